This is an optimization exercise on Yosys and OpenROAD, whose aim is small area, a short achievable clock period and few clock cycles per item, not a production implementation. At most, simulation tests tie the RTL to the original design; equivalence was not proved. Runs are listed by start time; runs that overlapped did not see each other's results, and the first one shown may already differ from the original design. The series may have gaps, and a smaller design here may also do less where the tests do not look. Function not checked in runs 1, 3 to 6, 9, 11, 13 to 16 and 18: the RTL went through the layout flow alone.

==> design/flow/design.v <==
package des_tables_pkg;
  typedef logic [63:0] block_t;
  typedef logic [31:0] half_t;
  typedef logic [27:0] cd_t;
  typedef logic [47:0] subkey_t;
  typedef logic [5:0]  sbox_in_t;
  typedef logic [3:0]  nibble_t;
  typedef logic [4:0]  round_t;
  typedef struct packed {
    block_t key;
    block_t block;
    logic   decrypt;
  } des_job_t;
  localparam int N_ROUNDS = 16;
  localparam logic [64*7-1:0] IP_TABLE = {
    7'd58, 7'd50, 7'd42, 7'd34, 7'd26, 7'd18, 7'd10, 7'd2, 7'd60, 7'd52, 7'd44, 7'd36,
    7'd28, 7'd20, 7'd12, 7'd4, 7'd62, 7'd54, 7'd46, 7'd38, 7'd30, 7'd22, 7'd14, 7'd6,
    7'd64, 7'd56, 7'd48, 7'd40, 7'd32, 7'd24, 7'd16, 7'd8, 7'd57, 7'd49, 7'd41, 7'd33,
    7'd25, 7'd17, 7'd9, 7'd1, 7'd59, 7'd51, 7'd43, 7'd35, 7'd27, 7'd19, 7'd11, 7'd3,
    7'd61, 7'd53, 7'd45, 7'd37, 7'd29, 7'd21, 7'd13, 7'd5, 7'd63, 7'd55, 7'd47, 7'd39,
    7'd31, 7'd23, 7'd15, 7'd7
  };
  localparam logic [64*7-1:0] FP_TABLE = {
    7'd40, 7'd8, 7'd48, 7'd16, 7'd56, 7'd24, 7'd64, 7'd32, 7'd39, 7'd7, 7'd47, 7'd15,
    7'd55, 7'd23, 7'd63, 7'd31, 7'd38, 7'd6, 7'd46, 7'd14, 7'd54, 7'd22, 7'd62, 7'd30,
    7'd37, 7'd5, 7'd45, 7'd13, 7'd53, 7'd21, 7'd61, 7'd29, 7'd36, 7'd4, 7'd44, 7'd12,
    7'd52, 7'd20, 7'd60, 7'd28, 7'd35, 7'd3, 7'd43, 7'd11, 7'd51, 7'd19, 7'd59, 7'd27,
    7'd34, 7'd2, 7'd42, 7'd10, 7'd50, 7'd18, 7'd58, 7'd26, 7'd33, 7'd1, 7'd41, 7'd9,
    7'd49, 7'd17, 7'd57, 7'd25
  };
  localparam logic [48*6-1:0] E_TABLE = {
    6'd32, 6'd1, 6'd2, 6'd3, 6'd4, 6'd5, 6'd4, 6'd5, 6'd6, 6'd7, 6'd8, 6'd9,
    6'd8, 6'd9, 6'd10, 6'd11, 6'd12, 6'd13, 6'd12, 6'd13, 6'd14, 6'd15, 6'd16, 6'd17,
    6'd16, 6'd17, 6'd18, 6'd19, 6'd20, 6'd21, 6'd20, 6'd21, 6'd22, 6'd23, 6'd24, 6'd25,
    6'd24, 6'd25, 6'd26, 6'd27, 6'd28, 6'd29, 6'd28, 6'd29, 6'd30, 6'd31, 6'd32, 6'd1
  };
  localparam logic [32*6-1:0] P_TABLE = {
    6'd16, 6'd7, 6'd20, 6'd21, 6'd29, 6'd12, 6'd28, 6'd17, 6'd1, 6'd15, 6'd23, 6'd26,
    6'd5, 6'd18, 6'd31, 6'd10, 6'd2, 6'd8, 6'd24, 6'd14, 6'd32, 6'd27, 6'd3, 6'd9,
    6'd19, 6'd13, 6'd30, 6'd6, 6'd22, 6'd11, 6'd4, 6'd25
  };
  localparam logic [56*7-1:0] PC1_TABLE = {
    7'd57, 7'd49, 7'd41, 7'd33, 7'd25, 7'd17, 7'd9, 7'd1, 7'd58, 7'd50, 7'd42, 7'd34,
    7'd26, 7'd18, 7'd10, 7'd2, 7'd59, 7'd51, 7'd43, 7'd35, 7'd27, 7'd19, 7'd11, 7'd3,
    7'd60, 7'd52, 7'd44, 7'd36, 7'd63, 7'd55, 7'd47, 7'd39, 7'd31, 7'd23, 7'd15, 7'd7,
    7'd62, 7'd54, 7'd46, 7'd38, 7'd30, 7'd22, 7'd14, 7'd6, 7'd61, 7'd53, 7'd45, 7'd37,
    7'd29, 7'd21, 7'd13, 7'd5, 7'd28, 7'd20, 7'd12, 7'd4
  };
  localparam logic [48*6-1:0] PC2_TABLE = {
    6'd14, 6'd17, 6'd11, 6'd24, 6'd1, 6'd5, 6'd3, 6'd28, 6'd15, 6'd6, 6'd21, 6'd10,
    6'd23, 6'd19, 6'd12, 6'd4, 6'd26, 6'd8, 6'd16, 6'd7, 6'd27, 6'd20, 6'd13, 6'd2,
    6'd41, 6'd52, 6'd31, 6'd37, 6'd47, 6'd55, 6'd30, 6'd40, 6'd51, 6'd45, 6'd33, 6'd48,
    6'd44, 6'd49, 6'd39, 6'd56, 6'd34, 6'd53, 6'd46, 6'd42, 6'd50, 6'd36, 6'd29, 6'd32
  };
  localparam logic [16*2-1:0] SHIFT_SCHED = {
    2'd1, 2'd1, 2'd2, 2'd2, 2'd2, 2'd2, 2'd2, 2'd2, 2'd1, 2'd2, 2'd2, 2'd2,
    2'd2, 2'd2, 2'd2, 2'd1
  };
  localparam logic [512*4-1:0] SBOX = {
    4'd14, 4'd0, 4'd4, 4'd15, 4'd13, 4'd7, 4'd1, 4'd4, 4'd2, 4'd14, 4'd15, 4'd2,
    4'd11, 4'd13, 4'd8, 4'd1, 4'd3, 4'd10, 4'd10, 4'd6, 4'd6, 4'd12, 4'd12, 4'd11,
    4'd5, 4'd9, 4'd9, 4'd5, 4'd0, 4'd3, 4'd7, 4'd8, 4'd4, 4'd15, 4'd1, 4'd12,
    4'd14, 4'd8, 4'd8, 4'd2, 4'd13, 4'd4, 4'd6, 4'd9, 4'd2, 4'd1, 4'd11, 4'd7,
    4'd15, 4'd5, 4'd12, 4'd11, 4'd9, 4'd3, 4'd7, 4'd14, 4'd3, 4'd10, 4'd10, 4'd0,
    4'd5, 4'd6, 4'd0, 4'd13, 4'd15, 4'd3, 4'd1, 4'd13, 4'd8, 4'd4, 4'd14, 4'd7,
    4'd6, 4'd15, 4'd11, 4'd2, 4'd3, 4'd8, 4'd4, 4'd14, 4'd9, 4'd12, 4'd7, 4'd0,
    4'd2, 4'd1, 4'd13, 4'd10, 4'd12, 4'd6, 4'd0, 4'd9, 4'd5, 4'd11, 4'd10, 4'd5,
    4'd0, 4'd13, 4'd14, 4'd8, 4'd7, 4'd10, 4'd11, 4'd1, 4'd10, 4'd3, 4'd4, 4'd15,
    4'd13, 4'd4, 4'd1, 4'd2, 4'd5, 4'd11, 4'd8, 4'd6, 4'd12, 4'd7, 4'd6, 4'd12,
    4'd9, 4'd0, 4'd3, 4'd5, 4'd2, 4'd14, 4'd15, 4'd9, 4'd10, 4'd13, 4'd0, 4'd7,
    4'd9, 4'd0, 4'd14, 4'd9, 4'd6, 4'd3, 4'd3, 4'd4, 4'd15, 4'd6, 4'd5, 4'd10,
    4'd1, 4'd2, 4'd13, 4'd8, 4'd12, 4'd5, 4'd7, 4'd14, 4'd11, 4'd12, 4'd4, 4'd11,
    4'd2, 4'd15, 4'd8, 4'd1, 4'd13, 4'd1, 4'd6, 4'd10, 4'd4, 4'd13, 4'd9, 4'd0,
    4'd8, 4'd6, 4'd15, 4'd9, 4'd3, 4'd8, 4'd0, 4'd7, 4'd11, 4'd4, 4'd1, 4'd15,
    4'd2, 4'd14, 4'd12, 4'd3, 4'd5, 4'd11, 4'd10, 4'd5, 4'd14, 4'd2, 4'd7, 4'd12,
    4'd7, 4'd13, 4'd13, 4'd8, 4'd14, 4'd11, 4'd3, 4'd5, 4'd0, 4'd6, 4'd6, 4'd15,
    4'd9, 4'd0, 4'd10, 4'd3, 4'd1, 4'd4, 4'd2, 4'd7, 4'd8, 4'd2, 4'd5, 4'd12,
    4'd11, 4'd1, 4'd12, 4'd10, 4'd4, 4'd14, 4'd15, 4'd9, 4'd10, 4'd3, 4'd6, 4'd15,
    4'd9, 4'd0, 4'd0, 4'd6, 4'd12, 4'd10, 4'd11, 4'd1, 4'd7, 4'd13, 4'd13, 4'd8,
    4'd15, 4'd9, 4'd1, 4'd4, 4'd3, 4'd5, 4'd14, 4'd11, 4'd5, 4'd12, 4'd2, 4'd7,
    4'd8, 4'd2, 4'd4, 4'd14, 4'd2, 4'd14, 4'd12, 4'd11, 4'd4, 4'd2, 4'd1, 4'd12,
    4'd7, 4'd4, 4'd10, 4'd7, 4'd11, 4'd13, 4'd6, 4'd1, 4'd8, 4'd5, 4'd5, 4'd0,
    4'd3, 4'd15, 4'd15, 4'd10, 4'd13, 4'd3, 4'd0, 4'd9, 4'd14, 4'd8, 4'd9, 4'd6,
    4'd4, 4'd11, 4'd2, 4'd8, 4'd1, 4'd12, 4'd11, 4'd7, 4'd10, 4'd1, 4'd13, 4'd14,
    4'd7, 4'd2, 4'd8, 4'd13, 4'd15, 4'd6, 4'd9, 4'd15, 4'd12, 4'd0, 4'd5, 4'd9,
    4'd6, 4'd10, 4'd3, 4'd4, 4'd0, 4'd5, 4'd14, 4'd3, 4'd12, 4'd10, 4'd1, 4'd15,
    4'd10, 4'd4, 4'd15, 4'd2, 4'd9, 4'd7, 4'd2, 4'd12, 4'd6, 4'd9, 4'd8, 4'd5,
    4'd0, 4'd6, 4'd13, 4'd1, 4'd3, 4'd13, 4'd4, 4'd14, 4'd14, 4'd0, 4'd7, 4'd11,
    4'd5, 4'd3, 4'd11, 4'd8, 4'd9, 4'd4, 4'd14, 4'd3, 4'd15, 4'd2, 4'd5, 4'd12,
    4'd2, 4'd9, 4'd8, 4'd5, 4'd12, 4'd15, 4'd3, 4'd10, 4'd7, 4'd11, 4'd0, 4'd14,
    4'd4, 4'd1, 4'd10, 4'd7, 4'd1, 4'd6, 4'd13, 4'd0, 4'd11, 4'd8, 4'd6, 4'd13,
    4'd4, 4'd13, 4'd11, 4'd0, 4'd2, 4'd11, 4'd14, 4'd7, 4'd15, 4'd4, 4'd0, 4'd9,
    4'd8, 4'd1, 4'd13, 4'd10, 4'd3, 4'd14, 4'd12, 4'd3, 4'd9, 4'd5, 4'd7, 4'd12,
    4'd5, 4'd2, 4'd10, 4'd15, 4'd6, 4'd8, 4'd1, 4'd6, 4'd1, 4'd6, 4'd4, 4'd11,
    4'd11, 4'd13, 4'd13, 4'd8, 4'd12, 4'd1, 4'd3, 4'd4, 4'd7, 4'd10, 4'd14, 4'd7,
    4'd10, 4'd9, 4'd15, 4'd5, 4'd6, 4'd0, 4'd8, 4'd15, 4'd0, 4'd14, 4'd5, 4'd2,
    4'd9, 4'd3, 4'd2, 4'd12, 4'd13, 4'd1, 4'd2, 4'd15, 4'd8, 4'd13, 4'd4, 4'd8,
    4'd6, 4'd10, 4'd15, 4'd3, 4'd11, 4'd7, 4'd1, 4'd4, 4'd10, 4'd12, 4'd9, 4'd5,
    4'd3, 4'd6, 4'd14, 4'd11, 4'd5, 4'd0, 4'd0, 4'd14, 4'd12, 4'd9, 4'd7, 4'd2,
    4'd7, 4'd2, 4'd11, 4'd1, 4'd4, 4'd14, 4'd1, 4'd7, 4'd9, 4'd4, 4'd12, 4'd10,
    4'd14, 4'd8, 4'd2, 4'd13, 4'd0, 4'd15, 4'd6, 4'd12, 4'd10, 4'd9, 4'd13, 4'd0,
    4'd15, 4'd3, 4'd3, 4'd5, 4'd5, 4'd6, 4'd8, 4'd11
  };
endpackage
package des_bus_pkg;
  typedef logic [2:0]  wb_adr_t;
  typedef logic [31:0] wb_word_t;
  typedef struct packed {
    logic     cyc;
    logic     stb;
    logic     we;
    wb_adr_t  adr;
    wb_word_t dat;
  } wb_req_t;
  typedef struct packed {
    logic     ack;
    wb_word_t dat;
  } wb_rsp_t;
  localparam wb_adr_t ADR_KEY_HI  = 3'd0;
  localparam wb_adr_t ADR_KEY_LO  = 3'd1;
  localparam wb_adr_t ADR_DATA_HI = 3'd2;
  localparam wb_adr_t ADR_DATA_LO = 3'd3;
  localparam wb_adr_t ADR_CTRL    = 3'd4;
  localparam wb_adr_t ADR_STATUS  = 3'd5;
  localparam wb_adr_t ADR_RES_HI  = 3'd6;
  localparam wb_adr_t ADR_RES_LO  = 3'd7;
  localparam int CTRL_START   = 0;
  localparam int CTRL_DECRYPT = 1;
  localparam int STAT_BUSY = 0;
  localparam int STAT_DONE = 1;
endpackage
`timescale 1ns/10ps
module des_key_sched (
  input  logic                    clk,
  input  logic                    rst,
  input  logic                    load,
  input  des_tables_pkg::block_t  key,
  input  logic                    decrypt,
  input  des_tables_pkg::round_t  round,
  output des_tables_pkg::subkey_t subkey
);
  des_tables_pkg::cd_t        c_q;
  des_tables_pkg::cd_t        d_q;
  des_tables_pkg::cd_t        c_rot;
  des_tables_pkg::cd_t        d_rot;
  logic       dec_q;
  int         shift;
  logic [55:0] pc1_out;
  logic [55:0] cd_rot;
  function automatic logic [27:0] rotate(input logic [27:0] v, input int n, input logic right);
    if (right) rotate = (v >> n) | (v << (28 - n));
    else rotate = (v << n) | (v >> (28 - n));
  endfunction
  always_comb begin
    for (int j = 0; j < 56; j++) pc1_out[55 - j] = key[64 - int'(des_tables_pkg::PC1_TABLE[(55 - j) * 7 +: 7])];
  end
  always_comb begin
    shift = 0;
    if (round != '0) begin
      if (!dec_q) shift = int'(des_tables_pkg::SHIFT_SCHED[(16 - int'(round)) * 2 +: 2]);
      else if (round > 5'd1) shift = int'(des_tables_pkg::SHIFT_SCHED[(int'(round) - 2) * 2 +: 2]);
    end
    c_rot  = rotate(c_q, shift, dec_q);
    d_rot  = rotate(d_q, shift, dec_q);
    cd_rot = {c_rot, d_rot};
    for (int j = 0; j < 48; j++) subkey[47 - j] = cd_rot[56 - int'(des_tables_pkg::PC2_TABLE[(47 - j) * 6 +: 6])];
  end
  always_ff @(posedge clk) begin
    if (load) begin
      c_q <= pc1_out[55:28];
      d_q <= pc1_out[27:0];
    end else begin
      c_q <= c_rot;
      d_q <= d_rot;
    end
  end
  always_ff @(posedge clk) begin
    if (rst) dec_q <= 1'b0;
    else if (load) dec_q <= decrypt;
  end
endmodule
`timescale 1ns/10ps
module des_round_f (
  input  des_tables_pkg::half_t   r,
  input  des_tables_pkg::subkey_t subkey,
  output des_tables_pkg::half_t   f_out
);
  des_tables_pkg::subkey_t  expanded;
  des_tables_pkg::subkey_t  mixed;
  des_tables_pkg::half_t    s_out;
  logic [7:0][5:0]          idx;
  always_comb begin
    for (int j = 0; j < 48; j++) expanded[47 - j] = r[32 - int'(des_tables_pkg::E_TABLE[(47 - j) * 6 +: 6])];
  end
  assign mixed = expanded ^ subkey;
  always_comb begin
    for (int i = 0; i < 8; i++) begin
      idx[i] = mixed[47 - 6 * i -: 6];
      s_out[31 - 4 * i -: 4] = des_tables_pkg::SBOX[(511 - (i * 64 + int'(idx[i]))) * 4 +: 4];
    end
  end
  always_comb begin
    for (int j = 0; j < 32; j++) f_out[31 - j] = s_out[32 - int'(des_tables_pkg::P_TABLE[(31 - j) * 6 +: 6])];
  end
endmodule
`timescale 1ns/10ps
module des_engine (
  input  logic                     clk,
  input  logic                     rst,
  input  logic                     start,
  input  des_tables_pkg::des_job_t job,
  output des_tables_pkg::block_t   result,
  output logic                     busy,
  output logic                     done
);
  typedef enum logic {
    IDLE,
    RUN
  } engine_state_t;
  engine_state_t state;
  des_tables_pkg::round_t        round_q;
  des_tables_pkg::half_t         l_q;
  des_tables_pkg::half_t         r_q;
  des_tables_pkg::half_t         f_val;
  des_tables_pkg::half_t         r_next;
  des_tables_pkg::subkey_t       subkey;
  des_tables_pkg::block_t        ip_out;
  des_tables_pkg::block_t        fp_out;
  des_tables_pkg::block_t        preout;
  logic          accept;
  assign busy   = (state == RUN);
  assign accept = start && (state == IDLE);
  des_key_sched key_sched_inst (
    .clk     (clk),
    .rst     (rst),
    .load    (accept),
    .key     (job.key),
    .decrypt (job.decrypt),
    .round   (round_q),
    .subkey  (subkey)
  );
  des_round_f round_f_inst (
    .r      (r_q),
    .subkey (subkey),
    .f_out  (f_val)
  );
  assign r_next = l_q ^ f_val;
  assign preout = {r_next, r_q};
  always_comb begin
    for (int j = 0; j < 64; j++) begin
      ip_out[63 - j] = job.block[64 - int'(des_tables_pkg::IP_TABLE[(63 - j) * 7 +: 7])];
      fp_out[63 - j] = preout[64 - int'(des_tables_pkg::FP_TABLE[(63 - j) * 7 +: 7])];
    end
  end
  always_ff @(posedge clk) begin
    if (accept) begin
      l_q <= ip_out[63:32];
      r_q <= ip_out[31:0];
    end else if (state == RUN) begin
      l_q <= r_q;
      r_q <= r_next;
    end
  end
  always_ff @(posedge clk) begin
    if (rst) begin
      state   <= IDLE;
      round_q <= '0;
      done    <= 1'b0;
      result  <= '0;
    end else begin
      case (state)
        IDLE: begin
          if (start) begin
            state   <= RUN;
            round_q <= des_tables_pkg::round_t'(1);
            done    <= 1'b0;
          end
        end
        RUN: begin
          if (round_q == des_tables_pkg::round_t'(des_tables_pkg::N_ROUNDS)) begin
            state   <= IDLE;
            round_q <= '0;
            done    <= 1'b1;
            result  <= fp_out;
          end else begin
            round_q <= round_q + des_tables_pkg::round_t'(1);
          end
        end
        default: state <= IDLE;
      endcase
    end
  end
endmodule
`timescale 1ns/10ps
module des_wb_regs (
  input  logic                     clk,
  input  logic                     rst,
  input  des_bus_pkg::wb_req_t     wb_req,
  output des_bus_pkg::wb_rsp_t     wb_rsp,
  output logic                     start,
  output des_tables_pkg::des_job_t job,
  input  des_tables_pkg::block_t   result,
  input  logic                     busy,
  input  logic                     done
);
  des_bus_pkg::wb_word_t key_hi;
  des_bus_pkg::wb_word_t key_lo;
  des_bus_pkg::wb_word_t data_hi;
  des_bus_pkg::wb_word_t data_lo;
  logic     decrypt_q;
  logic     ack_q;
  des_bus_pkg::wb_word_t dat_q;
  des_bus_pkg::wb_word_t rd_word;
  logic     access;
  logic     wr;
  assign access = wb_req.cyc && wb_req.stb && !ack_q;
  assign wr     = access && wb_req.we;
  always_comb begin
    rd_word = '0;
    case (wb_req.adr)
      des_bus_pkg::ADR_KEY_HI:  rd_word = key_hi;
      des_bus_pkg::ADR_KEY_LO:  rd_word = key_lo;
      des_bus_pkg::ADR_DATA_HI: rd_word = data_hi;
      des_bus_pkg::ADR_DATA_LO: rd_word = data_lo;
      des_bus_pkg::ADR_CTRL:    rd_word[des_bus_pkg::CTRL_DECRYPT] = decrypt_q;
      des_bus_pkg::ADR_STATUS: begin
        rd_word[des_bus_pkg::STAT_BUSY] = busy;
        rd_word[des_bus_pkg::STAT_DONE] = done;
      end
      des_bus_pkg::ADR_RES_HI:  rd_word = result[63:32];
      des_bus_pkg::ADR_RES_LO:  rd_word = result[31:0];
      default:     rd_word = '0;
    endcase
  end
  always_ff @(posedge clk) begin
    if (rst) begin
      key_hi    <= '0;
      key_lo    <= '0;
      data_hi   <= '0;
      data_lo   <= '0;
      decrypt_q <= 1'b0;
      ack_q     <= 1'b0;
      dat_q     <= '0;
      start     <= 1'b0;
    end else begin
      ack_q <= access;
      start <= 1'b0;
      if (access) dat_q <= rd_word;
      if (wr) begin
        case (wb_req.adr)
          des_bus_pkg::ADR_KEY_HI:  key_hi  <= wb_req.dat;
          des_bus_pkg::ADR_KEY_LO:  key_lo  <= wb_req.dat;
          des_bus_pkg::ADR_DATA_HI: data_hi <= wb_req.dat;
          des_bus_pkg::ADR_DATA_LO: data_lo <= wb_req.dat;
          des_bus_pkg::ADR_CTRL: begin
            decrypt_q <= wb_req.dat[des_bus_pkg::CTRL_DECRYPT];
            start     <= wb_req.dat[des_bus_pkg::CTRL_START];
          end
          default: ;
        endcase
      end
    end
  end
  assign job.key     = {key_hi, key_lo};
  assign job.block   = {data_hi, data_lo};
  assign job.decrypt = decrypt_q;
  assign wb_rsp.ack = ack_q;
  assign wb_rsp.dat = dat_q;
endmodule
`timescale 1ns/10ps
module des_top (
  input  logic        clk,
  input  logic        rst,
  input  logic        wb_cyc_i,
  input  logic        wb_stb_i,
  input  logic        wb_we_i,
  input  logic [2:0]  wb_adr_i,
  input  logic [31:0] wb_dat_i,
  output logic        wb_ack_o,
  output logic [31:0] wb_dat_o
);
  des_bus_pkg::wb_req_t wb_req;
  des_bus_pkg::wb_rsp_t wb_rsp;
  des_tables_pkg::des_job_t job;
  des_tables_pkg::block_t   result;
  logic     start;
  logic     busy;
  logic     done;
  assign wb_req   = {wb_cyc_i, wb_stb_i, wb_we_i, wb_adr_i, wb_dat_i};
  assign wb_ack_o = wb_rsp.ack;
  assign wb_dat_o = wb_rsp.dat;
  des_wb_regs wb_regs_inst (
    .clk    (clk),
    .rst    (rst),
    .wb_req (wb_req),
    .wb_rsp (wb_rsp),
    .start  (start),
    .job    (job),
    .result (result),
    .busy   (busy),
    .done   (done)
  );
  des_engine engine_inst (
    .clk    (clk),
    .rst    (rst),
    .start  (start),
    .job    (job),
    .result (result),
    .busy   (busy),
    .done   (done)
  );
endmodule
==> design/flow/run.sh <==
#!/bin/bash
# synth_recipe.tcl (not shown) runs the flow's synth.tcl, then flattens the netlist and writes it again
# the make line also repeats each setting of config.mk as NAME=value (left out here)
make -C /OpenROAD-flow-scripts/flow DESIGN_CONFIG=/design/flow/config.mk WORK_HOME=/design/flow/orfs CLKGATE_MAP_FILE= SYNTH_SCRIPT=/design/flow/synth_recipe.tcl finish
==> design/flow/config.mk <==
export PLATFORM = sky130hd
export DESIGN_NAME = des_top
export DESIGN_NICKNAME = des_top
export VERILOG_FILES = /design/flow/design.v
export SDC_FILE = /design/flow/constraint.sdc
export NUM_CORES = 4
export LEC_CHECK = 0
export CAP_MARGIN = 20
export CORE_MARGIN = 2
export CORE_UTILIZATION = 40
export SLEW_MARGIN = 20
==> design/flow/constraint.sdc <==
create_clock -name core_clock -period 6.5 [get_ports {clk}]
set_input_delay 1.3000 -clock core_clock [delete_from_list [all_inputs] [get_ports {clk}]]
set_output_delay 1.3000 -clock core_clock [all_outputs]
set_load 0.01 [all_outputs]
==> out/qor.txt, run 1 <==
Status = timing/DRC/antenna clean
Largest net degree at the start of global routing = 116
Global-route wire length before repair = 154000 um
Yosys Warn Count = 4
Area grow syn2layout = 12.5%
Post-Route WL = 102000 um
Initial core utilization = 40.3%
Data arrival, critical path = 6.56 ns
DRT met1 WL = 42900 um
Mean cell area of the mapped netlist = 7.88 sq um
Routed wl met3 = 10400 um
GRT overflow = 0
Via Count = 25.5k
Core area = 62700 sq um
CTS tree = done
Final Skew = 0.0368 ns
Clock Pin Slew Worst Setup and Hold Paths = 0.06 ns
Cells after DPL = 3977
Crit. End Element = flip-flop
Via density = 6.27
WL met2 = 44100 um
Post-Place Setup Slack = -0.0272 ns
Hold Path Class = flip-flop to flip-flop
CTS root buffer = clkbuf_16
Vias in the first global route = 23.9k
Post-synth cell types = 107
CTS H-Tree Depth = 2
Drt first pass iters = 7
Placed Area = 27000 sq um
Ys async rst share = 0%
Number of flops mapped to enable cells by yosys = 64
First DRT Iteration DRCs = 3340
#FFs+latches synth = 355
Layout Cells excl Fill = 4059
Proportion of layout cells with a drive suffix above 1 = 11.0%
WS Path Type = flip-flop to flip-flop
Req. time, crit path = 6.81 ns
Seq/Total Area, Yosys = 30.7%
Main area contributors after synthesis = dfxtp_1 23%, nand2_1 9.5%, edfxtp_1 7.6%
Worst slew margin = 37.3%
WL per Instance = 25.2 um
Ys flop type = dfxtp_1
Final Cell Area = 28400 sq um
Synth area leader = dfxtp_1
Final Hold Vio Count = 0
Die Wd = 255 um
Final setup vio count = 0
Worst setup SP type = flip-flop
Final setup margin = 0.250 ns
Die Ht = 255 um
Worst-Skew Late Latency = 0.60 ns
Mapped Area = 25300 sq um
Top Metal Used = met5
Row cnt = 92
Worst-Margin Slew = 0.940 ns
GRT Overall Usage = 30.3%
Antenna viol nets, final = 0
Post-synth top area share = 23.1%
F_max = 160 MHz
Nets = 3288
Post-route DRC = 0
Die ar. = 65200 sq um
Worst-path maximum fanout = 13
Max Slew Vio Count = 0
Post-Syn Nets = 3314
Post-synth top cells = 638 x nand2_1, 311 x a21oi_1, 291 x dfxtp_1
Port bufs = 72
Max-cap violations = 0
# IOs = 73
Gate count of the mapped netlist = 3205
Initial antenna violation count = 2
Hpwl dp = 71400 um
Count leader, synth = nand2_1
CTS Buffer Depth = 3
Final min period = 6.25 ns
Clock sink count = 355
CTS Buf Count = 42
RePlAce Congestion = 0.967
Fraction of the cycle the final worst path needs = 96.1%
registers in the layout, indices dropped and copies added, names as in the netlist:
| signal | count |
|---|---|
| engine_inst.result | 64 |
| engine_inst.l_q | 32 |
| engine_inst.r_q | 32 |
| wb_regs_inst.dat_q | 32 |
| wb_regs_inst.data_hi | 32 |
| wb_regs_inst.data_lo | 32 |
| wb_regs_inst.key_hi | 32 |
| wb_regs_inst.key_lo | 32 |
| engine_inst.key_sched_inst.c_q | 28 |
| engine_inst.key_sched_inst.d_q | 28 |
| engine_inst.round_q | 5 |
| engine_inst.done | 1 |
| engine_inst.key_sched_inst.dec_q | 1 |
| engine_inst.state | 1 |
| wb_regs_inst.ack_q | 1 |
| wb_regs_inst.decrypt_q | 1 |
| wb_regs_inst.start | 1 |
routing by layer:
metal	up-vias	GRT usage, %
met4	4	12.8
met3	226	6.90
met5	-	0
met2	1377	45.7
li1	11578	-
met1	12274	41.5
kinds of logic (layout without fill, tap and decap cells):
kind of cell | count (synthesis) | after routing | share of synthesized area (%)
AO/OA/AOI/OAI | 904 | 904 | 24.2
adder cells (fa/ha/maj) | 69 | 69 | 3.42
buffers and inverters | 344 | 351 | 5.59
flip-flops | 355 | 355 | 30.7
XOR/XNOR | 95 | 95 | 3.85
other | 0 | 1 | 0
AND/OR/NAND/NOR | 1217 | 1217 | 21.4
multiplexers | 221 | 221 | 10.9
placed cells by master (no fill, tap or decap), types with 69 or more instances in the layout:
master    instances
a211oi_1         73
a21oi_1         311
buf_4           123
dfxtp_1         289
inv_1            69
mux2i_1         140
nand2_1         637
nor2_1          244
o211ai_1         70
o21ai_0         122
worst max-delay path: stages (launching register included):
cell and delay [ns]:
dfxtp_2 0.45, inv_1 0.11, ha_1 0.40, o21ai_0 0.11, and3b_1 0.27, o41a_4 0.50, nor3_4 0.19, inv_4 0.05
ha_1 0.41, nor2_4 0.27, buf_4 0.17, nand2_1 0.05, mux2_2 0.28, a32oi_2 0.43, xnor2_2 0.22, inv_1 0.17
ha_2 0.41, mux4_2 0.50, nor2b_1 0.15, a211oi_1 0.33, buf_4 0.20, xnor2_1 0.16, a21oi_1 0.11
worst paths after layout:
kind                     startpoint                     end  slack, ns  cells after the start
min          engine_inst.result[27]  engine_inst.result[27]       0.45                      2
max          engine_inst.round_q[2]      engine_inst.r_q[9]       0.25                     22
max reg2reg  engine_inst.round_q[2]      engine_inst.r_q[9]       0.25                     22
min reg2reg  engine_inst.result[27]  engine_inst.result[27]       0.45                      2
cell type report:
cell class | instances | area, sq um
Clock buffer | 64 | 1220
Inverter | 76 | 288
Clock inverter | 13 | 118
Antenna cell | 1 | 2.50
Fill cell | 6167 | 34300
Multi-Input combinational cell | 2506 | 16300
Timing Repair Buffer | 198 | 1700
Sequential cell | 355 | 7750
Tap cell | 846 | 1060
metrics by stage:
step	setup TNS, ns	util, %	hold WS [ns]
global placement	0	43.0	0.438
floorplan	0	-	0.431
CTS	0	45.2	0.454
detailed placement	-0.0272	43.0	0.446
global route	-0.000106	45.3	0.469
finish	0	45.3	0.454
timing repair:
action / in CTS / in global routing
hold buffers: 0 / 0
endpoints found under the setup margin: 2 / 22
pin swaps: 0 / 1
gates resized for setup: 1 / 9
setup buffers: 0 / 4
Power of run 1 is not shown: the default activity estimate is doubtful for this run.
==> run 2, diff against run 1 <==
--- a/design/flow/design.v
+++ b/design/flow/design.v
@@ -133,49 +133,42 @@
 module des_key_sched (
   input  logic                    clk,
-  input  logic                    rst,
-  input  logic                    load,
+  input  logic                    idle,
+  input  logic                    first,
   input  des_tables_pkg::block_t  key,
   input  logic                    decrypt,
-  input  des_tables_pkg::round_t  round,
+  input  logic                    one,
   output des_tables_pkg::subkey_t subkey
 );
-  des_tables_pkg::cd_t        c_q;
-  des_tables_pkg::cd_t        d_q;
-  des_tables_pkg::cd_t        c_rot;
-  des_tables_pkg::cd_t        d_rot;
-  logic       dec_q;
-  int         shift;
+  des_tables_pkg::cd_t c_q;
+  des_tables_pkg::cd_t d_q;
+  des_tables_pkg::cd_t c_nx;
+  des_tables_pkg::cd_t d_nx;
   logic [55:0] pc1_out;
-  logic [55:0] cd_rot;
-  function automatic logic [27:0] rotate(input logic [27:0] v, input int n, input logic right);
-    if (right) rotate = (v >> n) | (v << (28 - n));
-    else rotate = (v << n) | (v >> (28 - n));
-  endfunction
+  logic [55:0] cd;
   always_comb begin
     for (int j = 0; j < 56; j++) pc1_out[55 - j] = key[64 - int'(des_tables_pkg::PC1_TABLE[(55 - j) * 7 +: 7])];
   end
   always_comb begin
-    shift = 0;
-    if (round != '0) begin
-      if (!dec_q) shift = int'(des_tables_pkg::SHIFT_SCHED[(16 - int'(round)) * 2 +: 2]);
-      else if (round > 5'd1) shift = int'(des_tables_pkg::SHIFT_SCHED[(int'(round) - 2) * 2 +: 2]);
-    end
-    c_rot  = rotate(c_q, shift, dec_q);
-    d_rot  = rotate(d_q, shift, dec_q);
-    cd_rot = {c_rot, d_rot};
-    for (int j = 0; j < 48; j++) subkey[47 - j] = cd_rot[56 - int'(des_tables_pkg::PC2_TABLE[(47 - j) * 6 +: 6])];
-  end
-  always_ff @(posedge clk) begin
-    if (load) begin
-      c_q <= pc1_out[55:28];
-      d_q <= pc1_out[27:0];
+    if (idle) begin
+      c_nx = pc1_out[55:28];
+      d_nx = pc1_out[27:0];
+    end else if (first) begin
+      c_nx = decrypt ? c_q : {c_q[26:0], c_q[27]};
+      d_nx = decrypt ? d_q : {d_q[26:0], d_q[27]};
+    end else if (decrypt) begin
+      c_nx = one ? {c_q[0], c_q[27:1]} : {c_q[1:0], c_q[27:2]};
+      d_nx = one ? {d_q[0], d_q[27:1]} : {d_q[1:0], d_q[27:2]};
     end else begin
-      c_q <= c_rot;
-      d_q <= d_rot;
+      c_nx = one ? {c_q[26:0], c_q[27]} : {c_q[25:0], c_q[27:26]};
+      d_nx = one ? {d_q[26:0], d_q[27]} : {d_q[25:0], d_q[27:26]};
     end
   end
   always_ff @(posedge clk) begin
-    if (rst) dec_q <= 1'b0;
-    else if (load) dec_q <= decrypt;
+    c_q <= c_nx;
+    d_q <= d_nx;
+  end
+  assign cd = {c_q, d_q};
+  always_comb begin
+    for (int j = 0; j < 48; j++) subkey[47 - j] = cd[56 - int'(des_tables_pkg::PC2_TABLE[(47 - j) * 6 +: 6])];
   end
 endmodule
@@ -209,33 +202,36 @@
   input  logic                     rst,
   input  logic                     start,
+  input  logic                     decrypt,
   input  des_tables_pkg::des_job_t job,
   output des_tables_pkg::block_t   result,
+  output logic                     running,
   output logic                     busy,
   output logic                     done
 );
-  typedef enum logic {
-    IDLE,
-    RUN
-  } engine_state_t;
-  engine_state_t state;
-  des_tables_pkg::round_t        round_q;
-  des_tables_pkg::half_t         l_q;
-  des_tables_pkg::half_t         r_q;
-  des_tables_pkg::half_t         f_val;
-  des_tables_pkg::half_t         r_next;
-  des_tables_pkg::subkey_t       subkey;
-  des_tables_pkg::block_t        ip_out;
-  des_tables_pkg::block_t        fp_out;
-  des_tables_pkg::block_t        preout;
-  logic          accept;
-  assign busy   = (state == RUN);
-  assign accept = start && (state == IDLE);
+  logic        run_q;
+  logic        done_q;
+  logic        valid_q;
+  logic [3:0]  cnt_q;
+  des_tables_pkg::half_t   l_q;
+  des_tables_pkg::half_t   r_q;
+  des_tables_pkg::half_t   f_val;
+  des_tables_pkg::subkey_t subkey;
+  des_tables_pkg::block_t  ip_out;
+  des_tables_pkg::block_t  preout;
+  des_tables_pkg::block_t  fp_out;
+  logic        near_end;
+  logic        one;
+  assign running  = run_q;
+  assign near_end = (cnt_q[3:1] == 3'b111);
+  assign busy     = run_q && !near_end;
+  assign done     = done_q || (run_q && near_end);
+  assign one      = (cnt_q == 4'd0) || (cnt_q == 4'd7) || (cnt_q == 4'd14);
   des_key_sched key_sched_inst (
     .clk     (clk),
-    .rst     (rst),
-    .load    (accept),
+    .idle    (!run_q && !start),
+    .first   (start),
     .key     (job.key),
-    .decrypt (job.decrypt),
-    .round   (round_q),
+    .decrypt (decrypt),
+    .one     (one),
     .subkey  (subkey)
   );
@@ -245,6 +241,5 @@
     .f_out  (f_val)
   );
-  assign r_next = l_q ^ f_val;
-  assign preout = {r_next, r_q};
+  assign preout = {r_q, l_q};
   always_comb begin
     for (int j = 0; j < 64; j++) begin
@@ -253,40 +248,30 @@
     end
   end
+  assign result = valid_q ? fp_out : '0;
   always_ff @(posedge clk) begin
-    if (accept) begin
+    if (start) begin
       l_q <= ip_out[63:32];
       r_q <= ip_out[31:0];
-    end else if (state == RUN) begin
+    end else if (run_q) begin
       l_q <= r_q;
-      r_q <= r_next;
+      r_q <= l_q ^ f_val;
     end
   end
   always_ff @(posedge clk) begin
+    if (start) cnt_q <= '0;
+    else if (run_q) cnt_q <= cnt_q + 4'd1;
+  end
+  always_ff @(posedge clk) begin
     if (rst) begin
-      state   <= IDLE;
-      round_q <= '0;
-      done    <= 1'b0;
-      result  <= '0;
-    end else begin
-      case (state)
-        IDLE: begin
-          if (start) begin
-            state   <= RUN;
-            round_q <= des_tables_pkg::round_t'(1);
-            done    <= 1'b0;
-          end
-        end
-        RUN: begin
-          if (round_q == des_tables_pkg::round_t'(des_tables_pkg::N_ROUNDS)) begin
-            state   <= IDLE;
-            round_q <= '0;
-            done    <= 1'b1;
-            result  <= fp_out;
-          end else begin
-            round_q <= round_q + des_tables_pkg::round_t'(1);
-          end
-        end
-        default: state <= IDLE;
-      endcase
+      run_q   <= 1'b0;
+      done_q  <= 1'b0;
+      valid_q <= 1'b0;
+    end else if (start) begin
+      run_q   <= 1'b1;
+      done_q  <= 1'b0;
+      valid_q <= 1'b1;
+    end else if (run_q && cnt_q == 4'd15) begin
+      run_q   <= 1'b0;
+      done_q  <= 1'b1;
     end
   end
@@ -299,6 +284,8 @@
   output des_bus_pkg::wb_rsp_t     wb_rsp,
   output logic                     start,
+  output logic                     job_decrypt,
   output des_tables_pkg::des_job_t job,
   input  des_tables_pkg::block_t   result,
+  input  logic                     running,
   input  logic                     busy,
   input  logic                     done
@@ -314,6 +301,9 @@
   logic     access;
   logic     wr;
+  logic     accept;
   assign access = wb_req.cyc && wb_req.stb && !ack_q;
   assign wr     = access && wb_req.we;
+  assign accept = wr && (wb_req.adr == des_bus_pkg::ADR_CTRL) &&
+                  wb_req.dat[des_bus_pkg::CTRL_START] && !running;
   always_comb begin
     rd_word = '0;
@@ -333,4 +323,8 @@
     endcase
   end
+  always_ff @(posedge clk) dat_q <= rd_word;
+  always_ff @(posedge clk) begin
+    if (accept) job_decrypt <= wb_req.dat[des_bus_pkg::CTRL_DECRYPT];
+  end
   always_ff @(posedge clk) begin
     if (rst) begin
@@ -341,10 +335,8 @@
       decrypt_q <= 1'b0;
       ack_q     <= 1'b0;
-      dat_q     <= '0;
       start     <= 1'b0;
     end else begin
       ack_q <= access;
-      start <= 1'b0;
-      if (access) dat_q <= rd_word;
+      start <= accept;
       if (wr) begin
         case (wb_req.adr)
@@ -353,8 +345,5 @@
           des_bus_pkg::ADR_DATA_HI: data_hi <= wb_req.dat;
           des_bus_pkg::ADR_DATA_LO: data_lo <= wb_req.dat;
-          des_bus_pkg::ADR_CTRL: begin
-            decrypt_q <= wb_req.dat[des_bus_pkg::CTRL_DECRYPT];
-            start     <= wb_req.dat[des_bus_pkg::CTRL_START];
-          end
+          des_bus_pkg::ADR_CTRL:    decrypt_q <= wb_req.dat[des_bus_pkg::CTRL_DECRYPT];
           default: ;
         endcase
@@ -385,4 +374,6 @@
   des_tables_pkg::block_t   result;
   logic     start;
+  logic     job_decrypt;
+  logic     running;
   logic     busy;
   logic     done;
@@ -391,22 +382,26 @@
   assign wb_dat_o = wb_rsp.dat;
   des_wb_regs wb_regs_inst (
-    .clk    (clk),
-    .rst    (rst),
-    .wb_req (wb_req),
-    .wb_rsp (wb_rsp),
-    .start  (start),
-    .job    (job),
-    .result (result),
-    .busy   (busy),
-    .done   (done)
+    .clk         (clk),
+    .rst         (rst),
+    .wb_req      (wb_req),
+    .wb_rsp      (wb_rsp),
+    .start       (start),
+    .job_decrypt (job_decrypt),
+    .job         (job),
+    .result      (result),
+    .running     (running),
+    .busy        (busy),
+    .done        (done)
   );
   des_engine engine_inst (
-    .clk    (clk),
-    .rst    (rst),
-    .start  (start),
-    .job    (job),
-    .result (result),
-    .busy   (busy),
-    .done   (done)
+    .clk     (clk),
+    .rst     (rst),
+    .start   (start),
+    .decrypt (job_decrypt),
+    .job     (job),
+    .result  (result),
+    .running (running),
+    .busy    (busy),
+    .done    (done)
   );
 endmodule
==> run 2 against run 1 <==
Against the previous run: still clean; clock skew is 0.025 ns lower; final cell count is 31% lower; design area is 22% lower; maximum frequency is 57% higher; critical path depth is 14 lower; first-iteration DRC count is 48% lower; via count is 32% lower; non-clock buffer count is 82 lower; clock-buffer cell count is 22 lower; global-route usage is 4.6 points lower; register-to-register slack better by 2.3 ns; hold slack worse by 0.0095 ns; largest cell class unchanged.
==> out/qor.txt, run 2 <==
Hpwl dp = 46200 um
Gate count of the mapped netlist = 2143
Crit. End Element = flip-flop
F_max = 251 MHz
Die Wd = 227 um
Reg2reg start = engine_inst.r_q[15]
Crit path buffers/inverters = 1
#FFs+latches synth = 291
Post-CTS Resized = 0
Vias in the first global route = 16.2k
CTS H-Tree Depth = 1
Fraction of the cycle the final worst path needs = 61.2%
Mean cell area of the mapped netlist = 9.29 sq um
Post-synth top area share = 18.3%
Worst-path cell with the longest stage delay = xnor2_1
Worst Reg-to-Reg Cells = 8
Area grow syn2layout = 11.6%
Die ar. = 51600 sq um
Fillers = 4727
Number of hold buffers added after cts = 0
Post-Syn Nets = 2243
Hold Path Class = flip-flop to flip-flop
Hold path startpoint = wb_regs_inst.ack_q
Main area contributors after synthesis = edfxtp_1 18%, dfxtp_1 17%, mux4_2 11%
Die Ht = 227 um
Final min period = 3.98 ns
Drt first pass iters = 6
Antenna Cells = 0
Register area = 7040 sq um
Final Skew = 0.0117 ns
Clock Pin Slew Worst Setup and Hold Paths = 0.07 ns
CTS Buf Count = 30
Yosys Warn Count = 4
Worst r2r dst = engine_inst.r_q[31]
Status = timing/DRC/antenna clean
Multi-input logic area = 12100 sq um
Hold endpoint = wb_regs_inst.ack_q
Reg2reg setup slack = 2.52 ns
Worst-Skew Late Latency = 0.58 ns
Final Hold Vio Count = 0
GRT overflow = 0
Most common cell after layout, fill and taps aside = nand2_1
Most frequent CP cell = a21oi_1
CTS Buffer Depth = 3
Initial antenna violation count = 5
Worst-Margin Slew = 1.15 ns
Global-route wire length before repair = 101000 um
Initial core utilization = 40.6%
Clock sink count = 291
Core area = 49100 sq um
Worst path max stage delay = 0.90 ns
# IOs = 73
CTS tree = done
RSZ-0062 raised after global routing = false
Proportion of layout cells with a drive suffix above 1 = 13.0%
Via density = 6.13
Max-cap violations = 0
Ys flop type = dfxtp_1
Crit-path cells = xnor2_1 > clkinv_1 > ha_1 > a21oi_1 > a221oi_1 > o311ai_1 > a21oi_1 > a311oi_1
Worst slew margin = 23.1%
Max Slew Vio Count = 0
Finished Core Util = 45.3%
Smallest hold slack = 0.444 ns
Final setup margin = 2.52 ns
WS Path Type = flip-flop to flip-flop
Mapped Area = 19900 sq um
Via Count = 17.2k
Post-Place Setup Slack = 2.43 ns
Row cnt = 81
Worst setup SP type = flip-flop
RePlAce Congestion = 0.883
Req. time, crit path = 6.90 ns
Post-CTS Setup Inserts = 0
GRT Overall Usage = 25.7%
Seq/Total Area, Yosys = 35.4%
WL per Instance = 23.8 um
Post-Route WL = 66800 um
Setup_tns = 0 ns
Worst-path maximum fanout = 12
Ys async rst share = 0%
Final setup vio count = 0
WHS Path Cells = 1
Post-route DRC = 0
CTS root buffer = clkbuf_16
Antenna viol nets, final = 0
Commonest non-fill, non-tap cells in the layout = 380 x nand2_1, 193 x a21oi_1, 168 x dfxtp_1
Largest net degree at the start of global routing = 205
Nets = 2221
Post-synth top cells = 381 x nand2_1, 193 x a21oi_1, 170 x dfxtp_1
Port bufs = 72
Data arrival, critical path = 4.38 ns
Post-synth cell types = 75
Count leader, synth = nand2_1
First DRT Iteration DRCs = 1730
Synth area leader = edfxtp_1
Number of flops mapped to enable cells by yosys = 121
Largest delay share family, worst path = compound AO/OA/AOI/OAI gates
[run 2: layout make-up]
type | count | share of cell area (%)
Timing Repair Buffer | 116 | 4.73
Clock buffer | 42 | 4.05
Inverter | 56 | 0.958
Tap cell | 664 | 3.74
Multi-Input combinational cell | 1626 | 54.3
Clock inverter | 14 | 0.462
Sequential cell | 291 | 31.7
[run 2: how the worst max path moves through the flow]
stage	end	slack [ns]	startpoint	cells after the start
after CTS	engine_inst.r_q[31]	2.62	engine_inst.r_q[15]	8
after global placement	wb_regs_inst.dat_q[30]	2.52	wb_adr_i[0]	7
after floorplan	engine_inst.key_sched_inst.c_q[0]	3.39	wb_regs_inst.job_decrypt	4
after global routing	engine_inst.r_q[31]	2.16	engine_inst.r_q[15]	8
after detailed placement	wb_regs_inst.data_hi[9]	2.43	wb_adr_i[1]	7
final	engine_inst.r_q[31]	2.52	engine_inst.r_q[15]	8
[run 2: logic make-up (layout without fill, tap and decap cells)]
family	count (synthesis)	after routing	share of synthesized area, %
AO/OA/AOI/OAI	519	519	16.5
buffers and inverters	226	228	4.37
adder cells (fa/ha/maj)	60	60	3.77
multiplexers	293	293	21.2
flip-flops	291	291	35.4
XOR/XNOR	106	106	5.09
AND/OR/NAND/NOR	648	648	13.7
[run 2: metrics by stage]
stage	cells	cell area, sq um
after global routing	2809	22200
after floorplan	2143	19900
after CTS	2808	22200
after detailed placement	2752	21200
final	2809	22200
after global placement	2752	21200
[run 2: metal layers]
layer	GRT usage, %	share of wire [%]	vias to the layer above
li1	-	-	7796
met1	35.2	42	8457
met2	39.3	45	811
met3	5.90	9.7	142
met4	10.7	4.0	6
met5	0	0.052	-
Testbench counts for the RTL of run 2, summed over its fixed seeds: cycles 8,512, items 384.
Power of run 2 is not shown: the default activity estimate is doubtful for this run.
==> run 3, diff against run 2 <==
--- a/design/flow/design.v
+++ b/design/flow/design.v
@@ -149,17 +149,18 @@
     for (int j = 0; j < 56; j++) pc1_out[55 - j] = key[64 - int'(des_tables_pkg::PC1_TABLE[(55 - j) * 7 +: 7])];
   end
+  logic left;
+  logic by1;
+  assign left = first || !decrypt;
+  assign by1  = first ? decrypt : one;
   always_comb begin
     if (idle) begin
-      c_nx = pc1_out[55:28];
-      d_nx = pc1_out[27:0];
-    end else if (first) begin
-      c_nx = decrypt ? c_q : {c_q[26:0], c_q[27]};
-      d_nx = decrypt ? d_q : {d_q[26:0], d_q[27]};
-    end else if (decrypt) begin
-      c_nx = one ? {c_q[0], c_q[27:1]} : {c_q[1:0], c_q[27:2]};
-      d_nx = one ? {d_q[0], d_q[27:1]} : {d_q[1:0], d_q[27:2]};
+      c_nx = {pc1_out[28], pc1_out[55:29]};
+      d_nx = {pc1_out[0], pc1_out[27:1]};
+    end else if (left) begin
+      c_nx = by1 ? {c_q[26:0], c_q[27]} : {c_q[25:0], c_q[27:26]};
+      d_nx = by1 ? {d_q[26:0], d_q[27]} : {d_q[25:0], d_q[27:26]};
     end else begin
-      c_nx = one ? {c_q[26:0], c_q[27]} : {c_q[25:0], c_q[27:26]};
-      d_nx = one ? {d_q[26:0], d_q[27]} : {d_q[25:0], d_q[27:26]};
+      c_nx = by1 ? {c_q[0], c_q[27:1]} : {c_q[1:0], c_q[27:2]};
+      d_nx = by1 ? {d_q[0], d_q[27:1]} : {d_q[1:0], d_q[27:2]};
     end
   end
--- a/design/flow/config.mk
+++ b/design/flow/config.mk
@@ -9,3 +9,4 @@
 export CORE_MARGIN = 2
 export CORE_UTILIZATION = 40
+export SETUP_SLACK_MARGIN = 3.8
 export SLEW_MARGIN = 20
==> run 3 against run 2 <==
Against the previous run: still clean; via count rose by 5.7%; non-clock buffer count grew 108; clock-buffer cell count rose by 5; critical endpoint is now engine_inst.r_q[21].
==> out/qor.txt, run 3 <==
Placed Area = 19800 sq um
Hold path startpoint = wb_regs_inst.ack_q
Fraction of the cycle the final worst path needs = 48.4%
Commonest non-fill, non-tap cells in the layout = 330 x nand2_1, 325 x nor2_1, 223 x dfxtp_1
Register area = 6480 sq um
Crit path buffers/inverters = 1
Reg2reg setup slack = 3.36 ns
Finished Core Util = 50.3%
Seq/Total Area, Yosys = 35.0%
Hpwl dp = 46500 um
Post-synth top cells = 334 x nand2_1, 331 x nor2_1, 226 x dfxtp_1
Antenna viol nets, final = 0
Worst path max stage delay = 0.58 ns
Final min period = 3.14 ns
Vias in the first global route = 16.4k
Most common cell after layout, fill and taps aside = nand2_1
Post-synth top area share = 24.4%
Post-synth cell types = 78
Port bufs = 72
Worst r2r dst = engine_inst.r_q[21]
Crit-path cells = xor2_4 > inv_4 > ha_4 > or2_4 > mux4_2 > mux4_2 > xor2_4 > mux2_4
CTS tree = done
Post-Syn Nets = 2359
Clock sink count = 291
Crit. End Element = flip-flop
Layout Cells excl Fill = 2970
Die Wd = 219 um
Worst slew margin = 23.8%
Cells after DPL = 2801
Ys async rst share = 0%
Hold endpoint = wb_regs_inst.ack_q
Gate count of the mapped netlist = 2259
Final setup vio count = 0
CTS root buffer = clkbuf_16
Via Count = 18.2k
Number of flops mapped to enable cells by yosys = 65
Mapped Area = 18500 sq um
GRT overflow = 0
Drt first pass iters = 5
Multi-input logic area = 12500 sq um
Status = timing/DRC/antenna clean
Main area contributors after synthesis = dfxtp_1 24%, edfxtp_1 11%, nand2_1 6.8%
Post-route DRC = 0
# IOs = 73
Synth area leader = dfxtp_1
Hold Path Class = flip-flop to flip-flop
#FFs+latches synth = 291
Clock Pin Slew Worst Setup and Hold Paths = 0.07 ns
Worst-path maximum fanout = 4
Final Hold Vio Count = 0
GRT Overall Usage = 28.0%
Final Skew = 0.0269 ns
Worst-Skew Late Latency = 0.60 ns
Initial core utilization = 40.6%
Area grow syn2layout = 23.8%
Req. time, crit path = 6.83 ns
Yosys Warn Count = 4
Reg2reg start = engine_inst.r_q[8]
F_max = 318 MHz
CTS Buf Count = 29
Via density = 6.12
Max Slew Vio Count = 0
Number of hold buffers added after cts = 0
Initial antenna violation count = 0
Ys flop type = dfxtp_1
Final Cell Area = 22900 sq um
Setup_tns = 0 ns
Post-Route WL = 69400 um
Fillers = 4267
Worst-Margin Slew = 1.14 ns
Worst-path cell with the longest stage delay = mux4_2
Die ar. = 48000 sq um
Mean cell area of the mapped netlist = 8.20 sq um
WL per Instance = 23.4 um
Count leader, synth = nand2_1
Max-cap violations = 0
Antenna Cells = 0
Nets = 2447
Die Ht = 219 um
CTS H-Tree Depth = 1
RSZ-0062 raised after global routing = true
Data arrival, critical path = 3.48 ns
Global-route wire length before repair = 103000 um
First DRT Iteration DRCs = 2030
RePlAce Congestion = 0.901
Largest delay share family, worst path = multiplexers
WHS Path Cells = 1
Row cnt = 78
WS Path Type = flip-flop to flip-flop
Worst Reg-to-Reg Cells = 8
Largest net degree at the start of global routing = 94
Worst setup SP type = flip-flop
Proportion of layout cells with a drive suffix above 1 = 18.9%
CTS Buffer Depth = 3
Core area = 45600 sq um
## run 3: changes by cell type after synthesis, sizes merged, moves of 9 or more
cell	change
nor2	+192
or3	+112
o21ai	-67
mux2i	-61
mux4	-60
a31oi	+56
dfxtp	+56
edfxtp	-56
nand2	-47
nor3b	-19
buf	-10
nor3	+10
a21oi	-9
## run 3: metrics by stage
stage / hold WS (ns) / setup slack (ns)
3_3_place_gp: 0.421 / 2.65
4_1_cts: 0.436 / 3.32
3_5_place_dp: 0.431 / 2.63
5_1_grt: 0.486 / 3.32
2_1_floorplan: 0.436 / 3.54
6_report: 0.435 / 3.36
## run 3: how the worst max path moves through the flow
stage	from	end	slack, ns	cells past startpoint
floorplan	engine_inst.r_q[7]	engine_inst.r_q[21]	3.54	8
global placement	wb_cyc_i	wb_regs_inst.data_lo[6]	2.65	7
detailed placement	wb_adr_i[1]	wb_regs_inst.data_hi[9]	2.63	8
CTS	engine_inst.r_q[8]	engine_inst.r_q[21]	3.32	8
global route	engine_inst.r_q[8]	engine_inst.r_q[21]	3.32	8
finish	engine_inst.r_q[8]	engine_inst.r_q[21]	3.36	8
## run 3: final cells by class
class / instances / area share (%)
clock inverters: 7 / 0.327
inverters: 53 / 1.06
repair buffers: 224 / 8.74
well taps: 600 / 3.27
multi-input cells: 1748 / 54.4
clock buffers: 47 / 3.91
flip-flops and latches: 291 / 28.3
## run 3: cells by family (layout without fill, tap and decap cells)
logic type	count (synthesis)	after routing	share of synthesized area, %
AO/OA/AOI/OAI	496	496	17.4
buffers and inverters	220	331	4.49
XOR/XNOR	106	106	5.45
adder cells (fa/ha/maj)	60	60	4.05
multiplexers	169	169	12.0
flip-flops	291	291	35.0
AND/OR/NAND/NOR	917	917	21.7
## run 3: routing by layer
layer	routed length (um)	vias to the layer above	global-route usage, %	part of all wire [%]
li1	-	8262	-	-
met4	1840	0	8.13	2.7
met5	0	-	0	0
met2	31400	984	43.1	45
met1	29200	8838	40.0	42
met3	6970	102	4.85	10
## run 3: timing repair
action	in CTS	in global routing
setup buffers	88	27
gates resized for setup	177	99
pin swaps	41	42
endpoints found under the setup margin	282	178
Power of run 3 is not shown: the default activity estimate is doubtful for this run.
==> run 4, diff against run 3 <==
--- a/design/flow/config.mk
+++ b/design/flow/config.mk
@@ -6,4 +6,5 @@
 export NUM_CORES = 4
 export LEC_CHECK = 0
+export ABC_CLOCK_PERIOD_IN_PS = 2700
 export CAP_MARGIN = 20
 export CORE_MARGIN = 2
==> run 4 against run 3 <==
Against the previous run: still clean on timing, DRC and antenna; synthesized area stayed put; non-clock buffer count stayed put; worst setup slack stayed put; routed wire length stayed put; design area stayed put; clock-buffer cell count stayed put; clock skew stayed put; utilization stayed put; sequential share of layout area stayed put; sequential cell count stayed put; hold slack stayed put; critical path type unchanged.
==> out/qor.txt, run 4 <==
Core area = 45600 sq um
Gate count of the mapped netlist = 2259
Antenna viol nets, final = 0
Final Skew = 0.0269 ns
Post-synth cell types = 78
Final Cell Area = 22900 sq um
Proportion of layout cells with a drive suffix above 1 = 18.9%
Worst-path cell with the longest stage delay = mux4_2
Hold endpoint = wb_regs_inst.ack_q
Mapped Area = 18500 sq um
RSZ-0062 raised after global routing = true
Number of hold buffers added after cts = 0
Worst path max stage delay = 0.58 ns
Die Ht = 219 um
Largest delay share family, worst path = multiplexers
First DRT Iteration DRCs = 2030
F_max = 318 MHz
Crit path buffers/inverters = 1
WHS Path Cells = 1
Global-route wire length before repair = 103000 um
Met2 Track Usage GR = 43.1%
RePlAce Congestion = 0.901
CTS tree = done
# IOs = 73
Number of flops mapped to enable cells by yosys = 65
Clock sink count = 291
Post-Syn Nets = 2359
Data arrival, critical path = 3.48 ns
Worst setup SP type = flip-flop
Final Hold Vio Count = 0
GRT Overall Usage = 28.0%
#FFs+latches synth = 291
Req. time, crit path = 6.83 ns
Via density = 6.12
Post-route DRC = 0
Worst-Margin Slew = 1.14 ns
Post-Place Setup Slack = 2.63 ns
Final min period = 3.14 ns
CTS Buf Count = 29
Post-Route WL = 69400 um
Post-synth top cells = 334 x nand2_1, 331 x nor2_1, 226 x dfxtp_1
Synth area leader = dfxtp_1
Max Slew Vio Count = 0
CTS root buffer = clkbuf_16
Crit-path cells = xor2_4 > inv_4 > ha_4 > or2_4 > mux4_2 > mux4_2 > xor2_4 > mux2_4
Worst Reg-to-Reg Cells = 8
Routing usage on met1 = 40.0%
Die ar. = 48000 sq um
Vias in the first global route = 16.4k
Hpwl dp = 46500 um
Worst slew margin = 23.8%
Post-synth top area share = 24.4%
Placed Area = 19800 sq um
Worst-path maximum fanout = 4
Port bufs = 72
WS Path Type = flip-flop to flip-flop
Antenna Cells = 0
Count leader, synth = nand2_1
GRT overflow = 0
Initial antenna violation count = 0
Drt first pass iters = 5
Reg2reg start = engine_inst.r_q[8]
Max-cap violations = 0
Worst-Skew Late Latency = 0.60 ns
CTS H-Tree Depth = 1
Area grow syn2layout = 23.8%
Final setup margin = 3.36 ns
Seq/Total Area, Yosys = 35.0%
Busiest grt layer = met2
CTS Buffer Depth = 3
Final setup vio count = 0
Worst r2r dst = engine_inst.r_q[21]
Largest net degree at the start of global routing = 94
Status = timing/DRC/antenna clean
Fraction of the cycle the final worst path needs = 48.4%
Reg2reg setup slack = 3.36 ns
Yosys Warn Count = 4
GR Layer Usage met3 = 4.85%
Mean cell area of the mapped netlist = 8.20 sq um
Main area contributors after synthesis = dfxtp_1 24%, edfxtp_1 11%, nand2_1 6.8%
Commonest non-fill, non-tap cells in the layout = 330 x nand2_1, 325 x nor2_1, 223 x dfxtp_1
Initial core utilization = 40.6%
Die Wd = 219 um
Row cnt = 78
Ys flop type = dfxtp_1
Via Count = 18.2k
Smallest hold slack = 0.435 ns
Clock Pin Slew Worst Setup and Hold Paths = 0.07 ns
Most common cell after layout, fill and taps aside = nand2_1
Ys async rst share = 0%
Fillers = 4267
Crit. End Element = flip-flop
WL per Instance = 23.4 um
Hold path startpoint = wb_regs_inst.ack_q
Hold Path Class = flip-flop to flip-flop
Setup_tns = 0 ns
Nets = 2447
[run 4: cell counts after synthesis]
No cell type changed its count.
[run 4: worst max-delay path by stage]
| stage | start | end | slack (ns) | cells after the start |
|---|---|---|---|---|
| after floorplan | engine_inst.r_q[7] | engine_inst.r_q[21] | 3.54 | 8 |
| after global placement | wb_cyc_i | wb_regs_inst.data_lo[6] | 2.65 | 7 |
| after detailed placement | wb_adr_i[1] | wb_regs_inst.data_hi[9] | 2.63 | 8 |
| after CTS | engine_inst.r_q[8] | engine_inst.r_q[21] | 3.32 | 8 |
| after global routing | engine_inst.r_q[8] | engine_inst.r_q[21] | 3.32 | 8 |
| final | engine_inst.r_q[8] | engine_inst.r_q[21] | 3.36 | 8 |
[run 4: metrics by stage]
step / util (%) / std cells
after floorplan: - / 2259
after global placement: 43.5 / 2801
after detailed placement: 43.5 / 2801
after CTS: 48.9 / 2943
after global routing: 50.3 / 2970
final: 50.3 / 2970
[run 4: timing repair]
item | CTS | global route
pin swaps | 41 | 42
setup endpoints to repair | 282 | 178
setup buffers | 88 | 27
gates resized for setup | 177 | 99
[run 4: cell families after synthesis]
group	synth area share [%]
compound gates	17.4
xor+xnor	5.45
fa+ha+maj	4.05
buf+inv	4.49
flops	35.0
mux	12.0
simple gates	21.7
[run 4: area by class of cell]
type | instances | area, sq um | area share [%]
Timing Repair Buffer | 224 | 2000 | 8.74
Clock buffer | 47 | 896 | 3.91
Sequential cell | 291 | 6480 | 28.3
Tap cell | 600 | 751 | 3.27
Clock inverter | 7 | 75.1 | 0.327
Inverter | 53 | 243 | 1.06
Multi-Input combinational cell | 1748 | 12500 | 54.4
[run 4: routing by layer]
layer	up-vias	wire length [um]	share of wire [%]
li1	8262	-	-
met1	8838	29200	42
met2	984	31400	45
met3	102	6970	10
met4	0	1840	2.7
met5	-	0	0
Power of run 4 is not shown: the default activity estimate is doubtful for this run.
==> run 5, diff against run 4 <==
--- a/design/flow/design.v
+++ b/design/flow/design.v
@@ -151,18 +151,22 @@
   logic left;
   logic by1;
+  logic s_ld, s_l1, s_l2, s_r1, s_r2;
   assign left = first || !decrypt;
   assign by1  = first ? decrypt : one;
-  always_comb begin
-    if (idle) begin
-      c_nx = {pc1_out[28], pc1_out[55:29]};
-      d_nx = {pc1_out[0], pc1_out[27:1]};
-    end else if (left) begin
-      c_nx = by1 ? {c_q[26:0], c_q[27]} : {c_q[25:0], c_q[27:26]};
-      d_nx = by1 ? {d_q[26:0], d_q[27]} : {d_q[25:0], d_q[27:26]};
-    end else begin
-      c_nx = by1 ? {c_q[0], c_q[27:1]} : {c_q[1:0], c_q[27:2]};
-      d_nx = by1 ? {d_q[0], d_q[27:1]} : {d_q[1:0], d_q[27:2]};
-    end
-  end
+  assign s_ld = idle;
+  assign s_l1 = !idle && left && by1;
+  assign s_l2 = !idle && left && !by1;
+  assign s_r1 = !idle && !left && by1;
+  assign s_r2 = !idle && !left && !by1;
+  assign c_nx = ({28{s_ld}} & {pc1_out[28], pc1_out[55:29]}) |
+                ({28{s_l1}} & {c_q[26:0], c_q[27]}) |
+                ({28{s_l2}} & {c_q[25:0], c_q[27:26]}) |
+                ({28{s_r1}} & {c_q[0], c_q[27:1]}) |
+                ({28{s_r2}} & {c_q[1:0], c_q[27:2]});
+  assign d_nx = ({28{s_ld}} & {pc1_out[0], pc1_out[27:1]}) |
+                ({28{s_l1}} & {d_q[26:0], d_q[27]}) |
+                ({28{s_l2}} & {d_q[25:0], d_q[27:26]}) |
+                ({28{s_r1}} & {d_q[0], d_q[27:1]}) |
+                ({28{s_r2}} & {d_q[1:0], d_q[27:2]});
   always_ff @(posedge clk) begin
     c_q <= c_nx;
@@ -206,4 +210,5 @@
   input  des_tables_pkg::des_job_t job,
   output des_tables_pkg::block_t   result,
+  output logic                     valid,
   output logic                     running,
   output logic                     busy,
@@ -217,4 +222,7 @@
   des_tables_pkg::half_t   r_q;
   des_tables_pkg::half_t   f_val;
+  des_tables_pkg::half_t   r_base;
+  des_tables_pkg::half_t   l_nx;
+  des_tables_pkg::half_t   r_nx;
   des_tables_pkg::subkey_t subkey;
   des_tables_pkg::block_t  ip_out;
@@ -249,13 +257,12 @@
     end
   end
-  assign result = valid_q ? fp_out : '0;
+  assign result = fp_out;
+  assign valid  = valid_q;
+  assign r_base = start ? ip_out[31:0] : (run_q ? l_q : r_q);
+  assign l_nx   = start ? ip_out[63:32] : (run_q ? r_q : l_q);
+  assign r_nx   = r_base ^ (f_val & {32{run_q}});
   always_ff @(posedge clk) begin
-    if (start) begin
-      l_q <= ip_out[63:32];
-      r_q <= ip_out[31:0];
-    end else if (run_q) begin
-      l_q <= r_q;
-      r_q <= l_q ^ f_val;
-    end
+    l_q <= l_nx;
+    r_q <= r_nx;
   end
   always_ff @(posedge clk) begin
@@ -288,4 +295,5 @@
   output des_tables_pkg::des_job_t job,
   input  des_tables_pkg::block_t   result,
+  input  logic                     valid,
   input  logic                     running,
   input  logic                     busy,
@@ -300,7 +308,10 @@
   des_bus_pkg::wb_word_t dat_q;
   des_bus_pkg::wb_word_t rd_word;
+  des_bus_pkg::wb_word_t wdat;
   logic     access;
   logic     wr;
   logic     accept;
+  logic [7:0] sel;
+  logic [7:0] wsel;
   assign access = wb_req.cyc && wb_req.stb && !ack_q;
   assign wr     = access && wb_req.we;
@@ -308,19 +319,18 @@
                   wb_req.dat[des_bus_pkg::CTRL_START] && !running;
   always_comb begin
-    rd_word = '0;
-    case (wb_req.adr)
-      des_bus_pkg::ADR_KEY_HI:  rd_word = key_hi;
-      des_bus_pkg::ADR_KEY_LO:  rd_word = key_lo;
-      des_bus_pkg::ADR_DATA_HI: rd_word = data_hi;
-      des_bus_pkg::ADR_DATA_LO: rd_word = data_lo;
-      des_bus_pkg::ADR_CTRL:    rd_word[des_bus_pkg::CTRL_DECRYPT] = decrypt_q;
-      des_bus_pkg::ADR_STATUS: begin
-        rd_word[des_bus_pkg::STAT_BUSY] = busy;
-        rd_word[des_bus_pkg::STAT_DONE] = done;
-      end
-      des_bus_pkg::ADR_RES_HI:  rd_word = result[63:32];
-      des_bus_pkg::ADR_RES_LO:  rd_word = result[31:0];
-      default:     rd_word = '0;
-    endcase
+    for (int a = 0; a < 8; a++) sel[a] = (wb_req.adr == 3'(a));
+  end
+  always_comb begin
+    rd_word = ({32{sel[des_bus_pkg::ADR_KEY_HI]}}  & key_hi) |
+              ({32{sel[des_bus_pkg::ADR_KEY_LO]}}  & key_lo) |
+              ({32{sel[des_bus_pkg::ADR_DATA_HI]}} & data_hi) |
+              ({32{sel[des_bus_pkg::ADR_DATA_LO]}} & data_lo) |
+              ({32{sel[des_bus_pkg::ADR_RES_HI] && valid}} & result[63:32]) |
+              ({32{sel[des_bus_pkg::ADR_RES_LO] && valid}} & result[31:0]);
+    rd_word[des_bus_pkg::CTRL_DECRYPT] = rd_word[des_bus_pkg::CTRL_DECRYPT] |
+                                         (sel[des_bus_pkg::ADR_CTRL] && decrypt_q) |
+                                         (sel[des_bus_pkg::ADR_STATUS] && done);
+    rd_word[des_bus_pkg::STAT_BUSY] = rd_word[des_bus_pkg::STAT_BUSY] |
+                                      (sel[des_bus_pkg::ADR_STATUS] && busy);
   end
   always_ff @(posedge clk) dat_q <= rd_word;
@@ -328,11 +338,17 @@
     if (accept) job_decrypt <= wb_req.dat[des_bus_pkg::CTRL_DECRYPT];
   end
+  assign wdat = rst ? '0 : wb_req.dat;
+  always_comb begin
+    for (int a = 0; a < 8; a++) wsel[a] = rst || (wr && sel[a]);
+  end
+  always_ff @(posedge clk) begin
+    if (wsel[des_bus_pkg::ADR_KEY_HI])  key_hi  <= wdat;
+    if (wsel[des_bus_pkg::ADR_KEY_LO])  key_lo  <= wdat;
+    if (wsel[des_bus_pkg::ADR_DATA_HI]) data_hi <= wdat;
+    if (wsel[des_bus_pkg::ADR_DATA_LO]) data_lo <= wdat;
+    if (wsel[des_bus_pkg::ADR_CTRL])    decrypt_q <= wdat[des_bus_pkg::CTRL_DECRYPT];
+  end
   always_ff @(posedge clk) begin
     if (rst) begin
-      key_hi    <= '0;
-      key_lo    <= '0;
-      data_hi   <= '0;
-      data_lo   <= '0;
-      decrypt_q <= 1'b0;
       ack_q     <= 1'b0;
       start     <= 1'b0;
@@ -340,14 +356,4 @@
       ack_q <= access;
       start <= accept;
-      if (wr) begin
-        case (wb_req.adr)
-          des_bus_pkg::ADR_KEY_HI:  key_hi  <= wb_req.dat;
-          des_bus_pkg::ADR_KEY_LO:  key_lo  <= wb_req.dat;
-          des_bus_pkg::ADR_DATA_HI: data_hi <= wb_req.dat;
-          des_bus_pkg::ADR_DATA_LO: data_lo <= wb_req.dat;
-          des_bus_pkg::ADR_CTRL:    decrypt_q <= wb_req.dat[des_bus_pkg::CTRL_DECRYPT];
-          default: ;
-        endcase
-      end
     end
   end
@@ -377,4 +383,5 @@
   logic     job_decrypt;
   logic     running;
+  logic     valid;
   logic     busy;
   logic     done;
@@ -391,4 +398,5 @@
     .job         (job),
     .result      (result),
+    .valid       (valid),
     .running     (running),
     .busy        (busy),
@@ -402,4 +410,5 @@
     .job     (job),
     .result  (result),
+    .valid   (valid),
     .running (running),
     .busy    (busy),
--- a/design/flow/config.mk
+++ b/design/flow/config.mk
@@ -6,8 +6,7 @@
 export NUM_CORES = 4
 export LEC_CHECK = 0
-export ABC_CLOCK_PERIOD_IN_PS = 2700
 export CAP_MARGIN = 20
 export CORE_MARGIN = 2
 export CORE_UTILIZATION = 40
-export SETUP_SLACK_MARGIN = 3.8
+export SETUP_SLACK_MARGIN = 4.0
 export SLEW_MARGIN = 20
==> run 5 against run 4 <==
Against the previous run: still clean; design area increased by 3.3%; hold slack improved by 0.014 ns; synthesized cell count decreased by 19%; largest cell class unchanged; highest routed layer unchanged.
==> out/qor.txt, run 5 <==
Most frequent CP cell = mux4_2
CTS Buf Count = 34
Via density = 6.26
Post-synth cell types = 72
Post-route DRC = 0
Core area = 45400 sq um
Hold Path Class = flip-flop to flip-flop
Row cnt = 78
Fraction of the cycle the final worst path needs = 41.9%
RePlAce Congestion = 0.899
Final setup vio count = 0
Die ar. = 47600 sq um
Post-Syn Nets = 1927
Area grow syn2layout = 29.0%
Post-synth top area share = 26.5%
Setup_tns = 0 ns
Worst setup SP type = flip-flop
CTS H-Tree Depth = 2
Die Ht = 218 um
Reg2reg start = engine_inst.r_q[7]
Antenna Cells = 0
Nets = 2061
Crit-path cells = xor2_4 > inv_4 > ha_4 > or2_4 > mux4_2 > mux4_2 > xor2_1 > o22ai_1 > a21oi_1
Post-Route WL = 65200 um
Count leader, synth = nand2_1
Crit. End Element = flip-flop
Req. time, crit path = 6.87 ns
Hold endpoint = wb_regs_inst.ack_q
Worst-Margin Slew = 0.861 ns
Main area contributors after synthesis = edfxtp_1 26%, dfxtp_1 14%, mux2i_1 6.7%
Seq/Total Area, Yosys = 40.6%
Final min period = 2.72 ns
Worst r2r dst = engine_inst.r_q[21]
#FFs+latches synth = 291
WL per Instance = 25.2 um
Yosys Warn Count = 4
Most common cell after layout, fill and taps aside = nand2_1
Ys async rst share = 0%
Die Wd = 218 um
Fillers = 3955
Post-synth top cells = 189 x nand2_1, 162 x edfxtp_1, 129 x dfxtp_1
Worst Reg-to-Reg Cells = 9
Initial core utilization = 40.5%
Final Skew = 0.0148 ns
WHS Path Cells = 1
CTS root buffer = clkbuf_16
Largest net degree at the start of global routing = 62
Mean cell area of the mapped netlist = 10.0 sq um
Initial antenna violation count = 0
Mapped Area = 18400 sq um
Antenna viol nets, final = 0
CTS Buffer Depth = 3
Clock Pin Slew Worst Setup and Hold Paths = 0.06 ns
Worst-path maximum fanout = 4
Synth area leader = edfxtp_1
Commonest non-fill, non-tap cells in the layout = 186 x nand2_1, 162 x edfxtp_1, 139 x buf_4
GRT Overall Usage = 26.1%
Worst-Skew Late Latency = 0.50 ns
Data arrival, critical path = 3.09 ns
Drt first pass iters = 6
Clock sink count = 291
CTS tree = done
GRT overflow = 0
Proportion of layout cells with a drive suffix above 1 = 27.7%
WS Path Type = flip-flop to flip-flop
RSZ-0062 raised after global routing = true
# IOs = 73
Max-cap violations = 0
First DRT Iteration DRCs = 2000
Final Hold Vio Count = 0
Via Count = 16.2k
Worst slew margin = 42.2%
Number of flops mapped to enable cells by yosys = 162
Hpwl dp = 40600 um
Worst path max stage delay = 0.58 ns
Worst-path cell with the longest stage delay = mux4_2
F_max = 367 MHz
Port bufs = 72
Gate count of the mapped netlist = 1827
Max Slew Vio Count = 0
Hold path startpoint = wb_regs_inst.ack_q
Ys flop type = edfxtp_1
Status = timing/DRC/antenna clean
Global-route wire length before repair = 94600 um
Vias in the first global route = 14.8k
Reg2reg setup slack = 3.78 ns
## run 5: metal layers
layer  track usage [%]  vias to the layer above  part of all wire (%)
met5                 0                        -                     0
met4              7.76                        0                   2.9
met3              3.83                      105                   9.5
met2              41.3                      852                    46
met1              36.9                     8048                    41
li1                  -                     7174                     -
## run 5: logic make-up (layout without fill, tap and decap cells)
kind of cell,Yosys count,after routing,share of synthesized area [%]
AOI/OAI and AO/OA,507,513,19.9
DFF,291,291,40.6
xor gates and xnor gates,131,132,6.86
buffers and inverters,215,366,4.77
adders and majority gates,60,60,4.09
muxes,192,192,13.1
and+or+nand+nor,431,431,10.8
## run 5: critical path: cells and delay by family, from the launching register on
family	cells	cell delay [ns]
buffers and inverters	1	0.09
DFF	1	0.39
and+or+nand+nor	1	0.24
AOI/OAI and AO/OA	2	0.21
xor gates and xnor gates	2	0.43
muxes	2	1.04
adders and majority gates	1	0.18
## run 5: timing repair
item,CTS,global route
hold buffers,0,0
pin swaps,51,87
endpoints found under the setup margin,309,179
setup buffers,79,70
cloned,7,1
gates resized for setup,223,150
## run 5: worst max-delay path by stage
stage | startpoint | end | slack, ns | cells after the start
floorplan | engine_inst.r_q[7] | engine_inst.r_q[21] | 3.87 | 10
global placement | wb_adr_i[0] | wb_regs_inst.data_lo[23] | 2.70 | 6
detailed placement | wb_adr_i[0] | wb_regs_inst.data_lo[15] | 2.59 | 6
CTS | engine_inst.r_q[8] | engine_inst.r_q[21] | 3.75 | 9
global route | engine_inst.r_q[12] | engine_inst.r_q[24] | 3.72 | 8
finish | engine_inst.r_q[7] | engine_inst.r_q[21] | 3.78 | 9
## run 5: through the flow
step | cells | hold WS (ns) | util (%) | setup slack (ns) | area, sq um
after floorplan | 1827 | 0.442 | - | 3.87 | 18800
after global placement | 2368 | 0.438 | 43.5 | 2.70 | 19700
after detailed placement | 2368 | 0.442 | 43.5 | 2.59 | 19700
after CTS | 2514 | 0.446 | 49.4 | 3.75 | 22400
after global routing | 2585 | 0.461 | 52.2 | 3.72 | 23700
final | 2585 | 0.450 | 52.2 | 3.78 | 23700
## run 5: final cells by class
cell class	count	area, sq um	area share, %
Clock buffer	43	906	3.82
Tap cell	600	751	3.17
Inverter	53	241	1.02
Sequential cell	291	7590	32.0
Timing Repair Buffer	252	2350	9.90
Multi-Input combinational cell	1328	11600	49.1
Timing Repair inverter	1	7.51	0.0317
Clock inverter	17	209	0.882
Power of run 5 is not shown: the default activity estimate is doubtful for this run.
==> run 6, diff against run 5 <==
--- a/design/flow/config.mk
+++ b/design/flow/config.mk
@@ -8,5 +8,6 @@
 export CAP_MARGIN = 20
 export CORE_MARGIN = 2
-export CORE_UTILIZATION = 40
+export CORE_UTILIZATION = 65
+export CTS_BUF_LIST = sky130_fd_sc_hd__clkbuf_4 sky130_fd_sc_hd__clkbuf_8
 export SETUP_SLACK_MARGIN = 4.0
 export SLEW_MARGIN = 20
==> run 6 against run 5 <==
Against the previous run: design area down 2.6%; die area decreased by 38%; synthesized area unchanged; utilization grew 31 points; final cell count down 7.8%; worst setup slack lost 0.086 ns; via count increased by 4.6%; first-iteration DRC count rose by 26%; largest cell class unchanged.
==> out/qor.txt, run 6 <==
Final setup margin = 3.69 ns
Nets = 2067
Worst Reg-to-Reg Cells = 6
Main area contributors after synthesis = edfxtp_1 26%, dfxtp_1 14%, mux2i_1 6.7%
Yosys Warn Count = 4
Die Ht = 172 um
Global-route wire length before repair = 92700 um
Number of hold buffers added after cts = 0
Hold Path Class = flip-flop to flip-flop
Port bufs = 72
Most common cell after layout, fill and taps aside = nand2_1
CTS H-Tree Depth = 2
WL per Instance = 26.9 um
CTS Buf Count = 47
Worst-path maximum fanout = 10
CTS tree = done
Antenna viol nets, final = 0
F_max = 356 MHz
Seq/Total Area, Yosys = 40.6%
First DRT Iteration DRCs = 2522
Post-synth top cells = 189 x nand2_1, 162 x edfxtp_1, 129 x dfxtp_1
Post-route DRC = 0
Initial core utilization = 66.1%
Vias in the first global route = 15.7k
Max-cap violations = 0
Count leader, synth = nand2_1
#FFs+latches synth = 291
Register area = 7580 sq um
Worst-Margin Slew = 0.900 ns
Worst r2r dst = engine_inst.r_q[24]
Mean cell area of the mapped netlist = 10.0 sq um
WS Path Type = flip-flop to flip-flop
Mapped Area = 18400 sq um
Final min period = 2.81 ns
Initial antenna violation count = 0
Final Cell Area = 23100 sq um
Post-Route WL = 64100 um
Post-synth cell types = 72
Via density = 7.10
Post-synth top area share = 26.5%
Drt first pass iters = 6
Number of flops mapped to enable cells by yosys = 162
Largest net degree at the start of global routing = 58
Antenna Cells = 0
Worst slew margin = 39.8%
Proportion of layout cells with a drive suffix above 1 = 28.7%
Commonest non-fill, non-tap cells in the layout = 187 x nand2_1, 162 x edfxtp_1, 132 x buf_4
Final setup vio count = 0
Status = timing/DRC/antenna clean
Hold endpoint = wb_regs_inst.ack_q
Hpwl dp = 37700 um
# IOs = 73
Via Count = 16.9k
Reg2reg setup slack = 3.69 ns
Ys flop type = edfxtp_1
Ys async rst share = 0%
Area grow syn2layout = 25.7%
Req. time, crit path = 6.97 ns
Worst setup SP type = flip-flop
RSZ-0062 raised after global routing = true
Post-Place Setup Slack = 2.66 ns
Setup_tns = 0 ns
Fraction of the cycle the final worst path needs = 43.2%
CTS root buffer = clkbuf_8
RePlAce Congestion = 0.977
Core area = 27800 sq um
Row cnt = 61
Synth area leader = edfxtp_1
Clock sink count = 291
Die ar. = 29600 sq um
Final Skew = 0.0513 ns
Data arrival, critical path = 3.28 ns
GRT overflow = 0
Final Hold Vio Count = 0
WHS Path Cells = 1
Fillers = 1631
Clock Pin Slew Worst Setup and Hold Paths = 0.06 ns
Reg2reg start = engine_inst.r_q[13]
Placed Area = 19500 sq um
GRT Overall Usage = 41.5%
Worst-Skew Late Latency = 0.58 ns
Hold path startpoint = wb_regs_inst.ack_q
Die Wd = 172 um
CTS Buffer Depth = 3
Post-Syn Nets = 1927
Crit. End Element = flip-flop
Max Slew Vio Count = 0
Gate count of the mapped netlist = 1827
Multi-input logic area = 11500 sq um
[run 6: cell counts after synthesis]
No cell type changed its count.
[run 6: how the worst max path moves through the flow]
stage	from	to	slack [ns]	cells past startpoint
after floorplan	engine_inst.r_q[7]	engine_inst.r_q[21]	3.87	10
after global placement	wb_adr_i[0]	wb_regs_inst.data_lo[26]	2.70	6
after detailed placement	wb_adr_i[0]	wb_regs_inst.data_lo[26]	2.66	6
after CTS	engine_inst.r_q[8]	engine_inst.r_q[21]	3.73	9
after global routing	engine_inst.r_q[13]	engine_inst.r_q[24]	3.65	6
final	engine_inst.r_q[13]	engine_inst.r_q[24]	3.69	6
[run 6: critical path, cell delays in order, from the launching register on]
cell     delay (ns)
dfxtp_2        0.40
xnor2_2        0.58
mux4_2         0.58
mux4_2         0.62
xnor2_1        0.22
o22ai_1        0.11
a21oi_1        0.18
[run 6: kinds of logic after synthesis]
group / count (synthesis) / synth area share, %
xor gates and xnor gates: 131 / 6.86
buffers and inverters: 215 / 4.77
muxes: 192 / 13.1
AOI/OAI and AO/OA: 507 / 19.9
and+or+nand+nor: 431 / 10.8
adders and majority gates: 60 / 4.09
DFF: 291 / 40.6
[run 6: stage by stage]
stage / utilization, % / hold slack (ns) / cells
floorplan: - / 0.442 / 1827
global placement: 70.0 / 0.438 / 2145
detailed placement: 70.1 / 0.440 / 2146
CTS: 79.5 / 0.441 / 2324
global route: 83.1 / 0.469 / 2384
finish: 83.1 / 0.442 / 2384
[run 6: repair_timing]
action                     CTS  global route
pin swaps                   50            50
gates resized for setup    242           124
setup endpoints to repair  301           249
setup buffers               83            58
cloned                       7             2
[run 6: area by class of cell]
cell class                      count  share of cell area [%]
Inverter                           53                    1.10
Tap cell                          378                    2.05
Clock inverter                     11                   0.342
Clock buffer                       77                    4.08
Multi-Input combinational cell   1328                    49.7
Timing Repair Buffer              244                    9.83
Timing Repair inverter              2                  0.0542
Sequential cell                   291                    32.8
[run 6: layer usage]
metal  global-route usage, %  routed length, um
met5                       0                  0
met4                    21.3               4080
met3                    9.86               8240
met2                    64.7              29000
met1                    54.3              22800
Power of run 6 is not shown: the default activity estimate is doubtful for this run.
==> run 7, diff against run 6 <==
--- a/design/flow/design.v
+++ b/design/flow/design.v
@@ -187,19 +187,1107 @@
   des_tables_pkg::subkey_t  mixed;
   des_tables_pkg::half_t    s_out;
-  logic [7:0][5:0]          idx;
   always_comb begin
     for (int j = 0; j < 48; j++) expanded[47 - j] = r[32 - int'(des_tables_pkg::E_TABLE[(47 - j) * 6 +: 6])];
   end
   assign mixed = expanded ^ subkey;
-  always_comb begin
-    for (int i = 0; i < 8; i++) begin
-      idx[i] = mixed[47 - 6 * i -: 6];
-      s_out[31 - 4 * i -: 4] = des_tables_pkg::SBOX[(511 - (i * 64 + int'(idx[i]))) * 4 +: 4];
-    end
-  end
+  des_sbox1 sbox1_inst (
+    .x0(mixed[47]), .x1(mixed[46]), .x2(mixed[45]), .x3(mixed[44]), .x4(mixed[43]), .x5(mixed[42]),
+    .z0(s_out[31]), .z1(s_out[30]), .z2(s_out[29]), .z3(s_out[28])
+  );
+  des_sbox2 sbox2_inst (
+    .x0(mixed[41]), .x1(mixed[40]), .x2(mixed[39]), .x3(mixed[38]), .x4(mixed[37]), .x5(mixed[36]),
+    .z0(s_out[27]), .z1(s_out[26]), .z2(s_out[25]), .z3(s_out[24])
+  );
+  des_sbox3 sbox3_inst (
+    .x0(mixed[35]), .x1(mixed[34]), .x2(mixed[33]), .x3(mixed[32]), .x4(mixed[31]), .x5(mixed[30]),
+    .z0(s_out[23]), .z1(s_out[22]), .z2(s_out[21]), .z3(s_out[20])
+  );
+  des_sbox4 sbox4_inst (
+    .x0(mixed[29]), .x1(mixed[28]), .x2(mixed[27]), .x3(mixed[26]), .x4(mixed[25]), .x5(mixed[24]),
+    .z0(s_out[19]), .z1(s_out[18]), .z2(s_out[17]), .z3(s_out[16])
+  );
+  des_sbox5 sbox5_inst (
+    .x0(mixed[23]), .x1(mixed[22]), .x2(mixed[21]), .x3(mixed[20]), .x4(mixed[19]), .x5(mixed[18]),
+    .z0(s_out[15]), .z1(s_out[14]), .z2(s_out[13]), .z3(s_out[12])
+  );
+  des_sbox6 sbox6_inst (
+    .x0(mixed[17]), .x1(mixed[16]), .x2(mixed[15]), .x3(mixed[14]), .x4(mixed[13]), .x5(mixed[12]),
+    .z0(s_out[11]), .z1(s_out[10]), .z2(s_out[9]), .z3(s_out[8])
+  );
+  des_sbox7 sbox7_inst (
+    .x0(mixed[11]), .x1(mixed[10]), .x2(mixed[9]), .x3(mixed[8]), .x4(mixed[7]), .x5(mixed[6]),
+    .z0(s_out[7]), .z1(s_out[6]), .z2(s_out[5]), .z3(s_out[4])
+  );
+  des_sbox8 sbox8_inst (
+    .x0(mixed[5]), .x1(mixed[4]), .x2(mixed[3]), .x3(mixed[2]), .x4(mixed[1]), .x5(mixed[0]),
+    .z0(s_out[3]), .z1(s_out[2]), .z2(s_out[1]), .z3(s_out[0])
+  );
   always_comb begin
     for (int j = 0; j < 32; j++) f_out[31 - j] = s_out[32 - int'(des_tables_pkg::P_TABLE[(31 - j) * 6 +: 6])];
   end
 endmodule
+module des_sbox1 ( 
+    x0, x1, x2, x3, x4, x5,
+    z0, z1, z2, z3  );
+  input  x0, x1, x2, x3, x4, x5;
+  output z0, z1, z2, z3;
+  wire new_n11, new_n12, new_n13, new_n14, new_n15, new_n16, new_n17,
+    new_n18, new_n19, new_n20, new_n21, new_n22, new_n23, new_n24, new_n25,
+    new_n26, new_n27, new_n28, new_n29, new_n30, new_n31, new_n32, new_n33,
+    new_n34, new_n35, new_n36, new_n37, new_n38, new_n39, new_n40, new_n41,
+    new_n42, new_n43, new_n44, new_n45, new_n46, new_n47, new_n48, new_n49,
+    new_n50, new_n51, new_n52, new_n54, new_n55, new_n56, new_n57, new_n58,
+    new_n59, new_n60, new_n61, new_n62, new_n63, new_n64, new_n65, new_n66,
+    new_n67, new_n68, new_n69, new_n70, new_n71, new_n72, new_n73, new_n74,
+    new_n75, new_n76, new_n77, new_n78, new_n79, new_n80, new_n81, new_n83,
+    new_n84, new_n85, new_n86, new_n87, new_n88, new_n89, new_n90, new_n91,
+    new_n92, new_n93, new_n94, new_n95, new_n96, new_n97, new_n98, new_n99,
+    new_n100, new_n101, new_n102, new_n103, new_n104, new_n106, new_n107,
+    new_n108, new_n109, new_n110, new_n111, new_n112, new_n113, new_n114,
+    new_n115, new_n116, new_n117, new_n118, new_n119, new_n120, new_n121,
+    new_n122, new_n123, new_n124;
+  assign new_n11 = x4 & ~x5;
+  assign new_n12 = ~x4 & x5;
+  assign new_n13 = ~new_n11 & ~new_n12;
+  assign new_n14 = ~x0 & x2;
+  assign new_n15 = ~x3 & new_n14;
+  assign new_n16 = ~x1 & x3;
+  assign new_n17 = ~x0 & x3;
+  assign new_n18 = ~x1 & new_n17;
+  assign new_n19 = x4 & ~new_n18;
+  assign new_n20 = ~x5 & ~new_n19;
+  assign new_n21 = new_n16 & ~new_n20;
+  assign new_n22 = ~new_n15 & ~new_n21;
+  assign new_n23 = new_n13 & ~new_n22;
+  assign new_n24 = x3 & ~x4;
+  assign new_n25 = x1 & ~x3;
+  assign new_n26 = ~new_n16 & ~new_n25;
+  assign new_n27 = ~new_n13 & new_n26;
+  assign new_n28 = ~new_n24 & ~new_n27;
+  assign new_n29 = x2 & ~new_n28;
+  assign new_n30 = ~x0 & ~x1;
+  assign new_n31 = new_n29 & ~new_n30;
+  assign new_n32 = x0 & ~x5;
+  assign new_n33 = ~x0 & x5;
+  assign new_n34 = ~new_n32 & ~new_n33;
+  assign new_n35 = new_n26 & ~new_n34;
+  assign new_n36 = x0 & ~x2;
+  assign new_n37 = x1 & ~new_n12;
+  assign new_n38 = ~x3 & x5;
+  assign new_n39 = x4 & ~new_n38;
+  assign new_n40 = new_n37 & ~new_n39;
+  assign new_n41 = new_n36 & ~new_n40;
+  assign new_n42 = new_n35 & new_n41;
+  assign new_n43 = ~x1 & ~x2;
+  assign new_n44 = ~new_n36 & ~new_n43;
+  assign new_n45 = x0 & ~x1;
+  assign new_n46 = ~new_n32 & ~new_n45;
+  assign new_n47 = ~new_n13 & new_n46;
+  assign new_n48 = ~new_n44 & new_n47;
+  assign new_n49 = ~new_n36 & new_n40;
+  assign new_n50 = ~new_n48 & ~new_n49;
+  assign new_n51 = ~new_n42 & new_n50;
+  assign new_n52 = ~new_n31 & new_n51;
+  assign z0 = ~new_n23 & new_n52;
+  assign new_n54 = ~new_n36 & ~new_n45;
+  assign new_n55 = x3 & ~new_n14;
+  assign new_n56 = new_n54 & new_n55;
+  assign new_n57 = ~x3 & ~new_n54;
+  assign new_n58 = ~x5 & new_n43;
+  assign new_n59 = ~new_n57 & ~new_n58;
+  assign new_n60 = ~new_n56 & new_n59;
+  assign new_n61 = x5 & new_n18;
+  assign new_n62 = ~x4 & ~new_n61;
+  assign new_n63 = new_n60 & new_n62;
+  assign new_n64 = x0 & x3;
+  assign new_n65 = ~new_n43 & new_n64;
+  assign new_n66 = x4 & x5;
+  assign new_n67 = new_n43 & ~new_n64;
+  assign new_n68 = new_n66 & ~new_n67;
+  assign new_n69 = ~new_n65 & new_n68;
+  assign new_n70 = ~x0 & ~new_n38;
+  assign new_n71 = ~new_n13 & new_n70;
+  assign new_n72 = ~new_n28 & new_n71;
+  assign new_n73 = x1 & new_n36;
+  assign new_n74 = new_n11 & ~new_n73;
+  assign new_n75 = ~new_n72 & new_n74;
+  assign new_n76 = ~new_n69 & ~new_n75;
+  assign new_n77 = ~new_n63 & new_n76;
+  assign new_n78 = ~x3 & new_n29;
+  assign new_n79 = ~new_n15 & ~new_n33;
+  assign new_n80 = new_n40 & ~new_n79;
+  assign new_n81 = ~new_n78 & ~new_n80;
+  assign z1 = new_n77 | ~new_n81;
+  assign new_n83 = ~x2 & new_n11;
+  assign new_n84 = ~new_n60 & new_n83;
+  assign new_n85 = ~new_n14 & new_n35;
+  assign new_n86 = ~x4 & ~new_n85;
+  assign new_n87 = new_n38 & new_n45;
+  assign new_n88 = new_n19 & ~new_n87;
+  assign new_n89 = ~new_n86 & ~new_n88;
+  assign new_n90 = ~new_n37 & ~new_n87;
+  assign new_n91 = ~x5 & ~new_n24;
+  assign new_n92 = ~new_n64 & new_n91;
+  assign new_n93 = x2 & ~new_n92;
+  assign new_n94 = ~new_n90 & new_n93;
+  assign new_n95 = ~x3 & new_n36;
+  assign new_n96 = ~new_n16 & ~new_n95;
+  assign new_n97 = new_n12 & ~new_n67;
+  assign new_n98 = ~new_n96 & new_n97;
+  assign new_n99 = ~new_n94 & ~new_n98;
+  assign new_n100 = ~new_n89 & new_n99;
+  assign new_n101 = ~new_n84 & new_n100;
+  assign new_n102 = new_n17 & new_n58;
+  assign new_n103 = new_n14 & new_n25;
+  assign new_n104 = ~new_n102 & ~new_n103;
+  assign z2 = new_n101 & new_n104;
+  assign new_n106 = new_n95 & new_n101;
+  assign new_n107 = x0 & ~new_n25;
+  assign new_n108 = new_n66 & new_n107;
+  assign new_n109 = ~x3 & ~x4;
+  assign new_n110 = new_n32 & new_n109;
+  assign new_n111 = ~new_n108 & ~new_n110;
+  assign new_n112 = ~new_n21 & new_n111;
+  assign new_n113 = ~new_n72 & new_n112;
+  assign new_n114 = x2 & ~new_n113;
+  assign new_n115 = x1 & ~x5;
+  assign new_n116 = ~new_n17 & new_n115;
+  assign new_n117 = ~new_n18 & ~new_n73;
+  assign new_n118 = ~new_n116 & new_n117;
+  assign new_n119 = ~x4 & ~new_n118;
+  assign new_n120 = ~x2 & x4;
+  assign new_n121 = new_n35 & new_n120;
+  assign new_n122 = new_n104 & ~new_n121;
+  assign new_n123 = ~new_n119 & new_n122;
+  assign new_n124 = ~new_n114 & new_n123;
+  assign z3 = new_n106 | ~new_n124;
+endmodule
+module des_sbox2 ( 
+    x0, x1, x2, x3, x4, x5,
+    z0, z1, z2, z3  );
+  input  x0, x1, x2, x3, x4, x5;
+  output z0, z1, z2, z3;
+  wire new_n11, new_n12, new_n13, new_n14, new_n15, new_n16, new_n17,
+    new_n18, new_n19, new_n20, new_n21, new_n22, new_n23, new_n24, new_n25,
+    new_n26, new_n27, new_n28, new_n29, new_n30, new_n31, new_n32, new_n33,
+    new_n34, new_n35, new_n36, new_n37, new_n38, new_n39, new_n40, new_n41,
+    new_n42, new_n43, new_n44, new_n45, new_n46, new_n47, new_n48, new_n49,
+    new_n50, new_n52, new_n53, new_n54, new_n55, new_n56, new_n57, new_n58,
+    new_n59, new_n60, new_n61, new_n62, new_n63, new_n64, new_n65, new_n66,
+    new_n67, new_n68, new_n69, new_n71, new_n72, new_n73, new_n74, new_n75,
+    new_n76, new_n77, new_n78, new_n79, new_n80, new_n81, new_n82, new_n83,
+    new_n84, new_n85, new_n86, new_n87, new_n88, new_n89, new_n90, new_n91,
+    new_n92, new_n93, new_n94, new_n96, new_n97, new_n98, new_n99,
+    new_n100, new_n101, new_n102, new_n103, new_n104, new_n105, new_n106,
+    new_n107, new_n108, new_n109, new_n110, new_n111, new_n112, new_n113,
+    new_n114, new_n115, new_n116, new_n117, new_n118;
+  assign new_n11 = ~x2 & ~x5;
+  assign new_n12 = ~x0 & ~x4;
+  assign new_n13 = x0 & x4;
+  assign new_n14 = ~new_n12 & ~new_n13;
+  assign new_n15 = ~x3 & new_n14;
+  assign new_n16 = new_n11 & new_n15;
+  assign new_n17 = x2 & x5;
+  assign new_n18 = ~x0 & new_n17;
+  assign new_n19 = ~x1 & ~x3;
+  assign new_n20 = x1 & x3;
+  assign new_n21 = ~new_n19 & ~new_n20;
+  assign new_n22 = new_n18 & ~new_n21;
+  assign new_n23 = x0 & ~x5;
+  assign new_n24 = x3 & x4;
+  assign new_n25 = new_n23 & ~new_n24;
+  assign new_n26 = ~new_n18 & new_n21;
+  assign new_n27 = ~new_n25 & ~new_n26;
+  assign new_n28 = ~new_n22 & new_n27;
+  assign new_n29 = x4 & ~new_n11;
+  assign new_n30 = ~new_n28 & new_n29;
+  assign new_n31 = ~new_n16 & ~new_n30;
+  assign new_n32 = ~new_n11 & ~new_n17;
+  assign new_n33 = new_n12 & ~new_n32;
+  assign new_n34 = new_n14 & new_n32;
+  assign new_n35 = ~new_n33 & ~new_n34;
+  assign new_n36 = ~x4 & new_n35;
+  assign new_n37 = ~x1 & ~new_n36;
+  assign new_n38 = ~x2 & x3;
+  assign new_n39 = new_n23 & new_n38;
+  assign new_n40 = ~x4 & ~new_n39;
+  assign new_n41 = x3 & new_n17;
+  assign new_n42 = ~x3 & ~new_n17;
+  assign new_n43 = ~new_n41 & ~new_n42;
+  assign new_n44 = new_n40 & new_n43;
+  assign new_n45 = ~x1 & new_n17;
+  assign new_n46 = ~new_n39 & ~new_n45;
+  assign new_n47 = x4 & ~new_n46;
+  assign new_n48 = x1 & ~new_n47;
+  assign new_n49 = ~new_n44 & new_n48;
+  assign new_n50 = ~new_n37 & ~new_n49;
+  assign z0 = new_n31 & ~new_n50;
+  assign new_n52 = x4 & new_n25;
+  assign new_n53 = new_n35 & ~new_n52;
+  assign new_n54 = ~x4 & x5;
+  assign new_n55 = x1 & ~new_n54;
+  assign new_n56 = ~new_n53 & new_n55;
+  assign new_n57 = x3 & ~new_n14;
+  assign new_n58 = ~new_n15 & ~new_n57;
+  assign new_n59 = x1 & new_n54;
+  assign new_n60 = ~x1 & ~x5;
+  assign new_n61 = ~new_n17 & ~new_n60;
+  assign new_n62 = ~new_n59 & new_n61;
+  assign new_n63 = ~new_n58 & ~new_n62;
+  assign new_n64 = ~x0 & x3;
+  assign new_n65 = ~x1 & ~x2;
+  assign new_n66 = x5 & new_n65;
+  assign new_n67 = ~new_n64 & new_n66;
+  assign new_n68 = ~new_n15 & new_n67;
+  assign new_n69 = ~new_n63 & ~new_n68;
+  assign z1 = ~new_n56 & new_n69;
+  assign new_n71 = ~x0 & ~new_n24;
+  assign new_n72 = ~x2 & ~new_n71;
+  assign new_n73 = ~x3 & ~x4;
+  assign new_n74 = x2 & new_n71;
+  assign new_n75 = ~new_n73 & ~new_n74;
+  assign new_n76 = ~new_n72 & new_n75;
+  assign new_n77 = new_n60 & ~new_n76;
+  assign new_n78 = new_n31 & new_n77;
+  assign new_n79 = x1 & ~x5;
+  assign new_n80 = new_n76 & new_n79;
+  assign new_n81 = ~x4 & new_n19;
+  assign new_n82 = x0 & ~x2;
+  assign new_n83 = ~new_n38 & ~new_n82;
+  assign new_n84 = ~new_n81 & new_n83;
+  assign new_n85 = new_n19 & new_n82;
+  assign new_n86 = x5 & ~new_n85;
+  assign new_n87 = ~new_n57 & new_n86;
+  assign new_n88 = ~new_n84 & new_n87;
+  assign new_n89 = x0 & ~x3;
+  assign new_n90 = x2 & ~new_n89;
+  assign new_n91 = new_n59 & new_n90;
+  assign new_n92 = ~new_n47 & ~new_n91;
+  assign new_n93 = ~new_n88 & new_n92;
+  assign new_n94 = ~new_n80 & new_n93;
+  assign z2 = new_n78 | ~new_n94;
+  assign new_n96 = x1 & ~x2;
+  assign new_n97 = ~new_n19 & ~new_n96;
+  assign new_n98 = ~new_n50 & ~new_n97;
+  assign new_n99 = ~x0 & ~x5;
+  assign new_n100 = x2 & new_n57;
+  assign new_n101 = new_n99 & ~new_n100;
+  assign new_n102 = ~new_n98 & new_n101;
+  assign new_n103 = new_n96 & ~new_n99;
+  assign new_n104 = new_n45 & ~new_n89;
+  assign new_n105 = ~new_n103 & ~new_n104;
+  assign new_n106 = x4 & ~new_n105;
+  assign new_n107 = ~new_n59 & ~new_n82;
+  assign new_n108 = ~x4 & new_n82;
+  assign new_n109 = ~x3 & ~new_n108;
+  assign new_n110 = ~new_n107 & new_n109;
+  assign new_n111 = ~new_n21 & new_n25;
+  assign new_n112 = x0 & x2;
+  assign new_n113 = x1 & ~new_n112;
+  assign new_n114 = x3 & new_n54;
+  assign new_n115 = ~new_n113 & new_n114;
+  assign new_n116 = ~new_n111 & ~new_n115;
+  assign new_n117 = ~new_n110 & new_n116;
+  assign new_n118 = ~new_n106 & new_n117;
+  assign z3 = ~new_n102 & new_n118;
+endmodule
+module des_sbox3 ( 
+    x0, x1, x2, x3, x4, x5,
+    z0, z1, z2, z3  );
+  input  x0, x1, x2, x3, x4, x5;
+  output z0, z1, z2, z3;
+  wire new_n11, new_n12, new_n13, new_n14, new_n15, new_n16, new_n17,
+    new_n18, new_n19, new_n20, new_n21, new_n22, new_n23, new_n24, new_n25,
+    new_n26, new_n27, new_n28, new_n29, new_n30, new_n31, new_n32, new_n33,
+    new_n34, new_n35, new_n36, new_n37, new_n38, new_n39, new_n40, new_n41,
+    new_n42, new_n43, new_n44, new_n45, new_n46, new_n47, new_n48, new_n49,
+    new_n50, new_n52, new_n53, new_n54, new_n55, new_n56, new_n57, new_n58,
+    new_n59, new_n60, new_n61, new_n62, new_n63, new_n64, new_n65, new_n66,
+    new_n67, new_n68, new_n70, new_n71, new_n72, new_n73, new_n74, new_n75,
+    new_n76, new_n77, new_n78, new_n79, new_n80, new_n81, new_n82, new_n83,
+    new_n84, new_n85, new_n86, new_n87, new_n88, new_n90, new_n91, new_n92,
+    new_n93, new_n94, new_n95, new_n96, new_n97, new_n98, new_n99,
+    new_n100, new_n101, new_n102, new_n103, new_n104, new_n105, new_n106,
+    new_n107;
+  assign new_n11 = ~x0 & ~x4;
+  assign new_n12 = x0 & x4;
+  assign new_n13 = ~new_n11 & ~new_n12;
+  assign new_n14 = x2 & ~new_n13;
+  assign new_n15 = x1 & x2;
+  assign new_n16 = new_n13 & ~new_n15;
+  assign new_n17 = ~new_n14 & ~new_n16;
+  assign new_n18 = ~x3 & x5;
+  assign new_n19 = ~x1 & x5;
+  assign new_n20 = x1 & ~x5;
+  assign new_n21 = ~new_n19 & ~new_n20;
+  assign new_n22 = ~x0 & new_n21;
+  assign new_n23 = new_n18 & ~new_n22;
+  assign new_n24 = new_n17 & new_n23;
+  assign new_n25 = ~x3 & ~new_n13;
+  assign new_n26 = x1 & x4;
+  assign new_n27 = ~x1 & ~x4;
+  assign new_n28 = ~new_n26 & ~new_n27;
+  assign new_n29 = new_n25 & new_n28;
+  assign new_n30 = x3 & x5;
+  assign new_n31 = ~new_n29 & ~new_n30;
+  assign new_n32 = new_n17 & ~new_n31;
+  assign new_n33 = x3 & ~new_n13;
+  assign new_n34 = new_n19 & new_n33;
+  assign new_n35 = ~new_n23 & ~new_n34;
+  assign new_n36 = ~new_n29 & ~new_n35;
+  assign new_n37 = ~new_n32 & ~new_n36;
+  assign new_n38 = ~new_n24 & ~new_n37;
+  assign new_n39 = ~x2 & x4;
+  assign new_n40 = ~new_n11 & ~new_n39;
+  assign new_n41 = ~x1 & ~new_n40;
+  assign new_n42 = ~x5 & ~new_n41;
+  assign new_n43 = x3 & ~new_n42;
+  assign new_n44 = ~x0 & ~x1;
+  assign new_n45 = ~x3 & ~new_n44;
+  assign new_n46 = ~new_n17 & ~new_n45;
+  assign new_n47 = ~new_n43 & new_n46;
+  assign new_n48 = ~x3 & new_n42;
+  assign new_n49 = new_n17 & new_n48;
+  assign new_n50 = ~new_n47 & ~new_n49;
+  assign z0 = ~new_n38 & new_n50;
+  assign new_n52 = x0 & ~new_n21;
+  assign new_n53 = ~new_n22 & ~new_n52;
+  assign new_n54 = ~new_n30 & ~new_n53;
+  assign new_n55 = ~x2 & ~x4;
+  assign new_n56 = ~x3 & x4;
+  assign new_n57 = ~new_n55 & ~new_n56;
+  assign new_n58 = new_n54 & ~new_n57;
+  assign new_n59 = ~x3 & ~new_n19;
+  assign new_n60 = ~x1 & ~new_n18;
+  assign new_n61 = ~x0 & ~x2;
+  assign new_n62 = ~new_n60 & new_n61;
+  assign new_n63 = ~new_n59 & new_n62;
+  assign new_n64 = new_n14 & new_n30;
+  assign new_n65 = ~new_n11 & ~new_n57;
+  assign new_n66 = ~new_n64 & ~new_n65;
+  assign new_n67 = ~new_n63 & new_n66;
+  assign new_n68 = ~new_n54 & new_n67;
+  assign z1 = ~new_n58 & ~new_n68;
+  assign new_n70 = x2 & x4;
+  assign new_n71 = ~new_n55 & ~new_n70;
+  assign new_n72 = x1 & ~new_n71;
+  assign new_n73 = new_n54 & new_n72;
+  assign new_n74 = x3 & ~x5;
+  assign new_n75 = ~new_n12 & new_n74;
+  assign new_n76 = ~new_n23 & ~new_n75;
+  assign new_n77 = new_n71 & ~new_n76;
+  assign new_n78 = ~new_n25 & ~new_n70;
+  assign new_n79 = new_n60 & ~new_n74;
+  assign new_n80 = ~new_n78 & new_n79;
+  assign new_n81 = x2 & new_n11;
+  assign new_n82 = ~new_n18 & new_n81;
+  assign new_n83 = new_n21 & ~new_n70;
+  assign new_n84 = ~new_n11 & new_n30;
+  assign new_n85 = new_n83 & new_n84;
+  assign new_n86 = ~new_n82 & ~new_n85;
+  assign new_n87 = ~new_n80 & new_n86;
+  assign new_n88 = ~new_n77 & new_n87;
+  assign z2 = new_n73 | ~new_n88;
+  assign new_n90 = new_n26 & new_n38;
+  assign new_n91 = ~new_n24 & ~new_n33;
+  assign new_n92 = new_n83 & ~new_n91;
+  assign new_n93 = x2 & ~new_n28;
+  assign new_n94 = new_n48 & ~new_n93;
+  assign new_n95 = ~new_n21 & ~new_n39;
+  assign new_n96 = ~x0 & ~new_n83;
+  assign new_n97 = ~new_n95 & new_n96;
+  assign new_n98 = ~new_n14 & ~new_n55;
+  assign new_n99 = x3 & new_n11;
+  assign new_n100 = new_n19 & ~new_n99;
+  assign new_n101 = ~new_n98 & new_n100;
+  assign new_n102 = new_n74 & new_n93;
+  assign new_n103 = ~new_n17 & new_n102;
+  assign new_n104 = ~new_n101 & ~new_n103;
+  assign new_n105 = ~new_n97 & new_n104;
+  assign new_n106 = ~new_n94 & new_n105;
+  assign new_n107 = ~new_n92 & new_n106;
+  assign z3 = new_n90 | ~new_n107;
+endmodule
+module des_sbox4 ( 
+    x0, x1, x2, x3, x4, x5,
+    z0, z1, z2, z3  );
+  input  x0, x1, x2, x3, x4, x5;
+  output z0, z1, z2, z3;
+  wire new_n11, new_n12, new_n13, new_n14, new_n15, new_n16, new_n17,
+    new_n18, new_n19, new_n20, new_n21, new_n22, new_n23, new_n24, new_n25,
+    new_n26, new_n27, new_n28, new_n29, new_n30, new_n31, new_n32, new_n33,
+    new_n34, new_n35, new_n36, new_n37, new_n38, new_n39, new_n40, new_n41,
+    new_n42, new_n43, new_n44, new_n45, new_n46, new_n47, new_n48, new_n49,
+    new_n50, new_n51, new_n52, new_n53, new_n54, new_n55, new_n56, new_n57,
+    new_n58, new_n59, new_n60, new_n61, new_n63, new_n64, new_n65, new_n66,
+    new_n67, new_n68, new_n69, new_n70, new_n71, new_n72, new_n73, new_n74,
+    new_n75, new_n76, new_n77, new_n78, new_n79, new_n80, new_n81, new_n82,
+    new_n83, new_n84, new_n86, new_n87, new_n88, new_n89, new_n90, new_n91,
+    new_n92, new_n93, new_n94, new_n95, new_n96, new_n97, new_n98, new_n99,
+    new_n100, new_n101, new_n103, new_n104, new_n105, new_n106, new_n107,
+    new_n108, new_n109, new_n110, new_n111, new_n112, new_n113, new_n114,
+    new_n115;
+  assign new_n11 = ~x2 & x4;
+  assign new_n12 = ~x0 & ~x3;
+  assign new_n13 = x0 & x3;
+  assign new_n14 = ~new_n12 & ~new_n13;
+  assign new_n15 = new_n11 & new_n14;
+  assign new_n16 = x1 & ~new_n14;
+  assign new_n17 = ~x1 & new_n14;
+  assign new_n18 = ~new_n16 & ~new_n17;
+  assign new_n19 = x3 & x4;
+  assign new_n20 = x2 & ~new_n19;
+  assign new_n21 = new_n18 & new_n20;
+  assign new_n22 = ~new_n15 & ~new_n21;
+  assign new_n23 = ~x5 & ~new_n22;
+  assign new_n24 = ~x4 & x5;
+  assign new_n25 = x0 & x2;
+  assign new_n26 = ~x5 & ~new_n25;
+  assign new_n27 = ~x0 & ~x2;
+  assign new_n28 = x5 & ~new_n27;
+  assign new_n29 = new_n19 & ~new_n28;
+  assign new_n30 = ~new_n26 & new_n29;
+  assign new_n31 = x4 & ~x5;
+  assign new_n32 = x2 & ~x4;
+  assign new_n33 = ~new_n31 & ~new_n32;
+  assign new_n34 = ~x3 & x4;
+  assign new_n35 = ~x0 & x1;
+  assign new_n36 = ~new_n24 & new_n35;
+  assign new_n37 = ~new_n34 & new_n36;
+  assign new_n38 = new_n33 & new_n37;
+  assign new_n39 = ~new_n30 & ~new_n38;
+  assign new_n40 = ~new_n24 & new_n39;
+  assign new_n41 = new_n16 & ~new_n40;
+  assign new_n42 = ~x0 & ~x5;
+  assign new_n43 = ~new_n25 & ~new_n42;
+  assign new_n44 = new_n33 & ~new_n43;
+  assign new_n45 = ~x3 & new_n44;
+  assign new_n46 = x1 & x3;
+  assign new_n47 = ~x1 & ~x3;
+  assign new_n48 = ~new_n46 & ~new_n47;
+  assign new_n49 = new_n11 & new_n48;
+  assign new_n50 = ~x0 & ~x1;
+  assign new_n51 = ~new_n34 & new_n50;
+  assign new_n52 = x1 & ~x3;
+  assign new_n53 = ~x2 & ~x4;
+  assign new_n54 = ~new_n52 & new_n53;
+  assign new_n55 = ~new_n51 & ~new_n54;
+  assign new_n56 = x1 & ~new_n42;
+  assign new_n57 = ~new_n28 & ~new_n56;
+  assign new_n58 = ~new_n55 & ~new_n57;
+  assign new_n59 = ~new_n49 & ~new_n58;
+  assign new_n60 = ~new_n45 & new_n59;
+  assign new_n61 = ~new_n41 & new_n60;
+  assign z0 = ~new_n23 & new_n61;
+  assign new_n63 = x3 & ~x4;
+  assign new_n64 = ~x5 & ~new_n63;
+  assign new_n65 = ~new_n22 & ~new_n64;
+  assign new_n66 = x0 & x1;
+  assign new_n67 = new_n26 & ~new_n66;
+  assign new_n68 = ~x3 & ~x4;
+  assign new_n69 = ~new_n28 & new_n68;
+  assign new_n70 = ~new_n67 & new_n69;
+  assign new_n71 = ~new_n50 & ~new_n66;
+  assign new_n72 = new_n44 & ~new_n71;
+  assign new_n73 = x5 & new_n49;
+  assign new_n74 = ~new_n72 & ~new_n73;
+  assign new_n75 = ~new_n70 & new_n74;
+  assign new_n76 = x2 & new_n14;
+  assign new_n77 = new_n31 & ~new_n49;
+  assign new_n78 = ~new_n76 & new_n77;
+  assign new_n79 = x5 & new_n53;
+  assign new_n80 = ~new_n14 & new_n79;
+  assign new_n81 = ~new_n31 & ~new_n80;
+  assign new_n82 = new_n46 & ~new_n81;
+  assign new_n83 = ~new_n78 & ~new_n82;
+  assign new_n84 = new_n75 & new_n83;
+  assign z1 = new_n65 | ~new_n84;
+  assign new_n86 = new_n32 & ~new_n48;
+  assign new_n87 = ~new_n71 & ~new_n86;
+  assign new_n88 = x5 & ~new_n87;
+  assign new_n89 = new_n25 & ~new_n86;
+  assign new_n90 = new_n88 & ~new_n89;
+  assign new_n91 = ~x2 & ~new_n68;
+  assign new_n92 = new_n18 & new_n91;
+  assign new_n93 = ~x4 & new_n76;
+  assign new_n94 = ~new_n92 & ~new_n93;
+  assign new_n95 = ~new_n86 & ~new_n88;
+  assign new_n96 = new_n94 & new_n95;
+  assign new_n97 = ~new_n90 & ~new_n96;
+  assign new_n98 = ~new_n24 & ~new_n78;
+  assign new_n99 = new_n52 & ~new_n98;
+  assign new_n100 = new_n39 & ~new_n80;
+  assign new_n101 = ~new_n99 & new_n100;
+  assign z2 = ~new_n97 & new_n101;
+  assign new_n103 = x5 & ~new_n94;
+  assign new_n104 = ~new_n31 & ~new_n70;
+  assign new_n105 = new_n16 & ~new_n104;
+  assign new_n106 = x2 & x4;
+  assign new_n107 = new_n52 & new_n106;
+  assign new_n108 = ~new_n44 & ~new_n107;
+  assign new_n109 = ~new_n45 & ~new_n108;
+  assign new_n110 = ~x1 & ~new_n27;
+  assign new_n111 = ~new_n25 & new_n110;
+  assign new_n112 = new_n64 & new_n111;
+  assign new_n113 = ~new_n86 & ~new_n112;
+  assign new_n114 = ~new_n109 & new_n113;
+  assign new_n115 = ~new_n105 & new_n114;
+  assign z3 = ~new_n103 & new_n115;
+endmodule
+module des_sbox5 ( 
+    x0, x1, x2, x3, x4, x5,
+    z0, z1, z2, z3  );
+  input  x0, x1, x2, x3, x4, x5;
+  output z0, z1, z2, z3;
+  wire new_n11, new_n12, new_n13, new_n14, new_n15, new_n16, new_n17,
+    new_n18, new_n19, new_n20, new_n21, new_n22, new_n23, new_n24, new_n25,
+    new_n26, new_n27, new_n28, new_n29, new_n30, new_n31, new_n32, new_n33,
+    new_n34, new_n35, new_n36, new_n37, new_n38, new_n39, new_n40, new_n41,
+    new_n42, new_n43, new_n44, new_n45, new_n46, new_n47, new_n48, new_n49,
+    new_n50, new_n51, new_n52, new_n53, new_n54, new_n55, new_n56, new_n57,
+    new_n58, new_n59, new_n60, new_n61, new_n62, new_n63, new_n65, new_n66,
+    new_n67, new_n68, new_n69, new_n70, new_n71, new_n72, new_n73, new_n74,
+    new_n75, new_n76, new_n77, new_n78, new_n79, new_n80, new_n81, new_n82,
+    new_n83, new_n84, new_n85, new_n86, new_n87, new_n88, new_n89, new_n90,
+    new_n91, new_n92, new_n93, new_n94, new_n95, new_n96, new_n97, new_n99,
+    new_n100, new_n101, new_n102, new_n103, new_n104, new_n105, new_n106,
+    new_n107, new_n108, new_n109, new_n110, new_n111, new_n112, new_n113,
+    new_n114, new_n115, new_n116, new_n117, new_n118, new_n120, new_n121,
+    new_n122, new_n123, new_n124, new_n125, new_n126, new_n127, new_n128,
+    new_n129, new_n130, new_n131, new_n132, new_n133, new_n134;
+  assign new_n11 = ~x3 & ~x5;
+  assign new_n12 = ~x4 & ~new_n11;
+  assign new_n13 = x3 & ~x5;
+  assign new_n14 = ~x2 & ~new_n13;
+  assign new_n15 = ~new_n12 & new_n14;
+  assign new_n16 = x0 & ~x1;
+  assign new_n17 = new_n12 & ~new_n14;
+  assign new_n18 = new_n16 & ~new_n17;
+  assign new_n19 = ~new_n15 & new_n18;
+  assign new_n20 = x0 & x3;
+  assign new_n21 = ~x0 & x1;
+  assign new_n22 = ~new_n16 & ~new_n21;
+  assign new_n23 = x1 & ~x4;
+  assign new_n24 = x2 & ~x5;
+  assign new_n25 = ~new_n23 & new_n24;
+  assign new_n26 = new_n22 & new_n25;
+  assign new_n27 = new_n20 & new_n26;
+  assign new_n28 = x0 & x1;
+  assign new_n29 = ~x3 & x5;
+  assign new_n30 = x2 & x4;
+  assign new_n31 = ~x2 & ~x4;
+  assign new_n32 = ~new_n30 & ~new_n31;
+  assign new_n33 = new_n29 & new_n32;
+  assign new_n34 = new_n28 & new_n33;
+  assign new_n35 = ~x1 & x4;
+  assign new_n36 = ~new_n23 & ~new_n35;
+  assign new_n37 = ~x0 & new_n11;
+  assign new_n38 = ~new_n36 & new_n37;
+  assign new_n39 = x1 & new_n30;
+  assign new_n40 = ~x0 & new_n29;
+  assign new_n41 = new_n39 & new_n40;
+  assign new_n42 = ~new_n38 & ~new_n41;
+  assign new_n43 = ~new_n34 & new_n42;
+  assign new_n44 = ~new_n27 & new_n43;
+  assign new_n45 = ~new_n19 & new_n44;
+  assign new_n46 = ~x4 & ~x5;
+  assign new_n47 = x4 & x5;
+  assign new_n48 = ~new_n46 & ~new_n47;
+  assign new_n49 = x1 & new_n48;
+  assign new_n50 = x2 & ~x4;
+  assign new_n51 = ~new_n49 & ~new_n50;
+  assign new_n52 = x3 & ~new_n51;
+  assign new_n53 = ~x0 & new_n52;
+  assign new_n54 = ~new_n11 & ~new_n46;
+  assign new_n55 = new_n28 & ~new_n54;
+  assign new_n56 = x3 & x5;
+  assign new_n57 = x4 & new_n56;
+  assign new_n58 = ~new_n16 & new_n57;
+  assign new_n59 = ~x1 & new_n29;
+  assign new_n60 = ~new_n58 & ~new_n59;
+  assign new_n61 = ~new_n55 & new_n60;
+  assign new_n62 = ~x2 & ~new_n61;
+  assign new_n63 = ~new_n53 & ~new_n62;
+  assign z0 = ~new_n45 | ~new_n63;
+  assign new_n65 = ~x2 & ~new_n29;
+  assign new_n66 = ~x4 & ~new_n65;
+  assign new_n67 = ~new_n13 & ~new_n66;
+  assign new_n68 = x2 & x3;
+  assign new_n69 = ~new_n48 & new_n68;
+  assign new_n70 = ~new_n67 & ~new_n69;
+  assign new_n71 = ~new_n22 & ~new_n70;
+  assign new_n72 = new_n31 & new_n56;
+  assign new_n73 = ~new_n69 & ~new_n72;
+  assign new_n74 = ~new_n16 & new_n73;
+  assign new_n75 = ~new_n71 & ~new_n74;
+  assign new_n76 = x2 & new_n49;
+  assign new_n77 = ~new_n20 & new_n76;
+  assign new_n78 = ~new_n32 & new_n37;
+  assign new_n79 = ~new_n41 & ~new_n78;
+  assign new_n80 = ~new_n77 & new_n79;
+  assign new_n81 = ~new_n75 & new_n80;
+  assign new_n82 = ~new_n12 & new_n28;
+  assign new_n83 = new_n14 & ~new_n49;
+  assign new_n84 = ~new_n31 & ~new_n83;
+  assign new_n85 = ~new_n82 & ~new_n84;
+  assign new_n86 = new_n33 & new_n85;
+  assign new_n87 = ~x0 & ~x3;
+  assign new_n88 = x4 & new_n65;
+  assign new_n89 = ~new_n87 & new_n88;
+  assign new_n90 = x3 & ~new_n47;
+  assign new_n91 = new_n21 & ~new_n50;
+  assign new_n92 = new_n90 & new_n91;
+  assign new_n93 = ~new_n89 & ~new_n92;
+  assign new_n94 = ~x1 & x5;
+  assign new_n95 = ~new_n52 & ~new_n94;
+  assign new_n96 = ~new_n93 & new_n95;
+  assign new_n97 = ~new_n86 & ~new_n96;
+  assign z1 = new_n81 & new_n97;
+  assign new_n99 = ~x0 & ~x4;
+  assign new_n100 = ~new_n73 & new_n99;
+  assign new_n101 = ~x1 & ~new_n48;
+  assign new_n102 = ~x3 & ~new_n101;
+  assign new_n103 = new_n16 & new_n50;
+  assign new_n104 = ~x2 & new_n21;
+  assign new_n105 = ~new_n87 & ~new_n104;
+  assign new_n106 = ~new_n103 & new_n105;
+  assign new_n107 = ~new_n102 & ~new_n106;
+  assign new_n108 = ~new_n39 & ~new_n88;
+  assign new_n109 = ~x3 & new_n28;
+  assign new_n110 = new_n108 & new_n109;
+  assign new_n111 = ~new_n107 & ~new_n110;
+  assign new_n112 = ~new_n100 & new_n111;
+  assign new_n113 = ~new_n74 & ~new_n108;
+  assign new_n114 = new_n29 & new_n76;
+  assign new_n115 = ~new_n32 & new_n59;
+  assign new_n116 = ~new_n26 & ~new_n115;
+  assign new_n117 = ~new_n114 & new_n116;
+  assign new_n118 = ~new_n113 & new_n117;
+  assign z2 = ~new_n112 | ~new_n118;
+  assign new_n120 = new_n22 & new_n56;
+  assign new_n121 = ~new_n48 & new_n87;
+  assign new_n122 = x2 & ~new_n121;
+  assign new_n123 = ~new_n120 & new_n122;
+  assign new_n124 = ~new_n85 & ~new_n123;
+  assign new_n125 = new_n16 & ~new_n56;
+  assign new_n126 = ~new_n26 & ~new_n125;
+  assign new_n127 = new_n12 & ~new_n126;
+  assign new_n128 = new_n11 & new_n30;
+  assign new_n129 = ~new_n57 & ~new_n128;
+  assign new_n130 = x0 & ~new_n129;
+  assign new_n131 = ~new_n36 & new_n40;
+  assign new_n132 = ~new_n92 & ~new_n131;
+  assign new_n133 = ~new_n130 & new_n132;
+  assign new_n134 = ~new_n127 & new_n133;
+  assign z3 = new_n124 | ~new_n134;
+endmodule
+module des_sbox6 ( 
+    x0, x1, x2, x3, x4, x5,
+    z0, z1, z2, z3  );
+  input  x0, x1, x2, x3, x4, x5;
+  output z0, z1, z2, z3;
+  wire new_n11, new_n12, new_n13, new_n14, new_n15, new_n16, new_n17,
+    new_n18, new_n19, new_n20, new_n21, new_n22, new_n23, new_n24, new_n25,
+    new_n26, new_n27, new_n28, new_n29, new_n30, new_n31, new_n32, new_n33,
+    new_n34, new_n35, new_n36, new_n37, new_n38, new_n39, new_n40, new_n41,
+    new_n42, new_n43, new_n44, new_n45, new_n46, new_n47, new_n48, new_n49,
+    new_n50, new_n51, new_n52, new_n54, new_n55, new_n56, new_n57, new_n58,
+    new_n59, new_n60, new_n61, new_n62, new_n63, new_n64, new_n65, new_n66,
+    new_n67, new_n68, new_n69, new_n70, new_n71, new_n72, new_n73, new_n74,
+    new_n75, new_n76, new_n77, new_n78, new_n79, new_n80, new_n81, new_n82,
+    new_n83, new_n84, new_n86, new_n87, new_n88, new_n89, new_n90, new_n91,
+    new_n92, new_n93, new_n94, new_n95, new_n96, new_n97, new_n98, new_n99,
+    new_n100, new_n101, new_n102, new_n103, new_n104, new_n105, new_n106,
+    new_n107, new_n108, new_n109, new_n110, new_n111, new_n112, new_n113,
+    new_n114, new_n115, new_n116, new_n118, new_n119, new_n120, new_n121,
+    new_n122, new_n123, new_n124, new_n125, new_n126, new_n127, new_n128;
+  assign new_n11 = x4 & ~x5;
+  assign new_n12 = x1 & ~x2;
+  assign new_n13 = x3 & ~x4;
+  assign new_n14 = x2 & ~x4;
+  assign new_n15 = x0 & x5;
+  assign new_n16 = ~x0 & ~x5;
+  assign new_n17 = ~new_n15 & ~new_n16;
+  assign new_n18 = new_n14 & new_n17;
+  assign new_n19 = ~new_n13 & ~new_n18;
+  assign new_n20 = ~new_n12 & new_n19;
+  assign new_n21 = ~new_n11 & ~new_n20;
+  assign new_n22 = x0 & x3;
+  assign new_n23 = ~x0 & ~x3;
+  assign new_n24 = ~new_n22 & ~new_n23;
+  assign new_n25 = new_n11 & ~new_n12;
+  assign new_n26 = ~new_n24 & ~new_n25;
+  assign new_n27 = ~new_n21 & new_n26;
+  assign new_n28 = x2 & x5;
+  assign new_n29 = ~x1 & ~x4;
+  assign new_n30 = new_n28 & new_n29;
+  assign new_n31 = x5 & new_n12;
+  assign new_n32 = ~new_n25 & ~new_n31;
+  assign new_n33 = ~new_n30 & new_n32;
+  assign new_n34 = new_n24 & ~new_n33;
+  assign new_n35 = ~x1 & x3;
+  assign new_n36 = x1 & ~x3;
+  assign new_n37 = ~new_n35 & ~new_n36;
+  assign new_n38 = x4 & x5;
+  assign new_n39 = new_n37 & new_n38;
+  assign new_n40 = ~x1 & ~x2;
+  assign new_n41 = ~new_n36 & ~new_n40;
+  assign new_n42 = ~x4 & ~x5;
+  assign new_n43 = ~new_n41 & new_n42;
+  assign new_n44 = ~new_n39 & ~new_n43;
+  assign new_n45 = x1 & new_n28;
+  assign new_n46 = ~x1 & ~x5;
+  assign new_n47 = ~new_n45 & ~new_n46;
+  assign new_n48 = ~new_n44 & ~new_n47;
+  assign new_n49 = x0 & x2;
+  assign new_n50 = new_n13 & new_n49;
+  assign new_n51 = ~new_n48 & ~new_n50;
+  assign new_n52 = ~new_n34 & new_n51;
+  assign z0 = new_n27 | ~new_n52;
+  assign new_n54 = ~x0 & x2;
+  assign new_n55 = x3 & new_n54;
+  assign new_n56 = ~new_n33 & new_n55;
+  assign new_n57 = x1 & new_n42;
+  assign new_n58 = new_n49 & new_n57;
+  assign new_n59 = ~new_n56 & ~new_n58;
+  assign new_n60 = ~x1 & ~x3;
+  assign new_n61 = x0 & ~x2;
+  assign new_n62 = new_n60 & ~new_n61;
+  assign new_n63 = ~new_n60 & new_n61;
+  assign new_n64 = ~new_n62 & ~new_n63;
+  assign new_n65 = ~new_n35 & ~new_n64;
+  assign new_n66 = ~x2 & ~x4;
+  assign new_n67 = ~x5 & ~new_n66;
+  assign new_n68 = new_n65 & new_n67;
+  assign new_n69 = ~new_n17 & new_n60;
+  assign new_n70 = new_n17 & ~new_n60;
+  assign new_n71 = ~new_n69 & ~new_n70;
+  assign new_n72 = new_n66 & new_n71;
+  assign new_n73 = ~x3 & x4;
+  assign new_n74 = ~new_n13 & ~new_n73;
+  assign new_n75 = ~x1 & new_n49;
+  assign new_n76 = new_n74 & new_n75;
+  assign new_n77 = ~new_n72 & ~new_n76;
+  assign new_n78 = ~new_n68 & new_n77;
+  assign new_n79 = new_n59 & new_n78;
+  assign new_n80 = new_n38 & ~new_n41;
+  assign new_n81 = new_n64 & new_n80;
+  assign new_n82 = x0 & ~new_n13;
+  assign new_n83 = new_n45 & ~new_n82;
+  assign new_n84 = ~new_n81 & ~new_n83;
+  assign z1 = new_n79 & new_n84;
+  assign new_n86 = ~x2 & ~x3;
+  assign new_n87 = ~x5 & new_n86;
+  assign new_n88 = ~new_n79 & new_n87;
+  assign new_n89 = ~new_n15 & ~new_n61;
+  assign new_n90 = ~new_n74 & new_n89;
+  assign new_n91 = new_n15 & new_n66;
+  assign new_n92 = x1 & ~new_n91;
+  assign new_n93 = ~new_n90 & new_n92;
+  assign new_n94 = ~new_n31 & ~new_n93;
+  assign new_n95 = ~new_n19 & ~new_n94;
+  assign new_n96 = new_n42 & ~new_n49;
+  assign new_n97 = new_n29 & ~new_n96;
+  assign new_n98 = ~new_n71 & new_n97;
+  assign new_n99 = new_n11 & new_n12;
+  assign new_n100 = ~x2 & x4;
+  assign new_n101 = new_n23 & new_n100;
+  assign new_n102 = ~new_n99 & ~new_n101;
+  assign new_n103 = ~new_n65 & ~new_n102;
+  assign new_n104 = x4 & new_n28;
+  assign new_n105 = ~new_n96 & ~new_n104;
+  assign new_n106 = ~new_n12 & new_n37;
+  assign new_n107 = ~new_n105 & new_n106;
+  assign new_n108 = ~new_n54 & ~new_n61;
+  assign new_n109 = x4 & new_n35;
+  assign new_n110 = ~new_n108 & new_n109;
+  assign new_n111 = new_n49 & new_n73;
+  assign new_n112 = ~new_n110 & ~new_n111;
+  assign new_n113 = ~new_n107 & new_n112;
+  assign new_n114 = ~new_n103 & new_n113;
+  assign new_n115 = ~new_n98 & new_n114;
+  assign new_n116 = ~new_n95 & new_n115;
+  assign z2 = ~new_n88 & new_n116;
+  assign new_n118 = new_n59 & new_n93;
+  assign new_n119 = ~new_n23 & new_n46;
+  assign new_n120 = ~x1 & ~new_n14;
+  assign new_n121 = ~new_n55 & new_n120;
+  assign new_n122 = ~new_n119 & ~new_n121;
+  assign new_n123 = ~new_n118 & new_n122;
+  assign new_n124 = x0 & ~new_n44;
+  assign new_n125 = new_n11 & new_n35;
+  assign new_n126 = ~new_n54 & new_n125;
+  assign new_n127 = ~new_n101 & ~new_n126;
+  assign new_n128 = ~new_n124 & new_n127;
+  assign z3 = new_n123 | ~new_n128;
+endmodule
+module des_sbox7 ( 
+    x0, x1, x2, x3, x4, x5,
+    z0, z1, z2, z3  );
+  input  x0, x1, x2, x3, x4, x5;
+  output z0, z1, z2, z3;
+  wire new_n11, new_n12, new_n13, new_n14, new_n15, new_n16, new_n17,
+    new_n18, new_n19, new_n20, new_n21, new_n22, new_n23, new_n24, new_n25,
+    new_n26, new_n27, new_n28, new_n29, new_n30, new_n31, new_n32, new_n33,
+    new_n34, new_n35, new_n36, new_n37, new_n38, new_n39, new_n40, new_n41,
+    new_n42, new_n43, new_n44, new_n45, new_n46, new_n47, new_n48, new_n49,
+    new_n50, new_n51, new_n52, new_n53, new_n55, new_n56, new_n57, new_n58,
+    new_n59, new_n60, new_n61, new_n62, new_n63, new_n64, new_n65, new_n66,
+    new_n67, new_n68, new_n69, new_n70, new_n71, new_n72, new_n73, new_n74,
+    new_n75, new_n76, new_n77, new_n78, new_n80, new_n81, new_n82, new_n83,
+    new_n84, new_n85, new_n86, new_n87, new_n88, new_n89, new_n90, new_n91,
+    new_n92, new_n93, new_n94, new_n95, new_n96, new_n97, new_n98, new_n99,
+    new_n100, new_n102, new_n103, new_n104, new_n105, new_n106, new_n107,
+    new_n108, new_n109, new_n110, new_n111, new_n112, new_n113, new_n114,
+    new_n115, new_n116, new_n117, new_n118, new_n119, new_n120, new_n121,
+    new_n122;
+  assign new_n11 = x0 & x3;
+  assign new_n12 = ~x4 & ~x5;
+  assign new_n13 = new_n11 & new_n12;
+  assign new_n14 = ~x3 & x4;
+  assign new_n15 = x3 & ~x4;
+  assign new_n16 = ~new_n14 & ~new_n15;
+  assign new_n17 = ~x0 & new_n16;
+  assign new_n18 = x0 & ~new_n16;
+  assign new_n19 = ~new_n17 & ~new_n18;
+  assign new_n20 = x5 & new_n19;
+  assign new_n21 = ~new_n13 & ~new_n20;
+  assign new_n22 = x2 & ~new_n21;
+  assign new_n23 = ~x2 & ~x3;
+  assign new_n24 = x2 & x3;
+  assign new_n25 = ~x0 & ~new_n24;
+  assign new_n26 = ~new_n23 & ~new_n25;
+  assign new_n27 = ~x5 & ~new_n17;
+  assign new_n28 = ~new_n26 & new_n27;
+  assign new_n29 = x5 & new_n16;
+  assign new_n30 = ~x2 & new_n29;
+  assign new_n31 = x1 & ~new_n30;
+  assign new_n32 = ~new_n28 & new_n31;
+  assign new_n33 = ~new_n22 & new_n32;
+  assign new_n34 = x2 & ~x5;
+  assign new_n35 = x3 & new_n34;
+  assign new_n36 = ~x3 & ~new_n34;
+  assign new_n37 = ~new_n35 & ~new_n36;
+  assign new_n38 = x0 & ~new_n37;
+  assign new_n39 = ~x2 & x5;
+  assign new_n40 = ~x0 & ~new_n39;
+  assign new_n41 = ~new_n34 & new_n40;
+  assign new_n42 = ~x4 & ~new_n41;
+  assign new_n43 = ~new_n38 & new_n42;
+  assign new_n44 = x0 & new_n39;
+  assign new_n45 = ~new_n35 & ~new_n44;
+  assign new_n46 = ~new_n41 & new_n45;
+  assign new_n47 = x4 & ~new_n46;
+  assign new_n48 = ~x1 & ~new_n47;
+  assign new_n49 = ~new_n43 & new_n48;
+  assign new_n50 = ~new_n33 & ~new_n49;
+  assign new_n51 = x0 & ~x2;
+  assign new_n52 = x3 & x4;
+  assign new_n53 = new_n51 & new_n52;
+  assign z0 = new_n50 | new_n53;
+  assign new_n55 = ~new_n25 & ~new_n35;
+  assign new_n56 = new_n16 & ~new_n55;
+  assign new_n57 = x4 & x5;
+  assign new_n58 = ~new_n12 & ~new_n57;
+  assign new_n59 = x2 & ~new_n58;
+  assign new_n60 = ~x2 & new_n58;
+  assign new_n61 = ~new_n59 & ~new_n60;
+  assign new_n62 = x0 & ~new_n61;
+  assign new_n63 = ~new_n56 & ~new_n62;
+  assign new_n64 = ~x1 & ~new_n63;
+  assign new_n65 = new_n12 & new_n51;
+  assign new_n66 = ~new_n57 & ~new_n65;
+  assign new_n67 = x3 & ~new_n66;
+  assign new_n68 = ~x0 & x2;
+  assign new_n69 = ~new_n57 & new_n68;
+  assign new_n70 = ~new_n51 & ~new_n69;
+  assign new_n71 = ~new_n11 & new_n58;
+  assign new_n72 = new_n70 & new_n71;
+  assign new_n73 = ~new_n58 & new_n68;
+  assign new_n74 = new_n14 & new_n51;
+  assign new_n75 = ~new_n73 & ~new_n74;
+  assign new_n76 = ~new_n72 & new_n75;
+  assign new_n77 = ~new_n67 & new_n76;
+  assign new_n78 = x1 & ~new_n77;
+  assign z1 = new_n64 | new_n78;
+  assign new_n80 = x4 & ~x5;
+  assign new_n81 = ~x3 & ~new_n80;
+  assign new_n82 = ~x0 & ~new_n81;
+  assign new_n83 = ~new_n14 & new_n61;
+  assign new_n84 = new_n14 & ~new_n61;
+  assign new_n85 = ~new_n83 & ~new_n84;
+  assign new_n86 = ~new_n82 & ~new_n85;
+  assign new_n87 = ~new_n23 & ~new_n35;
+  assign new_n88 = x4 & ~new_n39;
+  assign new_n89 = ~new_n87 & new_n88;
+  assign new_n90 = new_n87 & ~new_n88;
+  assign new_n91 = ~x0 & ~new_n90;
+  assign new_n92 = ~new_n89 & new_n91;
+  assign new_n93 = x1 & ~new_n92;
+  assign new_n94 = ~new_n86 & new_n93;
+  assign new_n95 = ~new_n70 & new_n81;
+  assign new_n96 = new_n85 & new_n95;
+  assign new_n97 = ~new_n65 & ~new_n70;
+  assign new_n98 = ~new_n81 & ~new_n97;
+  assign new_n99 = ~x1 & ~new_n98;
+  assign new_n100 = ~new_n96 & new_n99;
+  assign z2 = ~new_n94 & ~new_n100;
+  assign new_n102 = ~x5 & ~new_n19;
+  assign new_n103 = x0 & ~x1;
+  assign new_n104 = ~x0 & x1;
+  assign new_n105 = ~new_n103 & ~new_n104;
+  assign new_n106 = new_n15 & new_n105;
+  assign new_n107 = ~x0 & new_n14;
+  assign new_n108 = ~new_n106 & ~new_n107;
+  assign new_n109 = x5 & ~new_n108;
+  assign new_n110 = new_n29 & new_n103;
+  assign new_n111 = x2 & ~new_n110;
+  assign new_n112 = ~new_n109 & new_n111;
+  assign new_n113 = ~new_n102 & new_n112;
+  assign new_n114 = ~new_n82 & ~new_n108;
+  assign new_n115 = ~x5 & ~new_n14;
+  assign new_n116 = new_n105 & ~new_n115;
+  assign new_n117 = ~new_n114 & new_n116;
+  assign new_n118 = ~x5 & new_n14;
+  assign new_n119 = ~new_n105 & ~new_n118;
+  assign new_n120 = ~new_n29 & new_n119;
+  assign new_n121 = ~x2 & ~new_n120;
+  assign new_n122 = ~new_n117 & new_n121;
+  assign z3 = ~new_n113 & ~new_n122;
+endmodule
+module des_sbox8 ( 
+    x0, x1, x2, x3, x4, x5,
+    z0, z1, z2, z3  );
+  input  x0, x1, x2, x3, x4, x5;
+  output z0, z1, z2, z3;
+  wire new_n11, new_n12, new_n13, new_n14, new_n15, new_n16, new_n17,
+    new_n18, new_n19, new_n20, new_n21, new_n22, new_n23, new_n24, new_n25,
+    new_n26, new_n27, new_n28, new_n29, new_n30, new_n31, new_n32, new_n33,
+    new_n34, new_n35, new_n36, new_n37, new_n38, new_n39, new_n40, new_n41,
+    new_n42, new_n43, new_n44, new_n45, new_n46, new_n47, new_n48, new_n49,
+    new_n50, new_n51, new_n52, new_n53, new_n54, new_n55, new_n56, new_n57,
+    new_n58, new_n59, new_n60, new_n61, new_n63, new_n64, new_n65, new_n66,
+    new_n67, new_n68, new_n69, new_n70, new_n71, new_n72, new_n73, new_n74,
+    new_n75, new_n76, new_n77, new_n78, new_n79, new_n80, new_n81, new_n82,
+    new_n83, new_n84, new_n85, new_n86, new_n88, new_n89, new_n90, new_n91,
+    new_n92, new_n93, new_n94, new_n95, new_n96, new_n97, new_n98, new_n99,
+    new_n100, new_n101, new_n102, new_n104, new_n105, new_n106, new_n107,
+    new_n108, new_n109, new_n110, new_n111, new_n112, new_n113, new_n114,
+    new_n115, new_n116, new_n117, new_n118, new_n119, new_n120, new_n121,
+    new_n122;
+  assign new_n11 = x4 & ~x5;
+  assign new_n12 = ~x4 & x5;
+  assign new_n13 = ~new_n11 & ~new_n12;
+  assign new_n14 = ~x3 & ~new_n13;
+  assign new_n15 = x2 & new_n14;
+  assign new_n16 = x2 & ~x4;
+  assign new_n17 = ~x2 & x4;
+  assign new_n18 = ~new_n16 & ~new_n17;
+  assign new_n19 = ~x0 & x3;
+  assign new_n20 = new_n18 & new_n19;
+  assign new_n21 = ~new_n15 & ~new_n20;
+  assign new_n22 = x1 & ~new_n21;
+  assign new_n23 = ~x0 & ~x1;
+  assign new_n24 = ~new_n17 & ~new_n23;
+  assign new_n25 = x3 & x5;
+  assign new_n26 = ~x0 & ~x2;
+  assign new_n27 = new_n25 & ~new_n26;
+  assign new_n28 = ~new_n24 & new_n27;
+  assign new_n29 = ~new_n22 & ~new_n28;
+  assign new_n30 = x0 & x1;
+  assign new_n31 = x2 & new_n30;
+  assign new_n32 = x1 & ~x4;
+  assign new_n33 = ~x2 & ~new_n32;
+  assign new_n34 = x4 & new_n23;
+  assign new_n35 = ~new_n30 & ~new_n34;
+  assign new_n36 = new_n33 & new_n35;
+  assign new_n37 = ~new_n31 & ~new_n36;
+  assign new_n38 = ~x3 & x5;
+  assign new_n39 = ~new_n37 & new_n38;
+  assign new_n40 = ~x3 & ~x4;
+  assign new_n41 = x0 & new_n40;
+  assign new_n42 = ~new_n34 & ~new_n41;
+  assign new_n43 = ~x3 & ~x5;
+  assign new_n44 = ~new_n30 & ~new_n43;
+  assign new_n45 = new_n16 & ~new_n44;
+  assign new_n46 = new_n42 & ~new_n45;
+  assign new_n47 = ~x2 & x5;
+  assign new_n48 = x2 & ~x5;
+  assign new_n49 = ~new_n47 & ~new_n48;
+  assign new_n50 = ~new_n42 & ~new_n49;
+  assign new_n51 = ~new_n46 & ~new_n50;
+  assign new_n52 = ~x1 & x3;
+  assign new_n53 = ~x3 & new_n30;
+  assign new_n54 = ~new_n52 & ~new_n53;
+  assign new_n55 = new_n11 & ~new_n54;
+  assign new_n56 = x0 & ~x2;
+  assign new_n57 = ~x1 & new_n56;
+  assign new_n58 = new_n13 & new_n57;
+  assign new_n59 = ~new_n55 & ~new_n58;
+  assign new_n60 = ~new_n51 & new_n59;
+  assign new_n61 = ~new_n39 & new_n60;
+  assign z0 = new_n29 & new_n61;
+  assign new_n63 = x2 & new_n29;
+  assign new_n64 = ~new_n13 & new_n19;
+  assign new_n65 = ~new_n63 & new_n64;
+  assign new_n66 = ~x4 & new_n54;
+  assign new_n67 = new_n51 & new_n66;
+  assign new_n68 = ~x2 & ~x5;
+  assign new_n69 = x2 & ~new_n13;
+  assign new_n70 = ~new_n68 & ~new_n69;
+  assign new_n71 = x1 & ~new_n25;
+  assign new_n72 = new_n70 & new_n71;
+  assign new_n73 = ~new_n25 & ~new_n43;
+  assign new_n74 = ~x1 & new_n18;
+  assign new_n75 = ~new_n73 & new_n74;
+  assign new_n76 = x0 & new_n52;
+  assign new_n77 = new_n13 & new_n76;
+  assign new_n78 = ~x0 & ~x3;
+  assign new_n79 = x5 & ~new_n78;
+  assign new_n80 = ~x5 & ~new_n30;
+  assign new_n81 = new_n17 & ~new_n80;
+  assign new_n82 = ~new_n79 & new_n81;
+  assign new_n83 = ~new_n77 & ~new_n82;
+  assign new_n84 = ~new_n75 & new_n83;
+  assign new_n85 = ~new_n72 & new_n84;
+  assign new_n86 = ~new_n67 & new_n85;
+  assign z1 = new_n65 | ~new_n86;
+  assign new_n88 = ~new_n11 & ~new_n47;
+  assign new_n89 = ~new_n19 & ~new_n88;
+  assign new_n90 = ~new_n23 & ~new_n89;
+  assign new_n91 = ~new_n34 & ~new_n90;
+  assign new_n92 = ~new_n16 & new_n54;
+  assign new_n93 = ~new_n91 & new_n92;
+  assign new_n94 = x2 & new_n53;
+  assign new_n95 = ~new_n76 & ~new_n94;
+  assign new_n96 = ~new_n49 & ~new_n95;
+  assign new_n97 = x5 & new_n30;
+  assign new_n98 = ~new_n23 & ~new_n97;
+  assign new_n99 = new_n16 & ~new_n98;
+  assign new_n100 = new_n14 & new_n56;
+  assign new_n101 = ~new_n99 & ~new_n100;
+  assign new_n102 = ~new_n96 & new_n101;
+  assign z2 = new_n93 | ~new_n102;
+  assign new_n104 = x4 & x5;
+  assign new_n105 = ~new_n43 & ~new_n78;
+  assign new_n106 = ~new_n104 & new_n105;
+  assign new_n107 = ~new_n37 & ~new_n106;
+  assign new_n108 = new_n19 & ~new_n33;
+  assign new_n109 = ~new_n70 & new_n108;
+  assign new_n110 = ~x4 & ~new_n23;
+  assign new_n111 = ~new_n44 & new_n110;
+  assign new_n112 = ~new_n49 & new_n111;
+  assign new_n113 = new_n23 & ~new_n40;
+  assign new_n114 = x3 & x4;
+  assign new_n115 = ~new_n68 & ~new_n114;
+  assign new_n116 = new_n113 & new_n115;
+  assign new_n117 = x0 & new_n114;
+  assign new_n118 = new_n49 & new_n117;
+  assign new_n119 = ~new_n94 & ~new_n118;
+  assign new_n120 = ~new_n116 & new_n119;
+  assign new_n121 = ~new_n112 & new_n120;
+  assign new_n122 = ~new_n109 & new_n121;
+  assign z3 = new_n107 | ~new_n122;
+endmodule
 `timescale 1ns/10ps
 module des_engine (
--- a/design/flow/config.mk
+++ b/design/flow/config.mk
@@ -8,6 +8,5 @@
 export CAP_MARGIN = 20
 export CORE_MARGIN = 2
-export CORE_UTILIZATION = 65
-export CTS_BUF_LIST = sky130_fd_sc_hd__clkbuf_4 sky130_fd_sc_hd__clkbuf_8
+export CORE_UTILIZATION = 40
 export SETUP_SLACK_MARGIN = 4.0
 export SLEW_MARGIN = 20
==> run 7 against run 6 <==
Against the previous run: sequential cell count unchanged; sequential share of layout area up 2.0 points; synthesized cell count fell by 3.7%; utilization shrank 31 points; final cell count rose by 2.6%; global-route usage shrank 16 points; maximum frequency up 12%; die area rose by 51%; critical path type unchanged.
==> out/qor.txt, run 7 <==
Via density = 6.34
Vias in the first global route = 14.5k
Clock sink count = 291
Drt first pass iters = 7
Worst-Margin Slew = 0.758 ns
Worst slew margin = 49.4%
Die ar. = 44600 sq um
#FFs+latches synth = 291
Count leader, synth = edfxtp_1
Ys async rst share = 0%
Fraction of the cycle the final worst path needs = 38.6%
Post-synth top cells = 162 x edfxtp_1, 149 x nand2_1, 135 x o21ai_0
Commonest non-fill, non-tap cells in the layout = 162 x edfxtp_1, 148 x nand2_1, 131 x o21ai_0
Hold Path Class = flip-flop to flip-flop
Final Hold Vio Count = 0
Worst r2r dst = engine_inst.r_q[7]
Final min period = 2.51 ns
Initial core utilization = 40.7%
F_max = 399 MHz
Row cnt = 75
Reg2reg setup slack = 3.99 ns
CTS Buf Count = 31
WL per Instance = 24.1 um
Post-Route WL = 58900 um
CTS tree = done
Register area = 7630 sq um
CTS H-Tree Depth = 1
Setup_tns = 0 ns
Mean cell area of the mapped netlist = 9.75 sq um
Worst path max stage delay = 0.41 ns
Mapped Area = 17200 sq um
Core area = 42100 sq um
Worst-path cell with the longest stage delay = dfxtp_4
Finished Core Util = 52.0%
WS Path Type = flip-flop to flip-flop
Die Wd = 211 um
Main area contributors after synthesis = edfxtp_1 28%, dfxtp_1 15%, mux2i_1 4.9%
Seq/Total Area, Yosys = 43.4%
Area grow syn2layout = 27.7%
Gate count of the mapped netlist = 1759
Worst-path maximum fanout = 5
Placed Area = 18400 sq um
GRT Overall Usage = 25.2%
# IOs = 73
Post-Syn Nets = 1847
CTS Buffer Depth = 3
Fillers = 3657
Most common cell after layout, fill and taps aside = edfxtp_1
Post-synth top area share = 28.4%
RSZ-0062 raised after global routing = true
Status = timing/DRC/antenna clean
Port bufs = 72
Proportion of layout cells with a drive suffix above 1 = 26.0%
Antenna Cells = 0
Max Slew Vio Count = 0
Post-route DRC = 0
Die Ht = 211 um
Final Skew = 0.0203 ns
Number of flops mapped to enable cells by yosys = 162
Multi-input logic area = 10400 sq um
First DRT Iteration DRCs = 1864
CTS root buffer = clkbuf_16
Synth area leader = edfxtp_1
Number of hold buffers added after cts = 0
Crit-path cells = xor2_4 > ha_4 > nand2_4 > and3_4 > a221o_1 > a2111oi_4 > buf_6 > mux2i_4 > a21oi_2
Data arrival, critical path = 2.95 ns
Global-route wire length before repair = 87300 um
Crit. Startpoint = engine_inst.r_q[14]
Ys flop type = edfxtp_1
Final setup vio count = 0
Reg2reg start = engine_inst.r_q[14]
Post-synth cell types = 72
Crit. End Element = flip-flop
Via Count = 15.5k
End of the critical path = engine_inst.r_q[7]
Worst Reg-to-Reg Cells = 9
Nets = 1969
Req. time, crit path = 6.94 ns
Worst setup SP type = flip-flop
Worst-Skew Late Latency = 0.58 ns
Largest net degree at the start of global routing = 85
Initial antenna violation count = 0
Max-cap violations = 0
RePlAce Congestion = 0.920
Final Cell Area = 21900 sq um
Antenna viol nets, final = 0
Hpwl dp = 36600 um
GRT overflow = 0
Clock Pin Slew Worst Setup and Hold Paths = 0.06 ns
Yosys Warn Count = 4
## run 7: cell types whose count changed in the layout (fill, tap and decap cells not counted), moves of 19 or more
cell,delta
nand2_1,-39
clkbuf_16,+31
dfxtp_1,-23
clkbuf_4,-19
mux2i_1,-39
a211oi_1,-24
mux4_2,-32
a21oi_1,+37
clkbuf_8,-58
o21ai_0,+46
nor2_1,+31
## run 7: layout make-up
type	instances	area share, %
Clock buffer	36	3.67
Inverter	42	0.954
Timing Repair Buffer	217	8.97
Tap cell	539	3.08
Clock inverter	22	0.885
Multi-Input combinational cell	1298	47.6
Sequential cell	291	34.8
## run 7: logic make-up after synthesis
| logic type | after synthesis | share of synthesized area [%] |
|---|---|---|
| AOI/OAI and AO/OA | 566 | 23.0 |
| xor gates and xnor gates | 119 | 6.66 |
| adders and majority gates | 49 | 3.56 |
| buffers and inverters | 180 | 4.18 |
| DFF | 291 | 43.4 |
| muxes | 132 | 8.05 |
| and+or+nand+nor | 422 | 11.2 |
## run 7: timing repair
action / in CTS / in global routing
resized for setup: 274 / 110
setup buffers: 67 / 53
pin swaps: 39 / 45
gates cloned: 6 / 4
setup endpoints to repair: 300 / 158
## run 7: worst max-delay path, delay by kind of cell, from the launching register on
kind | cells | cell delay (ns)
buf+inv | 1 | 0.19
flops | 1 | 0.41
xor+xnor | 1 | 0.33
compound gates | 3 | 0.76
mux | 1 | 0.23
fa+ha+maj | 1 | 0.21
simple gates | 2 | 0.24
## run 7: per-stage QoR
stage / hold slack [ns] / instances / setup slack [ns]
6_report: 0.444 / 2445 / 3.99
5_1_grt: 0.489 / 2445 / 3.88
4_1_cts: 0.453 / 2388 / 3.85
3_5_place_dp: 0.441 / 2257 / 2.64
3_3_place_gp: 0.437 / 2256 / 2.66
2_1_floorplan: 0.418 / 1759 / 3.94
## run 7: worst min-delay path by stage
stage                                       from                     to  cells after the start
after detailed placement  wb_regs_inst.key_lo[0]  wb_regs_inst.dat_q[0]                      2
after global placement        wb_regs_inst.ack_q     wb_regs_inst.ack_q                      1
after global routing          wb_regs_inst.ack_q     wb_regs_inst.ack_q                      1
after CTS                     wb_regs_inst.ack_q     wb_regs_inst.ack_q                      1
after floorplan           wb_regs_inst.key_lo[0]  wb_regs_inst.dat_q[0]                      2
final                         wb_regs_inst.ack_q     wb_regs_inst.ack_q                      1
## run 7: layer usage
| metal | routed length, um | GRT usage [%] |
|---|---|---|
| met1 | 24700 | 35.0 |
| met2 | 28200 | 41.9 |
| met3 | 4610 | 3.03 |
| met4 | 1340 | 6.27 |
| met5 | 0 | 0 |
Testbench counts for the RTL of run 7, summed over its fixed seeds: cycles 8,512, items 384.
Power of run 7 is not shown: the default activity estimate is doubtful for this run.
==> run 8, diff against run 7 <==
==> design/flow/flow/run.sh (new file) <==
#!/bin/bash
# Standard layout, with plain buffers on the ports instead of the delay cells
# buffer_ports picks by default.
set -euo pipefail
export BUFFER_PORTS_ARGS="-buffer_cell sky130_fd_sc_hd__buf_2"
bash standard.sh finish > make_finish.log 2>&1
==> design/flow/standard.sh (new file) <==
#!/bin/bash
# synth_recipe.tcl (not shown) runs the flow's synth.tcl, then flattens the netlist and writes it again
# the make line also repeats each setting of config.mk as NAME=value (left out here)
make -C /OpenROAD-flow-scripts/flow DESIGN_CONFIG=/design/flow/config.mk WORK_HOME=/design/flow/orfs CLKGATE_MAP_FILE= SYNTH_SCRIPT=/design/flow/synth_recipe.tcl "${@:-finish}"
removed: design/flow/run.sh
==> run 8 against run 7 <==
Against the previous run: still clean; synthesized area did not move; sequential share of layout area rose by 0.70 points; clock-buffer cell count rose by 13; critical path type unchanged.
==> out/qor.txt, run 8 <==
CTS root buffer = clkbuf_16
Hold Path Class = flip-flop to flip-flop
CTS Buf Count = 35
Hpwl dp = 35500 um
Die Ht = 211 um
Antenna viol nets, final = 0
Post-route DRC = 0
Via density = 6.33
Largest delay share family, worst path = compound AO/OA/AOI/OAI gates
Clock sink count = 291
Gate count of the mapped netlist = 1759
Max Slew Vio Count = 0
Simple-gate share of the synthesized area = 11.2%
Yosys Warn Count = 4
Port bufs = 72
Crit path buffers/inverters = 2
Worst-path cell with the longest stage delay = dfxtp_4
Main area contributors after synthesis = edfxtp_1 28%, dfxtp_1 15%, mux2i_1 4.9%
Worst-Margin Slew = 0.818 ns
Req. time, crit path = 6.90 ns
Global-route wire length before repair = 87900 um
Placed Area = 18000 sq um
CTS tree = done
CTS Buffer Depth = 3
Worst-Skew Late Latency = 0.55 ns
F_max = 395 MHz
Xor/xnor share of the synthesized area = 6.66%
Nets = 1951
Drt first pass iters = 6
RSZ-0062 raised after global routing = true
Row cnt = 75
First DRT Iteration DRCs = 1946
#FFs+latches synth = 291
Largest net degree at the start of global routing = 73
Adder-Cell Fraction of Synth Area = 3.56%
Vias in the first global route = 14.3k
Ys async rst share = 0%
Worst path max stage delay = 0.38 ns
Count leader, synth = edfxtp_1
WL per Instance = 24.0 um
Largest family of logic cells by synthesized area = compound AO/OA/AOI/OAI gates
Status = timing/DRC/antenna clean
Final Hold Vio Count = 0
Proportion of layout cells with a drive suffix above 1 = 27.7%
Synth area leader = edfxtp_1
Most common cell after layout, fill and taps aside = edfxtp_1
Initial antenna violation count = 0
Commonest non-fill, non-tap cells in the layout = 162 x edfxtp_1, 148 x nand2_1, 133 x o21ai_0
Final Cell Area = 21400 sq um
Initial core utilization = 40.7%
Via Count = 15.4k
Most frequent CP cell = ha_4
Mean cell area of the mapped netlist = 9.75 sq um
Fraction of the cycle the final worst path needs = 39.0%
Seq/Total Area, Yosys = 43.4%
Mux cell area share after synthesis = 8.05%
CTS H-Tree Depth = 2
Final setup vio count = 0
Register area = 7620 sq um
Post-synth top area share = 28.4%
Die Wd = 211 um
Multi-input logic area = 10400 sq um
Crit. End Element = flip-flop
Data arrival, critical path = 2.93 ns
WS Path Type = flip-flop to flip-flop
Core area = 42100 sq um
Compound-cell area share of the yosys netlist = 23.0%
Final Skew = 0.0257 ns
Post-synth cell types = 72
Number of flops mapped to enable cells by yosys = 162
Reg2reg setup slack = 3.97 ns
Clock Pin Slew Worst Setup and Hold Paths = 0.06 ns
GRT Overall Usage = 25.7%
Number of hold buffers added after cts = 0
Worst slew margin = 45.1%
Mapped Area = 17200 sq um
Crit-path cells = xnor2_4 > inv_2 > ha_4 > ha_4 > a211oi_1 > o221ai_1 > nand3b_1 > a2111oi_4 > buf_6 > mux2i_1 > a21oi_1
GRT overflow = 0
Worst setup SP type = flip-flop
Post-synth top cells = 162 x edfxtp_1, 149 x nand2_1, 135 x o21ai_0
Antenna Cells = 0
Max-cap violations = 0
Setup_tns = 0 ns
Post-Route WL = 58400 um
Post-Syn Nets = 1847
Fillers = 3706
RePlAce Congestion = 0.937
Final min period = 2.53 ns
Worst-path maximum fanout = 5
Area grow syn2layout = 24.9%
# IOs = 73
Ys flop type = edfxtp_1
Die ar. = 44600 sq um
-- run 8: cell counts after synthesis --
Identical to the previous run, type by type.
-- run 8: layout make-up --
cell class,count,area share (%)
Inverter,42,0.957
Clock buffer,49,4.57
Tap cell,539,3.15
Multi-Input combinational cell,1294,48.5
Sequential cell,291,35.5
Timing Repair Buffer,199,6.45
Clock inverter,15,0.823
-- run 8: what timing repair did --
item	CTS	global route
setup endpoints to repair	214	131
gates resized for setup	157	115
setup buffers	41	62
pin swaps	35	35
gates cloned	6	0
-- run 8: cells by family after synthesis --
family	Yosys count
AND/OR/NAND/NOR	422
AO/OA/AOI/OAI	566
buffers and inverters	180
adder cells (fa/ha/maj)	49
multiplexers	132
flip-flops	291
XOR/XNOR	119
-- run 8: through the flow --
| step | std cells | setup WS, ns | util (%) | hold WS [ns] |
|---|---|---|---|---|
| 3_3_place_gp | 2256 | 2.84 | 42.8 | 0.427 |
| 5_1_grt | 2429 | 3.84 | 50.9 | 0.471 |
| 6_report | 2429 | 3.97 | 50.9 | 0.445 |
| 4_1_cts | 2367 | 3.84 | 48.4 | 0.449 |
| 3_5_place_dp | 2256 | 2.83 | 42.8 | 0.438 |
| 2_1_floorplan | 1759 | 3.94 | - | 0.418 |
-- run 8: worst paths after layout --
kind | startpoint | to | cells past startpoint
setup / recovery | engine_inst.r_q[19] | engine_inst.r_q[26] | 11
hold / removal | wb_regs_inst.ack_q | wb_regs_inst.ack_q | 1
hold reg to reg | wb_regs_inst.ack_q | wb_regs_inst.ack_q | 1
setup reg to reg | engine_inst.r_q[19] | engine_inst.r_q[26] | 11
-- run 8: layer usage --
metal / global-route usage [%] / wire [um] / part of all wire, %
met2: 40.0 / 26700 / 46
met1: 35.8 / 24300 / 42
met5: 0 / 0 / 0
met3: 3.90 / 5240 / 9.0
met4: 10.1 / 2180 / 3.7
Power of run 8 is not shown: the default activity estimate is doubtful for this run.
==> run 9, diff against run 8 <==
--- a/design/flow/design.v
+++ b/design/flow/design.v
@@ -138,5 +138,5 @@
   input  logic                    decrypt,
   input  logic                    one,
-  output des_tables_pkg::subkey_t subkey
+  output des_tables_pkg::subkey_t subkey_nx
 );
   des_tables_pkg::cd_t c_q;
@@ -173,22 +173,15 @@
     d_q <= d_nx;
   end
-  assign cd = {c_q, d_q};
+  assign cd = {c_nx, d_nx};
   always_comb begin
-    for (int j = 0; j < 48; j++) subkey[47 - j] = cd[56 - int'(des_tables_pkg::PC2_TABLE[(47 - j) * 6 +: 6])];
+    for (int j = 0; j < 48; j++) subkey_nx[47 - j] = cd[56 - int'(des_tables_pkg::PC2_TABLE[(47 - j) * 6 +: 6])];
   end
 endmodule
 `timescale 1ns/10ps
 module des_round_f (
-  input  des_tables_pkg::half_t   r,
-  input  des_tables_pkg::subkey_t subkey,
+  input  des_tables_pkg::subkey_t mixed,
   output des_tables_pkg::half_t   f_out
 );
-  des_tables_pkg::subkey_t  expanded;
-  des_tables_pkg::subkey_t  mixed;
   des_tables_pkg::half_t    s_out;
-  always_comb begin
-    for (int j = 0; j < 48; j++) expanded[47 - j] = r[32 - int'(des_tables_pkg::E_TABLE[(47 - j) * 6 +: 6])];
-  end
-  assign mixed = expanded ^ subkey;
   des_sbox1 sbox1_inst (
     .x0(mixed[47]), .x1(mixed[46]), .x2(mixed[45]), .x3(mixed[44]), .x4(mixed[43]), .x5(mixed[42]),
@@ -1313,5 +1306,10 @@
   des_tables_pkg::half_t   l_nx;
   des_tables_pkg::half_t   r_nx;
-  des_tables_pkg::subkey_t subkey;
+  des_tables_pkg::subkey_t subkey_nx;
+  des_tables_pkg::subkey_t x_q;
+  des_tables_pkg::subkey_t x_nx;
+  des_tables_pkg::subkey_t e_base;
+  des_tables_pkg::subkey_t e_f;
+  des_tables_pkg::half_t   f_gated;
   des_tables_pkg::block_t  ip_out;
   des_tables_pkg::block_t  preout;
@@ -1331,9 +1329,8 @@
     .decrypt (decrypt),
     .one     (one),
-    .subkey  (subkey)
+    .subkey_nx (subkey_nx)
   );
   des_round_f round_f_inst (
-    .r      (r_q),
-    .subkey (subkey),
+    .mixed  (x_q),
     .f_out  (f_val)
   );
@@ -1349,8 +1346,17 @@
   assign r_base = start ? ip_out[31:0] : (run_q ? l_q : r_q);
   assign l_nx   = start ? ip_out[63:32] : (run_q ? r_q : l_q);
-  assign r_nx   = r_base ^ (f_val & {32{run_q}});
+  assign f_gated = f_val & {32{run_q}};
+  assign r_nx    = r_base ^ f_gated;
+  always_comb begin
+    for (int j = 0; j < 48; j++) begin
+      e_base[47 - j] = r_base[32 - int'(des_tables_pkg::E_TABLE[(47 - j) * 6 +: 6])];
+      e_f[47 - j]    = f_gated[32 - int'(des_tables_pkg::E_TABLE[(47 - j) * 6 +: 6])];
+    end
+  end
+  assign x_nx = e_base ^ subkey_nx ^ e_f;
   always_ff @(posedge clk) begin
     l_q <= l_nx;
     r_q <= r_nx;
+    x_q <= x_nx;
   end
   always_ff @(posedge clk) begin
==> run 9 against run 8 <==
Against the previous run: still clean on timing, DRC and antenna; final cell count up 3.5%; sequential share of layout area up 2.9 points; global-route usage down 1.7 points; hold slack gained 0.028 ns; clock-buffer cell count up 1; design area up 3.8%; first-iteration DRC count decreased by 0.82%; via count is 0.62% lower; worst setup slack worse by 0.016 ns; synthesized cell count rose by 1.1%; critical path type unchanged; highest routed layer unchanged.
==> out/qor.txt, run 9 <==
Status = timing/DRC/antenna clean
Post-Route WL = 59800 um
Hold Path Class = flip-flop to flip-flop
Worst slew margin = 54.4%
Synth area leader = edfxtp_1
WL per Instance = 23.8 um
Antenna viol nets, final = 0
F_max = 392 MHz
Nets = 1990
Port bufs = 72
CTS Buf Count = 35
Die Ht = 218 um
Commonest non-fill, non-tap cells in the layout = 183 x nand2_1, 162 x edfxtp_1, 124 x dfxtp_1
Finished Core Util = 49.1%
Post-synth top area share = 26.6%
Clock Pin Slew Worst Setup and Hold Paths = 0.06 ns
Max FFs per register = 48
Mapped Area = 18300 sq um
Worst-path maximum fanout = 6
Fillers = 4119
Register area = 8560 sq um
Proportion of layout cells with a drive suffix above 1 = 27.2%
Via density = 6.08
Yosys Warn Count = 4
Core area = 45300 sq um
Seq/Total Area, Yosys = 46.0%
Worst setup SP type = flip-flop
Reg with most FFs = engine_inst.x_q
Area grow syn2layout = 21.8%
Final min period = 2.55 ns
Largest net degree at the start of global routing = 66
Max-cap violations = 0
WS Path Type = flip-flop to flip-flop
Placed Area = 19000 sq um
CTS H-Tree Depth = 2
CTS Buffer Depth = 3
GRT overflow = 0
Mean cell area of the mapped netlist = 10.3 sq um
Initial antenna violation count = 0
Clock sink count = 339
Fraction of the cycle the final worst path needs = 39.2%
Global-route wire length before repair = 87000 um
RSZ-0062 raised after global routing = true
GRT Overall Usage = 24.0%
Gate count of the mapped netlist = 1778
Ys async rst share = 0%
Die Wd = 218 um
Number of flops mapped to enable cells by yosys = 162
Row cnt = 78
Post-synth cell types = 100
Ys flop type = dfxtp_1
Post-synth top cells = 183 x nand2_1, 177 x dfxtp_1, 162 x edfxtp_1
Worst-Skew Late Latency = 0.54 ns
Via Count = 15.3k
Worst-Margin Slew = 0.684 ns
CTS root buffer = clkbuf_16
Reg2reg start = engine_inst.x_q[0]
Final Hold Vio Count = 0
Number of hold buffers added after cts = 0
Main area contributors after synthesis = edfxtp_1 27%, dfxtp_1 19%, ha_1 4.4%
Crit. Startpoint = engine_inst.x_q[0]
Hold path startpoint = wb_regs_inst.key_hi[16]
Crit. End Element = flip-flop
Multi-input logic area = 9960 sq um
Count leader, synth = nand2_1
Final setup vio count = 0
Req. time, crit path = 6.94 ns
Antenna Cells = 0
Hpwl dp = 36600 um
Most common cell after layout, fill and taps aside = nand2_1
CTS tree = done
# IOs = 73
Final Cell Area = 22300 sq um
#FFs+latches synth = 339
Data arrival, critical path = 2.99 ns
Max Slew Vio Count = 0
RePlAce Congestion = 0.880
Initial core utilization = 40.4%
Drt first pass iters = 9
Final Skew = 0.0279 ns
Setup_tns = 0 ns
Die ar. = 47400 sq um
Post-route DRC = 0
Vias in the first global route = 14.2k
First DRT Iteration DRCs = 1930
Post-Syn Nets = 1882
-- run 9: cell types whose count changed after synthesis, moves of 32 or more --
cell	change
nor2b_1	+32
clkbuf_1	-47
o21ai_0	-69
a221o_1	-56
a222oi_1	+56
inv_1	+41
mux2i_1	-44
nand2_1	+34
dfxtp_1	+48
-- run 9: metal layers --
layer,global-route usage (%),wire length (um),up-vias
met5,0,0,-
met4,10.1,2300,0
met3,5.22,5430,119
met2,37.2,26900,789
met1,32.3,25200,7472
li1,-,-,6899
-- run 9: cell type report --
| cell class | count | area share [%] |
|---|---|---|
| multi-input combinational | 1252 | 44.7 |
| sequential | 339 | 38.4 |
| timing repair buffer | 184 | 6.46 |
| clock buffer | 50 | 4.60 |
| tap | 600 | 3.37 |
| inverter | 74 | 1.34 |
| clock inverter | 14 | 1.03 |
-- run 9: final timing paths --
kind,end,slack (ns),cells past startpoint
max reg2reg,engine_inst.x_q[8],3.95,10
max,engine_inst.x_q[8],3.95,10
min reg2reg,wb_regs_inst.dat_q[16],0.47,2
min,wb_regs_inst.dat_q[16],0.47,2
-- run 9: logic make-up (layout without fill, tap and decap cells) --
kind of cell | count (synthesis) | after routing | synth area share [%]
muxes | 128 | 128 | 7.86
and+or+nand+nor | 487 | 491 | 12.9
xor gates and xnor gates | 94 | 94 | 4.63
adders and majority gates | 65 | 65 | 4.44
buffers and inverters | 195 | 322 | 4.72
AOI/OAI and AO/OA | 470 | 474 | 19.4
DFF | 339 | 339 | 46.0
-- run 9: what timing repair did --
action                     4_1_cts  5_1_grt
setup buffers                   23       70
resized for setup              148       96
pin swaps                       28       56
setup endpoints to repair      284      169
cloned                           9        3
-- run 9: critical path: stages, from the launching register on --
cell        delay [ns]
dfxtp_4           0.39
clkinvlp_4        0.16
ha_4              0.34
nor2_1            0.05
a22o_1            0.19
a21oi_2           0.17
a2111oi_2         0.11
o41ai_4           0.52
xor2_1            0.24
buf_4             0.16
xor2_1            0.13
-- run 9: stage by stage --
step	hold WS, ns	std cells	setup WS [ns]
floorplan	0.440	1778	3.95
global placement	0.449	2344	3.01
detailed placement	0.469	2344	2.99
CTS	0.477	2440	3.87
global route	0.510	2513	3.83
finish	0.474	2513	3.95
Power of run 9 is not shown: the default activity estimate is doubtful for this run.
==> run 10, diff against run 9 <==
==> design/flow/design.v: back to that of run 7 <==
--- a/design/flow/config.mk
+++ b/design/flow/config.mk
@@ -9,4 +9,7 @@
 export CORE_MARGIN = 2
 export CORE_UTILIZATION = 40
+export CTS_CLUSTER_DIAMETER = 100
+export CTS_CLUSTER_SIZE = 30
 export SETUP_SLACK_MARGIN = 4.0
 export SLEW_MARGIN = 20
+export TNS_END_PERCENT = 0
==> run 10 against run 9 <==
Against the previous run: final cell count shrank 8.0%; non-clock buffer count decreased by 55; routed wire length decreased by 7.0%; hold slack lost 0.030 ns; synthesized cell count shrank 1.1%; via count is 3.1% lower; first-iteration DRC count shrank 5.6%; maximum frequency decreased by 5.7%; sequential share of layout area grew 0.39 points; critical path type unchanged.
==> out/qor.txt, run 10 <==
Nets = 1856
CTS tree = done
Reg2reg setup slack = 3.80 ns
Gate count of the mapped netlist = 1759
First DRT Iteration DRCs = 1822
Post-Route WL = 55600 um
Req. time, crit path = 6.88 ns
Smallest hold slack = 0.444 ns
Worst-Margin Slew = 1.03 ns
Worst-Skew Late Latency = 0.52 ns
Global-route wire length before repair = 83700 um
Crit. End Element = flip-flop
Clock sink count = 291
Yosys Warn Count = 4
F_max = 370 MHz
WS Path Type = flip-flop to flip-flop
Post-synth top cells = 162 x edfxtp_1, 149 x nand2_1, 135 x o21ai_0
Most common cell after layout, fill and taps aside = edfxtp_1
Drt first pass iters = 6
RePlAce Congestion = 0.932
Final min period = 2.70 ns
Worst-path maximum fanout = 14
Initial core utilization = 40.7%
DRT met1 WL = 23400 um
Hold Path Class = flip-flop to flip-flop
Post-synth cell types = 72
Hpwl dp = 37100 um
Mapped Area = 17200 sq um
# IOs = 73
Vias in the first global route = 13.8k
Row cnt = 75
Final setup vio count = 0
Data arrival, critical path = 3.08 ns
CTS H-Tree Depth = 1
Post-Syn Nets = 1847
Die Ht = 211 um
WHS Path Cells = 1
Antenna viol nets, final = 0
Max Slew Vio Count = 0
Reg2reg start = engine_inst.r_q[29]
Final Skew = 0.0294 ns
Proportion of layout cells with a drive suffix above 1 = 19.1%
Number of flops mapped to enable cells by yosys = 162
Area grow syn2layout = 13.0%
Die Wd = 211 um
Largest net degree at the start of global routing = 72
Core area = 42100 sq um
WL met2 = 24500 um
Worst slew margin = 31.6%
Max-cap violations = 0
Hold endpoint = wb_regs_inst.ack_q
Count leader, synth = edfxtp_1
Synth area leader = edfxtp_1
Via Count = 14.8k
Worst Reg-to-Reg Cells = 8
CTS Buf Count = 13
Commonest non-fill, non-tap cells in the layout = 162 x edfxtp_1, 149 x nand2_1, 135 x o21ai_0
Setup_tns = 0 ns
Seq/Total Area, Yosys = 43.4%
Worst setup SP type = flip-flop
Number of hold buffers added after cts = 0
Status = timing/DRC/antenna clean
GRT overflow = 0
Fraction of the cycle the final worst path needs = 41.6%
GRT Overall Usage = 24.4%
Initial antenna violation count = 1
Hold path startpoint = wb_regs_inst.ack_q
Ys flop type = edfxtp_1
Mean cell area of the mapped netlist = 9.75 sq um
Post-synth top area share = 28.4%
Routed wl met3 = 5720 um
Main area contributors after synthesis = edfxtp_1 28%, dfxtp_1 15%, mux2i_1 4.9%
Post-route DRC = 0
WL per Instance = 24.1 um
Port bufs = 72
Die ar. = 44600 sq um
Final Hold Vio Count = 0
Worst r2r dst = engine_inst.r_q[15]
#FFs+latches synth = 291
RSZ-0062 raised after global routing = true
CTS root buffer = clkbuf_16
Clock Pin Slew Worst Setup and Hold Paths = 0.12 ns
CTS Buffer Depth = 3
Top Metal Used = met4
Ys async rst share = 0%
Fillers = 3920
Via density = 6.40
run 10: cell families after synthesis:
| logic type | Yosys count | synth area share, % |
|---|---|---|
| flip-flops | 291 | 43.4 |
| AO/OA/AOI/OAI | 566 | 23.0 |
| XOR/XNOR | 119 | 6.66 |
| buffers and inverters | 180 | 4.18 |
| AND/OR/NAND/NOR | 422 | 11.2 |
| adder cells (fa/ha/maj) | 49 | 3.56 |
| multiplexers | 132 | 8.05 |
run 10: worst max-delay path, cell delays in order, from the launching register on:
cell       delay (ns)
dfxtp_1          0.61
xnor2_2          0.30
a211oi_1         0.30
nor3_1           0.07
a2111oi_0        0.49
o22ai_1          0.36
xor2_1           0.24
o22ai_1          0.16
a21oi_1          0.06
run 10: what timing repair did:
action,in CTS,in global routing
cloned,3,0
resized for setup,118,18
setup buffers,30,3
pin swaps,20,2
setup endpoints to repair,216,207
run 10: through the flow:
step / utilization [%] / instance area, sq um / setup slack, ns / std cells
finish: 46.0 / 19400 / 3.80 / 2313
global route: 46.0 / 19400 / 3.67 / 2312
CTS: 45.7 / 19300 / 3.84 / 2309
detailed placement: 42.7 / 18000 / 2.94 / 2256
global placement: 42.7 / 18000 / 2.99 / 2255
floorplan: - / 17300 / 3.90 / 1759
run 10: per-layer routing:
metal / track usage [%] / vias to the layer above
met1: 34.3 / 7205
li1: - / 6697
met3: 4.82 / 99
met2: 37.4 / 811
met4: 8.81 / 0
met5: 0 / -
run 10: cell type report:
cell class	instances	area [sq um]	share of cell area [%]
Multi-Input combinational cell	1291	9840	50.7
Sequential cell	291	7530	38.8
Timing Repair Buffer	129	812	4.19
Tap cell	539	674	3.48
Clock buffer	17	340	1.75
Inverter	42	174	0.897
Clock inverter	3	22.5	0.116
Antenna cell	1	2.50	0.0129
run 10: worst max-delay path by stage:
stage	from	end	slack [ns]	cells after the start
floorplan	engine_inst.r_q[3]	engine_inst.r_q[10]	3.90	11
global placement	engine_inst.r_q[11]	engine_inst.r_q[21]	2.99	11
detailed placement	engine_inst.r_q[11]	engine_inst.r_q[21]	2.94	11
CTS	engine_inst.r_q[17]	engine_inst.r_q[12]	3.84	11
global route	engine_inst.r_q[29]	engine_inst.r_q[1]	3.67	8
finish	engine_inst.r_q[29]	engine_inst.r_q[15]	3.80	8
Testbench counts for the RTL of run 10, summed over its fixed seeds: cycles 8,512, items 384.
Power of run 10 is not shown: the default activity estimate is doubtful for this run.
==> run 11, diff against run 10 <==
--- a/design/flow/design.v
+++ b/design/flow/design.v
@@ -138,5 +138,6 @@
   input  logic                    decrypt,
   input  logic                    one,
-  output des_tables_pkg::subkey_t subkey
+  output des_tables_pkg::subkey_t subkey,
+  output des_tables_pkg::subkey_t subkey_nx
 );
   des_tables_pkg::cd_t c_q;
@@ -146,4 +147,5 @@
   logic [55:0] pc1_out;
   logic [55:0] cd;
+  logic [55:0] cd_q;
   always_comb begin
     for (int j = 0; j < 56; j++) pc1_out[55 - j] = key[64 - int'(des_tables_pkg::PC1_TABLE[(55 - j) * 7 +: 7])];
@@ -173,22 +175,19 @@
     d_q <= d_nx;
   end
-  assign cd = {c_q, d_q};
+  assign cd   = {c_nx, d_nx};
+  assign cd_q = {c_q, d_q};
   always_comb begin
-    for (int j = 0; j < 48; j++) subkey[47 - j] = cd[56 - int'(des_tables_pkg::PC2_TABLE[(47 - j) * 6 +: 6])];
+    for (int j = 0; j < 48; j++) begin
+      subkey_nx[47 - j] = cd[56 - int'(des_tables_pkg::PC2_TABLE[(47 - j) * 6 +: 6])];
+      subkey[47 - j]    = cd_q[56 - int'(des_tables_pkg::PC2_TABLE[(47 - j) * 6 +: 6])];
+    end
   end
 endmodule
 `timescale 1ns/10ps
 module des_round_f (
-  input  des_tables_pkg::half_t   r,
-  input  des_tables_pkg::subkey_t subkey,
+  input  des_tables_pkg::subkey_t mixed,
   output des_tables_pkg::half_t   f_out
 );
-  des_tables_pkg::subkey_t  expanded;
-  des_tables_pkg::subkey_t  mixed;
   des_tables_pkg::half_t    s_out;
-  always_comb begin
-    for (int j = 0; j < 48; j++) expanded[47 - j] = r[32 - int'(des_tables_pkg::E_TABLE[(47 - j) * 6 +: 6])];
-  end
-  assign mixed = expanded ^ subkey;
   des_sbox1 sbox1_inst (
     .x0(mixed[47]), .x1(mixed[46]), .x2(mixed[45]), .x3(mixed[44]), .x4(mixed[43]), .x5(mixed[42]),
@@ -1308,10 +1307,17 @@
   logic [3:0]  cnt_q;
   des_tables_pkg::half_t   l_q;
-  des_tables_pkg::half_t   r_q;
+  des_tables_pkg::half_t   r_cur;    
+  des_tables_pkg::subkey_t subkey;
+  des_tables_pkg::subkey_t x_key;
+  des_tables_pkg::subkey_t e_mix;
   des_tables_pkg::half_t   f_val;
   des_tables_pkg::half_t   r_base;
   des_tables_pkg::half_t   l_nx;
-  des_tables_pkg::half_t   r_nx;
-  des_tables_pkg::subkey_t subkey;
+  des_tables_pkg::subkey_t subkey_nx;
+  des_tables_pkg::subkey_t x_q;
+  des_tables_pkg::subkey_t x_nx;
+  des_tables_pkg::subkey_t e_base;
+  des_tables_pkg::subkey_t e_f;
+  des_tables_pkg::half_t   f_gated;
   des_tables_pkg::block_t  ip_out;
   des_tables_pkg::block_t  preout;
@@ -1331,12 +1337,12 @@
     .decrypt (decrypt),
     .one     (one),
-    .subkey  (subkey)
+    .subkey    (subkey),
+    .subkey_nx (subkey_nx)
   );
   des_round_f round_f_inst (
-    .r      (r_q),
-    .subkey (subkey),
+    .mixed  (x_q),
     .f_out  (f_val)
   );
-  assign preout = {r_q, l_q};
+  assign preout = {r_cur, l_q};
   always_comb begin
     for (int j = 0; j < 64; j++) begin
@@ -1347,10 +1353,23 @@
   assign result = fp_out;
   assign valid  = valid_q;
-  assign r_base = start ? ip_out[31:0] : (run_q ? l_q : r_q);
-  assign l_nx   = start ? ip_out[63:32] : (run_q ? r_q : l_q);
-  assign r_nx   = r_base ^ (f_val & {32{run_q}});
+  assign r_base = start ? ip_out[31:0] : (run_q ? l_q : r_cur);
+  assign l_nx   = start ? ip_out[63:32] : (run_q ? r_cur : l_q);
+  assign f_gated = f_val & {32{run_q}};
+  assign x_key = x_q ^ subkey;
+  always_comb begin
+    r_cur = '0;
+    for (int j = 0; j < 48; j++) r_cur[32 - int'(des_tables_pkg::E_TABLE[(47 - j) * 6 +: 6])] = x_key[47 - j];
+  end
+  always_comb begin
+    for (int j = 0; j < 48; j++) begin
+      e_base[47 - j] = r_base[32 - int'(des_tables_pkg::E_TABLE[(47 - j) * 6 +: 6])];
+      e_f[47 - j]    = f_gated[32 - int'(des_tables_pkg::E_TABLE[(47 - j) * 6 +: 6])];
+    end
+  end
+  assign e_mix = e_base ^ subkey_nx;
+  assign x_nx  = e_mix ^ e_f;
   always_ff @(posedge clk) begin
     l_q <= l_nx;
-    r_q <= r_nx;
+    x_q <= x_nx;
   end
   always_ff @(posedge clk) begin
--- a/design/flow/config.mk
+++ b/design/flow/config.mk
@@ -9,7 +9,4 @@
 export CORE_MARGIN = 2
 export CORE_UTILIZATION = 40
-export CTS_CLUSTER_DIAMETER = 100
-export CTS_CLUSTER_SIZE = 30
 export SETUP_SLACK_MARGIN = 4.0
 export SLEW_MARGIN = 20
-export TNS_END_PERCENT = 0
==> run 11 against run 10 <==
Against the previous run: synthesized area increased by 3.3%; critical endpoint is now engine_inst.x_q[18]; maximum frequency is 7.9% higher; non-clock buffer count is 30 higher; sequential cell count grew 16; still clean; final cell count up 5.8%; synthesized cell count grew 0.45%; routed wire length up 1.5%; clock skew decreased by 0.0067 ns.
==> out/qor.txt, run 11 <==
Status = timing/DRC/antenna clean
Die ar. = 46000 sq um
Count leader, synth = edfxtp_1
RePlAce Congestion = 0.891
Via density = 6.01
Req. time, crit path = 6.94 ns
Largest family of logic cells by synthesized area = compound AO/OA/AOI/OAI gates
Clock Pin Slew Worst Setup and Hold Paths = 0.07 ns
Simple-gate share of the synthesized area = 12.1%
Post-synth top area share = 27.5%
Post-synth cell types = 88
Antenna viol nets, final = 0
Die Wd = 214 um
Max Slew Vio Count = 0
Post-Syn Nets = 1871
Worst Reg-to-Reg Cells = 10
Hold path startpoint = wb_regs_inst.ack_q
Initial antenna violation count = 1
CTS root buffer = clkbuf_16
First DRT Iteration DRCs = 1750
Synth area leader = edfxtp_1
Worst-path maximum fanout = 5
CTS Buffer Depth = 3
Max FFs per register = 48
Final setup vio count = 0
Worst setup SP type = flip-flop
GRT overflow = 0
WL per Instance = 23.1 um
Crit-path cells = clkinvlp_4 > ha_4 > and3b_1 > a31oi_1 > o221ai_2 > a221oi_2 > buf_4 > mux2i_1 > a221o_1 > xnor2_1
Final min period = 2.50 ns
Xor/xnor share of the synthesized area = 6.36%
Core area = 43900 sq um
# IOs = 73
Worst path max stage delay = 0.44 ns
Mux cell area share after synthesis = 7.45%
Via Count = 14.7k
Yosys Warn Count = 4
Worst slew margin = 49.7%
WS Path Type = flip-flop to flip-flop
Hpwl dp = 37300 um
Final Hold Vio Count = 0
Compound-cell area share of the yosys netlist = 21.0%
Fraction of the cycle the final worst path needs = 38.5%
Worst r2r dst = engine_inst.x_q[18]
Main area contributors after synthesis = edfxtp_1 27%, dfxtp_1 16%, a22oi_1 6.7%
Global-route wire length before repair = 84400 um
Post-Route WL = 56500 um
Adder-Cell Fraction of Synth Area = 4.63%
Reg with most FFs = engine_inst.x_q
Proportion of layout cells with a drive suffix above 1 = 21.8%
Setup_tns = 0 ns
RSZ-0062 raised after global routing = true
CTS H-Tree Depth = 1
Crit. Startpoint = engine_inst.x_q[0]
Post-synth top cells = 162 x edfxtp_1, 158 x a22oi_1, 152 x nand2_1
Final setup margin = 4.00 ns
Seq/Total Area, Yosys = 43.8%
Commonest non-fill, non-tap cells in the layout = 162 x edfxtp_1, 157 x a22oi_1, 149 x nand2_1
Data arrival, critical path = 2.94 ns
Gate count of the mapped netlist = 1767
F_max = 399 MHz
Nets = 1935
Most common cell after layout, fill and taps aside = edfxtp_1
End of the critical path = engine_inst.x_q[18]
GRT Overall Usage = 23.2%
Post-Place Setup Slack = 3.01 ns
Final Skew = 0.0228 ns
Crit. End Element = flip-flop
Post-route DRC = 0
Port bufs = 72
Area grow syn2layout = 17.6%
Largest net degree at the start of global routing = 66
Worst-path cell with the longest stage delay = a221o_1
Reg2reg start = engine_inst.x_q[0]
Hold Path Class = flip-flop to flip-flop
Mean cell area of the mapped netlist = 10.0 sq um
Mapped Area = 17700 sq um
#FFs+latches synth = 307
CTS Buf Count = 28
Row cnt = 77
Worst-Skew Late Latency = 0.56 ns
CTS tree = done
Max-cap violations = 0
Worst-Margin Slew = 0.747 ns
Vias in the first global route = 13.8k
Number of flops mapped to enable cells by yosys = 162
Clock sink count = 307
Initial core utilization = 40.3%
Fillers = 4126
Die Ht = 214 um
Reg2reg setup slack = 4.00 ns
Ys async rst share = 0%
Drt first pass iters = 6
Ys flop type = edfxtp_1
-- run 11: layer usage --
layer | vias up | routed length [um] | GRT usage (%)
li1 | 6726 | - | -
met5 | - | 0 | 0
met4 | 0 | 1450 | 5.46
met1 | 7290 | 25300 | 33.8
met2 | 617 | 25700 | 36.9
met3 | 75 | 4030 | 2.52
-- run 11: final cells by class --
class	instances	area (sq um)	share of cell area (%)
Tap cell	592	741	3.56
Clock inverter	19	282	1.35
Inverter	65	259	1.24
Timing Repair Buffer	159	1180	5.65
Sequential cell	307	7890	37.9
Antenna cell	1	2.50	0.0120
Multi-Input combinational cell	1270	9710	46.6
Clock buffer	33	771	3.70
-- run 11: cells by family (layout without fill, tap and decap cells) --
| family | count (synthesis) | count (layout) |
|---|---|---|
| AOI/OAI and AO/OA | 504 | 508 |
| xor gates and xnor gates | 127 | 127 |
| adders and majority gates | 66 | 66 |
| buffers and inverters | 195 | 276 |
| DFF | 307 | 307 |
| muxes | 128 | 128 |
| other | 0 | 1 |
| and+or+nand+nor | 440 | 441 |
-- run 11: how the worst min path moves through the flow --
| stage | to | slack (ns) | cells after the start |
|---|---|---|---|
| after floorplan | engine_inst.valid_q | 0.44 | 2 |
| after detailed placement | wb_regs_inst.ack_q | 0.43 | 1 |
| final | wb_regs_inst.ack_q | 0.44 | 1 |
| after global placement | wb_regs_inst.ack_q | 0.42 | 1 |
| after global routing | wb_regs_inst.ack_q | 0.46 | 1 |
| after CTS | wb_regs_inst.ack_q | 0.44 | 1 |
-- run 11: per-stage QoR --
stage	instance area (sq um)	std cells	hold WS [ns]	utilization, %
2_1_floorplan	17800	1767	0.435	-
3_3_place_gp	18500	2320	0.424	42.1
3_5_place_dp	18500	2320	0.433	42.1
4_1_cts	20300	2418	0.442	46.1
5_1_grt	20800	2445	0.457	47.4
6_report	20800	2446	0.443	47.4
-- run 11: repair_timing --
| item | CTS | global route |
|---|---|---|
| hold endpoints to repair | 0 | 0 |
| hold buffers | 0 | 0 |
| cloned | 5 | 2 |
| resized for setup | 110 | 72 |
| endpoints found under the setup margin | 200 | 68 |
| pin swaps | 20 | 25 |
| setup buffers | 41 | 25 |
-- run 11: worst max-delay path, delay by kind of cell, from the launching register on --
family	cells	cell delay (ns)
and+or+nand+nor	1	0.16
DFF	1	0.38
AOI/OAI and AO/OA	4	0.92
buffers and inverters	2	0.36
xor gates and xnor gates	1	0.15
muxes	1	0.07
adders and majority gates	1	0.32
Power of run 11 is not shown: the default activity estimate is doubtful for this run.
==> run 12, diff against run 11 <==
==> design/flow/design.v: back to that of run 7 <==
--- a/design/flow/config.mk
+++ b/design/flow/config.mk
@@ -11,2 +11,3 @@
 export SETUP_SLACK_MARGIN = 4.0
 export SLEW_MARGIN = 20
+export TNS_END_PERCENT = 0
==> run 12 against run 11 <==
Against the previous run: clock skew decreased by 0.0064 ns; still clean; via count increased by 2.0%; synthesized cell count shrank 0.45%; register-to-register slack got worse by 0.20 ns; critical endpoint is now engine_inst.r_q[24]; first-iteration DRC count up 2.1%; utilization decreased by 0.088 points; final cell count shrank 4.1%.
==> out/qor.txt, run 12 <==
Fraction of the cycle the final worst path needs = 41.6%
Drt first pass iters = 6
# IOs = 73
Die Wd = 211 um
Post-Route WL = 56100 um
Final min period = 2.70 ns
Core area = 42100 sq um
Nets = 1873
Commonest non-fill, non-tap cells in the layout = 162 x edfxtp_1, 149 x nand2_1, 135 x o21ai_0
Area grow syn2layout = 16.2%
Antenna viol nets, final = 0
Setup_tns = 0 ns
Max-cap violations = 0
GRT overflow = 0
#FFs+latches synth = 291
CTS H-Tree Depth = 1
F_max = 370 MHz
Worst-path cell with the longest stage delay = dfxtp_1
Via Count = 15.0k
Max Slew Vio Count = 0
Vias in the first global route = 13.9k
Post-synth cell types = 72
Worst setup SP type = flip-flop
Count leader, synth = edfxtp_1
CTS Buffer Depth = 3
Post-Place Setup Slack = 2.94 ns
Initial core utilization = 40.7%
Worst-Skew Late Latency = 0.57 ns
Fillers = 3864
Clock Pin Slew Worst Setup and Hold Paths = 0.06 ns
Post-synth top area share = 28.4%
RePlAce Congestion = 0.932
Final setup margin = 3.80 ns
Data arrival, critical path = 3.10 ns
Port bufs = 72
Gate count of the mapped netlist = 1759
Hpwl dp = 37100 um
Mapped Area = 17200 sq um
First DRT Iteration DRCs = 1786
WS Path Type = flip-flop to flip-flop
RSZ-0062 raised after global routing = true
Global-route wire length before repair = 85300 um
Initial antenna violation count = 0
Row cnt = 75
Crit path buffers/inverters = 1
Number of hold buffers added after cts = 0
Worst-path maximum fanout = 5
Clock sink count = 291
CTS root buffer = clkbuf_16
Worst-Margin Slew = 0.963 ns
Final Hold Vio Count = 0
CTS Buf Count = 29
WL per Instance = 23.9 um
Worst slew margin = 35.8%
Proportion of layout cells with a drive suffix above 1 = 20.3%
CTS tree = done
Synth area leader = edfxtp_1
Crit. End Element = flip-flop
Hold Path Class = flip-flop to flip-flop
Finished Core Util = 47.3%
Placed Area = 18000 sq um
GRT Overall Usage = 24.7%
Worst path max stage delay = 0.52 ns
Largest net degree at the start of global routing = 72
Reg2reg setup slack = 3.80 ns
Seq/Total Area, Yosys = 43.4%
Largest delay share family, worst path = compound AO/OA/AOI/OAI gates
Post-Syn Nets = 1847
Die Ht = 211 um
Final setup vio count = 0
Status = timing/DRC/antenna clean
Antenna Cells = 0
Post-synth top cells = 162 x edfxtp_1, 149 x nand2_1, 135 x o21ai_0
Crit-path cells = xor2_4 > buf_4 > ha_1 > a221o_1 > a31oi_1 > nand3_1 > xor2_1 > o22ai_1 > a21oi_1
Post-route DRC = 0
Most common cell after layout, fill and taps aside = edfxtp_1
Ys async rst share = 0%
Via density = 6.39
Final Cell Area = 19900 sq um
Final Skew = 0.0164 ns
Number of flops mapped to enable cells by yosys = 162
Req. time, crit path = 6.90 ns
Main area contributors after synthesis = edfxtp_1 28%, dfxtp_1 15%, mux2i_1 4.9%
Die ar. = 44600 sq um
Mean cell area of the mapped netlist = 9.75 sq um
Ys flop type = edfxtp_1
Yosys Warn Count = 4
-- run 12: cell count changes after synthesis, moves of 21 or more --
cell,before,now
o211ai_1,46,18
o211ai_2,28,1
clkbuf_1,83,104
o21ai_0,77,135
nor2b_1,59,34
a22oi_1,158,97
inv_1,64,32
a221o_1,5,58
mux2_2,27,48
a21oi_1,58,98
-- run 12: kinds of logic (layout without fill, tap and decap cells) --
logic type | Yosys count | in the layout | synth area share [%]
adders and majority gates | 49 | 49 | 3.56
AOI/OAI and AO/OA | 566 | 568 | 23.0
and+or+nand+nor | 422 | 422 | 11.2
DFF | 291 | 291 | 43.4
muxes | 132 | 132 | 8.05
buffers and inverters | 180 | 226 | 4.18
xor gates and xnor gates | 119 | 119 | 6.66
-- run 12: layer usage --
layer	wire length, um	up-vias	track usage (%)
li1	-	6733	-
met1	24100	7335	35.4
met2	25500	848	39.1
met3	5130	82	3.66
met4	1390	0	6.65
met5	0	-	0
-- run 12: repair_timing --
item                       4_1_cts  5_1_grt
setup endpoints to repair      216      181
gates resized for setup        132       11
pin swaps                       20        1
gates cloned                     2        0
setup buffers                   31        4
-- run 12: layout make-up --
class | instances | area, sq um | share of cell area, %
clock buffer | 37 | 756 | 3.79
multi-input combinational | 1290 | 9870 | 49.5
sequential | 291 | 7530 | 37.8
tap | 539 | 674 | 3.38
inverter | 42 | 178 | 0.891
clock inverter | 16 | 106 | 0.533
timing repair buffer | 131 | 827 | 4.15
-- run 12: metrics by stage --
stage,instances,hold WS [ns]
6_report,2346,0.438
5_1_grt,2346,0.479
4_1_cts,2342,0.436
3_5_place_dp,2256,0.427
3_3_place_gp,2255,0.429
2_1_floorplan,1759,0.418
-- run 12: final timing paths --
path | start | end | cells after the start
worst max-delay path | engine_inst.key_sched_inst.d_q[25] | engine_inst.r_q[24] | 9
worst min-delay path | wb_regs_inst.ack_q | wb_regs_inst.ack_q | 1
worst max register to register | engine_inst.key_sched_inst.d_q[25] | engine_inst.r_q[24] | 9
worst min register to register | wb_regs_inst.ack_q | wb_regs_inst.ack_q | 1
-- run 12: worst register-to-register path: stages, from the launching register on --
cell and delay [ns]:
dfxtp_1 0.52, xor2_4 0.24, buf_4 0.15, ha_1 0.28, a221o_1 0.37, a31oi_1 0.24, nand3_1 0.29, xor2_1 0.23
o22ai_1 0.14, a21oi_1 0.06
Testbench counts for the RTL of run 12, summed over its fixed seeds: cycles 8,512, items 384.
Power of run 12 is not shown: the default activity estimate is doubtful for this run.
==> run 13, diff against run 12 <==
--- a/design/flow/design.v
+++ b/design/flow/design.v
@@ -133,10 +133,8 @@
 module des_key_sched (
   input  logic                    clk,
-  input  logic                    idle,
-  input  logic                    first,
+  input  logic [4:0]              sel,
   input  des_tables_pkg::block_t  key,
-  input  logic                    decrypt,
-  input  logic                    one,
-  output des_tables_pkg::subkey_t subkey
+  output des_tables_pkg::subkey_t subkey,
+  output des_tables_pkg::subkey_t subkey_nx
 );
   des_tables_pkg::cd_t c_q;
@@ -146,17 +144,10 @@
   logic [55:0] pc1_out;
   logic [55:0] cd;
+  logic [55:0] cd_q;
   always_comb begin
     for (int j = 0; j < 56; j++) pc1_out[55 - j] = key[64 - int'(des_tables_pkg::PC1_TABLE[(55 - j) * 7 +: 7])];
   end
-  logic left;
-  logic by1;
   logic s_ld, s_l1, s_l2, s_r1, s_r2;
-  assign left = first || !decrypt;
-  assign by1  = first ? decrypt : one;
-  assign s_ld = idle;
-  assign s_l1 = !idle && left && by1;
-  assign s_l2 = !idle && left && !by1;
-  assign s_r1 = !idle && !left && by1;
-  assign s_r2 = !idle && !left && !by1;
+  assign {s_ld, s_l1, s_l2, s_r1, s_r2} = sel;
   assign c_nx = ({28{s_ld}} & {pc1_out[28], pc1_out[55:29]}) |
                 ({28{s_l1}} & {c_q[26:0], c_q[27]}) |
@@ -173,22 +164,19 @@
     d_q <= d_nx;
   end
-  assign cd = {c_q, d_q};
+  assign cd   = {c_nx, d_nx};
+  assign cd_q = {c_q, d_q};
   always_comb begin
-    for (int j = 0; j < 48; j++) subkey[47 - j] = cd[56 - int'(des_tables_pkg::PC2_TABLE[(47 - j) * 6 +: 6])];
+    for (int j = 0; j < 48; j++) begin
+      subkey_nx[47 - j] = cd[56 - int'(des_tables_pkg::PC2_TABLE[(47 - j) * 6 +: 6])];
+      subkey[47 - j]    = cd_q[56 - int'(des_tables_pkg::PC2_TABLE[(47 - j) * 6 +: 6])];
+    end
   end
 endmodule
 `timescale 1ns/10ps
 module des_round_f (
-  input  des_tables_pkg::half_t   r,
-  input  des_tables_pkg::subkey_t subkey,
+  input  des_tables_pkg::subkey_t mixed,
   output des_tables_pkg::half_t   f_out
 );
-  des_tables_pkg::subkey_t  expanded;
-  des_tables_pkg::subkey_t  mixed;
   des_tables_pkg::half_t    s_out;
-  always_comb begin
-    for (int j = 0; j < 48; j++) expanded[47 - j] = r[32 - int'(des_tables_pkg::E_TABLE[(47 - j) * 6 +: 6])];
-  end
-  assign mixed = expanded ^ subkey;
   des_sbox1 sbox1_inst (
     .x0(mixed[47]), .x1(mixed[46]), .x2(mixed[45]), .x3(mixed[44]), .x4(mixed[43]), .x5(mixed[42]),
@@ -1295,5 +1283,6 @@
   input  logic                     rst,
   input  logic                     start,
-  input  logic                     decrypt,
+  input  logic                     start_nx,
+  input  logic                     decrypt_nx,
   input  des_tables_pkg::des_job_t job,
   output des_tables_pkg::block_t   result,
@@ -1308,35 +1297,57 @@
   logic [3:0]  cnt_q;
   des_tables_pkg::half_t   l_q;
-  des_tables_pkg::half_t   r_q;
+  des_tables_pkg::half_t   r_cur;    
+  des_tables_pkg::subkey_t subkey;
+  des_tables_pkg::subkey_t x_key;
+  des_tables_pkg::subkey_t e_mix;
   des_tables_pkg::half_t   f_val;
   des_tables_pkg::half_t   r_base;
   des_tables_pkg::half_t   l_nx;
-  des_tables_pkg::half_t   r_nx;
-  des_tables_pkg::subkey_t subkey;
+  des_tables_pkg::subkey_t subkey_nx;
+  des_tables_pkg::subkey_t x_q;
+  des_tables_pkg::subkey_t x_nx;
+  des_tables_pkg::subkey_t e_base;
+  des_tables_pkg::subkey_t e_f;
+  des_tables_pkg::half_t   f_gated;
   des_tables_pkg::block_t  ip_out;
   des_tables_pkg::block_t  preout;
   des_tables_pkg::block_t  fp_out;
   logic        near_end;
-  logic        one;
+  logic        run_nx;
+  logic [3:0]  cnt_nx;
+  logic        one_nx;
+  logic        idle_nx;
+  logic        left_nx;
+  logic        by1_nx;
+  logic [4:0]  ksel_q;
   assign running  = run_q;
   assign near_end = (cnt_q[3:1] == 3'b111);
   assign busy     = run_q && !near_end;
   assign done     = done_q || (run_q && near_end);
-  assign one      = (cnt_q == 4'd0) || (cnt_q == 4'd7) || (cnt_q == 4'd14);
+  assign cnt_nx  = start ? 4'd0 : (run_q ? cnt_q + 4'd1 : cnt_q);
+  assign run_nx  = !rst && (start || (run_q && cnt_q != 4'd15));
+  assign one_nx  = (cnt_nx == 4'd0) || (cnt_nx == 4'd7) || (cnt_nx == 4'd14);
+  assign idle_nx = !run_nx && !start_nx;
+  assign left_nx = start_nx || !decrypt_nx;
+  assign by1_nx  = start_nx ? decrypt_nx : one_nx;
+  always_ff @(posedge clk) begin
+    ksel_q <= {idle_nx,
+               !idle_nx && left_nx && by1_nx,
+               !idle_nx && left_nx && !by1_nx,
+               !idle_nx && !left_nx && by1_nx,
+               !idle_nx && !left_nx && !by1_nx};
+  end
   des_key_sched key_sched_inst (
     .clk     (clk),
-    .idle    (!run_q && !start),
-    .first   (start),
+    .sel     (ksel_q),
     .key     (job.key),
-    .decrypt (decrypt),
-    .one     (one),
-    .subkey  (subkey)
+    .subkey    (subkey),
+    .subkey_nx (subkey_nx)
   );
   des_round_f round_f_inst (
-    .r      (r_q),
-    .subkey (subkey),
+    .mixed  (x_q),
     .f_out  (f_val)
   );
-  assign preout = {r_q, l_q};
+  assign preout = {r_cur, l_q};
   always_comb begin
     for (int j = 0; j < 64; j++) begin
@@ -1347,15 +1358,25 @@
   assign result = fp_out;
   assign valid  = valid_q;
-  assign r_base = start ? ip_out[31:0] : (run_q ? l_q : r_q);
-  assign l_nx   = start ? ip_out[63:32] : (run_q ? r_q : l_q);
-  assign r_nx   = r_base ^ (f_val & {32{run_q}});
-  always_ff @(posedge clk) begin
-    l_q <= l_nx;
-    r_q <= r_nx;
+  assign r_base = start ? ip_out[31:0] : (run_q ? l_q : r_cur);
+  assign l_nx   = start ? ip_out[63:32] : (run_q ? r_cur : l_q);
+  assign f_gated = f_val & {32{run_q}};
+  assign x_key = x_q ^ subkey;
+  always_comb begin
+    r_cur = '0;
+    for (int j = 0; j < 48; j++) r_cur[32 - int'(des_tables_pkg::E_TABLE[(47 - j) * 6 +: 6])] = x_key[47 - j];
+  end
+  always_comb begin
+    for (int j = 0; j < 48; j++) begin
+      e_base[47 - j] = r_base[32 - int'(des_tables_pkg::E_TABLE[(47 - j) * 6 +: 6])];
+      e_f[47 - j]    = f_gated[32 - int'(des_tables_pkg::E_TABLE[(47 - j) * 6 +: 6])];
+    end
   end
+  assign e_mix = e_base ^ subkey_nx;
+  assign x_nx  = e_mix ^ e_f;
   always_ff @(posedge clk) begin
-    if (start) cnt_q <= '0;
-    else if (run_q) cnt_q <= cnt_q + 4'd1;
+    l_q <= l_nx;
+    x_q <= x_nx;
   end
+  always_ff @(posedge clk) cnt_q <= cnt_nx;
   always_ff @(posedge clk) begin
     if (rst) begin
@@ -1380,5 +1401,6 @@
   output des_bus_pkg::wb_rsp_t     wb_rsp,
   output logic                     start,
-  output logic                     job_decrypt,
+  output logic                     start_nx,
+  output logic                     decrypt_nx,
   output des_tables_pkg::des_job_t job,
   input  des_tables_pkg::block_t   result,
@@ -1423,7 +1445,8 @@
   end
   always_ff @(posedge clk) dat_q <= rd_word;
-  always_ff @(posedge clk) begin
-    if (accept) job_decrypt <= wb_req.dat[des_bus_pkg::CTRL_DECRYPT];
-  end
+  logic job_decrypt;
+  assign decrypt_nx = accept ? wb_req.dat[des_bus_pkg::CTRL_DECRYPT] : job_decrypt;
+  assign start_nx   = accept && !rst;
+  always_ff @(posedge clk) job_decrypt <= decrypt_nx;
   assign wdat = rst ? '0 : wb_req.dat;
   always_comb begin
@@ -1469,5 +1492,6 @@
   des_tables_pkg::block_t   result;
   logic     start;
-  logic     job_decrypt;
+  logic     start_nx;
+  logic     decrypt_nx;
   logic     running;
   logic     valid;
@@ -1483,5 +1507,6 @@
     .wb_rsp      (wb_rsp),
     .start       (start),
-    .job_decrypt (job_decrypt),
+    .start_nx    (start_nx),
+    .decrypt_nx  (decrypt_nx),
     .job         (job),
     .result      (result),
@@ -1495,5 +1520,6 @@
     .rst     (rst),
     .start   (start),
-    .decrypt (job_decrypt),
+    .start_nx   (start_nx),
+    .decrypt_nx (decrypt_nx),
     .job     (job),
     .result  (result),
--- a/design/flow/config.mk
+++ b/design/flow/config.mk
@@ -11,3 +11,2 @@
 export SETUP_SLACK_MARGIN = 4.0
 export SLEW_MARGIN = 20
-export TNS_END_PERCENT = 0
==> run 13 against run 12 <==
Against the previous run: global-route usage shrank 0.85 points; clock-buffer cell count grew 6; register-to-register slack gained 0.21 ns; utilization shrank 0.58 points; synthesized cell count shrank 0.68%; maximum frequency grew 8.4%; synthesized area grew 1.2%; design area grew 0.77%; critical path depth is the same; sequential share of layout area grew 2.0 points; final cell count grew 1.9%.
==> out/qor.txt, run 13 <==
Placed Area = 18200 sq um
WHS Path Cells = 1
Data arrival, critical path = 2.94 ns
WS Path Type = flip-flop to flip-flop
Die ar. = 45100 sq um
CTS tree = done
Clock Pin Slew Worst Setup and Hold Paths = 0.06 ns
Worst-Margin Slew = 0.716 ns
Number of hold buffers added after cts = 0
CTS Buffer Depth = 3
Worst slew margin = 52.3%
Drt first pass iters = 9
Register area = 7980 sq um
Ys flop type = edfxtp_1
Hpwl dp = 38600 um
Vias in the first global route = 13.5k
Setup_tns = 0 ns
Port bufs = 72
Die Ht = 212 um
Die Wd = 212 um
Initial core utilization = 40.4%
Antenna Cells = 0
Max-cap violations = 0
Hold Path Class = flip-flop to flip-flop
Final Cell Area = 20100 sq um
Worst-path maximum fanout = 5
Gate count of the mapped netlist = 1747
Max Slew Vio Count = 0
Cells after DPL = 2296
Initial antenna violation count = 0
Yosys Warn Count = 4
Post-Route WL = 55100 um
Synth area leader = edfxtp_1
Fraction of the cycle the final worst path needs = 38.4%
Ys async rst share = 0%
Main area contributors after synthesis = edfxtp_1 28%, dfxtp_1 17%, ha_1 4.7%
Worst setup SP type = flip-flop
GRT Overall Usage = 23.9%
Nets = 1887
Final min period = 2.49 ns
Antenna viol nets, final = 0
First DRT Iteration DRCs = 2175
Largest net degree at the start of global routing = 67
Busiest grt layer = met2
Crit. End Element = flip-flop
GR Layer Usage met3 = 3.53%
RePlAce Congestion = 0.885
Fillers = 4027
Post-synth cell types = 80
Count leader, synth = edfxtp_1
GRT overflow = 0
Mapped Area = 17400 sq um
Final setup vio count = 0
Max FFs per register = 48
Post-Syn Nets = 1852
Via density = 6.09
CTS Buf Count = 31
Clock sink count = 312
Worst-Skew Late Latency = 0.56 ns
Core area = 43000 sq um
F_max = 401 MHz
Post-synth top area share = 27.8%
Number of flops mapped to enable cells by yosys = 161
Proportion of layout cells with a drive suffix above 1 = 19.5%
Via Count = 14.6k
Row cnt = 76
Met2 Track Usage GR = 36.8%
WL per Instance = 23.1 um
Final Skew = 0.00975 ns
#FFs+latches synth = 312
Reg with most FFs = engine_inst.x_q
Post-synth top cells = 161 x edfxtp_1, 151 x dfxtp_1, 145 x nand2_1
Status = timing/DRC/antenna clean
Routing usage on met1 = 34.5%
Commonest non-fill, non-tap cells in the layout = 161 x edfxtp_1, 145 x nand2_1, 110 x o21ai_0
Global-route wire length before repair = 82700 um
# IOs = 73
Final Hold Vio Count = 0
Area grow syn2layout = 15.8%
CTS root buffer = clkbuf_16
Seq/Total Area, Yosys = 45.3%
Most common cell after layout, fill and taps aside = edfxtp_1
RSZ-0062 raised after global routing = true
Mean cell area of the mapped netlist = 9.94 sq um
Req. time, crit path = 6.95 ns
Worst Reg-to-Reg Cells = 9
CTS H-Tree Depth = 1
Post-route DRC = 0
Layout Cells excl Fill = 2391
Multi-input logic area = 9160 sq um
## run 13: cell count changes in the layout (fill, tap and decap cells not counted), sizes merged, moves of 10 or more
cell,change
inv,+28
mux2i,-28
ha,+17
a222oi,+62
nand2b,+10
a221o,-53
dfxtp,+22
xor2,+11
a22o,+11
o22ai,-19
nand3,-52
o21ai,-21
nor3,-12
nor2b,+17
## run 13: area by class of cell
type                       count  share of cell area (%)
multi-input combinational   1236                    45.6
timing repair buffer         133                    4.32
inverter                      68                    1.36
clock inverter                14                   0.990
clock buffer                  43                    4.38
sequential                   312                    39.7
tap                          585                    3.64
## run 13: kinds of logic (layout without fill, tap and decap cells)
group,after synthesis,count (layout),synth area share (%)
buffers and inverters,199,258,4.51
XOR/XNOR,128,128,6.46
multiplexers,99,99,6.02
adder cells (fa/ha/maj),68,68,4.86
AO/OA/AOI/OAI,519,519,21.1
AND/OR/NAND/NOR,422,422,11.8
flip-flops,312,312,45.3
## run 13: worst max-delay path, stage by stage (launching register included)
cell and delay (ns):
dfxtp_4 0.40, inv_4 0.05, ha_4 0.22, or3_1 0.34
a222oi_1 0.46, a2111oi_4 0.05, buf_4 0.18, xor2_1 0.14
a221o_1 0.40, xnor2_1 0.14
## run 13: layer usage
metal  up-vias  share of wire (%)
met3        85                9.1
li1       6648                  -
met4         0                3.2
met2       745                 44
met5         -                  0
met1      7084                 43
## run 13: timing repair
action | 4_1_cts | 5_1_grt
gates resized for setup | 77 | 78
pin swaps | 15 | 14
endpoints found under the setup margin | 176 | 78
setup buffers | 18 | 20
## run 13: metrics by stage
stage | setup slack [ns] | utilization (%) | hold slack, ns
floorplan | 3.41 | - | 0.427
global placement | 2.58 | 42.3 | 0.412
detailed placement | 2.48 | 42.3 | 0.428
CTS | 3.77 | 45.7 | 0.435
global route | 3.94 | 46.8 | 0.443
finish | 4.01 | 46.8 | 0.430
## run 13: worst paths after layout
path                                          start             endpoint  slack (ns)
worst max register to register  engine_inst.x_q[14]  engine_inst.x_q[43]        4.01
worst min register to register   wb_regs_inst.ack_q   wb_regs_inst.ack_q        0.43
worst min-delay path             wb_regs_inst.ack_q   wb_regs_inst.ack_q        0.43
worst max-delay path            engine_inst.x_q[14]  engine_inst.x_q[43]        4.01
Power of run 13 is not shown: the default activity estimate is doubtful for this run.
==> run 14, diff against run 13 <==
--- a/design/flow/config.mk
+++ b/design/flow/config.mk
@@ -9,4 +9,4 @@
 export CORE_MARGIN = 2
 export CORE_UTILIZATION = 40
-export SETUP_SLACK_MARGIN = 4.0
+export SETUP_SLACK_MARGIN = 4.3
 export SLEW_MARGIN = 20
==> run 14 against run 13 <==
Against the previous run: synthesized cell count stayed put; synthesized area stayed put; worst setup slack worse by 0.11 ns; sequential cell count stayed put.
==> out/qor.txt, run 14 <==
Max-cap violations = 0
Port bufs = 72
Status = timing/DRC/antenna clean
# IOs = 73
Worst-Margin Slew = 0.668 ns
Fillers = 3914
Count leader, synth = edfxtp_1
Post-route DRC = 0
Mapped Area = 17400 sq um
GRT Overall Usage = 25.1%
Main area contributors after synthesis = edfxtp_1 28%, dfxtp_1 17%, ha_1 4.7%
CTS Buf Count = 31
CTS Buffer Depth = 3
RePlAce Congestion = 0.876
WS Path Type = flip-flop to flip-flop
Number of hold buffers added after cts = 0
Finished Core Util = 50.4%
Setup_tns = 0 ns
Most common cell after layout, fill and taps aside = edfxtp_1
Gate count of the mapped netlist = 1747
Ys flop type = edfxtp_1
Worst-path maximum fanout = 4
Post-Syn Nets = 1852
Final setup vio count = 0
Antenna viol nets, final = 0
Global-route wire length before repair = 86800 um
Max FFs per register = 48
GRT overflow = 0
Worst slew margin = 55.5%
Area grow syn2layout = 24.7%
Register area = 8060 sq um
Worst setup SP type = flip-flop
Die ar. = 45100 sq um
Worst-Skew Late Latency = 0.57 ns
Layout Cells excl Fill = 2468
Post-Route WL = 59700 um
Final Hold Vio Count = 0
First DRT Iteration DRCs = 2185
Post-synth top area share = 27.8%
Reg with most FFs = engine_inst.x_q
Post-Place Setup Slack = 2.53 ns
Die Ht = 212 um
Antenna Cells = 0
F_max = 385 MHz
Clock Pin Slew Worst Setup and Hold Paths = 0.06 ns
Fraction of the cycle the final worst path needs = 40.0%
Proportion of layout cells with a drive suffix above 1 = 27.5%
CTS H-Tree Depth = 1
Number of flops mapped to enable cells by yosys = 161
Final Skew = 0.0229 ns
Core area = 43000 sq um
RSZ-0062 raised after global routing = true
Cells after DPL = 2297
Yosys Warn Count = 4
Post-synth cell types = 80
Multi-input logic area = 9540 sq um
Data arrival, critical path = 3.03 ns
Crit. End Element = flip-flop
#FFs+latches synth = 312
WL per Instance = 24.2 um
Die Wd = 212 um
Post-synth top cells = 161 x edfxtp_1, 151 x dfxtp_1, 145 x nand2_1
Max Slew Vio Count = 0
CTS root buffer = clkbuf_16
CTS tree = done
Synth area leader = edfxtp_1
Row cnt = 76
Final min period = 2.60 ns
Commonest non-fill, non-tap cells in the layout = 161 x edfxtp_1, 143 x nand2_1, 101 x a22oi_1, 101 x buf_4
Req. time, crit path = 6.93 ns
Crit. Startpoint = engine_inst.x_q[14]
Final setup margin = 3.90 ns
Hold path startpoint = wb_regs_inst.key_hi[8]
Ys async rst share = 0%
Clock sink count = 312
Seq/Total Area, Yosys = 45.3%
Via density = 6.16
Largest net degree at the start of global routing = 67
Via Count = 15.2k
Hold Path Class = flip-flop to flip-flop
Mean cell area of the mapped netlist = 9.94 sq um
Initial antenna violation count = 0
Drt first pass iters = 10
Reg2reg start = engine_inst.x_q[14]
Initial core utilization = 40.4%
Vias in the first global route = 14.0k
Hpwl dp = 38200 um
Nets = 1964
run 14: cell counts after synthesis:
Identical to the previous run, type by type.
run 14: final timing paths:
kind / endpoint / slack [ns] / depth (start not counted)
min reg2reg: wb_regs_inst.dat_q[8] / 0.49 / 2
min: wb_regs_inst.dat_q[8] / 0.49 / 2
max reg2reg: engine_inst.x_q[43] / 3.90 / 9
max: engine_inst.x_q[43] / 3.90 / 9
run 14: per-stage QoR:
step / hold WS [ns] / area [sq um]
after floorplan: 0.427 / 17700
after global placement: 0.412 / 18300
after detailed placement: 0.419 / 18300
after CTS: 0.490 / 20700
after global routing: 0.518 / 21600
final: 0.494 / 21600
run 14: routing by layer:
metal  GRT usage (%)  share of wire [%]
met5               0                  0
met4            7.60                3.5
met3            3.12                9.2
met2            39.8                 45
met1            35.9                 42
run 14: cells by family (layout without fill, tap and decap cells):
logic type               Yosys count  count (layout)  synth area share, %
adder cells (fa/ha/maj)           68              68                 4.86
AND/OR/NAND/NOR                  422             422                 11.8
buffers and inverters            199             335                 4.51
XOR/XNOR                         128             128                 6.46
AO/OA/AOI/OAI                    519             519                 21.1
multiplexers                      99              99                 6.02
flip-flops                       312             312                 45.3
run 14: what timing repair did:
item,4_1_cts,5_1_grt
endpoints found under the setup margin,292,235
resized for setup,246,99
setup buffers,64,38
endpoints found under the hold margin,0,0
pin swaps,42,45
cloned,2,10
run 14: critical path, cell delays in order (launching register included):
cell	delay, ns
dfxtp_4	0.39
inv_4	0.05
ha_4	0.21
or3_1	0.34
a222oi_1	0.44
a2111oi_4	0.10
buf_4	0.19
xor2_1	0.16
a221o_1	0.39
xnor2_2	0.18
run 14: final cells by class:
type	count	area share, %
multi-input combinational	1236	44.1
sequential	312	37.2
timing repair buffer	210	9.34
clock buffer	41	3.94
tap	585	3.38
inverter	68	1.45
clock inverter	16	0.619
Power of run 14 is not shown: the default activity estimate is doubtful for this run.
==> run 15, diff against run 14 <==
--- a/design/flow/design.v
+++ b/design/flow/design.v
@@ -1424,4 +1424,7 @@
   logic [7:0] sel;
   logic [7:0] wsel;
+  logic       wr_q;
+  des_bus_pkg::wb_adr_t  wadr_q;
+  des_bus_pkg::wb_word_t wdat_q;
   assign access = wb_req.cyc && wb_req.stb && !ack_q;
   assign wr     = access && wb_req.we;
@@ -1449,7 +1452,13 @@
   assign start_nx   = accept && !rst;
   always_ff @(posedge clk) job_decrypt <= decrypt_nx;
-  assign wdat = rst ? '0 : wb_req.dat;
+  always_ff @(posedge clk) begin
+    wr_q   <= wr && !rst;
+    wadr_q <= wb_req.adr;
+    wdat_q <= wb_req.dat;
+  end
+  assign wdat = rst ? '0 : wdat_q;
   always_comb begin
-    for (int a = 0; a < 8; a++) wsel[a] = rst || (wr && sel[a]);
+    for (int a = 0; a < 4; a++) wsel[a] = rst || (wr_q && (wadr_q == 3'(a)));
+    for (int a = 4; a < 8; a++) wsel[a] = rst || (wr && sel[a]);
   end
   always_ff @(posedge clk) begin
@@ -1458,5 +1467,5 @@
     if (wsel[des_bus_pkg::ADR_DATA_HI]) data_hi <= wdat;
     if (wsel[des_bus_pkg::ADR_DATA_LO]) data_lo <= wdat;
-    if (wsel[des_bus_pkg::ADR_CTRL])    decrypt_q <= wdat[des_bus_pkg::CTRL_DECRYPT];
+    if (wsel[des_bus_pkg::ADR_CTRL])    decrypt_q <= !rst && wb_req.dat[des_bus_pkg::CTRL_DECRYPT];
   end
   always_ff @(posedge clk) begin
==> run 15 against run 14 <==
Against the previous run: register-to-register slack better by 0.13 ns; critical path depth unchanged; critical path type unchanged; die area up 3.3%; routed wire length down 4.7%; design area up 0.60%; highest routed layer unchanged; clock-buffer cell count up 2; first-iteration DRC count down 5.2%; sequential cell count up 36; utilization down 1.1 points.
==> out/qor.txt, run 15 <==
Initial core utilization = 40.6%
F_max = 404 MHz
Worst-Margin Slew = 0.703 ns
Post-route DRC = 0
Hold Path Class = flip-flop to flip-flop
Post-Syn Nets = 1866
Proportion of layout cells with a drive suffix above 1 = 25.7%
First DRT Iteration DRCs = 2071
WL per Instance = 23.0 um
Die ar. = 46600 sq um
Row cnt = 77
Most common cell after layout, fill and taps aside = edfxtp_1
# IOs = 73
RSZ-0062 raised after global routing = true
Final Hold Vio Count = 0
Core area = 44200 sq um
Worst-Skew Late Latency = 0.53 ns
Crit. Startpoint = engine_inst.x_q[14]
GRT Overall Usage = 23.3%
CTS Buf Count = 35
Worst Reg-to-Reg Cells = 9
Ys flop type = dfxtp_1
Count leader, synth = dfxtp_1
Worst-path maximum fanout = 3
Reg2reg setup slack = 4.03 ns
CTS tree = done
Die Wd = 216 um
Max-cap violations = 0
CTS root buffer = clkbuf_16
Global-route wire length before repair = 84500 um
Post-Route WL = 56900 um
Commonest non-fill, non-tap cells in the layout = 161 x edfxtp_1, 156 x a22oi_1, 152 x nand2_1
Main area contributors after synthesis = edfxtp_1 27%, dfxtp_1 21%, a22oi_1 6.6%
Antenna Cells = 0
Yosys Warn Count = 4
Setup_tns = 0 ns
Fraction of the cycle the final worst path needs = 38.1%
CTS H-Tree Depth = 2
Port bufs = 72
Drt first pass iters = 10
Hold endpoint = engine_inst.ksel_q[0]
Finished Core Util = 49.2%
Gate count of the mapped netlist = 1761
Fillers = 3934
Final min period = 2.47 ns
Reg with most FFs = engine_inst.x_q
Crit. End Element = flip-flop
Number of hold buffers added after cts = 0
Worst setup SP type = flip-flop
Synth area leader = edfxtp_1
Via Count = 15.0k
Worst slew margin = 53.1%
Vias in the first global route = 13.9k
GRT overflow = 0
RePlAce Congestion = 0.911
Seq/Total Area, Yosys = 47.8%
Clock Pin Slew Worst Setup and Hold Paths = 0.06 ns
Via density = 6.07
Largest net degree at the start of global routing = 73
Final setup vio count = 0
Nets = 1958
Reg2reg start = engine_inst.x_q[14]
Max Slew Vio Count = 0
Ys async rst share = 0%
Antenna viol nets, final = 0
Hold path startpoint = wb_regs_inst.job_decrypt
Req. time, crit path = 6.91 ns
Data arrival, critical path = 2.89 ns
Final Skew = 0.0221 ns
WS Path Type = flip-flop to flip-flop
Hpwl dp = 36700 um
Mapped Area = 17900 sq um
Clock sink count = 348
Post-synth top cells = 187 x dfxtp_1, 161 x edfxtp_1, 157 x a22oi_1
Status = timing/DRC/antenna clean
Mean cell area of the mapped netlist = 10.2 sq um
Number of flops mapped to enable cells by yosys = 161
Die Ht = 216 um
Post-synth top area share = 26.9%
Post-synth cell types = 84
Initial antenna violation count = 1
CTS Buffer Depth = 3
Smallest hold slack = 0.468 ns
#FFs+latches synth = 348
Max FFs per register = 48
Area grow syn2layout = 21.4%
Worst r2r dst = engine_inst.x_q[43]
WHS Path Cells = 2
run 15: cell types whose count changed in the layout (fill, tap and decap cells not counted), moves of 16 or more:
cell,change
a21oi_1,-17
a22oi_1,+55
dfxtp_1,+43
mux2i_1,-16
nand3_1,+25
o21ai_0,-23
o21ai_1,-16
run 15: worst max path at each step:
stage                                         end  slack (ns)  depth (start not counted)
after floorplan             engine_inst.ksel_q[3]        3.71                          6
after global placement    wb_regs_inst.key_lo[12]        3.34                          3
after detailed placement  wb_regs_inst.key_lo[23]        3.27                          3
after CTS                     engine_inst.x_q[43]        4.04                          9
after global routing          engine_inst.x_q[43]        3.91                          9
final                         engine_inst.x_q[43]        4.03                          9
run 15: area by class of cell:
class / instances / area, sq um / area share (%)
clock inverters: 20 / 205 / 0.942
flip-flops and latches: 348 / 8770 / 40.3
inverters: 61 / 254 / 1.17
multi-input cells: 1222 / 9400 / 43.2
clock buffers: 43 / 980 / 4.50
repair buffers: 185 / 1420 / 6.53
well taps: 592 / 741 / 3.40
run 15: routing by layer:
| layer | GRT usage, % | vias up | share of wire [%] |
|---|---|---|---|
| met2 | 36.0 | 810 | 45 |
| met4 | 7.06 | 0 | 3.0 |
| met1 | 33.3 | 7244 | 43 |
| li1 | - | 6825 | - |
| met5 | 0 | - | 0 |
| met3 | 3.90 | 118 | 9.0 |
run 15: repair_timing:
action | 4_1_cts | 5_1_grt
setup buffers | 57 | 41
hold endpoints to repair | 0 | 0
endpoints found under the setup margin | 260 | 168
pin swaps | 39 | 57
gates resized for setup | 181 | 87
run 15: kinds of logic after synthesis:
| logic type | count (synthesis) | synth area share [%] |
|---|---|---|
| DFF | 348 | 47.8 |
| xor gates and xnor gates | 128 | 6.25 |
| AOI/OAI and AO/OA | 496 | 20.2 |
| buffers and inverters | 191 | 4.21 |
| and+or+nand+nor | 457 | 12.4 |
| muxes | 74 | 4.45 |
| adders and majority gates | 67 | 4.65 |
run 15: stage by stage:
step           instances  worst slack (ns)  cell area (sq um)
2_1_floorplan       1761              3.71              18100
3_3_place_gp        2310              3.34              18700
3_5_place_dp        2310              3.27              18700
4_1_cts             2430              4.04              21100
5_1_grt             2471              3.91              21800
6_report            2471              4.03              21800
run 15: critical path: stages, from the launching register on:
cell and delay (ns):
dfxtp_4 0.39, inv_4 0.05, ha_4 0.21, or3_1 0.36, a222oi_1 0.48, a2111oi_4 0.05, buf_4 0.18, xor2_1 0.14
a221o_1 0.36, xnor2_1 0.14
Power of run 15 is not shown: the default activity estimate is doubtful for this run.
==> run 16, diff against run 15 <==
--- a/design/flow/design.v
+++ b/design/flow/design.v
@@ -1373,5 +1373,9 @@
   end
   assign e_mix = e_base ^ subkey_nx;
-  assign x_nx  = e_mix ^ e_f;
+  des_xmix xmix_inst (
+    .early (e_mix),
+    .late  (e_f),
+    .mixed (x_nx)
+  );
   always_ff @(posedge clk) begin
     l_q <= l_nx;
@@ -1394,4 +1398,11 @@
   end
 endmodule
+module des_xmix (
+  input  des_tables_pkg::subkey_t early,
+  input  des_tables_pkg::subkey_t late,
+  output des_tables_pkg::subkey_t mixed
+);
+  assign mixed = early ^ late;
+endmodule
 `timescale 1ns/10ps
 module des_wb_regs (
==> design/flow/flow/run.sh (replaced) <==
#!/bin/bash
# Standard layout, with two changes: plain buffers on the ports instead of the
# delay cells buffer_ports picks by default, and the module holding the last
# xor of the round kept apart while Yosys and ABC map the logic, so the late
# S-box outputs meet one xor gate. synth_recipe.tcl flattens it afterwards.
set -euo pipefail
export BUFFER_PORTS_ARGS="-buffer_cell sky130_fd_sc_hd__buf_2"
export SYNTH_KEEP_MODULES="des_xmix"
bash standard.sh finish > make_finish.log 2>&1
--- a/design/flow/config.mk
+++ b/design/flow/config.mk
@@ -9,4 +9,4 @@
 export CORE_MARGIN = 2
 export CORE_UTILIZATION = 40
-export SETUP_SLACK_MARGIN = 4.3
+export SETUP_SLACK_MARGIN = 4.0
 export SLEW_MARGIN = 20
==> run 16 against run 15 <==
Against the previous run: clock-buffer cell count up 5; sequential share of layout area up 2.5 points; die area up 1.2%; still clean; largest cell class unchanged; highest routed layer unchanged; hold slack better by 0.0039 ns; global-route usage down 1.4 points; final cell count down 3.7%; critical endpoint is now wb_dat_o[29]; critical path depth down 8; register-to-register slack better by 0.07 ns; synthesized area up 1.2%; first-iteration DRC count up 1.8%.
==> out/qor.txt, run 16 <==
Status = timing/DRC/antenna clean
Die ar. = 47100 sq um
WL per Instance = 22.4 um
Post-route DRC = 0
#FFs+latches synth = 348
Most common cell after layout, fill and taps aside = edfxtp_1
Ys flop type = dfxtp_1
Port bufs = 72
Commonest non-fill, non-tap cells in the layout = 161 x edfxtp_1, 159 x a22oi_1, 152 x dfxtp_1
Nets = 1857
Via Count = 14.4k
Antenna viol nets, final = 0
Yosys Warn Count = 4
Proportion of layout cells with a drive suffix above 1 = 13.8%
Hold Path Class = flip-flop to flip-flop
Mapped Area = 18100 sq um
Post-synth top area share = 26.6%
WL met2 = 24100 um
First DRT Iteration DRCs = 2109
Hpwl dp = 36100 um
Post-Syn Nets = 1865
Setup_tns = 0 ns
Worst-path cell with the longest stage delay = dfxtp_1
Post-synth top cells = 187 x dfxtp_1, 161 x edfxtp_1, 159 x a22oi_1
Final min period = 2.42 ns
Main area contributors after synthesis = edfxtp_1 27%, dfxtp_1 21%, a22oi_1 6.6%
Drt first pass iters = 9
Worst-path maximum fanout = 1
Fraction of the cycle the final worst path needs = 37.2%
Multi-input logic area = 8870 sq um
Gate count of the mapped netlist = 1760
Final Skew = 0.0195 ns
Worst-Margin Slew = 1.03 ns
CTS root buffer = clkbuf_16
Core area = 45100 sq um
Crit. End Element = output port
Reg with most FFs = engine_inst.x_q
Largest delay share family, worst path = flip-flops
Ys async rst share = 0%
Post-Route WL = 53200 um
Worst slew margin = 30.9%
Synth area leader = edfxtp_1
F_max = 413 MHz
Crit-path cells = buf_2
# IOs = 73
Seq/Total Area, Yosys = 47.3%
Row cnt = 78
Smallest hold slack = 0.472 ns
Worst path max stage delay = 0.42 ns
RePlAce Congestion = 0.895
Count leader, synth = dfxtp_1
Antenna Cells = 0
GRT Overall Usage = 21.9%
Register area = 8640 sq um
Req. time, crit path = 5.20 ns
Max-cap violations = 0
Vias in the first global route = 13.4k
Die Wd = 217 um
CTS H-Tree Depth = 2
Via density = 6.04
Mean cell area of the mapped netlist = 10.3 sq um
CTS Buf Count = 36
Number of flops mapped to enable cells by yosys = 161
Final setup vio count = 0
Crit path buffers/inverters = 1
Area grow syn2layout = 11.3%
Clock Pin Slew Worst Setup and Hold Paths = 0.06 ns
Fillers = 4201
Top Metal Used = met4
DRT met1 WL = 23700 um
Die Ht = 217 um
Clock sink count = 348
CTS tree = done
Post-synth cell types = 84
Final Hold Vio Count = 0
Routed wl met3 = 4240 um
Initial antenna violation count = 0
RSZ-0062 raised after global routing = true
Worst setup SP type = flip-flop
Data arrival, critical path = 1.12 ns
Initial core utilization = 40.3%
CTS Buffer Depth = 3
Worst-Skew Late Latency = 0.54 ns
GRT overflow = 0
Max Slew Vio Count = 0
Max FFs per register = 48
WS Path Type = flip-flop to output port
Global-route wire length before repair = 80500 um
Largest net degree at the start of global routing = 62
[run 16: cell type report]
| class | instances | area share [%] |
|---|---|---|
| well taps | 600 | 3.72 |
| repair buffers | 86 | 2.44 |
| clock buffers | 48 | 5.15 |
| clock inverters | 18 | 0.874 |
| inverters | 59 | 1.10 |
| flip-flops and latches | 348 | 42.8 |
| multi-input cells | 1221 | 43.9 |
[run 16: logic make-up (layout without fill, tap and decap cells)]
kind of cell    Yosys count  count (layout)  synth area share (%)
fa+ha+maj                67              67                  4.59
simple gates            423             423                  11.6
xor+xnor                142             142                  6.85
mux                      82              82                  4.83
flops                   348             348                  47.3
buf+inv                 191             211                  4.44
compound gates          507             507                  20.4
[run 16: metrics by stage]
| stage | util (%) | cells | cell area (sq um) | setup WS [ns] |
|---|---|---|---|---|
| CTS | 44.6 | 2378 | 20100 | 4.00 |
| global route | 44.8 | 2380 | 20200 | 3.97 |
| floorplan | - | 1760 | 18200 | 4.05 |
| detailed placement | 41.7 | 2312 | 18800 | 3.18 |
| global placement | 41.7 | 2312 | 18800 | 3.25 |
| finish | 44.8 | 2380 | 20200 | 4.08 |
[run 16: metal layers]
layer	vias up	track usage (%)
met5	-	0
met4	0	6.12
met3	79	3.16
met2	662	34.2
met1	7002	31.5
li1	6635	-
[run 16: repair_timing]
item	CTS	global route
gates cloned	0	0
setup endpoints to repair	148	29
setup buffers	0	1
pin swaps	1	1
gates resized for setup	25	26
hold buffers	0	0
[run 16: path summary, 6_finish.rpt]
path                            end                    start  slack [ns]  cells after the start
max reg2reg     engine_inst.x_q[40]       engine_inst.x_q[0]        4.10                      7
min          wb_regs_inst.dat_q[24]  wb_regs_inst.key_lo[24]        0.47                      2
max                    wb_dat_o[29]   wb_regs_inst.dat_q[29]        4.08                      1
min reg2reg  wb_regs_inst.dat_q[24]  wb_regs_inst.key_lo[24]        0.47                      2
[run 16: per-module statistics from Yosys (local to each module, per instance)]
module,flops+latches,copies in the design
des_top,348,1
des_xmix,0,1
Power of run 16 is not shown: the default activity estimate is doubtful for this run.
==> run 17, diff against run 16 <==
--- a/design/flow/design.v
+++ b/design/flow/design.v
@@ -1435,7 +1435,4 @@
   logic [7:0] sel;
   logic [7:0] wsel;
-  logic       wr_q;
-  des_bus_pkg::wb_adr_t  wadr_q;
-  des_bus_pkg::wb_word_t wdat_q;
   assign access = wb_req.cyc && wb_req.stb && !ack_q;
   assign wr     = access && wb_req.we;
@@ -1463,13 +1460,7 @@
   assign start_nx   = accept && !rst;
   always_ff @(posedge clk) job_decrypt <= decrypt_nx;
-  always_ff @(posedge clk) begin
-    wr_q   <= wr && !rst;
-    wadr_q <= wb_req.adr;
-    wdat_q <= wb_req.dat;
-  end
-  assign wdat = rst ? '0 : wdat_q;
+  assign wdat = rst ? '0 : wb_req.dat;
   always_comb begin
-    for (int a = 0; a < 4; a++) wsel[a] = rst || (wr_q && (wadr_q == 3'(a)));
-    for (int a = 4; a < 8; a++) wsel[a] = rst || (wr && sel[a]);
+    for (int a = 0; a < 8; a++) wsel[a] = rst || (wr && sel[a]);
   end
   always_ff @(posedge clk) begin
@@ -1478,5 +1469,5 @@
     if (wsel[des_bus_pkg::ADR_DATA_HI]) data_hi <= wdat;
     if (wsel[des_bus_pkg::ADR_DATA_LO]) data_lo <= wdat;
-    if (wsel[des_bus_pkg::ADR_CTRL])    decrypt_q <= !rst && wb_req.dat[des_bus_pkg::CTRL_DECRYPT];
+    if (wsel[des_bus_pkg::ADR_CTRL])    decrypt_q <= wdat[des_bus_pkg::CTRL_DECRYPT];
   end
   always_ff @(posedge clk) begin
==> run 17 against run 16 <==
Against the previous run: critical path type is now primary input to flip-flop; clock skew shrank 0.011 ns; non-clock buffer count grew 2; synthesized area shrank 4.3%; first-iteration DRC count shrank 15%; clock-buffer cell count shrank 8; sequential cell count shrank 36; largest cell class unchanged.
==> out/qor.txt, run 17 <==
Status = timing/DRC/antenna clean
Nets = 1817
Smallest hold slack = 0.436 ns
Post-synth top area share = 27.8%
Post-synth cell types = 87
Post-Syn Nets = 1823
Via density = 6.09
Die Ht = 212 um
Ys async rst share = 0%
CTS H-Tree Depth = 1
Hold path startpoint = wb_regs_inst.ack_q
Worst-Margin Slew = 0.906 ns
Setup_tns = 0 ns
Core area = 43000 sq um
Gate count of the mapped netlist = 1718
WL per Instance = 22.6 um
CTS tree = done
Synth area leader = edfxtp_1
WS Path Type = primary input to flip-flop
Global-route wire length before repair = 79000 um
GRT overflow = 0
Initial core utilization = 40.4%
Final Hold Vio Count = 0
# IOs = 73
Via Count = 14.2k
F_max = 405 MHz
WHS Path Cells = 1
Final min period = 2.47 ns
Number of hold buffers added after cts = 0
Ys flop type = edfxtp_1
Proportion of layout cells with a drive suffix above 1 = 14.3%
Fraction of the cycle the final worst path needs = 38.0%
Layout Cells excl Fill = 2323
Reg2reg setup slack = 4.11 ns
Die ar. = 45100 sq um
Clock sink count = 312
Req. time, crit path = 6.71 ns
Clock Pin Slew Worst Setup and Hold Paths = 0.06 ns
Crit. End Element = flip-flop
RSZ-0062 raised after global routing = true
CTS root buffer = clkbuf_16
Reg2reg start = engine_inst.run_q
Most common cell after layout, fill and taps aside = edfxtp_1
Area grow syn2layout = 11.4%
Max-cap violations = 0
Yosys Warn Count = 4
Max FFs per register = 48
Worst Reg-to-Reg Cells = 8
Commonest non-fill, non-tap cells in the layout = 161 x edfxtp_1, 157 x a22oi_1, 121 x nand2_1
Row cnt = 76
Post-route DRC = 0
GRT Overall Usage = 22.6%
Max Slew Vio Count = 0
Initial antenna violation count = 2
Cells after DPL = 2258
Mean cell area of the mapped netlist = 10.1 sq um
Mapped Area = 17400 sq um
Vias in the first global route = 13.5k
Hpwl dp = 35700 um
First DRT Iteration DRCs = 1794
Largest net degree at the start of global routing = 70
#FFs+latches synth = 312
Number of flops mapped to enable cells by yosys = 161
Reg with most FFs = engine_inst.x_q
Data arrival, critical path = 2.68 ns
Antenna viol nets, final = 0
Worst slew margin = 39.5%
Die Wd = 212 um
Hold endpoint = wb_regs_inst.ack_q
Worst-path maximum fanout = 32
Worst r2r dst = engine_inst.x_q[28]
Drt first pass iters = 10
Worst-Skew Late Latency = 0.57 ns
Port bufs = 72
Seq/Total Area, Yosys = 45.2%
Post-synth top cells = 161 x edfxtp_1, 157 x a22oi_1, 151 x dfxtp_1
CTS Buffer Depth = 3
Final Skew = 0.00818 ns
RePlAce Congestion = 0.885
Count leader, synth = edfxtp_1
Post-Route WL = 52600 um
Main area contributors after synthesis = edfxtp_1 28%, dfxtp_1 17%, a22oi_1 6.8%
Worst setup SP type = primary input
CTS Buf Count = 31
Final setup vio count = 0
Hold Path Class = flip-flop to flip-flop
run 17: changes by cell type after synthesis, sizes merged, moves of 4 or more:
| cell | previous run | this run |
|---|---|---|
| dfxtp | 187 | 151 |
| a21oi | 66 | 78 |
| clkbuf | 75 | 68 |
| a211oi | 5 | 11 |
| and2 | 9 | 3 |
| buf | 57 | 62 |
| nand2 | 126 | 121 |
| o41ai | 1 | 5 |
run 17: stage by stage:
stage,util (%),worst slack [ns],cell area (sq um)
2_1_floorplan,-,3.98,17500
3_3_place_gp,42.1,3.36,18100
3_5_place_dp,42.1,3.33,18100
4_1_cts,44.7,3.97,19200
5_1_grt,45.0,4.00,19300
6_report,45.0,4.03,19300
run 17: layout make-up:
type | instances | area (sq um)
Clock buffer | 40 | 850
Sequential cell | 312 | 7920
Clock inverter | 17 | 200
Antenna cell | 2 | 5.00
Fill cell | 4121 | 23600
Inverter | 57 | 216
Multi-Input combinational cell | 1222 | 8910
Tap cell | 585 | 732
Timing Repair Buffer | 88 | 507
run 17: how the worst max path moves through the flow:
| stage | from | end | slack, ns |
|---|---|---|---|
| floorplan | wb_adr_i[1] | wb_regs_inst.key_lo[0] | 3.98 |
| global placement | wb_adr_i[1] | wb_regs_inst.data_lo[22] | 3.36 |
| detailed placement | wb_adr_i[1] | wb_regs_inst.data_lo[15] | 3.33 |
| CTS | rst | engine_inst.ksel_q[0] | 3.97 |
| global route | engine_inst.x_q[3] | engine_inst.x_q[40] | 4.00 |
| finish | wb_adr_i[0] | wb_regs_inst.key_hi[4] | 4.03 |
run 17: per-module statistics from Yosys, one instance, submodules excluded:
module,times used,area [sq um]
des_top,1,16900
des_xmix,1,420
run 17: critical path: stages:
cell and delay [ns]:
buf_2 0.17, nor3_4 0.18, buf_4 0.44, a21o_4 0.54
run 17: cell families after synthesis:
group	count (synthesis)	share of synthesized area (%)
muxes	81	4.92
DFF	312	45.2
buffers and inverters	187	4.40
xor gates and xnor gates	144	7.26
adders and majority gates	67	4.80
AOI/OAI and AO/OA	520	21.9
and+or+nand+nor	407	11.5
run 17: what timing repair did:
item / 4_1_cts / 5_1_grt
setup endpoints to repair: 118 / 101
gates resized for setup: 27 / 31
pin swaps: 3 / 4
cloned: 1 / 2
setup buffers: 0 / 3
endpoints found under the hold margin: 0 / 0
run 17: layer usage:
layer | vias up | share of wire, % | routed length [um] | GRT usage, %
li1 | 6511 | - | - | -
met2 | 772 | 45 | 23700 | 35.6
met1 | 6779 | 42 | 22100 | 31.2
met3 | 96 | 9.6 | 5060 | 3.74
met5 | - | 0 | 0 | 0
met4 | 0 | 3.4 | 1780 | 8.73
Testbench counts for the RTL of run 17, summed over its fixed seeds: cycles 8,512, items 384.
Power of run 17 is not shown: the default activity estimate is doubtful for this run.
==> run 18, diff against run 17 <==
--- a/design/flow/design.v
+++ b/design/flow/design.v
@@ -1435,4 +1435,7 @@
   logic [7:0] sel;
   logic [7:0] wsel;
+  logic       wr_q;
+  des_bus_pkg::wb_adr_t  wadr_q;
+  des_bus_pkg::wb_word_t wdat_q;
   assign access = wb_req.cyc && wb_req.stb && !ack_q;
   assign wr     = access && wb_req.we;
@@ -1460,7 +1463,13 @@
   assign start_nx   = accept && !rst;
   always_ff @(posedge clk) job_decrypt <= decrypt_nx;
-  assign wdat = rst ? '0 : wb_req.dat;
+  always_ff @(posedge clk) begin
+    wr_q   <= wr && !rst;
+    wadr_q <= wb_req.adr;
+    wdat_q <= wb_req.dat;
+  end
+  assign wdat = rst ? '0 : wdat_q;
   always_comb begin
-    for (int a = 0; a < 8; a++) wsel[a] = rst || (wr && sel[a]);
+    for (int a = 0; a < 4; a++) wsel[a] = rst || (wr_q && (wadr_q == 3'(a)));
+    for (int a = 4; a < 8; a++) wsel[a] = rst || (wr && sel[a]);
   end
   always_ff @(posedge clk) begin
@@ -1469,5 +1478,5 @@
     if (wsel[des_bus_pkg::ADR_DATA_HI]) data_hi <= wdat;
     if (wsel[des_bus_pkg::ADR_DATA_LO]) data_lo <= wdat;
-    if (wsel[des_bus_pkg::ADR_CTRL])    decrypt_q <= wdat[des_bus_pkg::CTRL_DECRYPT];
+    if (wsel[des_bus_pkg::ADR_CTRL])    decrypt_q <= !rst && wb_req.dat[des_bus_pkg::CTRL_DECRYPT];
   end
   always_ff @(posedge clk) begin
--- a/design/flow/config.mk
+++ b/design/flow/config.mk
@@ -9,4 +9,4 @@
 export CORE_MARGIN = 2
 export CORE_UTILIZATION = 40
-export SETUP_SLACK_MARGIN = 4.0
+export SETUP_SLACK_MARGIN = 4.25
 export SLEW_MARGIN = 20
==> run 18 against run 17 <==
Against the previous run: synthesized cell count grew 2.4%; die area grew 4.4%; final cell count grew 2.6%; clock-buffer cell count grew 14; sequential cell count grew 36; clock skew grew 0.016 ns; register-to-register slack gained 0.17 ns; critical path type is now flip-flop to output port; critical endpoint is now wb_dat_o[3].
==> out/qor.txt, run 18 <==
Mapped Area = 18100 sq um
Ys async rst share = 0%
Main area contributors after synthesis = edfxtp_1 27%, dfxtp_1 21%, a22oi_1 6.6%
Initial antenna violation count = 0
CTS H-Tree Depth = 2
Hpwl dp = 36400 um
Layout Cells excl Fill = 2383
Largest delay share family, worst path = flip-flops
Max Slew Vio Count = 0
RePlAce Congestion = 0.876
Post-synth top cells = 187 x dfxtp_1, 161 x edfxtp_1, 159 x a22oi_1
Commonest non-fill, non-tap cells in the layout = 161 x edfxtp_1, 138 x a22oi_1, 126 x nand2_1
GRT overflow = 0
Antenna Cells = 0
Core area = 45100 sq um
Finished Core Util = 45.9%
CTS Buffer Depth = 3
Crit. End Element = output port
Clock sink count = 348
Seq/Total Area, Yosys = 47.3%
Via density = 6.07
Largest net degree at the start of global routing = 66
Final Skew = 0.0240 ns
Port bufs = 72
Nets = 1862
Antenna viol nets, final = 0
# IOs = 73
Cells after DPL = 2315
GRT Overall Usage = 22.4%
Max FFs per register = 48
Die Ht = 217 um
Die ar. = 47100 sq um
Number of flops mapped to enable cells by yosys = 161
Reg with most FFs = engine_inst.x_q
Post-synth cell types = 84
CTS root buffer = clkbuf_16
WS Path Type = flip-flop to output port
WL per Instance = 22.7 um
Area grow syn2layout = 14.1%
Global-route wire length before repair = 82100 um
Gate count of the mapped netlist = 1760
Vias in the first global route = 13.6k
Yosys Warn Count = 4
Worst path max stage delay = 0.37 ns
Clock Pin Slew Worst Setup and Hold Paths = 0.07 ns
Number of hold buffers added after cts = 0
Initial core utilization = 40.3%
Req. time, crit path = 5.20 ns
CTS Buf Count = 35
Mean cell area of the mapped netlist = 10.3 sq um
F_max = 433 MHz
Status = timing/DRC/antenna clean
Crit path buffers/inverters = 1
Ys flop type = dfxtp_1
CTS tree = done
First DRT Iteration DRCs = 1946
Drt first pass iters = 9
Hold Path Class = flip-flop to flip-flop
Worst-path maximum fanout = 1
Count leader, synth = dfxtp_1
RSZ-0062 raised after global routing = true
Crit-path cells = buf_6
Worst setup SP type = flip-flop
Final Hold Vio Count = 0
Post-Syn Nets = 1865
Proportion of layout cells with a drive suffix above 1 = 18.6%
Worst-Skew Late Latency = 0.53 ns
Via Count = 14.5k
Final setup vio count = 0
Most common cell after layout, fill and taps aside = edfxtp_1
Post-Route WL = 54200 um
Data arrival, critical path = 1.01 ns
Fraction of the cycle the final worst path needs = 35.6%
Max-cap violations = 0
Final min period = 2.31 ns
Row cnt = 78
#FFs+latches synth = 348
Die Wd = 217 um
Setup_tns = 0 ns
Synth area leader = edfxtp_1
Worst slew margin = 35.3%
Post-synth top area share = 26.6%
Post-route DRC = 0
Worst-path cell with the longest stage delay = dfxtp_2
Worst-Margin Slew = 0.970 ns
[run 18: cell count changes after synthesis, moves of 6 or more]
cell      delta
buf_1        -8
clkbuf_1     +7
a211oi_1     -6
dfxtp_1     +36
and2_1       +7
a21oi_1     -12
[run 18: routing by layer]
layer  vias to the layer above  GRT usage [%]  share of wire [%]
li1                       6649              -                  -
met1                      7068           32.7                 44
met2                       683           35.3                 46
met3                        63           2.67                8.0
met4                         0           5.16                1.9
met5                         -              0                  0
[run 18: cell type report]
type | instances | area [sq um]
timing repair buffer | 92 | 738
multi-input combinational | 1221 | 9150
fill | 4171 | 24400
tap | 600 | 751
clock inverter | 9 | 61.3
sequential | 348 | 8730
clock buffer | 54 | 1040
inverter | 59 | 228
[run 18: final timing paths]
| check | startpoint | to | slack, ns | depth (start not counted) |
|---|---|---|---|---|
| setup / recovery | wb_regs_inst.dat_q[3] | wb_dat_o[3] | 4.19 | 1 |
| hold / removal | wb_regs_inst.job_decrypt | engine_inst.ksel_q[0] | 0.48 | 2 |
| setup reg to reg | engine_inst.x_q[12] | engine_inst.x_q[32] | 4.28 | 7 |
| hold reg to reg | wb_regs_inst.job_decrypt | engine_inst.ksel_q[0] | 0.48 | 2 |
[run 18: cells by family (layout without fill, tap and decap cells)]
family / count (synthesis) / after routing / synth area share, %
compound gates: 507 / 507 / 20.4
simple gates: 423 / 423 / 11.6
flops: 348 / 348 / 47.3
buf+inv: 191 / 214 / 4.44
xor+xnor: 142 / 142 / 6.85
mux: 82 / 82 / 4.83
fa+ha+maj: 67 / 67 / 4.59
[run 18: modules after synthesis (local to each module, per instance)]
module | cells | flops+latches | area (sq um)
des_top | 1712 | 348 | 17700
des_xmix | 48 | 0 | 420
[run 18: timing repair]
action | 4_1_cts | 5_1_grt
resized for setup | 116 | 68
endpoints found under the setup margin | 213 | 75
gates cloned | 0 | 1
setup buffers | 4 | 0
pin swaps | 3 | 3
[run 18: per-stage QoR]
step           setup slack [ns]  area, sq um  hold WS, ns
2_1_floorplan              4.13        18400        0.442
3_3_place_gp               3.25        19000        0.464
3_5_place_dp               3.20        19000        0.468
4_1_cts                    4.18        20400        0.475
5_1_grt                    4.16        20700        0.525
6_report                   4.19        20700        0.476
Power of run 18 is not shown: the default activity estimate is doubtful for this run.
==> run 19, diff against run 18 <==
--- a/design/flow/design.v
+++ b/design/flow/design.v
@@ -1435,7 +1435,4 @@
   logic [7:0] sel;
   logic [7:0] wsel;
-  logic       wr_q;
-  des_bus_pkg::wb_adr_t  wadr_q;
-  des_bus_pkg::wb_word_t wdat_q;
   assign access = wb_req.cyc && wb_req.stb && !ack_q;
   assign wr     = access && wb_req.we;
@@ -1463,13 +1460,7 @@
   assign start_nx   = accept && !rst;
   always_ff @(posedge clk) job_decrypt <= decrypt_nx;
-  always_ff @(posedge clk) begin
-    wr_q   <= wr && !rst;
-    wadr_q <= wb_req.adr;
-    wdat_q <= wb_req.dat;
-  end
-  assign wdat = rst ? '0 : wdat_q;
+  assign wdat = rst ? '0 : wb_req.dat;
   always_comb begin
-    for (int a = 0; a < 4; a++) wsel[a] = rst || (wr_q && (wadr_q == 3'(a)));
-    for (int a = 4; a < 8; a++) wsel[a] = rst || (wr && sel[a]);
+    for (int a = 0; a < 8; a++) wsel[a] = rst || (wr && sel[a]);
   end
   always_ff @(posedge clk) begin
@@ -1478,5 +1469,5 @@
     if (wsel[des_bus_pkg::ADR_DATA_HI]) data_hi <= wdat;
     if (wsel[des_bus_pkg::ADR_DATA_LO]) data_lo <= wdat;
-    if (wsel[des_bus_pkg::ADR_CTRL])    decrypt_q <= !rst && wb_req.dat[des_bus_pkg::CTRL_DECRYPT];
+    if (wsel[des_bus_pkg::ADR_CTRL])    decrypt_q <= wdat[des_bus_pkg::CTRL_DECRYPT];
   end
   always_ff @(posedge clk) begin
--- a/design/flow/config.mk
+++ b/design/flow/config.mk
@@ -9,4 +9,4 @@
 export CORE_MARGIN = 2
 export CORE_UTILIZATION = 40
-export SETUP_SLACK_MARGIN = 4.25
+export SETUP_SLACK_MARGIN = 4.3
 export SLEW_MARGIN = 20
==> run 19 against run 18 <==
Against the previous run: utilization is 1.6 points higher; non-clock buffer count grew 35; sequential share of layout area down 2.8 points; design area decreased by 1.4%; register-to-register slack worse by 0.07 ns; sequential cell count fell by 36; worst setup slack worse by 0.039 ns; clock skew is 0.015 ns lower; maximum frequency shrank 1.7%.
==> out/qor.txt, run 19 <==
Post-synth cell types = 87
Setup_tns = 0 ns
CTS H-Tree Depth = 1
GRT overflow = 0
Gate count of the mapped netlist = 1718
Row cnt = 76
Yosys Warn Count = 4
Die ar. = 45100 sq um
Worst setup SP type = flip-flop
Max-cap violations = 0
Data arrival, critical path = 1.05 ns
Hold Path Class = flip-flop to flip-flop
Fraction of the cycle the final worst path needs = 36.2%
Initial antenna violation count = 0
Via density = 6.18
Nets = 1860
Post-Place Setup Slack = 3.01 ns
Largest net degree at the start of global routing = 57
Ys flop type = edfxtp_1
Main area contributors after synthesis = edfxtp_1 28%, dfxtp_1 17%, a22oi_1 6.8%
Post-Route WL = 55600 um
Proportion of layout cells with a drive suffix above 1 = 20.9%
Port bufs = 72
Drt first pass iters = 11
GRT Overall Usage = 23.7%
Max Slew Vio Count = 0
CTS root buffer = clkbuf_16
Smallest hold slack = 0.486 ns
Number of hold buffers added after cts = 0
Die Wd = 212 um
Final Skew = 0.00898 ns
Worst slew margin = 54.0%
RePlAce Congestion = 0.871
Clock sink count = 312
Post-route DRC = 0
Synth area leader = edfxtp_1
Crit. End Element = output port
Critical path depth in cells = 1
CTS Buf Count = 30
Final Hold Vio Count = 0
Area grow syn2layout = 17.6%
Post-synth top cells = 161 x edfxtp_1, 157 x a22oi_1, 151 x dfxtp_1
Ys async rst share = 0%
Final setup margin = 4.15 ns
Routing usage on met1 = 33.1%
Hpwl dp = 35800 um
Busiest grt layer = met2
F_max = 425 MHz
GR Layer Usage met3 = 3.09%
Worst Reg-to-Reg Cells = 5
Req. time, crit path = 5.20 ns
Seq/Total Area, Yosys = 45.2%
Commonest non-fill, non-tap cells in the layout = 161 x edfxtp_1, 157 x a22oi_1, 120 x nand2_1
Met2 Track Usage GR = 37.6%
WL per Instance = 23.5 um
Final setup vio count = 0
Post-Syn Nets = 1823
Die Ht = 212 um
Mean cell area of the mapped netlist = 10.1 sq um
First DRT Iteration DRCs = 1945
Crit path buffers/inverters = 1
Initial core utilization = 40.4%
Vias in the first global route = 13.7k
Max FFs per register = 48
CTS tree = done
WHS Path Cells = 2
Worst path max stage delay = 0.36 ns
Clock Pin Slew Worst Setup and Hold Paths = 0.07 ns
Worst-Margin Slew = 0.689 ns
Core area = 43000 sq um
Worst-path cell with the longest stage delay = dfxtp_4
Count leader, synth = edfxtp_1
Crit-path cells = buf_6
Worst-path maximum fanout = 1
Most common cell after layout, fill and taps aside = edfxtp_1
# IOs = 73
Status = timing/DRC/antenna clean
CTS Buffer Depth = 3
Reg with most FFs = engine_inst.x_q
Via Count = 14.6k
Worst-Skew Late Latency = 0.57 ns
Mapped Area = 17400 sq um
Global-route wire length before repair = 82300 um
Largest delay share family, worst path = flip-flops
Antenna viol nets, final = 0
WS Path Type = flip-flop to output port
Number of flops mapped to enable cells by yosys = 161
#FFs+latches synth = 312
Post-synth top area share = 27.8%
Antenna Cells = 0
Final min period = 2.35 ns
RSZ-0062 raised after global routing = true
==> run 19: per-module statistics from Yosys, one instance, submodules excluded <==
module / area [sq um] / flops+latches / cells
des_top: 16900 / 312 / 1670
des_xmix: 420 / 0 / 48
==> run 19: through the flow <==
stage	std cells	area, sq um	utilization [%]
after detailed placement	2255	18100	42.1
after CTS	2345	20000	46.5
after floorplan	1718	17600	-
final	2364	20400	47.5
after global placement	2255	18100	42.1
after global routing	2364	20400	47.5
==> run 19: worst paths after layout <==
check	from	slack, ns	to
max	wb_regs_inst.dat_q[29]	4.15	wb_dat_o[29]
min	wb_regs_inst.key_lo[16]	0.49	wb_regs_inst.dat_q[16]
min reg2reg	wb_regs_inst.key_lo[16]	0.49	wb_regs_inst.dat_q[16]
max reg2reg	engine_inst.x_q[33]	4.21	engine_inst.x_q[33]
==> run 19: worst reg2reg max path, cell delays in order (launching register included) <==
cell and delay [ns]:
dfxtp_1 0.67, xor2_1 0.48, mux2i_1 0.15, o21ai_0 0.47, xor2_1 0.29, xor2_1 0.16
==> run 19: routing by layer <==
metal  vias to the layer above  wire [um]
met5                         -          0
met4                         0       2030
met3                       113       4970
met2                       783      25400
met1                      7120      23100
li1                       6597          -
==> run 19: cell type report <==
| class | count | area, sq um |
|---|---|---|
| Fill cell | 4053 | 22600 |
| Clock inverter | 17 | 176 |
| Clock buffer | 39 | 856 |
| Tap cell | 585 | 732 |
| Sequential cell | 312 | 8050 |
| Multi-Input combinational cell | 1227 | 9230 |
| Timing Repair Buffer | 127 | 1150 |
| Inverter | 57 | 218 |
==> run 19: timing repair <==
action                     in CTS  in global routing
setup buffers                  28                 16
gates resized for setup       159                 69
setup endpoints to repair     277                118
cloned                          6                  3
pin swaps                      15                 17
==> run 19: kinds of logic after synthesis <==
logic type | count (synthesis) | synth area share, %
AND/OR/NAND/NOR | 407 | 11.5
multiplexers | 81 | 4.92
flip-flops | 312 | 45.2
XOR/XNOR | 144 | 7.26
adder cells (fa/ha/maj) | 67 | 4.80
AO/OA/AOI/OAI | 520 | 21.9
buffers and inverters | 187 | 4.40
Testbench counts for the RTL of run 19, summed over its fixed seeds: cycles 8,512, items 384.
Power of run 19 is not shown: the default activity estimate is doubtful for this run.
==> run 20, diff against run 19 <==
--- a/design/flow/config.mk
+++ b/design/flow/config.mk
@@ -8,5 +8,7 @@
 export CAP_MARGIN = 20
 export CORE_MARGIN = 2
-export CORE_UTILIZATION = 40
-export SETUP_SLACK_MARGIN = 4.3
+export CORE_UTILIZATION = 50
+export CTS_CLUSTER_DIAMETER = 80
+export CTS_CLUSTER_SIZE = 20
+export SETUP_SLACK_MARGIN = 4.15
 export SLEW_MARGIN = 20
==> run 20 against run 19 <==
Against the previous run: still clean on timing, DRC and antenna; non-clock buffer count decreased by 25; clock skew is 0.018 ns higher; sequential cell count did not move; hold slack got worse by 0.062 ns; design area down 6.7%; first-iteration DRC count increased by 13%; final cell count down 7.5%; die area shrank 20%; clock-buffer cell count decreased by 7; critical endpoint is now engine_inst.x_q[32]; largest cell class unchanged; highest routed layer unchanged.
==> out/qor.txt, run 20 <==
Drt first pass iters = 11
Placed Area = 17900 sq um
Crit. Startpoint = engine_inst.x_q[15]
Antenna viol nets, final = 0
Largest net degree at the start of global routing = 57
Clock Pin Slew Worst Setup and Hold Paths = 0.08 ns
Via density = 6.46
Post-route DRC = 0
Area grow syn2layout = 9.70%
Post-synth cell types = 87
Worst-path cell with the longest stage delay = dfxtp_2
CTS Buf Count = 20
Post-Route WL = 52700 um
Req. time, crit path = 6.95 ns
Setup_tns = 0 ns
Worst setup SP type = flip-flop
Mapped Area = 17400 sq um
Crit path buffers/inverters = 1
Via Count = 14.1k
Final Hold Vio Count = 0
Initial antenna violation count = 1
Die ar. = 36200 sq um
Worst-path maximum fanout = 16
Die Wd = 190 um
Data arrival, critical path = 2.86 ns
Worst path max stage delay = 0.56 ns
GRT Overall Usage = 28.6%
Commonest non-fill, non-tap cells in the layout = 161 x edfxtp_1, 157 x a22oi_1, 121 x nand2_1
Most common cell after layout, fill and taps aside = edfxtp_1
Smallest hold slack = 0.424 ns
#FFs+latches synth = 312
Gate count of the mapped netlist = 1718
Final Cell Area = 19000 sq um
GRT overflow = 0
Row cnt = 68
Final min period = 2.40 ns
Post-synth top cells = 161 x edfxtp_1, 157 x a22oi_1, 151 x dfxtp_1
Nets = 1823
Port bufs = 72
Post-Syn Nets = 1823
CTS H-Tree Depth = 1
Max Slew Vio Count = 0
Seq/Total Area, Yosys = 45.2%
Yosys Warn Count = 4
F_max = 416 MHz
Mean cell area of the mapped netlist = 10.1 sq um
Ys flop type = edfxtp_1
Clock sink count = 312
Max-cap violations = 0
Final Skew = 0.0265 ns
Hold path startpoint = wb_regs_inst.ack_q
Max FFs per register = 48
Final setup vio count = 0
Hold Path Class = flip-flop to flip-flop
Crit-path cells = inv_1 > ha_1 > xnor2_1 > o41ai_1 > a311o_1 > a2111oi_4 > xor2_1
CTS tree = done
Number of flops mapped to enable cells by yosys = 161
Core area = 34400 sq um
Crit. End Element = flip-flop
Post-Place Setup Slack = 3.08 ns
Final setup margin = 4.10 ns
Global-route wire length before repair = 79900 um
Fraction of the cycle the final worst path needs = 37.0%
WL per Instance = 24.1 um
WS Path Type = flip-flop to flip-flop
Main area contributors after synthesis = edfxtp_1 28%, dfxtp_1 17%, a22oi_1 6.8%
First DRT Iteration DRCs = 2203
Worst-Skew Late Latency = 0.53 ns
Reg with most FFs = engine_inst.x_q
Reg2reg setup slack = 4.10 ns
Initial core utilization = 50.5%
Hpwl dp = 35500 um
CTS root buffer = clkbuf_16
Vias in the first global route = 13.1k
# IOs = 73
CTS Buffer Depth = 3
RePlAce Congestion = 0.905
Worst-Margin Slew = 0.932 ns
Reg2reg start = engine_inst.x_q[15]
Status = timing/DRC/antenna clean
Post-synth top area share = 27.8%
Proportion of layout cells with a drive suffix above 1 = 15.4%
Fillers = 3047
Largest delay share family, worst path = compound AO/OA/AOI/OAI gates
Die Ht = 190 um
Ys async rst share = 0%
Count leader, synth = edfxtp_1
RSZ-0062 raised after global routing = true
Synth area leader = edfxtp_1
Worst slew margin = 37.9%
run 20: cell counts after synthesis:
No cell type changed its count.
run 20: per-stage QoR:
step	instances	utilization, %
final	2187	55.4
after global routing	2186	55.4
after CTS	2175	54.7
after detailed placement	2129	52.2
after global placement	2129	52.2
after floorplan	1718	-
run 20: timing repair:
action                     4_1_cts  5_1_grt
resized for setup               56       47
setup buffers                    6       10
hold buffers                     0        0
setup endpoints to repair      182      121
pin swaps                        8        9
gates cloned                     5        1
run 20: final cells by class:
type / count / area (sq um) / area share (%)
inverter: 57 / 218 / 1.14
sequential: 312 / 7960 / 41.8
multi-input combinational: 1225 / 9040 / 47.5
timing repair buffer: 102 / 656 / 3.44
antenna: 1 / 2.50 / 0.0131
clock buffer: 32 / 567 / 2.98
clock inverter: 3 / 36.3 / 0.190
tap: 455 / 569 / 2.99
run 20: cells by family after synthesis:
logic type	synth area share, %
buffers and inverters	4.40
muxes	4.92
and+or+nand+nor	11.5
xor gates and xnor gates	7.26
adders and majority gates	4.80
DFF	45.2
AOI/OAI and AO/OA	21.9
run 20: final timing paths:
check	endpoint	cells after the start
max	engine_inst.x_q[32]	7
min	wb_regs_inst.ack_q	1
max reg2reg	engine_inst.x_q[32]	7
min reg2reg	wb_regs_inst.ack_q	1
run 20: modules after synthesis (local to each module, per instance):
module	times used	cell area (sq um)
des_top	1	16900
des_xmix	1	420
run 20: per-layer routing:
metal | part of all wire, % | track usage (%) | vias to the layer above
met2 | 44 | 43.1 | 705
met3 | 8.5 | 3.24 | 65
met4 | 2.0 | 5.96 | 0
met5 | 0 | 0 | -
li1 | - | - | 6536
met1 | 46 | 44.1 | 6817
Power of run 20 is not shown: the default activity estimate is doubtful for this run.
==> run 21, diff against run 20 <==
--- a/design/flow/config.mk
+++ b/design/flow/config.mk
@@ -8,7 +8,5 @@
 export CAP_MARGIN = 20
 export CORE_MARGIN = 2
-export CORE_UTILIZATION = 50
-export CTS_CLUSTER_DIAMETER = 80
-export CTS_CLUSTER_SIZE = 20
+export CORE_UTILIZATION = 40
 export SETUP_SLACK_MARGIN = 4.15
 export SLEW_MARGIN = 20
==> run 21 against run 20 <==
Against the previous run: still clean; hold slack got worse by 0.014 ns; worst setup slack improved by 0.055 ns; clock-buffer cell count increased by 11; die area increased by 24%; sequential cell count is the same; critical path depth shrank 6; final cell count increased by 6.4%; global-route usage is 5.7 points lower; non-clock buffer count is 7 lower; via count grew 0.25%; register-to-register slack better by 0.10 ns; critical path type is now flip-flop to output port.
==> out/qor.txt, run 21 <==
Status = timing/DRC/antenna clean
Final setup vio count = 0
CTS H-Tree Depth = 1
#FFs+latches synth = 312
Mean cell area of the mapped netlist = 10.1 sq um
Post-synth cell types = 87
Worst-Margin Slew = 0.804 ns
First DRT Iteration DRCs = 2075
Antenna Cells = 0
Most common cell after layout, fill and taps aside = edfxtp_1
Main area contributors after synthesis = edfxtp_1 28%, dfxtp_1 17%, a22oi_1 6.8%
F_max = 426 MHz
Final min period = 2.35 ns
Post-Syn Nets = 1823
Commonest non-fill, non-tap cells in the layout = 161 x edfxtp_1, 157 x a22oi_1, 121 x nand2_1
Area grow syn2layout = 12.3%
Nets = 1825
Worst-path maximum fanout = 1
Crit. Startpoint = wb_regs_inst.dat_q[28]
Worst slew margin = 46.3%
Proportion of layout cells with a drive suffix above 1 = 15.9%
Largest net degree at the start of global routing = 60
Worst-Skew Late Latency = 0.57 ns
WL per Instance = 22.7 um
Crit-path cells = buf_6
CTS tree = done
Final Hold Vio Count = 0
Die Wd = 212 um
Max FFs per register = 48
CTS root buffer = clkbuf_16
Worst path max stage delay = 0.36 ns
RePlAce Congestion = 0.877
Hold path startpoint = wb_regs_inst.ack_q
Gate count of the mapped netlist = 1718
Largest delay share family, worst path = flip-flops
Initial core utilization = 40.4%
Post-Route WL = 52900 um
Die ar. = 45100 sq um
Routing usage on met1 = 32.4%
Initial antenna violation count = 1
Synth area leader = edfxtp_1
CTS Buf Count = 30
Vias in the first global route = 13.3k
Busiest grt layer = met2
Hold Path Class = flip-flop to flip-flop
Worst setup SP type = flip-flop
Ys async rst share = 0%
Mapped Area = 17400 sq um
Clock sink count = 312
Max-cap violations = 0
GRT Overall Usage = 22.9%
CTS Buffer Depth = 3
Number of flops mapped to enable cells by yosys = 161
Antenna viol nets, final = 0
Data arrival, critical path = 1.05 ns
# IOs = 73
GR Layer Usage met3 = 3.13%
Post-route DRC = 0
Seq/Total Area, Yosys = 45.2%
Reg2reg start = engine_inst.x_q[14]
Reg with most FFs = engine_inst.x_q
Hpwl dp = 35400 um
Count leader, synth = edfxtp_1
Ys flop type = edfxtp_1
Number of hold buffers added after cts = 0
Yosys Warn Count = 4
Setup_tns = 0 ns
Clock Pin Slew Worst Setup and Hold Paths = 0.07 ns
Core area = 43000 sq um
Worst-path cell with the longest stage delay = dfxtp_4
Req. time, crit path = 5.20 ns
Row cnt = 76
GRT overflow = 0
Final Skew = 0.0166 ns
Met2 Track Usage GR = 37.0%
Post-synth top cells = 161 x edfxtp_1, 157 x a22oi_1, 151 x dfxtp_1
WS Path Type = flip-flop to output port
Max Slew Vio Count = 0
Drt first pass iters = 9
Via density = 6.08
Post-synth top area share = 27.8%
Crit path buffers/inverters = 1
Crit. End Element = output port
Port bufs = 72
RSZ-0062 raised after global routing = true
Via Count = 14.2k
Global-route wire length before repair = 80000 um
Die Ht = 212 um
Fraction of the cycle the final worst path needs = 36.1%
run 21: cell types whose count changed in the layout (fill, tap and decap cells not counted), moves of 3 or more:
cell	before	now
buf_12	4	1
buf_2	70	59
buf_4	23	19
buf_6	4	15
clkbuf_16	21	31
clkinv_1	1	11
dfxtp_1	101	88
dfxtp_2	35	46
o21ai_0	70	73
o21ai_1	3	0
run 21: cells by family (layout without fill, tap and decap cells):
family	after synthesis	in the layout	synth area share [%]
flops	312	312	45.2
fa+ha+maj	67	67	4.80
compound gates	520	524	21.9
xor+xnor	144	144	7.26
buf+inv	187	207	4.40
mux	81	81	4.92
simple gates	407	408	11.5
run 21: timing repair:
action | in CTS | in global routing
setup buffers | 2 | 9
endpoints found under the setup margin | 227 | 91
endpoints found under the hold margin | 0 | 0
pin swaps | 6 | 6
cloned | 4 | 1
gates resized for setup | 78 | 44
run 21: layout make-up:
cell class,instances,area (sq um)
Clock buffer,43,821
Clock inverter,12,72.6
Inverter,57,223
Tap cell,585,732
Multi-Input combinational cell,1224,9030
Sequential cell,312,7980
Fill cell,4081,23500
Timing Repair Buffer,95,634
run 21: metal layers:
layer | up-vias | wire, um
met3 | 61 | 4120
li1 | 6525 | -
met2 | 678 | 24400
met4 | 2 | 1110
met5 | - | 10
met1 | 6893 | 23200
run 21: path summary, 6_finish.rpt:
path | slack, ns | depth (start not counted) | end
max | 4.15 | 1 | wb_dat_o[28]
min | 0.41 | 1 | wb_regs_inst.ack_q
max reg2reg | 4.20 | 7 | engine_inst.x_q[32]
min reg2reg | 0.41 | 1 | wb_regs_inst.ack_q
run 21: through the flow:
step                      setup WS, ns  cells  utilization, %  cell area [sq um]  hold slack (ns)
final                             4.15   2328            45.4              19500            0.410
after detailed placement          3.00   2257            42.1              18100            0.430
after floorplan                   4.01   1718               -              17500            0.434
after CTS                         4.13   2318            44.8              19200            0.439
after global placement            3.05   2257            42.1              18100            0.412
after global routing              4.04   2328            45.4              19500            0.433
run 21: per-module statistics from Yosys, one instance, submodules excluded:
module,cell area [sq um],cells,flip-flops and latches,times used
des_top,16900,1670,312,1
des_xmix,420,48,0,1
Power of run 21 is not shown: the default activity estimate is doubtful for this run.
==> run 22, diff against run 21 <==
--- a/design/flow/config.mk
+++ b/design/flow/config.mk
@@ -11,2 +11,3 @@
 export SETUP_SLACK_MARGIN = 4.15
 export SLEW_MARGIN = 20
+export TNS_END_PERCENT = 30
==> run 22 against run 21 <==
Against the previous run: clock-buffer cell count fell by 3; synthesized area is the same; design area increased by 0.13%; sequential share of layout area shrank 0.26 points; first-iteration DRC count is 12% lower; critical path type is now primary input to flip-flop; maximum frequency fell by 6.4%; final cell count did not move; register-to-register slack worse by 0.06 ns; non-clock buffer count shrank 3; critical path depth rose by 3.
==> out/qor.txt, run 22 <==
Commonest non-fill, non-tap cells in the layout = 161 x edfxtp_1, 157 x a22oi_1, 121 x nand2_1
Reg with most FFs = engine_inst.x_q
Post-synth cell types = 87
Initial core utilization = 40.4%
CTS H-Tree Depth = 1
Max-cap violations = 0
Vias in the first global route = 13.6k
Worst setup SP type = primary input
Number of hold buffers added after cts = 0
Seq/Total Area, Yosys = 45.2%
Worst Reg-to-Reg Cells = 6
Yosys Warn Count = 4
Final Skew = 0.0137 ns
Mapped Area = 17400 sq um
Port bufs = 72
Data arrival, critical path = 2.72 ns
Main area contributors after synthesis = edfxtp_1 28%, dfxtp_1 17%, a22oi_1 6.8%
GRT overflow = 0
Proportion of layout cells with a drive suffix above 1 = 15.6%
Reg2reg start = engine_inst.x_q[45]
Core area = 43000 sq um
CTS root buffer = clkbuf_16
F_max = 399 MHz
Worst-path cell with the longest stage delay = a21o_4
Via density = 6.11
Synth area leader = edfxtp_1
Largest family of logic cells by synthesized area = compound AO/OA/AOI/OAI gates
Crit. End Element = flip-flop
Post-synth top area share = 27.8%
Post-Syn Nets = 1823
Max Slew Vio Count = 0
Final min period = 2.51 ns
Worst slew margin = 25.5%
Adder-Cell Fraction of Synth Area = 4.80%
GRT Overall Usage = 23.2%
Area grow syn2layout = 12.4%
Nets = 1823
Fraction of the cycle the final worst path needs = 38.6%
Worst r2r dst = engine_inst.x_q[22]
Mux cell area share after synthesis = 4.92%
Final setup vio count = 0
Global-route wire length before repair = 80800 um
Post-route DRC = 0
Clock sink count = 312
Most common cell after layout, fill and taps aside = edfxtp_1
Gate count of the mapped netlist = 1718
RSZ-0062 raised after global routing = true
CTS Buffer Depth = 3
Die Wd = 212 um
Reg2reg setup slack = 4.14 ns
Hold Path Class = flip-flop to flip-flop
Mean cell area of the mapped netlist = 10.1 sq um
Hpwl dp = 35400 um
Compound-cell area share of the yosys netlist = 21.9%
Xor/xnor share of the synthesized area = 7.26%
RePlAce Congestion = 0.887
Setup_tns = 0 ns
Count leader, synth = edfxtp_1
Hold endpoint = wb_regs_inst.ack_q
# IOs = 73
Clock Pin Slew Worst Setup and Hold Paths = 0.06 ns
Simple-gate share of the synthesized area = 11.5%
Hold path startpoint = wb_regs_inst.ack_q
Ys async rst share = 0%
Number of flops mapped to enable cells by yosys = 161
Row cnt = 76
Finished Core Util = 45.4%
Status = timing/DRC/antenna clean
Worst-Margin Slew = 1.12 ns
WHS Path Cells = 1
Die ar. = 45100 sq um
Antenna viol nets, final = 0
Worst-Skew Late Latency = 0.57 ns
Largest net degree at the start of global routing = 63
Crit-path cells = buf_2 > nor3_4 > buf_4 > a21o_4
#FFs+latches synth = 312
Max FFs per register = 48
CTS tree = done
Via Count = 14.2k
CTS Buf Count = 31
Die Ht = 212 um
Drt first pass iters = 12
Worst path max stage delay = 0.54 ns
WL per Instance = 23.1 um
Antenna Cells = 0
Post-Route WL = 53800 um
First DRT Iteration DRCs = 1820
Ys flop type = edfxtp_1
Initial antenna violation count = 0
Final Hold Vio Count = 0
Worst-path maximum fanout = 32
Req. time, crit path = 6.71 ns
WS Path Type = primary input to flip-flop
Post-synth top cells = 161 x edfxtp_1, 157 x a22oi_1, 151 x dfxtp_1
-- run 22: cell counts after synthesis --
No cell type changed its count.
-- run 22: worst max path at each step --
stage	startpoint	end	slack, ns	cells after the start
floorplan	wb_adr_i[0]	wb_regs_inst.data_hi[0]	4.01	5
global placement	wb_adr_i[0]	wb_regs_inst.data_hi[22]	3.06	4
detailed placement	wb_adr_i[0]	wb_regs_inst.data_hi[22]	3.03	4
CTS	wb_adr_i[2]	wb_regs_inst.key_lo[8]	3.94	4
global route	wb_adr_i[2]	wb_regs_inst.key_hi[22]	3.96	4
finish	wb_adr_i[2]	wb_regs_inst.key_hi[5]	3.99	4
-- run 22: kinds of logic after synthesis --
group | after synthesis
AO/OA/AOI/OAI | 520
AND/OR/NAND/NOR | 407
flip-flops | 312
XOR/XNOR | 144
buffers and inverters | 187
multiplexers | 81
adder cells (fa/ha/maj) | 67
-- run 22: timing repair --
action,4_1_cts,5_1_grt
endpoints found under the setup margin,223,192
hold endpoints to repair,0,0
gates cloned,4,1
setup buffers,7,1
pin swaps,7,3
resized for setup,43,32
-- run 22: per-module statistics from Yosys, one instance, submodules excluded --
module,times used,cells,flops+latches,cell area (sq um)
des_top,1,1670,312,16900
des_xmix,1,48,0,420
-- run 22: layout make-up --
type | instances | area (sq um)
clock inverters | 18 | 254
fillers | 4096 | 23500
flip-flops and latches | 312 | 7940
well taps | 585 | 732
repair buffers | 92 | 537
inverters | 57 | 214
clock buffers | 40 | 860
multi-input cells | 1224 | 8990
-- run 22: layer usage --
layer | GRT usage, % | vias up | share of wire (%) | routed length, um
met5 | 0 | - | 0 | 0
met4 | 6.51 | 0 | 2.3 | 1250
met3 | 3.00 | 72 | 8.4 | 4520
met2 | 37.5 | 706 | 47 | 25000
met1 | 32.5 | 6921 | 43 | 23000
li1 | - | 6532 | - | -
-- run 22: through the flow --
step           std cells  instance area, sq um  hold slack [ns]  setup WS [ns]
2_1_floorplan       1718                 17500            0.434           4.01
3_3_place_gp        2257                 18100            0.412           3.06
3_5_place_dp        2257                 18100            0.430           3.03
4_1_cts             2326                 19400            0.439           3.94
5_1_grt             2328                 19500            0.470           3.96
6_report            2328                 19500            0.440           3.99
-- run 22: critical path: cells and delay by family --
family | cells | cell delay, ns
buffers and inverters | 2 | 0.68
and+or+nand+nor | 1 | 0.16
AOI/OAI and AO/OA | 1 | 0.54
Power of run 22 is not shown: the default activity estimate is doubtful for this run.
==> run 23, diff against run 22 <==
--- a/design/flow/config.mk
+++ b/design/flow/config.mk
@@ -8,6 +8,5 @@
 export CAP_MARGIN = 20
 export CORE_MARGIN = 2
-export CORE_UTILIZATION = 40
+export CORE_UTILIZATION = 50
 export SETUP_SLACK_MARGIN = 4.15
 export SLEW_MARGIN = 20
-export TNS_END_PERCENT = 30
==> run 23 against run 22 <==
Against the previous run: synthesized area stayed put; global-route usage is 5.9 points higher; critical path depth is 3 lower; hold slack better by 0.015 ns.
==> out/qor.txt, run 23 <==
Status = timing/DRC/antenna clean
RSZ-0062 raised after global routing = true
Proportion of layout cells with a drive suffix above 1 = 17.3%
End of the critical path = wb_dat_o[3]
Vias in the first global route = 13.3k
Gate count of the mapped netlist = 1718
Reg with most FFs = engine_inst.x_q
Max Slew Vio Count = 0
F_max = 429 MHz
Seq/Total Area, Yosys = 45.2%
Final Skew = 0.0132 ns
WL per Instance = 24.2 um
Post-route DRC = 0
Ys async rst share = 0%
Clock Pin Slew Worst Setup and Hold Paths = 0.06 ns
Port bufs = 72
Req. time, crit path = 5.20 ns
CTS H-Tree Depth = 2
Drt first pass iters = 9
Count leader, synth = edfxtp_1
Most common cell after layout, fill and taps aside = edfxtp_1
Crit. Startpoint = wb_regs_inst.dat_q[3]
Reg2reg setup slack = 4.21 ns
Core area = 34400 sq um
Antenna Cells = 0
Number of hold buffers added after cts = 0
Ys flop type = edfxtp_1
GRT overflow = 0
Worst-Margin Slew = 0.915 ns
Max-cap violations = 0
Worst r2r dst = engine_inst.x_q[8]
Worst slew margin = 39.0%
Setup_tns = 0 ns
#FFs+latches synth = 312
Die Wd = 190 um
Final min period = 2.33 ns
CTS tree = done
Reg2reg start = engine_inst.x_q[8]
Final setup vio count = 0
Clock sink count = 312
Antenna viol nets, final = 0
Synth area leader = edfxtp_1
Fraction of the cycle the final worst path needs = 35.9%
GRT Overall Usage = 29.1%
Commonest non-fill, non-tap cells in the layout = 161 x edfxtp_1, 157 x a22oi_1, 121 x nand2_1
Die ar. = 36200 sq um
Post-synth top cells = 161 x edfxtp_1, 157 x a22oi_1, 151 x dfxtp_1
Via Count = 14.3k
Worst-Skew Late Latency = 0.53 ns
Number of flops mapped to enable cells by yosys = 161
Worst path max stage delay = 0.36 ns
Worst Reg-to-Reg Cells = 5
First DRT Iteration DRCs = 2136
Via density = 6.48
Mean cell area of the mapped netlist = 10.1 sq um
Post-Syn Nets = 1823
Max FFs per register = 48
Global-route wire length before repair = 80800 um
CTS Buf Count = 34
Area grow syn2layout = 13.9%
Post-synth cell types = 87
Largest delay share family, worst path = flip-flops
Yosys Warn Count = 4
Crit-path cells = buf_2
Mapped Area = 17400 sq um
Post-Route WL = 53500 um
Initial core utilization = 50.5%
Initial antenna violation count = 0
Critical path depth in cells = 1
RePlAce Congestion = 0.905
Post-synth top area share = 27.8%
Crit path buffers/inverters = 1
CTS Buffer Depth = 3
Nets = 1835
Main area contributors after synthesis = edfxtp_1 28%, dfxtp_1 17%, a22oi_1 6.8%
Worst setup SP type = flip-flop
# IOs = 73
Hpwl dp = 35500 um
Largest net degree at the start of global routing = 57
Row cnt = 68
Data arrival, critical path = 1.03 ns
Hold Path Class = flip-flop to flip-flop
CTS root buffer = clkbuf_16
Die Ht = 190 um
WS Path Type = flip-flop to output port
Final Hold Vio Count = 0
Worst-path maximum fanout = 1
Crit. End Element = output port
Worst-path cell with the longest stage delay = dfxtp_1
[run 23: cell counts after synthesis]
Identical to the previous run, type by type.
[run 23: final cells by class]
type / instances / area, sq um
fill: 2983 / 14600
multi-input combinational: 1226 / 9120
sequential: 312 / 7960
clock buffer: 45 / 986
timing repair buffer: 99 / 612
tap: 455 / 569
clock inverter: 17 / 320
inverter: 57 / 214
[run 23: modules after synthesis, one instance, submodules excluded]
module	times used	area [sq um]
des_xmix	1	420
des_top	1	16900
[run 23: repair_timing]
action,in CTS,in global routing
setup buffers,8,5
setup endpoints to repair,181,143
resized for setup,64,50
cloned,5,2
pin swaps,10,8
[run 23: through the flow]
stage / hold WS [ns] / cells / area [sq um] / worst slack (ns) / util [%]
after floorplan: 0.434 / 1718 / 17500 / 4.01 / -
after global placement: 0.413 / 2129 / 17900 / 3.08 / 52.2
after detailed placement: 0.437 / 2129 / 17900 / 3.08 / 52.2
after CTS: 0.446 / 2204 / 19500 / 4.15 / 56.9
after global routing: 0.490 / 2211 / 19800 / 4.14 / 57.6
final: 0.455 / 2211 / 19800 / 4.17 / 57.6
[run 23: metal layers]
metal  GRT usage, %  up-vias  wire (um)  part of all wire, %
met2           43.3      733      23800                   44
met5              0        -          0                    0
met3           3.99       59       4850                  9.1
met4           6.44        0        969                  1.8
li1               -     6569          -                    -
met1           44.6     6966      23900                   45
[run 23: how the worst min path moves through the flow]
stage,endpoint,cells past startpoint,start
4_1_cts,wb_regs_inst.ack_q,1,wb_regs_inst.ack_q
3_3_place_gp,wb_regs_inst.ack_q,1,wb_regs_inst.ack_q
5_1_grt,wb_regs_inst.ack_q,1,wb_regs_inst.ack_q
2_1_floorplan,engine_inst.valid_q,2,engine_inst.valid_q
6_report,wb_regs_inst.ack_q,1,wb_regs_inst.ack_q
3_5_place_dp,wb_regs_inst.ack_q,1,wb_regs_inst.ack_q
[run 23: kinds of logic after synthesis]
kind of cell / after synthesis / synth area share, %
buf+inv: 187 / 4.40
simple gates: 407 / 11.5
fa+ha+maj: 67 / 4.80
mux: 81 / 4.92
flops: 312 / 45.2
xor+xnor: 144 / 7.26
compound gates: 520 / 21.9
Power of run 23 is not shown: the default activity estimate is doubtful for this run.
==> run 24, diff against run 23 <==
--- a/design/flow/config.mk
+++ b/design/flow/config.mk
@@ -9,4 +9,6 @@
 export CORE_MARGIN = 2
 export CORE_UTILIZATION = 50
-export SETUP_SLACK_MARGIN = 4.15
+export CTS_CLUSTER_DIAMETER = 80
+export CTS_CLUSTER_SIZE = 20
+export SETUP_SLACK_MARGIN = 4.2
 export SLEW_MARGIN = 20
==> run 24 against run 23 <==
Against the previous run: still clean; first-iteration DRC count decreased by 6.9%; sequential share of layout area increased by 0.98 points; sequential cell count unchanged; via count decreased by 1.2%; synthesized cell count unchanged; maximum frequency increased by 1.2%; non-clock buffer count increased by 14; register-to-register slack improved by 0.02 ns; utilization decreased by 1.1 points; critical endpoint is now wb_dat_o[28].
==> out/qor.txt, run 24 <==
Number of hold buffers added after cts = 0
Crit-path cells = buf_6
Mapped Area = 17400 sq um
RSZ-0062 raised after global routing = true
Max-cap violations = 0
Multi-input logic area = 9170 sq um
Initial core utilization = 50.5%
Post-synth cell types = 87
Global-route wire length before repair = 80600 um
Mux cell area share after synthesis = 4.92%
Post-Syn Nets = 1823
Seq/Total Area, Yosys = 45.2%
Worst path max stage delay = 0.37 ns
Area grow syn2layout = 11.8%
CTS Buffer Depth = 3
CTS tree = done
#FFs+latches synth = 312
WL per Instance = 24.4 um
Data arrival, critical path = 1.00 ns
Post-Place Setup Slack = 3.05 ns
Vias in the first global route = 13.1k
Req. time, crit path = 5.20 ns
Crit path buffers/inverters = 1
WS Path Type = flip-flop to output port
Worst-Margin Slew = 0.673 ns
Reg2reg setup slack = 4.23 ns
RePlAce Congestion = 0.926
Yosys Warn Count = 4
Post-synth top cells = 161 x edfxtp_1, 157 x a22oi_1, 151 x dfxtp_1
CTS root buffer = clkbuf_16
Die ar. = 36200 sq um
Crit. End Element = output port
Final setup margin = 4.20 ns
Setup_tns = 0 ns
Adder-Cell Fraction of Synth Area = 4.80%
Reg2reg start = engine_inst.x_q[44]
Nets = 1834
Hold Path Class = flip-flop to flip-flop
Fraction of the cycle the final worst path needs = 35.4%
First DRT Iteration DRCs = 1988
Cells after DPL = 2128
GRT overflow = 0
Worst slew margin = 55.1%
Worst Reg-to-Reg Cells = 7
Fillers = 3049
Register area = 8000 sq um
Final Skew = 0.0178 ns
Reg with most FFs = engine_inst.x_q
Commonest non-fill, non-tap cells in the layout = 161 x edfxtp_1, 157 x a22oi_1, 119 x nand2_1
Clock Pin Slew Worst Setup and Hold Paths = 0.09 ns
Status = timing/DRC/antenna clean
Clock sink count = 312
Initial antenna violation count = 0
Post-synth top area share = 27.8%
CTS H-Tree Depth = 1
Placed Area = 17900 sq um
Antenna viol nets, final = 0
Antenna Cells = 0
Via density = 6.45
Worst-path maximum fanout = 1
Max Slew Vio Count = 0
Most common cell after layout, fill and taps aside = edfxtp_1
Hold endpoint = wb_regs_inst.ack_q
Hold path startpoint = wb_regs_inst.ack_q
Worst-path cell with the longest stage delay = dfxtp_4
Worst r2r dst = engine_inst.x_q[2]
Layout Cells excl Fill = 2196
Largest delay share family, worst path = flip-flops
Proportion of layout cells with a drive suffix above 1 = 18.1%
Gate count of the mapped netlist = 1718
Die Wd = 190 um
Via Count = 14.2k
Compound-cell area share of the yosys netlist = 21.9%
Final setup vio count = 0
Drt first pass iters = 10
Core area = 34400 sq um
WHS Path Cells = 1
Worst-Skew Late Latency = 0.52 ns
F_max = 434 MHz
Simple-gate share of the synthesized area = 11.5%
Hpwl dp = 35400 um
Final Cell Area = 19400 sq um
Main area contributors after synthesis = edfxtp_1 28%, dfxtp_1 17%, a22oi_1 6.8%
Post-Route WL = 53700 um
Largest family of logic cells by synthesized area = compound AO/OA/AOI/OAI gates
Post-route DRC = 0
Die Ht = 190 um
Ys async rst share = 0%
# IOs = 73
Final Hold Vio Count = 0
Number of flops mapped to enable cells by yosys = 161
Xor/xnor share of the synthesized area = 7.26%
CTS Buf Count = 19
Port bufs = 72
Worst setup SP type = flip-flop
Max FFs per register = 48
Count leader, synth = edfxtp_1
Mean cell area of the mapped netlist = 10.1 sq um
Synth area leader = edfxtp_1
Largest net degree at the start of global routing = 58
GRT Overall Usage = 28.9%
Row cnt = 68
Ys flop type = edfxtp_1
Final min period = 2.30 ns
## run 24: cell types whose count changed in the layout (fill, tap and decap cells not counted), sizes merged
cell,previous run,this run
a21o,12,11
buf,98,112
bufinv,9,1
clkbuf,46,33
clkinv,6,2
clkinvlp,3,0
inv,56,55
nor2,84,85
## run 24: area by class of cell
type                    count  area share, %
multi-input cells        1226           47.2
flip-flops and latches    312           41.2
repair buffers            113           4.56
well taps                 455           2.93
clock buffers              32           2.81
inverters                  57           1.11
clock inverters             1          0.155
## run 24: per-module statistics from Yosys (local to each module, per instance)
| module | times used | flip-flops and latches | cells inside |
|---|---|---|---|
| des_top | 1 | 312 | 1670 |
| des_xmix | 1 | 0 | 48 |
## run 24: through the flow
step | util, % | hold WS, ns
after detailed placement | 52.2 | 0.428
after global placement | 52.2 | 0.414
final | 56.5 | 0.410
after floorplan | - | 0.434
after global routing | 56.5 | 0.424
after CTS | 55.2 | 0.414
## run 24: cells by family (layout without fill, tap and decap cells)
| logic type | Yosys count | count (layout) |
|---|---|---|
| AOI/OAI and AO/OA | 520 | 525 |
| xor gates and xnor gates | 144 | 144 |
| adders and majority gates | 67 | 67 |
| buffers and inverters | 187 | 203 |
| DFF | 312 | 312 |
| muxes | 81 | 81 |
| and+or+nand+nor | 407 | 409 |
## run 24: timing repair
item                                    CTS  global route
setup buffers                            11            17
gates resized for setup                  99            86
cloned                                    6             1
pin swaps                                11             9
endpoints found under the setup margin  260           193
## run 24: layer usage
layer / routed length, um / part of all wire (%) / vias to the layer above / global-route usage, %
met1: 24300 / 45 / 6854 / 44.3
met3: 4870 / 9.1 / 48 / 3.48
li1: - / - / 6547 / -
met2: 23600 / 44 / 710 / 44.0
met5: 0 / 0 / - / 0
met4: 843 / 1.6 / 0 / 4.98
## run 24: worst max-delay path by stage
| stage | startpoint | end | slack (ns) | depth (start not counted) |
|---|---|---|---|---|
| 2_1_floorplan | wb_adr_i[0] | wb_regs_inst.data_hi[0] | 4.01 | 5 |
| 3_3_place_gp | wb_adr_i[0] | wb_regs_inst.data_hi[22] | 3.08 | 4 |
| 3_5_place_dp | wb_adr_i[0] | wb_regs_inst.data_hi[14] | 3.05 | 4 |
| 4_1_cts | wb_adr_i[1] | wb_regs_inst.data_lo[0] | 4.02 | 6 |
| 5_1_grt | engine_inst.x_q[44] | engine_inst.x_q[2] | 4.12 | 7 |
| 6_report | wb_regs_inst.dat_q[28] | wb_dat_o[28] | 4.20 | 1 |
Power of run 24 is not shown: the default activity estimate is doubtful for this run.

## separate check: timing with driven ports
Ports are ideal in the flow. The routed layouts listed here were re-timed in OpenROAD. Step 1: set_driving_cell puts a clkbuf_16 on clk and a buf_2 on each other input, an assumption about the parent block. Step 2 also shifts input and output timing later by t, the mid clock arrival at the registers, as if the neighbouring blocks saw the same clock. Slacks: ideal ports / drivers / drivers and shift; pairs: ideal ports / drivers.
run | shift t [ns] | setup WS [ns] | hold WS [ns] | cell pins on the clock port's net
run 1 | 0.642 | 0.250 / 0.250 / 0.250 | 0.454 / 0.454 / 0.454 | 1
run 2 | 0.627 | 2.520 / 2.520 / 2.375 | 0.444 / 0.444 / 0.444 | 1
run 3 | 0.635 | 3.355 / 3.355 / 3.186 | 0.435 / 0.435 / 0.435 | 1
run 4 | 0.635 | 3.355 / 3.355 / 3.186 | 0.435 / 0.435 / 0.435 | 1
run 5 | 0.548 | 3.777 / 3.777 / 3.505 | 0.450 / 0.450 / 0.450 | 1
run 6 | 0.603 | 3.692 / 3.692 / 3.433 | 0.442 / 0.442 / 0.442 | 1
run 7 | 0.623 | 3.993 / 3.961 / 3.403 | 0.444 / 0.444 / 0.444 | 1
run 8 | 0.593 | 3.967 / 3.967 / 3.490 | 0.445 / 0.445 / 0.445 | 1
run 9 | 0.579 | 3.952 / 3.952 / 3.453 | 0.474 / 0.474 / 0.474 | 1
run 10 | 0.555 | 3.796 / 3.796 / 3.308 | 0.444 / 0.444 / 0.444 | 1
run 11 | 0.603 | 3.995 / 3.995 / 3.462 | 0.443 / 0.443 / 0.443 | 1
run 12 | 0.614 | 3.798 / 3.798 / 3.284 | 0.438 / 0.438 / 0.438 | 1
run 13 | 0.610 | 4.007 / 4.007 / 3.487 | 0.430 / 0.430 / 0.430 | 1
run 14 | 0.609 | 3.899 / 3.899 / 3.642 | 0.494 / 0.494 / 0.494 | 1
run 15 | 0.567 | 4.025 / 4.025 / 3.546 | 0.468 / 0.468 / 0.468 | 1
run 16 | 0.575 | 4.081 / 4.033 / 3.611 | 0.472 / 0.472 / 0.472 | 1
run 17 | 0.620 | 4.033 / 4.021 / 3.441 | 0.436 / 0.436 / 0.436 | 1
run 18 | 0.571 | 4.188 / 4.134 / 3.773 | 0.476 / 0.476 / 0.476 | 1
run 19 | 0.619 | 4.149 / 4.095 / 3.663 | 0.486 / 0.486 / 0.486 | 1
run 20 | 0.572 | 4.098 / 4.095 / 3.621 | 0.424 / 0.424 / 0.424 | 1
run 21 | 0.610 | 4.153 / 4.103 / 3.582 | 0.410 / 0.410 / 0.410 | 1
run 22 | 0.615 | 3.991 / 4.022 / 3.407 | 0.440 / 0.440 / 0.440 | 1
run 23 | 0.573 | 4.170 / 4.116 / 3.658 | 0.455 / 0.455 / 0.455 | 1
run 24 | 0.570 | 4.196 / 4.141 / 3.719 | 0.410 / 0.410 / 0.410 | 1
After both steps setup and hold are still met in every run listed. For run 17, which loses most, drivers alone change the setup slack by -0.012 ns; drivers and shift together by -0.592 ns.
